Background: an optimization exercise with open tools, aiming at small area, a short achievable clock period and few clock cycles per item. Do not read the settings as production practice. RTL that was checked went through simulation tests only; none was proved equivalent to the original. Order is by start time. A run may have started before the one above it ended, and the first run may already hold edits. Not every run is shown, and edits may drop behaviour that the tests do not exercise. Only the layout flow was run in runs 3 to 9, 14 and 15; the RTL was not checked for function there. Power figures rest on the tool's default switching activity, not on a simulated workload.

==> flow/design.v <==
`default_nettype none
package fft_pkg;
	typedef logic signed [16-1:0] sample_t;
	typedef struct packed {
		sample_t re;
		sample_t im;
	} cpx_t;
	typedef logic [4-1:0] addr_t;
	typedef logic [4-2:0] tw_idx_t;
	typedef enum logic [1:0] {
		ST_LOAD,
		ST_COMPUTE,
		ST_UNLOAD
	} engine_state_e;
endpackage
`default_nettype wire
`default_nettype none
module fft_loader (
	input  logic             i_clk,
	input  logic             i_arst_n,
	input  logic             i_in_valid,
	output logic             o_in_ready,
	input  fft_pkg::sample_t i_in_re,
	input  fft_pkg::sample_t i_in_im,
	input  logic             ld_open,
	output logic             ld_wr_en,
	output fft_pkg::addr_t   ld_wr_addr,
	output fft_pkg::cpx_t    ld_wr_data,
	output logic             ld_last
);
	fft_pkg::addr_t cnt;
	logic  accept;
	fft_pkg::addr_t cnt_rev;
	always_comb begin
		for (int i = 0; i < 4; i++) begin
			cnt_rev[i] = cnt[4-1-i];
		end
	end
	assign o_in_ready = ld_open;
	assign accept     = i_in_valid && ld_open;
	assign ld_wr_en      = accept;
	assign ld_wr_addr    = cnt_rev;
	assign ld_wr_data.re = i_in_re;
	assign ld_wr_data.im = i_in_im;
	assign ld_last       = accept && (cnt == fft_pkg::addr_t'(16 - 1));
	always_ff @(posedge i_clk or negedge i_arst_n) begin
		if (!i_arst_n) begin
			cnt <= '0;
		end else if (accept) begin
			cnt <= cnt + fft_pkg::addr_t'(1);
		end
	end
endmodule
`default_nettype wire
`default_nettype none
module fft_butterfly (
	input  logic          i_clk,
	input  logic          i_arst_n,
	input  logic          i_issue,
	input  fft_pkg::cpx_t i_a,
	input  fft_pkg::cpx_t i_b,
	input  fft_pkg::cpx_t i_w,
	output fft_pkg::cpx_t o_sum,
	output fft_pkg::cpx_t o_diff,
	output logic          o_valid
);
	fft_pkg::sample_t b_re, b_im, w_re, w_im;
	fft_pkg::sample_t t_re, t_im;
	logic signed [2*16:0] p_re, p_im;
	assign b_re = i_b.re;
	assign b_im = i_b.im;
	assign w_re = i_w.re;
	assign w_im = i_w.im;
	assign p_re = b_re * w_re - b_im * w_im;
	assign p_im = b_re * w_im + b_im * w_re;
	assign t_re = p_re[8 +: 16];
	assign t_im = p_im[8 +: 16];
	always_ff @(posedge i_clk) begin
		o_sum.re  <= i_a.re + t_re;
		o_sum.im  <= i_a.im + t_im;
		o_diff.re <= i_a.re - t_re;
		o_diff.im <= i_a.im - t_im;
	end
	always_ff @(posedge i_clk or negedge i_arst_n) begin
		if (!i_arst_n) begin
			o_valid <= 1'b0;
		end else begin
			o_valid <= i_issue;
		end
	end
endmodule
`default_nettype wire
`default_nettype none
module fft_engine (
	input  logic           i_clk,
	input  logic           i_arst_n,
	output logic           ld_open,
	input  logic           ld_wr_en,
	input  fft_pkg::addr_t ld_wr_addr,
	input  fft_pkg::cpx_t  ld_wr_data,
	input  logic           ld_last,
	output logic           rd_open,
	input  fft_pkg::addr_t rd_addr,
	output fft_pkg::cpx_t  rd_data,
	input  logic           rd_done
);
	fft_pkg::engine_state_e state;
	logic [2*16-1:0] bank [0:16-1];
	logic [1:0] stage;
	logic [2:0] pair;
	logic       gap;
	logic       issue;
	fft_pkg::addr_t   span, k, lo, hi;
	fft_pkg::tw_idx_t tw_idx;
	fft_pkg::cpx_t    tw;
	fft_pkg::cpx_t    bf_a, bf_b;
	fft_pkg::addr_t wb_lo, wb_hi;
	fft_pkg::cpx_t  bf_sum, bf_diff;
	logic  bf_valid;
	assign ld_open = (state == fft_pkg::ST_LOAD);
	assign rd_open = (state == fft_pkg::ST_UNLOAD);
	assign rd_data = bank[rd_addr];
	assign issue = (state == fft_pkg::ST_COMPUTE) && !gap;
	always_ff @(posedge i_clk or negedge i_arst_n) begin
		if (!i_arst_n) begin
			state <= fft_pkg::ST_LOAD;
			stage <= '0;
			pair  <= '0;
			gap   <= 1'b0;
		end else begin
			case (state)
				fft_pkg::ST_LOAD: begin
					if (ld_wr_en && ld_last) begin
						state <= fft_pkg::ST_COMPUTE;
					end
				end
				fft_pkg::ST_COMPUTE: begin
					if (gap) begin
						gap   <= 1'b0;
						stage <= stage + 2'd1;
						if (stage == 2'(4 - 1)) begin
							state <= fft_pkg::ST_UNLOAD;
						end
					end else begin
						pair <= pair + 3'd1;
						if (pair == 3'd7) begin
							gap <= 1'b1;
						end
					end
				end
				fft_pkg::ST_UNLOAD: begin
					if (rd_done) begin
						state <= fft_pkg::ST_LOAD;
					end
				end
				default: state <= fft_pkg::ST_LOAD;
			endcase
		end
	end
	always_comb begin
		span   = fft_pkg::addr_t'(1) << stage;
		k      = {1'b0, pair} & (span - fft_pkg::addr_t'(1));
		lo     = (({1'b0, pair} - k) << 1) | k;
		hi     = lo | span;
		tw_idx = fft_pkg::tw_idx_t'(k << (2'd3 - stage));
	end
	always_comb begin
		case (tw_idx)
			3'd0: tw = {16'sd256,  16'sd0};
			3'd1: tw = {16'sd237,  -16'sd98};
			3'd2: tw = {16'sd181,  -16'sd181};
			3'd3: tw = {16'sd98,   -16'sd237};
			3'd4: tw = {16'sd0,    -16'sd256};
			3'd5: tw = {-16'sd98,  -16'sd237};
			3'd6: tw = {-16'sd181, -16'sd181};
			default: tw = {-16'sd237, -16'sd98};
		endcase
	end
	assign bf_a = bank[lo];
	assign bf_b = bank[hi];
	fft_butterfly u_bf (
		.i_clk    (i_clk),
		.i_arst_n (i_arst_n),
		.i_issue  (issue),
		.i_a      (bf_a),
		.i_b      (bf_b),
		.i_w      (tw),
		.o_sum    (bf_sum),
		.o_diff   (bf_diff),
		.o_valid  (bf_valid)
	);
	always_ff @(posedge i_clk) begin
		wb_lo <= lo;
		wb_hi <= hi;
		if (ld_wr_en) begin
			bank[ld_wr_addr] <= ld_wr_data;
		end
		if (bf_valid) begin
			bank[wb_lo] <= bf_sum;
			bank[wb_hi] <= bf_diff;
		end
	end
endmodule
`default_nettype wire
`default_nettype none
module fft_unloader (
	input  logic             i_clk,
	input  logic             i_arst_n,
	input  logic             rd_open,
	output fft_pkg::addr_t   rd_addr,
	input  fft_pkg::cpx_t    rd_data,
	output logic             rd_done,
	output logic             o_out_valid,
	input  logic             i_out_ready,
	output fft_pkg::sample_t o_out_re,
	output fft_pkg::sample_t o_out_im,
	output logic             o_out_last
);
	fft_pkg::addr_t rd_addr_q;
	logic  all_fetched;
	logic  done_q;
	logic  fire;
	logic  fetch;
	fft_pkg::cpx_t  out_q;
	assign rd_addr = rd_addr_q;
	assign rd_done = done_q;
	assign fire  = o_out_valid && i_out_ready;
	assign fetch = rd_open && !all_fetched && (!o_out_valid || i_out_ready);
	always_ff @(posedge i_clk or negedge i_arst_n) begin
		if (!i_arst_n) begin
			rd_addr_q   <= '0;
			all_fetched <= 1'b0;
			done_q      <= 1'b0;
			o_out_valid <= 1'b0;
			o_out_last  <= 1'b0;
		end else begin
			done_q <= fire && o_out_last;
			if (fetch) begin
				rd_addr_q   <= rd_addr_q + fft_pkg::addr_t'(1);
				o_out_valid <= 1'b1;
				o_out_last  <= (rd_addr_q == fft_pkg::addr_t'(16 - 1));
				if (rd_addr_q == fft_pkg::addr_t'(16 - 1)) begin
					all_fetched <= 1'b1;
				end
			end else if (fire) begin
				o_out_valid <= 1'b0;
				o_out_last  <= 1'b0;
			end
			if (done_q) begin
				all_fetched <= 1'b0;
			end
		end
	end
	always_ff @(posedge i_clk) begin
		if (fetch) begin
			out_q <= rd_data;
		end
	end
	assign o_out_re = out_q.re;
	assign o_out_im = out_q.im;
endmodule
`default_nettype wire
`default_nettype none
module fft_top (
	input  logic             i_clk,
	input  logic             i_arst_n,
	input  logic             i_in_valid,
	output logic             o_in_ready,
	input  fft_pkg::sample_t i_in_re,
	input  fft_pkg::sample_t i_in_im,
	output logic             o_out_valid,
	input  logic             i_out_ready,
	output fft_pkg::sample_t o_out_re,
	output fft_pkg::sample_t o_out_im,
	output logic             o_out_last
);
	logic  ld_open, ld_wr_en, ld_last;
	fft_pkg::addr_t ld_wr_addr;
	fft_pkg::cpx_t  ld_wr_data;
	logic  rd_open, rd_done;
	fft_pkg::addr_t rd_addr;
	fft_pkg::cpx_t  rd_data;
	fft_loader u_loader (
		.i_clk      (i_clk),
		.i_arst_n   (i_arst_n),
		.i_in_valid (i_in_valid),
		.o_in_ready (o_in_ready),
		.i_in_re    (i_in_re),
		.i_in_im    (i_in_im),
		.ld_open    (ld_open),
		.ld_wr_en   (ld_wr_en),
		.ld_wr_addr (ld_wr_addr),
		.ld_wr_data (ld_wr_data),
		.ld_last    (ld_last)
	);
	fft_engine u_engine (
		.i_clk      (i_clk),
		.i_arst_n   (i_arst_n),
		.ld_open    (ld_open),
		.ld_wr_en   (ld_wr_en),
		.ld_wr_addr (ld_wr_addr),
		.ld_wr_data (ld_wr_data),
		.ld_last    (ld_last),
		.rd_open    (rd_open),
		.rd_addr    (rd_addr),
		.rd_data    (rd_data),
		.rd_done    (rd_done)
	);
	fft_unloader u_unloader (
		.i_clk       (i_clk),
		.i_arst_n    (i_arst_n),
		.rd_open     (rd_open),
		.rd_addr     (rd_addr),
		.rd_data     (rd_data),
		.rd_done     (rd_done),
		.o_out_valid (o_out_valid),
		.i_out_ready (i_out_ready),
		.o_out_re    (o_out_re),
		.o_out_im    (o_out_im),
		.o_out_last  (o_out_last)
	);
endmodule
`default_nettype wire
==> flow/run.sh <==
#!/bin/bash
# synth_recipe.tcl (not shown) runs the flow's synth.tcl, then flattens the netlist and writes it again
# the make line also repeats each setting of config.mk as NAME=value (left out here)
make -C /OpenROAD-flow-scripts/flow DESIGN_CONFIG=/design/flow/config.mk WORK_HOME=/design/flow/orfs CLKGATE_MAP_FILE= SYNTH_SCRIPT=/design/flow/synth_recipe.tcl finish
==> flow/config.mk <==
export PLATFORM = sky130hd
export DESIGN_NAME = fft_top
export DESIGN_NICKNAME = fft_top
export VERILOG_FILES = /design/flow/design.v
export SDC_FILE = /design/flow/constraint.sdc
export NUM_CORES = 4
export LEC_CHECK = 0
export CAP_MARGIN = 20
export CORE_MARGIN = 2
export CORE_UTILIZATION = 30
export SLEW_MARGIN = 20
==> flow/constraint.sdc <==
create_clock -name core_clock -period 13.5 [get_ports {i_clk}]
set_input_delay 2.7000 -clock core_clock [delete_from_list [all_inputs] [get_ports {i_clk}]]
set_output_delay 2.7000 -clock core_clock [all_outputs]
set_load 0.01 [all_outputs]
==> results.rst, run 1 <==
.. list-table::
   :header-rows: 1

   * - Metric
     - Value
   * - Run status
     - finished clean
   * - Path type of the worst setup path
     - flip-flop to flip-flop
   * - NumNets Final
     - around 8000
   * - Die area
     - approximately 240000 um2
   * - Number of warnings printed during yosys synthesis
     - 4
   * - Worst EP required
     - 14.12 ns
   * - Combined buffer and inverter count along the critical path
     - 7
   * - Number of cells produced by synthesis
     - 6879
   * - Arrival time at the worst endpoint
     - 13.39 ns
   * - Post-synthesis register bit count
     - ~640
   * - CP max stage delay
     - 0.71 ns
   * - Worst vdd rail ir drop
     - between 0.00009 and 0.0001 V
   * - Leading cell types in the layout, fill and taps excluded
     - 1094 x sky130_fd_sc_hd__inv_1, 767 x sky130_fd_sc_hd__fa_1, 646 x sky130_fd_sc_hd__nor2_1
   * - Unrepaired setup endpoints after global routing
     - false
   * - Clock Root Buffer
     - sky130_fd_sc_hd__clkbuf_16
   * - Worst setup EP type
     - flip-flop
   * - TritonCTS Sinks
     - around 640
   * - Core Box Area
     - 238000 um2
   * - MaxCap Viol Count
     - 0
   * - Buffer count from post-CTS setup fixing
     - 0
   * - Post-route minimum period
     - approximately 13 ns
   * - Number of setup violations in the final report
     - 0
   * - Clock skew after layout
     - ~0.032 ns
   * - Max FO, Critical Path
     - 33
   * - Tot GR Track Use
     - between 20% and 30%
   * - Source of the worst register-to-register timing path
     - u_engine.stage[0]
   * - Ys flop type
     - sky130_fd_sc_hd__edfxtp_1
   * - Wirelength, routed
     - roughly 270000 um
   * - Floorplan die height
     - 493 um
   * - Grt total ovfl
     - 0
   * - Commonest non-fill, non-tap cell in the layout
     - sky130_fd_sc_hd__inv_1
   * - Num rows
     - approximately 180
   * - Worst setup slack for register-to-register paths
     - between 0.7 and 0.8 ns
   * - Crit path max-delay family
     - adder cells
   * - Number of enable flip-flop cells after synthesis
     - ~540
   * - Netlist area before placement
     - just over 70000 um2
   * - Total stage count of the critical path
     - 40
   * - Terminus of the critical flop-to-flop path
     - u_engine.u_bf.o_sum[30]
   * - Origin of the worst min-delay path
     - u_unloader.all_fetched
   * - Total leakage power
     - 32.7 nW
   * - Mean post-synth cell area
     - roughly 10 um2
   * - CTS tree
     - done
   * - Slowest cell on the critical path
     - sky130_fd_sc_hd__xnor2_1
   * - Proportion of layout cells with a drive suffix above 1
     - between 10 and 15%
   * - Startpoint types
     - flip-flop
   * - Wire length of the first global-routing pass
     - approximately 390000 um
   * - Port Buffers
     - 70
   * - Width of the die
     - between 400 and 500 um
   * - Worst slew margin
     - ~15%
   * - Worst path most repeated cell
     - sky130_fd_sc_hd__fa_1
   * - Total negative setup slack
     - 0 ns
   * - Post-DR wirelength/cell
     - between 20 and 30 um
   * - Cts bufs inserted
     - 70
   * - Sequential cell area fraction in the yosys report
     - approximately a quarter
   * - Number of iterations in the first detailed-routing pass
     - 6
   * - Routed vias
     - 54500
   * - Proportion of synthesized flip-flops having asynchronous set or reset
     - 3.31%
   * - Max-slew violations
     - 0
   * - Worst hold-check slack
     - 0.518 ns
   * - Growth of design area from synthesis to finish
     - 9.12%
   * - Effective utilization at floorplan
     - 30.2%
   * - Global placement routability congestion
     - between 0.9 and 1
   * - Launching element of the worst setup path
     - u_engine.stage[0]
   * - Iteration-0 DRC count of the detailed router
     - approximately 7000
   * - Distinct cells, synth
     - between 80 and 90
   * - Initial antenna violation count
     - 23
   * - Hold Fails Final Rpt
     - 0
   * - Worst min-delay path class
     - flip-flop to flip-flop
   * - Max H-tree Level
     - 3
   * - Later-pin clock latency in the skew report
     - 0.69 ns
   * - Worst Setup EP
     - u_engine.u_bf.o_sum[30]
   * - Half-perimeter wire length after placement
     - roughly 180000 um
   * - Vias in the first global route
     - 55600
   * - DR vias/cell
     - roughly 5.5
   * - Maximum number of pins on one net before global-route repair
     - 98
   * - Least-Margin Pin Slew
     - between 1 and 1.5 ns
   * - Pwr/cell area
     - 77.0 nW/um2
   * - Number of nets with antenna violations after routing
     - 0
   * - Final worst-path cycle share
     - approximately 95%
   * - Max clock buf depth
     - 3
   * - Hold buffer count at cts
     - 0
   * - Register clock-pin slew on the reported worst setup and hold paths
     - 0.06 ns
   * - Peak clock frequency supported by timing
     - 0.0783 GHz
   * - Worst reg2reg path depth
     - 40
   * - Remaining routing DRC violations
     - 0
   * - Top-Level Pins
     - between 70 and 80
## synth_stat cells, types with 5 or more instances
master                        n  area share [%]
sky130_fd_sc_hd__edfxtp_1   544              23
sky130_fd_sc_hd__o21ai_1     17            0.12
sky130_fd_sc_hd__o31ai_1      6           0.063
sky130_fd_sc_hd__a211oi_1     6           0.063
sky130_fd_sc_hd__mux2_2      47            0.74
sky130_fd_sc_hd__dfrtp_1     21            0.73
sky130_fd_sc_hd__a21oi_1    390             2.7
sky130_fd_sc_hd__and2_1      36            0.31
sky130_fd_sc_hd__or4_1        5           0.052
sky130_fd_sc_hd__o21ai_0    229             1.6
sky130_fd_sc_hd__nand3_1     50            0.35
sky130_fd_sc_hd__nand4_1     11           0.096
sky130_fd_sc_hd__a22oi_1      9           0.094
sky130_fd_sc_hd__xor2_1      33            0.40
sky130_fd_sc_hd__a22o_1       8           0.098
sky130_fd_sc_hd__mux4_1       6            0.22
sky130_fd_sc_hd__buf_1      129            0.67
sky130_fd_sc_hd__nand2b_1    83            0.72
sky130_fd_sc_hd__or3_1        5           0.044
sky130_fd_sc_hd__nand3b_1     5           0.052
sky130_fd_sc_hd__mux2i_1    506             7.0
sky130_fd_sc_hd__or2_2       27            0.24
sky130_fd_sc_hd__nor2_1     658             3.4
sky130_fd_sc_hd__inv_1     1095             5.7
sky130_fd_sc_hd__nor2_2       9           0.078
sky130_fd_sc_hd__xnor2_1    136             1.7
sky130_fd_sc_hd__buf_6       10            0.16
sky130_fd_sc_hd__a31oi_1     38            0.33
sky130_fd_sc_hd__mux4_2     398              12
sky130_fd_sc_hd__buf_4        7           0.073
sky130_fd_sc_hd__o211ai_1     6           0.063
sky130_fd_sc_hd__and3_1      42            0.37
sky130_fd_sc_hd__o21bai_1    13            0.14
sky130_fd_sc_hd__fa_1       767              21
sky130_fd_sc_hd__nand2_1    571             3.0
sky130_fd_sc_hd__a21o_1      35            0.37
sky130_fd_sc_hd__a21boi_0     9           0.094
sky130_fd_sc_hd__buf_2       20            0.14
sky130_fd_sc_hd__nor2b_1     18            0.16
sky130_fd_sc_hd__nor3_1      24            0.17
sky130_fd_sc_hd__clkbuf_1   334             1.7
sky130_fd_sc_hd__ha_1       357             6.2
sky130_fd_sc_hd__o21a_1      13            0.14
sky130_fd_sc_hd__dfxtp_1     70             1.9
## layout make-up
cell class | count | area (um2)
Antenna cell | 9 | 22.5
Clock buffer | 92 | 1930
Clock inverter | 37 | 369
Fill cell | 23800 | 160000
Inverter | 1102 | 4140
Multi-Input combinational cell | 4642 | 47800
Sequential cell | 635 | 18300
Tap cell | 3167 | 3960
Timing Repair Buffer | 224 | 1940
## flip-flops by register name, summed over array words and instances, names as in the netlist, 3 cells and up
name / flops
u_engine.bank: 512
u_engine.pair: 3
u_engine.u_bf.o_diff: 30
u_engine.u_bf.o_sum: 32
u_engine.wb_hi: 4
u_engine.wb_lo: 4
u_loader.cnt: 4
u_unloader.out_q: 32
u_unloader.rd_addr_q: 4
## logic make-up (layout without fill, tap and decap cells)
group / after synthesis / count (layout) / share of synthesized area [%]
other: 2 / 11 / 0.0105
buffers and inverters: 1602 / 1455 / 8.55
multiplexers: 959 / 959 / 20.5
AO/OA/AOI/OAI: 820 / 820 / 6.42
adder cells (fa/ha/maj): 1124 / 1124 / 27.6
XOR/XNOR: 175 / 175 / 2.23
flip-flops: 635 / 635 / 25.4
AND/OR/NAND/NOR: 1562 / 1562 / 9.27
## tightest hold or removal path: stages (launching register included)
cell                      delay (ns)
sky130_fd_sc_hd__dfrtp_1        0.36
sky130_fd_sc_hd__inv_1          0.06
sky130_fd_sc_hd__a21oi_1        0.06
## worst min path at each step
| stage | to | slack (ns) | depth (start not counted) |
|---|---|---|---|
| 2_1_floorplan | u_unloader.all_fetched | 0.40 | 1 |
| 3_3_place_gp | u_unloader.all_fetched | 0.50 | 2 |
| 3_5_place_dp | u_unloader.all_fetched | 0.50 | 2 |
| 4_1_cts | u_unloader.all_fetched | 0.52 | 2 |
| 5_1_grt | u_unloader.rd_addr_q[3] | 0.55 | 1 |
| 6_report | u_unloader.all_fetched | 0.52 | 2 |
## report_power, final
group          switching, mW  internal [mW]  leakage (nW)
Combinational          0.882          0.475          25.8
Clock                  0.896           1.13          1.11
Sequential             0.446           2.21          5.74
Total                   2.22           3.82          32.7
## what timing repair did
action                                 CTS  global route
endpoints found under the hold margin    0             0
resized for setup                        0             2
setup endpoints to repair                0             2
## metal layers
layer	global-route usage, %	routed length, um	vias to the layer above
li1	-	-	22600
met1	28.0	100000	27400
met2	34.1	122000	3633
met4	12.4	17300	12
met5	0	83	-
met3	5.20	31100	788
## stage by stage
step | total power, mW | setup slack (ns) | utilization (%) | cells | area (um2)
after CTS | 5.97 | 0.736 | 32.9 | 9899 | 78400
after global routing | 6.21 | 0.0141 | 32.9 | 9905 | 78400
after global placement | 3.95 | 1.03 | 32.0 | 9770 | 76100
after floorplan | 3.35 | 2.29 | - | 6879 | 71900
final | 6.04 | 0.729 | 32.9 | 9908 | 78400
after detailed placement | 3.95 | 0.734 | 32.0 | 9770 | 76100
Testbench counts, summed over its fixed seeds: cycles 4,472, frames 64.
==> run 2, diff against run 1 <==
==> flow/design.v (replaced) <==
`default_nettype none
package fft_pkg;
	typedef logic signed [16-1:0] sample_t;
	typedef struct packed {
		sample_t re;
		sample_t im;
	} cpx_t;
	typedef logic [4-1:0] addr_t;
	localparam int LAT = 20;
	localparam int LAT_B = LAT - 16;
endpackage
`default_nettype wire
`default_nettype none
module fft_loader (
	input  logic             i_clk,
	input  logic             i_wr_en,
	input  logic             i_wr_par,
	input  fft_pkg::addr_t   i_wr_cnt,
	input  fft_pkg::sample_t i_in_re,
	input  fft_pkg::sample_t i_in_im,
	input  logic             i_rd_par,
	input  fft_pkg::addr_t   i_rd_cnt,
	output fft_pkg::cpx_t    o_rd_data
);
	logic [2*16-1:0] bank [0:16-1];
	fft_pkg::addr_t wr_addr, rd_addr;
	always_comb begin
		for (int i = 0; i < 4; i++) begin
			wr_addr[i] = i_wr_par ? i_wr_cnt[4-1-i] : i_wr_cnt[i];
			rd_addr[i] = i_rd_par ? i_rd_cnt[i] : i_rd_cnt[4-1-i];
		end
	end
	always_ff @(posedge i_clk) begin
		if (i_wr_en) begin
			bank[wr_addr] <= {i_in_re, i_in_im};
		end
	end
	assign o_rd_data = bank[rd_addr];
endmodule
`default_nettype wire
`default_nettype none
module fft_butterfly #(
	parameter int D = 1
) (
	input  logic          i_clk,
	input  logic          i_adv,
	input  logic          i_hi,
	input  logic          i_rot,
	input  logic          i_nz,
	input  fft_pkg::cpx_t i_y,
	output fft_pkg::cpx_t o_out
);
	logic [2*16-1:0] ring [0:D-1];
	fft_pkg::cpx_t lo, sum, diff, ring_in;
	fft_pkg::sample_t u, v;
	fft_pkg::sample_t p_re, m_re, p_im, m_im;
	logic c_p, c_m;
	assign lo = ring[0];
	always_comb begin
		u    = i_rot ? i_y.im : i_y.re;
		v    = i_rot ? i_y.re : i_y.im;
		p_re = lo.re + u;
		m_re = lo.re - u;
		c_p  = i_rot & i_nz;
		c_m  = ~c_p;
		p_im = lo.im + v + {15'd0, c_p};
		m_im = lo.im + ~v + {15'd0, c_m};
		sum.re  = p_re;
		diff.re = m_re;
		sum.im  = i_rot ? m_im : p_im;
		diff.im = i_rot ? p_im : m_im;
		ring_in = i_hi ? diff : i_y;
		o_out   = i_hi ? sum : lo;
	end
	always_ff @(posedge i_clk) begin
		for (int i = 0; i < D - 1; i++) begin
			ring[i] <= ring[i+1];
		end
		ring[D-1] <= i_adv ? ring_in : ring[0];
	end
endmodule
`default_nettype wire
`default_nettype none
module fft_engine (
	input  logic           i_clk,
	input  logic           i_adv,
	input  fft_pkg::addr_t i_pos,
	input  fft_pkg::cpx_t  i_x,
	output fft_pkg::cpx_t  o_y
);
	typedef logic signed [23:0] wide_t;
	fft_pkg::addr_t p1, pm2, p2, pm3, p3;
	assign p1  = i_pos - fft_pkg::addr_t'(2);
	assign pm2 = i_pos - fft_pkg::addr_t'(5);
	assign p2  = i_pos - fft_pkg::addr_t'(6);
	assign pm3 = i_pos - fft_pkg::addr_t'(11);
	assign p3  = i_pos - fft_pkg::addr_t'(12);
	fft_pkg::cpx_t s0_out, r1, s1_out, r2, r2m, s2_out, r3, r3m;
	logic nz2, nz3;
	fft_butterfly #(.D(1)) u_s0 (
		.i_clk (i_clk), .i_adv (i_adv),
		.i_hi  (i_pos[0]), .i_rot (1'b0), .i_nz (1'b0),
		.i_y   (i_x), .o_out (s0_out)
	);
	always_ff @(posedge i_clk) begin
		if (i_adv) r1 <= s0_out;
	end
	fft_butterfly #(.D(2)) u_s1 (
		.i_clk (i_clk), .i_adv (i_adv),
		.i_hi  (p1[1]), .i_rot (p1[0]), .i_nz (1'b0),
		.i_y   (r1), .o_out (s1_out)
	);
	always_ff @(posedge i_clk) begin
		if (i_adv) r2 <= s1_out;
	end
	logic mul2;
	logic signed [16:0] a2, b2;
	wide_t pa2, pb2;
	fft_pkg::cpx_t y2;
	logic nz2_d;
	always_comb begin
		mul2 = pm2[2] & pm2[0];
		a2   = wide_t'(r2.re) + wide_t'(r2.im);
		b2   = wide_t'(r2.im) - wide_t'(r2.re);
		pa2  = wide_t'(a2) * 24'sd181;
		pb2  = wide_t'(b2) * 24'sd181;
		if (mul2) begin
			y2.re = pa2[8 +: 16];
			y2.im = pb2[8 +: 16];
			nz2_d = |pa2[7:0];
		end else begin
			y2    = r2;
			nz2_d = 1'b0;
		end
	end
	always_ff @(posedge i_clk) begin
		if (i_adv) begin
			r2m <= y2;
			nz2 <= nz2_d;
		end
	end
	fft_butterfly #(.D(4)) u_s2 (
		.i_clk (i_clk), .i_adv (i_adv),
		.i_hi  (p2[2]), .i_rot (p2[1]), .i_nz (nz2),
		.i_y   (r2m), .o_out (s2_out)
	);
	always_ff @(posedge i_clk) begin
		if (i_adv) r3 <= s2_out;
	end
	logic [1:0] kk;
	wide_t xr, xi, xr3, xi3;
	wide_t m237r, m98r, m181r, m237i, m98i, m181i;
	wide_t alr, ali, ber, bei, pr3, pi3;
	fft_pkg::cpx_t y3;
	logic nz3_d;
	always_comb begin
		kk  = pm3[3] ? pm3[1:0] : 2'd0;
		xr  = wide_t'(r3.re);
		xi  = wide_t'(r3.im);
		xr3 = xr + (xr <<< 1);
		xi3 = xi + (xi <<< 1);
		m237r = (xr <<< 8) - (xr <<< 4) - xr3;
		m98r  = (xr3 <<< 5) + (xr <<< 1);
		m181r = (xr3 <<< 6) - (xr3 <<< 2) + xr;
		m237i = (xi <<< 8) - (xi <<< 4) - xi3;
		m98i  = (xi3 <<< 5) + (xi <<< 1);
		m181i = (xi3 <<< 6) - (xi3 <<< 2) + xi;
		case (kk)
			2'd1:    begin alr = m237r; ali = m237i; ber = m98r;  bei = m98i;  end
			2'd2:    begin alr = m181r; ali = m181i; ber = m181r; bei = m181i; end
			default: begin alr = m98r;  ali = m98i;  ber = m237r; bei = m237i; end
		endcase
		pr3 = alr + bei;
		pi3 = ali - ber;
		if (kk == 2'd0) begin
			y3    = r3;
			nz3_d = 1'b0;
		end else begin
			y3.re = pr3[8 +: 16];
			y3.im = pi3[8 +: 16];
			nz3_d = |pr3[7:0];
		end
	end
	always_ff @(posedge i_clk) begin
		if (i_adv) begin
			r3m <= y3;
			nz3 <= nz3_d;
		end
	end
	fft_butterfly #(.D(8)) u_s3 (
		.i_clk (i_clk), .i_adv (i_adv),
		.i_hi  (p3[3]), .i_rot (p3[2]), .i_nz (nz3),
		.i_y   (r3m), .o_out (o_y)
	);
endmodule
`default_nettype wire
`default_nettype none
module fft_unloader (
	input  logic             i_clk,
	input  logic             i_arst_n,
	input  logic             i_push,
	input  fft_pkg::cpx_t    i_data,
	input  logic             i_last,
	output logic             o_skid_full_next,
	output logic             o_out_valid,
	input  logic             i_out_ready,
	output fft_pkg::sample_t o_out_re,
	output fft_pkg::sample_t o_out_im,
	output logic             o_out_last
);
	logic          skid_v, skid_last, head_last;
	fft_pkg::cpx_t skid_d, head_d;
	logic          pop, hold;
	logic          head_v_n, skid_v_n;
	assign pop  = o_out_valid & i_out_ready;
	assign hold = o_out_valid & ~i_out_ready;
	always_comb begin
		if (hold) begin
			head_v_n = 1'b1;
			skid_v_n = skid_v | i_push;
		end else begin
			head_v_n = skid_v | i_push;
			skid_v_n = 1'b0;
		end
	end
	assign o_skid_full_next = skid_v_n;
	always_ff @(posedge i_clk or negedge i_arst_n) begin
		if (!i_arst_n) begin
			o_out_valid <= 1'b0;
			skid_v      <= 1'b0;
		end else begin
			o_out_valid <= head_v_n;
			skid_v      <= skid_v_n;
		end
	end
	always_ff @(posedge i_clk) begin
		if (hold) begin
			if (i_push) begin
				skid_d    <= i_data;
				skid_last <= i_last;
			end
		end else if (skid_v) begin
			head_d    <= skid_d;
			head_last <= skid_last;
		end else if (i_push) begin
			head_d    <= i_data;
			head_last <= i_last;
		end
	end
	assign o_out_re   = head_d.re;
	assign o_out_im   = head_d.im;
	assign o_out_last = head_last;
endmodule
`default_nettype wire
`default_nettype none
module fft_top (
	input  logic             i_clk,
	input  logic             i_arst_n,
	input  logic             i_in_valid,
	output logic             o_in_ready,
	input  fft_pkg::sample_t i_in_re,
	input  fft_pkg::sample_t i_in_im,
	output logic             o_out_valid,
	input  logic             i_out_ready,
	output fft_pkg::sample_t o_out_re,
	output fft_pkg::sample_t o_out_im,
	output logic             o_out_last
);
	localparam fft_pkg::addr_t LAST = fft_pkg::addr_t'(16 - 1);
	localparam fft_pkg::addr_t LB   = fft_pkg::addr_t'(fft_pkg::LAT_B);
	fft_pkg::addr_t wcnt;
	logic           wpar;
	logic           avail;      
	logic           in_rdy;
	fft_pkg::addr_t pos;        
	logic           rpar;
	logic           adv;        
	logic [2:0]     sc;         
	logic           cur_data;   
	logic           ft_a, ft_b, ft_c;  
	logic           skid_full_next;
	logic           take, wdone, boundary, data_now, rdone, start;
	logic           exit_valid, push, push_last;
	fft_pkg::addr_t ex_idx;
	fft_pkg::addr_t wcnt_n, pos_n;
	logic           wpar_n, rpar_n, avail_n, cur_data_n;
	logic           ft_a_n, ft_b_n, ft_c_n;
	logic [2:0]     sc_n;
	logic           active_n, adv_n, reading_n, in_rdy_n, empty;
	always_comb begin
		take     = i_in_valid & in_rdy;
		wdone    = take & (wcnt == LAST);
		boundary = (pos == '0);
		data_now = boundary ? avail : cur_data;
		rdone    = adv & data_now & (pos == LAST);
		start    = adv & boundary;
		wcnt_n     = wcnt + fft_pkg::addr_t'(take);
		wpar_n     = wpar ^ wdone;
		rpar_n     = rpar ^ rdone;
		avail_n    = wdone | (avail & ~rdone);
		pos_n      = pos + fft_pkg::addr_t'(adv);
		cur_data_n = start ? avail : cur_data;
		ft_a_n     = start ? avail : ft_a;
		ft_b_n     = start ? ft_a  : ft_b;
		ft_c_n     = start ? ft_b  : ft_c;
		if (boundary || pos >= LB) begin
			exit_valid = ft_b;
		end else begin
			exit_valid = ft_c;
		end
		ex_idx    = pos - LB;
		push      = adv & exit_valid;
		push_last = (ex_idx == LAST);
		empty = boundary & ~ft_a & ~ft_b;
		if (adv || empty) begin
			sc_n = '0;
		end else begin
			sc_n = sc + 3'd1;
		end
		active_n = (pos_n != '0) | avail_n | ft_a_n | ft_b_n;
		adv_n    = active_n & ~skid_full_next & (sc_n == '0);
		reading_n = (pos_n == '0) ? avail_n : cur_data_n;
		in_rdy_n  = ~avail_n | (reading_n & ((pos_n > wcnt_n) | ((pos_n == wcnt_n) & adv_n)));
	end
	always_ff @(posedge i_clk or negedge i_arst_n) begin
		if (!i_arst_n) begin
			wcnt     <= '0;
			wpar     <= 1'b0;
			rpar     <= 1'b0;
			avail    <= 1'b0;
			pos      <= '0;
			cur_data <= 1'b0;
			ft_a     <= 1'b0;
			ft_b     <= 1'b0;
			ft_c     <= 1'b0;
			sc       <= '0;
			adv      <= 1'b0;
			in_rdy   <= 1'b0;
		end else begin
			wcnt     <= wcnt_n;
			wpar     <= wpar_n;
			rpar     <= rpar_n;
			avail    <= avail_n;
			pos      <= pos_n;
			cur_data <= cur_data_n;
			ft_a     <= ft_a_n;
			ft_b     <= ft_b_n;
			ft_c     <= ft_c_n;
			sc       <= sc_n;
			adv      <= adv_n;
			in_rdy   <= in_rdy_n;
		end
	end
	assign o_in_ready = in_rdy;
	fft_pkg::cpx_t rd_data, pipe_out;
	fft_loader u_loader (
		.i_clk    (i_clk),
		.i_wr_en  (take),
		.i_wr_par (wpar),
		.i_wr_cnt (wcnt),
		.i_in_re  (i_in_re),
		.i_in_im  (i_in_im),
		.i_rd_par (rpar),
		.i_rd_cnt (pos),
		.o_rd_data(rd_data)
	);
	fft_engine u_engine (
		.i_clk (i_clk),
		.i_adv (adv),
		.i_pos (pos),
		.i_x   (rd_data),
		.o_y   (pipe_out)
	);
	fft_unloader u_unloader (
		.i_clk            (i_clk),
		.i_arst_n         (i_arst_n),
		.i_push           (push),
		.i_data           (pipe_out),
		.i_last           (push_last),
		.o_skid_full_next (skid_full_next),
		.o_out_valid      (o_out_valid),
		.i_out_ready      (i_out_ready),
		.o_out_re         (o_out_re),
		.o_out_im         (o_out_im),
		.o_out_last       (o_out_last)
	);
endmodule
`default_nettype wire
==> run 2 against run 1 <==
Synthesized area hardly changed. Fmax is 56% higher. Global-route usage shrank 7.9 points. Largest cell class unchanged.
==> results.rst, run 2 <==
.. list-table::
   :header-rows: 1

   * - Metric
     - Value
   * - Hold Fails Final Rpt
     - 0 (unchanged)
   * - Total negative setup slack
     - 0 ns (unchanged)
   * - Later-pin clock latency in the skew report
     - 0.81 ns (was 0.69 ns)
   * - Worst EP required
     - 14.01 ns (was 14.12 ns)
   * - Max clock buf depth
     - 3 (unchanged)
   * - Max reg flops
     - 512 (unchanged)
   * - Clock Root Buffer
     - sky130_fd_sc_hd__clkbuf_16 (unchanged)
   * - Final worst-path cycle share
     - 60.6% (was 94.6%)
   * - Port Buffers
     - 70 (unchanged)
   * - CTS tree
     - done (unchanged)
   * - Top cells by count, synth
     - 772 x sky130_fd_sc_hd__edfxtp_1, 678 x sky130_fd_sc_hd__ha_1, 521 x sky130_fd_sc_hd__inv_1, 493 x sky130_fd_sc_hd__a21oi_1, 450 x sky130_fd_sc_hd__nand2_1 (was 1095 x sky130_fd_sc_hd__inv_1, 767 x sky130_fd_sc_hd__fa_1, 658 x sky130_fd_sc_hd__nor2_1, 571 x sky130_fd_sc_hd__nand2_1, 544 x sky130_fd_sc_hd__edfxtp_1)
   * - Peak clock frequency supported by timing
     - 0.122 GHz (was 0.0783 GHz)
   * - Met1 routing resource usage after global routing
     - 17.6% (was 28.0%)
   * - Max H-tree Level
     - 4 (was 3)
   * - Wire length of the first global-routing pass
     - 274000 um (was 390000 um)
   * - DR vias/cell
     - 4.90 (was 5.50)
   * - Remaining routing DRC violations
     - 0 (unchanged)
   * - Top-Level Pins
     - 71 (unchanged)
   * - Post-synthesis register bit count
     - 1242 (was 635)
   * - Post-DR wirelength/cell
     - 17.8 um (was 27.3 um)
   * - Sequential cell area fraction in the yosys report
     - 45.5% (was 25.4%)
   * - Commonest non-fill, non-tap cell in the layout
     - sky130_fd_sc_hd__edfxtp_1 (was sky130_fd_sc_hd__inv_1)
   * - Leading cell types in the layout, fill and taps excluded
     - 772 x sky130_fd_sc_hd__edfxtp_1, 673 x sky130_fd_sc_hd__ha_1, 520 x sky130_fd_sc_hd__inv_1 (was 1094 x sky130_fd_sc_hd__inv_1, 767 x sky130_fd_sc_hd__fa_1, 646 x sky130_fd_sc_hd__nor2_1)
   * - Met3 Usage GRT
     - 2.10% (was 5.20%)
   * - Most frequent cell after synthesis
     - sky130_fd_sc_hd__edfxtp_1 (was sky130_fd_sc_hd__inv_1)
   * - Growth of design area from synthesis to finish
     - 12.2% (was 9.12%)
   * - Number of enable flip-flop cells after synthesis
     - 772 (was 544)
   * - Number of nets with antenna violations after routing
     - 0 (unchanged)
   * - Path type of the worst setup path
     - flip-flop to flip-flop (unchanged)
   * - Cell accounting for the most synthesized area
     - sky130_fd_sc_hd__edfxtp_1 (unchanged)
   * - Least-Margin Pin Slew
     - 1.03 ns (was 1.27 ns)
   * - DP Cell Count
     - 9581 (was 9770)
   * - Count of non-filler cells in the finished layout
     - 9821 (was 9908)
   * - Wirelength, routed
     - 175000 um (was 270000 um)
   * - Busiest layer in global routing
     - met2 (unchanged)
   * - Global placement routability congestion
     - 0.887 (was 0.955)
   * - CP max stage delay
     - 0.60 ns (was 0.71 ns)
   * - NumNets Final
     - 7410 (was 7835)
   * - Run status
     - finished clean (unchanged)
   * - Effective utilization at floorplan
     - 30.2% (about the same)
   * - Ys flop type
     - sky130_fd_sc_hd__edfxtp_1 (unchanged)
   * - Post-Layout Inst Area
     - 80600 um2 (was 78400 um2)
   * - Proportion of layout cells with a drive suffix above 1
     - 7.91% (was 12.3%)
   * - Netlist area before placement
     - 71900 um2 (about the same)
   * - Floorplan die height
     - 494 um (was 493 um)
   * - Buffer count from post-CTS setup fixing
     - 0 (unchanged)
   * - Worst setup slack for register-to-register paths
     - 5.32 ns (was 0.73 ns)
   * - Proportion of synthesized flip-flops having asynchronous set or reset
     - 1.77% (was 3.31%)
   * - Max-slew violations
     - 0 (unchanged)
   * - Worst setup EP type
     - flip-flop (unchanged)
   * - Num rows
     - 179 (unchanged)
   * - Number of setup violations in the final report
     - 0 (unchanged)
   * - Max FO, Critical Path
     - 10 (was 33)
   * - Worst slew margin
     - 31.6% (was 14.8%)
   * - Distinct cells, synth
     - 89 (was 86)
   * - Worst min-delay path class
     - flip-flop to flip-flop (unchanged)
   * - Area share of the largest cell type after synthesis
     - 32.2% (was 22.7%)
   * - Top area cells in the synthesized netlist
     - sky130_fd_sc_hd__edfxtp_1 32%, sky130_fd_sc_hd__dfxtp_1 12%, sky130_fd_sc_hd__ha_1 12%, sky130_fd_sc_hd__fa_1 4.1%, sky130_fd_sc_hd__mux4_2 4.0% (was sky130_fd_sc_hd__edfxtp_1 23%, sky130_fd_sc_hd__fa_1 21%, sky130_fd_sc_hd__mux4_2 12%, sky130_fd_sc_hd__mux2i_1 7.0%, sky130_fd_sc_hd__ha_1 6.2%)
   * - Hold buffer count at cts
     - 0 (unchanged)
   * - Post-placement cell area
     - 76200 um2 (was 76100 um2)
   * - Tot GR Track Use
     - 14.1% (was 22.0%)
   * - Setup WS pre-CTS
     - 5.43 ns (was 0.734 ns)
   * - Initial antenna violation count
     - 3 (was 23)
   * - Routed vias
     - 48200 (was 54500)
   * - Width of the die
     - 494 um (was 493 um)
   * - Maximum number of pins on one net before global-route repair
     - 114 (was 98)
   * - Number of cells produced by synthesis
     - 6541 (was 6879)
   * - Die area
     - 244000 um2 (was 243000 um2)
   * - Number of iterations in the first detailed-routing pass
     - 6 (unchanged)
   * - Clock skew after layout
     - 0.0641 ns (was 0.0323 ns)
   * - Cells resized by post-CTS repair
     - 0 (unchanged)
   * - Core Box Area
     - 238000 um2 (unchanged)
   * - Arrival time at the worst endpoint
     - 8.69 ns (was 13.39 ns)
   * - Half-perimeter wire length after placement
     - 122000 um (was 183000 um)
   * - Registers with the highest flip-flop counts
     - u_loader.bank: 512 flops, u_engine.u_s3.ring: 256 flops, u_engine.u_s2.ring: 128 flops (was u_engine.bank: 512 flops, u_engine.u_bf.o_sum: 32 flops, u_unloader.out_q: 32 flops)
   * - Number of warnings printed during yosys synthesis
     - 12 (was 4)
   * - MaxCap Viol Count
     - 0 (unchanged)
   * - Worst path most repeated cell
     - sky130_fd_sc_hd__a21oi_1 (was sky130_fd_sc_hd__fa_1)
   * - Register clock-pin slew on the reported worst setup and hold paths
     - 0.06 ns (about the same)
   * - Slowest cell on the critical path
     - sky130_fd_sc_hd__edfxtp_1 (was sky130_fd_sc_hd__xnor2_1)
   * - Crit path setup slack, layout
     - 5.32 ns (was 0.729 ns)
   * - Iteration-0 DRC count of the detailed router
     - 2959 (was 7080)
   * - Mean post-synth cell area
     - 11.0 um2 (was 10.4 um2)
   * - Startpoint types
     - flip-flop (unchanged)
   * - Cts bufs inserted
     - 131 (was 70)
   * - Met2 layer usage reported by global route
     - 24.8% (was 34.1%)
   * - TritonCTS Sinks
     - 1242 (was 635)
   * - Unrepaired setup endpoints after global routing
     - false (unchanged)
   * - Vias in the first global route
     - 48700 (was 55600)
   * - Post-route minimum period
     - 8.18 ns (was 12.77 ns)
   * - Most flops, register
     - u_loader.bank (was u_engine.bank)
   * - Grt total ovfl
     - 0 (unchanged)
-- run 2: changes by cell type in the layout (fill, tap and decap cells not counted), sizes merged, moves of 221 or more --
| cell | before | now |
|---|---|---|
| fa | 767 | 149 |
| mux2i | 507 | 170 |
| nor2 | 668 | 447 |
| edfxtp | 544 | 772 |
| dfxtp | 70 | 448 |
| mux4 | 404 | 128 |
| inv | 1106 | 533 |
| ha | 357 | 678 |
-- run 2: per-layer routing --
layer	wire, um	share of wire [%]
met2	86400	49
met4	4780	2.7
met3	7310	4.2
met5	25	0.014
met1	76400	44
-- run 2: final cells by class --
type                    instances  area, um2
flip-flops and latches       1242      32700
fillers                     23500     157000
clock inverters                63        783
clock buffers                 176       3590
well taps                    3167       3960
repair buffers                123       1120
diodes                          1       2.50
multi-input cells            4522      36500
inverters                     527       1980
-- run 2: final timing paths --
path / start / depth (start not counted) / end
worst min-delay path: u_engine.u_s2.ring[3][4] / 0 / u_engine.u_s2.ring[2][4]
worst min register to register: u_engine.u_s2.ring[3][4] / 0 / u_engine.u_s2.ring[2][4]
max in group asynchronous: i_arst_n / 2 / pos[1]
min in group asynchronous: i_arst_n / 2 / ft_c
worst max register to register: u_engine.r3[16] / 34 / u_engine.r3m[31]
worst max-delay path: u_engine.r3[16] / 34 / u_engine.r3m[31]
-- run 2: through the flow --
stage	util (%)	hold slack [ns]
2_1_floorplan	-	0.310
3_3_place_gp	32.0	0.310
3_5_place_dp	32.0	0.312
4_1_cts	33.9	0.294
5_1_grt	33.9	0.295
6_report	33.9	0.290
-- run 2: cells by family after synthesis --
kind of cell    after synthesis  synth area share [%]
xor+xnor                    435                  5.30
fa+ha+maj                   830                  16.0
compound gates             1504                  13.0
buf+inv                     777                  4.09
flops                      1242                  45.5
simple gates               1393                  8.80
mux                         360                  7.35
-- run 2: worst max-delay path, delay by kind of cell, from the launching register on --
kind | cells | cell delay, ns
buf+inv | 1 | 0.07
simple gates | 7 | 1.40
compound gates | 18 | 3.37
xor+xnor | 3 | 0.62
flops | 1 | 0.60
fa+ha+maj | 5 | 1.85
Testbench counts for the RTL of run 2, summed over its fixed seeds: cycles 1,320, frames 64.
Power of run 2 is left out: the tool's default activity adds up to more than one toggle a clock period on the data nets, which glitch-free logic cannot reach.
==> run 3, diff against run 2 <==
--- a/flow/design.v
+++ b/flow/design.v
@@ -6,7 +6,7 @@
 		sample_t im;
 	} cpx_t;
 	typedef logic [4-1:0] addr_t;
-	localparam int LAT = 20;
+	localparam int LAT = 21;
 	localparam int LAT_B = LAT - 16;
 endpackage
 `default_nettype wire
@@ -18,57 +18,97 @@
 	input  fft_pkg::addr_t   i_wr_cnt,
 	input  fft_pkg::sample_t i_in_re,
 	input  fft_pkg::sample_t i_in_im,
-	input  logic             i_rd_par,
-	input  fft_pkg::addr_t   i_rd_cnt,
-	output fft_pkg::cpx_t    o_rd_data
+	input  logic             i_rd_en,
+	input  fft_pkg::addr_t   i_rd_addr,
+	output fft_pkg::cpx_t    o_rd_q
 );
 	logic [2*16-1:0] bank [0:16-1];
-	fft_pkg::addr_t wr_addr, rd_addr;
+	fft_pkg::addr_t wr_addr;
 	always_comb begin
 		for (int i = 0; i < 4; i++) begin
 			wr_addr[i] = i_wr_par ? i_wr_cnt[4-1-i] : i_wr_cnt[i];
-			rd_addr[i] = i_rd_par ? i_rd_cnt[i] : i_rd_cnt[4-1-i];
 		end
 	end
 	always_ff @(posedge i_clk) begin
 		if (i_wr_en) begin
 			bank[wr_addr] <= {i_in_re, i_in_im};
 		end
+		if (i_rd_en) begin
+			o_rd_q <= bank[i_rd_addr];
+		end
 	end
-	assign o_rd_data = bank[rd_addr];
 endmodule
 `default_nettype wire
 `default_nettype none
+module fft_add #(
+	parameter int W = 16
+) (
+	input  logic [W-1:0] i_a,
+	input  logic [W-1:0] i_b,
+	input  logic         i_c,
+	output logic [W-1:0] o_s
+);
+	logic [W-1:0] h, g, p, gn, pn;
+	always_comb begin
+		h    = i_a ^ i_b;
+		g    = i_a & i_b;
+		p    = h;
+		g[0] = g[0] | (h[0] & i_c);
+		for (int l = 0; l < 5; l++) begin
+			if ((1 << l) < W) begin
+				gn = g;
+				pn = p;
+				for (int i = 0; i < W; i++) begin
+					if (((i >> l) & 1) == 1) begin
+						gn[i] = g[i] | (p[i] & g[((i >> l) << l) - 1]);
+						pn[i] = p[i] & p[((i >> l) << l) - 1];
+					end
+				end
+				g = gn;
+				p = pn;
+			end
+		end
+		o_s = h ^ {g[W-2:0], i_c};
+	end
+endmodule
 module fft_butterfly #(
 	parameter int D = 1
 ) (
 	input  logic          i_clk,
 	input  logic          i_adv,
 	input  logic          i_hi,
-	input  logic          i_rot,
-	input  logic          i_nz,
+	input  logic          i_swap,
+	input  logic          i_neg_re,
+	input  logic          i_neg_im,
+	input  logic          i_nz_re,
+	input  logic          i_nz_im,
 	input  fft_pkg::cpx_t i_y,
 	output fft_pkg::cpx_t o_out
 );
 	logic [2*16-1:0] ring [0:D-1];
 	fft_pkg::cpx_t lo, sum, diff, ring_in;
-	fft_pkg::sample_t u, v;
-	fft_pkg::sample_t p_re, m_re, p_im, m_im;
-	logic c_p, c_m;
+	fft_pkg::sample_t q_re, q_im, p_re, m_re, p_im, m_im;
+	logic z_re, z_im, cp_re, cm_re, cp_im, cm_im;
 	assign lo = ring[0];
 	always_comb begin
-		u    = i_rot ? i_y.im : i_y.re;
-		v    = i_rot ? i_y.re : i_y.im;
-		p_re = lo.re + u;
-		m_re = lo.re - u;
-		c_p  = i_rot & i_nz;
-		c_m  = ~c_p;
-		p_im = lo.im + v + {15'd0, c_p};
-		m_im = lo.im + ~v + {15'd0, c_m};
-		sum.re  = p_re;
-		diff.re = m_re;
-		sum.im  = i_rot ? m_im : p_im;
-		diff.im = i_rot ? p_im : m_im;
+		q_re  = i_swap ? i_y.im : i_y.re;
+		q_im  = i_swap ? i_y.re : i_y.im;
+		z_re  = i_swap ? i_nz_im : i_nz_re;
+		z_im  = i_swap ? i_nz_re : i_nz_im;
+		cp_re = i_neg_re & z_re;
+		cm_re = ~cp_re;
+		cp_im = i_neg_im & z_im;
+		cm_im = ~cp_im;
+	end
+	fft_add #(.W(16)) u_p_re (.i_a(lo.re), .i_b(q_re),  .i_c(cp_re), .o_s(p_re));
+	fft_add #(.W(16)) u_m_re (.i_a(lo.re), .i_b(~q_re), .i_c(cm_re), .o_s(m_re));
+	fft_add #(.W(16)) u_p_im (.i_a(lo.im), .i_b(q_im),  .i_c(cp_im), .o_s(p_im));
+	fft_add #(.W(16)) u_m_im (.i_a(lo.im), .i_b(~q_im), .i_c(cm_im), .o_s(m_im));
+	always_comb begin
+		sum.re  = i_neg_re ? m_re : p_re;
+		diff.re = i_neg_re ? p_re : m_re;
+		sum.im  = i_neg_im ? m_im : p_im;
+		diff.im = i_neg_im ? p_im : m_im;
 		ring_in = i_hi ? diff : i_y;
 		o_out   = i_hi ? sum : lo;
 	end
@@ -81,6 +121,87 @@
 endmodule
 `default_nettype wire
 `default_nettype none
+module fft_csa #(
+	parameter int W = 24
+) (
+	input  logic [W-1:0] i_a,
+	input  logic [W-1:0] i_b,
+	input  logic [W-1:0] i_c,
+	output logic [W-1:0] o_s,
+	output logic [W-1:0] o_c
+);
+	logic [W-1:0] m;
+	assign o_s = i_a ^ i_b ^ i_c;
+	assign m   = (i_a & i_b) | (i_a & i_c) | (i_b & i_c);
+	assign o_c = {m[W-2:0], 1'b0};
+endmodule
+module fft_mul181 (
+	input  logic [16:0]            i_a,
+	output logic [16-1:0]  o_t,
+	output logic                   o_nz
+);
+	logic [23:0] a, r0, r1, r2, r3, r4, s1, c1, s2, c2, s3, c3, p;
+	assign a  = {{7{i_a[16]}}, i_a};
+	assign r0 = a << 7;
+	assign r1 = a << 5;
+	assign r2 = a << 4;
+	assign r3 = a << 2;
+	assign r4 = a;
+	fft_csa u_c1 (.i_a(r0), .i_b(r1), .i_c(r2), .o_s(s1), .o_c(c1));
+	fft_csa u_c2 (.i_a(s1), .i_b(c1), .i_c(r3), .o_s(s2), .o_c(c2));
+	fft_csa u_c3 (.i_a(s2), .i_b(c2), .i_c(r4), .o_s(s3), .o_c(c3));
+	fft_add #(.W(24)) u_add (.i_a(s3), .i_b(c3), .i_c(1'b0), .o_s(p));
+	assign o_t  = p[8 +: 16];
+	assign o_nz = |p[7:0];
+endmodule
+module fft_mulw1 (
+	input  fft_pkg::cpx_t i_x,
+	output fft_pkg::cpx_t o_t,
+	output logic          o_nz_re,
+	output logic          o_nz_im
+);
+	logic [23:0] u, v;
+	logic [23:0] a0, a1, a2, a3, a4, a5, a6, a7;
+	logic [23:0] b0, b1, b2, b3, b4, b5, b6, b7;
+	logic [23:0] as1, ac1, as2, ac2, as3, ac3, as4, ac4, as5, ac5, as6, ac6, pa;
+	logic [23:0] bs1, bc1, bs2, bc2, bs3, bc3, bs4, bc4, bs5, bc5, bs6, bc6, pb;
+	assign u = {{8{i_x.re[16-1]}}, i_x.re};
+	assign v = {{8{i_x.im[16-1]}}, i_x.im};
+	assign a0 = u << 8;
+	assign a1 = ~(u << 4);
+	assign a2 = ~(u << 2);
+	assign a3 = u;
+	assign a4 = v << 6;
+	assign a5 = v << 5;
+	assign a6 = v << 1;
+	assign a7 = 24'd2;
+	assign b0 = v << 8;
+	assign b1 = ~(v << 4);
+	assign b2 = ~(v << 2);
+	assign b3 = v;
+	assign b4 = ~(u << 6);
+	assign b5 = ~(u << 5);
+	assign b6 = ~(u << 1);
+	assign b7 = 24'd5;
+	fft_csa u_a1 (.i_a(a0),  .i_b(a1),  .i_c(a2),  .o_s(as1), .o_c(ac1));
+	fft_csa u_a2 (.i_a(a3),  .i_b(a4),  .i_c(a5),  .o_s(as2), .o_c(ac2));
+	fft_csa u_a3 (.i_a(as1), .i_b(ac1), .i_c(as2), .o_s(as3), .o_c(ac3));
+	fft_csa u_a4 (.i_a(ac2), .i_b(a6),  .i_c(a7),  .o_s(as4), .o_c(ac4));
+	fft_csa u_a5 (.i_a(as3), .i_b(ac3), .i_c(as4), .o_s(as5), .o_c(ac5));
+	fft_csa u_a6 (.i_a(as5), .i_b(ac5), .i_c(ac4), .o_s(as6), .o_c(ac6));
+	fft_add #(.W(24)) u_pa (.i_a(as6), .i_b(ac6), .i_c(1'b0), .o_s(pa));
+	fft_csa u_b1 (.i_a(b0),  .i_b(b1),  .i_c(b2),  .o_s(bs1), .o_c(bc1));
+	fft_csa u_b2 (.i_a(b3),  .i_b(b4),  .i_c(b5),  .o_s(bs2), .o_c(bc2));
+	fft_csa u_b3 (.i_a(bs1), .i_b(bc1), .i_c(bs2), .o_s(bs3), .o_c(bc3));
+	fft_csa u_b4 (.i_a(bc2), .i_b(b6),  .i_c(b7),  .o_s(bs4), .o_c(bc4));
+	fft_csa u_b5 (.i_a(bs3), .i_b(bc3), .i_c(bs4), .o_s(bs5), .o_c(bc5));
+	fft_csa u_b6 (.i_a(bs5), .i_b(bc5), .i_c(bc4), .o_s(bs6), .o_c(bc6));
+	fft_add #(.W(24)) u_pb (.i_a(bs6), .i_b(bc6), .i_c(1'b0), .o_s(pb));
+	assign o_t.re  = pa[8 +: 16];
+	assign o_t.im  = pb[8 +: 16];
+	assign o_nz_re = |pa[7:0];
+	assign o_nz_im = |pb[7:0];
+endmodule
 module fft_engine (
 	input  logic           i_clk,
 	input  logic           i_adv,
@@ -88,109 +209,112 @@
 	input  fft_pkg::cpx_t  i_x,
 	output fft_pkg::cpx_t  o_y
 );
-	typedef logic signed [23:0] wide_t;
-	fft_pkg::addr_t p1, pm2, p2, pm3, p3;
-	assign p1  = i_pos - fft_pkg::addr_t'(2);
-	assign pm2 = i_pos - fft_pkg::addr_t'(5);
-	assign p2  = i_pos - fft_pkg::addr_t'(6);
-	assign pm3 = i_pos - fft_pkg::addr_t'(11);
-	assign p3  = i_pos - fft_pkg::addr_t'(12);
-	fft_pkg::cpx_t s0_out, r1, s1_out, r2, r2m, s2_out, r3, r3m;
-	logic nz2, nz3;
+	fft_pkg::addr_t p0, p1, pm2, p2, po2, pm3, p3;
+	assign p0  = i_pos - fft_pkg::addr_t'(1);
+	assign p1  = i_pos - fft_pkg::addr_t'(3);
+	assign pm2 = i_pos - fft_pkg::addr_t'(6);
+	assign p2  = i_pos - fft_pkg::addr_t'(7);
+	assign po2 = i_pos - fft_pkg::addr_t'(11);
+	assign pm3 = i_pos - fft_pkg::addr_t'(12);
+	assign p3  = i_pos - fft_pkg::addr_t'(13);
+	fft_pkg::cpx_t s0_out, r1, s1_out, r2, r2m, s2_out, x3, r3, r3m;
+	logic [16:0]   a2_d, b2_d, a2, b2, a3_d, b3_d, a3, b3;
+	logic          nz2, nz3_re, nz3_im;
 	fft_butterfly #(.D(1)) u_s0 (
 		.i_clk (i_clk), .i_adv (i_adv),
-		.i_hi  (i_pos[0]), .i_rot (1'b0), .i_nz (1'b0),
-		.i_y   (i_x), .o_out (s0_out)
+		.i_hi (p0[0]), .i_swap (1'b0), .i_neg_re (1'b0), .i_neg_im (1'b0),
+		.i_nz_re (1'b0), .i_nz_im (1'b0),
+		.i_y (i_x), .o_out (s0_out)
 	);
 	always_ff @(posedge i_clk) begin
 		if (i_adv) r1 <= s0_out;
 	end
 	fft_butterfly #(.D(2)) u_s1 (
 		.i_clk (i_clk), .i_adv (i_adv),
-		.i_hi  (p1[1]), .i_rot (p1[0]), .i_nz (1'b0),
-		.i_y   (r1), .o_out (s1_out)
+		.i_hi (p1[1]), .i_swap (p1[0]), .i_neg_re (1'b0), .i_neg_im (p1[0]),
+		.i_nz_re (1'b0), .i_nz_im (1'b0),
+		.i_y (r1), .o_out (s1_out)
 	);
+	fft_add #(.W(17)) u_a2 (
+		.i_a ({s1_out.re[16-1], s1_out.re}),
+		.i_b ({s1_out.im[16-1], s1_out.im}), .i_c (1'b0), .o_s (a2_d));
+	fft_add #(.W(17)) u_b2 (
+		.i_a ({s1_out.im[16-1], s1_out.im}),
+		.i_b (~{s1_out.re[16-1], s1_out.re}), .i_c (1'b1), .o_s (b2_d));
 	always_ff @(posedge i_clk) begin
-		if (i_adv) r2 <= s1_out;
-	end
-	logic mul2;
-	logic signed [16:0] a2, b2;
-	wide_t pa2, pb2;
-	fft_pkg::cpx_t y2;
-	logic nz2_d;
-	always_comb begin
-		mul2 = pm2[2] & pm2[0];
-		a2   = wide_t'(r2.re) + wide_t'(r2.im);
-		b2   = wide_t'(r2.im) - wide_t'(r2.re);
-		pa2  = wide_t'(a2) * 24'sd181;
-		pb2  = wide_t'(b2) * 24'sd181;
-		if (mul2) begin
-			y2.re = pa2[8 +: 16];
-			y2.im = pb2[8 +: 16];
-			nz2_d = |pa2[7:0];
-		end else begin
-			y2    = r2;
-			nz2_d = 1'b0;
+		if (i_adv) begin
+			r2 <= s1_out;
+			a2 <= a2_d;
+			b2 <= b2_d;
 		end
 	end
+	logic           use3, mul2;
+	logic [16:0]    wa, wb;
+	fft_pkg::cpx_t  w2_t;
+	logic           w2_nz_re, w2_nz_im;
+	always_comb begin
+		use3 = pm3[3] & (pm3[1:0] == 2'd2);
+		wa   = use3 ? a3 : a2;
+		wb   = use3 ? b3 : b2;
+	end
+	fft_mul181 u_w2re (.i_a (wa), .o_t (w2_t.re), .o_nz (w2_nz_re));
+	fft_mul181 u_w2im (.i_a (wb), .o_t (w2_t.im), .o_nz (w2_nz_im));
+	assign mul2 = pm2[2] & pm2[0];
 	always_ff @(posedge i_clk) begin
 		if (i_adv) begin
-			r2m <= y2;
-			nz2 <= nz2_d;
+			r2m <= mul2 ? w2_t : r2;
+			nz2 <= mul2 & w2_nz_re;
 		end
 	end
 	fft_butterfly #(.D(4)) u_s2 (
 		.i_clk (i_clk), .i_adv (i_adv),
-		.i_hi  (p2[2]), .i_rot (p2[1]), .i_nz (nz2),
-		.i_y   (r2m), .o_out (s2_out)
+		.i_hi (p2[2]), .i_swap (p2[1]), .i_neg_re (1'b0), .i_neg_im (p2[1]),
+		.i_nz_re (nz2), .i_nz_im (1'b0),
+		.i_y (r2m), .o_out (s2_out)
 	);
-	always_ff @(posedge i_clk) begin
-		if (i_adv) r3 <= s2_out;
-	end
-	logic [1:0] kk;
-	wide_t xr, xi, xr3, xi3;
-	wide_t m237r, m98r, m181r, m237i, m98i, m181i;
-	wide_t alr, ali, ber, bei, pr3, pi3;
-	fft_pkg::cpx_t y3;
-	logic nz3_d;
 	always_comb begin
-		kk  = pm3[3] ? pm3[1:0] : 2'd0;
-		xr  = wide_t'(r3.re);
-		xi  = wide_t'(r3.im);
-		xr3 = xr + (xr <<< 1);
-		xi3 = xi + (xi <<< 1);
-		m237r = (xr <<< 8) - (xr <<< 4) - xr3;
-		m98r  = (xr3 <<< 5) + (xr <<< 1);
-		m181r = (xr3 <<< 6) - (xr3 <<< 2) + xr;
-		m237i = (xi <<< 8) - (xi <<< 4) - xi3;
-		m98i  = (xi3 <<< 5) + (xi <<< 1);
-		m181i = (xi3 <<< 6) - (xi3 <<< 2) + xi;
-		case (kk)
-			2'd1:    begin alr = m237r; ali = m237i; ber = m98r;  bei = m98i;  end
-			2'd2:    begin alr = m181r; ali = m181i; ber = m181r; bei = m181i; end
-			default: begin alr = m98r;  ali = m98i;  ber = m237r; bei = m237i; end
-		endcase
-		pr3 = alr + bei;
-		pi3 = ali - ber;
-		if (kk == 2'd0) begin
-			y3    = r3;
-			nz3_d = 1'b0;
+		if (po2[3] & (po2[1:0] == 2'd3)) begin
+			x3.re = s2_out.im;
+			x3.im = s2_out.re;
 		end else begin
-			y3.re = pr3[8 +: 16];
-			y3.im = pi3[8 +: 16];
-			nz3_d = |pr3[7:0];
+			x3 = s2_out;
 		end
 	end
+	fft_add #(.W(17)) u_a3 (
+		.i_a ({x3.re[16-1], x3.re}),
+		.i_b ({x3.im[16-1], x3.im}), .i_c (1'b0), .o_s (a3_d));
+	fft_add #(.W(17)) u_b3 (
+		.i_a ({x3.im[16-1], x3.im}),
+		.i_b (~{x3.re[16-1], x3.re}), .i_c (1'b1), .o_s (b3_d));
 	always_ff @(posedge i_clk) begin
 		if (i_adv) begin
-			r3m <= y3;
-			nz3 <= nz3_d;
+			r3 <= x3;
+			a3 <= a3_d;
+			b3 <= b3_d;
 		end
 	end
+	logic [1:0]    kk;
+	fft_pkg::cpx_t w1_t;
+	logic          w1_nz_re, w1_nz_im;
+	fft_mulw1 u_w1 (.i_x (r3), .o_t (w1_t), .o_nz_re (w1_nz_re), .o_nz_im (w1_nz_im));
+	assign kk = pm3[3] ? pm3[1:0] : 2'd0;
+	always_ff @(posedge i_clk) begin
+		if (i_adv) begin
+			case (kk)
+				2'd0: begin r3m <= r3;   nz3_re <= 1'b0;     nz3_im <= 1'b0;     end
+				2'd2: begin r3m <= w2_t; nz3_re <= w2_nz_re; nz3_im <= w2_nz_im; end
+				default: begin r3m <= w1_t; nz3_re <= w1_nz_re; nz3_im <= w1_nz_im; end
+			endcase
+		end
+	end
+	logic kk3;
+	assign kk3 = (p3[1:0] == 2'd3);
 	fft_butterfly #(.D(8)) u_s3 (
 		.i_clk (i_clk), .i_adv (i_adv),
-		.i_hi  (p3[3]), .i_rot (p3[2]), .i_nz (nz3),
-		.i_y   (r3m), .o_out (o_y)
+		.i_hi (p3[3]), .i_swap (p3[2]),
+		.i_neg_re (p3[2] & kk3), .i_neg_im (p3[2] | kk3),
+		.i_nz_re (nz3_re), .i_nz_im (nz3_im),
+		.i_y (r3m), .o_out (o_y)
 	);
 endmodule
 `default_nettype wire
@@ -279,6 +403,7 @@
 	logic           cur_data;   
 	logic           ft_a, ft_b, ft_c;  
 	logic           skid_full_next;
+	fft_pkg::addr_t ra, ra_n;   
 	logic           take, wdone, boundary, data_now, rdone, start;
 	logic           exit_valid, push, push_last;
 	fft_pkg::addr_t ex_idx;
@@ -321,6 +446,9 @@
 		adv_n    = active_n & ~skid_full_next & (sc_n == '0);
 		reading_n = (pos_n == '0) ? avail_n : cur_data_n;
 		in_rdy_n  = ~avail_n | (reading_n & ((pos_n > wcnt_n) | ((pos_n == wcnt_n) & adv_n)));
+		for (int i = 0; i < 4; i++) begin
+			ra_n[i] = rpar_n ? pos_n[i] : pos_n[4-1-i];
+		end
 	end
 	always_ff @(posedge i_clk or negedge i_arst_n) begin
 		if (!i_arst_n) begin
@@ -336,6 +464,7 @@
 			sc       <= '0;
 			adv      <= 1'b0;
 			in_rdy   <= 1'b0;
+			ra       <= '0;
 		end else begin
 			wcnt     <= wcnt_n;
 			wpar     <= wpar_n;
@@ -349,6 +478,7 @@
 			sc       <= sc_n;
 			adv      <= adv_n;
 			in_rdy   <= in_rdy_n;
+			ra       <= ra_n;
 		end
 	end
 	assign o_in_ready = in_rdy;
@@ -360,9 +490,9 @@
 		.i_wr_cnt (wcnt),
 		.i_in_re  (i_in_re),
 		.i_in_im  (i_in_im),
-		.i_rd_par (rpar),
-		.i_rd_cnt (pos),
-		.o_rd_data(rd_data)
+		.i_rd_en  (adv),
+		.i_rd_addr(ra),
+		.o_rd_q   (rd_data)
 	);
 	fft_engine u_engine (
 		.i_clk (i_clk),
==> run 3 against run 2 <==
Synthesized area down 0.40%. Clock skew down 0.012 ns. Cell area up 0.21%. Sequential share of layout area up 3.7 points. First-iteration DRC count up 4.9%. Worst hold slack better by 0.0078 ns. Fmax up 5.4%. Global-route usage down 0.23 points. Final cell count down 8.6%. Via count down 11%. Flip-flop and latch count up 103. Critical path type unchanged. Largest cell class is now registers.
==> results.rst, run 3 <==
.. list-table::
   :header-rows: 1

   * - Metric
     - Value
   * - Die area
     - 243000 um2 (was 244000 um2)
   * - Max reg flops
     - 512 (unchanged)
   * - Number of iterations in the first detailed-routing pass
     - 6 (unchanged)
   * - Final worst-path cycle share
     - 57.4% (was 60.6%)
   * - Num rows
     - 179 (unchanged)
   * - Buffer count from post-CTS setup fixing
     - 0 (unchanged)
   * - Maximum number of pins on one net before global-route repair
     - 186 (was 114)
   * - Crit path setup slack, layout
     - 5.74 ns (was 5.32 ns)
   * - Tot GR Track Use
     - 13.9% (was 14.1%)
   * - Commonest non-fill, non-tap cell in the layout
     - sky130_fd_sc_hd__edfxtp_1 (unchanged)
   * - Registers with the highest flip-flop counts
     - u_loader.bank: 512 flops, u_engine.u_s3.ring: 256 flops, u_engine.u_s2.ring: 128 flops (unchanged)
   * - Source of the worst register-to-register timing path
     - pos[0] (was u_engine.r3[16])
   * - Routed vias
     - 42900 (was 48200)
   * - Register clock-pin slew on the reported worst setup and hold paths
     - 0.06 ns (about the same)
   * - Cells resized by post-CTS repair
     - 0 (unchanged)
   * - Unrepaired setup endpoints after global routing
     - false (unchanged)
   * - Later-pin clock latency in the skew report
     - 0.79 ns (was 0.81 ns)
   * - Number of warnings printed during yosys synthesis
     - 15 (was 12)
   * - DR vias/cell
     - 4.78 (was 4.90)
   * - Proportion of synthesized flip-flops having asynchronous set or reset
     - 1.93% (was 1.77%)
   * - Clock skew after layout
     - 0.0518 ns (was 0.0641 ns)
   * - Startpoint types
     - flip-flop (unchanged)
   * - CTS tree
     - done (unchanged)
   * - Number of nets with antenna violations after routing
     - 0 (unchanged)
   * - Port Buffers
     - 70 (unchanged)
   * - Post-DR wirelength/cell
     - 18.9 um (was 17.8 um)
   * - Peak clock frequency supported by timing
     - 0.129 GHz (was 0.122 GHz)
   * - Mean post-synth cell area
     - 12.7 um2 (was 11.0 um2)
   * - Least-Margin Pin Slew
     - 1.07 ns (was 1.03 ns)
   * - Wirelength, routed
     - 170000 um (was 175000 um)
   * - Distinct cells, synth
     - 84 (was 89)
   * - Worst Hold End
     - u_engine.u_s3.ring[3][12] (was u_engine.u_s2.ring[2][4])
   * - Half-perimeter wire length after placement
     - 118000 um (was 122000 um)
   * - Area share of the largest cell type after synthesis
     - 36.5% (was 32.2%)
   * - Max clock buf depth
     - 3 (unchanged)
   * - TritonCTS Sinks
     - 1345 (was 1242)
   * - Max FO, Critical Path
     - 78 (was 10)
   * - Total negative setup slack
     - 0 ns (unchanged)
   * - Top cells by count, synth
     - 871 x sky130_fd_sc_hd__edfxtp_1, 508 x sky130_fd_sc_hd__inv_1, 483 x sky130_fd_sc_hd__ha_1, 448 x sky130_fd_sc_hd__dfxtp_1, 339 x sky130_fd_sc_hd__nor2_1 (was 772 x sky130_fd_sc_hd__edfxtp_1, 678 x sky130_fd_sc_hd__ha_1, 521 x sky130_fd_sc_hd__inv_1, 493 x sky130_fd_sc_hd__a21oi_1, 450 x sky130_fd_sc_hd__nand2_1)
   * - Width of the die
     - 493 um (was 494 um)
   * - Worst EP required
     - 14.02 ns (was 14.01 ns)
   * - Max-slew violations
     - 0 (unchanged)
   * - Fill cell total of the finished layout
     - 23000 (was 23500)
   * - Clock Root Buffer
     - sky130_fd_sc_hd__clkbuf_16 (unchanged)
   * - Hold Fails Final Rpt
     - 0 (unchanged)
   * - Top area cells in the synthesized netlist
     - sky130_fd_sc_hd__edfxtp_1 37%, sky130_fd_sc_hd__dfxtp_1 13%, sky130_fd_sc_hd__fa_1 9.4%, sky130_fd_sc_hd__ha_1 8.4%, sky130_fd_sc_hd__mux4_2 5.1% (was sky130_fd_sc_hd__edfxtp_1 32%, sky130_fd_sc_hd__dfxtp_1 12%, sky130_fd_sc_hd__ha_1 12%, sky130_fd_sc_hd__fa_1 4.1%, sky130_fd_sc_hd__mux4_2 4.0%)
   * - Top-Level Pins
     - 71 (unchanged)
   * - Leading cell types in the layout, fill and taps excluded
     - 871 x sky130_fd_sc_hd__edfxtp_1, 506 x sky130_fd_sc_hd__inv_1, 482 x sky130_fd_sc_hd__ha_1 (was 772 x sky130_fd_sc_hd__edfxtp_1, 673 x sky130_fd_sc_hd__ha_1, 520 x sky130_fd_sc_hd__inv_1)
   * - Post-Layout Inst Area
     - 80800 um2 (was 80600 um2)
   * - Effective utilization at floorplan
     - 30.1% (was 30.2%)
   * - Worst reg2reg path depth
     - 21 (was 34)
   * - Cells on Worst Hold Path
     - 0 (unchanged)
   * - Cell accounting for the most synthesized area
     - sky130_fd_sc_hd__edfxtp_1 (unchanged)
   * - Most frequent cell after synthesis
     - sky130_fd_sc_hd__edfxtp_1 (unchanged)
   * - Post-route minimum period
     - 7.76 ns (was 8.18 ns)
   * - Sequential cell area fraction in the yosys report
     - 50.0% (was 45.5%)
   * - Setup WS pre-CTS
     - 5.72 ns (was 5.43 ns)
   * - Post-synthesis register bit count
     - 1345 (was 1242)
   * - Terminus of the critical flop-to-flop path
     - u_engine.a3[15] (was u_engine.r3m[31])
   * - Number of enable flip-flop cells after synthesis
     - 871 (was 772)
   * - NumNets Final
     - 6552 (was 7410)
   * - DP Cell Count
     - 8726 (was 9581)
   * - Hold buffer count at cts
     - 0 (unchanged)
   * - Grt total ovfl
     - 0 (unchanged)
   * - Iteration-0 DRC count of the detailed router
     - 3105 (was 2959)
   * - Vias in the first global route
     - 43700 (was 48700)
   * - Count of non-filler cells in the finished layout
     - 8978 (was 9821)
   * - Ys flop type
     - sky130_fd_sc_hd__edfxtp_1 (unchanged)
   * - Worst min-delay path class
     - flip-flop to flip-flop (unchanged)
   * - Path type of the worst setup path
     - flip-flop to flip-flop (unchanged)
   * - Worst setup slack for register-to-register paths
     - 5.74 ns (was 5.32 ns)
   * - Growth of design area from synthesis to finish
     - 12.8% (was 12.2%)
   * - Most flops, register
     - u_loader.bank (unchanged)
   * - Post-placement cell area
     - 76100 um2 (was 76200 um2)
   * - Number of setup violations in the final report
     - 0 (unchanged)
   * - Global placement routability congestion
     - 0.887 (about the same)
   * - Netlist area before placement
     - 71600 um2 (was 71900 um2)
   * - Worst slew margin
     - 27.8% (was 31.6%)
   * - Run status
     - finished clean (unchanged)
   * - Origin of the worst min-delay path
     - u_engine.u_s3.ring[4][12] (was u_engine.u_s2.ring[3][4])
   * - Max H-tree Level
     - 4 (unchanged)
   * - Number of cells produced by synthesis
     - 5636 (was 6541)
   * - Floorplan die height
     - 493 um (was 494 um)
   * - Proportion of layout cells with a drive suffix above 1
     - 11.4% (was 7.91%)
   * - Initial antenna violation count
     - 21 (was 3)
   * - Worst setup EP type
     - flip-flop (unchanged)
   * - MaxCap Viol Count
     - 0 (unchanged)
   * - Arrival time at the worst endpoint
     - 8.27 ns (was 8.69 ns)
   * - Cts bufs inserted
     - 134 (was 131)
   * - Wire length of the first global-routing pass
     - 260000 um (was 274000 um)
   * - Remaining routing DRC violations
     - 0 (unchanged)
   * - Core Box Area
     - 238000 um2 (about the same)
## run 3: changes by cell type in the layout (fill, tap and decap cells not counted), moves of 45 or more
cell,delta
sky130_fd_sc_hd__mux2_2,+91
sky130_fd_sc_hd__nor2_1,-109
sky130_fd_sc_hd__edfxtp_1,+99
sky130_fd_sc_hd__ha_1,-191
sky130_fd_sc_hd__a21oi_1,-227
sky130_fd_sc_hd__fa_1,+188
sky130_fd_sc_hd__xnor2_1,-112
sky130_fd_sc_hd__o21bai_1,-53
sky130_fd_sc_hd__o21ai_1,-45
sky130_fd_sc_hd__o21ai_0,-81
sky130_fd_sc_hd__nand2_1,-141
## run 3: kinds of logic (layout without fill, tap and decap cells)
group | count (synthesis) | after routing | synth area share, %
buffers and inverters | 713 | 886 | 3.74
and+or+nand+nor | 1047 | 1047 | 6.77
adders and majority gates | 828 | 828 | 18.0
AOI/OAI and AO/OA | 932 | 932 | 8.24
muxes | 452 | 452 | 9.40
other | 0 | 2 | 0
DFF | 1345 | 1345 | 50.0
xor gates and xnor gates | 319 | 319 | 3.90
## run 3: how the worst max path moves through the flow
stage                       from                   end  slack [ns]  cells after the start
final                     pos[0]       u_engine.a3[15]        5.74                     21
after global routing      pos[0]       u_engine.b3[16]        5.09                     22
after CTS                 pos[0]       u_engine.a3[15]        5.72                     21
after detailed placement  pos[0]       u_engine.a3[15]        5.72                     21
after global placement    pos[0]       u_engine.a3[15]        5.81                     21
after floorplan              adv  u_unloader.skid_d[0]        3.44                      5
## run 3: final cells by class
type,instances,area [um2],share of cell area (%)
Antenna cell,2,5.00,0.00619
Sequential cell,1345,35800,44.3
Clock inverter,73,786,0.973
Timing Repair Buffer,128,1170,1.45
Inverter,509,1910,2.36
Multi-Input combinational cell,3578,33300,41.2
Clock buffer,176,3840,4.76
Tap cell,3167,3960,4.90
## run 3: worst max-delay path, stage by stage (launching register included)
cell	delay (ns)
sky130_fd_sc_hd__dfrtp_4	1.01
sky130_fd_sc_hd__inv_2	0.12
sky130_fd_sc_hd__ha_4	0.38
sky130_fd_sc_hd__buf_4	0.66
sky130_fd_sc_hd__buf_4	0.73
sky130_fd_sc_hd__mux2_2	0.43
sky130_fd_sc_hd__ha_1	0.36
sky130_fd_sc_hd__inv_1	0.08
sky130_fd_sc_hd__o211ai_1	0.21
sky130_fd_sc_hd__nand2b_1	0.17
sky130_fd_sc_hd__fa_1	0.55
sky130_fd_sc_hd__nor2_1	0.04
sky130_fd_sc_hd__a21oi_1	0.12
sky130_fd_sc_hd__o21ai_0	0.11
sky130_fd_sc_hd__mux2i_1	0.45
sky130_fd_sc_hd__ha_1	0.36
sky130_fd_sc_hd__or3_1	0.38
sky130_fd_sc_hd__a211oi_1	0.45
sky130_fd_sc_hd__o311ai_0	0.32
sky130_fd_sc_hd__a21oi_1	0.21
sky130_fd_sc_hd__nor2_1	0.08
sky130_fd_sc_hd__xor2_1	0.14
## run 3: stage by stage
stage | util (%) | hold WS [ns]
after floorplan | - | 0.310
after global placement | 32.0 | 0.310
after detailed placement | 32.0 | 0.312
after CTS | 34.0 | 0.290
after global routing | 34.0 | 0.301
final | 34.0 | 0.298
## run 3: metal layers
layer	vias up	global-route usage, %	share of wire, %
met5	-	0	0.034
met4	10	4.19	2.8
met3	277	2.89	6.0
met2	984	22.6	47
met1	21500	18.5	44
li1	20200	-	-
Power of run 3 is left out for the same reason.
==> run 4, diff against run 3 <==
--- a/flow/design.v
+++ b/flow/design.v
@@ -6,7 +6,7 @@
 		sample_t im;
 	} cpx_t;
 	typedef logic [4-1:0] addr_t;
-	localparam int LAT = 21;
+	localparam int LAT = 24;
 	localparam int LAT_B = LAT - 16;
 endpackage
 `default_nettype wire
@@ -14,8 +14,7 @@
 module fft_loader (
 	input  logic             i_clk,
 	input  logic             i_wr_en,
-	input  logic             i_wr_par,
-	input  fft_pkg::addr_t   i_wr_cnt,
+	input  logic [16-1:0] i_wr_sel,
 	input  fft_pkg::sample_t i_in_re,
 	input  fft_pkg::sample_t i_in_im,
 	input  logic             i_rd_en,
@@ -23,15 +22,11 @@
 	output fft_pkg::cpx_t    o_rd_q
 );
 	logic [2*16-1:0] bank [0:16-1];
-	fft_pkg::addr_t wr_addr;
-	always_comb begin
-		for (int i = 0; i < 4; i++) begin
-			wr_addr[i] = i_wr_par ? i_wr_cnt[4-1-i] : i_wr_cnt[i];
-		end
-	end
 	always_ff @(posedge i_clk) begin
-		if (i_wr_en) begin
-			bank[wr_addr] <= {i_in_re, i_in_im};
+		for (int i = 0; i < 16; i++) begin
+			if (i_wr_en && i_wr_sel[i]) begin
+				bank[i] <= {i_in_re, i_in_im};
+			end
 		end
 		if (i_rd_en) begin
 			o_rd_q <= bank[i_rd_addr];
@@ -136,35 +131,28 @@
 	assign o_c = {m[W-2:0], 1'b0};
 endmodule
 module fft_mul181 (
-	input  logic [16:0]            i_a,
-	output logic [16-1:0]  o_t,
-	output logic                   o_nz
+	input  logic [16:0] i_a,
+	output logic [23:0] o_s,
+	output logic [23:0] o_c
 );
-	logic [23:0] a, r0, r1, r2, r3, r4, s1, c1, s2, c2, s3, c3, p;
-	assign a  = {{7{i_a[16]}}, i_a};
-	assign r0 = a << 7;
-	assign r1 = a << 5;
-	assign r2 = a << 4;
-	assign r3 = a << 2;
-	assign r4 = a;
-	fft_csa u_c1 (.i_a(r0), .i_b(r1), .i_c(r2), .o_s(s1), .o_c(c1));
-	fft_csa u_c2 (.i_a(s1), .i_b(c1), .i_c(r3), .o_s(s2), .o_c(c2));
-	fft_csa u_c3 (.i_a(s2), .i_b(c2), .i_c(r4), .o_s(s3), .o_c(c3));
-	fft_add #(.W(24)) u_add (.i_a(s3), .i_b(c3), .i_c(1'b0), .o_s(p));
-	assign o_t  = p[8 +: 16];
-	assign o_nz = |p[7:0];
+	logic [23:0] a, s1, c1, s2, c2;
+	assign a = {{7{i_a[16]}}, i_a};
+	fft_csa u_c1 (.i_a(a << 7), .i_b(a << 5), .i_c(a << 4), .o_s(s1), .o_c(c1));
+	fft_csa u_c2 (.i_a(s1),     .i_b(c1),     .i_c(a << 2), .o_s(s2), .o_c(c2));
+	fft_csa u_c3 (.i_a(s2),     .i_b(c2),     .i_c(a),      .o_s(o_s), .o_c(o_c));
 endmodule
 module fft_mulw1 (
 	input  fft_pkg::cpx_t i_x,
-	output fft_pkg::cpx_t o_t,
-	output logic          o_nz_re,
-	output logic          o_nz_im
+	output logic [23:0]   o_s_re,
+	output logic [23:0]   o_c_re,
+	output logic [23:0]   o_s_im,
+	output logic [23:0]   o_c_im
 );
 	logic [23:0] u, v;
 	logic [23:0] a0, a1, a2, a3, a4, a5, a6, a7;
 	logic [23:0] b0, b1, b2, b3, b4, b5, b6, b7;
-	logic [23:0] as1, ac1, as2, ac2, as3, ac3, as4, ac4, as5, ac5, as6, ac6, pa;
-	logic [23:0] bs1, bc1, bs2, bc2, bs3, bc3, bs4, bc4, bs5, bc5, bs6, bc6, pb;
+	logic [23:0] as1, ac1, as2, ac2, as3, ac3, as4, ac4, as5, ac5;
+	logic [23:0] bs1, bc1, bs2, bc2, bs3, bc3, bs4, bc4, bs5, bc5;
 	assign u = {{8{i_x.re[16-1]}}, i_x.re};
 	assign v = {{8{i_x.im[16-1]}}, i_x.im};
 	assign a0 = u << 8;
@@ -188,41 +176,62 @@
 	fft_csa u_a3 (.i_a(as1), .i_b(ac1), .i_c(as2), .o_s(as3), .o_c(ac3));
 	fft_csa u_a4 (.i_a(ac2), .i_b(a6),  .i_c(a7),  .o_s(as4), .o_c(ac4));
 	fft_csa u_a5 (.i_a(as3), .i_b(ac3), .i_c(as4), .o_s(as5), .o_c(ac5));
-	fft_csa u_a6 (.i_a(as5), .i_b(ac5), .i_c(ac4), .o_s(as6), .o_c(ac6));
-	fft_add #(.W(24)) u_pa (.i_a(as6), .i_b(ac6), .i_c(1'b0), .o_s(pa));
+	fft_csa u_a6 (.i_a(as5), .i_b(ac5), .i_c(ac4), .o_s(o_s_re), .o_c(o_c_re));
 	fft_csa u_b1 (.i_a(b0),  .i_b(b1),  .i_c(b2),  .o_s(bs1), .o_c(bc1));
 	fft_csa u_b2 (.i_a(b3),  .i_b(b4),  .i_c(b5),  .o_s(bs2), .o_c(bc2));
 	fft_csa u_b3 (.i_a(bs1), .i_b(bc1), .i_c(bs2), .o_s(bs3), .o_c(bc3));
 	fft_csa u_b4 (.i_a(bc2), .i_b(b6),  .i_c(b7),  .o_s(bs4), .o_c(bc4));
 	fft_csa u_b5 (.i_a(bs3), .i_b(bc3), .i_c(bs4), .o_s(bs5), .o_c(bc5));
-	fft_csa u_b6 (.i_a(bs5), .i_b(bc5), .i_c(bc4), .o_s(bs6), .o_c(bc6));
-	fft_add #(.W(24)) u_pb (.i_a(bs6), .i_b(bc6), .i_c(1'b0), .o_s(pb));
-	assign o_t.re  = pa[8 +: 16];
-	assign o_t.im  = pb[8 +: 16];
-	assign o_nz_re = |pa[7:0];
-	assign o_nz_im = |pb[7:0];
+	fft_csa u_b6 (.i_a(bs5), .i_b(bc5), .i_c(bc4), .o_s(o_s_im), .o_c(o_c_im));
+endmodule
+module fft_cpa (
+	input  logic [23:0]            i_s,
+	input  logic [23:0]            i_c,
+	output logic [16-1:0]  o_t,
+	output logic                   o_nz
+);
+	logic [23:0] p;
+	fft_add #(.W(24)) u_add (.i_a(i_s), .i_b(i_c), .i_c(1'b0), .o_s(p));
+	assign o_t  = p[8 +: 16];
+	assign o_nz = |p[7:0];
 endmodule
 module fft_engine (
 	input  logic           i_clk,
 	input  logic           i_adv,
-	input  fft_pkg::addr_t i_pos,
+	input  fft_pkg::addr_t i_pos_n,
 	input  fft_pkg::cpx_t  i_x,
 	output fft_pkg::cpx_t  o_y
 );
-	fft_pkg::addr_t p0, p1, pm2, p2, po2, pm3, p3;
-	assign p0  = i_pos - fft_pkg::addr_t'(1);
-	assign p1  = i_pos - fft_pkg::addr_t'(3);
-	assign pm2 = i_pos - fft_pkg::addr_t'(6);
-	assign p2  = i_pos - fft_pkg::addr_t'(7);
-	assign po2 = i_pos - fft_pkg::addr_t'(11);
-	assign pm3 = i_pos - fft_pkg::addr_t'(12);
-	assign p3  = i_pos - fft_pkg::addr_t'(13);
-	fft_pkg::cpx_t s0_out, r1, s1_out, r2, r2m, s2_out, x3, r3, r3m;
-	logic [16:0]   a2_d, b2_d, a2, b2, a3_d, b3_d, a3, b3;
+	fft_pkg::addr_t p0, p1, pm2, p2, pm3, p3;
+	logic hi0, hi1, rot1, mul2, hi2, rot2, use3, sel3_x, sel3_w1, swap3, hi3, rot3, kk3;
+	always_comb begin
+		p0  = i_pos_n - fft_pkg::addr_t'(1);
+		p1  = i_pos_n - fft_pkg::addr_t'(3);
+		pm2 = i_pos_n - fft_pkg::addr_t'(6);
+		p2  = i_pos_n - fft_pkg::addr_t'(8);
+		pm3 = i_pos_n - fft_pkg::addr_t'(14);
+		p3  = i_pos_n - fft_pkg::addr_t'(16);
+	end
+	always_ff @(posedge i_clk) begin
+		hi0     <= p0[0];
+		hi1     <= p1[1];
+		rot1    <= p1[0];
+		mul2    <= pm2[2] & pm2[0];
+		hi2     <= p2[2];
+		rot2    <= p2[1];
+		use3    <= pm3[3] & (pm3[1:0] == 2'd2);
+		sel3_x  <= ~pm3[3] | (pm3[1:0] == 2'd0);
+		sel3_w1 <= pm3[3] & pm3[0];
+		swap3   <= pm3[3] & (pm3[1:0] == 2'd3);
+		hi3     <= p3[3];
+		rot3    <= p3[2];
+		kk3     <= (p3[1:0] == 2'd3);
+	end
+	fft_pkg::cpx_t s0_out, r1, s1_out, r2, r2m, s2_out, r3a, r3, r3m;
 	logic          nz2, nz3_re, nz3_im;
 	fft_butterfly #(.D(1)) u_s0 (
 		.i_clk (i_clk), .i_adv (i_adv),
-		.i_hi (p0[0]), .i_swap (1'b0), .i_neg_re (1'b0), .i_neg_im (1'b0),
+		.i_hi (hi0), .i_swap (1'b0), .i_neg_re (1'b0), .i_neg_im (1'b0),
 		.i_nz_re (1'b0), .i_nz_im (1'b0),
 		.i_y (i_x), .o_out (s0_out)
 	);
@@ -231,88 +240,106 @@
 	end
 	fft_butterfly #(.D(2)) u_s1 (
 		.i_clk (i_clk), .i_adv (i_adv),
-		.i_hi (p1[1]), .i_swap (p1[0]), .i_neg_re (1'b0), .i_neg_im (p1[0]),
+		.i_hi (hi1), .i_swap (rot1), .i_neg_re (1'b0), .i_neg_im (rot1),
 		.i_nz_re (1'b0), .i_nz_im (1'b0),
 		.i_y (r1), .o_out (s1_out)
 	);
-	fft_add #(.W(17)) u_a2 (
-		.i_a ({s1_out.re[16-1], s1_out.re}),
-		.i_b ({s1_out.im[16-1], s1_out.im}), .i_c (1'b0), .o_s (a2_d));
-	fft_add #(.W(17)) u_b2 (
-		.i_a ({s1_out.im[16-1], s1_out.im}),
-		.i_b (~{s1_out.re[16-1], s1_out.re}), .i_c (1'b1), .o_s (b2_d));
+	always_ff @(posedge i_clk) begin
+		if (i_adv) r2 <= s1_out;
+	end
+	fft_pkg::cpx_t wx;
+	logic [16:0]   wa, wb;
+	logic [23:0]   w2_s_re, w2_c_re, w2_s_im, w2_c_im;
+	assign wx = use3 ? r3 : r2;
+	fft_add #(.W(17)) u_wa (
+		.i_a ({wx.re[16-1], wx.re}),
+		.i_b ({wx.im[16-1], wx.im}), .i_c (1'b0), .o_s (wa));
+	fft_add #(.W(17)) u_wb (
+		.i_a ({wx.im[16-1], wx.im}),
+		.i_b (~{wx.re[16-1], wx.re}), .i_c (1'b1), .o_s (wb));
+	fft_mul181 u_w2re (.i_a (wa), .o_s (w2_s_re), .o_c (w2_c_re));
+	fft_mul181 u_w2im (.i_a (wb), .o_s (w2_s_im), .o_c (w2_c_im));
+	logic [23:0]   cs2_s_re, cs2_c_re, cs2_s_im, cs2_c_im;
+	fft_pkg::cpx_t y2;
+	logic          nz2_d, nz2_im_unused;
 	always_ff @(posedge i_clk) begin
 		if (i_adv) begin
-			r2 <= s1_out;
-			a2 <= a2_d;
-			b2 <= b2_d;
+			if (mul2) begin
+				cs2_s_re <= w2_s_re;
+				cs2_c_re <= w2_c_re;
+				cs2_s_im <= w2_s_im;
+				cs2_c_im <= w2_c_im;
+			end else begin
+				cs2_s_re <= {r2.re, 8'd0};
+				cs2_c_re <= '0;
+				cs2_s_im <= {r2.im, 8'd0};
+				cs2_c_im <= '0;
+			end
 		end
 	end
-	logic           use3, mul2;
-	logic [16:0]    wa, wb;
-	fft_pkg::cpx_t  w2_t;
-	logic           w2_nz_re, w2_nz_im;
-	always_comb begin
-		use3 = pm3[3] & (pm3[1:0] == 2'd2);
-		wa   = use3 ? a3 : a2;
-		wb   = use3 ? b3 : b2;
-	end
-	fft_mul181 u_w2re (.i_a (wa), .o_t (w2_t.re), .o_nz (w2_nz_re));
-	fft_mul181 u_w2im (.i_a (wb), .o_t (w2_t.im), .o_nz (w2_nz_im));
-	assign mul2 = pm2[2] & pm2[0];
+	fft_cpa u_cpa2re (.i_s (cs2_s_re), .i_c (cs2_c_re), .o_t (y2.re), .o_nz (nz2_d));
+	fft_cpa u_cpa2im (.i_s (cs2_s_im), .i_c (cs2_c_im), .o_t (y2.im), .o_nz (nz2_im_unused));
 	always_ff @(posedge i_clk) begin
 		if (i_adv) begin
-			r2m <= mul2 ? w2_t : r2;
-			nz2 <= mul2 & w2_nz_re;
+			r2m <= y2;
+			nz2 <= nz2_d;
 		end
 	end
 	fft_butterfly #(.D(4)) u_s2 (
 		.i_clk (i_clk), .i_adv (i_adv),
-		.i_hi (p2[2]), .i_swap (p2[1]), .i_neg_re (1'b0), .i_neg_im (p2[1]),
+		.i_hi (hi2), .i_swap (rot2), .i_neg_re (1'b0), .i_neg_im (rot2),
 		.i_nz_re (nz2), .i_nz_im (1'b0),
 		.i_y (r2m), .o_out (s2_out)
 	);
-	always_comb begin
-		if (po2[3] & (po2[1:0] == 2'd3)) begin
-			x3.re = s2_out.im;
-			x3.im = s2_out.re;
-		end else begin
-			x3 = s2_out;
+	always_ff @(posedge i_clk) begin
+		if (i_adv) begin
+			r3a <= s2_out;
+			r3  <= r3a;
 		end
 	end
-	fft_add #(.W(17)) u_a3 (
-		.i_a ({x3.re[16-1], x3.re}),
-		.i_b ({x3.im[16-1], x3.im}), .i_c (1'b0), .o_s (a3_d));
-	fft_add #(.W(17)) u_b3 (
-		.i_a ({x3.im[16-1], x3.im}),
-		.i_b (~{x3.re[16-1], x3.re}), .i_c (1'b1), .o_s (b3_d));
+	fft_pkg::cpx_t x3;
+	logic [23:0]   w1_s_re, w1_c_re, w1_s_im, w1_c_im;
+	logic [23:0]   cs3_s_re, cs3_c_re, cs3_s_im, cs3_c_im;
+	fft_pkg::cpx_t y3;
+	logic          nz3_re_d, nz3_im_d;
+	always_comb begin
+		x3.re = swap3 ? r3.im : r3.re;
+		x3.im = swap3 ? r3.re : r3.im;
+	end
+	fft_mulw1 u_w1 (.i_x (x3), .o_s_re (w1_s_re), .o_c_re (w1_c_re), .o_s_im (w1_s_im), .o_c_im (w1_c_im));
 	always_ff @(posedge i_clk) begin
 		if (i_adv) begin
-			r3 <= x3;
-			a3 <= a3_d;
-			b3 <= b3_d;
+			if (sel3_x) begin
+				cs3_s_re <= {r3.re, 8'd0};
+				cs3_c_re <= '0;
+				cs3_s_im <= {r3.im, 8'd0};
+				cs3_c_im <= '0;
+			end else if (sel3_w1) begin
+				cs3_s_re <= w1_s_re;
+				cs3_c_re <= w1_c_re;
+				cs3_s_im <= w1_s_im;
+				cs3_c_im <= w1_c_im;
+			end else begin
+				cs3_s_re <= w2_s_re;
+				cs3_c_re <= w2_c_re;
+				cs3_s_im <= w2_s_im;
+				cs3_c_im <= w2_c_im;
+			end
 		end
 	end
-	logic [1:0]    kk;
-	fft_pkg::cpx_t w1_t;
-	logic          w1_nz_re, w1_nz_im;
-	fft_mulw1 u_w1 (.i_x (r3), .o_t (w1_t), .o_nz_re (w1_nz_re), .o_nz_im (w1_nz_im));
-	assign kk = pm3[3] ? pm3[1:0] : 2'd0;
+	fft_cpa u_cpa3re (.i_s (cs3_s_re), .i_c (cs3_c_re), .o_t (y3.re), .o_nz (nz3_re_d));
+	fft_cpa u_cpa3im (.i_s (cs3_s_im), .i_c (cs3_c_im), .o_t (y3.im), .o_nz (nz3_im_d));
 	always_ff @(posedge i_clk) begin
 		if (i_adv) begin
-			case (kk)
-				2'd0: begin r3m <= r3;   nz3_re <= 1'b0;     nz3_im <= 1'b0;     end
-				2'd2: begin r3m <= w2_t; nz3_re <= w2_nz_re; nz3_im <= w2_nz_im; end
-				default: begin r3m <= w1_t; nz3_re <= w1_nz_re; nz3_im <= w1_nz_im; end
-			endcase
+			r3m    <= y3;
+			nz3_re <= nz3_re_d;
+			nz3_im <= nz3_im_d;
 		end
 	end
-	logic kk3;
-	assign kk3 = (p3[1:0] == 2'd3);
 	fft_butterfly #(.D(8)) u_s3 (
 		.i_clk (i_clk), .i_adv (i_adv),
-		.i_hi (p3[3]), .i_swap (p3[2]),
-		.i_neg_re (p3[2] & kk3), .i_neg_im (p3[2] | kk3),
+		.i_hi (hi3), .i_swap (rot3),
+		.i_neg_re (rot3 & kk3), .i_neg_im (rot3 | kk3),
 		.i_nz_re (nz3_re), .i_nz_im (nz3_im),
 		.i_y (r3m), .o_out (o_y)
 	);
@@ -405,13 +432,16 @@
 	logic           skid_full_next;
 	fft_pkg::addr_t ra, ra_n;   
 	logic           take, wdone, boundary, data_now, rdone, start;
-	logic           exit_valid, push, push_last;
-	fft_pkg::addr_t ex_idx;
+	logic           push;
 	fft_pkg::addr_t wcnt_n, pos_n;
 	logic           wpar_n, rpar_n, avail_n, cur_data_n;
 	logic           ft_a_n, ft_b_n, ft_c_n;
 	logic [2:0]     sc_n;
 	logic           active_n, adv_n, reading_n, in_rdy_n, empty;
+	logic           av0, av1, adv0, adv1, rdy0, rdy1;
+	fft_pkg::addr_t wa_n;
+	logic [16-1:0] wsel, wsel_n;  
+	logic           ev, ev_n, ex_last, ex_last_n;
 	always_comb begin
 		take     = i_in_valid & in_rdy;
 		wdone    = take & (wcnt == LAST);
@@ -428,26 +458,35 @@
 		ft_a_n     = start ? avail : ft_a;
 		ft_b_n     = start ? ft_a  : ft_b;
 		ft_c_n     = start ? ft_b  : ft_c;
-		if (boundary || pos >= LB) begin
-			exit_valid = ft_b;
+		push = adv & ev;
+		if (pos_n == '0 || pos_n >= LB) begin
+			ev_n = ft_b_n;
 		end else begin
-			exit_valid = ft_c;
+			ev_n = ft_c_n;
 		end
-		ex_idx    = pos - LB;
-		push      = adv & exit_valid;
-		push_last = (ex_idx == LAST);
+		ex_last_n = ((pos_n - LB) == LAST);
 		empty = boundary & ~ft_a & ~ft_b;
 		if (adv || empty) begin
 			sc_n = '0;
 		end else begin
 			sc_n = sc + 3'd1;
 		end
-		active_n = (pos_n != '0) | avail_n | ft_a_n | ft_b_n;
-		adv_n    = active_n & ~skid_full_next & (sc_n == '0);
-		reading_n = (pos_n == '0) ? avail_n : cur_data_n;
-		in_rdy_n  = ~avail_n | (reading_n & ((pos_n > wcnt_n) | ((pos_n == wcnt_n) & adv_n)));
+		reading_n = (pos_n == '0) ? av0 : cur_data_n;
+		av0  = avail & ~rdone;
+		av1  = (wcnt == LAST) | av0;
+		adv0 = ((pos_n != '0) | av0 | ft_a_n | ft_b_n) & ~skid_full_next & (sc_n == '0);
+		adv1 = ((pos_n != '0) | av1 | ft_a_n | ft_b_n) & ~skid_full_next & (sc_n == '0);
+		rdy0 = ~av0 | (reading_n & ((pos_n > wcnt) | ((pos_n == wcnt) & adv0)));
+		rdy1 = ~av1 | (((pos_n == '0) ? av1 : cur_data_n)
+			& ((pos_n > (wcnt + 4'd1)) | ((pos_n == (wcnt + 4'd1)) & adv1)));
+		adv_n    = take ? adv1 : adv0;
+		in_rdy_n = take ? rdy1 : rdy0;
 		for (int i = 0; i < 4; i++) begin
 			ra_n[i] = rpar_n ? pos_n[i] : pos_n[4-1-i];
+			wa_n[i] = wpar_n ? wcnt_n[4-1-i] : wcnt_n[i];
+		end
+		for (int i = 0; i < 16; i++) begin
+			wsel_n[i] = (wa_n == fft_pkg::addr_t'(i));
 		end
 	end
 	always_ff @(posedge i_clk or negedge i_arst_n) begin
@@ -465,6 +504,9 @@
 			adv      <= 1'b0;
 			in_rdy   <= 1'b0;
 			ra       <= '0;
+			wsel     <= 16'(1);
+			ev       <= 1'b0;
+			ex_last  <= 1'b0;
 		end else begin
 			wcnt     <= wcnt_n;
 			wpar     <= wpar_n;
@@ -479,6 +521,9 @@
 			adv      <= adv_n;
 			in_rdy   <= in_rdy_n;
 			ra       <= ra_n;
+			wsel     <= wsel_n;
+			ev       <= ev_n;
+			ex_last  <= ex_last_n;
 		end
 	end
 	assign o_in_ready = in_rdy;
@@ -486,8 +531,7 @@
 	fft_loader u_loader (
 		.i_clk    (i_clk),
 		.i_wr_en  (take),
-		.i_wr_par (wpar),
-		.i_wr_cnt (wcnt),
+		.i_wr_sel (wsel),
 		.i_in_re  (i_in_re),
 		.i_in_im  (i_in_im),
 		.i_rd_en  (adv),
@@ -497,7 +541,7 @@
 	fft_engine u_engine (
 		.i_clk (i_clk),
 		.i_adv (adv),
-		.i_pos (pos),
+		.i_pos_n (pos_n),
 		.i_x   (rd_data),
 		.o_y   (pipe_out)
 	);
@@ -506,7 +550,7 @@
 		.i_arst_n         (i_arst_n),
 		.i_push           (push),
 		.i_data           (pipe_out),
-		.i_last           (push_last),
+		.i_last           (ex_last),
 		.o_skid_full_next (skid_full_next),
 		.o_out_valid      (o_out_valid),
 		.i_out_ready      (i_out_ready),
==> run 4 against run 3 <==
Still clean on timing, DRC and antenna. Global-route usage increased by 0.72 points. Final cell count up 10%. Worst hold slack improved by 0.012 ns. First-iteration DRC count up 30%. Die area rose by 6.7%. Wire length increased by 13%. Utilization hardly changed. Critical path depth decreased by 4. Worst setup slack better by 1.6 ns. Register-to-register slack gained 1.6 ns. Synthesized cell count increased by 12%. Sequential share of layout area up 3.0 points.
==> results.rst, run 4 <==
.. list-table::
   :header-rows: 1

   * - Metric
     - Value
   * - Number of warnings printed during yosys synthesis
     - 16 (was 15)
   * - Number of enable flip-flop cells after synthesis
     - 1015 (was 871)
   * - CP max stage delay
     - 0.96 ns (was 1.01 ns)
   * - Port Buffers
     - 70 (unchanged)
   * - Initial antenna violation count
     - 9 (was 21)
   * - Num rows
     - 185 (was 179)
   * - Top-Level Pins
     - 71 (unchanged)
   * - MaxCap Viol Count
     - 0 (unchanged)
   * - Number of cells produced by synthesis
     - 6330 (was 5636)
   * - Total negative setup slack
     - 0 ns (unchanged)
   * - Least-Margin Pin Slew
     - 1.12 ns (was 1.07 ns)
   * - Max-slew violations
     - 0 (unchanged)
   * - Post-synthesis register bit count
     - 1518 (was 1345)
   * - Top metal layer carrying routed signals
     - met5 (unchanged)
   * - Final worst-path cycle share
     - 45.3% (was 57.4%)
   * - Proportion of layout cells with a drive suffix above 1
     - 8.23% (was 11.4%)
   * - Fill cell total of the finished layout
     - 24900 (was 23000)
   * - Slowest cell on the critical path
     - sky130_fd_sc_hd__a2111oi_0 (was sky130_fd_sc_hd__dfrtp_4)
   * - Peak clock frequency supported by timing
     - 0.164 GHz (was 0.129 GHz)
   * - Tot GR Track Use
     - 14.6% (was 13.9%)
   * - Combined buffer and inverter count along the critical path
     - 1 (was 4)
   * - Top area cells in the synthesized netlist
     - sky130_fd_sc_hd__edfxtp_1 40%, sky130_fd_sc_hd__dfxtp_1 12%, sky130_fd_sc_hd__fa_1 7.8%, sky130_fd_sc_hd__ha_1 7.5%, sky130_fd_sc_hd__inv_1 3.3% (was sky130_fd_sc_hd__edfxtp_1 37%, sky130_fd_sc_hd__dfxtp_1 13%, sky130_fd_sc_hd__fa_1 9.4%, sky130_fd_sc_hd__ha_1 8.4%, sky130_fd_sc_hd__mux4_2 5.1%)
   * - Global placement routability congestion
     - 0.906 (was 0.887)
   * - Post-route minimum period
     - 6.11 ns (was 7.76 ns)
   * - Wire length on met1
     - 84300 um (was 75400 um)
   * - Number of iterations in the first detailed-routing pass
     - 6 (unchanged)
   * - Routed vias
     - 47500 (was 42900)
   * - Wirelength, routed
     - 191000 um (was 170000 um)
   * - Growth of design area from synthesis to finish
     - 12.8% (about the same)
   * - Later-pin clock latency in the skew report
     - 0.81 ns (was 0.79 ns)
   * - Unrepaired setup endpoints after global routing
     - false (unchanged)
   * - Ordered cell list for the critical path
     - mux2i_1, ha_1, inv_1, fa_1, a21o_1, a21oi_1, o211ai_2, a2111oi_0, nor3_1, or2_2, xnor2_1, ha_1, xnor2_1, fa_1, nand2_1, o21ai_0, o21ai_0 (was inv_2, ha_4, buf_4, buf_4, mux2_2, ha_1, inv_1, o211ai_1, nand2b_1, fa_1, nor2_1, a21oi_1, o21ai_0, mux2i_1, ha_1, or3_1, a211oi_1, o311ai_0, a21oi_1, nor2_1, xor2_1)
   * - Cells resized by post-CTS repair
     - 0 (unchanged)
   * - Most flops, register
     - u_loader.bank (unchanged)
   * - Core Box Area
     - 254000 um2 (was 238000 um2)
   * - Netlist area before placement
     - 76400 um2 (was 71600 um2)
   * - Die area
     - 259000 um2 (was 243000 um2)
   * - Proportion of synthesized flip-flops having asynchronous set or reset
     - 2.90% (was 1.93%)
   * - Cell accounting for the most synthesized area
     - sky130_fd_sc_hd__edfxtp_1 (unchanged)
   * - Top cells by count, synth
     - 1015 x sky130_fd_sc_hd__edfxtp_1, 676 x sky130_fd_sc_hd__inv_1, 501 x sky130_fd_sc_hd__nor2_1, 460 x sky130_fd_sc_hd__ha_1, 459 x sky130_fd_sc_hd__dfxtp_1 (was 871 x sky130_fd_sc_hd__edfxtp_1, 508 x sky130_fd_sc_hd__inv_1, 483 x sky130_fd_sc_hd__ha_1, 448 x sky130_fd_sc_hd__dfxtp_1, 339 x sky130_fd_sc_hd__nor2_1)
   * - Clock skew after layout
     - 0.0710 ns (was 0.0518 ns)
   * - Max H-tree Level
     - 4 (unchanged)
   * - Clock Root Buffer
     - sky130_fd_sc_hd__clkbuf_16 (unchanged)
   * - Maximum number of pins on one net before global-route repair
     - 104 (was 186)
   * - Worst min-delay path class
     - flip-flop to flip-flop (unchanged)
   * - Worst setup EP type
     - flip-flop (unchanged)
   * - Vias in the first global route
     - 47700 (was 43700)
   * - Crit path max-delay family
     - compound AO/OA/AOI/OAI gates (was adder cells)
   * - Routed length on met3
     - 11400 um (was 10100 um)
   * - Wire length of the first global-routing pass
     - 291000 um (was 260000 um)
   * - Floorplan die height
     - 509 um (was 493 um)
   * - Remaining routing DRC violations
     - 0 (unchanged)
   * - Half-perimeter wire length after placement
     - 127000 um (was 118000 um)
   * - Number of setup violations in the final report
     - 0 (unchanged)
   * - Hold Fails Final Rpt
     - 0 (unchanged)
   * - Arrival time at the worst endpoint
     - 6.60 ns (was 8.27 ns)
   * - Run status
     - finished clean (unchanged)
   * - Leading cell types in the layout, fill and taps excluded
     - 1015 x sky130_fd_sc_hd__edfxtp_1, 676 x sky130_fd_sc_hd__inv_1, 488 x sky130_fd_sc_hd__nor2_1 (was 871 x sky130_fd_sc_hd__edfxtp_1, 506 x sky130_fd_sc_hd__inv_1, 482 x sky130_fd_sc_hd__ha_1)
   * - CTS tree
     - done (unchanged)
   * - Post-DR wirelength/cell
     - 19.3 um (was 18.9 um)
   * - Buffer count from post-CTS setup fixing
     - 0 (unchanged)
   * - Iteration-0 DRC count of the detailed router
     - 4026 (was 3105)
   * - Distinct cells, synth
     - 108 (was 84)
   * - Mean post-synth cell area
     - 12.1 um2 (was 12.7 um2)
   * - Ys flop type
     - sky130_fd_sc_hd__edfxtp_1 (unchanged)
   * - Width of the die
     - 509 um (was 493 um)
   * - Worst EP required
     - 13.99 ns (was 14.02 ns)
   * - Register clock-pin slew on the reported worst setup and hold paths
     - 0.06 ns (about the same)
   * - Area share of the largest cell type after synthesis
     - 39.9% (was 36.5%)
   * - Max FO, Critical Path
     - 32 (was 78)
   * - Max reg flops
     - 512 (unchanged)
   * - Commonest non-fill, non-tap cell in the layout
     - sky130_fd_sc_hd__edfxtp_1 (unchanged)
   * - Sequential cell area fraction in the yosys report
     - 53.4% (was 50.0%)
   * - Hold buffer count at cts
     - 0 (unchanged)
   * - TritonCTS Sinks
     - 1518 (was 1345)
   * - Number of nets with antenna violations after routing
     - 0 (unchanged)
   * - NumNets Final
     - 7180 (was 6552)
   * - Grt total ovfl
     - 0 (unchanged)
   * - Met2 wire length
     - 89700 um (was 79200 um)
   * - Effective utilization at floorplan
     - 30.1% (about the same)
   * - Sequential cell area
     - 40800 um2 (was 35800 um2)
   * - Max clock buf depth
     - 3 (unchanged)
   * - Path type of the worst setup path
     - flip-flop to flip-flop (unchanged)
   * - Worst setup slack for register-to-register paths
     - 7.39 ns (was 5.74 ns)
   * - Multi-input logic area
     - 32200 um2 (was 33300 um2)
   * - DR vias/cell
     - 4.81 (was 4.78)
   * - Most frequent cell after synthesis
     - sky130_fd_sc_hd__edfxtp_1 (unchanged)
   * - Startpoint types
     - flip-flop (unchanged)
   * - Registers with the highest flip-flop counts
     - u_loader.bank: 512 flops, u_engine.u_s3.ring: 256 flops, u_engine.u_s2.ring: 128 flops (unchanged)
   * - Worst slew margin
     - 25.2% (was 27.8%)
   * - Cts bufs inserted
     - 152 (was 134)
run 4: changes by cell type after synthesis, sizes merged, moves of 38 or more:
cell and change:
a22oi +181, mux2i +95, inv +170, nand2 -59, nor2 +162, mux4 -161
nand4 +46, xnor2 +47, nor3 -52, a21oi +131, edfxtp +144, fa -38
run 4: layout make-up:
class	count	share of cell area, %
flip-flops and latches	1518	47.3
multi-input cells	3887	37.3
well taps	3366	4.89
clock buffers	203	4.82
inverters	683	2.97
repair buffers	143	1.46
clock inverters	78	1.18
diodes	1	0.00290
run 4: worst register-to-register path, delay by kind of cell, from the launching register on:
family          cells  cell delay, ns
compound gates      6            1.94
xor+xnor            2            0.41
fa+ha+maj           4            1.41
buf+inv             1            0.05
flops               1            0.92
mux                 1            0.33
simple gates        3            0.73
run 4: kinds of logic after synthesis:
family | share of synthesized area, %
AO/OA/AOI/OAI | 10.5
multiplexers | 4.87
AND/OR/NAND/NOR | 7.17
XOR/XNOR | 3.99
other | 0.00491
buffers and inverters | 4.65
flip-flops | 53.4
adder cells (fa/ha/maj) | 15.5
run 4: final timing paths:
| path | startpoint | end | cells past startpoint |
|---|---|---|---|
| worst max register to register | u_engine.use3 | u_engine.cs3_s_im[16] | 17 |
| worst min register to register | u_engine.u_s2.ring[3][12] | u_engine.u_s2.ring[2][12] | 0 |
| worst max-delay path | u_engine.use3 | u_engine.cs3_s_im[16] | 17 |
| max in group asynchronous | i_arst_n | adv | 1 |
| min in group asynchronous | i_arst_n | wsel[14] | 1 |
| worst min-delay path | u_engine.u_s2.ring[3][12] | u_engine.u_s2.ring[2][12] | 0 |
run 4: layer usage:
| layer | GRT usage, % | vias up |
|---|---|---|
| li1 | - | 22400 |
| met1 | 19.6 | 23500 |
| met2 | 24.1 | 1322 |
| met3 | 2.22 | 315 |
| met4 | 4.49 | 10 |
| met5 | 0 | - |
run 4: stage by stage:
stage / std cells / worst slack (ns) / hold slack [ns] / area (um2) / utilization, %
global route: 9878 / 6.97 / 0.312 / 86200 / 34.0
finish: 9879 / 7.39 / 0.310 / 86200 / 34.0
floorplan: 6331 / 0.613 / 0.310 / 76400 / -
global placement: 9597 / 7.50 / 0.310 / 81000 / 31.9
CTS: 9878 / 7.46 / 0.308 / 86200 / 34.0
detailed placement: 9597 / 7.53 / 0.312 / 81000 / 31.9
Power of run 4 is left out for the same reason.
==> run 5, diff against run 4 <==
==> flow/flow/run.sh (new file) <==
#!/bin/bash
# Standard layout, with the timing repair aiming for more setup slack than
# the clock period needs.
set -e
cd "$(dirname "$0")/.."
export SETUP_SLACK_MARGIN=8
bash standard.sh > standard.log 2>&1
==> flow/standard.sh (new file) <==
#!/bin/bash
# synth_recipe.tcl (not shown) runs the flow's synth.tcl, then flattens the netlist and writes it again
# the make line also repeats each setting of config.mk as NAME=value (left out here)
make -C /OpenROAD-flow-scripts/flow DESIGN_CONFIG=/design/flow/config.mk WORK_HOME=/design/flow/orfs CLKGATE_MAP_FILE= SYNTH_SCRIPT=/design/flow/synth_recipe.tcl "${@:-finish}"
removed: flow/run.sh
==> run 5 against run 4 <==
Still clean on timing, DRC and antenna. Count of clock-buffer cells in the layout rose by 1. Via count rose by 0.73%. Non-clock buffer count up 7. Worst setup slack improved by 0.84 ns. Final cell count increased by 0.13%. Flip-flop and latch count is the same. Critical path depth decreased by 2. Critical endpoint is now u_engine.cs3_s_re[17].
==> results.rst, run 5 <==
.. list-table::
   :header-rows: 1

   * - Metric
     - Value
   * - Post-route minimum period
     - 5.27 ns (was 6.11 ns)
   * - Vias in the first global route
     - 48400 (was 47700)
   * - Proportion of layout cells with a drive suffix above 1
     - 8.77% (was 8.23%)
   * - Effective utilization at floorplan
     - 30.1% (unchanged)
   * - Worst Hold End
     - u_engine.u_s2.ring[2][4] (was u_engine.u_s2.ring[2][12])
   * - Post-synthesis register bit count
     - 1518 (unchanged)
   * - Clock skew after layout
     - 0.103 ns (was 0.0710 ns)
   * - Path type of the worst setup path
     - flip-flop to flip-flop (unchanged)
   * - Peak clock frequency supported by timing
     - 0.190 GHz (was 0.164 GHz)
   * - Terminus of the critical flop-to-flop path
     - u_engine.cs3_s_re[17] (was u_engine.cs3_s_im[16])
   * - CTS tree
     - done (unchanged)
   * - Hold Fails Final Rpt
     - 0 (unchanged)
   * - Top cells by count, synth
     - 1015 x sky130_fd_sc_hd__edfxtp_1, 676 x sky130_fd_sc_hd__inv_1, 501 x sky130_fd_sc_hd__nor2_1, 460 x sky130_fd_sc_hd__ha_1, 459 x sky130_fd_sc_hd__dfxtp_1 (unchanged)
   * - Registers with the highest flip-flop counts
     - u_loader.bank: 512 flops, u_engine.u_s3.ring: 256 flops, u_engine.u_s2.ring: 128 flops (unchanged)
   * - Cts bufs inserted
     - 154 (was 152)
   * - Num rows
     - 185 (unchanged)
   * - Register clock-pin slew on the reported worst setup and hold paths
     - 0.07 ns (was 0.06 ns)
   * - Max H-tree Level
     - 4 (unchanged)
   * - Wirelength, routed
     - 191000 um (about the same)
   * - Clock Root Buffer
     - sky130_fd_sc_hd__clkbuf_16 (unchanged)
   * - Later-pin clock latency in the skew report
     - 0.85 ns (was 0.81 ns)
   * - Hold buffer count at cts
     - 0 (unchanged)
   * - Max FO, Critical Path
     - 10 (was 32)
   * - Grt total ovfl
     - 0 (unchanged)
   * - Max clock buf depth
     - 3 (unchanged)
   * - Worst EP required
     - 14.02 ns (was 13.99 ns)
   * - Core Box Area
     - 254000 um2 (unchanged)
   * - Number of setup violations in the final report
     - 0 (unchanged)
   * - Max-slew violations
     - 0 (unchanged)
   * - Half-perimeter wire length after placement
     - 126000 um (was 127000 um)
   * - Max reg flops
     - 512 (unchanged)
   * - Post-DR wirelength/cell
     - 19.3 um (about the same)
   * - Wire length of the first global-routing pass
     - 293000 um (was 291000 um)
   * - Width of the die
     - 509 um (unchanged)
   * - Least-Margin Pin Slew
     - 1.01 ns (was 1.12 ns)
   * - Floorplan die height
     - 509 um (unchanged)
   * - Total negative setup slack
     - 0 ns (unchanged)
   * - Cell accounting for the most synthesized area
     - sky130_fd_sc_hd__edfxtp_1 (unchanged)
   * - NumNets Final
     - 7189 (was 7180)
   * - Origin of the worst min-delay path
     - u_engine.u_s2.ring[3][4] (was u_engine.u_s2.ring[3][12])
   * - Netlist area before placement
     - 76400 um2 (unchanged)
   * - Fill cell total of the finished layout
     - 24900 (about the same)
   * - Remaining routing DRC violations
     - 0 (unchanged)
   * - Source of the worst register-to-register timing path
     - u_engine.use3 (unchanged)
   * - Die area
     - 259000 um2 (unchanged)
   * - Number of cells produced by synthesis
     - 6330 (unchanged)
   * - Cells on Worst Hold Path
     - 0 (unchanged)
   * - Worst reg2reg path depth
     - 15 (was 17)
   * - Growth of design area from synthesis to finish
     - 13.3% (was 12.8%)
   * - Initial antenna violation count
     - 11 (was 9)
   * - Ys flop type
     - sky130_fd_sc_hd__edfxtp_1 (unchanged)
   * - Proportion of synthesized flip-flops having asynchronous set or reset
     - 2.90% (unchanged)
   * - Top area cells in the synthesized netlist
     - sky130_fd_sc_hd__edfxtp_1 40%, sky130_fd_sc_hd__dfxtp_1 12%, sky130_fd_sc_hd__fa_1 7.8%, sky130_fd_sc_hd__ha_1 7.5%, sky130_fd_sc_hd__inv_1 3.3% (unchanged)
   * - Top-Level Pins
     - 71 (unchanged)
   * - Area share of the largest cell type after synthesis
     - 39.9% (unchanged)
   * - Final worst-path cycle share
     - 39.0% (was 45.3%)
   * - Unrepaired setup endpoints after global routing
     - true (was false)
   * - Run status
     - finished clean (unchanged)
   * - Number of enable flip-flop cells after synthesis
     - 1015 (unchanged)
   * - Number of warnings printed during yosys synthesis
     - 16 (unchanged)
   * - Routed vias
     - 47800 (was 47500)
   * - Iteration-0 DRC count of the detailed router
     - 3941 (was 4026)
   * - Global placement routability congestion
     - 0.927 (was 0.906)
   * - Number of nets with antenna violations after routing
     - 0 (unchanged)
   * - Mean post-synth cell area
     - 12.1 um2 (unchanged)
   * - DR vias/cell
     - 4.84 (was 4.81)
   * - Leading cell types in the layout, fill and taps excluded
     - 1015 x sky130_fd_sc_hd__edfxtp_1, 674 x sky130_fd_sc_hd__inv_1, 488 x sky130_fd_sc_hd__nor2_1 (was 1015 x sky130_fd_sc_hd__edfxtp_1, 676 x sky130_fd_sc_hd__inv_1, 488 x sky130_fd_sc_hd__nor2_1)
   * - TritonCTS Sinks
     - 1518 (unchanged)
   * - Most frequent cell after synthesis
     - sky130_fd_sc_hd__edfxtp_1 (unchanged)
   * - Commonest non-fill, non-tap cell in the layout
     - sky130_fd_sc_hd__edfxtp_1 (unchanged)
   * - Startpoint types
     - flip-flop (unchanged)
   * - Arrival time at the worst endpoint
     - 5.79 ns (was 6.60 ns)
   * - Distinct cells, synth
     - 108 (unchanged)
   * - Worst setup slack for register-to-register paths
     - 8.23 ns (was 7.39 ns)
   * - Port Buffers
     - 70 (unchanged)
   * - Most flops, register
     - u_loader.bank (unchanged)
   * - Worst setup EP type
     - flip-flop (unchanged)
   * - Tot GR Track Use
     - 14.6% (about the same)
   * - Worst min-delay path class
     - flip-flop to flip-flop (unchanged)
   * - Maximum number of pins on one net before global-route repair
     - 146 (was 104)
   * - Worst slew margin
     - 32.4% (was 25.2%)
   * - MaxCap Viol Count
     - 0 (unchanged)
   * - Sequential cell area fraction in the yosys report
     - 53.4% (unchanged)
   * - Number of iterations in the first detailed-routing pass
     - 7 (was 6)
## run 5: cell types whose count changed in the layout (fill, tap and decap cells not counted), sizes merged
cell / previous run / this run
inv: 681 / 683
buf: 74 / 81
bufinv: 10 / 11
clkbuf: 203 / 204
clkinvlp: 7 / 9
## run 5: cell families after synthesis
group                    share of synthesized area [%]
XOR/XNOR                                          3.99
multiplexers                                      4.87
AO/OA/AOI/OAI                                     10.5
flip-flops                                        53.4
AND/OR/NAND/NOR                                   7.17
adder cells (fa/ha/maj)                           15.5
buffers and inverters                             4.65
other                                          0.00491
## run 5: final cells by class
cell class	count	area (um2)	share of cell area [%]
flip-flops and latches	1518	40800	47.1
multi-input cells	3887	32300	37.3
clock buffers	204	4240	4.89
well taps	3366	4210	4.86
inverters	683	2570	2.97
repair buffers	150	1360	1.57
clock inverters	83	1090	1.26
diodes	1	2.50	0.00289
## run 5: worst max path at each step
stage	from	end	slack, ns
after floorplan	u_engine.use3	u_engine.cs3_s_re[13]	8.08
after global placement	u_engine.use3	u_engine.cs3_s_re[13]	7.20
after detailed placement	u_engine.use3	u_engine.cs3_s_im[12]	7.48
after CTS	u_engine.hi0	u_engine.r2[15]	8.01
after global routing	u_engine.use3	u_engine.cs3_s_im[16]	7.94
final	u_engine.use3	u_engine.cs3_s_re[17]	8.23
## run 5: layer usage
| layer | vias to the layer above | global-route usage [%] | wire length (um) |
|---|---|---|---|
| li1 | 22400 | - | - |
| met1 | 23700 | 19.7 | 84100 |
| met2 | 1395 | 23.9 | 89300 |
| met4 | 16 | 4.73 | 5680 |
| met3 | 337 | 2.41 | 11800 |
| met5 | - | 0 | 104 |
## run 5: through the flow
stage | instances | hold slack (ns) | util (%) | setup slack (ns) | area, um2
finish | 9892 | 0.292 | 34.1 | 8.23 | 86600
global route | 9891 | 0.304 | 34.1 | 7.94 | 86600
CTS | 9883 | 0.292 | 34.1 | 8.01 | 86400
detailed placement | 9595 | 0.312 | 31.9 | 7.48 | 81000
global placement | 9595 | 0.310 | 31.9 | 7.20 | 81000
floorplan | 6331 | 0.310 | - | 8.08 | 76400
## run 5: critical path, cell delays in order, from the launching register on
cell                        delay (ns)
sky130_fd_sc_hd__dfxtp_4          0.44
sky130_fd_sc_hd__buf_12           0.17
sky130_fd_sc_hd__mux2_2           0.35
sky130_fd_sc_hd__ha_1             0.39
sky130_fd_sc_hd__nor2b_1          0.20
sky130_fd_sc_hd__a2111oi_4        0.36
sky130_fd_sc_hd__o21a_4           0.23
sky130_fd_sc_hd__nor2_1           0.09
sky130_fd_sc_hd__xnor2_1          0.70
sky130_fd_sc_hd__xnor3_4          0.48
sky130_fd_sc_hd__xnor2_1          0.27
sky130_fd_sc_hd__ha_1             0.30
sky130_fd_sc_hd__xnor2_1          0.15
sky130_fd_sc_hd__fa_1             0.54
sky130_fd_sc_hd__o21ai_0          0.09
sky130_fd_sc_hd__mux2_2           0.28
## run 5: what timing repair did
item	in CTS	in global routing
setup buffers	1	8
gates cloned	0	0
setup endpoints to repair	94	46
gates resized for setup	3	23
pin swaps	0	2
Power of run 5 is left out for the same reason.
==> run 6, diff against run 5 <==
==> flow/flow/run.sh (replaced) <==
#!/bin/bash
# Standard layout, with the timing repair aiming for more setup slack than
# the clock period needs.
set -e
cd "$(dirname "$0")/.."
export SETUP_SLACK_MARGIN=9.5
bash standard.sh > standard.log 2>&1
==> run 6 against run 5 <==
Synthesized area stayed put. Still clean. Global-route usage is 0.46 points higher. Non-clock buffer count is 214 higher. Wire length is 4.5% higher. Flip-flop and latch count stayed put.
==> results.rst, run 6 <==
.. list-table::
   :header-rows: 1

   * - Metric
     - Value
   * - Floorplan die height
     - 509 um (unchanged)
   * - Max reg flops
     - 512 (unchanged)
   * - Tot GR Track Use
     - 15.1% (was 14.6%)
   * - Wire length of the first global-routing pass
     - 300000 um (was 293000 um)
   * - Unrepaired setup endpoints after global routing
     - true (unchanged)
   * - Number of warnings printed during yosys synthesis
     - 16 (unchanged)
   * - Worst Hold End
     - u_engine.u_s2.ring[0][23] (was u_engine.u_s2.ring[2][4])
   * - Top-Level Pins
     - 71 (unchanged)
   * - Combined buffer and inverter count along the critical path
     - 1 (unchanged)
   * - Peak clock frequency supported by timing
     - 0.212 GHz (was 0.190 GHz)
   * - Worst slew margin
     - 25.3% (was 32.4%)
   * - Crit path setup slack, layout
     - 8.78 ns (was 8.23 ns)
   * - TritonCTS Sinks
     - 1518 (unchanged)
   * - Total negative setup slack
     - 0 ns (unchanged)
   * - Netlist area before placement
     - 76400 um2 (unchanged)
   * - Fill cell total of the finished layout
     - 24400 (was 24900)
   * - Run status
     - finished clean (unchanged)
   * - Worst EP required
     - 14.03 ns (was 14.02 ns)
   * - Startpoint types
     - flip-flop (unchanged)
   * - DR vias/cell
     - 4.85 (was 4.84)
   * - Cells on Worst Hold Path
     - 0 (unchanged)
   * - Number of nets with antenna violations after routing
     - 0 (unchanged)
   * - Effective utilization at floorplan
     - 30.1% (unchanged)
   * - Final Core Density
     - 36.1% (was 34.1%)
   * - Proportion of layout cells with a drive suffix above 1
     - 18.2% (was 8.77%)
   * - CTS tree
     - done (unchanged)
   * - Commonest non-fill, non-tap cell in the layout
     - sky130_fd_sc_hd__edfxtp_1 (unchanged)
   * - Origin of the worst min-delay path
     - u_engine.u_s2.ring[1][23] (was u_engine.u_s2.ring[3][4])
   * - Ordered cell list for the critical path
     - mux2_4, ha_2, fa_2, and2b_2, o211a_4, nor2_4, a211oi_2, fa_2, xnor2_4, buf_12, xnor2_4, xnor2_2, ha_1, xnor2_2, fa_2, o21ai_0, mux2_4 (was buf_12, mux2_2, ha_1, nor2b_1, a2111oi_4, o21a_4, nor2_1, xnor2_1, xnor3_4, xnor2_1, ha_1, xnor2_1, fa_1, o21ai_0, mux2_2)
   * - Max H-tree Level
     - 4 (unchanged)
   * - Sequential cell area
     - 40800 um2 (about the same)
   * - Slowest cell on the critical path
     - sky130_fd_sc_hd__fa_2 (was sky130_fd_sc_hd__xnor2_1)
   * - Vias in the first global route
     - 48900 (was 48400)
   * - Routed vias
     - 49000 (was 47800)
   * - Ys flop type
     - sky130_fd_sc_hd__edfxtp_1 (unchanged)
   * - Growth of design area from synthesis to finish
     - 19.8% (was 13.3%)
   * - Max-slew violations
     - 0 (unchanged)
   * - NumNets Final
     - 7400 (was 7189)
   * - Num rows
     - 185 (unchanged)
   * - Half-perimeter wire length after placement
     - 129000 um (was 126000 um)
   * - Die area
     - 259000 um2 (unchanged)
   * - Post-DR wirelength/cell
     - 19.8 um (was 19.3 um)
   * - Initial antenna violation count
     - 9 (was 11)
   * - Clock skew after layout
     - 0.0530 ns (was 0.103 ns)
   * - Register clock-pin slew on the reported worst setup and hold paths
     - 0.06 ns (was 0.07 ns)
   * - Sequential cell area fraction in the yosys report
     - 53.4% (unchanged)
   * - Worst setup slack for register-to-register paths
     - 8.78 ns (was 8.23 ns)
   * - Crit path max-delay family
     - adder cells (was XOR/XNOR gates)
   * - Post-synthesis register bit count
     - 1518 (unchanged)
   * - Arrival time at the worst endpoint
     - 5.25 ns (was 5.79 ns)
   * - Distinct cells, synth
     - 108 (unchanged)
   * - Worst path most repeated cell
     - sky130_fd_sc_hd__fa_2 (was sky130_fd_sc_hd__xnor2_1)
   * - Area share of the largest cell type after synthesis
     - 39.9% (unchanged)
   * - Multi-input logic area
     - 35300 um2 (was 32300 um2)
   * - Worst min-delay path class
     - flip-flop to flip-flop (unchanged)
   * - Port Buffers
     - 70 (unchanged)
   * - Worst setup EP type
     - flip-flop (unchanged)
   * - Top area cells in the synthesized netlist
     - sky130_fd_sc_hd__edfxtp_1 40%, sky130_fd_sc_hd__dfxtp_1 12%, sky130_fd_sc_hd__fa_1 7.8%, sky130_fd_sc_hd__ha_1 7.5%, sky130_fd_sc_hd__inv_1 3.3% (unchanged)
   * - Worst reg2reg path depth
     - 17 (was 15)
   * - Most frequent cell after synthesis
     - sky130_fd_sc_hd__edfxtp_1 (unchanged)
   * - Mean post-synth cell area
     - 12.1 um2 (unchanged)
   * - Later-pin clock latency in the skew report
     - 0.83 ns (was 0.85 ns)
   * - Max clock buf depth
     - 3 (unchanged)
   * - Final worst-path cycle share
     - 34.9% (was 39.0%)
   * - Least-Margin Pin Slew
     - 1.12 ns (was 1.01 ns)
   * - Number of cells produced by synthesis
     - 6330 (unchanged)
   * - Maximum number of pins on one net before global-route repair
     - 171 (was 146)
   * - Iteration-0 DRC count of the detailed router
     - 3809 (was 3941)
   * - Path type of the worst setup path
     - flip-flop to flip-flop (unchanged)
   * - MaxCap Viol Count
     - 0 (unchanged)
   * - Width of the die
     - 509 um (unchanged)
   * - Number of enable flip-flop cells after synthesis
     - 1015 (unchanged)
   * - Source of the worst register-to-register timing path
     - u_engine.r2[16] (was u_engine.use3)
   * - Number of setup violations in the final report
     - 0 (unchanged)
   * - Leading cell types in the layout, fill and taps excluded
     - 1015 x sky130_fd_sc_hd__edfxtp_1, 629 x sky130_fd_sc_hd__inv_1, 449 x sky130_fd_sc_hd__nor2_1, 449 x sky130_fd_sc_hd__dfxtp_1, 409 x sky130_fd_sc_hd__ha_1 (was 1015 x sky130_fd_sc_hd__edfxtp_1, 674 x sky130_fd_sc_hd__inv_1, 488 x sky130_fd_sc_hd__nor2_1)
   * - Setup WS pre-CTS
     - 7.91 ns (was 7.48 ns)
   * - CP max stage delay
     - 0.54 ns (was 0.70 ns)
   * - Clock Root Buffer
     - sky130_fd_sc_hd__clkbuf_16 (unchanged)
   * - Worst hold-check slack
     - 0.284 ns (was 0.292 ns)
   * - Core Box Area
     - 254000 um2 (unchanged)
   * - Post-route minimum period
     - 4.72 ns (was 5.27 ns)
   * - Registers with the highest flip-flop counts
     - u_loader.bank: 512 flops, u_engine.u_s3.ring: 256 flops, u_engine.u_s2.ring: 128 flops (unchanged)
   * - Max FO, Critical Path
     - 5 (was 10)
   * - Global placement routability congestion
     - 0.900 (was 0.927)
   * - Cts bufs inserted
     - 151 (was 154)
   * - Hold Fails Final Rpt
     - 0 (unchanged)
   * - Proportion of synthesized flip-flops having asynchronous set or reset
     - 2.90% (unchanged)
   * - Grt total ovfl
     - 0 (unchanged)
   * - Cell accounting for the most synthesized area
     - sky130_fd_sc_hd__edfxtp_1 (unchanged)
   * - Remaining routing DRC violations
     - 0 (unchanged)
   * - Terminus of the critical flop-to-flop path
     - u_engine.cs3_s_re[16] (was u_engine.cs3_s_re[17])
   * - Top cells by count, synth
     - 1015 x sky130_fd_sc_hd__edfxtp_1, 676 x sky130_fd_sc_hd__inv_1, 501 x sky130_fd_sc_hd__nor2_1, 460 x sky130_fd_sc_hd__ha_1, 459 x sky130_fd_sc_hd__dfxtp_1 (unchanged)
   * - Wirelength, routed
     - 200000 um (was 191000 um)
   * - Most flops, register
     - u_loader.bank (unchanged)
   * - Number of iterations in the first detailed-routing pass
     - 6 (was 7)
   * - Hold buffer count at cts
     - 0 (unchanged)
==> run 6: cell counts after synthesis <==
Identical to the previous run, type by type.
==> run 6: worst register-to-register path, stage by stage (launching register included) <==
cell and delay, ns:
sky130_fd_sc_hd__edfxtp_1 0.50, sky130_fd_sc_hd__mux2_4 0.35, sky130_fd_sc_hd__ha_2 0.18, sky130_fd_sc_hd__fa_2 0.34
sky130_fd_sc_hd__and2b_2 0.22, sky130_fd_sc_hd__o211a_4 0.28, sky130_fd_sc_hd__nor2_4 0.09, sky130_fd_sc_hd__a211oi_2 0.05
sky130_fd_sc_hd__fa_2 0.45, sky130_fd_sc_hd__xnor2_4 0.15, sky130_fd_sc_hd__buf_12 0.15, sky130_fd_sc_hd__xnor2_4 0.15
sky130_fd_sc_hd__xnor2_2 0.15, sky130_fd_sc_hd__ha_1 0.32, sky130_fd_sc_hd__xnor2_2 0.15, sky130_fd_sc_hd__fa_2 0.54
sky130_fd_sc_hd__o21ai_0 0.09, sky130_fd_sc_hd__mux2_4 0.30
==> run 6: layout make-up <==
class	count	share of cell area, %
Antenna cell	4	0.0109
Clock buffer	201	4.66
Clock inverter	78	1.11
Inverter	683	2.90
Multi-Input combinational cell	3887	38.5
Sequential cell	1518	44.6
Tap cell	3366	4.60
Timing Repair Buffer	364	3.60
==> run 6: worst max-delay path by stage <==
stage	startpoint	end	slack, ns	cells after the start
after global routing	u_engine.r2[0]	u_engine.cs3_s_im[11]	8.69	19
after CTS	u_engine.r2[0]	u_engine.cs3_s_re[12]	8.85	19
after floorplan	adv	in_rdy	8.32	11
final	u_engine.r2[16]	u_engine.cs3_s_re[16]	8.78	17
after global placement	u_engine.use3	u_engine.cs3_s_re[12]	7.94	19
after detailed placement	u_engine.use3	u_engine.cs3_s_re[17]	7.91	13
==> run 6: stage by stage <==
step | instance area (um2) | std cells
global placement | 82000 | 9593
detailed placement | 82000 | 9593
finish | 91500 | 10100
CTS | 89700 | 10000
floorplan | 77800 | 6331
global route | 91500 | 10100
==> run 6: per-layer routing <==
metal / up-vias / global-route usage, % / share of wire [%]
li1: 22800 / - / -
met4: 10 / 4.34 / 2.8
met3: 367 / 2.48 / 6.0
met5: - / 0 / 0.033
met1: 24300 / 20.2 / 44
met2: 1443 / 25.1 / 47
==> run 6: logic make-up (layout without fill, tap and decap cells) <==
logic type      Yosys count  in the layout  synth area share, %
mux                     355            355                 4.87
buf+inv                 926           1326                 4.65
xor+xnor                339            339                 3.99
simple gates           1186           1186                 7.17
other cells               1              6              0.00491
compound gates         1238           1238                 10.5
fa+ha+maj               767            767                 15.5
flops                  1518           1518                 53.4
==> run 6: timing repair <==
item / in CTS / in global routing
endpoints found under the setup margin: 327 / 236
setup buffers: 124 / 96
pin swaps: 131 / 136
gates resized for setup: 405 / 223
cloned: 4 / 1
Power of run 6 is left out for the same reason.
==> run 7, diff against run 6 <==
--- a/flow/design.v
+++ b/flow/design.v
@@ -6,7 +6,7 @@
 		sample_t im;
 	} cpx_t;
 	typedef logic [4-1:0] addr_t;
-	localparam int LAT = 24;
+	localparam int LAT = 21;
 	localparam int LAT_B = LAT - 16;
 endpackage
 `default_nettype wire
@@ -82,28 +82,26 @@
 );
 	logic [2*16-1:0] ring [0:D-1];
 	fft_pkg::cpx_t lo, sum, diff, ring_in;
-	fft_pkg::sample_t q_re, q_im, p_re, m_re, p_im, m_im;
-	logic z_re, z_im, cp_re, cm_re, cp_im, cm_im;
+	fft_pkg::sample_t q_re, q_im, n_re, n_im;
+	logic z_re, z_im, cs_re, cd_re, cs_im, cd_im;
 	assign lo = ring[0];
 	always_comb begin
 		q_re  = i_swap ? i_y.im : i_y.re;
 		q_im  = i_swap ? i_y.re : i_y.im;
 		z_re  = i_swap ? i_nz_im : i_nz_re;
 		z_im  = i_swap ? i_nz_re : i_nz_im;
-		cp_re = i_neg_re & z_re;
-		cm_re = ~cp_re;
-		cp_im = i_neg_im & z_im;
-		cm_im = ~cp_im;
-	end
-	fft_add #(.W(16)) u_p_re (.i_a(lo.re), .i_b(q_re),  .i_c(cp_re), .o_s(p_re));
-	fft_add #(.W(16)) u_m_re (.i_a(lo.re), .i_b(~q_re), .i_c(cm_re), .o_s(m_re));
-	fft_add #(.W(16)) u_p_im (.i_a(lo.im), .i_b(q_im),  .i_c(cp_im), .o_s(p_im));
-	fft_add #(.W(16)) u_m_im (.i_a(lo.im), .i_b(~q_im), .i_c(cm_im), .o_s(m_im));
+		n_re  = q_re ^ {16{i_neg_re}};
+		n_im  = q_im ^ {16{i_neg_im}};
+		cs_re = i_neg_re & ~z_re;
+		cd_re = ~i_neg_re | z_re;
+		cs_im = i_neg_im & ~z_im;
+		cd_im = ~i_neg_im | z_im;
+	end
+	fft_add #(.W(16)) u_s_re (.i_a(lo.re), .i_b(n_re),  .i_c(cs_re), .o_s(sum.re));
+	fft_add #(.W(16)) u_d_re (.i_a(lo.re), .i_b(~n_re), .i_c(cd_re), .o_s(diff.re));
+	fft_add #(.W(16)) u_s_im (.i_a(lo.im), .i_b(n_im),  .i_c(cs_im), .o_s(sum.im));
+	fft_add #(.W(16)) u_d_im (.i_a(lo.im), .i_b(~n_im), .i_c(cd_im), .o_s(diff.im));
 	always_comb begin
-		sum.re  = i_neg_re ? m_re : p_re;
-		diff.re = i_neg_re ? p_re : m_re;
-		sum.im  = i_neg_im ? m_im : p_im;
-		diff.im = i_neg_im ? p_im : m_im;
 		ring_in = i_hi ? diff : i_y;
 		o_out   = i_hi ? sum : lo;
 	end
@@ -208,9 +206,9 @@
 		p0  = i_pos_n - fft_pkg::addr_t'(1);
 		p1  = i_pos_n - fft_pkg::addr_t'(3);
 		pm2 = i_pos_n - fft_pkg::addr_t'(6);
-		p2  = i_pos_n - fft_pkg::addr_t'(8);
-		pm3 = i_pos_n - fft_pkg::addr_t'(14);
-		p3  = i_pos_n - fft_pkg::addr_t'(16);
+		p2  = i_pos_n - fft_pkg::addr_t'(7);
+		pm3 = i_pos_n - fft_pkg::addr_t'(12);
+		p3  = i_pos_n - fft_pkg::addr_t'(13);
 	end
 	always_ff @(posedge i_clk) begin
 		hi0     <= p0[0];
@@ -227,7 +225,7 @@
 		rot3    <= p3[2];
 		kk3     <= (p3[1:0] == 2'd3);
 	end
-	fft_pkg::cpx_t s0_out, r1, s1_out, r2, r2m, s2_out, r3a, r3, r3m;
+	fft_pkg::cpx_t s0_out, r1, s1_out, r2, r2m, s2_out, r3, r3m;
 	logic          nz2, nz3_re, nz3_im;
 	fft_butterfly #(.D(1)) u_s0 (
 		.i_clk (i_clk), .i_adv (i_adv),
@@ -247,9 +245,10 @@
 	always_ff @(posedge i_clk) begin
 		if (i_adv) r2 <= s1_out;
 	end
-	fft_pkg::cpx_t wx;
+	fft_pkg::cpx_t wx, w2_t;
 	logic [16:0]   wa, wb;
 	logic [23:0]   w2_s_re, w2_c_re, w2_s_im, w2_c_im;
+	logic          w2_nz_re, w2_nz_im;
 	assign wx = use3 ? r3 : r2;
 	fft_add #(.W(17)) u_wa (
 		.i_a ({wx.re[16-1], wx.re}),
@@ -259,30 +258,12 @@
 		.i_b (~{wx.re[16-1], wx.re}), .i_c (1'b1), .o_s (wb));
 	fft_mul181 u_w2re (.i_a (wa), .o_s (w2_s_re), .o_c (w2_c_re));
 	fft_mul181 u_w2im (.i_a (wb), .o_s (w2_s_im), .o_c (w2_c_im));
-	logic [23:0]   cs2_s_re, cs2_c_re, cs2_s_im, cs2_c_im;
-	fft_pkg::cpx_t y2;
-	logic          nz2_d, nz2_im_unused;
+	fft_cpa u_cpa2re (.i_s (w2_s_re), .i_c (w2_c_re), .o_t (w2_t.re), .o_nz (w2_nz_re));
+	fft_cpa u_cpa2im (.i_s (w2_s_im), .i_c (w2_c_im), .o_t (w2_t.im), .o_nz (w2_nz_im));
 	always_ff @(posedge i_clk) begin
 		if (i_adv) begin
-			if (mul2) begin
-				cs2_s_re <= w2_s_re;
-				cs2_c_re <= w2_c_re;
-				cs2_s_im <= w2_s_im;
-				cs2_c_im <= w2_c_im;
-			end else begin
-				cs2_s_re <= {r2.re, 8'd0};
-				cs2_c_re <= '0;
-				cs2_s_im <= {r2.im, 8'd0};
-				cs2_c_im <= '0;
-			end
-		end
-	end
-	fft_cpa u_cpa2re (.i_s (cs2_s_re), .i_c (cs2_c_re), .o_t (y2.re), .o_nz (nz2_d));
-	fft_cpa u_cpa2im (.i_s (cs2_s_im), .i_c (cs2_c_im), .o_t (y2.im), .o_nz (nz2_im_unused));
-	always_ff @(posedge i_clk) begin
-		if (i_adv) begin
-			r2m <= y2;
-			nz2 <= nz2_d;
+			r2m <= mul2 ? w2_t : r2;
+			nz2 <= mul2 & w2_nz_re;
 		end
 	end
 	fft_butterfly #(.D(4)) u_s2 (
@@ -292,50 +273,35 @@
 		.i_y (r2m), .o_out (s2_out)
 	);
 	always_ff @(posedge i_clk) begin
-		if (i_adv) begin
-			r3a <= s2_out;
-			r3  <= r3a;
-		end
+		if (i_adv) r3 <= s2_out;
 	end
-	fft_pkg::cpx_t x3;
+	fft_pkg::cpx_t x3, w1_t;
 	logic [23:0]   w1_s_re, w1_c_re, w1_s_im, w1_c_im;
-	logic [23:0]   cs3_s_re, cs3_c_re, cs3_s_im, cs3_c_im;
-	fft_pkg::cpx_t y3;
-	logic          nz3_re_d, nz3_im_d;
+	logic          w1_nz_re, w1_nz_im;
 	always_comb begin
 		x3.re = swap3 ? r3.im : r3.re;
 		x3.im = swap3 ? r3.re : r3.im;
 	end
 	fft_mulw1 u_w1 (.i_x (x3), .o_s_re (w1_s_re), .o_c_re (w1_c_re), .o_s_im (w1_s_im), .o_c_im (w1_c_im));
+	fft_cpa u_cpa1re (.i_s (w1_s_re), .i_c (w1_c_re), .o_t (w1_t.re), .o_nz (w1_nz_re));
+	fft_cpa u_cpa1im (.i_s (w1_s_im), .i_c (w1_c_im), .o_t (w1_t.im), .o_nz (w1_nz_im));
 	always_ff @(posedge i_clk) begin
 		if (i_adv) begin
 			if (sel3_x) begin
-				cs3_s_re <= {r3.re, 8'd0};
-				cs3_c_re <= '0;
-				cs3_s_im <= {r3.im, 8'd0};
-				cs3_c_im <= '0;
+				r3m    <= r3;
+				nz3_re <= 1'b0;
+				nz3_im <= 1'b0;
 			end else if (sel3_w1) begin
-				cs3_s_re <= w1_s_re;
-				cs3_c_re <= w1_c_re;
-				cs3_s_im <= w1_s_im;
-				cs3_c_im <= w1_c_im;
+				r3m    <= w1_t;
+				nz3_re <= w1_nz_re;
+				nz3_im <= w1_nz_im;
 			end else begin
-				cs3_s_re <= w2_s_re;
-				cs3_c_re <= w2_c_re;
-				cs3_s_im <= w2_s_im;
-				cs3_c_im <= w2_c_im;
+				r3m    <= w2_t;
+				nz3_re <= w2_nz_re;
+				nz3_im <= w2_nz_im;
 			end
 		end
 	end
-	fft_cpa u_cpa3re (.i_s (cs3_s_re), .i_c (cs3_c_re), .o_t (y3.re), .o_nz (nz3_re_d));
-	fft_cpa u_cpa3im (.i_s (cs3_s_im), .i_c (cs3_c_im), .o_t (y3.im), .o_nz (nz3_im_d));
-	always_ff @(posedge i_clk) begin
-		if (i_adv) begin
-			r3m    <= y3;
-			nz3_re <= nz3_re_d;
-			nz3_im <= nz3_im_d;
-		end
-	end
 	fft_butterfly #(.D(8)) u_s3 (
 		.i_clk (i_clk), .i_adv (i_adv),
 		.i_hi (hi3), .i_swap (rot3),
==> flow/flow/run.sh (replaced) <==
#!/bin/bash
# Standard layout, with the timing repair aiming for more setup slack than
# the clock period needs.
set -e
cd "$(dirname "$0")/.."
export SETUP_SLACK_MARGIN=9
bash standard.sh > standard.log 2>&1
==> run 7 against run 6 <==
Final cell count down 15%. Clock skew rose by 0.015 ns. Still clean. Count of clock-buffer cells in the layout is 51 lower. Critical path depth up 9. Critical path type unchanged. Synthesized area decreased by 13%.
==> results.rst, run 7 <==
.. list-table::
   :header-rows: 1

   * - Metric
     - Value
   * - Iteration-0 DRC count of the detailed router
     - 2771 (was 3809)
   * - Worst reg2reg path depth
     - 26 (was 17)
   * - Cells on Worst Hold Path
     - 0 (unchanged)
   * - Worst setup slack for register-to-register paths
     - 6.92 ns (was 8.78 ns)
   * - Path type of the worst setup path
     - flip-flop to flip-flop (unchanged)
   * - Netlist area before placement
     - 66700 um2 (was 76400 um2)
   * - Later-pin clock latency in the skew report
     - 0.78 ns (was 0.83 ns)
   * - Half-perimeter wire length after placement
     - 104000 um (was 129000 um)
   * - MaxCap Viol Count
     - 0 (unchanged)
   * - Grt total ovfl
     - 0 (unchanged)
   * - DP Cell Count
     - 8301 (was 9593)
   * - Top-Level Pins
     - 71 (unchanged)
   * - Commonest non-fill, non-tap cell in the layout
     - sky130_fd_sc_hd__edfxtp_1 (unchanged)
   * - Fill cell total of the finished layout
     - 21500 (was 24400)
   * - Post-Layout Inst Area
     - 77100 um2 (was 91500 um2)
   * - Max-slew violations
     - 0 (unchanged)
   * - Width of the die
     - 475 um (was 509 um)
   * - Post-synthesis register bit count
     - 1308 (was 1518)
   * - Max FO, Critical Path
     - 7 (was 5)
   * - Number of enable flip-flop cells after synthesis
     - 805 (was 1015)
   * - Adder-cell share of the synthesized area
     - 18.3% (was 15.5%)
   * - Source of the worst register-to-register timing path
     - u_engine.use3 (was u_engine.r2[16])
   * - Routed vias
     - 40500 (was 49000)
   * - Cell accounting for the most synthesized area
     - sky130_fd_sc_hd__edfxtp_1 (unchanged)
   * - Startpoint types
     - flip-flop (unchanged)
   * - Num rows
     - 173 (was 185)
   * - Fraction of the mapped netlist area in compound gates
     - 10.1% (was 10.5%)
   * - Sequential cell area
     - 34500 um2 (was 40800 um2)
   * - CTS tree
     - done (unchanged)
   * - Worst setup EP type
     - flip-flop (unchanged)
   * - Number of nets with antenna violations after routing
     - 0 (unchanged)
   * - Number of cells produced by synthesis
     - 5385 (was 6330)
   * - Max clock buf depth
     - 3 (unchanged)
   * - Most frequent cell after synthesis
     - sky130_fd_sc_hd__edfxtp_1 (unchanged)
   * - Remaining routing DRC violations
     - 0 (unchanged)
   * - Most flops, register
     - u_loader.bank (unchanged)
   * - Die area
     - 226000 um2 (was 259000 um2)
   * - Unrepaired setup endpoints after global routing
     - true (unchanged)
   * - Count of non-filler cells in the finished layout
     - 8605 (was 10100)
   * - Final worst-path cycle share
     - 48.7% (was 34.9%)
   * - Worst path most repeated cell
     - sky130_fd_sc_hd__fa_1 (was sky130_fd_sc_hd__fa_2)
   * - Global placement routability congestion
     - 0.838 (was 0.900)
   * - Arrival time at the worst endpoint
     - 7.06 ns (was 5.25 ns)
   * - Max reg flops
     - 512 (unchanged)
   * - Slowest cell on the critical path
     - sky130_fd_sc_hd__fa_1 (was sky130_fd_sc_hd__fa_2)
   * - Multiplexer share of the synthesized area
     - 5.33% (was 4.87%)
   * - Number of warnings printed during yosys synthesis
     - 16 (unchanged)
   * - Wire length of the first global-routing pass
     - 248000 um (was 300000 um)
   * - Multi-input logic area
     - 30800 um2 (was 35300 um2)
   * - TritonCTS Sinks
     - 1308 (was 1518)
   * - Cts bufs inserted
     - 118 (was 151)
   * - Least-Margin Pin Slew
     - 1.01 ns (was 1.12 ns)
   * - Floorplan die height
     - 475 um (was 509 um)
   * - Number of iterations in the first detailed-routing pass
     - 5 (was 6)
   * - Post-placement cell area
     - 71300 um2 (was 82000 um2)
   * - Proportion of layout cells with a drive suffix above 1
     - 14.3% (was 18.2%)
   * - Maximum number of pins on one net before global-route repair
     - 143 (was 171)
   * - Total negative setup slack
     - 0 ns (unchanged)
   * - Sequential cell area fraction in the yosys report
     - 51.7% (was 53.4%)
   * - Clock skew after layout
     - 0.0680 ns (was 0.0530 ns)
   * - Port Buffers
     - 70 (unchanged)
   * - Area share of the largest cell type after synthesis
     - 36.3% (was 39.9%)
   * - Run status
     - finished clean (unchanged)
   * - Effective utilization at floorplan
     - 30.1% (about the same)
   * - Vias in the first global route
     - 41200 (was 48900)
   * - Origin of the worst min-delay path
     - u_engine.u_s2.ring[2][21] (was u_engine.u_s2.ring[1][23])
   * - DR vias/cell
     - 4.70 (was 4.85)
   * - Hold buffer count at cts
     - 0 (unchanged)
   * - Initial antenna violation count
     - 12 (was 9)
   * - Post-DR wirelength/cell
     - 18.7 um (was 19.8 um)
   * - NumNets Final
     - 6334 (was 7400)
   * - Worst min-delay path class
     - flip-flop to flip-flop (unchanged)
   * - Leading cell types in the layout, fill and taps excluded
     - 805 x sky130_fd_sc_hd__edfxtp_1, 571 x sky130_fd_sc_hd__inv_1, 449 x sky130_fd_sc_hd__dfxtp_1 (was 1015 x sky130_fd_sc_hd__edfxtp_1, 629 x sky130_fd_sc_hd__inv_1, 449 x sky130_fd_sc_hd__nor2_1, 449 x sky130_fd_sc_hd__dfxtp_1, 409 x sky130_fd_sc_hd__ha_1)
   * - Clock Root Buffer
     - sky130_fd_sc_hd__clkbuf_16 (unchanged)
   * - XOR/XNOR share of the synthesized area
     - 4.37% (was 3.99%)
   * - Ys flop type
     - sky130_fd_sc_hd__edfxtp_1 (unchanged)
   * - Top area cells in the synthesized netlist
     - sky130_fd_sc_hd__edfxtp_1 36%, sky130_fd_sc_hd__dfxtp_1 14%, sky130_fd_sc_hd__fa_1 9.9%, sky130_fd_sc_hd__ha_1 8.2%, sky130_fd_sc_hd__xnor2_1 3.3% (was sky130_fd_sc_hd__edfxtp_1 40%, sky130_fd_sc_hd__dfxtp_1 12%, sky130_fd_sc_hd__fa_1 7.8%, sky130_fd_sc_hd__ha_1 7.5%, sky130_fd_sc_hd__inv_1 3.3%)
   * - Mean post-synth cell area
     - 12.4 um2 (was 12.1 um2)
   * - Post-route minimum period
     - 6.58 ns (was 4.72 ns)
   * - Core Box Area
     - 222000 um2 (was 254000 um2)
   * - Hold Fails Final Rpt
     - 0 (unchanged)
   * - Registers with the highest flip-flop counts
     - u_loader.bank: 512 flops, u_engine.u_s3.ring: 256 flops, u_engine.u_s2.ring: 128 flops (unchanged)
   * - CP max stage delay
     - 0.54 ns (about the same)
   * - Simple-gate share of the synthesized area
     - 5.77% (was 7.17%)
   * - Max H-tree Level
     - 3 (was 4)
   * - Top cells by count, synth
     - 805 x sky130_fd_sc_hd__edfxtp_1, 590 x sky130_fd_sc_hd__inv_1, 459 x sky130_fd_sc_hd__dfxtp_1, 439 x sky130_fd_sc_hd__ha_1, 330 x sky130_fd_sc_hd__fa_1 (was 1015 x sky130_fd_sc_hd__edfxtp_1, 676 x sky130_fd_sc_hd__inv_1, 501 x sky130_fd_sc_hd__nor2_1, 460 x sky130_fd_sc_hd__ha_1, 459 x sky130_fd_sc_hd__dfxtp_1)
   * - Launching element of the worst setup path
     - u_engine.use3 (was u_engine.r2[16])
   * - Wirelength, routed
     - 161000 um (was 200000 um)
   * - Tot GR Track Use
     - 14.1% (was 15.1%)
   * - Dominant combinational cell family by area after synthesis
     - adder cells (unchanged)
   * - Growth of design area from synthesis to finish
     - 15.6% (was 19.8%)
   * - Register clock-pin slew on the reported worst setup and hold paths
     - 0.07 ns (was 0.06 ns)
   * - Number of setup violations in the final report
     - 0 (unchanged)
   * - Worst EP required
     - 13.98 ns (was 14.03 ns)
   * - Distinct cells, synth
     - 92 (was 108)
   * - Terminus of the critical flop-to-flop path
     - u_engine.r2m[31] (was u_engine.cs3_s_re[16])
   * - Worst Hold End
     - u_engine.u_s2.ring[1][21] (was u_engine.u_s2.ring[0][23])
   * - Peak clock frequency supported by timing
     - 0.152 GHz (was 0.212 GHz)
   * - Worst slew margin
     - 32.8% (was 25.3%)
   * - Proportion of synthesized flip-flops having asynchronous set or reset
     - 3.36% (was 2.90%)
## run 7: cell types whose count changed after synthesis, moves of 23 or more
| cell | delta |
|---|---|
| sky130_fd_sc_hd__inv_1 | -86 |
| sky130_fd_sc_hd__o211ai_1 | -31 |
| sky130_fd_sc_hd__edfxtp_1 | -210 |
| sky130_fd_sc_hd__clkbuf_1 | -29 |
| sky130_fd_sc_hd__fa_1 | +31 |
| sky130_fd_sc_hd__o21ai_0 | -76 |
| sky130_fd_sc_hd__o21a_1 | +23 |
| sky130_fd_sc_hd__and2_1 | -29 |
| sky130_fd_sc_hd__mux2i_1 | -94 |
| sky130_fd_sc_hd__nor2_1 | -193 |
| sky130_fd_sc_hd__a21oi_1 | -78 |
| sky130_fd_sc_hd__mux2_2 | +71 |
| sky130_fd_sc_hd__nand2_1 | -41 |
## run 7: worst max-delay path: cells and delay by family (launching register included)
kind	cells	cell delay (ns)
compound gates	10	1.95
xor+xnor	2	0.31
fa+ha+maj	6	2.43
buf+inv	5	0.59
flops	1	0.45
mux	2	0.54
simple gates	1	0.05
## run 7: kinds of logic after synthesis
logic type | count (synthesis)
simple gates | 833
fa+ha+maj | 780
xor+xnor | 331
mux | 331
compound gates | 1018
buf+inv | 783
other cells | 1
flops | 1308
## run 7: layout make-up
| class | instances | share of cell area (%) |
|---|---|---|
| flip-flops and latches | 1308 | 44.7 |
| multi-input cells | 3296 | 40.0 |
| well taps | 2975 | 4.83 |
| clock buffers | 150 | 4.27 |
| inverters | 594 | 2.92 |
| repair buffers | 211 | 2.48 |
| clock inverters | 70 | 0.773 |
| diodes | 1 | 0.00325 |
## run 7: repair_timing
item | 4_1_cts | 5_1_grt
resized for setup | 140 | 110
endpoints found under the setup margin | 129 | 88
endpoints found under the hold margin | 0 | 0
pin swaps | 41 | 47
setup buffers | 44 | 38
gates cloned | 1 | 0
## run 7: layer usage
layer	share of wire [%]	global-route usage, %
met5	0.078	0
met4	2.2	3.24
met3	5.4	2.50
met2	48	24.1
met1	44	18.5
## run 7: stage by stage
stage / hold slack [ns] / setup WS [ns] / utilization [%]
floorplan: 0.310 / 7.07 / -
global placement: 0.310 / 6.09 / 32.2
detailed placement: 0.312 / 5.91 / 32.2
CTS: 0.268 / 6.97 / 34.4
global route: 0.278 / 6.71 / 34.8
finish: 0.277 / 6.92 / 34.8
## run 7: worst max path at each step
stage | slack [ns] | endpoint | depth (start not counted)
final | 6.92 | u_engine.r2m[31] | 26
after CTS | 6.97 | u_engine.r3m[15] | 25
after global placement | 6.09 | u_engine.r2m[30] | 26
after floorplan | 7.07 | u_engine.r2m[14] | 26
after global routing | 6.71 | u_engine.r2m[30] | 25
after detailed placement | 5.91 | u_engine.r3m[15] | 26
Power of run 7 is left out for the same reason.
==> run 8, diff against run 7 <==
--- a/flow/design.v
+++ b/flow/design.v
@@ -6,7 +6,7 @@
 		sample_t im;
 	} cpx_t;
 	typedef logic [4-1:0] addr_t;
-	localparam int LAT = 21;
+	localparam int LAT = 23;
 	localparam int LAT_B = LAT - 16;
 endpackage
 `default_nettype wire
@@ -17,9 +17,8 @@
 	input  logic [16-1:0] i_wr_sel,
 	input  fft_pkg::sample_t i_in_re,
 	input  fft_pkg::sample_t i_in_im,
-	input  logic             i_rd_en,
 	input  fft_pkg::addr_t   i_rd_addr,
-	output fft_pkg::cpx_t    o_rd_q
+	output fft_pkg::cpx_t    o_rd_data
 );
 	logic [2*16-1:0] bank [0:16-1];
 	always_ff @(posedge i_clk) begin
@@ -28,10 +27,8 @@
 				bank[i] <= {i_in_re, i_in_im};
 			end
 		end
-		if (i_rd_en) begin
-			o_rd_q <= bank[i_rd_addr];
-		end
 	end
+	assign o_rd_data = bank[i_rd_addr];
 endmodule
 `default_nettype wire
 `default_nettype none
@@ -203,12 +200,12 @@
 	fft_pkg::addr_t p0, p1, pm2, p2, pm3, p3;
 	logic hi0, hi1, rot1, mul2, hi2, rot2, use3, sel3_x, sel3_w1, swap3, hi3, rot3, kk3;
 	always_comb begin
-		p0  = i_pos_n - fft_pkg::addr_t'(1);
-		p1  = i_pos_n - fft_pkg::addr_t'(3);
-		pm2 = i_pos_n - fft_pkg::addr_t'(6);
+		p0  = i_pos_n;
+		p1  = i_pos_n - fft_pkg::addr_t'(2);
+		pm2 = i_pos_n - fft_pkg::addr_t'(5);
 		p2  = i_pos_n - fft_pkg::addr_t'(7);
-		pm3 = i_pos_n - fft_pkg::addr_t'(12);
-		p3  = i_pos_n - fft_pkg::addr_t'(13);
+		pm3 = i_pos_n - fft_pkg::addr_t'(13);
+		p3  = i_pos_n - fft_pkg::addr_t'(15);
 	end
 	always_ff @(posedge i_clk) begin
 		hi0     <= p0[0];
@@ -225,7 +222,7 @@
 		rot3    <= p3[2];
 		kk3     <= (p3[1:0] == 2'd3);
 	end
-	fft_pkg::cpx_t s0_out, r1, s1_out, r2, r2m, s2_out, r3, r3m;
+	fft_pkg::cpx_t s0_out, r1, s1_out, r2, r2m, s2_out, r3a, r3, r3m;
 	logic          nz2, nz3_re, nz3_im;
 	fft_butterfly #(.D(1)) u_s0 (
 		.i_clk (i_clk), .i_adv (i_adv),
@@ -242,28 +239,51 @@
 		.i_nz_re (1'b0), .i_nz_im (1'b0),
 		.i_y (r1), .o_out (s1_out)
 	);
+	logic [16:0] a2_d, b2_d, a2, b2;
+	fft_add #(.W(17)) u_a2 (
+		.i_a ({s1_out.re[16-1], s1_out.re}),
+		.i_b ({s1_out.im[16-1], s1_out.im}), .i_c (1'b0), .o_s (a2_d));
+	fft_add #(.W(17)) u_b2 (
+		.i_a ({s1_out.im[16-1], s1_out.im}),
+		.i_b (~{s1_out.re[16-1], s1_out.re}), .i_c (1'b1), .o_s (b2_d));
 	always_ff @(posedge i_clk) begin
-		if (i_adv) r2 <= s1_out;
+		if (i_adv) begin
+			r2 <= s1_out;
+			a2 <= a2_d;
+			b2 <= b2_d;
+		end
 	end
-	fft_pkg::cpx_t wx, w2_t;
 	logic [16:0]   wa, wb;
 	logic [23:0]   w2_s_re, w2_c_re, w2_s_im, w2_c_im;
-	logic          w2_nz_re, w2_nz_im;
-	assign wx = use3 ? r3 : r2;
-	fft_add #(.W(17)) u_wa (
-		.i_a ({wx.re[16-1], wx.re}),
-		.i_b ({wx.im[16-1], wx.im}), .i_c (1'b0), .o_s (wa));
-	fft_add #(.W(17)) u_wb (
-		.i_a ({wx.im[16-1], wx.im}),
-		.i_b (~{wx.re[16-1], wx.re}), .i_c (1'b1), .o_s (wb));
+	logic [16:0]   a3, b3;
+	assign wa = use3 ? a3 : a2;
+	assign wb = use3 ? b3 : b2;
 	fft_mul181 u_w2re (.i_a (wa), .o_s (w2_s_re), .o_c (w2_c_re));
 	fft_mul181 u_w2im (.i_a (wb), .o_s (w2_s_im), .o_c (w2_c_im));
-	fft_cpa u_cpa2re (.i_s (w2_s_re), .i_c (w2_c_re), .o_t (w2_t.re), .o_nz (w2_nz_re));
-	fft_cpa u_cpa2im (.i_s (w2_s_im), .i_c (w2_c_im), .o_t (w2_t.im), .o_nz (w2_nz_im));
+	logic [23:0]   cs2_s_re, cs2_c_re, cs2_s_im, cs2_c_im;
+	fft_pkg::cpx_t y2;
+	logic          nz2_d, nz2_im_unused;
 	always_ff @(posedge i_clk) begin
 		if (i_adv) begin
-			r2m <= mul2 ? w2_t : r2;
-			nz2 <= mul2 & w2_nz_re;
+			if (mul2) begin
+				cs2_s_re <= w2_s_re;
+				cs2_c_re <= w2_c_re;
+				cs2_s_im <= w2_s_im;
+				cs2_c_im <= w2_c_im;
+			end else begin
+				cs2_s_re <= {r2.re, 8'd0};
+				cs2_c_re <= '0;
+				cs2_s_im <= {r2.im, 8'd0};
+				cs2_c_im <= '0;
+			end
+		end
+	end
+	fft_cpa u_cpa2re (.i_s (cs2_s_re), .i_c (cs2_c_re), .o_t (y2.re), .o_nz (nz2_d));
+	fft_cpa u_cpa2im (.i_s (cs2_s_im), .i_c (cs2_c_im), .o_t (y2.im), .o_nz (nz2_im_unused));
+	always_ff @(posedge i_clk) begin
+		if (i_adv) begin
+			r2m <= y2;
+			nz2 <= nz2_d;
 		end
 	end
 	fft_butterfly #(.D(4)) u_s2 (
@@ -272,36 +292,60 @@
 		.i_nz_re (nz2), .i_nz_im (1'b0),
 		.i_y (r2m), .o_out (s2_out)
 	);
+	logic [16:0] a3_d, b3_d;
+	fft_add #(.W(17)) u_a3 (
+		.i_a ({r3a.re[16-1], r3a.re}),
+		.i_b ({r3a.im[16-1], r3a.im}), .i_c (1'b0), .o_s (a3_d));
+	fft_add #(.W(17)) u_b3 (
+		.i_a ({r3a.im[16-1], r3a.im}),
+		.i_b (~{r3a.re[16-1], r3a.re}), .i_c (1'b1), .o_s (b3_d));
 	always_ff @(posedge i_clk) begin
-		if (i_adv) r3 <= s2_out;
+		if (i_adv) begin
+			r3a <= s2_out;
+			r3  <= r3a;
+			a3  <= a3_d;
+			b3  <= b3_d;
+		end
 	end
-	fft_pkg::cpx_t x3, w1_t;
+	fft_pkg::cpx_t x3;
 	logic [23:0]   w1_s_re, w1_c_re, w1_s_im, w1_c_im;
-	logic          w1_nz_re, w1_nz_im;
+	logic [23:0]   cs3_s_re, cs3_c_re, cs3_s_im, cs3_c_im;
+	fft_pkg::cpx_t y3;
+	logic          nz3_re_d, nz3_im_d;
 	always_comb begin
 		x3.re = swap3 ? r3.im : r3.re;
 		x3.im = swap3 ? r3.re : r3.im;
 	end
 	fft_mulw1 u_w1 (.i_x (x3), .o_s_re (w1_s_re), .o_c_re (w1_c_re), .o_s_im (w1_s_im), .o_c_im (w1_c_im));
-	fft_cpa u_cpa1re (.i_s (w1_s_re), .i_c (w1_c_re), .o_t (w1_t.re), .o_nz (w1_nz_re));
-	fft_cpa u_cpa1im (.i_s (w1_s_im), .i_c (w1_c_im), .o_t (w1_t.im), .o_nz (w1_nz_im));
 	always_ff @(posedge i_clk) begin
 		if (i_adv) begin
 			if (sel3_x) begin
-				r3m    <= r3;
-				nz3_re <= 1'b0;
-				nz3_im <= 1'b0;
+				cs3_s_re <= {r3.re, 8'd0};
+				cs3_c_re <= '0;
+				cs3_s_im <= {r3.im, 8'd0};
+				cs3_c_im <= '0;
 			end else if (sel3_w1) begin
-				r3m    <= w1_t;
-				nz3_re <= w1_nz_re;
-				nz3_im <= w1_nz_im;
+				cs3_s_re <= w1_s_re;
+				cs3_c_re <= w1_c_re;
+				cs3_s_im <= w1_s_im;
+				cs3_c_im <= w1_c_im;
 			end else begin
-				r3m    <= w2_t;
-				nz3_re <= w2_nz_re;
-				nz3_im <= w2_nz_im;
+				cs3_s_re <= w2_s_re;
+				cs3_c_re <= w2_c_re;
+				cs3_s_im <= w2_s_im;
+				cs3_c_im <= w2_c_im;
 			end
 		end
 	end
+	fft_cpa u_cpa3re (.i_s (cs3_s_re), .i_c (cs3_c_re), .o_t (y3.re), .o_nz (nz3_re_d));
+	fft_cpa u_cpa3im (.i_s (cs3_s_im), .i_c (cs3_c_im), .o_t (y3.im), .o_nz (nz3_im_d));
+	always_ff @(posedge i_clk) begin
+		if (i_adv) begin
+			r3m    <= y3;
+			nz3_re <= nz3_re_d;
+			nz3_im <= nz3_im_d;
+		end
+	end
 	fft_butterfly #(.D(8)) u_s3 (
 		.i_clk (i_clk), .i_adv (i_adv),
 		.i_hi (hi3), .i_swap (rot3),
@@ -500,9 +544,8 @@
 		.i_wr_sel (wsel),
 		.i_in_re  (i_in_re),
 		.i_in_im  (i_in_im),
-		.i_rd_en  (adv),
 		.i_rd_addr(ra),
-		.o_rd_q   (rd_data)
+		.o_rd_data(rd_data)
 	);
 	fft_engine u_engine (
 		.i_clk (i_clk),
==> flow/flow/run.sh (replaced) <==
#!/bin/bash
# Standard layout, with the timing repair aiming for more setup slack than
# the clock period needs.
set -e
cd "$(dirname "$0")/.."
export SETUP_SLACK_MARGIN=9.5
bash standard.sh > standard.log 2>&1
==> run 8 against run 7 <==
Still clean on timing, DRC and antenna. First-iteration DRC count rose by 40%. Global-route usage rose by 1.1 points. Via count rose by 20%. Wire length rose by 29%.
==> results.rst, run 8 <==
.. list-table::
   :header-rows: 1

   * - Metric
     - Value
   * - Run status
     - finished clean (unchanged)
   * - Port Buffers
     - 70 (unchanged)
   * - Grt total ovfl
     - 0 (unchanged)
   * - Later-pin clock latency in the skew report
     - 0.87 ns (was 0.78 ns)
   * - Area share of the largest cell type after synthesis
     - 40.8% (was 36.3%)
   * - CTS tree
     - done (unchanged)
   * - Simple-gate share of the synthesized area
     - 6.73% (was 5.77%)
   * - Ys flop type
     - sky130_fd_sc_hd__edfxtp_1 (unchanged)
   * - Register clock-pin slew on the reported worst setup and hold paths
     - 0.06 ns (was 0.07 ns)
   * - Worst setup slack for register-to-register paths
     - 9.08 ns (was 6.92 ns)
   * - Max FO, Critical Path
     - 6 (was 7)
   * - Number of setup violations in the final report
     - 0 (unchanged)
   * - Post-route minimum period
     - 4.42 ns (was 6.58 ns)
   * - Floorplan die height
     - 511 um (was 475 um)
   * - Least-Margin Pin Slew
     - 1.23 ns (was 1.01 ns)
   * - TritonCTS Sinks
     - 1552 (was 1308)
   * - Distinct cells, synth
     - 93 (was 92)
   * - Max reg flops
     - 512 (unchanged)
   * - Number of cells produced by synthesis
     - 6140 (was 5385)
   * - Half-perimeter wire length after placement
     - 131000 um (was 104000 um)
   * - Wirelength, routed
     - 207000 um (was 161000 um)
   * - Dominant combinational cell family by area after synthesis
     - adder cells (unchanged)
   * - Mean post-synth cell area
     - 12.6 um2 (was 12.4 um2)
   * - Post-DR wirelength/cell
     - 20.7 um (was 18.7 um)
   * - Max H-tree Level
     - 4 (was 3)
   * - Top-Level Pins
     - 71 (unchanged)
   * - Maximum number of pins on one net before global-route repair
     - 90 (was 143)
   * - Fraction of the mapped netlist area in compound gates
     - 9.70% (was 10.1%)
   * - Worst hold-check slack
     - 0.272 ns (was 0.277 ns)
   * - Vias in the first global route
     - 48900 (was 41200)
   * - Number of nets with antenna violations after routing
     - 0 (unchanged)
   * - Number of warnings printed during yosys synthesis
     - 16 (unchanged)
   * - Hold Fails Final Rpt
     - 0 (unchanged)
   * - MaxCap Viol Count
     - 0 (unchanged)
   * - Worst slew margin
     - 17.4% (was 32.8%)
   * - Proportion of layout cells with a drive suffix above 1
     - 18.7% (was 14.3%)
   * - Sequential cell area fraction in the yosys report
     - 54.2% (was 51.7%)
   * - Die area
     - 261000 um2 (was 226000 um2)
   * - Worst reg2reg path depth
     - 17 (was 26)
   * - Source of the worst register-to-register timing path
     - u_engine.hi0 (was u_engine.use3)
   * - Iteration-0 DRC count of the detailed router
     - 3881 (was 2771)
   * - Wire length of the first global-routing pass
     - 305000 um (was 248000 um)
   * - Growth of design area from synthesis to finish
     - 20.3% (was 15.6%)
   * - Cell accounting for the most synthesized area
     - sky130_fd_sc_hd__edfxtp_1 (unchanged)
   * - Unrepaired setup endpoints after global routing
     - true (unchanged)
   * - Final worst-path cycle share
     - 32.8% (was 48.7%)
   * - Remaining routing DRC violations
     - 0 (unchanged)
   * - Most frequent cell after synthesis
     - sky130_fd_sc_hd__edfxtp_1 (unchanged)
   * - Global placement routability congestion
     - 0.907 (was 0.838)
   * - Netlist area before placement
     - 77100 um2 (was 66700 um2)
   * - Cells on Worst Hold Path
     - 0 (unchanged)
   * - Number of enable flip-flop cells after synthesis
     - 1049 (was 805)
   * - Total negative setup slack
     - 0 ns (unchanged)
   * - Arrival time at the worst endpoint
     - 5.10 ns (was 7.06 ns)
   * - Post-synthesis register bit count
     - 1552 (was 1308)
   * - Leading cell types in the layout, fill and taps excluded
     - 1049 x sky130_fd_sc_hd__edfxtp_1, 621 x sky130_fd_sc_hd__inv_1, 448 x sky130_fd_sc_hd__dfxtp_1 (was 805 x sky130_fd_sc_hd__edfxtp_1, 571 x sky130_fd_sc_hd__inv_1, 449 x sky130_fd_sc_hd__dfxtp_1)
   * - XOR/XNOR share of the synthesized area
     - 3.45% (was 4.37%)
   * - Clock skew after layout
     - 0.0934 ns (was 0.0680 ns)
   * - Worst min-delay path class
     - flip-flop to flip-flop (unchanged)
   * - Worst Setup EP
     - u_engine.b2[16] (was u_engine.r2m[31])
   * - Peak clock frequency supported by timing
     - 0.226 GHz (was 0.152 GHz)
   * - Startpoint types
     - flip-flop (unchanged)
   * - Worst setup EP type
     - flip-flop (unchanged)
   * - DR vias/cell
     - 4.85 (was 4.70)
   * - Worst EP required
     - 14.18 ns (was 13.98 ns)
   * - Max-slew violations
     - 0 (unchanged)
   * - Top cells by count, synth
     - 1049 x sky130_fd_sc_hd__edfxtp_1, 683 x sky130_fd_sc_hd__inv_1, 468 x sky130_fd_sc_hd__ha_1, 459 x sky130_fd_sc_hd__dfxtp_1, 417 x sky130_fd_sc_hd__nor2_1 (was 805 x sky130_fd_sc_hd__edfxtp_1, 590 x sky130_fd_sc_hd__inv_1, 459 x sky130_fd_sc_hd__dfxtp_1, 439 x sky130_fd_sc_hd__ha_1, 330 x sky130_fd_sc_hd__fa_1)
   * - Effective utilization at floorplan
     - 30.1% (about the same)
   * - Num rows
     - 186 (was 173)
   * - NumNets Final
     - 7373 (was 6334)
   * - Core Box Area
     - 256000 um2 (was 222000 um2)
   * - Proportion of synthesized flip-flops having asynchronous set or reset
     - 2.84% (was 3.36%)
   * - Top area cells in the synthesized netlist
     - sky130_fd_sc_hd__edfxtp_1 41%, sky130_fd_sc_hd__dfxtp_1 12%, sky130_fd_sc_hd__fa_1 9.1%, sky130_fd_sc_hd__ha_1 7.6%, sky130_fd_sc_hd__inv_1 3.3% (was sky130_fd_sc_hd__edfxtp_1 36%, sky130_fd_sc_hd__dfxtp_1 14%, sky130_fd_sc_hd__fa_1 9.9%, sky130_fd_sc_hd__ha_1 8.2%, sky130_fd_sc_hd__xnor2_1 3.3%)
   * - Number of iterations in the first detailed-routing pass
     - 5 (unchanged)
   * - Max clock buf depth
     - 3 (unchanged)
   * - Launching element of the worst setup path
     - u_engine.hi0 (was u_engine.use3)
   * - Origin of the worst min-delay path
     - u_engine.u_s3.ring[7][17] (was u_engine.u_s2.ring[2][21])
   * - Commonest non-fill, non-tap cell in the layout
     - sky130_fd_sc_hd__edfxtp_1 (unchanged)
   * - Initial antenna violation count
     - 7 (was 12)
   * - Terminus of the critical flop-to-flop path
     - u_engine.b2[16] (was u_engine.r2m[31])
   * - Routed vias
     - 48700 (was 40500)
   * - Multiplexer share of the synthesized area
     - 4.83% (was 5.33%)
   * - Cts bufs inserted
     - 155 (was 118)
   * - Tot GR Track Use
     - 15.2% (was 14.1%)
   * - Width of the die
     - 511 um (was 475 um)
   * - Adder-cell share of the synthesized area
     - 16.7% (was 18.3%)
   * - Clock Root Buffer
     - sky130_fd_sc_hd__clkbuf_16 (unchanged)
   * - Most flops, register
     - u_loader.bank (unchanged)
   * - Registers with the highest flip-flop counts
     - u_loader.bank: 512 flops, u_engine.u_s3.ring: 256 flops, u_engine.u_s2.ring: 128 flops (unchanged)
   * - Path type of the worst setup path
     - flip-flop to flip-flop (unchanged)
==> run 8: how the worst min path moves through the flow <==
stage | to | slack, ns
6_report | u_engine.u_s3.ring[6][17] | 0.27
5_1_grt | u_engine.u_s3.ring[6][17] | 0.27
4_1_cts | u_engine.u_s3.ring[6][17] | 0.27
3_5_place_dp | u_engine.u_s2.ring[0][18] | 0.31
3_3_place_gp | u_engine.u_s2.ring[2][25] | 0.31
2_1_floorplan | u_engine.u_s1.ring[0][0] | 0.31
==> run 8: stage by stage <==
| stage | utilization, % | cell area, um2 | instances | setup slack (ns) |
|---|---|---|---|---|
| detailed placement | 32.1 | 82300 | 9449 | 8.05 |
| CTS | 35.3 | 90400 | 9873 | 8.97 |
| global route | 36.2 | 92800 | 10000 | 8.91 |
| global placement | 32.1 | 82300 | 9449 | 8.12 |
| floorplan | - | 77900 | 6141 | 8.04 |
| finish | 36.2 | 92800 | 10000 | 9.08 |
==> run 8: worst max-delay path: stages, from the launching register on <==
cell and delay, ns:
sky130_fd_sc_hd__dfxtp_4 0.47, sky130_fd_sc_hd__mux2_4 0.34, sky130_fd_sc_hd__fa_2 0.35, sky130_fd_sc_hd__a21o_1 0.18, sky130_fd_sc_hd__a21o_1 0.18, sky130_fd_sc_hd__a2111o_1 0.44
sky130_fd_sc_hd__o21a_1 0.15, sky130_fd_sc_hd__a21o_1 0.17, sky130_fd_sc_hd__fa_2 0.35, sky130_fd_sc_hd__xnor2_2 0.14, sky130_fd_sc_hd__a21oi_2 0.20, sky130_fd_sc_hd__ha_4 0.25
sky130_fd_sc_hd__and3_4 0.16, sky130_fd_sc_hd__a21oi_4 0.15, sky130_fd_sc_hd__nand3_4 0.10, sky130_fd_sc_hd__a31o_4 0.25, sky130_fd_sc_hd__a2111oi_4 0.28, sky130_fd_sc_hd__a21o_1 0.13
==> run 8: routing by layer <==
| metal | up-vias | track usage [%] | part of all wire (%) | routed length, um |
|---|---|---|---|---|
| li1 | 22400 | - | - | - |
| met2 | 1627 | 25.3 | 47 | 97900 |
| met4 | 2 | 6.10 | 4.4 | 9220 |
| met1 | 24300 | 19.7 | 42 | 86800 |
| met5 | - | 0 | 0.0058 | 12 |
| met3 | 429 | 2.57 | 6.5 | 13400 |
==> run 8: cell type report <==
cell class	instances	area, um2
Fill cell	24300	163000
Sequential cell	1552	41800
Multi-Input combinational cell	3694	34200
Timing Repair Buffer	426	4670
Clock buffer	209	4290
Tap cell	3384	4230
Inverter	689	2680
Clock inverter	73	920
Antenna cell	4	10.0
==> run 8: cells by family (layout without fill, tap and decap cells) <==
family / count (synthesis) / count (layout)
AOI/OAI and AO/OA: 1121 / 1121
xor gates and xnor gates: 304 / 304
adders and majority gates: 819 / 819
buffers and inverters: 895 / 1397
DFF: 1552 / 1552
muxes: 349 / 349
other: 1 / 6
and+or+nand+nor: 1099 / 1099
==> run 8: what timing repair did <==
action / 4_1_cts / 5_1_grt
gates cloned: 21 / 10
endpoints found under the setup margin: 413 / 176
hold buffers: 0 / 0
pin swaps: 84 / 169
gates resized for setup: 473 / 254
setup buffers: 121 / 144
Power of run 8 is left out for the same reason.
==> run 9, diff against run 8 <==
--- a/flow/design.v
+++ b/flow/design.v
@@ -179,15 +179,15 @@
 	fft_csa u_b5 (.i_a(bs3), .i_b(bc3), .i_c(bs4), .o_s(bs5), .o_c(bc5));
 	fft_csa u_b6 (.i_a(bs5), .i_b(bc5), .i_c(bc4), .o_s(o_s_im), .o_c(o_c_im));
 endmodule
-module fft_cpa (
-	input  logic [23:0]            i_s,
-	input  logic [23:0]            i_c,
-	output logic [16-1:0]  o_t,
-	output logic                   o_nz
+module fft_low (
+	input  logic [7:0] i_s,
+	input  logic [7:0] i_c,
+	output logic       o_cy,
+	output logic       o_nz
 );
-	logic [23:0] p;
-	fft_add #(.W(24)) u_add (.i_a(i_s), .i_b(i_c), .i_c(1'b0), .o_s(p));
-	assign o_t  = p[8 +: 16];
+	logic [8:0] p;
+	fft_add #(.W(9)) u_add (.i_a({1'b0, i_s}), .i_b({1'b0, i_c}), .i_c(1'b0), .o_s(p));
+	assign o_cy = p[8];
 	assign o_nz = |p[7:0];
 endmodule
 module fft_engine (
@@ -260,30 +260,39 @@
 	assign wb = use3 ? b3 : b2;
 	fft_mul181 u_w2re (.i_a (wa), .o_s (w2_s_re), .o_c (w2_c_re));
 	fft_mul181 u_w2im (.i_a (wb), .o_s (w2_s_im), .o_c (w2_c_im));
-	logic [23:0]   cs2_s_re, cs2_c_re, cs2_s_im, cs2_c_im;
+	logic [15:0]   cs2_s_re, cs2_c_re, cs2_s_im, cs2_c_im;
+	logic          cs2_cy_re, cs2_nz_re, cs2_cy_im;
+	logic          w2_cy_re, w2_nz_re, w2_cy_im, w2_nz_im;
 	fft_pkg::cpx_t y2;
-	logic          nz2_d, nz2_im_unused;
+	fft_low u_l2re (.i_s (w2_s_re[7:0]), .i_c (w2_c_re[7:0]), .o_cy (w2_cy_re), .o_nz (w2_nz_re));
+	fft_low u_l2im (.i_s (w2_s_im[7:0]), .i_c (w2_c_im[7:0]), .o_cy (w2_cy_im), .o_nz (w2_nz_im));
 	always_ff @(posedge i_clk) begin
 		if (i_adv) begin
 			if (mul2) begin
-				cs2_s_re <= w2_s_re;
-				cs2_c_re <= w2_c_re;
-				cs2_s_im <= w2_s_im;
-				cs2_c_im <= w2_c_im;
+				cs2_s_re  <= w2_s_re[23:8];
+				cs2_c_re  <= w2_c_re[23:8];
+				cs2_cy_re <= w2_cy_re;
+				cs2_nz_re <= w2_nz_re;
+				cs2_s_im  <= w2_s_im[23:8];
+				cs2_c_im  <= w2_c_im[23:8];
+				cs2_cy_im <= w2_cy_im;
 			end else begin
-				cs2_s_re <= {r2.re, 8'd0};
-				cs2_c_re <= '0;
-				cs2_s_im <= {r2.im, 8'd0};
-				cs2_c_im <= '0;
+				cs2_s_re  <= r2.re;
+				cs2_c_re  <= '0;
+				cs2_cy_re <= 1'b0;
+				cs2_nz_re <= 1'b0;
+				cs2_s_im  <= r2.im;
+				cs2_c_im  <= '0;
+				cs2_cy_im <= 1'b0;
 			end
 		end
 	end
-	fft_cpa u_cpa2re (.i_s (cs2_s_re), .i_c (cs2_c_re), .o_t (y2.re), .o_nz (nz2_d));
-	fft_cpa u_cpa2im (.i_s (cs2_s_im), .i_c (cs2_c_im), .o_t (y2.im), .o_nz (nz2_im_unused));
+	fft_add #(.W(16)) u_cpa2re (.i_a (cs2_s_re), .i_b (cs2_c_re), .i_c (cs2_cy_re), .o_s (y2.re));
+	fft_add #(.W(16)) u_cpa2im (.i_a (cs2_s_im), .i_b (cs2_c_im), .i_c (cs2_cy_im), .o_s (y2.im));
 	always_ff @(posedge i_clk) begin
 		if (i_adv) begin
 			r2m <= y2;
-			nz2 <= nz2_d;
+			nz2 <= cs2_nz_re;
 		end
 	end
 	fft_butterfly #(.D(4)) u_s2 (
@@ -309,41 +318,56 @@
 	end
 	fft_pkg::cpx_t x3;
 	logic [23:0]   w1_s_re, w1_c_re, w1_s_im, w1_c_im;
-	logic [23:0]   cs3_s_re, cs3_c_re, cs3_s_im, cs3_c_im;
+	logic [15:0]   cs3_s_re, cs3_c_re, cs3_s_im, cs3_c_im;
+	logic          cs3_cy_re, cs3_nz_re, cs3_cy_im, cs3_nz_im;
+	logic          w1_cy_re, w1_nz_re, w1_cy_im, w1_nz_im;
 	fft_pkg::cpx_t y3;
-	logic          nz3_re_d, nz3_im_d;
 	always_comb begin
 		x3.re = swap3 ? r3.im : r3.re;
 		x3.im = swap3 ? r3.re : r3.im;
 	end
 	fft_mulw1 u_w1 (.i_x (x3), .o_s_re (w1_s_re), .o_c_re (w1_c_re), .o_s_im (w1_s_im), .o_c_im (w1_c_im));
+	fft_low u_l1re (.i_s (w1_s_re[7:0]), .i_c (w1_c_re[7:0]), .o_cy (w1_cy_re), .o_nz (w1_nz_re));
+	fft_low u_l1im (.i_s (w1_s_im[7:0]), .i_c (w1_c_im[7:0]), .o_cy (w1_cy_im), .o_nz (w1_nz_im));
 	always_ff @(posedge i_clk) begin
 		if (i_adv) begin
 			if (sel3_x) begin
-				cs3_s_re <= {r3.re, 8'd0};
-				cs3_c_re <= '0;
-				cs3_s_im <= {r3.im, 8'd0};
-				cs3_c_im <= '0;
+				cs3_s_re  <= r3.re;
+				cs3_c_re  <= '0;
+				cs3_cy_re <= 1'b0;
+				cs3_nz_re <= 1'b0;
+				cs3_s_im  <= r3.im;
+				cs3_c_im  <= '0;
+				cs3_cy_im <= 1'b0;
+				cs3_nz_im <= 1'b0;
 			end else if (sel3_w1) begin
-				cs3_s_re <= w1_s_re;
-				cs3_c_re <= w1_c_re;
-				cs3_s_im <= w1_s_im;
-				cs3_c_im <= w1_c_im;
+				cs3_s_re  <= w1_s_re[23:8];
+				cs3_c_re  <= w1_c_re[23:8];
+				cs3_cy_re <= w1_cy_re;
+				cs3_nz_re <= w1_nz_re;
+				cs3_s_im  <= w1_s_im[23:8];
+				cs3_c_im  <= w1_c_im[23:8];
+				cs3_cy_im <= w1_cy_im;
+				cs3_nz_im <= w1_nz_im;
 			end else begin
-				cs3_s_re <= w2_s_re;
-				cs3_c_re <= w2_c_re;
-				cs3_s_im <= w2_s_im;
-				cs3_c_im <= w2_c_im;
+				cs3_s_re  <= w2_s_re[23:8];
+				cs3_c_re  <= w2_c_re[23:8];
+				cs3_cy_re <= w2_cy_re;
+				cs3_nz_re <= w2_nz_re;
+				cs3_s_im  <= w2_s_im[23:8];
+				cs3_c_im  <= w2_c_im[23:8];
+				cs3_cy_im <= w2_cy_im;
+				cs3_nz_im <= w2_nz_im;
 			end
 		end
 	end
-	fft_cpa u_cpa3re (.i_s (cs3_s_re), .i_c (cs3_c_re), .o_t (y3.re), .o_nz (nz3_re_d));
-	fft_cpa u_cpa3im (.i_s (cs3_s_im), .i_c (cs3_c_im), .o_t (y3.im), .o_nz (nz3_im_d));
+	fft_add #(.W(16)) u_cpa3re (.i_a (cs3_s_re), .i_b (cs3_c_re), .i_c (cs3_cy_re), .o_s (y3.re));
+	fft_add #(.W(16)) u_cpa3im (.i_a (cs3_s_im), .i_b (cs3_c_im), .i_c (cs3_cy_im), .o_s (y3.im));
 	always_ff @(posedge i_clk) begin
 		if (i_adv) begin
 			r3m    <= y3;
-			nz3_re <= nz3_re_d;
-			nz3_im <= nz3_im_d;
+			nz3_re <= cs3_nz_re;
+			nz3_im <= cs3_nz_im;
 		end
 	end
 	fft_butterfly #(.D(8)) u_s3 (
==> run 9 against run 8 <==
Still clean on timing, DRC and antenna. Wire length down 4.2%. Via count down 3.4%. Worst setup slack worse by 0.32 ns. Critical path type unchanged. Critical endpoint is now u_engine.a2[16]. Largest cell class unchanged.
==> results.rst, run 9 <==
.. list-table::
   :header-rows: 1

   * - Metric
     - Value
   * - Run status
     - finished clean (unchanged)
   * - Max-slew violations
     - 0 (unchanged)
   * - Peak clock frequency supported by timing
     - 0.211 GHz (was 0.226 GHz)
   * - Most flops, register
     - u_loader.bank (unchanged)
   * - Met2 layer usage reported by global route
     - 25.3% (about the same)
   * - Cts bufs inserted
     - 153 (was 155)
   * - Clock Root Buffer
     - sky130_fd_sc_hd__clkbuf_16 (unchanged)
   * - Port Buffers
     - 70 (unchanged)
   * - Worst slew margin
     - 27.9% (was 17.4%)
   * - Number of setup violations in the final report
     - 0 (unchanged)
   * - Multi-input logic area
     - 33900 um2 (was 34200 um2)
   * - Terminus of the critical flop-to-flop path
     - u_engine.a2[16] (was u_engine.b2[16])
   * - Initial antenna violation count
     - 11 (was 7)
   * - TritonCTS Sinks
     - 1509 (was 1552)
   * - Hold Fails Final Rpt
     - 0 (unchanged)
   * - Grt total ovfl
     - 0 (unchanged)
   * - Tot GR Track Use
     - 15.2% (about the same)
   * - Num rows
     - 183 (was 186)
   * - Mean post-synth cell area
     - 12.6 um2 (about the same)
   * - Half-perimeter wire length after placement
     - 122000 um (was 131000 um)
   * - Sequential cell area
     - 40600 um2 (was 41800 um2)
   * - Die area
     - 254000 um2 (was 261000 um2)
   * - Met1 routing resource usage after global routing
     - 20.1% (was 19.7%)
   * - Ys flop type
     - sky130_fd_sc_hd__edfxtp_1 (unchanged)
   * - Hold buffer count at cts
     - 0 (unchanged)
   * - Floorplan die height
     - 504 um (was 511 um)
   * - Commonest non-fill, non-tap cell in the layout
     - sky130_fd_sc_hd__edfxtp_1 (unchanged)
   * - CTS tree
     - done (unchanged)
   * - Post-synthesis register bit count
     - 1509 (was 1552)
   * - Worst setup slack for register-to-register paths
     - 8.75 ns (was 9.08 ns)
   * - Top-Level Pins
     - 71 (unchanged)
   * - DP Cell Count
     - 9191 (was 9449)
   * - Startpoint types
     - flip-flop (unchanged)
   * - Number of iterations in the first detailed-routing pass
     - 5 (unchanged)
   * - Most frequent cell after synthesis
     - sky130_fd_sc_hd__edfxtp_1 (unchanged)
   * - NumNets Final
     - 7301 (was 7373)
   * - Top area cells in the synthesized netlist
     - sky130_fd_sc_hd__edfxtp_1 40%, sky130_fd_sc_hd__dfxtp_1 12%, sky130_fd_sc_hd__fa_1 9.7%, sky130_fd_sc_hd__ha_1 7.7%, sky130_fd_sc_hd__inv_1 3.5% (was sky130_fd_sc_hd__edfxtp_1 41%, sky130_fd_sc_hd__dfxtp_1 12%, sky130_fd_sc_hd__fa_1 9.1%, sky130_fd_sc_hd__ha_1 7.6%, sky130_fd_sc_hd__inv_1 3.3%)
   * - Sequential cell area fraction in the yosys report
     - 54.1% (was 54.2%)
   * - Busiest layer in global routing
     - met2 (unchanged)
   * - Clock skew after layout
     - 0.104 ns (was 0.0934 ns)
   * - Number of nets with antenna violations after routing
     - 0 (unchanged)
   * - Final Core Density
     - 37.2% (was 36.2%)
   * - Registers with the highest flip-flop counts
     - u_loader.bank: 512 flops, u_engine.u_s3.ring: 256 flops, u_engine.u_s2.ring: 128 flops (unchanged)
   * - Proportion of layout cells with a drive suffix above 1
     - 23.0% (was 18.7%)
   * - Top cells by count, synth
     - 1006 x sky130_fd_sc_hd__edfxtp_1, 692 x sky130_fd_sc_hd__inv_1, 462 x sky130_fd_sc_hd__ha_1, 459 x sky130_fd_sc_hd__dfxtp_1, 391 x sky130_fd_sc_hd__nor2_1 (was 1049 x sky130_fd_sc_hd__edfxtp_1, 683 x sky130_fd_sc_hd__inv_1, 468 x sky130_fd_sc_hd__ha_1, 459 x sky130_fd_sc_hd__dfxtp_1, 417 x sky130_fd_sc_hd__nor2_1)
   * - Netlist area before placement
     - 74900 um2 (was 77100 um2)
   * - Worst Setup EP
     - u_engine.a2[16] (was u_engine.b2[16])
   * - Count of non-filler cells in the finished layout
     - 9902 (was 10000)
   * - Width of the die
     - 504 um (was 511 um)
   * - Proportion of synthesized flip-flops having asynchronous set or reset
     - 2.92% (was 2.84%)
   * - Path type of the worst setup path
     - flip-flop to flip-flop (unchanged)
   * - Wire length of the first global-routing pass
     - 295000 um (was 305000 um)
   * - Launching element of the worst setup path
     - u_engine.hi0 (unchanged)
   * - Max H-tree Level
     - 4 (unchanged)
   * - Final worst-path cycle share
     - 35.2% (was 32.8%)
   * - Effective utilization at floorplan
     - 30.1% (about the same)
   * - Worst reg2reg path depth
     - 18 (was 17)
   * - Worst setup EP type
     - flip-flop (unchanged)
   * - Max clock buf depth
     - 3 (unchanged)
   * - Global placement routability congestion
     - 0.921 (was 0.907)
   * - Iteration-0 DRC count of the detailed router
     - 4114 (was 3881)
   * - Wirelength, routed
     - 199000 um (was 207000 um)
   * - Post-DR wirelength/cell
     - 20.0 um (was 20.7 um)
   * - Max FO, Critical Path
     - 4 (was 6)
   * - Worst min-delay path class
     - flip-flop to flip-flop (unchanged)
   * - Number of cells produced by synthesis
     - 5928 (was 6140)
   * - Source of the worst register-to-register timing path
     - u_engine.hi0 (unchanged)
   * - Post-route minimum period
     - 4.75 ns (was 4.42 ns)
   * - Leading cell types in the layout, fill and taps excluded
     - 1006 x sky130_fd_sc_hd__edfxtp_1, 598 x sky130_fd_sc_hd__inv_1, 449 x sky130_fd_sc_hd__dfxtp_1 (was 1049 x sky130_fd_sc_hd__edfxtp_1, 621 x sky130_fd_sc_hd__inv_1, 448 x sky130_fd_sc_hd__dfxtp_1)
   * - DR vias/cell
     - 4.75 (was 4.85)
   * - Cell accounting for the most synthesized area
     - sky130_fd_sc_hd__edfxtp_1 (unchanged)
   * - Area share of the largest cell type after synthesis
     - 40.4% (was 40.8%)
   * - Arrival time at the worst endpoint
     - 5.32 ns (was 5.10 ns)
   * - Unrepaired setup endpoints after global routing
     - true (unchanged)
   * - Fill cell total of the finished layout
     - 23500 (was 24300)
   * - Worst EP required
     - 14.07 ns (was 14.18 ns)
   * - Total negative setup slack
     - 0 ns (unchanged)
   * - Remaining routing DRC violations
     - 0 (unchanged)
   * - Routed vias
     - 47000 (was 48700)
   * - Max reg flops
     - 512 (unchanged)
   * - Later-pin clock latency in the skew report
     - 0.87 ns (about the same)
   * - Vias in the first global route
     - 47500 (was 48900)
   * - Met3 Usage GRT
     - 2.81% (was 2.57%)
   * - MaxCap Viol Count
     - 0 (unchanged)
   * - Distinct cells, synth
     - 81 (was 93)
   * - Core Box Area
     - 248000 um2 (was 256000 um2)
   * - Least-Margin Pin Slew
     - 1.08 ns (was 1.23 ns)
   * - Number of enable flip-flop cells after synthesis
     - 1006 (was 1049)
   * - Maximum number of pins on one net before global-route repair
     - 161 (was 90)
   * - Register clock-pin slew on the reported worst setup and hold paths
     - 0.06 ns (about the same)
   * - Growth of design area from synthesis to finish
     - 23.4% (was 20.3%)
   * - Number of warnings printed during yosys synthesis
     - 16 (unchanged)
[run 9: cell count changes after synthesis, sizes merged, moves of 25 or more]
cell	change
xnor2	+28
nor2	-26
edfxtp	-43
o21a	-25
inv	+27
[run 9: how the worst min path moves through the flow]
stage                                    from                        end  slack [ns]  cells past startpoint
floorplan            u_engine.u_s1.ring[1][0]   u_engine.u_s1.ring[0][0]        0.31                      0
CTS                 u_engine.u_s1.ring[1][29]  u_engine.u_s1.ring[0][29]        0.29                      0
finish               u_engine.u_s1.ring[1][7]   u_engine.u_s1.ring[0][7]        0.29                      0
detailed placement  u_engine.u_s3.ring[1][12]  u_engine.u_s3.ring[0][12]        0.31                      0
global route        u_engine.u_s1.ring[1][29]  u_engine.u_s1.ring[0][29]        0.30                      0
global placement    u_engine.u_s1.ring[1][30]  u_engine.u_s1.ring[0][30]        0.31                      0
[run 9: kinds of logic (layout without fill, tap and decap cells)]
family | Yosys count | after routing | share of synthesized area (%)
AOI/OAI and AO/OA | 1012 | 1012 | 8.85
adders and majority gates | 826 | 826 | 17.5
and+or+nand+nor | 988 | 988 | 6.08
xor gates and xnor gates | 314 | 314 | 3.67
other | 1 | 4 | 0.00501
buffers and inverters | 906 | 1547 | 4.54
DFF | 1509 | 1509 | 54.1
muxes | 372 | 372 | 5.29
[run 9: area by class of cell]
class	instances	share of cell area, %
Antenna cell	2	0.00542
Clock buffer	210	4.66
Clock inverter	76	1.03
Inverter	712	3.01
Multi-Input combinational cell	3514	36.7
Sequential cell	1509	43.9
Tap cell	3330	4.51
Timing Repair Buffer	549	6.22
[run 9: metrics by stage]
| step | setup WS, ns | hold slack [ns] | cell area (um2) |
|---|---|---|---|
| after floorplan | 8.42 | 0.310 | 76100 |
| after global placement | 7.70 | 0.310 | 80400 |
| after detailed placement | 7.62 | 0.312 | 80400 |
| after CTS | 8.66 | 0.293 | 90200 |
| after global routing | 8.59 | 0.296 | 92400 |
| final | 8.75 | 0.293 | 92400 |
[run 9: what timing repair did]
action                     4_1_cts  5_1_grt
gates resized for setup        635      259
pin swaps                      186      215
setup endpoints to repair      297      187
setup buffers                  260      141
gates cloned                    18        4
hold endpoints to repair         0        0
[run 9: routing by layer]
layer | vias up | wire, um
li1 | 21600 | -
met1 | 23500 | 84400
met2 | 1547 | 94600
met3 | 379 | 13300
met4 | 8 | 6230
met5 | - | 53
[run 9: worst max-delay path, cell delays in order (launching register included)]
cell and delay (ns):
sky130_fd_sc_hd__dfxtp_4 0.41, sky130_fd_sc_hd__clkinvlp_4 0.21, sky130_fd_sc_hd__mux2i_4 0.24, sky130_fd_sc_hd__fa_2 0.37, sky130_fd_sc_hd__a21o_1 0.18, sky130_fd_sc_hd__a21o_4 0.24
sky130_fd_sc_hd__a2111oi_4 0.37, sky130_fd_sc_hd__o31ai_4 0.13, sky130_fd_sc_hd__buf_4 0.15, sky130_fd_sc_hd__a41o_1 0.25, sky130_fd_sc_hd__xor2_1 0.15, sky130_fd_sc_hd__mux2_2 0.30
sky130_fd_sc_hd__ha_1 0.34, sky130_fd_sc_hd__inv_1 0.14, sky130_fd_sc_hd__o22ai_1 0.16, sky130_fd_sc_hd__o41a_1 0.39, sky130_fd_sc_hd__nor2_2 0.14, sky130_fd_sc_hd__nor3_1 0.05
sky130_fd_sc_hd__mux2_4 0.25
Power of run 9 is left out for the same reason.
==> run 10, diff against run 9 <==
--- a/flow/design.v
+++ b/flow/design.v
@@ -17,7 +17,7 @@
 	input  logic [16-1:0] i_wr_sel,
 	input  fft_pkg::sample_t i_in_re,
 	input  fft_pkg::sample_t i_in_im,
-	input  fft_pkg::addr_t   i_rd_addr,
+	input  logic [16-1:0] i_rd_sel,
 	output fft_pkg::cpx_t    o_rd_data
 );
 	logic [2*16-1:0] bank [0:16-1];
@@ -28,7 +28,12 @@
 			end
 		end
 	end
-	assign o_rd_data = bank[i_rd_addr];
+	always_comb begin
+		o_rd_data = '0;
+		for (int i = 0; i < 16; i++) begin
+			o_rd_data = o_rd_data | (bank[i] & {2*16{i_rd_sel[i]}});
+		end
+	end
 endmodule
 `default_nettype wire
 `default_nettype none
@@ -125,16 +130,35 @@
 	assign m   = (i_a & i_b) | (i_a & i_c) | (i_b & i_c);
 	assign o_c = {m[W-2:0], 1'b0};
 endmodule
-module fft_mul181 (
-	input  logic [16:0] i_a,
-	output logic [23:0] o_s,
-	output logic [23:0] o_c
+module fft_mulw2 (
+	input  fft_pkg::cpx_t i_x,
+	output logic [23:0]   o_s_re,
+	output logic [23:0]   o_c_re,
+	output logic [23:0]   o_s_im,
+	output logic [23:0]   o_c_im
 );
-	logic [23:0] a, s1, c1, s2, c2;
-	assign a = {{7{i_a[16]}}, i_a};
-	fft_csa u_c1 (.i_a(a << 7), .i_b(a << 5), .i_c(a << 4), .o_s(s1), .o_c(c1));
-	fft_csa u_c2 (.i_a(s1),     .i_b(c1),     .i_c(a << 2), .o_s(s2), .o_c(c2));
-	fft_csa u_c3 (.i_a(s2),     .i_b(c2),     .i_c(a),      .o_s(o_s), .o_c(o_c));
+	logic [23:0] u, v;
+	logic [23:0] as1, ac1, as2, ac2, as3, ac3, as4, ac4, as5, ac5, as6, ac6, as7, ac7;
+	logic [23:0] bs1, bc1, bs2, bc2, bs3, bc3, bs4, bc4, bs5, bc5, bs6, bc6, bs7, bc7, bs8, bc8;
+	assign u = {{8{i_x.re[16-1]}}, i_x.re};
+	assign v = {{8{i_x.im[16-1]}}, i_x.im};
+	fft_csa u_a1 (.i_a(u << 7),  .i_b(u << 5),  .i_c(u << 4),  .o_s(as1), .o_c(ac1));
+	fft_csa u_a2 (.i_a(u << 2),  .i_b(u),       .i_c(v << 7),  .o_s(as2), .o_c(ac2));
+	fft_csa u_a3 (.i_a(v << 5),  .i_b(v << 4),  .i_c(v << 2),  .o_s(as3), .o_c(ac3));
+	fft_csa u_a4 (.i_a(as1),     .i_b(ac1),     .i_c(as2),     .o_s(as4), .o_c(ac4));
+	fft_csa u_a5 (.i_a(ac2),     .i_b(as3),     .i_c(ac3),     .o_s(as5), .o_c(ac5));
+	fft_csa u_a6 (.i_a(as4),     .i_b(ac4),     .i_c(v),       .o_s(as6), .o_c(ac6));
+	fft_csa u_a7 (.i_a(as5),     .i_b(ac5),     .i_c(as6),     .o_s(as7), .o_c(ac7));
+	fft_csa u_a8 (.i_a(as7),     .i_b(ac7),     .i_c(ac6),     .o_s(o_s_re), .o_c(o_c_re));
+	fft_csa u_b1 (.i_a(v << 7),     .i_b(v << 5),     .i_c(v << 4),     .o_s(bs1), .o_c(bc1));
+	fft_csa u_b2 (.i_a(v << 2),     .i_b(v),          .i_c(~(u << 7)),  .o_s(bs2), .o_c(bc2));
+	fft_csa u_b3 (.i_a(~(u << 5)),  .i_b(~(u << 4)),  .i_c(~(u << 2)),  .o_s(bs3), .o_c(bc3));
+	fft_csa u_b4 (.i_a(bs1),        .i_b(bc1),        .i_c(bs2),        .o_s(bs4), .o_c(bc4));
+	fft_csa u_b5 (.i_a(bc2),        .i_b(bs3),        .i_c(bc3),        .o_s(bs5), .o_c(bc5));
+	fft_csa u_b6 (.i_a(bs4),        .i_b(bc4),        .i_c(~u),         .o_s(bs6), .o_c(bc6));
+	fft_csa u_b7 (.i_a(bs5),        .i_b(bc5),        .i_c(24'd5),      .o_s(bs7), .o_c(bc7));
+	fft_csa u_b8 (.i_a(bs6),        .i_b(bc6),        .i_c(bs7),        .o_s(bs8), .o_c(bc8));
+	fft_csa u_b9 (.i_a(bs8),        .i_b(bc8),        .i_c(bc7),        .o_s(o_s_im), .o_c(o_c_im));
 endmodule
 module fft_mulw1 (
 	input  fft_pkg::cpx_t i_x,
@@ -179,15 +203,15 @@
 	fft_csa u_b5 (.i_a(bs3), .i_b(bc3), .i_c(bs4), .o_s(bs5), .o_c(bc5));
 	fft_csa u_b6 (.i_a(bs5), .i_b(bc5), .i_c(bc4), .o_s(o_s_im), .o_c(o_c_im));
 endmodule
-module fft_low (
-	input  logic [7:0] i_s,
-	input  logic [7:0] i_c,
-	output logic       o_cy,
-	output logic       o_nz
+module fft_cpa (
+	input  logic [23:0]            i_s,
+	input  logic [23:0]            i_c,
+	output logic [16-1:0]  o_t,
+	output logic                   o_nz
 );
-	logic [8:0] p;
-	fft_add #(.W(9)) u_add (.i_a({1'b0, i_s}), .i_b({1'b0, i_c}), .i_c(1'b0), .o_s(p));
-	assign o_cy = p[8];
+	logic [23:0] p;
+	fft_add #(.W(24)) u_add (.i_a(i_s), .i_b(i_c), .i_c(1'b0), .o_s(p));
+	assign o_t  = p[8 +: 16];
 	assign o_nz = |p[7:0];
 endmodule
 module fft_engine (
@@ -239,60 +263,37 @@
 		.i_nz_re (1'b0), .i_nz_im (1'b0),
 		.i_y (r1), .o_out (s1_out)
 	);
-	logic [16:0] a2_d, b2_d, a2, b2;
-	fft_add #(.W(17)) u_a2 (
-		.i_a ({s1_out.re[16-1], s1_out.re}),
-		.i_b ({s1_out.im[16-1], s1_out.im}), .i_c (1'b0), .o_s (a2_d));
-	fft_add #(.W(17)) u_b2 (
-		.i_a ({s1_out.im[16-1], s1_out.im}),
-		.i_b (~{s1_out.re[16-1], s1_out.re}), .i_c (1'b1), .o_s (b2_d));
 	always_ff @(posedge i_clk) begin
-		if (i_adv) begin
-			r2 <= s1_out;
-			a2 <= a2_d;
-			b2 <= b2_d;
-		end
+		if (i_adv) r2 <= s1_out;
 	end
-	logic [16:0]   wa, wb;
+	fft_pkg::cpx_t wx;
 	logic [23:0]   w2_s_re, w2_c_re, w2_s_im, w2_c_im;
-	logic [16:0]   a3, b3;
-	assign wa = use3 ? a3 : a2;
-	assign wb = use3 ? b3 : b2;
-	fft_mul181 u_w2re (.i_a (wa), .o_s (w2_s_re), .o_c (w2_c_re));
-	fft_mul181 u_w2im (.i_a (wb), .o_s (w2_s_im), .o_c (w2_c_im));
-	logic [15:0]   cs2_s_re, cs2_c_re, cs2_s_im, cs2_c_im;
-	logic          cs2_cy_re, cs2_nz_re, cs2_cy_im;
-	logic          w2_cy_re, w2_nz_re, w2_cy_im, w2_nz_im;
+	assign wx = use3 ? r3 : r2;
+	fft_mulw2 u_w2 (.i_x (wx), .o_s_re (w2_s_re), .o_c_re (w2_c_re), .o_s_im (w2_s_im), .o_c_im (w2_c_im));
+	logic [23:0]   cs2_s_re, cs2_c_re, cs2_s_im, cs2_c_im;
 	fft_pkg::cpx_t y2;
-	fft_low u_l2re (.i_s (w2_s_re[7:0]), .i_c (w2_c_re[7:0]), .o_cy (w2_cy_re), .o_nz (w2_nz_re));
-	fft_low u_l2im (.i_s (w2_s_im[7:0]), .i_c (w2_c_im[7:0]), .o_cy (w2_cy_im), .o_nz (w2_nz_im));
+	logic          nz2_d, nz2_im_unused;
 	always_ff @(posedge i_clk) begin
 		if (i_adv) begin
 			if (mul2) begin
-				cs2_s_re  <= w2_s_re[23:8];
-				cs2_c_re  <= w2_c_re[23:8];
-				cs2_cy_re <= w2_cy_re;
-				cs2_nz_re <= w2_nz_re;
-				cs2_s_im  <= w2_s_im[23:8];
-				cs2_c_im  <= w2_c_im[23:8];
-				cs2_cy_im <= w2_cy_im;
+				cs2_s_re <= w2_s_re;
+				cs2_c_re <= w2_c_re;
+				cs2_s_im <= w2_s_im;
+				cs2_c_im <= w2_c_im;
 			end else begin
-				cs2_s_re  <= r2.re;
-				cs2_c_re  <= '0;
-				cs2_cy_re <= 1'b0;
-				cs2_nz_re <= 1'b0;
-				cs2_s_im  <= r2.im;
-				cs2_c_im  <= '0;
-				cs2_cy_im <= 1'b0;
+				cs2_s_re <= {r2.re, 8'd0};
+				cs2_c_re <= '0;
+				cs2_s_im <= {r2.im, 8'd0};
+				cs2_c_im <= '0;
 			end
 		end
 	end
-	fft_add #(.W(16)) u_cpa2re (.i_a (cs2_s_re), .i_b (cs2_c_re), .i_c (cs2_cy_re), .o_s (y2.re));
-	fft_add #(.W(16)) u_cpa2im (.i_a (cs2_s_im), .i_b (cs2_c_im), .i_c (cs2_cy_im), .o_s (y2.im));
+	fft_cpa u_cpa2re (.i_s (cs2_s_re), .i_c (cs2_c_re), .o_t (y2.re), .o_nz (nz2_d));
+	fft_cpa u_cpa2im (.i_s (cs2_s_im), .i_c (cs2_c_im), .o_t (y2.im), .o_nz (nz2_im_unused));
 	always_ff @(posedge i_clk) begin
 		if (i_adv) begin
 			r2m <= y2;
-			nz2 <= cs2_nz_re;
+			nz2 <= nz2_d;
 		end
 	end
 	fft_butterfly #(.D(4)) u_s2 (
@@ -301,73 +302,49 @@
 		.i_nz_re (nz2), .i_nz_im (1'b0),
 		.i_y (r2m), .o_out (s2_out)
 	);
-	logic [16:0] a3_d, b3_d;
-	fft_add #(.W(17)) u_a3 (
-		.i_a ({r3a.re[16-1], r3a.re}),
-		.i_b ({r3a.im[16-1], r3a.im}), .i_c (1'b0), .o_s (a3_d));
-	fft_add #(.W(17)) u_b3 (
-		.i_a ({r3a.im[16-1], r3a.im}),
-		.i_b (~{r3a.re[16-1], r3a.re}), .i_c (1'b1), .o_s (b3_d));
 	always_ff @(posedge i_clk) begin
 		if (i_adv) begin
 			r3a <= s2_out;
 			r3  <= r3a;
-			a3  <= a3_d;
-			b3  <= b3_d;
 		end
 	end
 	fft_pkg::cpx_t x3;
 	logic [23:0]   w1_s_re, w1_c_re, w1_s_im, w1_c_im;
-	logic [15:0]   cs3_s_re, cs3_c_re, cs3_s_im, cs3_c_im;
-	logic          cs3_cy_re, cs3_nz_re, cs3_cy_im, cs3_nz_im;
-	logic          w1_cy_re, w1_nz_re, w1_cy_im, w1_nz_im;
+	logic [23:0]   cs3_s_re, cs3_c_re, cs3_s_im, cs3_c_im;
 	fft_pkg::cpx_t y3;
+	logic          nz3_re_d, nz3_im_d;
 	always_comb begin
 		x3.re = swap3 ? r3.im : r3.re;
 		x3.im = swap3 ? r3.re : r3.im;
 	end
 	fft_mulw1 u_w1 (.i_x (x3), .o_s_re (w1_s_re), .o_c_re (w1_c_re), .o_s_im (w1_s_im), .o_c_im (w1_c_im));
-	fft_low u_l1re (.i_s (w1_s_re[7:0]), .i_c (w1_c_re[7:0]), .o_cy (w1_cy_re), .o_nz (w1_nz_re));
-	fft_low u_l1im (.i_s (w1_s_im[7:0]), .i_c (w1_c_im[7:0]), .o_cy (w1_cy_im), .o_nz (w1_nz_im));
 	always_ff @(posedge i_clk) begin
 		if (i_adv) begin
 			if (sel3_x) begin
-				cs3_s_re  <= r3.re;
-				cs3_c_re  <= '0;
-				cs3_cy_re <= 1'b0;
-				cs3_nz_re <= 1'b0;
-				cs3_s_im  <= r3.im;
-				cs3_c_im  <= '0;
-				cs3_cy_im <= 1'b0;
-				cs3_nz_im <= 1'b0;
+				cs3_s_re <= {r3.re, 8'd0};
+				cs3_c_re <= '0;
+				cs3_s_im <= {r3.im, 8'd0};
+				cs3_c_im <= '0;
 			end else if (sel3_w1) begin
-				cs3_s_re  <= w1_s_re[23:8];
-				cs3_c_re  <= w1_c_re[23:8];
-				cs3_cy_re <= w1_cy_re;
-				cs3_nz_re <= w1_nz_re;
-				cs3_s_im  <= w1_s_im[23:8];
-				cs3_c_im  <= w1_c_im[23:8];
-				cs3_cy_im <= w1_cy_im;
-				cs3_nz_im <= w1_nz_im;
+				cs3_s_re <= w1_s_re;
+				cs3_c_re <= w1_c_re;
+				cs3_s_im <= w1_s_im;
+				cs3_c_im <= w1_c_im;
 			end else begin
-				cs3_s_re  <= w2_s_re[23:8];
-				cs3_c_re  <= w2_c_re[23:8];
-				cs3_cy_re <= w2_cy_re;
-				cs3_nz_re <= w2_nz_re;
-				cs3_s_im  <= w2_s_im[23:8];
-				cs3_c_im  <= w2_c_im[23:8];
-				cs3_cy_im <= w2_cy_im;
-				cs3_nz_im <= w2_nz_im;
+				cs3_s_re <= w2_s_re;
+				cs3_c_re <= w2_c_re;
+				cs3_s_im <= w2_s_im;
+				cs3_c_im <= w2_c_im;
 			end
 		end
 	end
-	fft_add #(.W(16)) u_cpa3re (.i_a (cs3_s_re), .i_b (cs3_c_re), .i_c (cs3_cy_re), .o_s (y3.re));
-	fft_add #(.W(16)) u_cpa3im (.i_a (cs3_s_im), .i_b (cs3_c_im), .i_c (cs3_cy_im), .o_s (y3.im));
+	fft_cpa u_cpa3re (.i_s (cs3_s_re), .i_c (cs3_c_re), .o_t (y3.re), .o_nz (nz3_re_d));
+	fft_cpa u_cpa3im (.i_s (cs3_s_im), .i_c (cs3_c_im), .o_t (y3.im), .o_nz (nz3_im_d));
 	always_ff @(posedge i_clk) begin
 		if (i_adv) begin
 			r3m    <= y3;
-			nz3_re <= cs3_nz_re;
-			nz3_im <= cs3_nz_im;
+			nz3_re <= nz3_re_d;
+			nz3_im <= nz3_im_d;
 		end
 	end
 	fft_butterfly #(.D(8)) u_s3 (
@@ -464,7 +441,8 @@
 	logic           cur_data;   
 	logic           ft_a, ft_b, ft_c;  
 	logic           skid_full_next;
-	fft_pkg::addr_t ra, ra_n;   
+	fft_pkg::addr_t ra_n;       
+	logic [16-1:0] rsel, rsel_n;  
 	logic           take, wdone, boundary, data_now, rdone, start;
 	logic           push;
 	fft_pkg::addr_t wcnt_n, pos_n;
@@ -521,6 +499,7 @@
 		end
 		for (int i = 0; i < 16; i++) begin
 			wsel_n[i] = (wa_n == fft_pkg::addr_t'(i));
+			rsel_n[i] = (ra_n == fft_pkg::addr_t'(i));
 		end
 	end
 	always_ff @(posedge i_clk or negedge i_arst_n) begin
@@ -537,7 +516,7 @@
 			sc       <= '0;
 			adv      <= 1'b0;
 			in_rdy   <= 1'b0;
-			ra       <= '0;
+			rsel     <= 16'(1);
 			wsel     <= 16'(1);
 			ev       <= 1'b0;
 			ex_last  <= 1'b0;
@@ -554,7 +533,7 @@
 			sc       <= sc_n;
 			adv      <= adv_n;
 			in_rdy   <= in_rdy_n;
-			ra       <= ra_n;
+			rsel     <= rsel_n;
 			wsel     <= wsel_n;
 			ev       <= ev_n;
 			ex_last  <= ex_last_n;
@@ -568,7 +547,7 @@
 		.i_wr_sel (wsel),
 		.i_in_re  (i_in_re),
 		.i_in_im  (i_in_im),
-		.i_rd_addr(ra),
+		.i_rd_sel (rsel),
 		.o_rd_data(rd_data)
 	);
 	fft_engine u_engine (
==> run 10 against run 9 <==
Final cell count hardly changed. Fmax rose by 5.9%. Sequential share of layout area barely moved. Count of clock-buffer cells in the layout is 4 lower. Critical path type unchanged.
==> results.rst, run 10 <==
.. list-table::
   :header-rows: 1

   * - Metric
     - Value
   * - Proportion of synthesized flip-flops having asynchronous set or reset
     - 3.73% (was 2.92%)
   * - Initial antenna violation count
     - 13 (was 11)
   * - CTS tree
     - done (unchanged)
   * - Vias in the first global route
     - 48000 (was 47500)
   * - Most frequent cell after synthesis
     - sky130_fd_sc_hd__edfxtp_1 (unchanged)
   * - Max clock buf depth
     - 3 (unchanged)
   * - Number of cells produced by synthesis
     - 6031 (was 5928)
   * - Peak clock frequency supported by timing
     - 0.223 GHz (was 0.211 GHz)
   * - Width of the die
     - 511 um (was 504 um)
   * - Worst reg2reg path depth
     - 11 (was 18)
   * - MaxCap Viol Count
     - 0 (unchanged)
   * - Growth of design area from synthesis to finish
     - 18.8% (was 23.4%)
   * - Port Buffers
     - 70 (unchanged)
   * - Worst setup slack for register-to-register paths
     - 9.01 ns (was 8.75 ns)
   * - Grt total ovfl
     - 0 (unchanged)
   * - Cts bufs inserted
     - 153 (unchanged)
   * - Distinct cells, synth
     - 79 (was 81)
   * - TritonCTS Sinks
     - 1502 (was 1509)
   * - Effective utilization at floorplan
     - 30.1% (about the same)
   * - Count of non-filler cells in the finished layout
     - 9895 (was 9902)
   * - Later-pin clock latency in the skew report
     - 0.84 ns (was 0.87 ns)
   * - Worst EP required
     - 14.02 ns (was 14.07 ns)
   * - Ys flop type
     - sky130_fd_sc_hd__edfxtp_1 (unchanged)
   * - Source of the worst register-to-register timing path
     - u_engine.use3 (was u_engine.hi0)
   * - Registers with the highest flip-flop counts
     - u_loader.bank: 512 flops, u_engine.u_s3.ring: 256 flops, u_engine.u_s2.ring: 128 flops (unchanged)
   * - Number of warnings printed during yosys synthesis
     - 15 (was 16)
   * - Cells on Worst Hold Path
     - 0 (unchanged)
   * - Iteration-0 DRC count of the detailed router
     - 3514 (was 4114)
   * - Tot GR Track Use
     - 15.0% (was 15.2%)
   * - Path type of the worst setup path
     - flip-flop to flip-flop (unchanged)
   * - Most flops, register
     - u_loader.bank (unchanged)
   * - Mean post-synth cell area
     - 12.8 um2 (was 12.6 um2)
   * - Wirelength, routed
     - 203000 um (was 199000 um)
   * - Commonest non-fill, non-tap cell in the layout
     - sky130_fd_sc_hd__edfxtp_1 (unchanged)
   * - Wire length of the first global-routing pass
     - 301000 um (was 295000 um)
   * - Number of setup violations in the final report
     - 0 (unchanged)
   * - Post-route minimum period
     - 4.49 ns (was 4.75 ns)
   * - Num rows
     - 186 (was 183)
   * - Max FO, Critical Path
     - 8 (was 4)
   * - Clock Root Buffer
     - sky130_fd_sc_hd__clkbuf_16 (unchanged)
   * - Remaining routing DRC violations
     - 0 (unchanged)
   * - Max H-tree Level
     - 4 (unchanged)
   * - Die area
     - 261000 um2 (was 254000 um2)
   * - Routed vias
     - 46800 (was 47000)
   * - Origin of the worst min-delay path
     - u_engine.u_s1.ring[1][30] (was u_engine.u_s1.ring[1][7])
   * - Post-DR wirelength/cell
     - 20.5 um (was 20.0 um)
   * - Unrepaired setup endpoints after global routing
     - true (unchanged)
   * - Number of enable flip-flop cells after synthesis
     - 987 (was 1006)
   * - Crit path setup slack, layout
     - 9.01 ns (was 8.75 ns)
   * - Core Box Area
     - 256000 um2 (was 248000 um2)
   * - Post-synthesis register bit count
     - 1502 (was 1509)
   * - Top-Level Pins
     - 71 (unchanged)
   * - Top area cells in the synthesized netlist
     - sky130_fd_sc_hd__edfxtp_1 38%, sky130_fd_sc_hd__fa_1 13%, sky130_fd_sc_hd__dfxtp_1 12%, sky130_fd_sc_hd__ha_1 7.6%, sky130_fd_sc_hd__inv_1 3.9% (was sky130_fd_sc_hd__edfxtp_1 40%, sky130_fd_sc_hd__dfxtp_1 12%, sky130_fd_sc_hd__fa_1 9.7%, sky130_fd_sc_hd__ha_1 7.7%, sky130_fd_sc_hd__inv_1 3.5%)
   * - Arrival time at the worst endpoint
     - 5.00 ns (was 5.32 ns)
   * - Register clock-pin slew on the reported worst setup and hold paths
     - 0.06 ns (about the same)
   * - Run status
     - finished clean (unchanged)
   * - Total negative setup slack
     - 0 ns (unchanged)
   * - Top metal layer carrying routed signals
     - met5 (unchanged)
   * - NumNets Final
     - 7393 (was 7301)
   * - Worst min-delay path class
     - flip-flop to flip-flop (unchanged)
   * - Routed length on met3
     - 11200 um (was 13300 um)
   * - Met2 wire length
     - 97900 um (was 94600 um)
   * - Clock skew after layout
     - 0.0722 ns (was 0.104 ns)
   * - Ant. Diodes
     - 0 (was 2)
   * - Maximum number of pins on one net before global-route repair
     - 159 (was 161)
   * - Number of iterations in the first detailed-routing pass
     - 5 (unchanged)
   * - Post-placement cell area
     - 82800 um2 (was 80400 um2)
   * - Terminus of the critical flop-to-flop path
     - u_engine.cs2_s_im[10] (was u_engine.a2[16])
   * - Post-Layout Inst Area
     - 91700 um2 (was 92400 um2)
   * - Hold Fails Final Rpt
     - 0 (unchanged)
   * - DP Cell Count
     - 9358 (was 9191)
   * - Area share of the largest cell type after synthesis
     - 38.4% (was 40.4%)
   * - Startpoint types
     - flip-flop (unchanged)
   * - Max-slew violations
     - 0 (unchanged)
   * - Proportion of layout cells with a drive suffix above 1
     - 18.4% (was 23.0%)
   * - Number of nets with antenna violations after routing
     - 0 (unchanged)
   * - Leading cell types in the layout, fill and taps excluded
     - 987 x sky130_fd_sc_hd__edfxtp_1, 693 x sky130_fd_sc_hd__inv_1, 453 x sky130_fd_sc_hd__ha_1 (was 1006 x sky130_fd_sc_hd__edfxtp_1, 598 x sky130_fd_sc_hd__inv_1, 449 x sky130_fd_sc_hd__dfxtp_1)
   * - Least-Margin Pin Slew
     - 0.983 ns (was 1.08 ns)
   * - Floorplan die height
     - 511 um (was 504 um)
   * - Final worst-path cycle share
     - 33.2% (was 35.2%)
   * - Worst setup EP type
     - flip-flop (unchanged)
   * - Half-perimeter wire length after placement
     - 132000 um (was 122000 um)
   * - Wire length on met1
     - 88000 um (was 84400 um)
   * - Global placement routability congestion
     - 0.905 (was 0.921)
   * - Sequential cell area fraction in the yosys report
     - 52.1% (was 54.1%)
   * - Worst Hold End
     - u_engine.u_s1.ring[0][30] (was u_engine.u_s1.ring[0][7])
   * - Netlist area before placement
     - 77200 um2 (was 74900 um2)
   * - Top cells by count, synth
     - 987 x sky130_fd_sc_hd__edfxtp_1, 798 x sky130_fd_sc_hd__inv_1, 504 x sky130_fd_sc_hd__fa_1, 467 x sky130_fd_sc_hd__ha_1, 459 x sky130_fd_sc_hd__dfxtp_1 (was 1006 x sky130_fd_sc_hd__edfxtp_1, 692 x sky130_fd_sc_hd__inv_1, 462 x sky130_fd_sc_hd__ha_1, 459 x sky130_fd_sc_hd__dfxtp_1, 391 x sky130_fd_sc_hd__nor2_1)
   * - Setup WS pre-CTS
     - 8.12 ns (was 7.62 ns)
   * - Worst slew margin
     - 34.5% (was 27.9%)
   * - Max reg flops
     - 512 (unchanged)
   * - Cell accounting for the most synthesized area
     - sky130_fd_sc_hd__edfxtp_1 (unchanged)
   * - DR vias/cell
     - 4.73 (was 4.75)
-- run 10: final cells by class --
cell class	instances	area, um2
repair buffers	386	3940
fillers	24600	165000
flip-flops and latches	1502	40300
inverters	802	3130
well taps	3384	4230
clock buffers	206	4260
multi-input cells	3541	34900
clock inverters	74	935
-- run 10: cells by family (layout without fill, tap and decap cells) --
| group | Yosys count | count (layout) | synth area share, % |
|---|---|---|---|
| DFF | 1502 | 1502 | 52.1 |
| buffers and inverters | 989 | 1468 | 4.81 |
| and+or+nand+nor | 976 | 976 | 5.91 |
| adders and majority gates | 971 | 971 | 20.6 |
| AOI/OAI and AO/OA | 948 | 948 | 8.30 |
| muxes | 388 | 388 | 5.32 |
| xor gates and xnor gates | 256 | 256 | 2.90 |
| other | 1 | 2 | 0.00486 |
-- run 10: worst max-delay path by stage --
stage,startpoint,end,cells after the start
floorplan,adv,in_rdy,12
global placement,u_engine.use3,u_engine.cs2_s_re[16],13
detailed placement,u_engine.use3,u_engine.cs2_s_re[16],13
CTS,u_engine.use3,u_engine.cs2_s_re[16],13
global route,u_engine.use3,u_engine.cs3_s_re[15],15
finish,u_engine.use3,u_engine.cs2_s_im[10],11
-- run 10: per-layer routing --
layer	vias to the layer above	global-route usage [%]
met5	-	0
met4	22	3.91
met3	316	2.37
met2	1205	25.4
met1	23700	19.9
li1	21600	-
-- run 10: repair_timing --
action / in CTS / in global routing
setup endpoints to repair: 302 / 210
hold buffers: 0 / 0
cloned: 8 / 8
pin swaps: 66 / 104
setup buffers: 142 / 99
resized for setup: 403 / 198
-- run 10: stage by stage --
step | utilization (%) | hold slack (ns)
3_5_place_dp | 32.3 | 0.312
5_1_grt | 35.8 | 0.274
3_3_place_gp | 32.3 | 0.310
2_1_floorplan | - | 0.310
6_report | 35.8 | 0.274
4_1_cts | 35.1 | 0.261
-- run 10: critical path, cell delays in order (launching register included) --
cell and delay [ns]:
sky130_fd_sc_hd__dfxtp_4 0.50, sky130_fd_sc_hd__buf_16 0.21, sky130_fd_sc_hd__mux2i_4 0.33, sky130_fd_sc_hd__inv_4 0.10
sky130_fd_sc_hd__fa_1 0.55, sky130_fd_sc_hd__inv_2 0.04, sky130_fd_sc_hd__fa_1 0.51, sky130_fd_sc_hd__inv_2 0.04
sky130_fd_sc_hd__fa_1 0.49, sky130_fd_sc_hd__fa_1 0.60, sky130_fd_sc_hd__fa_2 0.49, sky130_fd_sc_hd__mux2_4 0.28
Testbench counts for the RTL of run 10, summed over its fixed seeds: cycles 1,344, frames 64.
Power of run 10 is left out for the same reason.
==> run 11, diff against run 10 <==
--- a/flow/config.mk
+++ b/flow/config.mk
@@ -5,7 +5,8 @@
 export SDC_FILE = /design/flow/constraint.sdc
 export NUM_CORES = 4
 export LEC_CHECK = 0
+export ABC_AREA = 1
 export CAP_MARGIN = 20
 export CORE_MARGIN = 2
-export CORE_UTILIZATION = 30
+export CORE_UTILIZATION = 50
 export SLEW_MARGIN = 20
==> run 11 against run 10 <==
Critical path type unchanged. Critical path depth increased by 5. Clock skew down 0.011 ns. Cell area is 0.81% lower. First-iteration DRC count grew 16%. Highest routed layer unchanged. Sequential share of layout area is 0.34 points higher. Largest cell class unchanged.
==> results.rst, run 11 <==
.. list-table::
   :header-rows: 1

   * - Metric
     - Value
   * - Run status
     - finished clean (unchanged)
   * - Wire length of the first global-routing pass
     - 327000 um (was 301000 um)
   * - Number of warnings printed during yosys synthesis
     - 15 (unchanged)
   * - Area share of the largest cell type after synthesis
     - 37.5% (was 38.4%)
   * - Ant. Diodes
     - 0 (unchanged)
   * - CTS tree
     - done (unchanged)
   * - Simple-gate share of the synthesized area
     - 12.5% (was 5.91%)
   * - Ordered cell list for the critical path
     - buf_6, buf_16, buf_12, nand2_2, o21ai_4, buf_4, fa_1, fa_1, inv_1, fa_1, inv_1, fa_1, inv_1, fa_2, nand2_1, a22oi_1 (was buf_16, mux2i_4, inv_4, fa_1, inv_2, fa_1, inv_2, fa_1, fa_1, fa_2, mux2_4)
   * - XOR/XNOR share of the synthesized area
     - 1.68% (was 2.90%)
   * - Hold Fails Final Rpt
     - 0 (unchanged)
   * - Slowest cell on the critical path
     - sky130_fd_sc_hd__fa_2 (was sky130_fd_sc_hd__fa_1)
   * - Commonest non-fill, non-tap cell in the layout
     - sky130_fd_sc_hd__nand2_1 (was sky130_fd_sc_hd__edfxtp_1)
   * - Worst path most repeated cell
     - sky130_fd_sc_hd__fa_1 (unchanged)
   * - Most frequent cell after synthesis
     - sky130_fd_sc_hd__nand2_1 (was sky130_fd_sc_hd__edfxtp_1)
   * - Most flops, register
     - u_loader.bank (unchanged)
   * - Effective utilization at floorplan
     - 50.5% (was 30.1%)
   * - Width of the die
     - 402 um (was 511 um)
   * - Cell accounting for the most synthesized area
     - sky130_fd_sc_hd__edfxtp_1 (unchanged)
   * - Iteration-0 DRC count of the detailed router
     - 4088 (was 3514)
   * - Maximum number of pins on one net before global-route repair
     - 85 (was 159)
   * - Max FO, Critical Path
     - 5 (was 8)
   * - Proportion of synthesized flip-flops having asynchronous set or reset
     - 3.73% (unchanged)
   * - Wirelength, routed
     - 216000 um (was 203000 um)
   * - Later-pin clock latency in the skew report
     - 0.82 ns (was 0.84 ns)
   * - Clock Root Buffer
     - sky130_fd_sc_hd__clkbuf_16 (unchanged)
   * - Adder-cell share of the synthesized area
     - 20.2% (was 20.6%)
   * - Core Box Area
     - 157000 um2 (was 256000 um2)
   * - Worst EP required
     - 14.09 ns (was 14.02 ns)
   * - Register clock-pin slew on the reported worst setup and hold paths
     - 0.06 ns (about the same)
   * - Peak clock frequency supported by timing
     - 0.230 GHz (was 0.223 GHz)
   * - Remaining routing DRC violations
     - 0 (unchanged)
   * - Port Buffers
     - 70 (unchanged)
   * - Die area
     - 161000 um2 (was 261000 um2)
   * - CP max stage delay
     - 0.54 ns (was 0.60 ns)
   * - Number of nets with antenna violations after routing
     - 0 (unchanged)
   * - TritonCTS Sinks
     - 1502 (unchanged)
   * - Global placement routability congestion
     - 0.900 (was 0.905)
   * - DR vias/cell
     - 5.30 (was 4.73)
   * - Netlist area before placement
     - 79000 um2 (was 77200 um2)
   * - Unrepaired setup endpoints after global routing
     - true (unchanged)
   * - Number of cells produced by synthesis
     - 7556 (was 6031)
   * - Total negative setup slack
     - 0 ns (unchanged)
   * - Max clock buf depth
     - 3 (unchanged)
   * - Vias in the first global route
     - 53400 (was 48000)
   * - NumNets Final
     - 8855 (was 7393)
   * - Proportion of layout cells with a drive suffix above 1
     - 12.6% (was 18.4%)
   * - Cts bufs inserted
     - 162 (was 153)
   * - Worst min-delay path class
     - flip-flop to flip-flop (unchanged)
   * - Clock skew after layout
     - 0.0610 ns (was 0.0722 ns)
   * - Tot GR Track Use
     - 26.8% (was 15.0%)
   * - Path type of the worst setup path
     - flip-flop to flip-flop (unchanged)
   * - Sequential cell area fraction in the yosys report
     - 50.9% (was 52.1%)
   * - Leading cell types in the layout, fill and taps excluded
     - 1474 x sky130_fd_sc_hd__nand2_1, 1095 x sky130_fd_sc_hd__inv_1, 987 x sky130_fd_sc_hd__edfxtp_1 (was 987 x sky130_fd_sc_hd__edfxtp_1, 693 x sky130_fd_sc_hd__inv_1, 453 x sky130_fd_sc_hd__ha_1)
   * - Final worst-path cycle share
     - 32.1% (was 33.2%)
   * - Dominant combinational cell family by area after synthesis
     - adder cells (unchanged)
   * - Post-synthesis register bit count
     - 1502 (unchanged)
   * - Top-Level Pins
     - 71 (unchanged)
   * - Ys flop type
     - sky130_fd_sc_hd__edfxtp_1 (unchanged)
   * - Worst setup EP type
     - flip-flop (unchanged)
   * - Least-Margin Pin Slew
     - 1.11 ns (was 0.983 ns)
   * - Number of iterations in the first detailed-routing pass
     - 5 (unchanged)
   * - Distinct cells, synth
     - 57 (was 79)
   * - Growth of design area from synthesis to finish
     - 15.1% (was 18.8%)
   * - Multiplexer share of the synthesized area
     - 0% (was 5.32%)
   * - Max reg flops
     - 512 (unchanged)
   * - Top area cells in the synthesized netlist
     - sky130_fd_sc_hd__edfxtp_1 38%, sky130_fd_sc_hd__fa_1 13%, sky130_fd_sc_hd__dfxtp_1 12%, sky130_fd_sc_hd__ha_1 7.4%, sky130_fd_sc_hd__nand2_1 7.2% (was sky130_fd_sc_hd__edfxtp_1 38%, sky130_fd_sc_hd__fa_1 13%, sky130_fd_sc_hd__dfxtp_1 12%, sky130_fd_sc_hd__ha_1 7.6%, sky130_fd_sc_hd__inv_1 3.9%)
   * - Max H-tree Level
     - 4 (unchanged)
   * - Half-perimeter wire length after placement
     - 147000 um (was 132000 um)
   * - Routed vias
     - 53200 (was 46800)
   * - Post-route minimum period
     - 4.34 ns (was 4.49 ns)
   * - Num rows
     - 145 (was 186)
   * - Grt total ovfl
     - 0 (unchanged)
   * - Startpoint types
     - flip-flop (unchanged)
   * - Registers with the highest flip-flop counts
     - u_loader.bank: 512 flops, u_engine.u_s3.ring: 256 flops, u_engine.u_s2.ring: 128 flops (unchanged)
   * - Hold buffer count at cts
     - 0 (unchanged)
   * - MaxCap Viol Count
     - 0 (unchanged)
   * - Top cells by count, synth
     - 1515 x sky130_fd_sc_hd__nand2_1, 1199 x sky130_fd_sc_hd__inv_1, 987 x sky130_fd_sc_hd__edfxtp_1, 504 x sky130_fd_sc_hd__fa_1, 467 x sky130_fd_sc_hd__ha_1 (was 987 x sky130_fd_sc_hd__edfxtp_1, 798 x sky130_fd_sc_hd__inv_1, 504 x sky130_fd_sc_hd__fa_1, 467 x sky130_fd_sc_hd__ha_1, 459 x sky130_fd_sc_hd__dfxtp_1)
   * - Mean post-synth cell area
     - 10.5 um2 (was 12.8 um2)
   * - Max-slew violations
     - 0 (unchanged)
   * - Fraction of the mapped netlist area in compound gates
     - 7.86% (was 8.30%)
   * - Arrival time at the worst endpoint
     - 4.93 ns (was 5.00 ns)
   * - Floorplan die height
     - 402 um (was 511 um)
   * - Number of setup violations in the final report
     - 0 (unchanged)
   * - Initial antenna violation count
     - 6 (was 13)
   * - Post-DR wirelength/cell
     - 21.5 um (was 20.5 um)
   * - Number of enable flip-flop cells after synthesis
     - 987 (unchanged)
   * - Worst slew margin
     - 26.0% (was 34.5%)
==> run 11: what timing repair did <==
item                                    in CTS  in global routing
pin swaps                                   91                 71
endpoints found under the setup margin     365                230
cloned                                       8                  4
setup buffers                              139                 41
endpoints found under the hold margin        0                  0
resized for setup                          383                147
==> run 11: worst paths after layout <==
check	from	end	slack [ns]	depth (start not counted)
setup / recovery	u_engine.use3	u_engine.cs3_s_re[11]	9.16	16
hold / removal	u_engine.u_s3.ring[4][10]	u_engine.u_s3.ring[3][10]	0.32	0
setup reg to reg	u_engine.use3	u_engine.cs3_s_re[11]	9.16	16
hold reg to reg	u_engine.u_s3.ring[4][10]	u_engine.u_s3.ring[3][10]	0.32	0
max in group asynchronous	i_arst_n	adv	10.74	2
min in group asynchronous	i_arst_n	wsel[7]	2.09	2
==> run 11: logic make-up after synthesis <==
kind of cell / Yosys count
AO/OA/AOI/OAI: 1059
XOR/XNOR: 149
adder cells (fa/ha/maj): 971
buffers and inverters: 1444
flip-flops: 1502
other: 1
AND/OR/NAND/NOR: 2430
==> run 11: area by class of cell <==
type,count,area (um2)
Clock inverter,82,840
Clock buffer,217,4510
Sequential cell,1502,40300
Timing Repair Buffer,357,3270
Inverter,1212,4710
Timing Repair inverter,1,7.51
Fill cell,13200,65600
Multi-Input combinational cell,4612,34800
Tap cell,2058,2570
==> run 11: per-layer routing <==
metal / up-vias / wire length [um] / track usage (%) / share of wire, %
met3: 368 / 11300 / 3.70 / 5.2
met5: - / 42 / 0 / 0.019
met2: 1405 / 106000 / 46.4 / 49
met4: 6 / 7830 / 9.37 / 3.6
met1: 26200 / 89900 / 34.6 / 42
li1: 25200 / - / - / -
==> run 11: critical path: cells and delay by family (launching register included) <==
family	cells	cell delay [ns]
fa+ha+maj	5	2.54
buf+inv	7	0.74
flops	1	0.36
compound gates	2	0.29
simple gates	2	0.18
==> run 11: per-stage QoR <==
stage               hold slack [ns]  cells  setup WS [ns]  utilization (%)  instance area [um2]
floorplan                     0.310   7557           8.59                -                80200
global placement              0.309   9549           8.12             53.0                83000
detailed placement            0.312   9550           8.06             53.0                83000
CTS                           0.320   9996           9.16             57.6                90200
global route                  0.322  10000           9.03             58.1                91000
finish                        0.317  10000           9.16             58.1                91000
Power of run 11 is left out for the same reason.
==> run 12, diff against run 11 <==
==> flow/flow/run.sh (replaced) <==
#!/bin/bash
# Standard layout, with the timing repair aiming for more setup slack than
# the clock period needs.
set -e
cd "$(dirname "$0")/.."
export SETUP_SLACK_MARGIN=10.5
bash standard.sh > standard.log 2>&1
--- a/flow/config.mk
+++ b/flow/config.mk
@@ -5,7 +5,6 @@
 export SDC_FILE = /design/flow/constraint.sdc
 export NUM_CORES = 4
 export LEC_CHECK = 0
-export ABC_AREA = 1
 export CAP_MARGIN = 20
 export CORE_MARGIN = 2
 export CORE_UTILIZATION = 50
==> run 12 against run 11 <==
Clock skew increased by 0.0095 ns. Non-clock buffer count increased by 311. Global-route usage increased by 1.3 points. Worst hold slack got worse by 0.012 ns. Via count decreased by 7.6%. Fmax decreased by 1.9%. Wire length increased by 4.0%. Critical path type unchanged. Critical endpoint is now u_engine.cs3_s_im[7].
==> results.rst, run 12 <==
.. list-table::
   :header-rows: 1

   * - Metric
     - Value
   * - Most frequent cell after synthesis
     - sky130_fd_sc_hd__edfxtp_1 (was sky130_fd_sc_hd__nand2_1)
   * - Cts bufs inserted
     - 161 (was 162)
   * - Dominant combinational cell family by area after synthesis
     - adder cells (unchanged)
   * - Ys flop type
     - sky130_fd_sc_hd__edfxtp_1 (unchanged)
   * - Port Buffers
     - 70 (unchanged)
   * - Width of the die
     - 397 um (was 402 um)
   * - Worst setup slack for register-to-register paths
     - 9.08 ns (was 9.16 ns)
   * - Num rows
     - 144 (was 145)
   * - Area share of the largest cell type after synthesis
     - 38.4% (was 37.5%)
   * - Met2 wire length
     - 110000 um (was 106000 um)
   * - Tot GR Track Use
     - 28.2% (was 26.8%)
   * - Routed vias
     - 49200 (was 53200)
   * - Adder-cell share of the synthesized area
     - 20.6% (was 20.2%)
   * - Wire length of the first global-routing pass
     - 327000 um (about the same)
   * - Global placement routability congestion
     - 0.951 (was 0.900)
   * - Max FO, Critical Path
     - 7 (was 5)
   * - Die area
     - 158000 um2 (was 161000 um2)
   * - Leading cell types in the layout, fill and taps excluded
     - 987 x sky130_fd_sc_hd__edfxtp_1, 656 x sky130_fd_sc_hd__inv_1, 448 x sky130_fd_sc_hd__dfxtp_1 (was 1474 x sky130_fd_sc_hd__nand2_1, 1095 x sky130_fd_sc_hd__inv_1, 987 x sky130_fd_sc_hd__edfxtp_1)
   * - Path type of the worst setup path
     - flip-flop to flip-flop (unchanged)
   * - Number of enable flip-flop cells after synthesis
     - 987 (unchanged)
   * - Maximum number of pins on one net before global-route repair
     - 162 (was 85)
   * - Total negative setup slack
     - 0 ns (unchanged)
   * - DR vias/cell
     - 5.54 (was 5.30)
   * - Half-perimeter wire length after placement
     - 133000 um (was 147000 um)
   * - Wire length on met1
     - 89300 um (was 89900 um)
   * - Effective utilization at floorplan
     - 50.2% (was 50.5%)
   * - Registers with the highest flip-flop counts
     - u_loader.bank: 512 flops, u_engine.u_s3.ring: 256 flops, u_engine.u_s2.ring: 128 flops (unchanged)
   * - Proportion of layout cells with a drive suffix above 1
     - 29.5% (was 12.6%)
   * - Netlist area before placement
     - 77200 um2 (was 79000 um2)
   * - Post-route minimum period
     - 4.42 ns (was 4.34 ns)
   * - Worst slew margin
     - 22.1% (was 26.0%)
   * - Max clock buf depth
     - 3 (unchanged)
   * - Hold buffer count at cts
     - 0 (unchanged)
   * - Worst setup EP type
     - flip-flop (unchanged)
   * - Hold Fails Final Rpt
     - 0 (unchanged)
   * - Routed length on met3
     - 12500 um (was 11300 um)
   * - Growth of design area from synthesis to finish
     - 26.7% (was 15.1%)
   * - Max reg flops
     - 512 (unchanged)
   * - NumNets Final
     - 7701 (was 8855)
   * - Arrival time at the worst endpoint
     - 4.93 ns (about the same)
   * - Simple-gate share of the synthesized area
     - 5.91% (was 12.5%)
   * - Iteration-0 DRC count of the detailed router
     - 3810 (was 4088)
   * - Number of iterations in the first detailed-routing pass
     - 6 (was 5)
   * - Post-DR wirelength/cell
     - 25.3 um (was 21.5 um)
   * - XOR/XNOR share of the synthesized area
     - 2.90% (was 1.68%)
   * - Number of cells produced by synthesis
     - 6031 (was 7556)
   * - Launching element of the worst setup path
     - u_engine.use3 (unchanged)
   * - Worst reg2reg path depth
     - 14 (was 16)
   * - Commonest non-fill, non-tap cell in the layout
     - sky130_fd_sc_hd__edfxtp_1 (was sky130_fd_sc_hd__nand2_1)
   * - Fill cell total of the finished layout
     - 11500 (was 13200)
   * - Run status
     - finished clean (unchanged)
   * - Startpoint types
     - flip-flop (unchanged)
   * - Least-Margin Pin Slew
     - 1.16 ns (was 1.11 ns)
   * - Max H-tree Level
     - 4 (unchanged)
   * - Unrepaired setup endpoints after global routing
     - true (unchanged)
   * - Core Box Area
     - 154000 um2 (was 157000 um2)
   * - Register clock-pin slew on the reported worst setup and hold paths
     - 0.07 ns (was 0.06 ns)
   * - Mean post-synth cell area
     - 12.8 um2 (was 10.5 um2)
   * - Distinct cells, synth
     - 79 (was 57)
   * - Number of setup violations in the final report
     - 0 (unchanged)
   * - Wirelength, routed
     - 224000 um (was 216000 um)
   * - Vias in the first global route
     - 50000 (was 53400)
   * - Later-pin clock latency in the skew report
     - 0.84 ns (was 0.82 ns)
   * - Floorplan die height
     - 397 um (was 402 um)
   * - Cell accounting for the most synthesized area
     - sky130_fd_sc_hd__edfxtp_1 (unchanged)
   * - Final worst-path cycle share
     - 32.8% (was 32.1%)
   * - Remaining routing DRC violations
     - 0 (unchanged)
   * - Cells on Worst Hold Path
     - 0 (unchanged)
   * - Top metal layer carrying routed signals
     - met5 (unchanged)
   * - Max-slew violations
     - 0 (unchanged)
   * - Clock Root Buffer
     - sky130_fd_sc_hd__clkbuf_16 (unchanged)
   * - MaxCap Viol Count
     - 0 (unchanged)
   * - Peak clock frequency supported by timing
     - 0.226 GHz (was 0.230 GHz)
   * - Worst EP required
     - 14.01 ns (was 14.09 ns)
   * - Grt total ovfl
     - 0 (unchanged)
   * - Terminus of the critical flop-to-flop path
     - u_engine.cs3_s_im[7] (was u_engine.cs3_s_re[11])
   * - Worst Setup EP
     - u_engine.cs3_s_im[7] (was u_engine.cs3_s_re[11])
   * - Initial antenna violation count
     - 3 (was 6)
   * - TritonCTS Sinks
     - 1502 (unchanged)
   * - Number of warnings printed during yosys synthesis
     - 15 (unchanged)
   * - Number of nets with antenna violations after routing
     - 0 (unchanged)
   * - Most flops, register
     - u_loader.bank (unchanged)
   * - Sequential cell area fraction in the yosys report
     - 52.1% (was 50.9%)
   * - Fraction of the mapped netlist area in compound gates
     - 8.30% (was 7.86%)
   * - Top-Level Pins
     - 71 (unchanged)
   * - Proportion of synthesized flip-flops having asynchronous set or reset
     - 3.73% (unchanged)
   * - Top area cells in the synthesized netlist
     - sky130_fd_sc_hd__edfxtp_1 38%, sky130_fd_sc_hd__fa_1 13%, sky130_fd_sc_hd__dfxtp_1 12%, sky130_fd_sc_hd__ha_1 7.6%, sky130_fd_sc_hd__inv_1 3.9% (was sky130_fd_sc_hd__edfxtp_1 38%, sky130_fd_sc_hd__fa_1 13%, sky130_fd_sc_hd__dfxtp_1 12%, sky130_fd_sc_hd__ha_1 7.4%, sky130_fd_sc_hd__nand2_1 7.2%)
   * - Post-synthesis register bit count
     - 1502 (unchanged)
   * - Top cells by count, synth
     - 987 x sky130_fd_sc_hd__edfxtp_1, 798 x sky130_fd_sc_hd__inv_1, 504 x sky130_fd_sc_hd__fa_1, 467 x sky130_fd_sc_hd__ha_1, 459 x sky130_fd_sc_hd__dfxtp_1 (was 1515 x sky130_fd_sc_hd__nand2_1, 1199 x sky130_fd_sc_hd__inv_1, 987 x sky130_fd_sc_hd__edfxtp_1, 504 x sky130_fd_sc_hd__fa_1, 467 x sky130_fd_sc_hd__ha_1)
   * - CTS tree
     - done (unchanged)
   * - Source of the worst register-to-register timing path
     - u_engine.use3 (unchanged)
   * - Multiplexer share of the synthesized area
     - 5.32% (was 0%)
   * - Clock skew after layout
     - 0.0705 ns (was 0.0610 ns)
   * - Worst min-delay path class
     - flip-flop to flip-flop (unchanged)
==> run 12: cell types whose count changed in the layout (fill, tap and decap cells not counted), moves of 128 or more <==
cell | before | now
sky130_fd_sc_hd__o21ai_0 | 338 | 44
sky130_fd_sc_hd__nand3_1 | 314 | 59
sky130_fd_sc_hd__mux2i_1 | 0 | 152
sky130_fd_sc_hd__buf_6 | 41 | 185
sky130_fd_sc_hd__inv_1 | 1095 | 656
sky130_fd_sc_hd__a22oi_1 | 27 | 155
sky130_fd_sc_hd__nand2_1 | 1474 | 147
==> run 12: repair_timing <==
action	4_1_cts	5_1_grt
gates resized for setup	975	377
setup endpoints to repair	1249	499
gates cloned	36	2
pin swaps	341	299
setup buffers	377	158
hold endpoints to repair	0	0
==> run 12: how the worst min path moves through the flow <==
stage                                    from                        end
global placement    u_engine.u_s3.ring[6][27]  u_engine.u_s3.ring[5][27]
detailed placement   u_engine.u_s2.ring[1][4]   u_engine.u_s2.ring[0][4]
CTS                  u_engine.u_s3.ring[1][8]   u_engine.u_s3.ring[0][8]
finish               u_engine.u_s2.ring[2][6]   u_engine.u_s2.ring[1][6]
floorplan            u_engine.u_s1.ring[1][0]   u_engine.u_s1.ring[0][0]
global route         u_engine.u_s2.ring[2][6]   u_engine.u_s2.ring[1][6]
==> run 12: routing by layer <==
metal,GRT usage (%),vias to the layer above
li1,-,22200
met1,35.7,25000
met2,47.6,1516
met3,4.35,477
met4,13.2,4
met5,0,-
==> run 12: area by class of cell <==
class	instances	area, um2	share of cell area, %
inverter	802	3180	3.25
antenna	3	7.51	0.00767
sequential	1502	40300	41.2
timing repair buffer	668	7550	7.72
tap	2044	2560	2.61
clock inverter	82	1060	1.08
multi-input combinational	3557	38700	39.5
timing repair inverter	2	17.5	0.0179
clock buffer	217	4500	4.60
==> run 12: critical path, cell delays in order (launching register included) <==
cell and delay (ns):
sky130_fd_sc_hd__dfxtp_4 0.36, sky130_fd_sc_hd__buf_12 0.15, sky130_fd_sc_hd__buf_16 0.16, sky130_fd_sc_hd__mux2i_4 0.23
sky130_fd_sc_hd__buf_6 0.17, sky130_fd_sc_hd__buf_6 0.10, sky130_fd_sc_hd__buf_6 0.12, sky130_fd_sc_hd__fa_1 0.54
sky130_fd_sc_hd__inv_2 0.04, sky130_fd_sc_hd__fa_2 0.57, sky130_fd_sc_hd__fa_1 0.43, sky130_fd_sc_hd__fa_1 0.55
sky130_fd_sc_hd__fa_2 0.51, sky130_fd_sc_hd__mux2i_1 0.15, sky130_fd_sc_hd__nor2_1 0.07
==> run 12: cells by family (layout without fill, tap and decap cells) <==
family                   after synthesis  count (layout)
multiplexers                         388             388
flip-flops                          1502            1502
adder cells (fa/ha/maj)              971             971
buffers and inverters                989            1771
AO/OA/AOI/OAI                        948             948
other                                  1               5
AND/OR/NAND/NOR                      976             992
XOR/XNOR                             256             256
==> run 12: through the flow <==
| stage | utilization (%) | hold WS [ns] | setup slack, ns | area, um2 | instances |
|---|---|---|---|---|---|
| CTS | 61.7 | 0.304 | 9.14 | 94800 | 8714 |
| finish | 63.7 | 0.305 | 9.08 | 97800 | 8877 |
| global placement | 53.2 | 0.310 | 8.10 | 81800 | 8002 |
| global route | 63.7 | 0.307 | 9.01 | 97800 | 8874 |
| detailed placement | 53.2 | 0.312 | 8.07 | 81800 | 8002 |
| floorplan | - | 0.310 | 8.38 | 79500 | 6032 |
Power of run 12 is left out for the same reason.
==> run 13, diff against run 12 <==
==> flow/flow/run.sh (replaced) <==
#!/bin/bash
# Standard layout, with the timing repair aiming for more setup slack than
# the clock period needs.
set -e
cd "$(dirname "$0")/.."
export SETUP_SLACK_MARGIN=9.5
bash standard.sh > standard.log 2>&1
==> run 13 against run 12 <==
Still clean. Fmax is 1.1% higher. Worst setup slack better by 0.047 ns. Register-to-register slack better by 0.05 ns. Final cell count is 3.4% lower. Die area stayed put. Cell area is 7.6% lower. Flip-flop and latch count stayed put. Synthesized area stayed put. Synthesized cell count stayed put. Sequential share of layout area is 3.4 points higher. Count of clock-buffer cells in the layout is 8 higher. Largest cell class unchanged.
==> results.rst, run 13 <==
.. list-table::
   :header-rows: 1

   * - Metric
     - Value
   * - Initial antenna violation count
     - 6 (was 3)
   * - Post-route minimum period
     - 4.37 ns (was 4.42 ns)
   * - Proportion of layout cells with a drive suffix above 1
     - 18.3% (was 29.5%)
   * - Worst slew margin
     - 26.8% (was 22.1%)
   * - Worst setup EP type
     - flip-flop (unchanged)
   * - MaxCap Viol Count
     - 0 (unchanged)
   * - Mean post-synth cell area
     - 12.8 um2 (unchanged)
   * - Arrival time at the worst endpoint
     - 4.92 ns (was 4.93 ns)
   * - Worst EP required
     - 14.05 ns (was 14.01 ns)
   * - Growth of design area from synthesis to finish
     - 17.1% (was 26.7%)
   * - Source of the worst register-to-register timing path
     - u_engine.use3 (unchanged)
   * - TritonCTS Sinks
     - 1502 (unchanged)
   * - DR vias/cell
     - 5.47 (was 5.54)
   * - Cell accounting for the most synthesized area
     - sky130_fd_sc_hd__edfxtp_1 (unchanged)
   * - Commonest non-fill, non-tap cell in the layout
     - sky130_fd_sc_hd__edfxtp_1 (unchanged)
   * - Max clock buf depth
     - 3 (unchanged)
   * - Vias in the first global route
     - 47700 (was 50000)
   * - Port Buffers
     - 70 (unchanged)
   * - CTS tree
     - done (unchanged)
   * - Number of nets with antenna violations after routing
     - 0 (unchanged)
   * - Max-slew violations
     - 0 (unchanged)
   * - Worst reg2reg path depth
     - 13 (was 14)
   * - Max H-tree Level
     - 4 (unchanged)
   * - Floorplan die height
     - 397 um (unchanged)
   * - Max reg flops
     - 512 (unchanged)
   * - Multi-input logic area
     - 35000 um2 (was 38700 um2)
   * - Number of warnings printed during yosys synthesis
     - 15 (unchanged)
   * - Hold Fails Final Rpt
     - 0 (unchanged)
   * - Most flops, register
     - u_loader.bank (unchanged)
   * - Leading cell types in the layout, fill and taps excluded
     - 987 x sky130_fd_sc_hd__edfxtp_1, 708 x sky130_fd_sc_hd__inv_1, 451 x sky130_fd_sc_hd__ha_1 (was 987 x sky130_fd_sc_hd__edfxtp_1, 656 x sky130_fd_sc_hd__inv_1, 448 x sky130_fd_sc_hd__dfxtp_1)
   * - Proportion of synthesized flip-flops having asynchronous set or reset
     - 3.73% (unchanged)
   * - Cts bufs inserted
     - 159 (was 161)
   * - Ordered cell list for the critical path
     - buf_12, buf_16, buf_6, mux2i_4, clkinv_4, fa_1, inv_1, fa_1, inv_2, fa_1, fa_2, fa_2, mux2_4 (was buf_12, buf_16, mux2i_4, buf_6, buf_6, buf_6, fa_1, inv_2, fa_2, fa_1, fa_1, fa_2, mux2i_1, nor2_1)
   * - Path type of the worst setup path
     - flip-flop to flip-flop (unchanged)
   * - Number of iterations in the first detailed-routing pass
     - 6 (unchanged)
   * - Wirelength, routed
     - 202000 um (was 224000 um)
   * - Number of enable flip-flop cells after synthesis
     - 987 (unchanged)
   * - Final worst-path cycle share
     - 32.4% (was 32.8%)
   * - Run status
     - finished clean (unchanged)
   * - Sequential cell area fraction in the yosys report
     - 52.1% (unchanged)
   * - Register clock-pin slew on the reported worst setup and hold paths
     - 0.06 ns (was 0.07 ns)
   * - Maximum number of pins on one net before global-route repair
     - 184 (was 162)
   * - Effective utilization at floorplan
     - 50.2% (unchanged)
   * - Registers with the highest flip-flop counts
     - u_loader.bank: 512 flops, u_engine.u_s3.ring: 256 flops, u_engine.u_s2.ring: 128 flops (unchanged)
   * - Distinct cells, synth
     - 79 (unchanged)
   * - Slowest cell on the critical path
     - sky130_fd_sc_hd__fa_2 (unchanged)
   * - Sequential cell area
     - 40300 um2 (about the same)
   * - Startpoint types
     - flip-flop (unchanged)
   * - Least-Margin Pin Slew
     - 1.10 ns (was 1.16 ns)
   * - NumNets Final
     - 7404 (was 7701)
   * - Terminus of the critical flop-to-flop path
     - u_engine.cs2_s_im[8] (was u_engine.cs3_s_im[7])
   * - Worst path most repeated cell
     - sky130_fd_sc_hd__fa_1
   * - Cells on Worst Hold Path
     - 0 (unchanged)
   * - Worst Hold End
     - u_engine.u_s3.ring[3][10] (was u_engine.u_s2.ring[1][6])
   * - Total negative setup slack
     - 0 ns (unchanged)
   * - Worst setup slack for register-to-register paths
     - 9.13 ns (was 9.08 ns)
   * - Post-DR wirelength/cell
     - 23.5 um (was 25.3 um)
   * - Unrepaired setup endpoints after global routing
     - true (unchanged)
   * - Clock Root Buffer
     - sky130_fd_sc_hd__clkbuf_16 (unchanged)
   * - Remaining routing DRC violations
     - 0 (unchanged)
   * - Netlist area before placement
     - 77200 um2 (unchanged)
   * - Width of the die
     - 397 um (unchanged)
   * - Wire length of the first global-routing pass
     - 299000 um (was 327000 um)
   * - Fill cell total of the finished layout
     - 12200 (was 11500)
   * - Ys flop type
     - sky130_fd_sc_hd__edfxtp_1 (unchanged)
   * - Routed vias
     - 46900 (was 49200)
   * - Top cells by count, synth
     - 987 x sky130_fd_sc_hd__edfxtp_1, 798 x sky130_fd_sc_hd__inv_1, 504 x sky130_fd_sc_hd__fa_1, 467 x sky130_fd_sc_hd__ha_1, 459 x sky130_fd_sc_hd__dfxtp_1 (unchanged)
   * - Top area cells in the synthesized netlist
     - sky130_fd_sc_hd__edfxtp_1 38%, sky130_fd_sc_hd__fa_1 13%, sky130_fd_sc_hd__dfxtp_1 12%, sky130_fd_sc_hd__ha_1 7.6%, sky130_fd_sc_hd__inv_1 3.9% (unchanged)
   * - Peak clock frequency supported by timing
     - 0.229 GHz (was 0.226 GHz)
   * - Grt total ovfl
     - 0 (unchanged)
   * - CP max stage delay
     - 0.56 ns (was 0.57 ns)
   * - Max FO, Critical Path
     - 6 (was 7)
   * - Hold buffer count at cts
     - 0 (unchanged)
   * - Most frequent cell after synthesis
     - sky130_fd_sc_hd__edfxtp_1 (unchanged)
   * - Global placement routability congestion
     - 0.943 (was 0.951)
   * - Tot GR Track Use
     - 25.2% (was 28.2%)
   * - Number of cells produced by synthesis
     - 6031 (unchanged)
   * - Num rows
     - 144 (unchanged)
   * - Clock skew after layout
     - 0.0759 ns (was 0.0705 ns)
   * - Worst min-delay path class
     - flip-flop to flip-flop (unchanged)
   * - Top-Level Pins
     - 71 (unchanged)
   * - Die area
     - 158000 um2 (unchanged)
   * - Post-synthesis register bit count
     - 1502 (unchanged)
   * - Core Box Area
     - 154000 um2 (unchanged)
   * - Later-pin clock latency in the skew report
     - 0.82 ns (was 0.84 ns)
   * - Iteration-0 DRC count of the detailed router
     - 3484 (was 3810)
   * - Area share of the largest cell type after synthesis
     - 38.4% (unchanged)
   * - Half-perimeter wire length after placement
     - 131000 um (was 133000 um)
   * - Origin of the worst min-delay path
     - u_engine.u_s3.ring[4][10] (was u_engine.u_s2.ring[2][6])
   * - Number of setup violations in the final report
     - 0 (unchanged)
[run 13: cell count changes in the layout (fill, tap and decap cells not counted), sizes merged]
cell	before	now
buf	620	341
clkbuf	220	239
and3	50	34
bufbuf	13	3
clkinv	66	58
bufinv	11	4
clkdlybuf4s50	31	33
clkinvlp	10	12
dlymetal6s2s	1	0
[run 13: area by class of cell]
| cell class | count | share of cell area [%] |
|---|---|---|
| Sequential cell | 1502 | 44.6 |
| Multi-Input combinational cell | 3541 | 38.7 |
| Clock buffer | 225 | 5.07 |
| Timing Repair Buffer | 391 | 4.44 |
| Inverter | 802 | 3.46 |
| Tap cell | 2044 | 2.83 |
| Clock inverter | 71 | 0.923 |
| Antenna cell | 3 | 0.00831 |
[run 13: how the worst max path moves through the flow]
| stage | from | end | slack [ns] |
|---|---|---|---|
| finish | u_engine.use3 | u_engine.cs2_s_im[8] | 9.13 |
| global route | u_engine.use3 | u_engine.cs3_s_re[13] | 9.06 |
| CTS | u_engine.use3 | u_engine.cs2_s_re[15] | 9.17 |
| detailed placement | u_engine.use3 | u_engine.cs2_s_re[16] | 8.24 |
| global placement | u_engine.use3 | u_engine.cs2_s_re[16] | 8.27 |
| floorplan | adv | in_rdy | 8.38 |
[run 13: worst max-delay path, delay by kind of cell, from the launching register on]
kind       cells  cell delay (ns)
buf+inv        6             0.66
mux            2             0.56
fa+ha+maj      5             2.51
flops          1             0.38
[run 13: logic make-up (layout without fill, tap and decap cells)]
group                      count (synthesis)  after routing  synth area share (%)
and+or+nand+nor                          976            976                  5.91
muxes                                    388            388                  5.32
xor gates and xnor gates                 256            256                  2.90
adders and majority gates                971            971                  20.6
buffers and inverters                    989           1489                  4.81
other                                      1              5               0.00486
DFF                                     1502           1502                  52.1
AOI/OAI and AO/OA                        948            948                  8.30
[run 13: per-layer routing]
layer	global-route usage (%)	up-vias	part of all wire (%)
met4	7.67	6	3.0
met3	3.74	318	6.0
met2	41.7	1372	48
li1	-	21600	-
met1	34.4	23600	43
met5	0	-	0.021
[run 13: stage by stage]
stage	utilization, %	setup WS [ns]	std cells	hold WS [ns]	area (um2)
2_1_floorplan	-	8.38	6032	0.310	78300
3_3_place_gp	52.7	8.27	8017	0.310	81100
3_5_place_dp	52.7	8.24	8017	0.312	81100
4_1_cts	57.7	9.17	8463	0.289	88600
5_1_grt	58.8	9.06	8577	0.289	90400
6_report	58.8	9.13	8579	0.298	90400
[run 13: timing repair]
item / 4_1_cts / 5_1_grt
resized for setup: 383 / 172
gates cloned: 7 / 13
setup endpoints to repair: 316 / 245
pin swaps: 65 / 111
setup buffers: 143 / 98
Power of run 13 is left out for the same reason.
==> run 14, diff against run 13 <==
--- a/flow/design.v
+++ b/flow/design.v
@@ -222,7 +222,7 @@
 	output fft_pkg::cpx_t  o_y
 );
 	fft_pkg::addr_t p0, p1, pm2, p2, pm3, p3;
-	logic hi0, hi1, rot1, mul2, hi2, rot2, use3, sel3_x, sel3_w1, swap3, hi3, rot3, kk3;
+	logic hi0, hi1, rot1, mul2, hi2, rot2, use3, sel3_x, sel3_w1, hi3, rot3, kk3;
 	always_comb begin
 		p0  = i_pos_n;
 		p1  = i_pos_n - fft_pkg::addr_t'(2);
@@ -231,6 +231,9 @@
 		pm3 = i_pos_n - fft_pkg::addr_t'(13);
 		p3  = i_pos_n - fft_pkg::addr_t'(15);
 	end
+	logic use3_d, swap3_d;
+	assign use3_d  = pm3[3] & (pm3[1:0] == 2'd2);
+	assign swap3_d = pm3[3] & (pm3[1:0] == 2'd3);
 	always_ff @(posedge i_clk) begin
 		hi0     <= p0[0];
 		hi1     <= p1[1];
@@ -238,15 +241,14 @@
 		mul2    <= pm2[2] & pm2[0];
 		hi2     <= p2[2];
 		rot2    <= p2[1];
-		use3    <= pm3[3] & (pm3[1:0] == 2'd2);
+		use3    <= use3_d;
 		sel3_x  <= ~pm3[3] | (pm3[1:0] == 2'd0);
 		sel3_w1 <= pm3[3] & pm3[0];
-		swap3   <= pm3[3] & (pm3[1:0] == 2'd3);
 		hi3     <= p3[3];
 		rot3    <= p3[2];
 		kk3     <= (p3[1:0] == 2'd3);
 	end
-	fft_pkg::cpx_t s0_out, r1, s1_out, r2, r2m, s2_out, r3a, r3, r3m;
+	fft_pkg::cpx_t s0_out, r1, s1_out, r2, r2m, s2_out, r3a, r3_d, r3, r3m;
 	logic          nz2, nz3_re, nz3_im;
 	fft_butterfly #(.D(1)) u_s0 (
 		.i_clk (i_clk), .i_adv (i_adv),
@@ -263,12 +265,14 @@
 		.i_nz_re (1'b0), .i_nz_im (1'b0),
 		.i_y (r1), .o_out (s1_out)
 	);
+	fft_pkg::cpx_t wx;
 	always_ff @(posedge i_clk) begin
-		if (i_adv) r2 <= s1_out;
+		if (i_adv) begin
+			r2 <= s1_out;
+			wx <= use3_d ? r3_d : s1_out;
+		end
 	end
-	fft_pkg::cpx_t wx;
 	logic [23:0]   w2_s_re, w2_c_re, w2_s_im, w2_c_im;
-	assign wx = use3 ? r3 : r2;
 	fft_mulw2 u_w2 (.i_x (wx), .o_s_re (w2_s_re), .o_c_re (w2_c_re), .o_s_im (w2_s_im), .o_c_im (w2_c_im));
 	logic [23:0]   cs2_s_re, cs2_c_re, cs2_s_im, cs2_c_im;
 	fft_pkg::cpx_t y2;
@@ -302,22 +306,21 @@
 		.i_nz_re (nz2), .i_nz_im (1'b0),
 		.i_y (r2m), .o_out (s2_out)
 	);
+	always_comb begin
+		r3_d.re = swap3_d ? r3a.im : r3a.re;
+		r3_d.im = swap3_d ? r3a.re : r3a.im;
+	end
 	always_ff @(posedge i_clk) begin
 		if (i_adv) begin
 			r3a <= s2_out;
-			r3  <= r3a;
+			r3  <= r3_d;
 		end
 	end
-	fft_pkg::cpx_t x3;
 	logic [23:0]   w1_s_re, w1_c_re, w1_s_im, w1_c_im;
 	logic [23:0]   cs3_s_re, cs3_c_re, cs3_s_im, cs3_c_im;
 	fft_pkg::cpx_t y3;
 	logic          nz3_re_d, nz3_im_d;
-	always_comb begin
-		x3.re = swap3 ? r3.im : r3.re;
-		x3.im = swap3 ? r3.re : r3.im;
-	end
-	fft_mulw1 u_w1 (.i_x (x3), .o_s_re (w1_s_re), .o_c_re (w1_c_re), .o_s_im (w1_s_im), .o_c_im (w1_c_im));
+	fft_mulw1 u_w1 (.i_x (r3), .o_s_re (w1_s_re), .o_c_re (w1_c_re), .o_s_im (w1_s_im), .o_c_im (w1_c_im));
 	always_ff @(posedge i_clk) begin
 		if (i_adv) begin
 			if (sel3_x) begin
==> run 14 against run 13 <==
Still clean. Sequential share of layout area grew 0.95 points. Critical path depth shrank 12. Flip-flop and latch count grew 30. Clock skew is essentially flat. Wire length grew 1.0%. Synthesized cell count grew 1.5%. Count of clock-buffer cells in the layout grew 2. Cell area grew 0.12%. Critical endpoint is now o_out_im[12].
==> results.rst, run 14 <==
.. list-table::
   :header-rows: 1

   * - Metric
     - Value
   * - Run status
     - finished clean (unchanged)
   * - Top-Level Pins
     - 71 (unchanged)
   * - Slowest cell on the critical path
     - sky130_fd_sc_hd__edfxtp_1 (was sky130_fd_sc_hd__fa_2)
   * - Effective utilization at floorplan
     - 50.4% (was 50.2%)
   * - Worst min-delay path class
     - flip-flop to flip-flop (unchanged)
   * - Ys flop type
     - sky130_fd_sc_hd__edfxtp_1 (unchanged)
   * - Peak clock frequency supported by timing
     - 0.239 GHz (was 0.229 GHz)
   * - NumNets Final
     - 7413 (was 7404)
   * - Post-DR wirelength/cell
     - 23.7 um (was 23.5 um)
   * - Number of enable flip-flop cells after synthesis
     - 1019 (was 987)
   * - DR vias/cell
     - 5.57 (was 5.47)
   * - Wire length of the first global-routing pass
     - 303000 um (was 299000 um)
   * - Max FO, Critical Path
     - 1 (was 6)
   * - Num rows
     - 145 (was 144)
   * - Commonest non-fill, non-tap cell in the layout
     - sky130_fd_sc_hd__edfxtp_1 (unchanged)
   * - Cell accounting for the most synthesized area
     - sky130_fd_sc_hd__edfxtp_1 (unchanged)
   * - Number of nets with antenna violations after routing
     - 0 (unchanged)
   * - Startpoint types
     - flip-flop (unchanged)
   * - CP max stage delay
     - 0.50 ns (was 0.56 ns)
   * - Number of setup violations in the final report
     - 0 (unchanged)
   * - Fraction of the mapped netlist area in compound gates
     - 8.23% (was 8.30%)
   * - Cells on Worst Hold Path
     - 0 (unchanged)
   * - Port Buffers
     - 70 (unchanged)
   * - Max reg flops
     - 512 (unchanged)
   * - Half-perimeter wire length after placement
     - 133000 um (was 131000 um)
   * - Max clock buf depth
     - 3 (unchanged)
   * - Die area
     - 161000 um2 (was 158000 um2)
   * - CTS tree
     - done (unchanged)
   * - Max H-tree Level
     - 4 (unchanged)
   * - Hold buffer count at cts
     - 0 (unchanged)
   * - Worst EP required
     - 10.80 ns (was 14.05 ns)
   * - Number of iterations in the first detailed-routing pass
     - 5 (was 6)
   * - Simple-gate share of the synthesized area
     - 6.33% (was 5.91%)
   * - Least-Margin Pin Slew
     - 1.14 ns (was 1.10 ns)
   * - Path type of the worst setup path
     - flip-flop to output pin (was flip-flop to flip-flop)
   * - Most frequent cell after synthesis
     - sky130_fd_sc_hd__edfxtp_1 (unchanged)
   * - Combined buffer and inverter count along the critical path
     - 1 (was 6)
   * - Wirelength, routed
     - 204000 um (was 202000 um)
   * - Area share of the largest cell type after synthesis
     - 38.9% (was 38.4%)
   * - Arrival time at the worst endpoint
     - 1.49 ns (was 4.92 ns)
   * - Netlist area before placement
     - 78700 um2 (was 77200 um2)
   * - Final worst-path cycle share
     - 31.0% (was 32.4%)
   * - Later-pin clock latency in the skew report
     - 0.85 ns (was 0.82 ns)
   * - Sequential cell area fraction in the yosys report
     - 52.3% (was 52.1%)
   * - Fill cell total of the finished layout
     - 12500 (was 12200)
   * - Grt total ovfl
     - 0 (unchanged)
   * - Worst slew margin
     - 23.6% (was 26.8%)
   * - Routed vias
     - 47800 (was 46900)
   * - MaxCap Viol Count
     - 0 (unchanged)
   * - Final Core Density
     - 57.9% (was 58.8%)
   * - Worst setup slack for register-to-register paths
     - 9.42 ns (was 9.13 ns)
   * - Registers with the highest flip-flop counts
     - u_loader.bank: 512 flops, u_engine.u_s3.ring: 256 flops, u_engine.u_s2.ring: 128 flops (unchanged)
   * - Top area cells in the synthesized netlist
     - sky130_fd_sc_hd__edfxtp_1 39%, sky130_fd_sc_hd__fa_1 13%, sky130_fd_sc_hd__dfxtp_1 12%, sky130_fd_sc_hd__ha_1 7.8%, sky130_fd_sc_hd__inv_1 3.3% (was sky130_fd_sc_hd__edfxtp_1 38%, sky130_fd_sc_hd__fa_1 13%, sky130_fd_sc_hd__dfxtp_1 12%, sky130_fd_sc_hd__ha_1 7.6%, sky130_fd_sc_hd__inv_1 3.9%)
   * - Hold Fails Final Rpt
     - 0 (unchanged)
   * - XOR/XNOR share of the synthesized area
     - 3.15% (was 2.90%)
   * - Total negative setup slack
     - 0 ns (unchanged)
   * - Cts bufs inserted
     - 164 (was 159)
   * - Clock Root Buffer
     - sky130_fd_sc_hd__clkbuf_16 (unchanged)
   * - Ordered cell list for the critical path
     - buf_2 (was buf_12, buf_16, buf_6, mux2i_4, clkinv_4, fa_1, inv_1, fa_1, inv_2, fa_1, fa_2, fa_2, mux2_4)
   * - TritonCTS Sinks
     - 1532 (was 1502)
   * - Top cells by count, synth
     - 1019 x sky130_fd_sc_hd__edfxtp_1, 702 x sky130_fd_sc_hd__inv_1, 502 x sky130_fd_sc_hd__fa_1, 492 x sky130_fd_sc_hd__ha_1, 457 x sky130_fd_sc_hd__dfxtp_1 (was 987 x sky130_fd_sc_hd__edfxtp_1, 798 x sky130_fd_sc_hd__inv_1, 504 x sky130_fd_sc_hd__fa_1, 467 x sky130_fd_sc_hd__ha_1, 459 x sky130_fd_sc_hd__dfxtp_1)
   * - Max-slew violations
     - 0 (unchanged)
   * - Clock skew after layout
     - 0.0761 ns (was 0.0759 ns)
   * - Post-route minimum period
     - 4.19 ns (was 4.37 ns)
   * - Iteration-0 DRC count of the detailed router
     - 3847 (was 3484)
   * - Worst setup EP type
     - output pin (was flip-flop)
   * - Proportion of layout cells with a drive suffix above 1
     - 15.6% (was 18.3%)
   * - Adder-cell share of the synthesized area
     - 20.6% (about the same)
   * - Unrepaired setup endpoints after global routing
     - true (unchanged)
   * - Leading cell types in the layout, fill and taps excluded
     - 1019 x sky130_fd_sc_hd__edfxtp_1, 644 x sky130_fd_sc_hd__inv_1, 479 x sky130_fd_sc_hd__ha_1 (was 987 x sky130_fd_sc_hd__edfxtp_1, 708 x sky130_fd_sc_hd__inv_1, 451 x sky130_fd_sc_hd__ha_1)
   * - Width of the die
     - 401 um (was 397 um)
   * - Mean post-synth cell area
     - 12.9 um2 (was 12.8 um2)
   * - Dominant combinational cell family by area after synthesis
     - adder cells (unchanged)
   * - Most flops, register
     - u_loader.bank (unchanged)
   * - Multiplexer share of the synthesized area
     - 5.04% (was 5.32%)
   * - Remaining routing DRC violations
     - 0 (unchanged)
   * - Maximum number of pins on one net before global-route repair
     - 91 (was 184)
   * - Growth of design area from synthesis to finish
     - 15.0% (was 17.1%)
   * - Number of warnings printed during yosys synthesis
     - 15 (unchanged)
   * - Initial antenna violation count
     - 11 (was 6)
   * - Register clock-pin slew on the reported worst setup and hold paths
     - 0.06 ns (about the same)
   * - Vias in the first global route
     - 48400 (was 47700)
   * - Crit path max-delay family
     - flip-flops (was adder cells)
   * - Post-synthesis register bit count
     - 1532 (was 1502)
   * - Worst reg2reg path depth
     - 10 (was 13)
   * - Core Box Area
     - 156000 um2 (was 154000 um2)
   * - Total stage count of the critical path
     - 1 (was 13)
   * - Tot GR Track Use
     - 24.9% (was 25.2%)
   * - Proportion of synthesized flip-flops having asynchronous set or reset
     - 3.66% (was 3.73%)
   * - Number of cells produced by synthesis
     - 6120 (was 6031)
   * - Floorplan die height
     - 401 um (was 397 um)
   * - Distinct cells, synth
     - 82 (was 79)
   * - Global placement routability congestion
     - 0.885 (was 0.943)
[run 14: what timing repair did]
item | CTS | global route
pin swaps | 35 | 82
endpoints found under the setup margin | 524 | 252
resized for setup | 268 | 192
gates cloned | 2 | 11
setup buffers | 107 | 58
[run 14: per-stage QoR]
step | area, um2 | hold WS [ns] | setup slack [ns] | cells
final | 90500 | 0.316 | 9.31 | 8587
after global placement | 82000 | 0.310 | 8.37 | 8095
after detailed placement | 82100 | 0.312 | 8.32 | 8095
after floorplan | 79400 | 0.310 | 7.95 | 6120
after CTS | 89100 | 0.313 | 9.25 | 8512
after global routing | 90500 | 0.313 | 9.23 | 8584
[run 14: area by class of cell]
cell class | count | area, um2 | area share [%]
multi-input cells | 3680 | 35200 | 38.9
diodes | 4 | 10.0 | 0.0111
flip-flops and latches | 1532 | 41200 | 45.5
clock buffers | 227 | 4620 | 5.11
clock inverters | 81 | 1120 | 1.24
repair buffers | 302 | 3050 | 3.38
inverters | 703 | 2690 | 2.97
well taps | 2058 | 2570 | 2.85
[run 14: routing by layer]
metal	part of all wire, %	vias up	GRT usage, %
met4	3.0	10	7.41
met1	44	24200	35.2
met3	6.6	331	3.96
li1	-	21800	-
met5	0.039	-	0
met2	46	1411	39.9
[run 14: logic make-up (layout without fill, tap and decap cells)]
| logic type | after synthesis | count (layout) |
|---|---|---|
| flip-flops | 1532 | 1532 |
| buffers and inverters | 908 | 1313 |
| multiplexers | 372 | 372 |
| adder cells (fa/ha/maj) | 994 | 994 |
| AND/OR/NAND/NOR | 1076 | 1076 |
| XOR/XNOR | 282 | 282 |
| other | 0 | 4 |
| AO/OA/AOI/OAI | 956 | 956 |
[run 14: path summary, 6_finish.rpt]
kind	start	endpoint
worst min-delay path	u_engine.u_s3.ring[4][8]	u_engine.u_s3.ring[3][8]
worst max register to register	u_engine.wx[7]	u_engine.cs2_s_im[11]
min in group asynchronous	i_arst_n	sc[0]
worst min register to register	u_engine.u_s3.ring[4][8]	u_engine.u_s3.ring[3][8]
worst max-delay path	u_unloader.head_d[12]	o_out_im[12]
max in group asynchronous	i_arst_n	adv
Power of run 14 is left out for the same reason.
==> run 15, diff against run 14 <==
==> flow/flow/run.sh (replaced) <==
#!/bin/bash
# Standard layout, with the timing repair aiming for more setup slack than
# the clock period needs.
set -e
cd "$(dirname "$0")/.."
export SETUP_SLACK_MARGIN=9.2
bash standard.sh > standard.log 2>&1
--- a/flow/config.mk
+++ b/flow/config.mk
@@ -7,5 +7,5 @@
 export LEC_CHECK = 0
 export CAP_MARGIN = 20
 export CORE_MARGIN = 2
-export CORE_UTILIZATION = 50
+export CORE_UTILIZATION = 60
 export SLEW_MARGIN = 20
==> run 15 against run 14 <==
Register-to-register slack worse by 0.09 ns. First-iteration DRC count down 9.1%. Cell area down 3.2%. Flip-flop and latch count unchanged. Worst hold slack better by 0.00081 ns. Non-clock buffer count down 89. Still clean. Global-route usage up 4.3 points. Critical path depth unchanged. Fmax down 0.81%.
==> results.rst, run 15 <==
.. list-table::
   :header-rows: 1

   * - Metric
     - Value
   * - Core Box Area
     - 130000 um2 (was 156000 um2)
   * - Later-pin clock latency in the skew report
     - 0.80 ns (was 0.85 ns)
   * - Origin of the worst min-delay path
     - u_engine.u_s3.ring[3][13] (was u_engine.u_s3.ring[4][8])
   * - Die area
     - 134000 um2 (was 161000 um2)
   * - Proportion of synthesized flip-flops having asynchronous set or reset
     - 3.66% (unchanged)
   * - Path type of the worst setup path
     - flip-flop to output pin (unchanged)
   * - Max-slew violations
     - 0 (unchanged)
   * - Num rows
     - 132 (was 145)
   * - Setup WS pre-CTS
     - 8.44 ns (was 8.32 ns)
   * - Floorplan die height
     - 366 um (was 401 um)
   * - Wirelength, routed
     - 194000 um (was 204000 um)
   * - Max reg flops
     - 512 (unchanged)
   * - Max FO, Critical Path
     - 1 (unchanged)
   * - Distinct cells, synth
     - 82 (unchanged)
   * - Leading cell types in the layout, fill and taps excluded
     - 1019 x sky130_fd_sc_hd__edfxtp_1, 694 x sky130_fd_sc_hd__inv_1, 502 x sky130_fd_sc_hd__fa_1 (was 1019 x sky130_fd_sc_hd__edfxtp_1, 644 x sky130_fd_sc_hd__inv_1, 479 x sky130_fd_sc_hd__ha_1)
   * - Sequential cell area fraction in the yosys report
     - 52.3% (unchanged)
   * - Post-route minimum period
     - 4.22 ns (was 4.19 ns)
   * - Clock Root Buffer
     - sky130_fd_sc_hd__clkbuf_16 (unchanged)
   * - Top metal layer carrying routed signals
     - met5 (unchanged)
   * - Worst setup slack for register-to-register paths
     - 9.33 ns (was 9.42 ns)
   * - MaxCap Viol Count
     - 0 (unchanged)
   * - Maximum number of pins on one net before global-route repair
     - 162 (was 91)
   * - Number of nets with antenna violations after routing
     - 0 (unchanged)
   * - Initial antenna violation count
     - 9 (was 11)
   * - Area share of the largest cell type after synthesis
     - 38.9% (unchanged)
   * - Slowest cell on the critical path
     - sky130_fd_sc_hd__edfxtp_1 (unchanged)
   * - Worst min-delay path class
     - flip-flop to flip-flop (unchanged)
   * - Total stage count of the critical path
     - 1 (unchanged)
   * - Cts bufs inserted
     - 156 (was 164)
   * - CTS tree
     - done (unchanged)
   * - Worst Setup EP
     - o_out_im[14] (was o_out_im[12])
   * - Grt total ovfl
     - 0 (unchanged)
   * - Max H-tree Level
     - 4 (unchanged)
   * - Worst setup EP type
     - output pin (unchanged)
   * - Wire length of the first global-routing pass
     - 294000 um (was 303000 um)
   * - Combined buffer and inverter count along the critical path
     - 1 (unchanged)
   * - Top cells by count, synth
     - 1019 x sky130_fd_sc_hd__edfxtp_1, 702 x sky130_fd_sc_hd__inv_1, 502 x sky130_fd_sc_hd__fa_1, 492 x sky130_fd_sc_hd__ha_1, 457 x sky130_fd_sc_hd__dfxtp_1 (unchanged)
   * - Startpoint types
     - flip-flop (unchanged)
   * - Number of warnings printed during yosys synthesis
     - 15 (unchanged)
   * - Most flops, register
     - u_loader.bank (unchanged)
   * - Iteration-0 DRC count of the detailed router
     - 3495 (was 3847)
   * - Routed vias
     - 46600 (was 47800)
   * - Proportion of layout cells with a drive suffix above 1
     - 11.2% (was 15.6%)
   * - Final worst-path cycle share
     - 31.3% (was 31.0%)
   * - Hold Fails Final Rpt
     - 0 (unchanged)
   * - Remaining routing DRC violations
     - 0 (unchanged)
   * - Number of setup violations in the final report
     - 0 (unchanged)
   * - Peak clock frequency supported by timing
     - 0.237 GHz (was 0.239 GHz)
   * - Register clock-pin slew on the reported worst setup and hold paths
     - 0.06 ns (about the same)
   * - Half-perimeter wire length after placement
     - 133000 um (about the same)
   * - Top area cells in the synthesized netlist
     - sky130_fd_sc_hd__edfxtp_1 39%, sky130_fd_sc_hd__fa_1 13%, sky130_fd_sc_hd__dfxtp_1 12%, sky130_fd_sc_hd__ha_1 7.8%, sky130_fd_sc_hd__inv_1 3.3% (unchanged)
   * - Wire length on met1
     - 78400 um (was 89400 um)
   * - Commonest non-fill, non-tap cell in the layout
     - sky130_fd_sc_hd__edfxtp_1 (unchanged)
   * - Arrival time at the worst endpoint
     - 1.52 ns (was 1.49 ns)
   * - CP max stage delay
     - 0.42 ns (was 0.50 ns)
   * - Global placement routability congestion
     - 0.907 (was 0.885)
   * - Growth of design area from synthesis to finish
     - 11.3% (was 15.0%)
   * - Number of cells produced by synthesis
     - 6120 (unchanged)
   * - Cell accounting for the most synthesized area
     - sky130_fd_sc_hd__edfxtp_1 (unchanged)
   * - NumNets Final
     - 7316 (was 7413)
   * - Terminus of the critical flop-to-flop path
     - u_engine.r1[30] (was u_engine.cs2_s_im[11])
   * - Ordered cell list for the critical path
     - dlygate4sd2_1 (was buf_2)
   * - Port Buffers
     - 70 (unchanged)
   * - Tot GR Track Use
     - 29.2% (was 24.9%)
   * - Vias in the first global route
     - 47300 (was 48400)
   * - Mean post-synth cell area
     - 12.9 um2 (unchanged)
   * - Crit path max-delay family
     - flip-flops (unchanged)
   * - Netlist area before placement
     - 78700 um2 (unchanged)
   * - Post-placement cell area
     - 81500 um2 (was 82100 um2)
   * - Run status
     - finished clean (unchanged)
   * - Met2 wire length
     - 96200 um (was 94700 um)
   * - Routed length on met3
     - 9460 um (was 13400 um)
   * - Total negative setup slack
     - 0 ns (unchanged)
   * - Max clock buf depth
     - 3 (unchanged)
   * - Crit path setup slack, layout
     - 9.28 ns (was 9.31 ns)
   * - Final Core Density
     - 67.5% (was 57.9%)
   * - Least-Margin Pin Slew
     - 1.17 ns (was 1.14 ns)
   * - TritonCTS Sinks
     - 1532 (unchanged)
   * - Post-Layout Inst Area
     - 87600 um2 (was 90500 um2)
   * - Top-Level Pins
     - 71 (unchanged)
   * - Registers with the highest flip-flop counts
     - u_loader.bank: 512 flops, u_engine.u_s3.ring: 256 flops, u_engine.u_s2.ring: 128 flops (unchanged)
   * - Worst EP required
     - 10.80 ns (about the same)
   * - Unrepaired setup endpoints after global routing
     - false (was true)
   * - Width of the die
     - 366 um (was 401 um)
   * - Source of the worst register-to-register timing path
     - rsel[15] (was u_engine.wx[7])
   * - Post-DR wirelength/cell
     - 23.8 um (was 23.7 um)
   * - Number of enable flip-flop cells after synthesis
     - 1019 (unchanged)
   * - Most frequent cell after synthesis
     - sky130_fd_sc_hd__edfxtp_1 (unchanged)
   * - Worst slew margin
     - 22.3% (was 23.6%)
   * - Hold buffer count at cts
     - 0 (unchanged)
   * - DR vias/cell
     - 5.72 (was 5.57)
   * - Number of iterations in the first detailed-routing pass
     - 8 (was 5)
   * - Post-synthesis register bit count
     - 1532 (unchanged)
   * - Clock skew after layout
     - 0.0415 ns (was 0.0761 ns)
   * - Worst reg2reg path depth
     - 15 (was 10)
   * - Ys flop type
     - sky130_fd_sc_hd__edfxtp_1 (unchanged)
   * - Effective utilization at floorplan
     - 60.6% (was 50.4%)
   * - Launching element of the worst setup path
     - u_unloader.head_d[14] (was u_unloader.head_d[12])
-- run 15: cell counts after synthesis --
No cell type changed its count.
-- run 15: metrics by stage --
step	std cells	hold WS, ns
after floorplan	6120	0.310
after global placement	7778	0.310
after detailed placement	7778	0.312
after CTS	8126	0.322
after global routing	8153	0.326
final	8155	0.317
-- run 15: repair_timing --
item	4_1_cts	5_1_grt
setup buffers	66	25
resized for setup	56	51
endpoints found under the setup margin	192	81
gates cloned	0	0
hold endpoints to repair	0	0
pin swaps	2	1
-- run 15: worst min-delay path by stage --
stage                                           end  slack, ns  cells past startpoint
after global routing      u_engine.u_s3.ring[2][13]       0.33                      0
after detailed placement   u_engine.u_s3.ring[0][0]       0.31                      0
final                     u_engine.u_s3.ring[2][13]       0.32                      0
after CTS                  u_engine.u_s3.ring[4][6]       0.32                      0
after global placement     u_engine.u_s2.ring[2][0]       0.31                      0
after floorplan            u_engine.u_s1.ring[0][0]       0.31                      0
-- run 15: cell families after synthesis --
kind of cell / synth area share (%)
xor gates and xnor gates: 3.15
AOI/OAI and AO/OA: 8.23
and+or+nand+nor: 6.33
adders and majority gates: 20.6
muxes: 5.04
buffers and inverters: 4.36
DFF: 52.3
-- run 15: per-layer routing --
| metal | vias up | track usage, % |
|---|---|---|
| li1 | 21600 | - |
| met1 | 23400 | 37.8 |
| met2 | 1192 | 49.5 |
| met3 | 365 | 3.86 |
| met4 | 8 | 13.2 |
| met5 | - | 0 |
-- run 15: cell type report --
class,count,area [um2]
Clock buffer,208,4260
Clock inverter,74,818
Fill cell,9602,42200
Multi-Input combinational cell,3680,34600
Tap cell,1742,2180
Timing Repair Buffer,213,1920
Inverter,703,2650
Antenna cell,3,7.51
Sequential cell,1532,41200
Power of run 15 is left out for the same reason.
==> run 16, diff against run 15 <==
--- a/flow/design.v
+++ b/flow/design.v
@@ -433,6 +433,7 @@
 );
 	localparam fft_pkg::addr_t LAST = fft_pkg::addr_t'(16 - 1);
 	localparam fft_pkg::addr_t LB   = fft_pkg::addr_t'(fft_pkg::LAT_B);
+	localparam fft_pkg::addr_t EARLY = fft_pkg::addr_t'(10);
 	fft_pkg::addr_t wcnt;
 	logic           wpar;
 	logic           avail;      
@@ -446,7 +447,8 @@
 	logic           skid_full_next;
 	fft_pkg::addr_t ra_n;       
 	logic [16-1:0] rsel, rsel_n;  
-	logic           take, wdone, boundary, data_now, rdone, start;
+	logic           take, wdone, boundary, data_now, rdone, start, early, have;
+	fft_pkg::addr_t pos_rev;
 	logic           push;
 	fft_pkg::addr_t wcnt_n, pos_n;
 	logic           wpar_n, rpar_n, avail_n, cur_data_n;
@@ -461,7 +463,12 @@
 		take     = i_in_valid & in_rdy;
 		wdone    = take & (wcnt == LAST);
 		boundary = (pos == '0);
-		data_now = boundary ? avail : cur_data;
+		early = ~avail & (wcnt >= EARLY);
+		for (int i = 0; i < 4; i++) begin
+			pos_rev[i] = pos[4-1-i];
+		end
+		have     = avail | (wcnt > pos_rev);
+		data_now = (boundary ? (avail | early) : cur_data) & have;
 		rdone    = adv & data_now & (pos == LAST);
 		start    = adv & boundary;
 		wcnt_n     = wcnt + fft_pkg::addr_t'(take);
@@ -469,8 +476,8 @@
 		rpar_n     = rpar ^ rdone;
 		avail_n    = wdone | (avail & ~rdone);
 		pos_n      = pos + fft_pkg::addr_t'(adv);
-		cur_data_n = start ? avail : cur_data;
-		ft_a_n     = start ? avail : ft_a;
+		cur_data_n = adv ? data_now : cur_data;
+		ft_a_n     = cur_data_n;
 		ft_b_n     = start ? ft_a  : ft_b;
 		ft_c_n     = start ? ft_b  : ft_c;
 		push = adv & ev;
@@ -489,8 +496,10 @@
 		reading_n = (pos_n == '0) ? av0 : cur_data_n;
 		av0  = avail & ~rdone;
 		av1  = (wcnt == LAST) | av0;
-		adv0 = ((pos_n != '0) | av0 | ft_a_n | ft_b_n) & ~skid_full_next & (sc_n == '0);
-		adv1 = ((pos_n != '0) | av1 | ft_a_n | ft_b_n) & ~skid_full_next & (sc_n == '0);
+		adv0 = ((pos_n != '0) | av0 | ft_a_n | ft_b_n | (wcnt >= EARLY))
+			& ~skid_full_next & (sc_n == '0);
+		adv1 = ((pos_n != '0) | av1 | ft_a_n | ft_b_n | ((wcnt + 4'd1) >= EARLY))
+			& ~skid_full_next & (sc_n == '0);
 		rdy0 = ~av0 | (reading_n & ((pos_n > wcnt) | ((pos_n == wcnt) & adv0)));
 		rdy1 = ~av1 | (((pos_n == '0) ? av1 : cur_data_n)
 			& ((pos_n > (wcnt + 4'd1)) | ((pos_n == (wcnt + 4'd1)) & adv1)));
==> run 16 against run 15 <==
Count of clock-buffer cells in the layout rose by 1. Non-clock buffer count is 18 higher. Via count hardly changed. Die area is 0.33% lower. Worst hold slack worse by 0.036 ns. Critical path type is now flip-flop to flip-flop.
==> results.rst, run 16 <==
.. list-table::
   :header-rows: 1

   * - Metric
     - Value
   * - Number of setup violations in the final report
     - 0 (unchanged)
   * - Unrepaired setup endpoints after global routing
     - true (was false)
   * - Post-route minimum period
     - 4.26 ns (was 4.22 ns)
   * - Final worst-path cycle share
     - 31.6% (was 31.3%)
   * - Max-slew violations
     - 0 (unchanged)
   * - Worst setup EP type
     - flip-flop (was output pin)
   * - Later-pin clock latency in the skew report
     - 0.79 ns (was 0.80 ns)
   * - Worst reg2reg path depth
     - 15 (unchanged)
   * - Number of warnings printed during yosys synthesis
     - 15 (unchanged)
   * - Max reg flops
     - 512 (unchanged)
   * - Worst slew margin
     - 25.0% (was 22.3%)
   * - Half-perimeter wire length after placement
     - 132000 um (was 133000 um)
   * - Top-Level Pins
     - 71 (unchanged)
   * - Clock Root Buffer
     - sky130_fd_sc_hd__clkbuf_16 (unchanged)
   * - Leading cell types in the layout, fill and taps excluded
     - 1019 x sky130_fd_sc_hd__edfxtp_1, 671 x sky130_fd_sc_hd__inv_1, 502 x sky130_fd_sc_hd__fa_1 (was 1019 x sky130_fd_sc_hd__edfxtp_1, 694 x sky130_fd_sc_hd__inv_1, 502 x sky130_fd_sc_hd__fa_1)
   * - Terminus of the critical flop-to-flop path
     - u_engine.u_s0.ring[0][31] (was u_engine.r1[30])
   * - Port Buffers
     - 70 (unchanged)
   * - Proportion of layout cells with a drive suffix above 1
     - 11.4% (was 11.2%)
   * - Initial antenna violation count
     - 17 (was 9)
   * - CTS tree
     - done (unchanged)
   * - Registers with the highest flip-flop counts
     - u_loader.bank: 512 flops, u_engine.u_s3.ring: 256 flops, u_engine.u_s2.ring: 128 flops (unchanged)
   * - Ys flop type
     - sky130_fd_sc_hd__edfxtp_1 (unchanged)
   * - Max H-tree Level
     - 4 (unchanged)
   * - Hold Fails Final Rpt
     - 0 (unchanged)
   * - Worst setup slack for register-to-register paths
     - 9.24 ns (was 9.33 ns)
   * - Post-DR wirelength/cell
     - 23.8 um (about the same)
   * - Post-synthesis register bit count
     - 1531 (was 1532)
   * - Total negative setup slack
     - 0 ns (unchanged)
   * - Max FO, Critical Path
     - 32 (was 1)
   * - Launching element of the worst setup path
     - rsel[5] (was u_unloader.head_d[14])
   * - Max clock buf depth
     - 3 (unchanged)
   * - Fill cell total of the finished layout
     - 9381 (was 9602)
   * - Sequential cell area fraction in the yosys report
     - 52.4% (was 52.3%)
   * - Register clock-pin slew on the reported worst setup and hold paths
     - 0.06 ns (about the same)
   * - Least-Margin Pin Slew
     - 1.13 ns (was 1.17 ns)
   * - Width of the die
     - 366 um (about the same)
   * - Worst hold-check slack
     - 0.281 ns (was 0.317 ns)
   * - Run status
     - finished clean (unchanged)
   * - Vias in the first global route
     - 46400 (was 47300)
   * - Mean post-synth cell area
     - 13.0 um2 (was 12.9 um2)
   * - DR vias/cell
     - 5.73 (was 5.72)
   * - Worst min-delay path class
     - flip-flop to flip-flop (unchanged)
   * - Worst EP required
     - 14.01 ns (was 10.80 ns)
   * - Growth of design area from synthesis to finish
     - 12.0% (was 11.3%)
   * - Routed vias
     - 46600 (about the same)
   * - Most frequent cell after synthesis
     - sky130_fd_sc_hd__edfxtp_1 (unchanged)
   * - Netlist area before placement
     - 78400 um2 (was 78700 um2)
   * - Number of nets with antenna violations after routing
     - 0 (unchanged)
   * - Arrival time at the worst endpoint
     - 4.77 ns (was 1.52 ns)
   * - Number of iterations in the first detailed-routing pass
     - 5 (was 8)
   * - Core Box Area
     - 130000 um2 (about the same)
   * - Startpoint types
     - flip-flop (unchanged)
   * - Most flops, register
     - u_loader.bank (unchanged)
   * - Wirelength, routed
     - 193000 um (was 194000 um)
   * - Wire length of the first global-routing pass
     - 289000 um (was 294000 um)
   * - Worst Setup EP
     - u_engine.u_s0.ring[0][31] (was o_out_im[14])
   * - Iteration-0 DRC count of the detailed router
     - 3517 (was 3495)
   * - Cts bufs inserted
     - 158 (was 156)
   * - Peak clock frequency supported by timing
     - 0.235 GHz (was 0.237 GHz)
   * - Floorplan die height
     - 366 um (about the same)
   * - Proportion of synthesized flip-flops having asynchronous set or reset
     - 3.59% (was 3.66%)
   * - Grt total ovfl
     - 0 (unchanged)
   * - Number of cells produced by synthesis
     - 6055 (was 6120)
   * - Global placement routability congestion
     - 0.892 (was 0.907)
   * - Area share of the largest cell type after synthesis
     - 39.0% (was 38.9%)
   * - Path type of the worst setup path
     - flip-flop to flip-flop (was flip-flop to output pin)
   * - Effective utilization at floorplan
     - 60.5% (was 60.6%)
   * - Number of enable flip-flop cells after synthesis
     - 1019 (unchanged)
   * - TritonCTS Sinks
     - 1531 (was 1532)
   * - Commonest non-fill, non-tap cell in the layout
     - sky130_fd_sc_hd__edfxtp_1 (unchanged)
   * - Clock skew after layout
     - 0.0499 ns (was 0.0415 ns)
   * - Die area
     - 134000 um2 (about the same)
   * - Remaining routing DRC violations
     - 0 (unchanged)
   * - NumNets Final
     - 7285 (was 7316)
   * - Top area cells in the synthesized netlist
     - sky130_fd_sc_hd__edfxtp_1 39%, sky130_fd_sc_hd__fa_1 13%, sky130_fd_sc_hd__dfxtp_1 12%, sky130_fd_sc_hd__ha_1 7.9%, sky130_fd_sc_hd__inv_1 3.2% (was sky130_fd_sc_hd__edfxtp_1 39%, sky130_fd_sc_hd__fa_1 13%, sky130_fd_sc_hd__dfxtp_1 12%, sky130_fd_sc_hd__ha_1 7.8%, sky130_fd_sc_hd__inv_1 3.3%)
   * - Distinct cells, synth
     - 77 (was 82)
   * - MaxCap Viol Count
     - 0 (unchanged)
   * - Maximum number of pins on one net before global-route repair
     - 161 (was 162)
   * - Cell accounting for the most synthesized area
     - sky130_fd_sc_hd__edfxtp_1 (unchanged)
   * - Tot GR Track Use
     - 29.4% (was 29.2%)
   * - Num rows
     - 132 (unchanged)
   * - Source of the worst register-to-register timing path
     - rsel[5] (was rsel[15])
   * - Top cells by count, synth
     - 1019 x sky130_fd_sc_hd__edfxtp_1, 678 x sky130_fd_sc_hd__inv_1, 502 x sky130_fd_sc_hd__fa_1, 497 x sky130_fd_sc_hd__ha_1, 457 x sky130_fd_sc_hd__dfxtp_1 (was 1019 x sky130_fd_sc_hd__edfxtp_1, 702 x sky130_fd_sc_hd__inv_1, 502 x sky130_fd_sc_hd__fa_1, 492 x sky130_fd_sc_hd__ha_1, 457 x sky130_fd_sc_hd__dfxtp_1)
[run 16: cell count changes in the layout (fill, tap and decap cells not counted), sizes merged, moves of 10 or more]
| cell | delta |
|---|---|
| inv | -25 |
| nand2 | -74 |
| nand3 | -12 |
| nor2b | +12 |
| a221oi | -24 |
| a31oi | +16 |
| nand4 | +13 |
| a21boi | +17 |
| buf | +17 |
| a22o | -10 |
| a22oi | +27 |
[run 16: cells by family after synthesis]
group / share of synthesized area [%]
flip-flops: 52.4
AND/OR/NAND/NOR: 6.19
adder cells (fa/ha/maj): 20.7
AO/OA/AOI/OAI: 8.28
buffers and inverters: 4.22
multiplexers: 5.03
XOR/XNOR: 3.10
[run 16: worst max-delay path: stages, from the launching register on]
cell and delay, ns:
sky130_fd_sc_hd__dfrtp_1 0.35, sky130_fd_sc_hd__buf_6 0.40, sky130_fd_sc_hd__a221oi_1 0.15, sky130_fd_sc_hd__nand4_1 0.28, sky130_fd_sc_hd__ha_1 0.21, sky130_fd_sc_hd__inv_1 0.05
sky130_fd_sc_hd__fa_1 0.43, sky130_fd_sc_hd__nor2b_1 0.17, sky130_fd_sc_hd__o21ai_1 0.24, sky130_fd_sc_hd__a311oi_2 0.20, sky130_fd_sc_hd__o41ai_2 0.32, sky130_fd_sc_hd__nor4_1 0.08
sky130_fd_sc_hd__or3_1 0.42, sky130_fd_sc_hd__o22ai_1 0.18, sky130_fd_sc_hd__mux2_2 0.37, sky130_fd_sc_hd__xor2_1 0.14
[run 16: worst min path at each step]
stage / start / cells after the start / end
after floorplan: u_engine.u_s1.ring[1][0] / 0 / u_engine.u_s1.ring[0][0]
after global placement: u_engine.u_s1.ring[1][17] / 0 / u_engine.u_s1.ring[0][17]
after detailed placement: u_engine.u_s3.ring[1][18] / 0 / u_engine.u_s3.ring[0][18]
after CTS: u_engine.u_s2.ring[3][22] / 0 / u_engine.u_s2.ring[2][22]
after global routing: u_engine.u_s2.ring[3][22] / 0 / u_engine.u_s2.ring[2][22]
final: u_engine.u_s2.ring[3][22] / 0 / u_engine.u_s2.ring[2][22]
[run 16: timing repair]
action,4_1_cts,5_1_grt
endpoints found under the setup margin,163,104
pin swaps,4,6
gates resized for setup,91,36
endpoints found under the hold margin,0,0
hold buffers,0,0
setup buffers,51,58
cloned,2,0
[run 16: through the flow]
stage	instances	util, %	area (um2)	setup slack [ns]
final	8132	67.8	87900	9.24
after detailed placement	7719	62.7	81200	8.39
after global placement	7719	62.7	81200	8.44
after CTS	8067	67.3	87200	9.20
after global routing	8130	67.8	87900	9.12
after floorplan	6055	-	78800	7.88
[run 16: cell type report]
class / count / area (um2) / share of cell area (%)
diodes: 5 / 12.5 / 0.0142
multi-input cells: 3645 / 34400 / 39.1
clock buffers: 209 / 4430 / 5.04
repair inverters: 1 / 5.00 / 0.00570
clock inverters: 86 / 973 / 1.11
well taps: 1742 / 2180 / 2.48
repair buffers: 231 / 2150 / 2.45
inverters: 682 / 2580 / 2.93
flip-flops and latches: 1531 / 41200 / 46.8
[run 16: layer usage]
metal  part of all wire (%)  up-vias  GRT usage (%)
met5                  0.064        -              0
met4                    3.9       20           11.0
met3                    5.4      344           4.67
met2                     50     1238           50.0
met1                     41    23500           38.1
li1                       -    21600              -
Testbench counts for the RTL of run 16, summed over its fixed seeds: cycles 1,296, frames 64.
Power of run 16 is left out for the same reason.
==> run 17, diff against run 16 <==
==> flow/flow/run.sh (replaced) <==
#!/bin/bash
# Standard layout, with the timing repair aiming for more setup slack than
# the clock period needs.
set -e
cd "$(dirname "$0")/.."
export SETUP_SLACK_MARGIN=9.5
bash standard.sh > standard.log 2>&1
--- a/flow/config.mk
+++ b/flow/config.mk
@@ -7,5 +7,5 @@
 export LEC_CHECK = 0
 export CAP_MARGIN = 20
 export CORE_MARGIN = 2
-export CORE_UTILIZATION = 60
+export CORE_UTILIZATION = 50
 export SLEW_MARGIN = 20
==> run 17 against run 16 <==
Count of clock-buffer cells in the layout up 14. Worst hold slack better by 0.023 ns. Via count up 1.9%. Non-clock buffer count up 92. Sequential share of layout area down 1.2 points. Synthesized cell count unchanged. Final cell count up 5.1%. Clock skew down 0.0033 ns. Cell area up 2.6%. Register-to-register slack better by 0.29 ns. Die area up 20%.
==> results.rst, run 17 <==
.. list-table::
   :header-rows: 1

   * - Metric
     - Value
   * - Unrepaired setup endpoints after global routing
     - true (unchanged)
   * - Number of enable flip-flop cells after synthesis
     - 1019 (unchanged)
   * - CTS tree
     - done (unchanged)
   * - CP max stage delay
     - 0.42 ns (was 0.43 ns)
   * - Peak clock frequency supported by timing
     - 0.245 GHz (was 0.235 GHz)
   * - Worst Hold End
     - u_engine.u_s1.ring[0][14] (was u_engine.u_s2.ring[2][22])
   * - Post-placement cell area
     - 81700 um2 (was 81200 um2)
   * - Top area cells in the synthesized netlist
     - sky130_fd_sc_hd__edfxtp_1 39%, sky130_fd_sc_hd__fa_1 13%, sky130_fd_sc_hd__dfxtp_1 12%, sky130_fd_sc_hd__ha_1 7.9%, sky130_fd_sc_hd__inv_1 3.2% (unchanged)
   * - Terminus of the critical flop-to-flop path
     - u_engine.cs2_s_re[8] (was u_engine.u_s0.ring[0][31])
   * - Post-Layout Inst Area
     - 90200 um2 (was 87900 um2)
   * - Registers with the highest flip-flop counts
     - u_loader.bank: 512 flops, u_engine.u_s3.ring: 256 flops, u_engine.u_s2.ring: 128 flops (unchanged)
   * - Max-slew violations
     - 0 (unchanged)
   * - NumNets Final
     - 7384 (was 7285)
   * - Wire length of the first global-routing pass
     - 300000 um (was 289000 um)
   * - Maximum number of pins on one net before global-route repair
     - 159 (was 161)
   * - Hold Fails Final Rpt
     - 0 (unchanged)
   * - Slowest cell on the critical path
     - sky130_fd_sc_hd__edfxtp_1 (was sky130_fd_sc_hd__fa_1)
   * - Worst slew margin
     - 22.5% (was 25.0%)
   * - Sequential cell area fraction in the yosys report
     - 52.4% (unchanged)
   * - TritonCTS Sinks
     - 1531 (unchanged)
   * - Global placement routability congestion
     - 0.887 (was 0.892)
   * - Proportion of synthesized flip-flops having asynchronous set or reset
     - 3.59% (unchanged)
   * - Top cells by count, synth
     - 1019 x sky130_fd_sc_hd__edfxtp_1, 678 x sky130_fd_sc_hd__inv_1, 502 x sky130_fd_sc_hd__fa_1, 497 x sky130_fd_sc_hd__ha_1, 457 x sky130_fd_sc_hd__dfxtp_1 (unchanged)
   * - Commonest non-fill, non-tap cell in the layout
     - sky130_fd_sc_hd__edfxtp_1 (unchanged)
   * - Half-perimeter wire length after placement
     - 131000 um (was 132000 um)
   * - Ordered cell list for the critical path
     - buf_2 (was buf_6, a221oi_1, nand4_1, ha_1, inv_1, fa_1, nor2b_1, o21ai_1, a311oi_2, o41ai_2, nor4_1, or3_1, o22ai_1, mux2_2, xor2_1)
   * - Met2 wire length
     - 96000 um (was 96200 um)
   * - Number of nets with antenna violations after routing
     - 0 (unchanged)
   * - Routed vias
     - 47500 (was 46600)
   * - Worst EP required
     - 10.80 ns (was 14.01 ns)
   * - Die area
     - 160000 um2 (was 134000 um2)
   * - Max clock buf depth
     - 3 (unchanged)
   * - Origin of the worst min-delay path
     - u_engine.u_s1.ring[1][14] (was u_engine.u_s2.ring[3][22])
   * - Cts bufs inserted
     - 165 (was 158)
   * - Max H-tree Level
     - 4 (unchanged)
   * - Combined buffer and inverter count along the critical path
     - 1 (was 2)
   * - Final worst-path cycle share
     - 30.2% (was 31.6%)
   * - Top metal layer carrying routed signals
     - met5 (unchanged)
   * - Proportion of layout cells with a drive suffix above 1
     - 15.4% (was 11.4%)
   * - Clock skew after layout
     - 0.0466 ns (was 0.0499 ns)
   * - Cell accounting for the most synthesized area
     - sky130_fd_sc_hd__edfxtp_1 (unchanged)
   * - Startpoint types
     - flip-flop (unchanged)
   * - Post-synthesis register bit count
     - 1531 (unchanged)
   * - Wirelength, routed
     - 202000 um (was 193000 um)
   * - Crit path max-delay family
     - flip-flops (was compound AO/OA/AOI/OAI gates)
   * - Leading cell types in the layout, fill and taps excluded
     - 1019 x sky130_fd_sc_hd__edfxtp_1, 638 x sky130_fd_sc_hd__inv_1, 483 x sky130_fd_sc_hd__ha_1 (was 1019 x sky130_fd_sc_hd__edfxtp_1, 671 x sky130_fd_sc_hd__inv_1, 502 x sky130_fd_sc_hd__fa_1)
   * - Number of iterations in the first detailed-routing pass
     - 6 (was 5)
   * - Wire length on met1
     - 86800 um (was 79000 um)
   * - Source of the worst register-to-register timing path
     - u_engine.wx[22] (was rsel[5])
   * - Core Box Area
     - 156000 um2 (was 130000 um2)
   * - Most frequent cell after synthesis
     - sky130_fd_sc_hd__edfxtp_1 (unchanged)
   * - Growth of design area from synthesis to finish
     - 14.9% (was 12.0%)
   * - DP Cell Count
     - 8036 (was 7719)
   * - Path type of the worst setup path
     - flip-flop to output pin (was flip-flop to flip-flop)
   * - Clock Root Buffer
     - sky130_fd_sc_hd__clkbuf_16 (unchanged)
   * - Distinct cells, synth
     - 77 (unchanged)
   * - Netlist area before placement
     - 78400 um2 (unchanged)
   * - Num rows
     - 145 (was 132)
   * - Number of warnings printed during yosys synthesis
     - 15 (unchanged)
   * - Port Buffers
     - 70 (unchanged)
   * - MaxCap Viol Count
     - 0 (unchanged)
   * - Area share of the largest cell type after synthesis
     - 39.0% (unchanged)
   * - DR vias/cell
     - 5.56 (was 5.73)
   * - Routed length on met3
     - 13600 um (was 10300 um)
   * - Grt total ovfl
     - 0 (unchanged)
   * - Post-DR wirelength/cell
     - 23.6 um (was 23.8 um)
   * - Cells on Worst Hold Path
     - 0 (unchanged)
   * - Number of setup violations in the final report
     - 0 (unchanged)
   * - Tot GR Track Use
     - 25.1% (was 29.4%)
   * - Vias in the first global route
     - 47400 (was 46400)
   * - Floorplan die height
     - 400 um (was 366 um)
   * - Least-Margin Pin Slew
     - 1.16 ns (was 1.13 ns)
   * - Final Core Density
     - 57.8% (was 67.8%)
   * - Max FO, Critical Path
     - 1 (was 32)
   * - Mean post-synth cell area
     - 13.0 um2 (unchanged)
   * - Hold buffer count at cts
     - 0 (unchanged)
   * - Count of non-filler cells in the finished layout
     - 8550 (was 8132)
   * - Width of the die
     - 400 um (was 366 um)
   * - Arrival time at the worst endpoint
     - 1.38 ns (was 4.77 ns)
   * - Register clock-pin slew on the reported worst setup and hold paths
     - 0.06 ns (about the same)
   * - Ys flop type
     - sky130_fd_sc_hd__edfxtp_1 (unchanged)
   * - Worst min-delay path class
     - flip-flop to flip-flop (unchanged)
   * - Later-pin clock latency in the skew report
     - 0.82 ns (was 0.79 ns)
   * - Effective utilization at floorplan
     - 50.3% (was 60.5%)
   * - Post-route minimum period
     - 4.08 ns (was 4.26 ns)
   * - Most flops, register
     - u_loader.bank (unchanged)
   * - Total negative setup slack
     - 0 ns (unchanged)
   * - Max reg flops
     - 512 (unchanged)
   * - Remaining routing DRC violations
     - 0 (unchanged)
   * - Iteration-0 DRC count of the detailed router
     - 3869 (was 3517)
   * - Worst setup EP type
     - output pin (was flip-flop)
   * - Run status
     - finished clean (unchanged)
   * - Initial antenna violation count
     - 11 (was 17)
   * - Number of cells produced by synthesis
     - 6055 (unchanged)
   * - Top-Level Pins
     - 71 (unchanged)
   * - Worst setup slack for register-to-register paths
     - 9.53 ns (was 9.24 ns)
   * - Worst reg2reg path depth
     - 12 (was 15)
==> run 17: changes by cell type in the layout (fill, tap and decap cells not counted), sizes merged, moves of 2 or more <==
cell	delta
clkinv	-4
clkbuf	+20
buf	+115
clkinvlp	+6
diode	-2
dlygate4sd2	-35
inv	-3
bufbuf	+7
==> run 17: cell families (layout without fill, tap and decap cells) <==
logic type / after synthesis / count (layout) / synth area share (%)
AO/OA/AOI/OAI: 969 / 969 / 8.28
flip-flops: 1531 / 1531 / 52.4
adder cells (fa/ha/maj): 999 / 999 / 20.7
multiplexers: 370 / 370 / 5.03
AND/OR/NAND/NOR: 1029 / 1029 / 6.19
other: 0 / 3 / 0
buffers and inverters: 879 / 1313 / 4.22
XOR/XNOR: 278 / 278 / 3.10
==> run 17: metal layers <==
| layer | GRT usage (%) | up-vias |
|---|---|---|
| met3 | 4.66 | 300 |
| met2 | 40.9 | 1442 |
| met1 | 34.7 | 24000 |
| met4 | 6.94 | 10 |
| li1 | - | 21800 |
| met5 | 0 | - |
==> run 17: final cells by class <==
class | instances | area (um2)
fill | 12500 | 65900
timing repair inverter | 1 | 5.00
clock buffer | 223 | 4660
sequential | 1531 | 41200
clock inverter | 84 | 932
multi-input combinational | 3645 | 34900
timing repair buffer | 323 | 3280
tap | 2058 | 2570
antenna | 3 | 7.51
inverter | 682 | 2600
==> run 17: worst max path at each step <==
stage | cells past startpoint | slack, ns | to | startpoint
after floorplan | 9 | 7.88 | u_engine.wx[14] | adv
after global placement | 11 | 8.38 | wsel[7] | i_in_valid
after detailed placement | 11 | 8.45 | wsel[7] | i_in_valid
after CTS | 1 | 9.32 | o_out_im[15] | u_unloader.head_d[15]
after global routing | 1 | 9.34 | o_out_im[15] | u_unloader.head_d[15]
final | 1 | 9.42 | o_out_im[15] | u_unloader.head_d[15]
==> run 17: through the flow <==
step           hold WS [ns]  setup WS [ns]
2_1_floorplan         0.310           7.88
3_3_place_gp          0.310           8.38
3_5_place_dp          0.312           8.45
4_1_cts               0.307           9.32
5_1_grt               0.306           9.34
6_report              0.304           9.42
==> run 17: repair_timing <==
item | CTS | global route
setup buffers | 118 | 68
gates cloned | 10 | 6
setup endpoints to repair | 452 | 156
pin swaps | 34 | 87
gates resized for setup | 294 | 144
==> run 17: worst reg2reg max path: cells and delay by family (launching register included) <==
family / cells / cell delay [ns]
flip-flops: 1 / 0.51
multiplexers: 1 / 0.27
adder cells (fa/ha/maj): 5 / 2.36
buffers and inverters: 6 / 0.62
Power of run 17 is left out for the same reason.
==> run 18, diff against run 17 <==
--- a/flow/config.mk
+++ b/flow/config.mk
@@ -5,6 +5,7 @@
 export SDC_FILE = /design/flow/constraint.sdc
 export NUM_CORES = 4
 export LEC_CHECK = 0
+export ABC_AREA = 1
 export CAP_MARGIN = 20
 export CORE_MARGIN = 2
 export CORE_UTILIZATION = 50
==> run 18 against run 17 <==
Critical path depth unchanged. Sequential share of layout area down 0.40 points. Wire length up 1.9%. Cell area up 0.84%. Synthesized area up 2.1%. Global-route usage up 0.31 points. Utilization down 0.52 points. Final cell count up 16%. Worst hold slack worse by 0.016 ns. Fmax down 0.52%. Register-to-register slack worse by 0.07 ns. First-iteration DRC count down 4.3%. Largest cell class unchanged. Highest routed layer unchanged.
==> results.rst, run 18 <==
.. list-table::
   :header-rows: 1

   * - Metric
     - Value
   * - Setup WS pre-CTS
     - 8.40 ns (was 8.45 ns)
   * - Maximum number of pins on one net before global-route repair
     - 131 (was 159)
   * - Number of enable flip-flop cells after synthesis
     - 1019 (unchanged)
   * - Crit path max-delay family
     - flip-flops (unchanged)
   * - Clock skew after layout
     - 0.0598 ns (was 0.0466 ns)
   * - Worst EP required
     - 10.80 ns (about the same)
   * - DR vias/cell
     - 5.35 (was 5.56)
   * - Worst slew margin
     - 26.9% (was 22.5%)
   * - CP max stage delay
     - 0.41 ns (was 0.42 ns)
   * - Number of cells produced by synthesis
     - 7461 (was 6055)
   * - Peak clock frequency supported by timing
     - 0.244 GHz (was 0.245 GHz)
   * - Register clock-pin slew on the reported worst setup and hold paths
     - 0.06 ns (about the same)
   * - Area share of the largest cell type after synthesis
     - 38.2% (was 39.0%)
   * - Run status
     - finished clean (unchanged)
   * - Post-DR wirelength/cell
     - 20.8 um (was 23.6 um)
   * - Initial antenna violation count
     - 8 (was 11)
   * - Half-perimeter wire length after placement
     - 140000 um (was 131000 um)
   * - Commonest non-fill, non-tap cell in the layout
     - sky130_fd_sc_hd__nand2_1 (was sky130_fd_sc_hd__edfxtp_1)
   * - Number of setup violations in the final report
     - 0 (unchanged)
   * - Top area cells in the synthesized netlist
     - sky130_fd_sc_hd__edfxtp_1 38%, sky130_fd_sc_hd__fa_1 13%, sky130_fd_sc_hd__dfxtp_1 11%, sky130_fd_sc_hd__ha_1 7.8%, sky130_fd_sc_hd__nand2_1 6.8% (was sky130_fd_sc_hd__edfxtp_1 39%, sky130_fd_sc_hd__fa_1 13%, sky130_fd_sc_hd__dfxtp_1 12%, sky130_fd_sc_hd__ha_1 7.9%, sky130_fd_sc_hd__inv_1 3.2%)
   * - Worst setup EP type
     - output pin (unchanged)
   * - Max FO, Critical Path
     - 1 (unchanged)
   * - Combined buffer and inverter count along the critical path
     - 1 (unchanged)
   * - Final worst-path cycle share
     - 30.4% (was 30.2%)
   * - Cts bufs inserted
     - 163 (was 165)
   * - Wire length of the first global-routing pass
     - 316000 um (was 300000 um)
   * - Least-Margin Pin Slew
     - 1.10 ns (was 1.16 ns)
   * - Later-pin clock latency in the skew report
     - 0.83 ns (was 0.82 ns)
   * - Registers with the highest flip-flop counts
     - u_loader.bank: 512 flops, u_engine.u_s3.ring: 256 flops, u_engine.u_s2.ring: 128 flops (unchanged)
   * - NumNets Final
     - 8710 (was 7384)
   * - Proportion of layout cells with a drive suffix above 1
     - 10.4% (was 15.4%)
   * - Post-route minimum period
     - 4.10 ns (was 4.08 ns)
   * - Ordered cell list for the critical path
     - buf_2 (unchanged)
   * - Top-Level Pins
     - 71 (unchanged)
   * - Slowest cell on the critical path
     - sky130_fd_sc_hd__edfxtp_1 (unchanged)
   * - Post-placement cell area
     - 83400 um2 (was 81700 um2)
   * - Clock Root Buffer
     - sky130_fd_sc_hd__clkbuf_16 (unchanged)
   * - Floorplan die height
     - 404 um (was 400 um)
   * - Final Core Density
     - 57.3% (was 57.8%)
   * - Number of iterations in the first detailed-routing pass
     - 6 (unchanged)
   * - Number of nets with antenna violations after routing
     - 0 (unchanged)
   * - Netlist area before placement
     - 80100 um2 (was 78400 um2)
   * - Max clock buf depth
     - 3 (unchanged)
   * - Unrepaired setup endpoints after global routing
     - true (unchanged)
   * - Remaining routing DRC violations
     - 0 (unchanged)
   * - Post-Layout Inst Area
     - 90900 um2 (was 90200 um2)
   * - Path type of the worst setup path
     - flip-flop to output pin (unchanged)
   * - Iteration-0 DRC count of the detailed router
     - 3704 (was 3869)
   * - Max-slew violations
     - 0 (unchanged)
   * - Wirelength, routed
     - 206000 um (was 202000 um)
   * - Port Buffers
     - 70 (unchanged)
   * - Core Box Area
     - 159000 um2 (was 156000 um2)
   * - Leading cell types in the layout, fill and taps excluded
     - 1416 x sky130_fd_sc_hd__nand2_1, 1046 x sky130_fd_sc_hd__inv_1, 1019 x sky130_fd_sc_hd__edfxtp_1 (was 1019 x sky130_fd_sc_hd__edfxtp_1, 638 x sky130_fd_sc_hd__inv_1, 483 x sky130_fd_sc_hd__ha_1)
   * - Post-synthesis register bit count
     - 1531 (unchanged)
   * - Most frequent cell after synthesis
     - sky130_fd_sc_hd__nand2_1 (was sky130_fd_sc_hd__edfxtp_1)
   * - Max H-tree Level
     - 4 (unchanged)
   * - Distinct cells, synth
     - 56 (was 77)
   * - Max reg flops
     - 512 (unchanged)
   * - MaxCap Viol Count
     - 0 (unchanged)
   * - Vias in the first global route
     - 53400 (was 47400)
   * - Number of warnings printed during yosys synthesis
     - 15 (unchanged)
   * - TritonCTS Sinks
     - 1531 (unchanged)
   * - Arrival time at the worst endpoint
     - 1.40 ns (was 1.38 ns)
   * - Cell accounting for the most synthesized area
     - sky130_fd_sc_hd__edfxtp_1 (unchanged)
   * - Top cells by count, synth
     - 1456 x sky130_fd_sc_hd__nand2_1, 1083 x sky130_fd_sc_hd__inv_1, 1019 x sky130_fd_sc_hd__edfxtp_1, 502 x sky130_fd_sc_hd__fa_1, 497 x sky130_fd_sc_hd__ha_1 (was 1019 x sky130_fd_sc_hd__edfxtp_1, 678 x sky130_fd_sc_hd__inv_1, 502 x sky130_fd_sc_hd__fa_1, 497 x sky130_fd_sc_hd__ha_1, 457 x sky130_fd_sc_hd__dfxtp_1)
   * - Fill cell total of the finished layout
     - 13300 (was 12500)
   * - Global placement routability congestion
     - 0.886 (was 0.887)
   * - Tot GR Track Use
     - 25.5% (was 25.1%)
   * - Proportion of synthesized flip-flops having asynchronous set or reset
     - 3.59% (unchanged)
   * - Total negative setup slack
     - 0 ns (unchanged)
   * - Routed vias
     - 52900 (was 47500)
   * - Growth of design area from synthesis to finish
     - 13.5% (was 14.9%)
   * - CTS tree
     - done (unchanged)
   * - Most flops, register
     - u_loader.bank (unchanged)
   * - Die area
     - 163000 um2 (was 160000 um2)
   * - Num rows
     - 146 (was 145)
   * - Crit path setup slack, layout
     - 9.40 ns (was 9.42 ns)
   * - Startpoint types
     - flip-flop (unchanged)
   * - Mean post-synth cell area
     - 10.7 um2 (was 13.0 um2)
   * - Ys flop type
     - sky130_fd_sc_hd__edfxtp_1 (unchanged)
   * - Worst min-delay path class
     - flip-flop to flip-flop (unchanged)
   * - Hold Fails Final Rpt
     - 0 (unchanged)
   * - Width of the die
     - 404 um (was 400 um)
   * - Sequential cell area fraction in the yosys report
     - 51.3% (was 52.4%)
   * - Grt total ovfl
     - 0 (unchanged)
   * - Effective utilization at floorplan
     - 50.5% (was 50.3%)
-- run 18: changes by cell type in the layout (fill, tap and decap cells not counted), moves of 61 or more --
cell,delta
sky130_fd_sc_hd__nand3_1,+227
sky130_fd_sc_hd__nand2_1,+1261
sky130_fd_sc_hd__o21ai_0,+245
sky130_fd_sc_hd__a22o_1,+69
sky130_fd_sc_hd__xnor2_1,-138
sky130_fd_sc_hd__inv_1,+408
sky130_fd_sc_hd__mux2_2,-187
sky130_fd_sc_hd__mux2i_1,-174
sky130_fd_sc_hd__a22oi_1,-163
sky130_fd_sc_hd__and2_1,-61
-- run 18: final cells by class --
| cell class | count | area [um2] | area share, % |
|---|---|---|---|
| antenna | 6 | 15.0 | 0.0165 |
| clock buffer | 215 | 4560 | 5.01 |
| clock inverter | 91 | 1110 | 1.22 |
| inverter | 1090 | 4150 | 4.57 |
| multi-input combinational | 4606 | 34800 | 38.3 |
| sequential | 1531 | 41200 | 45.3 |
| tap | 2072 | 2590 | 2.85 |
| timing repair buffer | 283 | 2500 | 2.75 |
-- run 18: through the flow --
step,hold WS (ns),instances
global route,0.299,9891
detailed placement,0.312,9436
global placement,0.310,9436
CTS,0.288,9833
finish,0.288,9894
floorplan,0.310,7461
-- run 18: worst reg2reg max path, cell delays in order (launching register included) --
cell,delay (ns)
sky130_fd_sc_hd__edfxtp_1,0.48
sky130_fd_sc_hd__buf_6,0.18
sky130_fd_sc_hd__buf_4,0.13
sky130_fd_sc_hd__fa_1,0.52
sky130_fd_sc_hd__inv_1,0.05
sky130_fd_sc_hd__fa_1,0.52
sky130_fd_sc_hd__inv_2,0.04
sky130_fd_sc_hd__fa_1,0.48
sky130_fd_sc_hd__fa_1,0.52
sky130_fd_sc_hd__fa_2,0.56
sky130_fd_sc_hd__nand2_2,0.08
sky130_fd_sc_hd__a22oi_2,0.25
-- run 18: worst paths after layout --
check / cells after the start / slack, ns / endpoint / from
setup / recovery: 1 / 9.40 / o_out_im[9] / u_unloader.head_d[9]
hold / removal: 0 / 0.29 / u_engine.u_s3.ring[2][1] / u_engine.u_s3.ring[3][1]
setup reg to reg: 11 / 9.46 / u_engine.cs3_s_im[9] / u_engine.wx[4]
hold reg to reg: 0 / 0.29 / u_engine.u_s3.ring[2][1] / u_engine.u_s3.ring[3][1]
max in group asynchronous: 1 / 10.78 / adv / i_arst_n
min in group asynchronous: 1 / 1.97 / u_unloader.skid_v / i_arst_n
-- run 18: layer usage --
metal / part of all wire (%) / vias up / GRT usage (%) / wire, um
met2: 49 / 1511 / 43.7 / 102000
met5: 0.018 / - / 0 / 38
met1: 41 / 26000 / 32.4 / 84200
li1: - / 25000 / - / -
met4: 3.9 / 6 / 9.76 / 8110
met3: 5.7 / 393 / 3.86 / 11700
-- run 18: kinds of logic (layout without fill, tap and decap cells) --
family                   after synthesis  count (layout)  share of synthesized area (%)
adder cells (fa/ha/maj)              999             999                           20.3
AO/OA/AOI/OAI                       1070            1070                           8.12
buffers and inverters               1324            1679                           6.28
flip-flops                          1531            1531                           51.3
other                                  0               6                              0
AND/OR/NAND/NOR                     2359            2359                           12.0
XOR/XNOR                             177             177                           1.94
multiplexers                           1               1                         0.0141
-- run 18: repair_timing --
action | in CTS | in global routing
pin swaps | 21 | 89
endpoints found under the setup margin | 338 | 160
cloned | 0 | 1
setup buffers | 91 | 53
gates resized for setup | 235 | 145
hold buffers | 0 | 0
Power of run 18 is left out for the same reason.
==> run 19, diff against run 18 <==
--- a/flow/config.mk
+++ b/flow/config.mk
@@ -5,8 +5,9 @@
 export SDC_FILE = /design/flow/constraint.sdc
 export NUM_CORES = 4
 export LEC_CHECK = 0
-export ABC_AREA = 1
 export CAP_MARGIN = 20
 export CORE_MARGIN = 2
 export CORE_UTILIZATION = 50
+export CTS_CLUSTER_DIAMETER = 100
+export CTS_CLUSTER_SIZE = 24
 export SLEW_MARGIN = 20
==> run 19 against run 18 <==
Synthesized cell count decreased by 19%. Worst hold slack gained 0.033 ns. Sequential share of layout area grew 2.0 points. Still clean. Flip-flop and latch count stayed put. Largest cell class unchanged. Fmax grew 2.1%. Wire length down 2.9%. Synthesized area shrank 2.1%. Worst setup slack improved by 0.086 ns. Clock skew decreased by 0.0096 ns.
==> results.rst, run 19 <==
.. list-table::
   :header-rows: 1

   * - Metric
     - Value
   * - Run status
     - finished clean (unchanged)
   * - Distinct cells, synth
     - 77 (was 56)
   * - Area share of the largest cell type after synthesis
     - 39.0% (was 38.2%)
   * - Sequential cell area fraction in the yosys report
     - 52.4% (was 51.3%)
   * - DR vias/cell
     - 5.56 (was 5.35)
   * - Worst reg2reg path depth
     - 12 (was 11)
   * - Cell accounting for the most synthesized area
     - sky130_fd_sc_hd__edfxtp_1 (unchanged)
   * - Setup WS pre-CTS
     - 8.45 ns (was 8.40 ns)
   * - Iteration-0 DRC count of the detailed router
     - 3864 (was 3704)
   * - Ys flop type
     - sky130_fd_sc_hd__edfxtp_1 (unchanged)
   * - Top area cells in the synthesized netlist
     - sky130_fd_sc_hd__edfxtp_1 39%, sky130_fd_sc_hd__fa_1 13%, sky130_fd_sc_hd__dfxtp_1 12%, sky130_fd_sc_hd__ha_1 7.9%, sky130_fd_sc_hd__inv_1 3.2% (was sky130_fd_sc_hd__edfxtp_1 38%, sky130_fd_sc_hd__fa_1 13%, sky130_fd_sc_hd__dfxtp_1 11%, sky130_fd_sc_hd__ha_1 7.8%, sky130_fd_sc_hd__nand2_1 6.8%)
   * - Sequential cell area
     - 41200 um2 (about the same)
   * - Vias in the first global route
     - 46400 (was 53400)
   * - Commonest non-fill, non-tap cell in the layout
     - sky130_fd_sc_hd__edfxtp_1 (was sky130_fd_sc_hd__nand2_1)
   * - Die area
     - 160000 um2 (was 163000 um2)
   * - Slowest cell on the critical path
     - sky130_fd_sc_hd__fa_2 (was sky130_fd_sc_hd__edfxtp_1)
   * - Effective utilization at floorplan
     - 50.3% (was 50.5%)
   * - Wire length of the first global-routing pass
     - 296000 um (was 316000 um)
   * - Proportion of layout cells with a drive suffix above 1
     - 13.7% (was 10.4%)
   * - Clock Root Buffer
     - sky130_fd_sc_hd__clkbuf_16 (unchanged)
   * - Grt total ovfl
     - 0 (unchanged)
   * - MaxCap Viol Count
     - 0 (unchanged)
   * - Total negative setup slack
     - 0 ns (unchanged)
   * - Max FO, Critical Path
     - 4 (was 1)
   * - Unrepaired setup endpoints after global routing
     - true (unchanged)
   * - Post-route minimum period
     - 4.02 ns (was 4.10 ns)
   * - Proportion of synthesized flip-flops having asynchronous set or reset
     - 3.59% (unchanged)
   * - Number of warnings printed during yosys synthesis
     - 15 (unchanged)
   * - Worst slew margin
     - 23.8% (was 26.9%)
   * - NumNets Final
     - 7304 (was 8710)
   * - Origin of the worst min-delay path
     - u_engine.u_s3.ring[6][25] (was u_engine.u_s3.ring[3][1])
   * - Final worst-path cycle share
     - 29.8% (was 30.4%)
   * - Fill cell total of the finished layout
     - 12700 (was 13300)
   * - Most frequent cell after synthesis
     - sky130_fd_sc_hd__edfxtp_1 (was sky130_fd_sc_hd__nand2_1)
   * - Total stage count of the critical path
     - 12 (was 1)
   * - Max-slew violations
     - 0 (unchanged)
   * - Number of nets with antenna violations after routing
     - 0 (unchanged)
   * - Clock skew after layout
     - 0.0502 ns (was 0.0598 ns)
   * - Most flops, register
     - u_loader.bank (unchanged)
   * - Max clock buf depth
     - 3 (unchanged)
   * - Post-placement cell area
     - 81700 um2 (was 83400 um2)
   * - Leading cell types in the layout, fill and taps excluded
     - 1019 x sky130_fd_sc_hd__edfxtp_1, 627 x sky130_fd_sc_hd__inv_1, 482 x sky130_fd_sc_hd__ha_1 (was 1416 x sky130_fd_sc_hd__nand2_1, 1046 x sky130_fd_sc_hd__inv_1, 1019 x sky130_fd_sc_hd__edfxtp_1)
   * - Launching element of the worst setup path
     - u_engine.wx[22] (was u_unloader.head_d[9])
   * - Cells on Worst Hold Path
     - 0 (unchanged)
   * - Netlist area before placement
     - 78400 um2 (was 80100 um2)
   * - Top cells by count, synth
     - 1019 x sky130_fd_sc_hd__edfxtp_1, 678 x sky130_fd_sc_hd__inv_1, 502 x sky130_fd_sc_hd__fa_1, 497 x sky130_fd_sc_hd__ha_1, 457 x sky130_fd_sc_hd__dfxtp_1 (was 1456 x sky130_fd_sc_hd__nand2_1, 1083 x sky130_fd_sc_hd__inv_1, 1019 x sky130_fd_sc_hd__edfxtp_1, 502 x sky130_fd_sc_hd__fa_1, 497 x sky130_fd_sc_hd__ha_1)
   * - Later-pin clock latency in the skew report
     - 0.74 ns (was 0.83 ns)
   * - Crit path max-delay family
     - adder cells (was flip-flops)
   * - Worst Setup EP
     - u_engine.cs3_s_re[10] (was o_out_im[9])
   * - Initial antenna violation count
     - 12 (was 8)
   * - Combined buffer and inverter count along the critical path
     - 5 (was 1)
   * - CTS tree
     - done (unchanged)
   * - Number of cells produced by synthesis
     - 6055 (was 7461)
   * - Num rows
     - 145 (was 146)
   * - Cts bufs inserted
     - 77 (was 163)
   * - Remaining routing DRC violations
     - 0 (unchanged)
   * - Hold Fails Final Rpt
     - 0 (unchanged)
   * - Maximum number of pins on one net before global-route repair
     - 159 (was 131)
   * - Number of setup violations in the final report
     - 0 (unchanged)
   * - Width of the die
     - 400 um (was 404 um)
   * - Multi-input logic area
     - 35000 um2 (was 34800 um2)
   * - Startpoint types
     - flip-flop (unchanged)
   * - TritonCTS Sinks
     - 1531 (unchanged)
   * - Number of iterations in the first detailed-routing pass
     - 5 (was 6)
   * - Tot GR Track Use
     - 24.8% (was 25.5%)
   * - Half-perimeter wire length after placement
     - 131000 um (was 140000 um)
   * - Terminus of the critical flop-to-flop path
     - u_engine.cs3_s_re[10] (was u_engine.cs3_s_im[9])
   * - Source of the worst register-to-register timing path
     - u_engine.wx[22] (was u_engine.wx[4])
   * - Post-DR wirelength/cell
     - 23.8 um (was 20.8 um)
   * - Port Buffers
     - 70 (unchanged)
   * - Max H-tree Level
     - 3 (was 4)
   * - Number of enable flip-flop cells after synthesis
     - 1019 (unchanged)
   * - Registers with the highest flip-flop counts
     - u_loader.bank: 512 flops, u_engine.u_s3.ring: 256 flops, u_engine.u_s2.ring: 128 flops (unchanged)
   * - Top-Level Pins
     - 71 (unchanged)
   * - Arrival time at the worst endpoint
     - 4.57 ns (was 1.40 ns)
   * - Worst min-delay path class
     - flip-flop to flip-flop (unchanged)
   * - Mean post-synth cell area
     - 13.0 um2 (was 10.7 um2)
   * - Register clock-pin slew on the reported worst setup and hold paths
     - 0.10 ns (was 0.06 ns)
   * - Worst setup slack for register-to-register paths
     - 9.48 ns (was 9.46 ns)
   * - Routed vias
     - 46600 (was 52900)
   * - Wirelength, routed
     - 200000 um (was 206000 um)
   * - Core Box Area
     - 156000 um2 (was 159000 um2)
   * - Floorplan die height
     - 400 um (was 404 um)
   * - Ordered cell list for the critical path
     - buf_6, fa_1, inv_2, fa_1, inv_2, fa_1, inv_2, fa_1, inv_2, fa_2, mux2i_1, o21ai_0 (was buf_2)
   * - Growth of design area from synthesis to finish
     - 11.1% (was 13.5%)
   * - Worst setup EP type
     - flip-flop (was output pin)
   * - Path type of the worst setup path
     - flip-flop to flip-flop (was flip-flop to output pin)
   * - Post-Layout Inst Area
     - 87100 um2 (was 90900 um2)
   * - Peak clock frequency supported by timing
     - 0.249 GHz (was 0.244 GHz)
   * - Crit path setup slack, layout
     - 9.48 ns (was 9.40 ns)
   * - Max reg flops
     - 512 (unchanged)
   * - Least-Margin Pin Slew
     - 1.14 ns (was 1.10 ns)
   * - Global placement routability congestion
     - 0.887 (was 0.886)
   * - CP max stage delay
     - 0.61 ns (was 0.41 ns)
   * - Post-synthesis register bit count
     - 1531 (unchanged)
   * - Worst EP required
     - 14.05 ns (was 10.80 ns)
run 19: worst min-delay path by stage:
stage | to
floorplan | u_engine.u_s1.ring[0][0]
detailed placement | u_engine.u_s1.ring[0][12]
CTS | u_engine.u_s3.ring[5][25]
global placement | u_engine.u_s3.ring[4][25]
finish | u_engine.u_s3.ring[5][25]
global route | u_engine.u_s3.ring[1][13]
run 19: layout make-up:
cell class	instances	share of cell area, %
antenna	2	0.00575
clock buffer	115	2.38
clock inverter	18	0.317
inverter	682	2.99
multi-input combinational	3645	40.1
sequential	1531	47.3
tap	2058	2.96
timing repair buffer	332	3.94
run 19: cells by family after synthesis:
family | share of synthesized area (%)
compound gates | 8.28
xor+xnor | 3.10
fa+ha+maj | 20.7
buf+inv | 4.22
flops | 52.4
mux | 5.03
simple gates | 6.19
run 19: metal layers:
layer / global-route usage, % / wire (um)
met1: 34.8 / 86800
met2: 40.5 / 94400
met3: 4.02 / 12700
met4: 6.13 / 5710
met5: 0 / 66
run 19: repair_timing:
item                                    in CTS  in global routing
gates cloned                                12                  6
gates resized for setup                    294                163
setup buffers                              113                 79
hold buffers                                 0                  0
endpoints found under the setup margin     501                161
pin swaps                                   34                 80
run 19: per-stage QoR:
stage / cells / util [%] / hold WS [ns]
2_1_floorplan: 6055 / - / 0.310
3_3_place_gp: 8033 / 52.3 / 0.310
6_report: 8383 / 55.8 / 0.321
3_5_place_dp: 8036 / 52.4 / 0.312
4_1_cts: 8294 / 55.0 / 0.319
5_1_grt: 8381 / 55.8 / 0.331
Power of run 19 is left out for the same reason.
==> run 20, diff against run 19 <==
--- a/flow/config.mk
+++ b/flow/config.mk
@@ -9,5 +9,5 @@
 export CORE_MARGIN = 2
 export CORE_UTILIZATION = 50
 export CTS_CLUSTER_DIAMETER = 100
-export CTS_CLUSTER_SIZE = 24
+export CTS_CLUSTER_SIZE = 20
 export SLEW_MARGIN = 20
==> run 20 against run 19 <==
Worst hold slack barely moved. Synthesized area did not move. Via count rose by 0.45%. Highest routed layer unchanged.
==> results.rst, run 20 <==
.. list-table::
   :header-rows: 1

   * - Metric
     - Value
   * - Post-placement cell area
     - 81700 um2 (unchanged)
   * - NumNets Final
     - 7305 (was 7304)
   * - Routed vias
     - 46900 (was 46600)
   * - Sequential cell area fraction in the yosys report
     - 52.4% (unchanged)
   * - MaxCap Viol Count
     - 0 (unchanged)
   * - Half-perimeter wire length after placement
     - 131000 um (unchanged)
   * - Most flops, register
     - u_loader.bank (unchanged)
   * - Leading cell types in the layout, fill and taps excluded
     - 1019 x sky130_fd_sc_hd__edfxtp_1, 648 x sky130_fd_sc_hd__inv_1, 483 x sky130_fd_sc_hd__ha_1 (was 1019 x sky130_fd_sc_hd__edfxtp_1, 627 x sky130_fd_sc_hd__inv_1, 482 x sky130_fd_sc_hd__ha_1)
   * - Total negative setup slack
     - 0 ns (unchanged)
   * - Wirelength, routed
     - 200000 um (about the same)
   * - Run status
     - finished clean (unchanged)
   * - Floorplan die height
     - 400 um (unchanged)
   * - Startpoint types
     - flip-flop (unchanged)
   * - Growth of design area from synthesis to finish
     - 11.3% (was 11.1%)
   * - Commonest non-fill, non-tap cell in the layout
     - sky130_fd_sc_hd__edfxtp_1 (unchanged)
   * - Number of setup violations in the final report
     - 0 (unchanged)
   * - Port Buffers
     - 70 (unchanged)
   * - Cts bufs inserted
     - 88 (was 77)
   * - Number of iterations in the first detailed-routing pass
     - 6 (was 5)
   * - Worst min-delay path class
     - flip-flop to flip-flop (unchanged)
   * - Register clock-pin slew on the reported worst setup and hold paths
     - 0.08 ns (was 0.10 ns)
   * - Post-Layout Inst Area
     - 87300 um2 (was 87100 um2)
   * - Peak clock frequency supported by timing
     - 0.247 GHz (was 0.249 GHz)
   * - Number of nets with antenna violations after routing
     - 0 (unchanged)
   * - Path type of the worst setup path
     - flip-flop to output pin (was flip-flop to flip-flop)
   * - Netlist area before placement
     - 78400 um2 (unchanged)
   * - Remaining routing DRC violations
     - 0 (unchanged)
   * - Clock skew after layout
     - 0.0613 ns (was 0.0502 ns)
   * - Proportion of layout cells with a drive suffix above 1
     - 13.3% (was 13.7%)
   * - TritonCTS Sinks
     - 1531 (unchanged)
   * - Top-Level Pins
     - 71 (unchanged)
   * - Num rows
     - 145 (unchanged)
   * - Crit path setup slack, layout
     - 9.45 ns (was 9.48 ns)
   * - Slowest cell on the critical path
     - sky130_fd_sc_hd__edfxtp_1 (was sky130_fd_sc_hd__fa_2)
   * - CP max stage delay
     - 0.43 ns (was 0.61 ns)
   * - DP Cell Count
     - 8036 (unchanged)
   * - Worst setup EP type
     - output pin (was flip-flop)
   * - Core Box Area
     - 156000 um2 (unchanged)
   * - Number of enable flip-flop cells after synthesis
     - 1019 (unchanged)
   * - Registers with the highest flip-flop counts
     - u_loader.bank: 512 flops, u_engine.u_s3.ring: 256 flops, u_engine.u_s2.ring: 128 flops (unchanged)
   * - Top cells by count, synth
     - 1019 x sky130_fd_sc_hd__edfxtp_1, 678 x sky130_fd_sc_hd__inv_1, 502 x sky130_fd_sc_hd__fa_1, 497 x sky130_fd_sc_hd__ha_1, 457 x sky130_fd_sc_hd__dfxtp_1 (unchanged)
   * - Count of non-filler cells in the finished layout
     - 8392 (was 8383)
   * - Unrepaired setup endpoints after global routing
     - true (unchanged)
   * - Max H-tree Level
     - 3 (unchanged)
   * - Clock Root Buffer
     - sky130_fd_sc_hd__clkbuf_16 (unchanged)
   * - Cell accounting for the most synthesized area
     - sky130_fd_sc_hd__edfxtp_1 (unchanged)
   * - Top area cells in the synthesized netlist
     - sky130_fd_sc_hd__edfxtp_1 39%, sky130_fd_sc_hd__fa_1 13%, sky130_fd_sc_hd__dfxtp_1 12%, sky130_fd_sc_hd__ha_1 7.9%, sky130_fd_sc_hd__inv_1 3.2% (unchanged)
   * - Iteration-0 DRC count of the detailed router
     - 4040 (was 3864)
   * - Fill cell total of the finished layout
     - 12700 (about the same)
   * - Global placement routability congestion
     - 0.887 (unchanged)
   * - DR vias/cell
     - 5.58 (was 5.56)
   * - Tot GR Track Use
     - 24.8% (about the same)
   * - CTS tree
     - done (unchanged)
   * - Area share of the largest cell type after synthesis
     - 39.0% (unchanged)
   * - Worst EP required
     - 10.80 ns (was 14.05 ns)
   * - Arrival time at the worst endpoint
     - 1.35 ns (was 4.57 ns)
   * - Vias in the first global route
     - 46500 (was 46400)
   * - Maximum number of pins on one net before global-route repair
     - 159 (unchanged)
   * - Combined buffer and inverter count along the critical path
     - 1 (was 5)
   * - Setup WS pre-CTS
     - 8.45 ns (unchanged)
   * - Max FO, Critical Path
     - 1 (was 4)
   * - Number of warnings printed during yosys synthesis
     - 15 (unchanged)
   * - Die area
     - 160000 um2 (unchanged)
   * - Max clock buf depth
     - 3 (unchanged)
   * - Crit path max-delay family
     - flip-flops (was adder cells)
   * - Least-Margin Pin Slew
     - 1.15 ns (was 1.14 ns)
   * - Width of the die
     - 400 um (unchanged)
   * - Mean post-synth cell area
     - 13.0 um2 (unchanged)
   * - Final worst-path cycle share
     - 30.0% (was 29.8%)
   * - Max-slew violations
     - 0 (unchanged)
   * - Post-route minimum period
     - 4.05 ns (was 4.02 ns)
   * - Ordered cell list for the critical path
     - buf_2 (was buf_6, fa_1, inv_2, fa_1, inv_2, fa_1, inv_2, fa_1, inv_2, fa_2, mux2i_1, o21ai_0)
   * - Post-synthesis register bit count
     - 1531 (unchanged)
   * - Worst slew margin
     - 23.3% (was 23.8%)
   * - Ys flop type
     - sky130_fd_sc_hd__edfxtp_1 (unchanged)
   * - Effective utilization at floorplan
     - 50.3% (unchanged)
   * - Initial antenna violation count
     - 10 (was 12)
   * - Number of cells produced by synthesis
     - 6055 (unchanged)
   * - Post-DR wirelength/cell
     - 23.8 um (about the same)
   * - Most frequent cell after synthesis
     - sky130_fd_sc_hd__edfxtp_1 (unchanged)
   * - Proportion of synthesized flip-flops having asynchronous set or reset
     - 3.59% (unchanged)
   * - Distinct cells, synth
     - 77 (unchanged)
   * - Wire length of the first global-routing pass
     - 296000 um (about the same)
   * - Grt total ovfl
     - 0 (unchanged)
   * - Max reg flops
     - 512 (unchanged)
   * - Hold buffer count at cts
     - 0 (unchanged)
   * - Hold Fails Final Rpt
     - 0 (unchanged)
   * - Later-pin clock latency in the skew report
     - 0.76 ns (was 0.74 ns)
==> run 20: cell types whose count changed in the layout (fill, tap and decap cells not counted), moves of 5 or more <==
cell,delta
sky130_fd_sc_hd__buf_4,-5
sky130_fd_sc_hd__buf_6,-6
sky130_fd_sc_hd__clkbuf_1,+9
sky130_fd_sc_hd__clkbuf_16,+15
sky130_fd_sc_hd__fa_1,+5
sky130_fd_sc_hd__fa_2,-5
sky130_fd_sc_hd__inv_1,+21
sky130_fd_sc_hd__inv_2,-18
sky130_fd_sc_hd__mux2_2,+5
sky130_fd_sc_hd__mux2_4,-5
==> run 20: layout make-up <==
cell class	instances	area, um2	share of cell area [%]
Sequential cell	1531	41200	47.2
Multi-Input combinational cell	3645	35000	40.0
Timing Repair Buffer	322	3320	3.80
Inverter	682	2600	2.98
Tap cell	2058	2570	2.95
Clock buffer	138	2450	2.81
Clock inverter	14	231	0.265
Antenna cell	2	5.00	0.00573
==> run 20: worst paths after layout <==
kind,cells past startpoint,slack (ns),start,endpoint
min reg2reg,0,0.32,u_engine.u_s3.ring[2][30],u_engine.u_s3.ring[1][30]
min,0,0.32,u_engine.u_s3.ring[2][30],u_engine.u_s3.ring[1][30]
max in group asynchronous,2,10.88,i_arst_n,adv
min in group asynchronous,2,2.08,i_arst_n,in_rdy
max reg2reg,11,9.47,u_engine.wx[25],u_engine.cs2_s_re[16]
max,1,9.45,u_unloader.head_d[15],o_out_im[15]
==> run 20: logic make-up (layout without fill, tap and decap cells) <==
logic type,after synthesis,after routing,share of synthesized area [%]
adder cells (fa/ha/maj),999,999,20.7
buffers and inverters,879,1156,4.22
multiplexers,370,370,5.03
flip-flops,1531,1531,52.4
AND/OR/NAND/NOR,1029,1029,6.19
XOR/XNOR,278,278,3.10
other,0,2,0
AO/OA/AOI/OAI,969,969,8.28
==> run 20: repair_timing <==
action | in CTS | in global routing
pin swaps | 29 | 80
setup endpoints to repair | 499 | 159
setup buffers | 110 | 74
gates cloned | 10 | 7
resized for setup | 288 | 140
==> run 20: layer usage <==
metal / up-vias / routed length, um / GRT usage, %
met2: 1293 / 94500 / 40.4
met3: 272 / 12200 / 3.60
met4: 14 / 5670 / 6.12
met5: - / 89 / 0
met1: 23800 / 87500 / 35.0
li1: 21500 / - / -
==> run 20: per-stage QoR <==
step / util [%] / hold slack, ns
6_report: 56.0 / 0.321
5_1_grt: 56.0 / 0.327
4_1_cts: 55.1 / 0.316
3_3_place_gp: 52.3 / 0.310
3_5_place_dp: 52.4 / 0.312
2_1_floorplan: - / 0.310
Power of run 20 is left out for the same reason.

separate check: timing with driven ports:
In the flow no input, the clock included, has a driving cell. The finished layouts below were timed again as built, in two steps. Step 1, drivers: a clkbuf_16 drives i_clk and a buf_2 each remaining input, both assumed. Step 2 times the ports against the registers' clock, not the clock port: input delays grow and output delays shrink by t, the midpoint of the rising clock arrivals with the driver on. Three values: no drivers, after step 1, after step 2; two values: the first two.
run | shift t [ns] | setup WS [ns] | worst setup path after step 2 | clock arrival spread, ns | pins driven straight from the clock port
run 1 | 0.739 | 0.729 / 0.729 / 0.729 | register to register | 0.034 / 0.034 | 1
run 2 | 0.868 | 5.323 / 5.323 / 5.323 | register to register | 0.072 / 0.072 | 1
run 3 | 0.845 | 5.745 / 5.745 / 5.745 | register to register | 0.052 / 0.053 | 1
run 4 | 0.873 | 7.387 / 7.387 / 7.387 | register to register | 0.101 / 0.101 | 1
run 5 | 0.879 | 8.229 / 8.229 / 8.077 | input to register | 0.105 / 0.105 | 1
run 6 | 0.893 | 8.783 / 8.783 / 8.783 | register to register | 0.073 / 0.073 | 1
run 7 | 0.833 | 6.923 / 6.923 / 6.923 | register to register | 0.109 / 0.109 | 1
run 8 | 0.903 | 9.077 / 9.077 / 8.959 | input to register | 0.097 / 0.097 | 1
run 9 | 0.892 | 8.752 / 8.752 / 8.752 | register to register | 0.110 / 0.110 | 1
run 10 | 0.877 | 9.015 / 9.015 / 8.934 | input to register | 0.075 / 0.075 | 1
run 11 | 0.867 | 9.161 / 9.161 / 8.826 | input to register | 0.062 / 0.062 | 1
run 12 | 0.873 | 9.078 / 9.078 / 9.078 | register to register | 0.087 / 0.087 | 1
run 13 | 0.868 | 9.125 / 9.125 / 8.967 | input to register | 0.094 / 0.094 | 1
run 14 | 0.885 | 9.312 / 9.236 / 8.849 | input to register | 0.076 / 0.076 | 1
run 15 | 0.857 | 9.278 / 9.204 / 8.775 | input to register | 0.060 / 0.061 | 1
run 16 | 0.853 | 9.238 / 9.205 / 8.724 | input to register | 0.063 / 0.063 | 1
run 17 | 0.873 | 9.419 / 9.344 / 8.970 | input to register | 0.049 / 0.049 | 1
run 18 | 0.887 | 9.397 / 9.314 / 8.777 | input to register | 0.072 / 0.071 | 1
run 19 | 0.786 | 9.483 / 9.414 / 8.990 | input to register | 0.052 / 0.051 | 1
run 20 | 0.809 | 9.453 / 9.374 / 8.974 | input to register | 0.062 / 0.061 | 1
After both steps setup and hold are still met in every run listed. The setup slack of run 18, which loses most, moves by -0.083 ns with the drivers and by -0.620 ns with both steps.
